This design comes from an exercise in tuning for small area and a short achievable clock period on the open sky130 flow, not from production work. At most, simulation tests tie the RTL to the original design; equivalence was not proved. Order is by start time. A run may have started before the one above it ended, and the first run may already hold edits. Some runs may be left out. An edit can pass the tests and still lose a function that they never use. The RTL of runs 3, 7 and 9 was laid out without a check of its function. Power figures rest on the tool's default switching activity, not on a simulated workload.

[flow/config.mk]
export PLATFORM = sky130hd
export DESIGN_NAME = fir_chip
export DESIGN_NICKNAME = fir_chip
export VERILOG_FILES = /design/flow/design.v
export SDC_FILE = /design/flow/constraint.sdc
export NUM_CORES = 4
export LEC_CHECK = 0
export CAP_MARGIN = 20
export CORE_MARGIN = 2
export CORE_UTILIZATION = 40
export SLEW_MARGIN = 20
[flow/constraint.sdc]
create_clock -name core_clock -period 10.5 [get_ports {clock}]
set_input_delay 2.1000 -clock core_clock [delete_from_list [all_inputs] [get_ports {clock}]]
set_output_delay 2.1000 -clock core_clock [all_outputs]
set_load 0.01 [all_outputs]
[flow/design.v]
package fir_pkg;
   typedef struct packed {
      logic neg_out;   
      logic pre_sub;   
   } slice_mode_t;
   typedef struct packed {
      logic                    psel;
      logic                    penable;
      logic                    pwrite;
      logic [8-1:0]  paddr;
      logic [32-1:0]  pwdata;
   } apb_req_t;
   typedef struct packed {
      logic [32-1:0]  prdata;
      logic                    pready;    
      logic                    pslverr;   
   } apb_rsp_t;
   typedef struct packed {
      logic                          valid;
      logic signed [16-1:0] data;
   } sample_t;
endpackage
`timescale 1ns/1ps
module mac_slice (
   input  logic                          clock,
   input  logic                          arst_n,
   input  logic                          ce,      
   input  fir_pkg::slice_mode_t          mode,
   input  logic signed [16-1:0] a,
   input  logic signed [16-1:0] d,       
   input  logic signed [18-1:0] b,
   input  logic signed [48-1:0]  pcin,    
   output logic signed [48-1:0]  p,
   output logic signed [48-1:0]  pcout    
);
   localparam int AD_W = 16 + 1;       
   localparam int M_W  = AD_W + 18;    
   logic signed [16-1:0] a1;    
   logic signed [16-1:0] a2;    
   logic signed [18-1:0] b1;
   logic signed [18-1:0] b2;
   logic signed [AD_W-1:0]        ad;    
   logic signed [M_W-1:0]         m;     
   logic signed [48-1:0]  m_ext;
   logic signed [48-1:0]  post;  
   logic signed [48-1:0]  p_r;   
   always_ff @(posedge clock or negedge arst_n) begin
      if (!arst_n) begin
         a1 <= '0;
         a2 <= '0;
         b1 <= '0;
         b2 <= '0;
      end else if (ce) begin
         a1 <= a;
         a2 <= a1;
         b1 <= b;
         b2 <= b1;
      end
   end
   always_comb begin
      if (mode.pre_sub)
         ad = a2 - d;    
      else
         ad = a2 + d;    
   end
   always_ff @(posedge clock or negedge arst_n) begin
      if (!arst_n)
         m <= '0;
      else if (ce)
         m <= ad * b2;    
   end
   assign m_ext = {{(48 - M_W){m[M_W-1]}}, m};
   always_comb begin
      if (mode.neg_out)
         post = pcin - m_ext;
      else
         post = pcin + m_ext;
   end
   always_ff @(posedge clock or negedge arst_n) begin
      if (!arst_n)
         p_r <= '0;
      else if (ce)
         p_r <= post;
   end
   assign p     = p_r;
   assign pcout = p_r;    
endmodule
`timescale 1ns/1ps
module sym_fir (
   input  logic                                              clock,
   input  logic                                              arst_n,
   input  fir_pkg::sample_t                                  in,
   input  logic signed [4-1:0][18-1:0] coef,
   input  fir_pkg::slice_mode_t                              mode,
   output fir_pkg::sample_t                                  out
);
   localparam int H   = 4;
   localparam int DW  = 16;
   localparam int AW  = 48;
   localparam int LAT = 4 + H - 1;        
   localparam int A_DLY    = LAT - 4 - 1;  
   localparam int LINE_LEN = LAT - 4 + 2 * H;
   logic signed [DW-1:0] hist [1:LINE_LEN];   
   logic signed [AW-1:0] cas  [1:H];          
   logic signed [AW-1:0] acc_sum;             
   logic signed [AW-1:0] acc_shr;
   logic                 ovf;
   logic signed [DW-1:0] sat_data;
   always_ff @(posedge clock or negedge arst_n) begin
      if (!arst_n) begin
         for (int i = 1; i <= LINE_LEN; i++)
            hist[i] <= '0;
      end else if (in.valid) begin
         hist[1] <= in.data;
         for (int i = 2; i <= LINE_LEN; i++)
            hist[i] <= hist[i-1];
      end
   end
   assign cas[H] = '0;    
   genvar k;
   generate
      for (k = 0; k < H; k++) begin : g_tap
         localparam int D_DLY = LINE_LEN - 2 * k;    
         if (k == 0) begin : g_head
            mac_slice u_slice (
               .clock  (clock),
               .arst_n (arst_n),
               .ce     (in.valid),
               .mode   (mode),
               .a      (hist[A_DLY]),
               .d      (hist[D_DLY]),
               .b      (coef[k]),
               .pcin   (cas[k+1]),
               .p      (acc_sum),    
               .pcout  ()
            );
         end else begin : g_body
            mac_slice u_slice (
               .clock  (clock),
               .arst_n (arst_n),
               .ce     (in.valid),
               .mode   (mode),
               .a      (hist[A_DLY]),
               .d      (hist[D_DLY]),
               .b      (coef[k]),
               .pcin   (cas[k+1]),
               .p      (),
               .pcout  (cas[k])      
            );
         end
      end
   endgenerate
   assign acc_shr  = acc_sum >>> 17;
   assign ovf      = acc_shr[AW-1:DW-1] != {(AW - DW + 1){acc_shr[AW-1]}};
   assign sat_data = !ovf ? acc_shr[DW-1:0] :
                     acc_shr[AW-1] ? {1'b1, {(DW - 1){1'b0}}}    
                                   : {1'b0, {(DW - 1){1'b1}}};   
   always_ff @(posedge clock or negedge arst_n) begin
      if (!arst_n) begin
         out <= '0;
      end else begin
         out.valid <= in.valid;
         if (in.valid)
            out.data <= sat_data;
      end
   end
endmodule
`timescale 1ns/1ps
module fir_regs (
   input  logic                                              clock,
   input  logic                                              arst_n,
   input  fir_pkg::apb_req_t                                 req,
   output fir_pkg::apb_rsp_t                                 rsp,
   output logic signed [4-1:0][18-1:0] coef,
   output fir_pkg::slice_mode_t                              mode
);
   localparam int H      = 4;
   localparam int CW     = 18;
   localparam int DATA_W = 32;
   localparam int MODE_W = 2;    
   logic              access;     
   logic              wr_en;
   logic              mode_sel;
   logic [H-1:0]      coef_sel;   
   logic              mapped;
   logic [DATA_W-1:0] rd_data;
   assign access = req.psel & req.penable;
   assign wr_en  = access & req.pwrite;
   always_comb begin
      mode_sel = (req.paddr == 8'h00);
      for (int k = 0; k < H; k++)
         coef_sel[k] = (req.paddr == 8'(8'h10 + 4 * k));
   end
   assign mapped = mode_sel | (|coef_sel);
   always_ff @(posedge clock or negedge arst_n) begin
      if (!arst_n) begin
         mode <= '0;
         coef <= '0;    
      end else if (wr_en) begin
         if (mode_sel)
            mode <= fir_pkg::slice_mode_t'(req.pwdata[MODE_W-1:0]);
         for (int k = 0; k < H; k++) begin
            if (coef_sel[k])
               coef[k] <= req.pwdata[CW-1:0];    
         end
      end
   end
   always_comb begin
      rd_data = '0;
      if (mode_sel)
         rd_data = {{(DATA_W - MODE_W){1'b0}}, mode};
      for (int k = 0; k < H; k++) begin
         if (coef_sel[k])
            rd_data = {{(DATA_W - CW){coef[k][CW-1]}}, coef[k]};
      end
   end
   assign rsp.prdata  = (access & ~req.pwrite) ? rd_data : '0;
   assign rsp.pready  = 1'b1;
   assign rsp.pslverr = access & ~mapped;
endmodule
`timescale 1ns/1ps
module fir_top (
   input  logic              clock,
   input  logic              arst_n,
   input  fir_pkg::apb_req_t apb_req,
   output fir_pkg::apb_rsp_t apb_rsp,
   input  fir_pkg::sample_t  in,
   output fir_pkg::sample_t  out
);
   logic signed [4-1:0][18-1:0] coef;   
   fir_pkg::slice_mode_t                              mode;
   fir_regs u_regs (
      .clock  (clock),
      .arst_n (arst_n),
      .req    (apb_req),
      .rsp    (apb_rsp),
      .coef   (coef),
      .mode   (mode)
   );
   sym_fir u_fir (
      .clock  (clock),
      .arst_n (arst_n),
      .in     (in),
      .coef   (coef),
      .mode   (mode),
      .out    (out)
   );
endmodule
`timescale 1ns/1ps
module fir_chip (
   input  logic                   clock,
   input  logic                   arst_n,
   input  logic                   psel,
   input  logic                   penable,
   input  logic                   pwrite,
   input  logic [8-1:0] paddr,
   input  logic [32-1:0] pwdata,
   output logic [32-1:0] prdata,
   output logic                   pready,
   output logic                   pslverr,
   input  logic                   in_valid,
   input  logic [16-1:0] in_data,
   output logic                   out_valid,
   output logic [16-1:0] out_data
);
   fir_pkg::apb_req_t apb_req;
   fir_pkg::apb_rsp_t apb_rsp;
   fir_pkg::sample_t  samp_in;
   fir_pkg::sample_t  samp_out;
   assign apb_req.psel    = psel;
   assign apb_req.penable = penable;
   assign apb_req.pwrite  = pwrite;
   assign apb_req.paddr   = paddr;
   assign apb_req.pwdata  = pwdata;
   assign samp_in.valid   = in_valid;
   assign samp_in.data    = in_data;
   fir_top u_top (
      .clock   (clock),
      .arst_n  (arst_n),
      .apb_req (apb_req),
      .apb_rsp (apb_rsp),
      .in      (samp_in),
      .out     (samp_out)
   );
   assign prdata    = apb_rsp.prdata;
   assign pready    = apb_rsp.pready;
   assign pslverr   = apb_rsp.pslverr;
   assign out_valid = samp_out.valid;
   assign out_data  = samp_out.data;
endmodule
[flow/run.sh]
#!/bin/bash
# synth_recipe.tcl (not shown) runs the flow's synth.tcl, then flattens the netlist and writes it again
# the make line also repeats each setting of config.mk as NAME=value (left out here)
make -C /OpenROAD-flow-scripts/flow DESIGN_CONFIG=/design/flow/config.mk WORK_HOME=/design/flow/orfs CLKGATE_MAP_FILE= SYNTH_SCRIPT=/design/flow/synth_recipe.tcl finish
==> flow_metrics.tcl, run 1 <==
set metrics [dict create \
    status "finished clean" \
    syn_inst 8961 \
    hold_path_end "u_top.u_fir.g_tap[1].g_body.u_slice.p_r[0]" \
    cp_num_buf_inv 5 \
    synth-edff-count 0 \
    ff2ff_path_depth 32 \
    die_y_um 470 \
    dp.cells 11600 \
    drive_above_1_share_pct 10.0 \
    peakVddDrop_v 0.000234 \
    slew_viol_final 0 \
    maxCapViolations 0 \
    clockPowerShare_pct 11.5 \
    placed_area_sq_um 90600 \
    syn_nets 10800 \
    first_iter_violations 4037 \
    ys_ff_latch 714 \
    dp_hpwl_um 187000 \
    ys.flop_type "dfrtp_1" \
    grt_pass1_wl_um 375000 \
    grt_pass1_vias 65700 \
    holdBufCountCts 0 \
    grt_max_degree 163 \
    switching_share_pct 52.6 \
    dr.pass1.iters 6 \
    final_area_sq_um 93600 \
    drc 0 \
    max_freq_mhz 103 \
    yosysSeqAreaShare_pct 20.6 \
    whs_ps 475 \
    internal-power_w 0.0126 \
    max_stage_delay_ps 560 \
    ys_async_sr_fraction_pct 100 \
    design.portCount 113 \
    detail-route-antenna-nets 0 \
    ctsResizeCount 0 \
    worst_path_most_repeated_cell "fa_1" \
    critPathKind "flip-flop to flip-flop" \
    p_sw_w 0.0140 \
    arrival_ps 10220 \
    rrSetupSlack_ps 820 \
    clk_pin_slew_worst_paths_ps 60 \
    powerDensity_nw_per_um2 285 \
    crit_family "adder cells" \
    r2r_end "u_top.u_fir.g_tap[1].g_body.u_slice.m[28]" \
    finalSetupTns_ps 0 \
    nets 10700 \
    cts_tree "done" \
    period_share_pct 92.2 \
    holdCritStartpoint "u_top.u_fir.g_tap[1].g_body.u_slice.p_r[0]" \
    seqPwrFrac_pct 17.1 \
    p_leak_nw 45.8 \
    r2r-start "u_top.u_fir.hist[9][8]" \
    routabilityCongestion 0.907 \
    antenna_found_initial 7 \
    worst_path_max_delay_cell "or4_1" \
    setup_viol 0 \
    cts_setup_buffers 0 \
    grtUsageTotal_pct 21.4 \
    wl_um 235000 \
    start_util_pct 40.3 \
    die_area_sq_um 220000 \
    cp-end-kind "flip-flop" \
    rsz0062_at_grt "false" \
    hold_violations 0 \
    syn-mean-instance-area_sq_um 9.67 \
    htree_levels 3 \
    max_slew_margin_pct 26.0 \
    num_rows 170 \
    finalCriticalPeriod_ps 9680 \
    holdPathStages 2 \
    start_kind "flip-flop" \
    grt-ovfl-total 0 \
    route.vias.total 62400 \
    die_w_um 470 \
    synth.distinct_cells 90 \
    hold_path_class "flip-flop to flip-flop" \
    cts_root_buf "clkbuf_16" \
    cts_buffers 85 \
    layout.cells.non_filler 11800 \
    netlist_area_sq_um 86700 \
    power.share.combinational_pct 71.3 \
    viasPerCell 5.30 \
    core-area_sq_um 215000 \
    syn2layout_area_growth_pct 7.96 \
    clk_latency_ps 710 \
    crit_fanout 15 \
    required_ps 11040 \
    yosys_warnings 7 \
    clock-sinks 714 \
    tightest_slew_ps 1100 \
    clk_path_buf_depth 3 \
    routedWlPerCell_um 20.0 \
    io_buffers 97 \
    skew_ps 48.9 \
]
==> cells by family (layout without fill, tap and decap cells) <==
family	after synthesis	after routing	share of synthesized area (%)
and+or+nand+nor	2379	2379	13.3
buffers and inverters	1802	1783	7.87
muxes	601	601	7.76
adders and majority gates	1810	1810	37.0
AOI/OAI and AO/OA	1176	1176	8.65
xor gates and xnor gates	478	478	4.83
DFF	714	714	20.6
other	1	5	0.00433
==> power by group through the flow <==
stage | registers [W] | logic, W | clock network (W)
final | 0.00457 | 0.0190 | 0.00308
after global routing | 0.00466 | 0.0211 | 0.00327
after CTS | 0.00457 | 0.0190 | 0.00316
after detailed placement | 0.00461 | 0.0189 | 0
after global placement | 0.00459 | 0.0186 | 0
after floorplan | 0.00408 | 0.0132 | 0
==> synth_stat cells (129+ instances only) <==
cell,instances,share of area [%]
a21o_1,149,1.3
a21oi_1,429,2.5
and2_1,422,3.0
clkbuf_1,347,1.5
dfrtp_1,714,21
fa_1,1251,29
ha_1,559,8.1
inv_1,1418,6.1
mux2_2,570,7.4
nand2_1,905,3.9
nand3_1,129,0.74
nor2_1,404,1.7
o21ai_0,183,1.1
xnor2_1,373,3.8
==> layout make-up <==
type                            instances  area (sq um)
Sequential cell                       714         17900
Inverter                             1418          5320
Tap cell                             2838          3550
Multi-Input combinational cell       6445         62100
Fill cell                           20600        121000
Antenna cell                            4          10.0
Timing Repair Buffer                  208          1840
Clock buffer                          119          2450
Clock inverter                         38           474
==> worst min-delay path, stage by stage, from the launching register on <==
cell and delay [ps]:
dfrtp_1 340, nand2_1 40, o21ai_0 60
==> how the worst max path moves through the flow <==
stage | cells after the start | slack [ps] | endpoint | from
after detailed placement | 32 | 970 | u_top.u_fir.g_tap[2].g_body.u_slice.m[28] | u_top.u_fir.hist[7][4]
after floorplan | 38 | 1540 | u_top.u_fir.g_tap[0].g_head.u_slice.m[26] | u_top.u_regs.mode[0]
after global placement | 32 | 950 | u_top.u_fir.g_tap[1].g_body.u_slice.m[28] | u_top.u_fir.hist[9][8]
after global routing | 34 | 170 | u_top.u_fir.g_tap[3].g_body.u_slice.m[34] | u_top.u_fir.hist[5][2]
after CTS | 32 | 920 | u_top.u_fir.g_tap[2].g_body.u_slice.m[28] | u_top.u_fir.hist[7][4]
final | 32 | 820 | u_top.u_fir.g_tap[1].g_body.u_slice.m[28] | u_top.u_fir.hist[9][8]
==> per-stage QoR <==
stage          setup WS [ps]  utilization [%]  power, W
2_1_floorplan           1540                -    0.0172
3_5_place_dp             968             42.1    0.0235
4_1_cts                  925             43.5    0.0267
6_report                 821             43.5    0.0267
5_1_grt                  167             43.5    0.0290
3_3_place_gp             950             42.1    0.0231
==> metal layers <==
layer	track usage [%]	wire (um)
met2	34.8	108000
met1	28.9	104000
met4	7.18	8600
met3	3.75	14000
met5	0	23
==> state kept, by name, summed over array words and instances, names as in the netlist <==
name	count
u_top.u_fir.g_tap.g_head.u_slice.p_r	31
u_top.u_fir.g_tap.g_head.u_slice.b1	18
u_top.u_fir.g_tap.g_head.u_slice.m	35
u_top.u_fir.hist	144
u_top.u_fir.g_tap.g_body.u_slice.b2	54
u_top.u_regs.coef	72
u_top.u_regs.mode	2
u_top.u_fir.g_tap.g_body.u_slice.p_r	132
u_top.u_fir.out	17
u_top.u_fir.g_tap.g_body.u_slice.m	105
u_top.u_fir.g_tap.g_head.u_slice.b2	18
u_top.u_fir.g_tap.g_body.u_slice.a1	16
u_top.u_fir.g_tap.g_body.u_slice.a2	16
u_top.u_fir.g_tap.g_body.u_slice.b1	54
==> placed cells by master (no fill, tap or decap), drive strengths merged, types with 21 or more instances in the layout <==
cell | netlist | routed
xnor2 | 373 | 373
nand3 | 129 | 129
ha | 559 | 559
a21oi | 431 | 431
a31oi | 51 | 51
or3 | 21 | 21
clkbuf | 347 | 119
nor2b | 104 | 104
nand4 | 32 | 32
nor3 | 111 | 111
nor4 | 39 | 39
inv | 1418 | 1427
or2 | 21 | 21
a21o | 149 | 149
xor2 | 105 | 105
a211oi | 40 | 40
and2 | 422 | 422
o211ai | 27 | 27
o21ai | 191 | 191
nor3b | 24 | 24
o21bai | 30 | 30
fa | 1251 | 1251
clkdlybuf4s50 | 0 | 95
dfrtp | 714 | 714
nand2b | 50 | 50
o21a | 33 | 33
mux2i | 31 | 31
nand2 | 905 | 905
buf | 37 | 113
o31ai | 37 | 37
nor2 | 404 | 404
mux2 | 570 | 570
and3 | 53 | 53
==> run 2, diff against run 1 <==
==> flow/design.v (replaced) <==
package fir_pkg;
   typedef struct packed {
      logic neg_out;   
      logic pre_sub;   
   } slice_mode_t;
   typedef struct packed {
      logic                    psel;
      logic                    penable;
      logic                    pwrite;
      logic [8-1:0]  paddr;
      logic [32-1:0]  pwdata;
   } apb_req_t;
   typedef struct packed {
      logic [32-1:0]  prdata;
      logic                    pready;    
      logic                    pslverr;   
   } apb_rsp_t;
   typedef struct packed {
      logic                          valid;
      logic signed [16-1:0] data;
   } sample_t;
endpackage
`timescale 1ns/1ps
module fa_cell (
   input  logic a,
   input  logic b,
   input  logic c,
   output logic s,
   output logic co
);
   assign s  = a ^ b ^ c;
   assign co = (a & b) | (a & c) | (b & c);
endmodule
module ha_cell (
   input  logic a,
   input  logic b,
   output logic s,
   output logic co
);
   assign s  = a ^ b;
   assign co = a & b;
endmodule
`timescale 1ns/1ps
module sym_fir (
   input  logic                                              clock,
   input  logic                                              arst_n,
   input  fir_pkg::sample_t                                  in,
   input  logic signed [4-1:0][18-1:0] coef,
   input  fir_pkg::slice_mode_t                              mode,
   output fir_pkg::sample_t                                  out
);
   localparam int H   = 4;
   localparam int DW  = 16;
   localparam int AW  = 37;                  
   localparam int ND  = 18 / 2;     
   localparam int OFS = 5;                   
   localparam int LEN = OFS + 2 * H - 1;     
   logic signed [DW-1:0] hist [1:LEN];   
   logic signed [DW:0]   pre  [H];       
   always_ff @(posedge clock) begin
      if (in.valid) begin
         hist[1] <= in.data;
         for (int i = 2; i <= LEN; i++)
            hist[i] <= hist[i-1];
         for (int k = 0; k < H; k++)
            pre[k] <= mode.pre_sub ? hist[OFS+k] - hist[LEN-k]
                                   : hist[OFS+k] + hist[LEN-k];
      end
   end
   logic [H-1:0][ND-1:0][DW+1:0] row;
   logic [H-1:0][ND-1:0]         neg;
   always_comb begin
      for (int t = 0; t < H; t++) begin
         logic [18:0] bx;
         bx = {coef[t], 1'b0};
         for (int i = 0; i < ND; i++) begin
            logic one, two, ng;
            logic [DW+1:0] m, e;
            one = bx[2*i+1] ^ bx[2*i];
            two = (bx[2*i+2] & ~bx[2*i+1] & ~bx[2*i]) | (~bx[2*i+2] & bx[2*i+1] & bx[2*i]);
            ng  = bx[2*i+2] ^ mode.neg_out;
            for (int j = 0; j <= DW + 1; j++) begin
               logic sj, sj1;
               sj  = (j == DW + 1) ? pre[t][DW] : pre[t][j];
               sj1 = (j == 0)      ? 1'b0      : pre[t][j-1];
               m[j] = (one & sj) | (two & sj1);
            end
            e = m ^ {(DW+2){ng}};
            row[t][i] = {~e[DW+1], e[DW:0]};
            neg[t][i] = ng;
         end
      end
   end
   logic [AW-1:0] sa, sb;
   logic fs0, fc0, fs1, fc1, fs2, fc2, fs3, fc3;
   logic fs4, fc4, hs0, hc0, fs5, fc5, fs6, fc6;
   logic fs7, fc7, fs8, fc8, fs9, fc9, fs10, fc10;
   logic hs1, hc1, fs11, fc11, fs12, fc12, fs13, fc13;
   logic fs14, fc14, fs15, fc15, fs16, fc16, hs2, hc2;
   logic fs17, fc17, fs18, fc18, fs19, fc19, fs20, fc20;
   logic fs21, fc21, fs22, fc22, fs23, fc23, fs24, fc24;
   logic fs25, fc25, fs26, fc26, hs3, hc3, fs27, fc27;
   logic fs28, fc28, fs29, fc29, fs30, fc30, fs31, fc31;
   logic fs32, fc32, fs33, fc33, fs34, fc34, fs35, fc35;
   logic fs36, fc36, hs4, hc4, fs37, fc37, fs38, fc38;
   logic fs39, fc39, fs40, fc40, fs41, fc41, fs42, fc42;
   logic fs43, fc43, fs44, fc44, fs45, fc45, fs46, fc46;
   logic fs47, fc47, fs48, fc48, fs49, fc49, fs50, fc50;
   logic hs5, hc5, fs51, fc51, fs52, fc52, fs53, fc53;
   logic fs54, fc54, fs55, fc55, fs56, fc56, fs57, fc57;
   logic fs58, fc58, fs59, fc59, fs60, fc60, fs61, fc61;
   logic fs62, fc62, fs63, fc63, fs64, fc64, hs6, hc6;
   logic fs65, fc65, fs66, fc66, fs67, fc67, fs68, fc68;
   logic fs69, fc69, fs70, fc70, fs71, fc71, fs72, fc72;
   logic fs73, fc73, fs74, fc74, fs75, fc75, fs76, fc76;
   logic fs77, fc77, fs78, fc78, fs79, fc79, fs80, fc80;
   logic fs81, fc81, fs82, fc82, hs7, hc7, fs83, fc83;
   logic fs84, fc84, fs85, fc85, fs86, fc86, fs87, fc87;
   logic fs88, fc88, fs89, fc89, fs90, fc90, fs91, fc91;
   logic fs92, fc92, fs93, fc93, fs94, fc94, fs95, fc95;
   logic fs96, fc96, fs97, fc97, fs98, fc98, fs99, fc99;
   logic fs100, fc100, hs8, hc8, fs101, fc101, fs102, fc102;
   logic fs103, fc103, fs104, fc104, fs105, fc105, fs106, fc106;
   logic fs107, fc107, fs108, fc108, fs109, fc109, fs110, fc110;
   logic fs111, fc111, fs112, fc112, fs113, fc113, fs114, fc114;
   logic fs115, fc115, fs116, fc116, fs117, fc117, fs118, fc118;
   logic fs119, fc119, fs120, fc120, fs121, fc121, fs122, fc122;
   logic hs9, hc9, fs123, fc123, fs124, fc124, fs125, fc125;
   logic fs126, fc126, fs127, fc127, fs128, fc128, fs129, fc129;
   logic fs130, fc130, fs131, fc131, fs132, fc132, fs133, fc133;
   logic fs134, fc134, fs135, fc135, fs136, fc136, fs137, fc137;
   logic fs138, fc138, fs139, fc139, fs140, fc140, fs141, fc141;
   logic fs142, fc142, fs143, fc143, fs144, fc144, hs10, hc10;
   logic fs145, fc145, fs146, fc146, fs147, fc147, fs148, fc148;
   logic fs149, fc149, fs150, fc150, fs151, fc151, fs152, fc152;
   logic fs153, fc153, fs154, fc154, fs155, fc155, fs156, fc156;
   logic fs157, fc157, fs158, fc158, fs159, fc159, fs160, fc160;
   logic fs161, fc161, fs162, fc162, fs163, fc163, fs164, fc164;
   logic fs165, fc165, fs166, fc166, fs167, fc167, fs168, fc168;
   logic fs169, fc169, fs170, fc170, hs11, hc11, fs171, fc171;
   logic fs172, fc172, fs173, fc173, fs174, fc174, fs175, fc175;
   logic fs176, fc176, fs177, fc177, fs178, fc178, fs179, fc179;
   logic fs180, fc180, fs181, fc181, fs182, fc182, fs183, fc183;
   logic fs184, fc184, fs185, fc185, fs186, fc186, fs187, fc187;
   logic fs188, fc188, fs189, fc189, fs190, fc190, fs191, fc191;
   logic fs192, fc192, fs193, fc193, fs194, fc194, fs195, fc195;
   logic fs196, fc196, hs12, hc12, fs197, fc197, fs198, fc198;
   logic fs199, fc199, fs200, fc200, fs201, fc201, fs202, fc202;
   logic fs203, fc203, fs204, fc204, fs205, fc205, fs206, fc206;
   logic fs207, fc207, fs208, fc208, fs209, fc209, fs210, fc210;
   logic fs211, fc211, fs212, fc212, fs213, fc213, fs214, fc214;
   logic fs215, fc215, fs216, fc216, fs217, fc217, fs218, fc218;
   logic fs219, fc219, fs220, fc220, fs221, fc221, fs222, fc222;
   logic fs223, fc223, fs224, fc224, fs225, fc225, fs226, fc226;
   logic hs13, hc13, fs227, fc227, fs228, fc228, fs229, fc229;
   logic fs230, fc230, fs231, fc231, fs232, fc232, fs233, fc233;
   logic fs234, fc234, fs235, fc235, fs236, fc236, fs237, fc237;
   logic fs238, fc238, fs239, fc239, fs240, fc240, fs241, fc241;
   logic fs242, fc242, fs243, fc243, fs244, fc244, fs245, fc245;
   logic fs246, fc246, fs247, fc247, fs248, fc248, fs249, fc249;
   logic fs250, fc250, fs251, fc251, fs252, fc252, fs253, fc253;
   logic fs254, fc254, fs255, fc255, fs256, fc256, hs14, hc14;
   logic fs257, fc257, fs258, fc258, fs259, fc259, fs260, fc260;
   logic fs261, fc261, fs262, fc262, fs263, fc263, fs264, fc264;
   logic fs265, fc265, fs266, fc266, fs267, fc267, fs268, fc268;
   logic fs269, fc269, fs270, fc270, fs271, fc271, fs272, fc272;
   logic fs273, fc273, fs274, fc274, fs275, fc275, fs276, fc276;
   logic fs277, fc277, fs278, fc278, fs279, fc279, fs280, fc280;
   logic fs281, fc281, fs282, fc282, fs283, fc283, fs284, fc284;
   logic fs285, fc285, fs286, fc286, fs287, fc287, fs288, fc288;
   logic fs289, fc289, fs290, fc290, hs15, hc15, fs291, fc291;
   logic fs292, fc292, fs293, fc293, fs294, fc294, fs295, fc295;
   logic fs296, fc296, fs297, fc297, fs298, fc298, fs299, fc299;
   logic fs300, fc300, fs301, fc301, fs302, fc302, fs303, fc303;
   logic fs304, fc304, fs305, fc305, fs306, fc306, fs307, fc307;
   logic fs308, fc308, fs309, fc309, fs310, fc310, fs311, fc311;
   logic fs312, fc312, fs313, fc313, fs314, fc314, fs315, fc315;
   logic fs316, fc316, fs317, fc317, fs318, fc318, fs319, fc319;
   logic fs320, fc320, fs321, fc321, fs322, fc322, fs323, fc323;
   logic fs324, fc324, hs16, hc16, fs325, fc325, fs326, fc326;
   logic fs327, fc327, fs328, fc328, fs329, fc329, fs330, fc330;
   logic fs331, fc331, fs332, fc332, fs333, fc333, fs334, fc334;
   logic fs335, fc335, fs336, fc336, fs337, fc337, fs338, fc338;
   logic fs339, fc339, fs340, fc340, fs341, fc341, fs342, fc342;
   logic fs343, fc343, fs344, fc344, fs345, fc345, fs346, fc346;
   logic fs347, fc347, fs348, fc348, fs349, fc349, fs350, fc350;
   logic fs351, fc351, fs352, fc352, fs353, fc353, fs354, fc354;
   logic fs355, fc355, fs356, fc356, hs17, hc17, fs357, fc357;
   logic fs358, fc358, fs359, fc359, fs360, fc360, fs361, fc361;
   logic fs362, fc362, fs363, fc363, fs364, fc364, fs365, fc365;
   logic fs366, fc366, fs367, fc367, fs368, fc368, fs369, fc369;
   logic fs370, fc370, fs371, fc371, fs372, fc372, fs373, fc373;
   logic fs374, fc374, fs375, fc375, fs376, fc376, fs377, fc377;
   logic fs378, fc378, fs379, fc379, fs380, fc380, fs381, fc381;
   logic fs382, fc382, fs383, fc383, fs384, fc384, fs385, fc385;
   logic fs386, fc386, fs387, fc387, fs388, fc388, fs389, fc389;
   logic fs390, fc390, fs391, fc391, fs392, fc392, fs393, fc393;
   logic fs394, fc394, fs395, fc395, fs396, fc396, fs397, fc397;
   logic fs398, fc398, fs399, fc399, fs400, fc400, fs401, fc401;
   logic fs402, fc402, fs403, fc403, fs404, fc404, fs405, fc405;
   logic fs406, fc406, fs407, fc407, fs408, fc408, fs409, fc409;
   logic fs410, fc410, fs411, fc411, fs412, fc412, fs413, fc413;
   logic fs414, fc414, fs415, fc415, fs416, fc416, fs417, fc417;
   logic hs18, hc18, fs418, fc418, fs419, fc419, fs420, fc420;
   logic fs421, fc421, fs422, fc422, fs423, fc423, fs424, fc424;
   logic fs425, fc425, fs426, fc426, fs427, fc427, fs428, fc428;
   logic fs429, fc429, fs430, fc430, fs431, fc431, fs432, fc432;
   logic fs433, fc433, fs434, fc434, fs435, fc435, fs436, fc436;
   logic fs437, fc437, fs438, fc438, fs439, fc439, fs440, fc440;
   logic fs441, fc441, fs442, fc442, fs443, fc443, fs444, fc444;
   logic fs445, fc445, fs446, fc446, fs447, fc447, fs448, fc448;
   logic fs449, fc449, fs450, fc450, fs451, fc451, fs452, fc452;
   logic fs453, fc453, fs454, fc454, fs455, fc455, fs456, fc456;
   logic fs457, fc457, fs458, fc458, fs459, fc459, fs460, fc460;
   logic fs461, fc461, fs462, fc462, fs463, fc463, fs464, fc464;
   logic fs465, fc465, fs466, fc466, fs467, fc467, fs468, fc468;
   logic fs469, fc469, fs470, fc470, hs19, hc19, fs471, fc471;
   logic fs472, fc472, fs473, fc473, fs474, fc474, fs475, fc475;
   logic fs476, fc476, fs477, fc477, fs478, fc478, fs479, fc479;
   logic fs480, fc480, fs481, fc481, fs482, fc482, fs483, fc483;
   logic fs484, fc484, fs485, fc485, fs486, fc486, fs487, fc487;
   logic fs488, fc488, fs489, fc489, fs490, fc490, fs491, fc491;
   logic fs492, fc492, fs493, fc493, fs494, fc494, fs495, fc495;
   logic fs496, fc496, fs497, fc497, fs498, fc498, fs499, fc499;
   logic fs500, fc500, fs501, fc501, fs502, fc502, fs503, fc503;
   logic fs504, fc504, fs505, fc505, fs506, fc506, fs507, fc507;
   logic fs508, fc508, fs509, fc509, fs510, fc510, fs511, fc511;
   logic fs512, fc512, fs513, fc513, fs514, fc514, fs515, fc515;
   logic hs20, hc20, fs516, fc516, fs517, fc517, fs518, fc518;
   logic fs519, fc519, fs520, fc520, fs521, fc521, fs522, fc522;
   logic fs523, fc523, fs524, fc524, fs525, fc525, fs526, fc526;
   logic fs527, fc527, fs528, fc528, fs529, fc529, fs530, fc530;
   logic fs531, fc531, fs532, fc532, fs533, fc533, fs534, fc534;
   logic fs535, fc535, fs536, fc536, fs537, fc537, fs538, fc538;
   logic fs539, fc539, fs540, fc540, fs541, fc541, fs542, fc542;
   logic fs543, fc543, fs544, fc544, fs545, fc545, fs546, fc546;
   logic fs547, fc547, fs548, fc548, fs549, fc549, fs550, fc550;
   logic fs551, fc551, fs552, fc552, hs21, hc21, fs553, fc553;
   logic fs554, fc554, fs555, fc555, fs556, fc556, fs557, fc557;
   logic fs558, fc558, fs559, fc559, fs560, fc560, fs561, fc561;
   logic fs562, fc562, fs563, fc563, fs564, fc564, fs565, fc565;
   logic fs566, fc566, fs567, fc567, fs568, fc568, fs569, fc569;
   logic fs570, fc570, fs571, fc571, fs572, fc572, fs573, fc573;
   logic fs574, fc574, fs575, fc575, fs576, fc576, fs577, fc577;
   logic fs578, fc578, fs579, fc579, fs580, fc580, fs581, fc581;
   logic hs22, hc22, fs582, fc582, fs583, fc583, fs584, fc584;
   logic fs585, fc585, fs586, fc586, fs587, fc587, fs588, fc588;
   logic fs589, fc589, fs590, fc590, fs591, fc591, fs592, fc592;
   logic fs593, fc593, fs594, fc594, fs595, fc595, fs596, fc596;
   logic fs597, fc597, fs598, fc598, fs599, fc599, fs600, fc600;
   logic fs601, fc601, fs602, fc602, hs23, hc23, fs603, fc603;
   logic fs604, fc604, fs605, fc605, fs606, fc606, fs607, fc607;
   logic fs608, fc608, fs609, fc609, fs610, fc610, fs611, fc611;
   logic fs612, fc612, fs613, fc613, fs614, fc614, fs615, fc615;
   logic hs24, hc24, fs616, fc616, fs617, fc617, fs618, fc618;
   logic fs619, fc619, fs620, fc620, hs25, hc25;
   fa_cell u_fs0 (.a(neg[0][0]), .b(neg[1][0]), .c(neg[2][0]), .s(fs0), .co(fc0));
   fa_cell u_fs1 (.a(neg[3][0]), .b(row[0][0][0]), .c(row[1][0][0]), .s(fs1), .co(fc1));
   fa_cell u_fs2 (.a(row[2][0][0]), .b(row[3][0][0]), .c(fs0), .s(fs2), .co(fc2));
   fa_cell u_fs3 (.a(row[0][0][1]), .b(row[1][0][1]), .c(row[2][0][1]), .s(fs3), .co(fc3));
   fa_cell u_fs4 (.a(row[3][0][1]), .b(fc0), .c(fc1), .s(fs4), .co(fc4));
   ha_cell u_hs0 (.a(fs3), .b(fc2), .s(hs0), .co(hc0));
   fa_cell u_fs5 (.a(neg[0][1]), .b(neg[1][1]), .c(neg[2][1]), .s(fs5), .co(fc5));
   fa_cell u_fs6 (.a(neg[3][1]), .b(row[0][0][2]), .c(row[0][1][0]), .s(fs6), .co(fc6));
   fa_cell u_fs7 (.a(row[1][0][2]), .b(row[1][1][0]), .c(row[2][0][2]), .s(fs7), .co(fc7));
   fa_cell u_fs8 (.a(row[2][1][0]), .b(row[3][0][2]), .c(row[3][1][0]), .s(fs8), .co(fc8));
   fa_cell u_fs9 (.a(fs5), .b(fc3), .c(fs6), .s(fs9), .co(fc9));
   fa_cell u_fs10 (.a(fs7), .b(fs8), .c(fc4), .s(fs10), .co(fc10));
   ha_cell u_hs1 (.a(hc0), .b(fs9), .s(hs1), .co(hc1));
   fa_cell u_fs11 (.a(row[0][0][3]), .b(row[0][1][1]), .c(row[1][0][3]), .s(fs11), .co(fc11));
   fa_cell u_fs12 (.a(row[1][1][1]), .b(row[2][0][3]), .c(row[2][1][1]), .s(fs12), .co(fc12));
   fa_cell u_fs13 (.a(row[3][0][3]), .b(row[3][1][1]), .c(fc5), .s(fs13), .co(fc13));
   fa_cell u_fs14 (.a(fc6), .b(fc7), .c(fc8), .s(fs14), .co(fc14));
   fa_cell u_fs15 (.a(fs11), .b(fs12), .c(fs13), .s(fs15), .co(fc15));
   fa_cell u_fs16 (.a(fc9), .b(fs14), .c(fs15), .s(fs16), .co(fc16));
   ha_cell u_hs2 (.a(hc1), .b(fc10), .s(hs2), .co(hc2));
   fa_cell u_fs17 (.a(neg[0][2]), .b(neg[1][2]), .c(neg[2][2]), .s(fs17), .co(fc17));
   fa_cell u_fs18 (.a(neg[3][2]), .b(row[0][0][4]), .c(row[0][1][2]), .s(fs18), .co(fc18));
   fa_cell u_fs19 (.a(row[0][2][0]), .b(row[1][0][4]), .c(row[1][1][2]), .s(fs19), .co(fc19));
   fa_cell u_fs20 (.a(row[1][2][0]), .b(row[2][0][4]), .c(row[2][1][2]), .s(fs20), .co(fc20));
   fa_cell u_fs21 (.a(row[2][2][0]), .b(row[3][0][4]), .c(row[3][1][2]), .s(fs21), .co(fc21));
   fa_cell u_fs22 (.a(row[3][2][0]), .b(fs17), .c(fc11), .s(fs22), .co(fc22));
   fa_cell u_fs23 (.a(fc12), .b(fs18), .c(fs19), .s(fs23), .co(fc23));
   fa_cell u_fs24 (.a(fs20), .b(fs21), .c(fc13), .s(fs24), .co(fc24));
   fa_cell u_fs25 (.a(fc14), .b(fs22), .c(fs23), .s(fs25), .co(fc25));
   fa_cell u_fs26 (.a(fc15), .b(fs24), .c(fs25), .s(fs26), .co(fc26));
   ha_cell u_hs3 (.a(fc16), .b(hc2), .s(hs3), .co(hc3));
   fa_cell u_fs27 (.a(row[0][0][5]), .b(row[0][1][3]), .c(row[0][2][1]), .s(fs27), .co(fc27));
   fa_cell u_fs28 (.a(row[1][0][5]), .b(row[1][1][3]), .c(row[1][2][1]), .s(fs28), .co(fc28));
   fa_cell u_fs29 (.a(row[2][0][5]), .b(row[2][1][3]), .c(row[2][2][1]), .s(fs29), .co(fc29));
   fa_cell u_fs30 (.a(row[3][0][5]), .b(row[3][1][3]), .c(row[3][2][1]), .s(fs30), .co(fc30));
   fa_cell u_fs31 (.a(fc17), .b(fc18), .c(fc19), .s(fs31), .co(fc31));
   fa_cell u_fs32 (.a(fc20), .b(fc21), .c(fs27), .s(fs32), .co(fc32));
   fa_cell u_fs33 (.a(fs28), .b(fs29), .c(fs30), .s(fs33), .co(fc33));
   fa_cell u_fs34 (.a(fc22), .b(fc23), .c(fs31), .s(fs34), .co(fc34));
   fa_cell u_fs35 (.a(fc24), .b(fs32), .c(fs33), .s(fs35), .co(fc35));
   fa_cell u_fs36 (.a(fc25), .b(fs34), .c(fs35), .s(fs36), .co(fc36));
   ha_cell u_hs4 (.a(hc3), .b(fc26), .s(hs4), .co(hc4));
   fa_cell u_fs37 (.a(neg[0][3]), .b(neg[1][3]), .c(neg[2][3]), .s(fs37), .co(fc37));
   fa_cell u_fs38 (.a(neg[3][3]), .b(row[0][0][6]), .c(row[0][1][4]), .s(fs38), .co(fc38));
   fa_cell u_fs39 (.a(row[0][2][2]), .b(row[0][3][0]), .c(row[1][0][6]), .s(fs39), .co(fc39));
   fa_cell u_fs40 (.a(row[1][1][4]), .b(row[1][2][2]), .c(row[1][3][0]), .s(fs40), .co(fc40));
   fa_cell u_fs41 (.a(row[2][0][6]), .b(row[2][1][4]), .c(row[2][2][2]), .s(fs41), .co(fc41));
   fa_cell u_fs42 (.a(row[2][3][0]), .b(row[3][0][6]), .c(row[3][1][4]), .s(fs42), .co(fc42));
   fa_cell u_fs43 (.a(row[3][2][2]), .b(row[3][3][0]), .c(fs37), .s(fs43), .co(fc43));
   fa_cell u_fs44 (.a(fc27), .b(fc28), .c(fc29), .s(fs44), .co(fc44));
   fa_cell u_fs45 (.a(fc30), .b(fs38), .c(fs39), .s(fs45), .co(fc45));
   fa_cell u_fs46 (.a(fs40), .b(fs41), .c(fs42), .s(fs46), .co(fc46));
   fa_cell u_fs47 (.a(fs43), .b(fc31), .c(fc32), .s(fs47), .co(fc47));
   fa_cell u_fs48 (.a(fc33), .b(fs44), .c(fs45), .s(fs48), .co(fc48));
   fa_cell u_fs49 (.a(fs46), .b(fc34), .c(fc35), .s(fs49), .co(fc49));
   fa_cell u_fs50 (.a(fs47), .b(fs48), .c(fc36), .s(fs50), .co(fc50));
   ha_cell u_hs5 (.a(fs49), .b(hc4), .s(hs5), .co(hc5));
   fa_cell u_fs51 (.a(row[0][0][7]), .b(row[0][1][5]), .c(row[0][2][3]), .s(fs51), .co(fc51));
   fa_cell u_fs52 (.a(row[0][3][1]), .b(row[1][0][7]), .c(row[1][1][5]), .s(fs52), .co(fc52));
   fa_cell u_fs53 (.a(row[1][2][3]), .b(row[1][3][1]), .c(row[2][0][7]), .s(fs53), .co(fc53));
   fa_cell u_fs54 (.a(row[2][1][5]), .b(row[2][2][3]), .c(row[2][3][1]), .s(fs54), .co(fc54));
   fa_cell u_fs55 (.a(row[3][0][7]), .b(row[3][1][5]), .c(row[3][2][3]), .s(fs55), .co(fc55));
   fa_cell u_fs56 (.a(row[3][3][1]), .b(fc37), .c(fc38), .s(fs56), .co(fc56));
   fa_cell u_fs57 (.a(fc39), .b(fc40), .c(fc41), .s(fs57), .co(fc57));
   fa_cell u_fs58 (.a(fc42), .b(fs51), .c(fs52), .s(fs58), .co(fc58));
   fa_cell u_fs59 (.a(fs53), .b(fs54), .c(fs55), .s(fs59), .co(fc59));
   fa_cell u_fs60 (.a(fc43), .b(fc44), .c(fc45), .s(fs60), .co(fc60));
   fa_cell u_fs61 (.a(fc46), .b(fs56), .c(fs57), .s(fs61), .co(fc61));
   fa_cell u_fs62 (.a(fs58), .b(fs59), .c(fc47), .s(fs62), .co(fc62));
   fa_cell u_fs63 (.a(fc48), .b(fs60), .c(fs61), .s(fs63), .co(fc63));
   fa_cell u_fs64 (.a(fc49), .b(fs62), .c(fs63), .s(fs64), .co(fc64));
   ha_cell u_hs6 (.a(fc50), .b(fs64), .s(hs6), .co(hc6));
   fa_cell u_fs65 (.a(neg[0][4]), .b(neg[1][4]), .c(neg[2][4]), .s(fs65), .co(fc65));
   fa_cell u_fs66 (.a(neg[3][4]), .b(row[0][0][8]), .c(row[0][1][6]), .s(fs66), .co(fc66));
   fa_cell u_fs67 (.a(row[0][2][4]), .b(row[0][3][2]), .c(row[0][4][0]), .s(fs67), .co(fc67));
   fa_cell u_fs68 (.a(row[1][0][8]), .b(row[1][1][6]), .c(row[1][2][4]), .s(fs68), .co(fc68));
   fa_cell u_fs69 (.a(row[1][3][2]), .b(row[1][4][0]), .c(row[2][0][8]), .s(fs69), .co(fc69));
   fa_cell u_fs70 (.a(row[2][1][6]), .b(row[2][2][4]), .c(row[2][3][2]), .s(fs70), .co(fc70));
   fa_cell u_fs71 (.a(row[2][4][0]), .b(row[3][0][8]), .c(row[3][1][6]), .s(fs71), .co(fc71));
   fa_cell u_fs72 (.a(row[3][2][4]), .b(row[3][3][2]), .c(row[3][4][0]), .s(fs72), .co(fc72));
   fa_cell u_fs73 (.a(fs65), .b(fc51), .c(fc52), .s(fs73), .co(fc73));
   fa_cell u_fs74 (.a(fc53), .b(fc54), .c(fc55), .s(fs74), .co(fc74));
   fa_cell u_fs75 (.a(fs66), .b(fs67), .c(fs68), .s(fs75), .co(fc75));
   fa_cell u_fs76 (.a(fs69), .b(fs70), .c(fs71), .s(fs76), .co(fc76));
   fa_cell u_fs77 (.a(fs72), .b(fc56), .c(fc57), .s(fs77), .co(fc77));
   fa_cell u_fs78 (.a(fc58), .b(fc59), .c(fs73), .s(fs78), .co(fc78));
   fa_cell u_fs79 (.a(fs74), .b(fs75), .c(fs76), .s(fs79), .co(fc79));
   fa_cell u_fs80 (.a(fc60), .b(fc61), .c(fs77), .s(fs80), .co(fc80));
   fa_cell u_fs81 (.a(fs78), .b(fs79), .c(fc62), .s(fs81), .co(fc81));
   fa_cell u_fs82 (.a(fc63), .b(fs80), .c(fs81), .s(fs82), .co(fc82));
   ha_cell u_hs7 (.a(fc64), .b(hc6), .s(hs7), .co(hc7));
   fa_cell u_fs83 (.a(row[0][0][9]), .b(row[0][1][7]), .c(row[0][2][5]), .s(fs83), .co(fc83));
   fa_cell u_fs84 (.a(row[0][3][3]), .b(row[0][4][1]), .c(row[1][0][9]), .s(fs84), .co(fc84));
   fa_cell u_fs85 (.a(row[1][1][7]), .b(row[1][2][5]), .c(row[1][3][3]), .s(fs85), .co(fc85));
   fa_cell u_fs86 (.a(row[1][4][1]), .b(row[2][0][9]), .c(row[2][1][7]), .s(fs86), .co(fc86));
   fa_cell u_fs87 (.a(row[2][2][5]), .b(row[2][3][3]), .c(row[2][4][1]), .s(fs87), .co(fc87));
   fa_cell u_fs88 (.a(row[3][0][9]), .b(row[3][1][7]), .c(row[3][2][5]), .s(fs88), .co(fc88));
   fa_cell u_fs89 (.a(row[3][3][3]), .b(row[3][4][1]), .c(fc65), .s(fs89), .co(fc89));
   fa_cell u_fs90 (.a(fc66), .b(fc67), .c(fc68), .s(fs90), .co(fc90));
   fa_cell u_fs91 (.a(fc69), .b(fc70), .c(fc71), .s(fs91), .co(fc91));
   fa_cell u_fs92 (.a(fc72), .b(fs83), .c(fs84), .s(fs92), .co(fc92));
   fa_cell u_fs93 (.a(fs85), .b(fs86), .c(fs87), .s(fs93), .co(fc93));
   fa_cell u_fs94 (.a(fs88), .b(fs89), .c(fc73), .s(fs94), .co(fc94));
   fa_cell u_fs95 (.a(fc74), .b(fc75), .c(fc76), .s(fs95), .co(fc95));
   fa_cell u_fs96 (.a(fs90), .b(fs91), .c(fs92), .s(fs96), .co(fc96));
   fa_cell u_fs97 (.a(fs93), .b(fc77), .c(fc78), .s(fs97), .co(fc97));
   fa_cell u_fs98 (.a(fs94), .b(fc79), .c(fs95), .s(fs98), .co(fc98));
   fa_cell u_fs99 (.a(fs96), .b(fc80), .c(fs97), .s(fs99), .co(fc99));
   fa_cell u_fs100 (.a(fs98), .b(fc81), .c(fs99), .s(fs100), .co(fc100));
   ha_cell u_hs8 (.a(fc82), .b(fs100), .s(hs8), .co(hc8));
   fa_cell u_fs101 (.a(neg[0][5]), .b(neg[1][5]), .c(neg[2][5]), .s(fs101), .co(fc101));
   fa_cell u_fs102 (.a(neg[3][5]), .b(row[0][0][10]), .c(row[0][1][8]), .s(fs102), .co(fc102));
   fa_cell u_fs103 (.a(row[0][2][6]), .b(row[0][3][4]), .c(row[0][4][2]), .s(fs103), .co(fc103));
   fa_cell u_fs104 (.a(row[0][5][0]), .b(row[1][0][10]), .c(row[1][1][8]), .s(fs104), .co(fc104));
   fa_cell u_fs105 (.a(row[1][2][6]), .b(row[1][3][4]), .c(row[1][4][2]), .s(fs105), .co(fc105));
   fa_cell u_fs106 (.a(row[1][5][0]), .b(row[2][0][10]), .c(row[2][1][8]), .s(fs106), .co(fc106));
   fa_cell u_fs107 (.a(row[2][2][6]), .b(row[2][3][4]), .c(row[2][4][2]), .s(fs107), .co(fc107));
   fa_cell u_fs108 (.a(row[2][5][0]), .b(row[3][0][10]), .c(row[3][1][8]), .s(fs108), .co(fc108));
   fa_cell u_fs109 (.a(row[3][2][6]), .b(row[3][3][4]), .c(row[3][4][2]), .s(fs109), .co(fc109));
   fa_cell u_fs110 (.a(row[3][5][0]), .b(fs101), .c(fc83), .s(fs110), .co(fc110));
   fa_cell u_fs111 (.a(fc84), .b(fc85), .c(fc86), .s(fs111), .co(fc111));
   fa_cell u_fs112 (.a(fc87), .b(fc88), .c(fs102), .s(fs112), .co(fc112));
   fa_cell u_fs113 (.a(fs103), .b(fs104), .c(fs105), .s(fs113), .co(fc113));
   fa_cell u_fs114 (.a(fs106), .b(fs107), .c(fs108), .s(fs114), .co(fc114));
   fa_cell u_fs115 (.a(fs109), .b(fc89), .c(fc90), .s(fs115), .co(fc115));
   fa_cell u_fs116 (.a(fc91), .b(fc92), .c(fc93), .s(fs116), .co(fc116));
   fa_cell u_fs117 (.a(fs110), .b(fs111), .c(fs112), .s(fs117), .co(fc117));
   fa_cell u_fs118 (.a(fs113), .b(fs114), .c(fc94), .s(fs118), .co(fc118));
   fa_cell u_fs119 (.a(fc95), .b(fs115), .c(fc96), .s(fs119), .co(fc119));
   fa_cell u_fs120 (.a(fs116), .b(fs117), .c(fs118), .s(fs120), .co(fc120));
   fa_cell u_fs121 (.a(fc97), .b(fc98), .c(fs119), .s(fs121), .co(fc121));
   fa_cell u_fs122 (.a(fs120), .b(fc99), .c(fs121), .s(fs122), .co(fc122));
   ha_cell u_hs9 (.a(fc100), .b(fs122), .s(hs9), .co(hc9));
   fa_cell u_fs123 (.a(row[0][0][11]), .b(row[0][1][9]), .c(row[0][2][7]), .s(fs123), .co(fc123));
   fa_cell u_fs124 (.a(row[0][3][5]), .b(row[0][4][3]), .c(row[0][5][1]), .s(fs124), .co(fc124));
   fa_cell u_fs125 (.a(row[1][0][11]), .b(row[1][1][9]), .c(row[1][2][7]), .s(fs125), .co(fc125));
   fa_cell u_fs126 (.a(row[1][3][5]), .b(row[1][4][3]), .c(row[1][5][1]), .s(fs126), .co(fc126));
   fa_cell u_fs127 (.a(row[2][0][11]), .b(row[2][1][9]), .c(row[2][2][7]), .s(fs127), .co(fc127));
   fa_cell u_fs128 (.a(row[2][3][5]), .b(row[2][4][3]), .c(row[2][5][1]), .s(fs128), .co(fc128));
   fa_cell u_fs129 (.a(row[3][0][11]), .b(row[3][1][9]), .c(row[3][2][7]), .s(fs129), .co(fc129));
   fa_cell u_fs130 (.a(row[3][3][5]), .b(row[3][4][3]), .c(row[3][5][1]), .s(fs130), .co(fc130));
   fa_cell u_fs131 (.a(fc101), .b(fc102), .c(fc103), .s(fs131), .co(fc131));
   fa_cell u_fs132 (.a(fc104), .b(fc105), .c(fc106), .s(fs132), .co(fc132));
   fa_cell u_fs133 (.a(fc107), .b(fc108), .c(fc109), .s(fs133), .co(fc133));
   fa_cell u_fs134 (.a(fs123), .b(fs124), .c(fs125), .s(fs134), .co(fc134));
   fa_cell u_fs135 (.a(fs126), .b(fs127), .c(fs128), .s(fs135), .co(fc135));
   fa_cell u_fs136 (.a(fs129), .b(fs130), .c(fc110), .s(fs136), .co(fc136));
   fa_cell u_fs137 (.a(fc111), .b(fc112), .c(fc113), .s(fs137), .co(fc137));
   fa_cell u_fs138 (.a(fc114), .b(fs131), .c(fs132), .s(fs138), .co(fc138));
   fa_cell u_fs139 (.a(fs133), .b(fs134), .c(fs135), .s(fs139), .co(fc139));
   fa_cell u_fs140 (.a(fc115), .b(fc116), .c(fs136), .s(fs140), .co(fc140));
   fa_cell u_fs141 (.a(fc117), .b(fs137), .c(fs138), .s(fs141), .co(fc141));
   fa_cell u_fs142 (.a(fs139), .b(fc118), .c(fc119), .s(fs142), .co(fc142));
   fa_cell u_fs143 (.a(fs140), .b(fs141), .c(fc120), .s(fs143), .co(fc143));
   fa_cell u_fs144 (.a(fs142), .b(fc121), .c(fs143), .s(fs144), .co(fc144));
   ha_cell u_hs10 (.a(fc122), .b(hc9), .s(hs10), .co(hc10));
   fa_cell u_fs145 (.a(neg[0][6]), .b(neg[1][6]), .c(neg[2][6]), .s(fs145), .co(fc145));
   fa_cell u_fs146 (.a(neg[3][6]), .b(row[0][0][12]), .c(row[0][1][10]), .s(fs146), .co(fc146));
   fa_cell u_fs147 (.a(row[0][2][8]), .b(row[0][3][6]), .c(row[0][4][4]), .s(fs147), .co(fc147));
   fa_cell u_fs148 (.a(row[0][5][2]), .b(row[0][6][0]), .c(row[1][0][12]), .s(fs148), .co(fc148));
   fa_cell u_fs149 (.a(row[1][1][10]), .b(row[1][2][8]), .c(row[1][3][6]), .s(fs149), .co(fc149));
   fa_cell u_fs150 (.a(row[1][4][4]), .b(row[1][5][2]), .c(row[1][6][0]), .s(fs150), .co(fc150));
   fa_cell u_fs151 (.a(row[2][0][12]), .b(row[2][1][10]), .c(row[2][2][8]), .s(fs151), .co(fc151));
   fa_cell u_fs152 (.a(row[2][3][6]), .b(row[2][4][4]), .c(row[2][5][2]), .s(fs152), .co(fc152));
   fa_cell u_fs153 (.a(row[2][6][0]), .b(row[3][0][12]), .c(row[3][1][10]), .s(fs153), .co(fc153));
   fa_cell u_fs154 (.a(row[3][2][8]), .b(row[3][3][6]), .c(row[3][4][4]), .s(fs154), .co(fc154));
   fa_cell u_fs155 (.a(row[3][5][2]), .b(row[3][6][0]), .c(fs145), .s(fs155), .co(fc155));
   fa_cell u_fs156 (.a(fc123), .b(fc124), .c(fc125), .s(fs156), .co(fc156));
   fa_cell u_fs157 (.a(fc126), .b(fc127), .c(fc128), .s(fs157), .co(fc157));
   fa_cell u_fs158 (.a(fc129), .b(fc130), .c(fs146), .s(fs158), .co(fc158));
   fa_cell u_fs159 (.a(fs147), .b(fs148), .c(fs149), .s(fs159), .co(fc159));
   fa_cell u_fs160 (.a(fs150), .b(fs151), .c(fs152), .s(fs160), .co(fc160));
   fa_cell u_fs161 (.a(fs153), .b(fs154), .c(fs155), .s(fs161), .co(fc161));
   fa_cell u_fs162 (.a(fc131), .b(fc132), .c(fc133), .s(fs162), .co(fc162));
   fa_cell u_fs163 (.a(fc134), .b(fc135), .c(fs156), .s(fs163), .co(fc163));
   fa_cell u_fs164 (.a(fs157), .b(fs158), .c(fs159), .s(fs164), .co(fc164));
   fa_cell u_fs165 (.a(fs160), .b(fs161), .c(fc136), .s(fs165), .co(fc165));
   fa_cell u_fs166 (.a(fc137), .b(fc138), .c(fs162), .s(fs166), .co(fc166));
   fa_cell u_fs167 (.a(fc139), .b(fs163), .c(fs164), .s(fs167), .co(fc167));
   fa_cell u_fs168 (.a(fs165), .b(fc140), .c(fc141), .s(fs168), .co(fc168));
   fa_cell u_fs169 (.a(fs166), .b(fs167), .c(fc142), .s(fs169), .co(fc169));
   fa_cell u_fs170 (.a(fs168), .b(fc143), .c(fs169), .s(fs170), .co(fc170));
   ha_cell u_hs11 (.a(fc144), .b(fs170), .s(hs11), .co(hc11));
   fa_cell u_fs171 (.a(row[0][0][13]), .b(row[0][1][11]), .c(row[0][2][9]), .s(fs171), .co(fc171));
   fa_cell u_fs172 (.a(row[0][3][7]), .b(row[0][4][5]), .c(row[0][5][3]), .s(fs172), .co(fc172));
   fa_cell u_fs173 (.a(row[0][6][1]), .b(row[1][0][13]), .c(row[1][1][11]), .s(fs173), .co(fc173));
   fa_cell u_fs174 (.a(row[1][2][9]), .b(row[1][3][7]), .c(row[1][4][5]), .s(fs174), .co(fc174));
   fa_cell u_fs175 (.a(row[1][5][3]), .b(row[1][6][1]), .c(row[2][0][13]), .s(fs175), .co(fc175));
   fa_cell u_fs176 (.a(row[2][1][11]), .b(row[2][2][9]), .c(row[2][3][7]), .s(fs176), .co(fc176));
   fa_cell u_fs177 (.a(row[2][4][5]), .b(row[2][5][3]), .c(row[2][6][1]), .s(fs177), .co(fc177));
   fa_cell u_fs178 (.a(row[3][0][13]), .b(row[3][1][11]), .c(row[3][2][9]), .s(fs178), .co(fc178));
   fa_cell u_fs179 (.a(row[3][3][7]), .b(row[3][4][5]), .c(row[3][5][3]), .s(fs179), .co(fc179));
   fa_cell u_fs180 (.a(row[3][6][1]), .b(fc145), .c(fc146), .s(fs180), .co(fc180));
   fa_cell u_fs181 (.a(fc147), .b(fc148), .c(fc149), .s(fs181), .co(fc181));
   fa_cell u_fs182 (.a(fc150), .b(fc151), .c(fc152), .s(fs182), .co(fc182));
   fa_cell u_fs183 (.a(fc153), .b(fc154), .c(fs171), .s(fs183), .co(fc183));
   fa_cell u_fs184 (.a(fs172), .b(fs173), .c(fs174), .s(fs184), .co(fc184));
   fa_cell u_fs185 (.a(fs175), .b(fs176), .c(fs177), .s(fs185), .co(fc185));
   fa_cell u_fs186 (.a(fs178), .b(fs179), .c(fc155), .s(fs186), .co(fc186));
   fa_cell u_fs187 (.a(fc156), .b(fc157), .c(fc158), .s(fs187), .co(fc187));
   fa_cell u_fs188 (.a(fc159), .b(fc160), .c(fs180), .s(fs188), .co(fc188));
   fa_cell u_fs189 (.a(fs181), .b(fs182), .c(fs183), .s(fs189), .co(fc189));
   fa_cell u_fs190 (.a(fs184), .b(fs185), .c(fc161), .s(fs190), .co(fc190));
   fa_cell u_fs191 (.a(fs186), .b(fc162), .c(fc163), .s(fs191), .co(fc191));
   fa_cell u_fs192 (.a(fc164), .b(fs187), .c(fs188), .s(fs192), .co(fc192));
   fa_cell u_fs193 (.a(fs189), .b(fs190), .c(fc165), .s(fs193), .co(fc193));
   fa_cell u_fs194 (.a(fc166), .b(fs191), .c(fc167), .s(fs194), .co(fc194));
   fa_cell u_fs195 (.a(fs192), .b(fs193), .c(fc168), .s(fs195), .co(fc195));
   fa_cell u_fs196 (.a(fs194), .b(fc169), .c(fs195), .s(fs196), .co(fc196));
   ha_cell u_hs12 (.a(fc170), .b(fs196), .s(hs12), .co(hc12));
   fa_cell u_fs197 (.a(neg[0][7]), .b(neg[1][7]), .c(neg[2][7]), .s(fs197), .co(fc197));
   fa_cell u_fs198 (.a(neg[3][7]), .b(row[0][0][14]), .c(row[0][1][12]), .s(fs198), .co(fc198));
   fa_cell u_fs199 (.a(row[0][2][10]), .b(row[0][3][8]), .c(row[0][4][6]), .s(fs199), .co(fc199));
   fa_cell u_fs200 (.a(row[0][5][4]), .b(row[0][6][2]), .c(row[0][7][0]), .s(fs200), .co(fc200));
   fa_cell u_fs201 (.a(row[1][0][14]), .b(row[1][1][12]), .c(row[1][2][10]), .s(fs201), .co(fc201));
   fa_cell u_fs202 (.a(row[1][3][8]), .b(row[1][4][6]), .c(row[1][5][4]), .s(fs202), .co(fc202));
   fa_cell u_fs203 (.a(row[1][6][2]), .b(row[1][7][0]), .c(row[2][0][14]), .s(fs203), .co(fc203));
   fa_cell u_fs204 (.a(row[2][1][12]), .b(row[2][2][10]), .c(row[2][3][8]), .s(fs204), .co(fc204));
   fa_cell u_fs205 (.a(row[2][4][6]), .b(row[2][5][4]), .c(row[2][6][2]), .s(fs205), .co(fc205));
   fa_cell u_fs206 (.a(row[2][7][0]), .b(row[3][0][14]), .c(row[3][1][12]), .s(fs206), .co(fc206));
   fa_cell u_fs207 (.a(row[3][2][10]), .b(row[3][3][8]), .c(row[3][4][6]), .s(fs207), .co(fc207));
   fa_cell u_fs208 (.a(row[3][5][4]), .b(row[3][6][2]), .c(row[3][7][0]), .s(fs208), .co(fc208));
   fa_cell u_fs209 (.a(fs197), .b(fc171), .c(fc172), .s(fs209), .co(fc209));
   fa_cell u_fs210 (.a(fc173), .b(fc174), .c(fc175), .s(fs210), .co(fc210));
   fa_cell u_fs211 (.a(fc176), .b(fc177), .c(fc178), .s(fs211), .co(fc211));
   fa_cell u_fs212 (.a(fc179), .b(fs198), .c(fs199), .s(fs212), .co(fc212));
   fa_cell u_fs213 (.a(fs200), .b(fs201), .c(fs202), .s(fs213), .co(fc213));
   fa_cell u_fs214 (.a(fs203), .b(fs204), .c(fs205), .s(fs214), .co(fc214));
   fa_cell u_fs215 (.a(fs206), .b(fs207), .c(fs208), .s(fs215), .co(fc215));
   fa_cell u_fs216 (.a(fc180), .b(fc181), .c(fc182), .s(fs216), .co(fc216));
   fa_cell u_fs217 (.a(fc183), .b(fc184), .c(fc185), .s(fs217), .co(fc217));
   fa_cell u_fs218 (.a(fs209), .b(fs210), .c(fs211), .s(fs218), .co(fc218));
   fa_cell u_fs219 (.a(fs212), .b(fs213), .c(fs214), .s(fs219), .co(fc219));
   fa_cell u_fs220 (.a(fs215), .b(fc186), .c(fc187), .s(fs220), .co(fc220));
   fa_cell u_fs221 (.a(fc188), .b(fs216), .c(fc189), .s(fs221), .co(fc221));
   fa_cell u_fs222 (.a(fs217), .b(fs218), .c(fs219), .s(fs222), .co(fc222));
   fa_cell u_fs223 (.a(fc190), .b(fc191), .c(fc192), .s(fs223), .co(fc223));
   fa_cell u_fs224 (.a(fs220), .b(fs221), .c(fs222), .s(fs224), .co(fc224));
   fa_cell u_fs225 (.a(fc193), .b(fs223), .c(fc194), .s(fs225), .co(fc225));
   fa_cell u_fs226 (.a(fs224), .b(fc195), .c(fs225), .s(fs226), .co(fc226));
   ha_cell u_hs13 (.a(fc196), .b(fs226), .s(hs13), .co(hc13));
   fa_cell u_fs227 (.a(row[0][0][15]), .b(row[0][1][13]), .c(row[0][2][11]), .s(fs227), .co(fc227));
   fa_cell u_fs228 (.a(row[0][3][9]), .b(row[0][4][7]), .c(row[0][5][5]), .s(fs228), .co(fc228));
   fa_cell u_fs229 (.a(row[0][6][3]), .b(row[0][7][1]), .c(row[1][0][15]), .s(fs229), .co(fc229));
   fa_cell u_fs230 (.a(row[1][1][13]), .b(row[1][2][11]), .c(row[1][3][9]), .s(fs230), .co(fc230));
   fa_cell u_fs231 (.a(row[1][4][7]), .b(row[1][5][5]), .c(row[1][6][3]), .s(fs231), .co(fc231));
   fa_cell u_fs232 (.a(row[1][7][1]), .b(row[2][0][15]), .c(row[2][1][13]), .s(fs232), .co(fc232));
   fa_cell u_fs233 (.a(row[2][2][11]), .b(row[2][3][9]), .c(row[2][4][7]), .s(fs233), .co(fc233));
   fa_cell u_fs234 (.a(row[2][5][5]), .b(row[2][6][3]), .c(row[2][7][1]), .s(fs234), .co(fc234));
   fa_cell u_fs235 (.a(row[3][0][15]), .b(row[3][1][13]), .c(row[3][2][11]), .s(fs235), .co(fc235));
   fa_cell u_fs236 (.a(row[3][3][9]), .b(row[3][4][7]), .c(row[3][5][5]), .s(fs236), .co(fc236));
   fa_cell u_fs237 (.a(row[3][6][3]), .b(row[3][7][1]), .c(fc197), .s(fs237), .co(fc237));
   fa_cell u_fs238 (.a(fc198), .b(fc199), .c(fc200), .s(fs238), .co(fc238));
   fa_cell u_fs239 (.a(fc201), .b(fc202), .c(fc203), .s(fs239), .co(fc239));
   fa_cell u_fs240 (.a(fc204), .b(fc205), .c(fc206), .s(fs240), .co(fc240));
   fa_cell u_fs241 (.a(fc207), .b(fc208), .c(fs227), .s(fs241), .co(fc241));
   fa_cell u_fs242 (.a(fs228), .b(fs229), .c(fs230), .s(fs242), .co(fc242));
   fa_cell u_fs243 (.a(fs231), .b(fs232), .c(fs233), .s(fs243), .co(fc243));
   fa_cell u_fs244 (.a(fs234), .b(fs235), .c(fs236), .s(fs244), .co(fc244));
   fa_cell u_fs245 (.a(fs237), .b(fc209), .c(fc210), .s(fs245), .co(fc245));
   fa_cell u_fs246 (.a(fc211), .b(fc212), .c(fc213), .s(fs246), .co(fc246));
   fa_cell u_fs247 (.a(fc214), .b(fc215), .c(fs238), .s(fs247), .co(fc247));
   fa_cell u_fs248 (.a(fs239), .b(fs240), .c(fs241), .s(fs248), .co(fc248));
   fa_cell u_fs249 (.a(fs242), .b(fs243), .c(fs244), .s(fs249), .co(fc249));
   fa_cell u_fs250 (.a(fc216), .b(fc217), .c(fc218), .s(fs250), .co(fc250));
   fa_cell u_fs251 (.a(fs245), .b(fc219), .c(fs246), .s(fs251), .co(fc251));
   fa_cell u_fs252 (.a(fs247), .b(fs248), .c(fs249), .s(fs252), .co(fc252));
   fa_cell u_fs253 (.a(fc220), .b(fc221), .c(fs250), .s(fs253), .co(fc253));
   fa_cell u_fs254 (.a(fc222), .b(fs251), .c(fs252), .s(fs254), .co(fc254));
   fa_cell u_fs255 (.a(fc223), .b(fs253), .c(fc224), .s(fs255), .co(fc255));
   fa_cell u_fs256 (.a(fs254), .b(fc225), .c(fs255), .s(fs256), .co(fc256));
   ha_cell u_hs14 (.a(fc226), .b(fs256), .s(hs14), .co(hc14));
   fa_cell u_fs257 (.a(neg[0][8]), .b(neg[1][8]), .c(neg[2][8]), .s(fs257), .co(fc257));
   fa_cell u_fs258 (.a(neg[3][8]), .b(row[0][0][16]), .c(row[0][1][14]), .s(fs258), .co(fc258));
   fa_cell u_fs259 (.a(row[0][2][12]), .b(row[0][3][10]), .c(row[0][4][8]), .s(fs259), .co(fc259));
   fa_cell u_fs260 (.a(row[0][5][6]), .b(row[0][6][4]), .c(row[0][7][2]), .s(fs260), .co(fc260));
   fa_cell u_fs261 (.a(row[0][8][0]), .b(row[1][0][16]), .c(row[1][1][14]), .s(fs261), .co(fc261));
   fa_cell u_fs262 (.a(row[1][2][12]), .b(row[1][3][10]), .c(row[1][4][8]), .s(fs262), .co(fc262));
   fa_cell u_fs263 (.a(row[1][5][6]), .b(row[1][6][4]), .c(row[1][7][2]), .s(fs263), .co(fc263));
   fa_cell u_fs264 (.a(row[1][8][0]), .b(row[2][0][16]), .c(row[2][1][14]), .s(fs264), .co(fc264));
   fa_cell u_fs265 (.a(row[2][2][12]), .b(row[2][3][10]), .c(row[2][4][8]), .s(fs265), .co(fc265));
   fa_cell u_fs266 (.a(row[2][5][6]), .b(row[2][6][4]), .c(row[2][7][2]), .s(fs266), .co(fc266));
   fa_cell u_fs267 (.a(row[2][8][0]), .b(row[3][0][16]), .c(row[3][1][14]), .s(fs267), .co(fc267));
   fa_cell u_fs268 (.a(row[3][2][12]), .b(row[3][3][10]), .c(row[3][4][8]), .s(fs268), .co(fc268));
   fa_cell u_fs269 (.a(row[3][5][6]), .b(row[3][6][4]), .c(row[3][7][2]), .s(fs269), .co(fc269));
   fa_cell u_fs270 (.a(row[3][8][0]), .b(fs257), .c(fc227), .s(fs270), .co(fc270));
   fa_cell u_fs271 (.a(fc228), .b(fc229), .c(fc230), .s(fs271), .co(fc271));
   fa_cell u_fs272 (.a(fc231), .b(fc232), .c(fc233), .s(fs272), .co(fc272));
   fa_cell u_fs273 (.a(fc234), .b(fc235), .c(fc236), .s(fs273), .co(fc273));
   fa_cell u_fs274 (.a(fs258), .b(fs259), .c(fs260), .s(fs274), .co(fc274));
   fa_cell u_fs275 (.a(fs261), .b(fs262), .c(fs263), .s(fs275), .co(fc275));
   fa_cell u_fs276 (.a(fs264), .b(fs265), .c(fs266), .s(fs276), .co(fc276));
   fa_cell u_fs277 (.a(fs267), .b(fs268), .c(fs269), .s(fs277), .co(fc277));
   fa_cell u_fs278 (.a(fc237), .b(fc238), .c(fc239), .s(fs278), .co(fc278));
   fa_cell u_fs279 (.a(fc240), .b(fc241), .c(fc242), .s(fs279), .co(fc279));
   fa_cell u_fs280 (.a(fc243), .b(fc244), .c(fs270), .s(fs280), .co(fc280));
   fa_cell u_fs281 (.a(fs271), .b(fs272), .c(fs273), .s(fs281), .co(fc281));
   fa_cell u_fs282 (.a(fs274), .b(fs275), .c(fs276), .s(fs282), .co(fc282));
   fa_cell u_fs283 (.a(fs277), .b(fc245), .c(fc246), .s(fs283), .co(fc283));
   fa_cell u_fs284 (.a(fc247), .b(fs278), .c(fc248), .s(fs284), .co(fc284));
   fa_cell u_fs285 (.a(fc249), .b(fs279), .c(fs280), .s(fs285), .co(fc285));
   fa_cell u_fs286 (.a(fs281), .b(fs282), .c(fc250), .s(fs286), .co(fc286));
   fa_cell u_fs287 (.a(fc251), .b(fs283), .c(fc252), .s(fs287), .co(fc287));
   fa_cell u_fs288 (.a(fs284), .b(fs285), .c(fc253), .s(fs288), .co(fc288));
   fa_cell u_fs289 (.a(fs286), .b(fc254), .c(fs287), .s(fs289), .co(fc289));
   fa_cell u_fs290 (.a(fs288), .b(fc255), .c(fs289), .s(fs290), .co(fc290));
   ha_cell u_hs15 (.a(fc256), .b(fs290), .s(hs15), .co(hc15));
   fa_cell u_fs291 (.a(row[0][0][17]), .b(row[0][1][15]), .c(row[0][2][13]), .s(fs291), .co(fc291));
   fa_cell u_fs292 (.a(row[0][3][11]), .b(row[0][4][9]), .c(row[0][5][7]), .s(fs292), .co(fc292));
   fa_cell u_fs293 (.a(row[0][6][5]), .b(row[0][7][3]), .c(row[0][8][1]), .s(fs293), .co(fc293));
   fa_cell u_fs294 (.a(row[1][0][17]), .b(row[1][1][15]), .c(row[1][2][13]), .s(fs294), .co(fc294));
   fa_cell u_fs295 (.a(row[1][3][11]), .b(row[1][4][9]), .c(row[1][5][7]), .s(fs295), .co(fc295));
   fa_cell u_fs296 (.a(row[1][6][5]), .b(row[1][7][3]), .c(row[1][8][1]), .s(fs296), .co(fc296));
   fa_cell u_fs297 (.a(row[2][0][17]), .b(row[2][1][15]), .c(row[2][2][13]), .s(fs297), .co(fc297));
   fa_cell u_fs298 (.a(row[2][3][11]), .b(row[2][4][9]), .c(row[2][5][7]), .s(fs298), .co(fc298));
   fa_cell u_fs299 (.a(row[2][6][5]), .b(row[2][7][3]), .c(row[2][8][1]), .s(fs299), .co(fc299));
   fa_cell u_fs300 (.a(row[3][0][17]), .b(row[3][1][15]), .c(row[3][2][13]), .s(fs300), .co(fc300));
   fa_cell u_fs301 (.a(row[3][3][11]), .b(row[3][4][9]), .c(row[3][5][7]), .s(fs301), .co(fc301));
   fa_cell u_fs302 (.a(row[3][6][5]), .b(row[3][7][3]), .c(row[3][8][1]), .s(fs302), .co(fc302));
   fa_cell u_fs303 (.a(fc257), .b(fc258), .c(fc259), .s(fs303), .co(fc303));
   fa_cell u_fs304 (.a(fc260), .b(fc261), .c(fc262), .s(fs304), .co(fc304));
   fa_cell u_fs305 (.a(fc263), .b(fc264), .c(fc265), .s(fs305), .co(fc305));
   fa_cell u_fs306 (.a(fc266), .b(fc267), .c(fc268), .s(fs306), .co(fc306));
   fa_cell u_fs307 (.a(fc269), .b(fs291), .c(fs292), .s(fs307), .co(fc307));
   fa_cell u_fs308 (.a(fs293), .b(fs294), .c(fs295), .s(fs308), .co(fc308));
   fa_cell u_fs309 (.a(fs296), .b(fs297), .c(fs298), .s(fs309), .co(fc309));
   fa_cell u_fs310 (.a(fs299), .b(fs300), .c(fs301), .s(fs310), .co(fc310));
   fa_cell u_fs311 (.a(fs302), .b(fc270), .c(fc271), .s(fs311), .co(fc311));
   fa_cell u_fs312 (.a(fc272), .b(fc273), .c(fc274), .s(fs312), .co(fc312));
   fa_cell u_fs313 (.a(fc275), .b(fc276), .c(fc277), .s(fs313), .co(fc313));
   fa_cell u_fs314 (.a(fs303), .b(fs304), .c(fs305), .s(fs314), .co(fc314));
   fa_cell u_fs315 (.a(fs306), .b(fs307), .c(fs308), .s(fs315), .co(fc315));
   fa_cell u_fs316 (.a(fs309), .b(fs310), .c(fc278), .s(fs316), .co(fc316));
   fa_cell u_fs317 (.a(fc279), .b(fc280), .c(fc281), .s(fs317), .co(fc317));
   fa_cell u_fs318 (.a(fs311), .b(fc282), .c(fs312), .s(fs318), .co(fc318));
   fa_cell u_fs319 (.a(fs313), .b(fs314), .c(fs315), .s(fs319), .co(fc319));
   fa_cell u_fs320 (.a(fs316), .b(fc283), .c(fc284), .s(fs320), .co(fc320));
   fa_cell u_fs321 (.a(fc285), .b(fs317), .c(fs318), .s(fs321), .co(fc321));
   fa_cell u_fs322 (.a(fs319), .b(fc286), .c(fs320), .s(fs322), .co(fc322));
   fa_cell u_fs323 (.a(fc287), .b(fs321), .c(fc288), .s(fs323), .co(fc323));
   fa_cell u_fs324 (.a(fs322), .b(fc289), .c(fs323), .s(fs324), .co(fc324));
   ha_cell u_hs16 (.a(fc290), .b(hc15), .s(hs16), .co(hc16));
   fa_cell u_fs325 (.a(row[0][1][16]), .b(row[0][2][14]), .c(row[0][3][12]), .s(fs325), .co(fc325));
   fa_cell u_fs326 (.a(row[0][4][10]), .b(row[0][5][8]), .c(row[0][6][6]), .s(fs326), .co(fc326));
   fa_cell u_fs327 (.a(row[0][7][4]), .b(row[0][8][2]), .c(row[1][1][16]), .s(fs327), .co(fc327));
   fa_cell u_fs328 (.a(row[1][2][14]), .b(row[1][3][12]), .c(row[1][4][10]), .s(fs328), .co(fc328));
   fa_cell u_fs329 (.a(row[1][5][8]), .b(row[1][6][6]), .c(row[1][7][4]), .s(fs329), .co(fc329));
   fa_cell u_fs330 (.a(row[1][8][2]), .b(row[2][1][16]), .c(row[2][2][14]), .s(fs330), .co(fc330));
   fa_cell u_fs331 (.a(row[2][3][12]), .b(row[2][4][10]), .c(row[2][5][8]), .s(fs331), .co(fc331));
   fa_cell u_fs332 (.a(row[2][6][6]), .b(row[2][7][4]), .c(row[2][8][2]), .s(fs332), .co(fc332));
   fa_cell u_fs333 (.a(row[3][1][16]), .b(row[3][2][14]), .c(row[3][3][12]), .s(fs333), .co(fc333));
   fa_cell u_fs334 (.a(row[3][4][10]), .b(row[3][5][8]), .c(row[3][6][6]), .s(fs334), .co(fc334));
   fa_cell u_fs335 (.a(row[3][7][4]), .b(row[3][8][2]), .c(fc291), .s(fs335), .co(fc335));
   fa_cell u_fs336 (.a(fc292), .b(fc293), .c(fc294), .s(fs336), .co(fc336));
   fa_cell u_fs337 (.a(fc295), .b(fc296), .c(fc297), .s(fs337), .co(fc337));
   fa_cell u_fs338 (.a(fc298), .b(fc299), .c(fc300), .s(fs338), .co(fc338));
   fa_cell u_fs339 (.a(fc301), .b(fc302), .c(fs325), .s(fs339), .co(fc339));
   fa_cell u_fs340 (.a(fs326), .b(fs327), .c(fs328), .s(fs340), .co(fc340));
   fa_cell u_fs341 (.a(fs329), .b(fs330), .c(fs331), .s(fs341), .co(fc341));
   fa_cell u_fs342 (.a(fs332), .b(fs333), .c(fs334), .s(fs342), .co(fc342));
   fa_cell u_fs343 (.a(fc303), .b(fc304), .c(fc305), .s(fs343), .co(fc343));
   fa_cell u_fs344 (.a(fc306), .b(fc307), .c(fc308), .s(fs344), .co(fc344));
   fa_cell u_fs345 (.a(fc309), .b(fc310), .c(fs335), .s(fs345), .co(fc345));
   fa_cell u_fs346 (.a(fs336), .b(fs337), .c(fs338), .s(fs346), .co(fc346));
   fa_cell u_fs347 (.a(fs339), .b(fs340), .c(fs341), .s(fs347), .co(fc347));
   fa_cell u_fs348 (.a(fs342), .b(fc311), .c(fc312), .s(fs348), .co(fc348));
   fa_cell u_fs349 (.a(fc313), .b(fc314), .c(fs343), .s(fs349), .co(fc349));
   fa_cell u_fs350 (.a(fc315), .b(fs344), .c(fs345), .s(fs350), .co(fc350));
   fa_cell u_fs351 (.a(fs346), .b(fs347), .c(fc316), .s(fs351), .co(fc351));
   fa_cell u_fs352 (.a(fc317), .b(fc318), .c(fs348), .s(fs352), .co(fc352));
   fa_cell u_fs353 (.a(fs349), .b(fc319), .c(fs350), .s(fs353), .co(fc353));
   fa_cell u_fs354 (.a(fs351), .b(fc320), .c(fs352), .s(fs354), .co(fc354));
   fa_cell u_fs355 (.a(fc321), .b(fs353), .c(fc322), .s(fs355), .co(fc355));
   fa_cell u_fs356 (.a(fs354), .b(fc323), .c(fs355), .s(fs356), .co(fc356));
   ha_cell u_hs17 (.a(fc324), .b(fs356), .s(hs17), .co(hc17));
   assign fs357 = ~(row[0][1][17] ^ row[0][2][15]);
   assign fc357 = row[0][1][17] | row[0][2][15];
   fa_cell u_fs358 (.a(row[0][3][13]), .b(row[0][4][11]), .c(row[0][5][9]), .s(fs358), .co(fc358));
   fa_cell u_fs359 (.a(row[0][6][7]), .b(row[0][7][5]), .c(row[0][8][3]), .s(fs359), .co(fc359));
   fa_cell u_fs360 (.a(row[1][1][17]), .b(row[1][2][15]), .c(row[1][3][13]), .s(fs360), .co(fc360));
   fa_cell u_fs361 (.a(row[1][4][11]), .b(row[1][5][9]), .c(row[1][6][7]), .s(fs361), .co(fc361));
   fa_cell u_fs362 (.a(row[1][7][5]), .b(row[1][8][3]), .c(row[2][1][17]), .s(fs362), .co(fc362));
   fa_cell u_fs363 (.a(row[2][2][15]), .b(row[2][3][13]), .c(row[2][4][11]), .s(fs363), .co(fc363));
   fa_cell u_fs364 (.a(row[2][5][9]), .b(row[2][6][7]), .c(row[2][7][5]), .s(fs364), .co(fc364));
   fa_cell u_fs365 (.a(row[2][8][3]), .b(row[3][1][17]), .c(row[3][2][15]), .s(fs365), .co(fc365));
   fa_cell u_fs366 (.a(row[3][3][13]), .b(row[3][4][11]), .c(row[3][5][9]), .s(fs366), .co(fc366));
   fa_cell u_fs367 (.a(row[3][6][7]), .b(row[3][7][5]), .c(row[3][8][3]), .s(fs367), .co(fc367));
   fa_cell u_fs368 (.a(fc325), .b(fc326), .c(fc327), .s(fs368), .co(fc368));
   fa_cell u_fs369 (.a(fc328), .b(fc329), .c(fc330), .s(fs369), .co(fc369));
   fa_cell u_fs370 (.a(fc331), .b(fc332), .c(fc333), .s(fs370), .co(fc370));
   fa_cell u_fs371 (.a(fc334), .b(fs357), .c(fs358), .s(fs371), .co(fc371));
   fa_cell u_fs372 (.a(fs359), .b(fs360), .c(fs361), .s(fs372), .co(fc372));
   fa_cell u_fs373 (.a(fs362), .b(fs363), .c(fs364), .s(fs373), .co(fc373));
   fa_cell u_fs374 (.a(fs365), .b(fs366), .c(fs367), .s(fs374), .co(fc374));
   fa_cell u_fs375 (.a(fc335), .b(fc336), .c(fc337), .s(fs375), .co(fc375));
   fa_cell u_fs376 (.a(fc338), .b(fc339), .c(fc340), .s(fs376), .co(fc376));
   fa_cell u_fs377 (.a(fc341), .b(fc342), .c(fs368), .s(fs377), .co(fc377));
   fa_cell u_fs378 (.a(fs369), .b(fs370), .c(fs371), .s(fs378), .co(fc378));
   fa_cell u_fs379 (.a(fs372), .b(fs373), .c(fs374), .s(fs379), .co(fc379));
   fa_cell u_fs380 (.a(fc343), .b(fc344), .c(fc345), .s(fs380), .co(fc380));
   fa_cell u_fs381 (.a(fc346), .b(fs375), .c(fc347), .s(fs381), .co(fc381));
   fa_cell u_fs382 (.a(fs376), .b(fs377), .c(fs378), .s(fs382), .co(fc382));
   fa_cell u_fs383 (.a(fs379), .b(fc348), .c(fc349), .s(fs383), .co(fc383));
   fa_cell u_fs384 (.a(fc350), .b(fs380), .c(fs381), .s(fs384), .co(fc384));
   fa_cell u_fs385 (.a(fs382), .b(fc351), .c(fc352), .s(fs385), .co(fc385));
   fa_cell u_fs386 (.a(fs383), .b(fc353), .c(fs384), .s(fs386), .co(fc386));
   fa_cell u_fs387 (.a(fc354), .b(fs385), .c(fs386), .s(fs387), .co(fc387));
   fa_cell u_fs388 (.a(fc355), .b(fs387), .c(fc356), .s(fs388), .co(fc388));
   assign fs389 = ~(row[0][2][16] ^ row[0][3][14]);
   assign fc389 = row[0][2][16] | row[0][3][14];
   fa_cell u_fs390 (.a(row[0][4][12]), .b(row[0][5][10]), .c(row[0][6][8]), .s(fs390), .co(fc390));
   fa_cell u_fs391 (.a(row[0][7][6]), .b(row[0][8][4]), .c(row[1][2][16]), .s(fs391), .co(fc391));
   fa_cell u_fs392 (.a(row[1][3][14]), .b(row[1][4][12]), .c(row[1][5][10]), .s(fs392), .co(fc392));
   fa_cell u_fs393 (.a(row[1][6][8]), .b(row[1][7][6]), .c(row[1][8][4]), .s(fs393), .co(fc393));
   fa_cell u_fs394 (.a(row[2][2][16]), .b(row[2][3][14]), .c(row[2][4][12]), .s(fs394), .co(fc394));
   fa_cell u_fs395 (.a(row[2][5][10]), .b(row[2][6][8]), .c(row[2][7][6]), .s(fs395), .co(fc395));
   fa_cell u_fs396 (.a(row[2][8][4]), .b(row[3][2][16]), .c(row[3][3][14]), .s(fs396), .co(fc396));
   fa_cell u_fs397 (.a(row[3][4][12]), .b(row[3][5][10]), .c(row[3][6][8]), .s(fs397), .co(fc397));
   fa_cell u_fs398 (.a(row[3][7][6]), .b(row[3][8][4]), .c(fc357), .s(fs398), .co(fc398));
   fa_cell u_fs399 (.a(fc358), .b(fc359), .c(fc360), .s(fs399), .co(fc399));
   fa_cell u_fs400 (.a(fc361), .b(fc362), .c(fc363), .s(fs400), .co(fc400));
   fa_cell u_fs401 (.a(fc364), .b(fc365), .c(fc366), .s(fs401), .co(fc401));
   fa_cell u_fs402 (.a(fc367), .b(fs389), .c(fs390), .s(fs402), .co(fc402));
   fa_cell u_fs403 (.a(fs391), .b(fs392), .c(fs393), .s(fs403), .co(fc403));
   fa_cell u_fs404 (.a(fs394), .b(fs395), .c(fs396), .s(fs404), .co(fc404));
   fa_cell u_fs405 (.a(fs397), .b(fc368), .c(fc369), .s(fs405), .co(fc405));
   fa_cell u_fs406 (.a(fc370), .b(fc371), .c(fc372), .s(fs406), .co(fc406));
   fa_cell u_fs407 (.a(fc373), .b(fc374), .c(fs398), .s(fs407), .co(fc407));
   fa_cell u_fs408 (.a(fs399), .b(fs400), .c(fs401), .s(fs408), .co(fc408));
   fa_cell u_fs409 (.a(fs402), .b(fs403), .c(fs404), .s(fs409), .co(fc409));
   fa_cell u_fs410 (.a(fc375), .b(fc376), .c(fc377), .s(fs410), .co(fc410));
   fa_cell u_fs411 (.a(fs405), .b(fc378), .c(fc379), .s(fs411), .co(fc411));
   fa_cell u_fs412 (.a(fs406), .b(fs407), .c(fs408), .s(fs412), .co(fc412));
   fa_cell u_fs413 (.a(fs409), .b(fc380), .c(fc381), .s(fs413), .co(fc413));
   fa_cell u_fs414 (.a(fs410), .b(fc382), .c(fs411), .s(fs414), .co(fc414));
   fa_cell u_fs415 (.a(fs412), .b(fc383), .c(fs413), .s(fs415), .co(fc415));
   fa_cell u_fs416 (.a(fc384), .b(fs414), .c(fc385), .s(fs416), .co(fc416));
   fa_cell u_fs417 (.a(fs415), .b(fc386), .c(fs416), .s(fs417), .co(fc417));
   ha_cell u_hs18 (.a(fc387), .b(fs417), .s(hs18), .co(hc18));
   fa_cell u_fs418 (.a(row[0][2][17]), .b(row[0][3][15]), .c(row[0][4][13]), .s(fs418), .co(fc418));
   fa_cell u_fs419 (.a(row[0][5][11]), .b(row[0][6][9]), .c(row[0][7][7]), .s(fs419), .co(fc419));
   fa_cell u_fs420 (.a(row[0][8][5]), .b(row[1][2][17]), .c(row[1][3][15]), .s(fs420), .co(fc420));
   fa_cell u_fs421 (.a(row[1][4][13]), .b(row[1][5][11]), .c(row[1][6][9]), .s(fs421), .co(fc421));
   fa_cell u_fs422 (.a(row[1][7][7]), .b(row[1][8][5]), .c(row[2][2][17]), .s(fs422), .co(fc422));
   fa_cell u_fs423 (.a(row[2][3][15]), .b(row[2][4][13]), .c(row[2][5][11]), .s(fs423), .co(fc423));
   fa_cell u_fs424 (.a(row[2][6][9]), .b(row[2][7][7]), .c(row[2][8][5]), .s(fs424), .co(fc424));
   fa_cell u_fs425 (.a(row[3][2][17]), .b(row[3][3][15]), .c(row[3][4][13]), .s(fs425), .co(fc425));
   fa_cell u_fs426 (.a(row[3][5][11]), .b(row[3][6][9]), .c(row[3][7][7]), .s(fs426), .co(fc426));
   fa_cell u_fs427 (.a(row[3][8][5]), .b(fc389), .c(fc390), .s(fs427), .co(fc427));
   fa_cell u_fs428 (.a(fc391), .b(fc392), .c(fc393), .s(fs428), .co(fc428));
   fa_cell u_fs429 (.a(fc394), .b(fc395), .c(fc396), .s(fs429), .co(fc429));
   fa_cell u_fs430 (.a(fc397), .b(fs418), .c(fs419), .s(fs430), .co(fc430));
   fa_cell u_fs431 (.a(fs420), .b(fs421), .c(fs422), .s(fs431), .co(fc431));
   fa_cell u_fs432 (.a(fs423), .b(fs424), .c(fs425), .s(fs432), .co(fc432));
   fa_cell u_fs433 (.a(fs426), .b(fc398), .c(fc399), .s(fs433), .co(fc433));
   fa_cell u_fs434 (.a(fc400), .b(fc401), .c(fc402), .s(fs434), .co(fc434));
   fa_cell u_fs435 (.a(fc403), .b(fc404), .c(fs427), .s(fs435), .co(fc435));
   fa_cell u_fs436 (.a(fs428), .b(fs429), .c(fs430), .s(fs436), .co(fc436));
   fa_cell u_fs437 (.a(fs431), .b(fs432), .c(fc405), .s(fs437), .co(fc437));
   fa_cell u_fs438 (.a(fc406), .b(fc407), .c(fc408), .s(fs438), .co(fc438));
   fa_cell u_fs439 (.a(fs433), .b(fc409), .c(fs434), .s(fs439), .co(fc439));
   fa_cell u_fs440 (.a(fs435), .b(fs436), .c(fs437), .s(fs440), .co(fc440));
   fa_cell u_fs441 (.a(fc410), .b(fc411), .c(fc412), .s(fs441), .co(fc441));
   fa_cell u_fs442 (.a(fs438), .b(fs439), .c(fs440), .s(fs442), .co(fc442));
   fa_cell u_fs443 (.a(fc413), .b(fs441), .c(fc414), .s(fs443), .co(fc443));
   fa_cell u_fs444 (.a(fs442), .b(fc415), .c(fs443), .s(fs444), .co(fc444));
   fa_cell u_fs445 (.a(fc416), .b(fs444), .c(fc417), .s(fs445), .co(fc445));
   assign fs446 = ~(row[0][3][16] ^ row[0][4][14]);
   assign fc446 = row[0][3][16] | row[0][4][14];
   fa_cell u_fs447 (.a(row[0][5][12]), .b(row[0][6][10]), .c(row[0][7][8]), .s(fs447), .co(fc447));
   fa_cell u_fs448 (.a(row[0][8][6]), .b(row[1][3][16]), .c(row[1][4][14]), .s(fs448), .co(fc448));
   fa_cell u_fs449 (.a(row[1][5][12]), .b(row[1][6][10]), .c(row[1][7][8]), .s(fs449), .co(fc449));
   fa_cell u_fs450 (.a(row[1][8][6]), .b(row[2][3][16]), .c(row[2][4][14]), .s(fs450), .co(fc450));
   fa_cell u_fs451 (.a(row[2][5][12]), .b(row[2][6][10]), .c(row[2][7][8]), .s(fs451), .co(fc451));
   fa_cell u_fs452 (.a(row[2][8][6]), .b(row[3][3][16]), .c(row[3][4][14]), .s(fs452), .co(fc452));
   fa_cell u_fs453 (.a(row[3][5][12]), .b(row[3][6][10]), .c(row[3][7][8]), .s(fs453), .co(fc453));
   fa_cell u_fs454 (.a(row[3][8][6]), .b(fc418), .c(fc419), .s(fs454), .co(fc454));
   fa_cell u_fs455 (.a(fc420), .b(fc421), .c(fc422), .s(fs455), .co(fc455));
   fa_cell u_fs456 (.a(fc423), .b(fc424), .c(fc425), .s(fs456), .co(fc456));
   fa_cell u_fs457 (.a(fc426), .b(fs446), .c(fs447), .s(fs457), .co(fc457));
   fa_cell u_fs458 (.a(fs448), .b(fs449), .c(fs450), .s(fs458), .co(fc458));
   fa_cell u_fs459 (.a(fs451), .b(fs452), .c(fs453), .s(fs459), .co(fc459));
   fa_cell u_fs460 (.a(fc427), .b(fc428), .c(fc429), .s(fs460), .co(fc460));
   fa_cell u_fs461 (.a(fc430), .b(fc431), .c(fc432), .s(fs461), .co(fc461));
   fa_cell u_fs462 (.a(fs454), .b(fs455), .c(fs456), .s(fs462), .co(fc462));
   fa_cell u_fs463 (.a(fs457), .b(fs458), .c(fs459), .s(fs463), .co(fc463));
   fa_cell u_fs464 (.a(fc433), .b(fc434), .c(fc435), .s(fs464), .co(fc464));
   fa_cell u_fs465 (.a(fs460), .b(fc436), .c(fs461), .s(fs465), .co(fc465));
   fa_cell u_fs466 (.a(fs462), .b(fs463), .c(fc437), .s(fs466), .co(fc466));
   fa_cell u_fs467 (.a(fc438), .b(fc439), .c(fs464), .s(fs467), .co(fc467));
   fa_cell u_fs468 (.a(fs465), .b(fc440), .c(fs466), .s(fs468), .co(fc468));
   fa_cell u_fs469 (.a(fc441), .b(fs467), .c(fc442), .s(fs469), .co(fc469));
   fa_cell u_fs470 (.a(fs468), .b(fc443), .c(fs469), .s(fs470), .co(fc470));
   ha_cell u_hs19 (.a(fc444), .b(fs470), .s(hs19), .co(hc19));
   fa_cell u_fs471 (.a(row[0][3][17]), .b(row[0][4][15]), .c(row[0][5][13]), .s(fs471), .co(fc471));
   fa_cell u_fs472 (.a(row[0][6][11]), .b(row[0][7][9]), .c(row[0][8][7]), .s(fs472), .co(fc472));
   fa_cell u_fs473 (.a(row[1][3][17]), .b(row[1][4][15]), .c(row[1][5][13]), .s(fs473), .co(fc473));
   fa_cell u_fs474 (.a(row[1][6][11]), .b(row[1][7][9]), .c(row[1][8][7]), .s(fs474), .co(fc474));
   fa_cell u_fs475 (.a(row[2][3][17]), .b(row[2][4][15]), .c(row[2][5][13]), .s(fs475), .co(fc475));
   fa_cell u_fs476 (.a(row[2][6][11]), .b(row[2][7][9]), .c(row[2][8][7]), .s(fs476), .co(fc476));
   fa_cell u_fs477 (.a(row[3][3][17]), .b(row[3][4][15]), .c(row[3][5][13]), .s(fs477), .co(fc477));
   fa_cell u_fs478 (.a(row[3][6][11]), .b(row[3][7][9]), .c(row[3][8][7]), .s(fs478), .co(fc478));
   fa_cell u_fs479 (.a(fc446), .b(fc447), .c(fc448), .s(fs479), .co(fc479));
   fa_cell u_fs480 (.a(fc449), .b(fc450), .c(fc451), .s(fs480), .co(fc480));
   fa_cell u_fs481 (.a(fc452), .b(fc453), .c(fs471), .s(fs481), .co(fc481));
   fa_cell u_fs482 (.a(fs472), .b(fs473), .c(fs474), .s(fs482), .co(fc482));
   fa_cell u_fs483 (.a(fs475), .b(fs476), .c(fs477), .s(fs483), .co(fc483));
   fa_cell u_fs484 (.a(fs478), .b(fc454), .c(fc455), .s(fs484), .co(fc484));
   fa_cell u_fs485 (.a(fc456), .b(fc457), .c(fc458), .s(fs485), .co(fc485));
   fa_cell u_fs486 (.a(fc459), .b(fs479), .c(fs480), .s(fs486), .co(fc486));
   fa_cell u_fs487 (.a(fs481), .b(fs482), .c(fs483), .s(fs487), .co(fc487));
   fa_cell u_fs488 (.a(fc460), .b(fc461), .c(fc462), .s(fs488), .co(fc488));
   fa_cell u_fs489 (.a(fs484), .b(fc463), .c(fs485), .s(fs489), .co(fc489));
   fa_cell u_fs490 (.a(fs486), .b(fs487), .c(fc464), .s(fs490), .co(fc490));
   fa_cell u_fs491 (.a(fc465), .b(fs488), .c(fs489), .s(fs491), .co(fc491));
   fa_cell u_fs492 (.a(fc466), .b(fc467), .c(fs490), .s(fs492), .co(fc492));
   fa_cell u_fs493 (.a(fs491), .b(fc468), .c(fs492), .s(fs493), .co(fc493));
   fa_cell u_fs494 (.a(fc469), .b(fs493), .c(fc470), .s(fs494), .co(fc494));
   assign fs495 = ~(row[0][4][16] ^ row[0][5][14]);
   assign fc495 = row[0][4][16] | row[0][5][14];
   fa_cell u_fs496 (.a(row[0][6][12]), .b(row[0][7][10]), .c(row[0][8][8]), .s(fs496), .co(fc496));
   fa_cell u_fs497 (.a(row[1][4][16]), .b(row[1][5][14]), .c(row[1][6][12]), .s(fs497), .co(fc497));
   fa_cell u_fs498 (.a(row[1][7][10]), .b(row[1][8][8]), .c(row[2][4][16]), .s(fs498), .co(fc498));
   fa_cell u_fs499 (.a(row[2][5][14]), .b(row[2][6][12]), .c(row[2][7][10]), .s(fs499), .co(fc499));
   fa_cell u_fs500 (.a(row[2][8][8]), .b(row[3][4][16]), .c(row[3][5][14]), .s(fs500), .co(fc500));
   fa_cell u_fs501 (.a(row[3][6][12]), .b(row[3][7][10]), .c(row[3][8][8]), .s(fs501), .co(fc501));
   fa_cell u_fs502 (.a(fc471), .b(fc472), .c(fc473), .s(fs502), .co(fc502));
   fa_cell u_fs503 (.a(fc474), .b(fc475), .c(fc476), .s(fs503), .co(fc503));
   fa_cell u_fs504 (.a(fc477), .b(fc478), .c(fs495), .s(fs504), .co(fc504));
   fa_cell u_fs505 (.a(fs496), .b(fs497), .c(fs498), .s(fs505), .co(fc505));
   fa_cell u_fs506 (.a(fs499), .b(fs500), .c(fs501), .s(fs506), .co(fc506));
   fa_cell u_fs507 (.a(fc479), .b(fc480), .c(fc481), .s(fs507), .co(fc507));
   fa_cell u_fs508 (.a(fc482), .b(fc483), .c(fs502), .s(fs508), .co(fc508));
   fa_cell u_fs509 (.a(fs503), .b(fs504), .c(fs505), .s(fs509), .co(fc509));
   fa_cell u_fs510 (.a(fs506), .b(fc484), .c(fc485), .s(fs510), .co(fc510));
   fa_cell u_fs511 (.a(fc486), .b(fc487), .c(fs507), .s(fs511), .co(fc511));
   fa_cell u_fs512 (.a(fs508), .b(fs509), .c(fc488), .s(fs512), .co(fc512));
   fa_cell u_fs513 (.a(fc489), .b(fs510), .c(fs511), .s(fs513), .co(fc513));
   fa_cell u_fs514 (.a(fc490), .b(fs512), .c(fc491), .s(fs514), .co(fc514));
   fa_cell u_fs515 (.a(fs513), .b(fc492), .c(fs514), .s(fs515), .co(fc515));
   ha_cell u_hs20 (.a(fc493), .b(fs515), .s(hs20), .co(hc20));
   fa_cell u_fs516 (.a(row[0][4][17]), .b(row[0][5][15]), .c(row[0][6][13]), .s(fs516), .co(fc516));
   fa_cell u_fs517 (.a(row[0][7][11]), .b(row[0][8][9]), .c(row[1][4][17]), .s(fs517), .co(fc517));
   fa_cell u_fs518 (.a(row[1][5][15]), .b(row[1][6][13]), .c(row[1][7][11]), .s(fs518), .co(fc518));
   fa_cell u_fs519 (.a(row[1][8][9]), .b(row[2][4][17]), .c(row[2][5][15]), .s(fs519), .co(fc519));
   fa_cell u_fs520 (.a(row[2][6][13]), .b(row[2][7][11]), .c(row[2][8][9]), .s(fs520), .co(fc520));
   fa_cell u_fs521 (.a(row[3][4][17]), .b(row[3][5][15]), .c(row[3][6][13]), .s(fs521), .co(fc521));
   fa_cell u_fs522 (.a(row[3][7][11]), .b(row[3][8][9]), .c(fc495), .s(fs522), .co(fc522));
   fa_cell u_fs523 (.a(fc496), .b(fc497), .c(fc498), .s(fs523), .co(fc523));
   fa_cell u_fs524 (.a(fc499), .b(fc500), .c(fc501), .s(fs524), .co(fc524));
   fa_cell u_fs525 (.a(fs516), .b(fs517), .c(fs518), .s(fs525), .co(fc525));
   fa_cell u_fs526 (.a(fs519), .b(fs520), .c(fs521), .s(fs526), .co(fc526));
   fa_cell u_fs527 (.a(fc502), .b(fc503), .c(fc504), .s(fs527), .co(fc527));
   fa_cell u_fs528 (.a(fc505), .b(fc506), .c(fs522), .s(fs528), .co(fc528));
   fa_cell u_fs529 (.a(fs523), .b(fs524), .c(fs525), .s(fs529), .co(fc529));
   fa_cell u_fs530 (.a(fs526), .b(fc507), .c(fc508), .s(fs530), .co(fc530));
   fa_cell u_fs531 (.a(fc509), .b(fs527), .c(fs528), .s(fs531), .co(fc531));
   fa_cell u_fs532 (.a(fs529), .b(fc510), .c(fc511), .s(fs532), .co(fc532));
   fa_cell u_fs533 (.a(fs530), .b(fs531), .c(fc512), .s(fs533), .co(fc533));
   fa_cell u_fs534 (.a(fs532), .b(fc513), .c(fs533), .s(fs534), .co(fc534));
   fa_cell u_fs535 (.a(fc514), .b(fs534), .c(fc515), .s(fs535), .co(fc535));
   assign fs536 = ~(row[0][5][16] ^ row[0][6][14]);
   assign fc536 = row[0][5][16] | row[0][6][14];
   fa_cell u_fs537 (.a(row[0][7][12]), .b(row[0][8][10]), .c(row[1][5][16]), .s(fs537), .co(fc537));
   fa_cell u_fs538 (.a(row[1][6][14]), .b(row[1][7][12]), .c(row[1][8][10]), .s(fs538), .co(fc538));
   fa_cell u_fs539 (.a(row[2][5][16]), .b(row[2][6][14]), .c(row[2][7][12]), .s(fs539), .co(fc539));
   fa_cell u_fs540 (.a(row[2][8][10]), .b(row[3][5][16]), .c(row[3][6][14]), .s(fs540), .co(fc540));
   fa_cell u_fs541 (.a(row[3][7][12]), .b(row[3][8][10]), .c(fc516), .s(fs541), .co(fc541));
   fa_cell u_fs542 (.a(fc517), .b(fc518), .c(fc519), .s(fs542), .co(fc542));
   fa_cell u_fs543 (.a(fc520), .b(fc521), .c(fs536), .s(fs543), .co(fc543));
   fa_cell u_fs544 (.a(fs537), .b(fs538), .c(fs539), .s(fs544), .co(fc544));
   fa_cell u_fs545 (.a(fs540), .b(fc522), .c(fc523), .s(fs545), .co(fc545));
   fa_cell u_fs546 (.a(fc524), .b(fc525), .c(fc526), .s(fs546), .co(fc546));
   fa_cell u_fs547 (.a(fs541), .b(fs542), .c(fs543), .s(fs547), .co(fc547));
   fa_cell u_fs548 (.a(fs544), .b(fc527), .c(fc528), .s(fs548), .co(fc548));
   fa_cell u_fs549 (.a(fs545), .b(fc529), .c(fs546), .s(fs549), .co(fc549));
   fa_cell u_fs550 (.a(fs547), .b(fc530), .c(fc531), .s(fs550), .co(fc550));
   fa_cell u_fs551 (.a(fs548), .b(fs549), .c(fc532), .s(fs551), .co(fc551));
   fa_cell u_fs552 (.a(fs550), .b(fc533), .c(fs551), .s(fs552), .co(fc552));
   ha_cell u_hs21 (.a(fc534), .b(fs552), .s(hs21), .co(hc21));
   fa_cell u_fs553 (.a(row[0][5][17]), .b(row[0][6][15]), .c(row[0][7][13]), .s(fs553), .co(fc553));
   fa_cell u_fs554 (.a(row[0][8][11]), .b(row[1][5][17]), .c(row[1][6][15]), .s(fs554), .co(fc554));
   fa_cell u_fs555 (.a(row[1][7][13]), .b(row[1][8][11]), .c(row[2][5][17]), .s(fs555), .co(fc555));
   fa_cell u_fs556 (.a(row[2][6][15]), .b(row[2][7][13]), .c(row[2][8][11]), .s(fs556), .co(fc556));
   fa_cell u_fs557 (.a(row[3][5][17]), .b(row[3][6][15]), .c(row[3][7][13]), .s(fs557), .co(fc557));
   fa_cell u_fs558 (.a(row[3][8][11]), .b(fc536), .c(fc537), .s(fs558), .co(fc558));
   fa_cell u_fs559 (.a(fc538), .b(fc539), .c(fc540), .s(fs559), .co(fc559));
   fa_cell u_fs560 (.a(fs553), .b(fs554), .c(fs555), .s(fs560), .co(fc560));
   fa_cell u_fs561 (.a(fs556), .b(fs557), .c(fc541), .s(fs561), .co(fc561));
   fa_cell u_fs562 (.a(fc542), .b(fc543), .c(fc544), .s(fs562), .co(fc562));
   fa_cell u_fs563 (.a(fs558), .b(fs559), .c(fs560), .s(fs563), .co(fc563));
   fa_cell u_fs564 (.a(fc545), .b(fc546), .c(fs561), .s(fs564), .co(fc564));
   fa_cell u_fs565 (.a(fc547), .b(fs562), .c(fs563), .s(fs565), .co(fc565));
   fa_cell u_fs566 (.a(fc548), .b(fc549), .c(fs564), .s(fs566), .co(fc566));
   fa_cell u_fs567 (.a(fs565), .b(fc550), .c(fs566), .s(fs567), .co(fc567));
   fa_cell u_fs568 (.a(fc551), .b(fs567), .c(fc552), .s(fs568), .co(fc568));
   assign fs569 = ~(row[0][6][16] ^ row[0][7][14]);
   assign fc569 = row[0][6][16] | row[0][7][14];
   fa_cell u_fs570 (.a(row[0][8][12]), .b(row[1][6][16]), .c(row[1][7][14]), .s(fs570), .co(fc570));
   fa_cell u_fs571 (.a(row[1][8][12]), .b(row[2][6][16]), .c(row[2][7][14]), .s(fs571), .co(fc571));
   fa_cell u_fs572 (.a(row[2][8][12]), .b(row[3][6][16]), .c(row[3][7][14]), .s(fs572), .co(fc572));
   fa_cell u_fs573 (.a(row[3][8][12]), .b(fc553), .c(fc554), .s(fs573), .co(fc573));
   fa_cell u_fs574 (.a(fc555), .b(fc556), .c(fc557), .s(fs574), .co(fc574));
   fa_cell u_fs575 (.a(fs569), .b(fs570), .c(fs571), .s(fs575), .co(fc575));
   fa_cell u_fs576 (.a(fs572), .b(fc558), .c(fc559), .s(fs576), .co(fc576));
   fa_cell u_fs577 (.a(fc560), .b(fs573), .c(fs574), .s(fs577), .co(fc577));
   fa_cell u_fs578 (.a(fs575), .b(fc561), .c(fc562), .s(fs578), .co(fc578));
   fa_cell u_fs579 (.a(fs576), .b(fc563), .c(fs577), .s(fs579), .co(fc579));
   fa_cell u_fs580 (.a(fc564), .b(fs578), .c(fc565), .s(fs580), .co(fc580));
   fa_cell u_fs581 (.a(fs579), .b(fc566), .c(fs580), .s(fs581), .co(fc581));
   ha_cell u_hs22 (.a(fc567), .b(fs581), .s(hs22), .co(hc22));
   fa_cell u_fs582 (.a(row[0][6][17]), .b(row[0][7][15]), .c(row[0][8][13]), .s(fs582), .co(fc582));
   fa_cell u_fs583 (.a(row[1][6][17]), .b(row[1][7][15]), .c(row[1][8][13]), .s(fs583), .co(fc583));
   fa_cell u_fs584 (.a(row[2][6][17]), .b(row[2][7][15]), .c(row[2][8][13]), .s(fs584), .co(fc584));
   fa_cell u_fs585 (.a(row[3][6][17]), .b(row[3][7][15]), .c(row[3][8][13]), .s(fs585), .co(fc585));
   fa_cell u_fs586 (.a(fc569), .b(fc570), .c(fc571), .s(fs586), .co(fc586));
   fa_cell u_fs587 (.a(fc572), .b(fs582), .c(fs583), .s(fs587), .co(fc587));
   fa_cell u_fs588 (.a(fs584), .b(fs585), .c(fc573), .s(fs588), .co(fc588));
   fa_cell u_fs589 (.a(fc574), .b(fc575), .c(fs586), .s(fs589), .co(fc589));
   fa_cell u_fs590 (.a(fs587), .b(fc576), .c(fc577), .s(fs590), .co(fc590));
   fa_cell u_fs591 (.a(fs588), .b(fs589), .c(fc578), .s(fs591), .co(fc591));
   fa_cell u_fs592 (.a(fc579), .b(fs590), .c(fs591), .s(fs592), .co(fc592));
   fa_cell u_fs593 (.a(fc580), .b(fs592), .c(fc581), .s(fs593), .co(fc593));
   assign fs594 = ~(row[0][7][16] ^ row[0][8][14]);
   assign fc594 = row[0][7][16] | row[0][8][14];
   fa_cell u_fs595 (.a(row[1][7][16]), .b(row[1][8][14]), .c(row[2][7][16]), .s(fs595), .co(fc595));
   fa_cell u_fs596 (.a(row[2][8][14]), .b(row[3][7][16]), .c(row[3][8][14]), .s(fs596), .co(fc596));
   fa_cell u_fs597 (.a(fc582), .b(fc583), .c(fc584), .s(fs597), .co(fc597));
   fa_cell u_fs598 (.a(fc585), .b(fs594), .c(fs595), .s(fs598), .co(fc598));
   fa_cell u_fs599 (.a(fs596), .b(fc586), .c(fc587), .s(fs599), .co(fc599));
   fa_cell u_fs600 (.a(fs597), .b(fs598), .c(fc588), .s(fs600), .co(fc600));
   fa_cell u_fs601 (.a(fc589), .b(fs599), .c(fs600), .s(fs601), .co(fc601));
   fa_cell u_fs602 (.a(fc590), .b(fc591), .c(fs601), .s(fs602), .co(fc602));
   ha_cell u_hs23 (.a(fc592), .b(fs602), .s(hs23), .co(hc23));
   fa_cell u_fs603 (.a(row[0][7][17]), .b(row[0][8][15]), .c(row[1][7][17]), .s(fs603), .co(fc603));
   fa_cell u_fs604 (.a(row[1][8][15]), .b(row[2][7][17]), .c(row[2][8][15]), .s(fs604), .co(fc604));
   fa_cell u_fs605 (.a(row[3][7][17]), .b(row[3][8][15]), .c(fc594), .s(fs605), .co(fc605));
   fa_cell u_fs606 (.a(fc595), .b(fc596), .c(fs603), .s(fs606), .co(fc606));
   fa_cell u_fs607 (.a(fs604), .b(fc597), .c(fc598), .s(fs607), .co(fc607));
   fa_cell u_fs608 (.a(fs605), .b(fs606), .c(fc599), .s(fs608), .co(fc608));
   fa_cell u_fs609 (.a(fs607), .b(fc600), .c(fs608), .s(fs609), .co(fc609));
   fa_cell u_fs610 (.a(fc601), .b(fs609), .c(fc602), .s(fs610), .co(fc610));
   assign fs611 = ~(row[0][8][16] ^ row[1][8][16]);
   assign fc611 = row[0][8][16] | row[1][8][16];
   fa_cell u_fs612 (.a(row[2][8][16]), .b(row[3][8][16]), .c(fc603), .s(fs612), .co(fc612));
   fa_cell u_fs613 (.a(fc604), .b(fs611), .c(fc605), .s(fs613), .co(fc613));
   fa_cell u_fs614 (.a(fc606), .b(fs612), .c(fc607), .s(fs614), .co(fc614));
   fa_cell u_fs615 (.a(fs613), .b(fc608), .c(fs614), .s(fs615), .co(fc615));
   ha_cell u_hs24 (.a(fc609), .b(fs615), .s(hs24), .co(hc24));
   fa_cell u_fs616 (.a(row[0][8][17]), .b(row[1][8][17]), .c(row[2][8][17]), .s(fs616), .co(fc616));
   fa_cell u_fs617 (.a(row[3][8][17]), .b(fc611), .c(fs616), .s(fs617), .co(fc617));
   fa_cell u_fs618 (.a(fc612), .b(fs617), .c(fc613), .s(fs618), .co(fc618));
   fa_cell u_fs619 (.a(fs618), .b(fc614), .c(fc615), .s(fs619), .co(fc619));
   assign fs620 = ~(fc616 ^ fc617);
   assign fc620 = fc616 | fc617;
   ha_cell u_hs25 (.a(fs620), .b(fc618), .s(hs25), .co(hc25));
   assign sa = {1'b1, fc620, hs25, hc24, hs24, hc23, hs23, hc22, hs22, hc21, hs21, hc20, hs20, hc19, hs19, hc18, hs18, hc17, hc16, fs324, hc14, hc13, hc12, hc11, hc10, fs144, hc8, hc7, fs82, hc5, fs50, fs36, hs3, fs16, hs1, hs0, fs1};
   assign sb = {1'b0, hc25, fc619, fs619, fc610, fs610, fc593, fs593, fc568, fs568, fc535, fs535, fc494, fs494, fc445, fs445, fc388, fs388, hs17, hs16, hs15, hs14, hs13, hs12, hs11, hs10, hs9, hs8, hs7, hs6, hs5, hs4, fs26, hs2, fs10, fs4, fs2};
   logic [AW-1:0] acc_a, acc_b;
   always_ff @(posedge clock or negedge arst_n) begin
      if (!arst_n) begin
         acc_a <= '0;
         acc_b <= '0;
      end else if (in.valid) begin
         acc_a <= sa;
         acc_b <= sb;
      end
   end
   logic signed [AW-1:0] acc;
   logic signed [AW-1:0] acc_shr;
   logic                 ovf;
   assign acc      = acc_a + acc_b;
   assign acc_shr  = acc >>> 17;
   assign ovf      = acc_shr[AW-1:DW-1] != {(AW - DW + 1){acc_shr[AW-1]}};
   assign out.data = !ovf ? acc_shr[DW-1:0] :
                     acc_shr[AW-1] ? {1'b1, {(DW - 1){1'b0}}}
                                   : {1'b0, {(DW - 1){1'b1}}};
   always_ff @(posedge clock or negedge arst_n) begin
      if (!arst_n)
         out.valid <= 1'b0;
      else
         out.valid <= in.valid;
   end
endmodule
`timescale 1ns/1ps
module fir_regs (
   input  logic                                              clock,
   input  logic                                              arst_n,
   input  fir_pkg::apb_req_t                                 req,
   output fir_pkg::apb_rsp_t                                 rsp,
   output logic signed [4-1:0][18-1:0] coef,
   output fir_pkg::slice_mode_t                              mode
);
   localparam int H      = 4;
   localparam int CW     = 18;
   localparam int DATA_W = 32;
   localparam int MODE_W = 2;    
   logic              access;     
   logic              wr_en;
   logic              mode_sel;
   logic [H-1:0]      coef_sel;   
   logic              mapped;
   logic [DATA_W-1:0] rd_data;
   assign access = req.psel & req.penable;
   assign wr_en  = access & req.pwrite;
   always_comb begin
      mode_sel = (req.paddr == 8'h00);
      for (int k = 0; k < H; k++)
         coef_sel[k] = (req.paddr == 8'(8'h10 + 4 * k));
   end
   assign mapped = mode_sel | (|coef_sel);
   always_ff @(posedge clock or negedge arst_n) begin
      if (!arst_n) begin
         mode <= '0;
         coef <= '0;    
      end else if (wr_en) begin
         if (mode_sel)
            mode <= fir_pkg::slice_mode_t'(req.pwdata[MODE_W-1:0]);
         for (int k = 0; k < H; k++) begin
            if (coef_sel[k])
               coef[k] <= req.pwdata[CW-1:0];    
         end
      end
   end
   always_comb begin
      rd_data = '0;
      if (mode_sel)
         rd_data = {{(DATA_W - MODE_W){1'b0}}, mode};
      for (int k = 0; k < H; k++) begin
         if (coef_sel[k])
            rd_data = {{(DATA_W - CW){coef[k][CW-1]}}, coef[k]};
      end
   end
   assign rsp.prdata  = (access & ~req.pwrite) ? rd_data : '0;
   assign rsp.pready  = 1'b1;
   assign rsp.pslverr = access & ~mapped;
endmodule
`timescale 1ns/1ps
module fir_top (
   input  logic              clock,
   input  logic              arst_n,
   input  fir_pkg::apb_req_t apb_req,
   output fir_pkg::apb_rsp_t apb_rsp,
   input  fir_pkg::sample_t  in,
   output fir_pkg::sample_t  out
);
   logic signed [4-1:0][18-1:0] coef;   
   fir_pkg::slice_mode_t                              mode;
   fir_regs u_regs (
      .clock  (clock),
      .arst_n (arst_n),
      .req    (apb_req),
      .rsp    (apb_rsp),
      .coef   (coef),
      .mode   (mode)
   );
   sym_fir u_fir (
      .clock  (clock),
      .arst_n (arst_n),
      .in     (in),
      .coef   (coef),
      .mode   (mode),
      .out    (out)
   );
endmodule
`timescale 1ns/1ps
module fir_chip (
   input  logic                   clock,
   input  logic                   arst_n,
   input  logic                   psel,
   input  logic                   penable,
   input  logic                   pwrite,
   input  logic [8-1:0] paddr,
   input  logic [32-1:0] pwdata,
   output logic [32-1:0] prdata,
   output logic                   pready,
   output logic                   pslverr,
   input  logic                   in_valid,
   input  logic [16-1:0] in_data,
   output logic                   out_valid,
   output logic [16-1:0] out_data
);
   fir_pkg::apb_req_t apb_req;
   fir_pkg::apb_rsp_t apb_rsp;
   fir_pkg::sample_t  samp_in;
   fir_pkg::sample_t  samp_out;
   assign apb_req.psel    = psel;
   assign apb_req.penable = penable;
   assign apb_req.pwrite  = pwrite;
   assign apb_req.paddr   = paddr;
   assign apb_req.pwdata  = pwdata;
   assign samp_in.valid   = in_valid;
   assign samp_in.data    = in_data;
   fir_top u_top (
      .clock   (clock),
      .arst_n  (arst_n),
      .apb_req (apb_req),
      .apb_rsp (apb_rsp),
      .in      (samp_in),
      .out     (samp_out)
   );
   assign prdata    = apb_rsp.prdata;
   assign pready    = apb_rsp.pready;
   assign pslverr   = apb_rsp.pslverr;
   assign out_valid = samp_out.valid;
   assign out_data  = samp_out.data;
endmodule
--- a/flow/config.mk
+++ b/flow/config.mk
@@ -5,7 +5,9 @@
 export SDC_FILE = /design/flow/constraint.sdc
 export NUM_CORES = 4
 export LEC_CHECK = 0
+export ABC_AREA = 1
 export CAP_MARGIN = 20
 export CORE_MARGIN = 2
 export CORE_UTILIZATION = 40
 export SLEW_MARGIN = 20
+export SYNTH_HIERARCHICAL = 1
==> run 2 against run 1 <==
  * Utilization barely moved
  * Synthesized cell count fell by 48%
  * Sequential share of layout area rose by 4.1 points
  * Register-to-register slack improved by 2400 ps
  * Via count fell by 41%
  * Clock skew fell by 24 ps
  * Fmax rose by 31%
  * Sequential power fell by 54%
  * Count of clock-buffer cells in the layout fell by 58
  * Die area fell by 47%
  * Largest cell class unchanged
==> flow_metrics.tcl, run 2 <==
set metrics [dict create \
    drive_above_1_share_pct 5.65 \
    p_leak_nw 25.5 \
    synthTopCellsByArea "fa_1 27%, edfxtp_1 17%, xor2_1 14%" \
    drc 0 \
    grt-ovfl-total 0 \
    cts_setup_buffers 0 \
    design.portCount 113 \
    finalCriticalPeriod_ps 7410 \
    r2r_end "u_top.u_fir.acc_b[19]" \
    peakVddDrop_v 0.000141 \
    yosysTopAreaCellShare_pct 27.0 \
    cp_cell_sequence "clkdlybuf4s50_1 -> nand2_1 -> nor2_4 -> nand3_1 -> o21ai_0 -> a31oi_1 -> clkdlybuf4s50_1" \
    rrSetupSlack_ps 3190 \
    clk_latency_ps 630 \
    max_stage_delay_ps 810 \
    routabilityCongestion 1.01 \
    dp_hpwl_um 124000 \
    synth.most_common_cell "xor2_1" \
    utilization_pct 43.5 \
    holdBufCountCts 0 \
    die_y_um 342 \
    grtUsageTotal_pct 28.3 \
    tightest_slew_ps 1200 \
    rsz0062_at_grt "false" \
    antenna_found_initial 1 \
    ys.flop_type "edfxtp_1" \
    grt_pass1_wl_um 245000 \
    top_register "u_top.u_fir.hist" \
    synth_top_cell_by_area "fa_1" \
    setup_viol 0 \
    period_share_pct 70.6 \
    ff2ff_path_depth 15 \
    cts_tree "done" \
    nets 5466 \
    syn2layout_area_growth_pct 8.40 \
    cts_buffers 47 \
    viasPerCell 5.90 \
    grt_max_degree 186 \
    io_buffers 97 \
    holdPathStages 0 \
    grt_pass1_vias 36600 \
    cp-end-kind "output pin" \
    diodes 0 \
    holdCritStartpoint "u_top.u_fir.hist[4][7]" \
    route.vias.total 36600 \
    yosys_warnings 10 \
    r2r-start "u_top.u_regs.coef[54]" \
    start_util_pct 40.1 \
    netlist_area_sq_um 45700 \
    worst_path_max_delay_cell "nand3_1" \
    routedWlPerCell_um 27.0 \
    syn-mean-instance-area_sq_um 9.76 \
    status "finished clean" \
    clk_path_buf_depth 3 \
    reg_top3 "u_top.u_fir.hist (192), u_top.u_regs.coef (72), u_top.u_fir.pre (68)" \
    finalSetupTns_ps 0 \
    first_iter_violations 4364 \
    worst_path_most_repeated_cell "clkdlybuf4s50_1" \
    skew_ps 25.4 \
    slew_viol_final 0 \
    clock-sinks 408 \
    hold_path_end "u_top.u_fir.hist[5][7]" \
    die_area_sq_um 117000 \
    ctsResizeCount 0 \
    max_freq_mhz 135 \
    cp_num_buf_inv 2 \
    synth.distinct_cells 52 \
    final_common_cell "xor2_1" \
    die_w_um 342 \
    wl_um 167000 \
    cts_root_buf "clkbuf_16" \
    crit_fanout 23 \
    syn_inst 4685 \
    dr.pass1.iters 6 \
    critPathKind "input port to output pin" \
    num_rows 124 \
    largest_reg_flops 192 \
    core-area_sq_um 114000 \
    hold_violations 0 \
    syn_nets 5501 \
    clk_pin_slew_worst_paths_ps 60 \
    yosys-top-cells-count "730 x xor2_1, 721 x nand2_1, 616 x fa_1" \
    ys_ff_latch 408 \
    detail-route-antenna-nets 0 \
    start_kind "input port" \
    required_ps 8400 \
    maxCapViolations 0 \
    yosysSeqAreaShare_pct 25.2 \
    htree_levels 2 \
    arrival_ps 5310 \
    max_slew_margin_pct 19.3 \
    final_cell_mix "730 x xor2_1, 721 x nand2_1, 616 x fa_1" \
    hold_path_class "flip-flop to flip-flop" \
    whs_ps 417 \
    crit_family "simple AND/OR/NAND/NOR gates" \
    powerDensity_nw_per_um2 178 \
    ys_async_sr_fraction_pct 36.3 \
    startpoint "paddr[4]" \
    synth-edff-count 260 \
]
run 2: changes by cell type in the layout (fill, tap and decap cells not counted), moves of 290 or more:
cell	before	now
ha_1	558	138
fa_1	1251	616
dfrtp_1	712	147
and2_1	422	5
inv_1	1417	279
mux2_2	570	0
o22ai_1	15	576
xnor2_1	367	77
xor2_1	105	730
run 2: Yosys stat by module (local to each module, per instance), a selection:
module | area, sq um | flip-flops and latches | cells
sym_fir | 29400 | 334 | 3623
fir_regs | 3730 | 74 | 424
ha_cell | 12.5 | 0 | 1
fa_cell | 20.0 | 0 | 1
run 2: cell families (layout without fill, tap and decap cells):
kind of cell	count (synthesis)	after routing	share of synthesized area (%)
simple gates	1110	1110	10.2
compound gates	965	965	12.6
xor+xnor	807	807	15.5
fa+ha+maj	754	754	30.7
buf+inv	640	643	5.80
flops	408	408	25.2
other cells	1	1	0.00820
run 2: where the power goes:
| group | switching, W | internal, W |
|---|---|---|
| Sequential | 0.000123 | 0.00195 |
| Combinational | 0.00305 | 0.00200 |
| Clock | 0.000725 | 0.000964 |
| Total | 0.00389 | 0.00492 |
run 2: stage by stage:
| stage | total power [W] | area (sq um) | setup slack, ps | cells |
|---|---|---|---|---|
| finish | 0.00881 | 49600 | 3090 | 6200 |
| global route | 0.00957 | 49600 | 2850 | 6200 |
| CTS | 0.00885 | 49500 | 3120 | 6199 |
| detailed placement | 0.00713 | 47900 | 3110 | 6112 |
| global placement | 0.00708 | 47900 | 3180 | 6111 |
| floorplan | 0.00550 | 45700 | 4630 | 4685 |
run 2: area by class of cell:
| class | instances | area (sq um) |
|---|---|---|
| flip-flops and latches | 408 | 11500 |
| clock buffers | 61 | 1380 |
| well taps | 1512 | 1890 |
| repair buffers | 162 | 1510 |
| multi-input cells | 3637 | 31600 |
| clock inverters | 26 | 236 |
| inverters | 394 | 1480 |
| fillers | 11100 | 64300 |
run 2: worst register-to-register path: stages (launching register included):
cell and delay [ps]:
dfrtp_1 490, clkinv_1 870, nand2_1 1170, o22ai_1 220, xor2_1 230, fa_1 500
fa_1 440, fa_1 500, fa_1 430, fa_1 490, fa_1 390, fa_1 460
fa_1 400, fa_1 490, nand2_1 50, nand2_1 100
run 2: worst max-delay path by stage:
stage	end	slack [ps]	cells past startpoint
2_1_floorplan	prdata[18]	4630	8
3_3_place_gp	prdata[25]	3180	7
3_5_place_dp	prdata[28]	3110	7
4_1_cts	prdata[28]	3120	7
5_1_grt	prdata[28]	2850	7
6_report	prdata[28]	3090	7
run 2: metal layers:
metal / wire length [um] / track usage [%] / up-vias
li1: - / - / 15700
met1: 64800 / 36.2 / 18100
met2: 72700 / 43.2 / 2279
met3: 22000 / 10.9 / 509
met4: 7570 / 11.0 / 4
met5: 96 / 0.490 / -
## Run 3: large edit since run 2, in outline
flow/design.v: 1063 -> 1263 lines; modules unchanged: 5
  sym_fir: edited, 897 -> 1097 lines, shown in part
==> module sym_fir, changes in run 3, first 48 of 1905 lines <==
@@ -13,15 +13,26 @@
    localparam int OFS = 5;                   
    localparam int LEN = OFS + 2 * H - 1;     
    logic signed [DW-1:0] hist [1:LEN];   
-   logic signed [DW:0]   pre  [H];       
+   logic [H-1:0][DW:0]   pa, pd;         
+   logic [H-1:0][DW:0]   pre_d;          
+   logic [H-1:0][DW:0]   pre;            
+   logic                 sub;
+   logic                 neg_out, neg_out_n;
+   assign sub       = mode.pre_sub;
+   assign neg_out   = mode.neg_out;
+   assign neg_out_n = ~mode.neg_out;
+   always_comb begin
+      for (int k = 0; k < H; k++) begin
+         pa[k] = {hist[OFS+k][DW-1], hist[OFS+k]};
+         pd[k] = {hist[LEN-k][DW-1], hist[LEN-k]} ^ {(DW+1){sub}};
+      end
+   end
    always_ff @(posedge clock) begin
       if (in.valid) begin
          hist[1] <= in.data;
          for (int i = 2; i <= LEN; i++)
             hist[i] <= hist[i-1];
-         for (int k = 0; k < H; k++)
-            pre[k] <= mode.pre_sub ? hist[OFS+k] - hist[LEN-k]
-                                   : hist[OFS+k] + hist[LEN-k];
+         pre <= pre_d;
       end
    end
    logic [H-1:0][ND-1:0][DW+1:0] row;
@@ -35,7 +46,7 @@
             logic [DW+1:0] m, e;
             one = bx[2*i+1] ^ bx[2*i];
             two = (bx[2*i+2] & ~bx[2*i+1] & ~bx[2*i]) | (~bx[2*i+2] & bx[2*i+1] & bx[2*i]);
-            ng  = bx[2*i+2] ^ mode.neg_out;
+            ng  = bx[2*i+2];
             for (int j = 0; j <= DW + 1; j++) begin
                logic sj, sj1;
                sj  = (j == DW + 1) ? pre[t][DW] : pre[t][j];
@@ -48,846 +59,1035 @@
          end
       end
    end
-   logic [AW-1:0] sa, sb;
-   logic fs0, fc0, fs1, fc1, fs2, fc2, fs3, fc3;
-   logic fs4, fc4, hs0, hc0, fs5, fc5, fs6, fc6;
-   logic fs7, fc7, fs8, fc8, fs9, fc9, fs10, fc10;
--- a/flow/config.mk
+++ b/flow/config.mk
@@ -9,5 +9,6 @@
 export CAP_MARGIN = 20
 export CORE_MARGIN = 2
 export CORE_UTILIZATION = 40
+export SETUP_SLACK_MARGIN = 4.5
 export SLEW_MARGIN = 20
 export SYNTH_HIERARCHICAL = 1
==> run 3 against run 2 <==
  * Still clean on timing, DRC and antenna
  * Cell count down 6.1%
  * Worst setup slack better by 1400 ps
  * Via count down 3.3%
  * Die area down 2.3%
  * Area after synthesis down 2.3%
  * Count of clock-buffer cells in the layout unchanged
  * Design area up 4.4%
  * Sequential share of layout area down 0.20 points
  * Global-route usage up 2.0 points
  * Power down 6.9%
  * Highest routed layer unchanged
==> flow_metrics.tcl, run 3 <==
set metrics [dict create \
    num_rows 122 \
    synth_compound_area_share_pct 12.4 \
    yosys_warnings 9 \
    dr.pass1.iters 12 \
    synth.distinct_cells 50 \
    rsz0062_at_grt "true" \
    slew_viol_final 0 \
    cts_root_buf "clkbuf_16" \
    hold_violations 0 \
    p_leak_nw 24.4 \
    grt-ovfl-total 0 \
    synthSimpleGateAreaFrac_pct 6.94 \
    timing.final.ws_setup_ps 4480 \
    grt_max_degree 166 \
    clk_latency_ps 630 \
    cts_buffers 45 \
    detail-route-antenna-nets 0 \
    p_sw_w 0.00349 \
    grtUsageTotal_pct 30.3 \
    largest_reg_flops 192 \
    ys.flop_type "edfxtp_1" \
    crit_family "adder cells" \
    die_w_um 338 \
    drive_above_1_share_pct 18.1 \
    maxCapViolations 0 \
    max_stage_delay_ps 540 \
    powerDensity_nw_per_um2 159 \
    status "finished clean" \
    htree_levels 2 \
    first_iter_violations 4544 \
    yosys-top-cells-count "728 x fa_1, 627 x xor2_1, 512 x o22ai_1" \
    die_area_sq_um 114000 \
    hold_path_class "flip-flop to flip-flop" \
    synthTopCellsByArea "fa_1 33%, edfxtp_1 22%, xor2_1 12%" \
    reg_top3 "u_top.u_fir.hist (192), u_top.u_regs.coef (72), u_top.u_fir.pre (68)" \
    grt_pass1_vias 35400 \
    wl_um 177000 \
    final_common_cell "fa_1" \
    internal-power_w 0.00472 \
    route.vias.total 35400 \
    clk_pin_slew_worst_paths_ps 60 \
    pre_cts_ws_ps 3190 \
    worst_path_most_repeated_cell "fa_1" \
    synth_comb_area_leader "adder cells" \
    synth_top_cell_by_area "fa_1" \
    syn-mean-instance-area_sq_um 10.7 \
    setup_viol 0 \
    max_freq_mhz 166 \
    critPathKind "flip-flop to flip-flop" \
    die_y_um 338 \
    yosysSeqAreaShare_pct 26.6 \
    power.share.combinational_pct 52.3 \
    cts_tree "done" \
    tightest_slew_ps 990 \
    synth_fa_ha_area_share_pct 35.0 \
    cp_cell_sequence "buf_12 -> clkinv_1 -> buf_4 -> nand2_1 -> a21boi_1 -> fa_1 -> fa_2 -> fa_1 -> fa_1 -> fa_1 -> fa_2 -> fa_1 -> fa_2 -> fa_1" \
    clk_path_buf_depth 3 \
    synth_xor_area_share_pct 12.6 \
    syn_inst 4162 \
    io_buffers 97 \
    cp_num_buf_inv 3 \
    syn2layout_area_growth_pct 15.8 \
    diodes 0 \
    start_util_pct 40.4 \
    skew_ps 40.6 \
    top_register "u_top.u_fir.hist" \
    ys_ff_latch 408 \
    synthMuxAreaShare_pct 1.01 \
    drc 0 \
    totalPowerFinal_w 0.00820 \
    period_share_pct 57.4 \
    ys_async_sr_fraction_pct 18.6 \
    finalCriticalPeriod_ps 6020 \
    worst_path_max_delay_cell "fa_1" \
    routabilityCongestion 1.03 \
    viasPerCell 6.08 \
    holdBufCountCts 0 \
    syn_nets 5038 \
    start_kind "flip-flop" \
    clock-sinks 408 \
    synth.most_common_cell "fa_1" \
    required_ps 10840 \
    core-area_sq_um 111000 \
    switching_share_pct 42.5 \
    final_cell_mix "655 x fa_1, 620 x xor2_1, 484 x o22ai_1" \
    seqPwrFrac_pct 27.7 \
    design.portCount 113 \
    dp_hpwl_um 129000 \
    utilization_pct 46.7 \
    finalSetupTns_ps 0 \
    cp-end-kind "flip-flop" \
    antenna_found_initial 2 \
    max_slew_margin_pct 33.6 \
    nets 5174 \
    arrival_ps 6370 \
    crit_fanout 22 \
    clockPowerShare_pct 19.9 \
    synth-edff-count 332 \
    routedWlPerCell_um 30.3 \
    yosysTopAreaCellShare_pct 32.6 \
    peakVddDrop_v 0.000130 \
    netlist_area_sq_um 44700 \
    grt_pass1_wl_um 250000 \
]
-- run 3: changes by cell type after synthesis, sizes merged, moves of 24 or more --
cell	before	now
a211oi	4	33
buf	80	104
dfrtp	148	75
edfxtp	260	332
fa	616	728
ha	138	86
inv	322	240
mux2	0	40
nand2	760	462
nand3	65	25
o21ai	156	210
o22ai	576	512
xnor2	77	15
xor2	730	627
-- run 3: layout make-up --
type | instances | area, sq um
clock inverters | 23 | 314
inverters | 309 | 1380
flip-flops and latches | 408 | 11900
multi-input cells | 3170 | 31300
fillers | 10200 | 59000
repair buffers | 361 | 3680
repair inverters | 3 | 22.5
well taps | 1488 | 1860
clock buffers | 61 | 1230
-- run 3: modules after synthesis (local to each module, per instance), a selection --
module	area (sq um)	copies in the design	cells	flops+latches
fir_regs	3730	1	424	74
fa_cell	20.0	728	1	0
sym_fir	25900	1	2975	334
ha_cell	12.5	35	1	0
-- run 3: cell families (layout without fill, tap and decap cells) --
kind of cell               after synthesis  count (layout)
other                                    1               1
adders and majority gates              814             814
and+or+nand+nor                        734             736
muxes                                   40              40
buffers and inverters                  586             757
DFF                                    408             408
AOI/OAI and AO/OA                      937             937
xor gates and xnor gates               642             642
-- run 3: metrics by stage --
step	hold WS, ps	instances	instance area, sq um
2_1_floorplan	400	4162	44700
6_report	412	5823	51700
4_1_cts	415	5771	50500
3_5_place_dp	405	5559	47000
3_3_place_gp	401	5559	47000
5_1_grt	421	5823	51700
-- run 3: path summary, 6_finish.rpt --
check                                       startpoint                endpoint  slack [ps]  depth (start not counted)
worst max-delay path             u_top.u_regs.coef[37]   u_top.u_fir.acc_b[20]        4480                         14
worst min-delay path            u_top.u_fir.hist[3][5]  u_top.u_fir.hist[4][5]         410                          0
worst max register to register   u_top.u_regs.coef[37]   u_top.u_fir.acc_b[20]        4480                         14
worst min register to register  u_top.u_fir.hist[3][5]  u_top.u_fir.hist[4][5]         410                          0
max in group asynchronous                       arst_n    u_top.u_regs.mode[0]        7920                          2
min in group asynchronous                       arst_n   u_top.u_regs.coef[33]        1380                          1
-- run 3: power by group through the flow --
| stage | Sequential (W) | Clock, W | Combinational, W |
|---|---|---|---|
| after floorplan | 0.00222 | 0 | 0.00248 |
| after global placement | 0.00229 | 0 | 0.00401 |
| after detailed placement | 0.00230 | 0 | 0.00403 |
| after CTS | 0.00227 | 0.00168 | 0.00411 |
| after global routing | 0.00229 | 0.00174 | 0.00467 |
| final | 0.00227 | 0.00164 | 0.00429 |
-- run 3: routing by layer --
metal / global-route usage [%] / wire length (um) / vias to the layer above
li1: - / - / 14400
met1: 39.3 / 66600 / 17900
met2: 44.1 / 74100 / 2458
met3: 7.18 / 18800 / 634
met4: 22.8 / 17100 / 2
met5: 0 / 13 / -
-- run 3: repair_timing --
action                     in CTS  in global routing
cloned                          9                  6
pin swaps                      24                113
setup endpoints to repair      70                 74
resized for setup             280                272
setup buffers                 119                 46
==> run 4, diff against run 3 <==
--- a/flow/design.v
+++ b/flow/design.v
@@ -45,7 +45,9 @@
    input  logic                                              clock,
    input  logic                                              arst_n,
    input  fir_pkg::sample_t                                  in,
-   input  logic signed [4-1:0][18-1:0] coef,
+   input  logic [4-1:0][18/2-1:0]      cneg,    
+   input  logic [4-1:0][18/2-1:0]      cone,
+   input  logic [4-1:0][18/2-1:0]      ctwo,
    input  fir_pkg::slice_mode_t                              mode,
    output fir_pkg::sample_t                                  out
 );
@@ -53,7 +55,7 @@
    localparam int DW  = 16;
    localparam int AW  = 37;                  
    localparam int ND  = 18 / 2;     
-   localparam int OFS = 5;                   
+   localparam int OFS = 4;                   
    localparam int LEN = OFS + 2 * H - 1;     
    logic signed [DW-1:0] hist [1:LEN];   
    logic [H-1:0][DW:0]   pa, pd;         
@@ -82,14 +84,12 @@
    logic [H-1:0][ND-1:0]         neg;
    always_comb begin
       for (int t = 0; t < H; t++) begin
-         logic [18:0] bx;
-         bx = {coef[t], 1'b0};
          for (int i = 0; i < ND; i++) begin
             logic one, two, ng;
             logic [DW+1:0] m, e;
-            one = bx[2*i+1] ^ bx[2*i];
-            two = (bx[2*i+2] & ~bx[2*i+1] & ~bx[2*i]) | (~bx[2*i+2] & bx[2*i+1] & bx[2*i]);
-            ng  = bx[2*i+2];
+            one = cone[t][i];
+            two = ctwo[t][i];
+            ng  = cneg[t][i];
             for (int j = 0; j <= DW + 1; j++) begin
                logic sj, sj1;
                sj  = (j == DW + 1) ? pre[t][DW] : pre[t][j];
@@ -1130,64 +1130,95 @@
    assign sat_data = !ovf ? acc_shr[DW-1:0] :
                      acc_shr[AW-1] ? {1'b1, {(DW - 1){1'b0}}}
                                    : {1'b0, {(DW - 1){1'b1}}};
-   assign out.data = zero ? '0 : sat_data;
    always_ff @(posedge clock or negedge arst_n) begin
-      if (!arst_n)
-         out.valid <= 1'b0;
-      else
+      if (!arst_n) begin
+         out <= '0;
+      end else begin
          out.valid <= in.valid;
+         if (in.valid)
+            out.data <= zero ? '0 : sat_data;
+      end
    end
 endmodule
 `timescale 1ns/1ps
 module fir_regs (
-   input  logic                                              clock,
-   input  logic                                              arst_n,
-   input  fir_pkg::apb_req_t                                 req,
-   output fir_pkg::apb_rsp_t                                 rsp,
-   output logic signed [4-1:0][18-1:0] coef,
-   output fir_pkg::slice_mode_t                              mode
+   input  logic                                     clock,
+   input  logic                                     arst_n,
+   input  fir_pkg::apb_req_t                        req,
+   output fir_pkg::apb_rsp_t                        rsp,
+   output logic [4-1:0][18/2-1:0] cneg,
+   output logic [4-1:0][18/2-1:0] cone,
+   output logic [4-1:0][18/2-1:0] ctwo,
+   output fir_pkg::slice_mode_t                     mode
 );
    localparam int H      = 4;
    localparam int CW     = 18;
+   localparam int ND     = 18 / 2;
    localparam int DATA_W = 32;
    localparam int MODE_W = 2;    
    logic              access;     
    logic              wr_en;
+   logic              rd_en;
    logic              mode_sel;
    logic [H-1:0]      coef_sel;   
    logic              mapped;
-   logic [DATA_W-1:0] rd_data;
    assign access = req.psel & req.penable;
    assign wr_en  = access & req.pwrite;
+   assign rd_en  = access & ~req.pwrite;
    always_comb begin
       mode_sel = (req.paddr == 8'h00);
       for (int k = 0; k < H; k++)
          coef_sel[k] = (req.paddr == 8'(8'h10 + 4 * k));
    end
    assign mapped = mode_sel | (|coef_sel);
+   logic [ND-1:0] wneg, wone, wtwo;
+   always_comb begin
+      logic [CW:0] bx;
+      bx = {req.pwdata[CW-1:0], 1'b0};
+      for (int i = 0; i < ND; i++) begin
+         wneg[i] = bx[2*i+2];
+         wone[i] = bx[2*i+1] ^ bx[2*i];
+         wtwo[i] = (bx[2*i+2] & ~bx[2*i+1] & ~bx[2*i]) | (~bx[2*i+2] & bx[2*i+1] & bx[2*i]);
+      end
+   end
    always_ff @(posedge clock or negedge arst_n) begin
       if (!arst_n) begin
          mode <= '0;
-         coef <= '0;    
+         cneg <= '0;    
+         cone <= '0;
+         ctwo <= '0;
       end else if (wr_en) begin
          if (mode_sel)
             mode <= fir_pkg::slice_mode_t'(req.pwdata[MODE_W-1:0]);
          for (int k = 0; k < H; k++) begin
-            if (coef_sel[k])
-               coef[k] <= req.pwdata[CW-1:0];    
+            if (coef_sel[k]) begin    
+               cneg[k] <= wneg;
+               cone[k] <= wone;
+               ctwo[k] <= wtwo;
+            end
          end
       end
    end
+   logic [H-1:0][CW-1:0] coef;
    always_comb begin
-      rd_data = '0;
-      if (mode_sel)
-         rd_data = {{(DATA_W - MODE_W){1'b0}}, mode};
-      for (int k = 0; k < H; k++) begin
-         if (coef_sel[k])
-            rd_data = {{(DATA_W - CW){coef[k][CW-1]}}, coef[k]};
-      end
+      for (int k = 0; k < H; k++)
+         for (int i = 0; i < ND; i++) begin
+            coef[k][2*i+1] = cneg[k][i];
+            coef[k][2*i]   = cone[k][i] ^ ((i == 0) ? 1'b0 : cneg[k][i-1]);
+         end
+   end
+   logic              rsel_mode;
+   logic [H-1:0]      rsel_coef;
+   logic [CW-1:0]     rd_coef;
+   assign rsel_mode = rd_en & mode_sel;
+   assign rsel_coef = {H{rd_en}} & coef_sel;
+   always_comb begin
+      rd_coef = '0;
+      for (int k = 0; k < H; k++)
+         rd_coef = rd_coef | ({CW{rsel_coef[k]}} & coef[k]);
    end
-   assign rsp.prdata  = (access & ~req.pwrite) ? rd_data : '0;
+   assign rsp.prdata  = {{(DATA_W - CW){rd_coef[CW-1]}}, rd_coef[CW-1:MODE_W],
+                         rd_coef[MODE_W-1:0] | ({MODE_W{rsel_mode}} & mode)};
    assign rsp.pready  = 1'b1;
    assign rsp.pslverr = access & ~mapped;
 endmodule
@@ -1200,21 +1231,25 @@
    input  fir_pkg::sample_t  in,
    output fir_pkg::sample_t  out
 );
-   logic signed [4-1:0][18-1:0] coef;   
-   fir_pkg::slice_mode_t                              mode;
+   logic [4-1:0][18/2-1:0] cneg, cone, ctwo;
+   fir_pkg::slice_mode_t                         mode;
    fir_regs u_regs (
       .clock  (clock),
       .arst_n (arst_n),
       .req    (apb_req),
       .rsp    (apb_rsp),
-      .coef   (coef),
+      .cneg   (cneg),
+      .cone   (cone),
+      .ctwo   (ctwo),
       .mode   (mode)
    );
    sym_fir u_fir (
       .clock  (clock),
       .arst_n (arst_n),
       .in     (in),
-      .coef   (coef),
+      .cneg   (cneg),
+      .cone   (cone),
+      .ctwo   (ctwo),
       .mode   (mode),
       .out    (out)
    );
--- a/flow/config.mk
+++ b/flow/config.mk
@@ -9,6 +9,6 @@
 export CAP_MARGIN = 20
 export CORE_MARGIN = 2
 export CORE_UTILIZATION = 40
-export SETUP_SLACK_MARGIN = 4.5
+export SETUP_SLACK_MARGIN = 5.0
 export SLEW_MARGIN = 20
 export SYNTH_HIERARCHICAL = 1
==> run 4 against run 3 <==
  * Hold slack gained 5.4 ps
  * Non-clock buffer count grew 97
  * Fmax grew 9.1%
  * Synthesized cell count shrank 0.38%
  * Wire length grew 0.41%
  * Design area grew 3.2%
  * Largest cell class unchanged
==> flow_metrics.tcl, run 4 <==
set metrics [dict create \
    crit_fanout 5 \
    clock-sinks 444 \
    wl_um 177000 \
    viasPerCell 6.08 \
    die_area_sq_um 118000 \
    tightest_slew_ps 1060 \
    routedWlPerCell_um 29.9 \
    antenna_found_initial 4 \
    cts_buffers 47 \
    dp.cells 5583 \
    rsz0062_at_grt "true" \
    p_leak_nw 26.4 \
    syn_nets 5022 \
    yosys-top-cells-count "728 x fa_1, 723 x xor2_1, 576 x o22ai_1" \
    start_util_pct 40.2 \
    clk_path_buf_depth 3 \
    hold_path_class "flip-flop to flip-flop" \
    period_share_pct 52.6 \
    cts_tree "done" \
    grtUsageTotal_pct 29.7 \
    io_buffers 97 \
    status "finished clean" \
    nets 5263 \
    syn_inst 4146 \
    critPathKind "flip-flop to flip-flop" \
    required_ps 10830 \
    synth.most_common_cell "fa_1" \
    drive_above_1_share_pct 19.0 \
    hold_violations 0 \
    num_rows 124 \
    dp_hpwl_um 123000 \
    grt-ovfl-total 0 \
    holdPathStages 0 \
    clk_pin_slew_worst_paths_ps 70 \
    design.portCount 113 \
    cp-end-kind "flip-flop" \
    ys_ff_latch 444 \
    reg_top3 "u_top.u_fir.hist (176), u_top.u_fir.pre (68)" \
    ff2ff_path_depth 13 \
    layout.cells.non_filler 5938 \
    holdBufCountCts 0 \
    dr.pass1.iters 7 \
    netlist_area_sq_um 46000 \
    finalCriticalPeriod_ps 5520 \
    grt_max_degree 107 \
    top_register "u_top.u_fir.hist" \
    final_cell_mix "709 x xor2_1, 673 x fa_1, 566 x o22ai_1" \
    yosys_warnings 9 \
    grt_pass1_wl_um 251000 \
    start_kind "flip-flop" \
    cts_root_buf "clkbuf_16" \
    skew_ps 58.6 \
    die_w_um 343 \
    drc 0 \
    ys.flop_type "edfxtp_1" \
    synth-edff-count 316 \
    largest_reg_flops 176 \
    powerDensity_nw_per_um2 141 \
    synth.distinct_cells 50 \
    ys_async_sr_fraction_pct 28.8 \
    maxCapViolations 0 \
    core-area_sq_um 114000 \
    syn2layout_area_growth_pct 16.1 \
    clk_latency_ps 670 \
    slew_viol_final 0 \
    final_common_cell "xor2_1" \
    max_slew_margin_pct 29.2 \
    synth_top_cell_by_area "fa_1" \
    peakVddDrop_v 0.000123 \
    arrival_ps 5850 \
    setup_viol 0 \
    htree_levels 2 \
    max_freq_mhz 181 \
    whs_ps 417 \
    yosysTopAreaCellShare_pct 31.7 \
    detail-route-antenna-nets 0 \
    synthTopCellsByArea "fa_1 32%, edfxtp_1 21%, xor2_1 14%" \
    first_iter_violations 4969 \
    yosysSeqAreaShare_pct 27.6 \
    route.vias.total 36100 \
    routabilityCongestion 1.04 \
    finalSetupTns_ps 0 \
    syn-mean-instance-area_sq_um 11.1 \
    grt_pass1_vias 35900 \
    die_y_um 343 \
]
run 4: changes by cell type in the layout (fill, tap and decap cells not counted), sizes merged, moves of 23 or more:
cell,before,now
a211oi,33,1
xor2,627,723
o22ai,512,576
nand3,25,102
o21ai,210,121
dfrtp,75,127
buf,259,401
a21oi,137,45
xnor2,15,49
nor2,229,102
nand4,5,35
clkbuf,92,69
run 4: layout make-up:
type	instances	area [sq um]
fill	10500	60800
multi-input combinational	3116	31300
sequential	444	12800
timing repair buffer	458	4380
tap	1512	1890
inverter	314	1530
clock buffer	65	1310
clock inverter	22	176
timing repair inverter	6	40.0
antenna	1	2.50
run 4: cell families (layout without fill, tap and decap cells):
group	count (synthesis)	count (layout)	synth area share (%)
adder cells (fa/ha/maj)	814	814	34.1
XOR/XNOR	772	772	14.7
AO/OA/AOI/OAI	759	759	10.1
AND/OR/NAND/NOR	729	730	7.17
buffers and inverters	587	865	5.30
flip-flops	444	444	27.6
multiplexers	40	40	0.980
other	1	2	0.00816
run 4: what timing repair did:
item | 4_1_cts | 5_1_grt
gates cloned | 6 | 4
gates resized for setup | 411 | 156
setup endpoints to repair | 64 | 48
pin swaps | 24 | 57
setup buffers | 191 | 66
run 4: path summary, 6_finish.rpt:
kind / from / to / slack (ps)
worst max register to register: u_top.u_regs.cone[4] / u_top.u_fir.acc_b[27] / 4980
worst max-delay path: u_top.u_regs.cone[4] / u_top.u_fir.acc_b[27] / 4980
worst min register to register: u_top.u_fir.hist[2][6] / u_top.u_fir.hist[3][6] / 420
worst min-delay path: u_top.u_fir.hist[2][6] / u_top.u_fir.hist[3][6] / 420
min in group asynchronous: arst_n / u_top.u_fir.out[11] / 1410
max in group asynchronous: arst_n / u_top.u_regs.cone[6] / 7860
run 4: per-stage QoR:
stage | instance area [sq um] | utilization [%] | total power (W) | setup slack [ps]
final | 53400 | 46.7 | 0.00750 | 4980
after global routing | 53400 | 46.7 | 0.00791 | 4900
after CTS | 52400 | 45.9 | 0.00741 | 5000
after detailed placement | 48400 | 42.3 | 0.00569 | 3550
after global placement | 48400 | 42.3 | 0.00564 | 3640
after floorplan | 46000 | - | 0.00443 | 5000
run 4: routing by layer:
| metal | global-route usage [%] | part of all wire [%] | vias to the layer above |
|---|---|---|---|
| met1 | 38.2 | 37 | 18100 |
| met2 | 42.9 | 42 | 2826 |
| li1 | - | - | 14400 |
| met3 | 9.76 | 13 | 740 |
| met4 | 19.6 | 8.4 | 6 |
| met5 | 0 | 0.051 | - |
run 4: report_power, final:
part / leakage (nW) / switching, W / internal [W]
logic: 20.9 / 0.00219 / 0.00130
clock network: 0.719 / 0.000756 / 0.000884
registers: 4.77 / 0.000145 / 0.00223
run 4: worst max-delay path, cell delays in order (launching register included):
cell	delay, ps
dfrtp_2	410
clkinvlp_4	200
buf_4	210
buf_4	140
o22ai_1	210
xor2_1	230
fa_1	550
fa_1	510
fa_1	460
fa_1	460
fa_1	400
fa_1	450
fa_1	390
fa_1	550
run 4: Yosys stat by module (local to each module, per instance), a selection:
module	cells	flops+latches	cell area, sq um
ha_cell	1	0	12.5
sym_fir	2718	334	25200
fir_regs	665	110	5720
fa_cell	1	0	20.0
==> run 5, diff against run 4 <==
--- a/flow/config.mk
+++ b/flow/config.mk
@@ -9,6 +9,6 @@
 export CAP_MARGIN = 20
 export CORE_MARGIN = 2
 export CORE_UTILIZATION = 40
-export SETUP_SLACK_MARGIN = 5.0
+export SETUP_SLACK_MARGIN = 4.5
 export SLEW_MARGIN = 20
 export SYNTH_HIERARCHICAL = 1
==> run 5 against run 4 <==
  * Hold slack lost 5.2 ps
  * Critical path type is now input port to output pin
  * Global-route usage is 1.1 points lower
  * Sequential power about the same
  * Via count shrank 3.5%
  * Worst setup slack worse by 450 ps
  * Clock skew down 34 ps
  * Still clean
  * First-iteration DRC count decreased by 3.9%
  * Critical path depth fell by 5
  * Synthesized cell count did not move
  * Fmax decreased by 7.5%
  * Design area shrank 4.5%
==> flow_metrics.tcl, run 5 <==
set metrics [dict create \
    status "finished clean" \
    slew_viol_final 0 \
    maxCapViolations 0 \
    synth.most_common_cell "fa_1" \
    peakVddDrop_v 0.000119 \
    required_ps 8400 \
    synth-edff-count 316 \
    ys_ff_latch 444 \
    num_rows 124 \
    arrival_ps 3870 \
    drive_above_1_share_pct 10.3 \
    reg_top3 "u_top.u_fir.hist (176), u_top.u_fir.pre (68)" \
    routedWlPerCell_um 29.6 \
    rrSetupSlack_ps 4570 \
    cts_root_buf "clkbuf_16" \
    cts_tree "done" \
    yosys-top-cells-count "728 x fa_1, 723 x xor2_1, 576 x o22ai_1" \
    ys_async_sr_fraction_pct 28.8 \
    dp_hpwl_um 124000 \
    tightest_slew_ps 1200 \
    cts_buffers 49 \
    die_w_um 343 \
    hold_path_class "flip-flop to flip-flop" \
    setup_viol 0 \
    top_register "u_top.u_fir.hist" \
    utilization_pct 44.6 \
    final_cell_mix "728 x fa_1, 722 x xor2_1, 576 x o22ai_1" \
    ys.flop_type "edfxtp_1" \
    htree_levels 2 \
    pre_cts_ws_ps 3510 \
    yosys_warnings 9 \
    grt_max_degree 106 \
    route.vias.total 34900 \
    finalSetupTns_ps 0 \
    critPathKind "input port to output pin" \
    start_kind "input port" \
    r2r-start "u_top.u_regs.cone[10]" \
    routabilityCongestion 1.02 \
    period_share_pct 56.8 \
    clk_latency_ps 640 \
    yosysSeqAreaShare_pct 27.6 \
    synth.distinct_cells 50 \
    syn_nets 5022 \
    max_slew_margin_pct 19.2 \
    cp-end-kind "output pin" \
    synthTopCellsByArea "fa_1 32%, edfxtp_1 21%, xor2_1 14%" \
    largest_reg_flops 176 \
    syn_inst 4146 \
    p_leak_nw 25.4 \
    diodes 0 \
    io_buffers 97 \
    skew_ps 24.8 \
    netlist_area_sq_um 46000 \
    antenna_found_initial 2 \
    detail-route-antenna-nets 0 \
    yosysTopAreaCellShare_pct 31.7 \
    first_iter_violations 4773 \
    core-area_sq_um 114000 \
    fillers 10800 \
    viasPerCell 6.06 \
    finalCriticalPeriod_ps 5970 \
    clock-sinks 444 \
    syn-mean-instance-area_sq_um 11.1 \
    start_util_pct 40.2 \
    rsz0062_at_grt "true" \
    max_freq_mhz 168 \
    synth_top_cell_by_area "fa_1" \
    grt_pass1_wl_um 243000 \
    design.portCount 113 \
    dr.pass1.iters 8 \
    clk_pin_slew_worst_paths_ps 60 \
    wl_um 170000 \
    holdCritStartpoint "u_top.u_fir.hist[3][8]" \
    powerDensity_nw_per_um2 150 \
    grtUsageTotal_pct 28.6 \
    clk_path_buf_depth 3 \
    drc 0 \
    hold_violations 0 \
    die_area_sq_um 118000 \
    crit_fanout 29 \
    grt-ovfl-total 0 \
    startpoint "penable" \
    timing.final.ws_setup_ps 4530 \
    syn2layout_area_growth_pct 10.9 \
    holdBufCountCts 0 \
    die_y_um 343 \
    grt_pass1_vias 35200 \
    nets 5075 \
    final_common_cell "fa_1" \
]
-- run 5: cell counts after synthesis --
Identical to the previous run, type by type.
-- run 5: where the power goes --
group | total [W] | switching [W] | leakage, nW | internal, W
Clock | 0.00185 | 0.000766 | 0.816 | 0.00108
Combinational | 0.00343 | 0.00218 | 19.8 | 0.00125
Sequential | 0.00237 | 0.000143 | 4.85 | 0.00223
Total | 0.00765 | 0.00309 | 25.4 | 0.00456
-- run 5: per-module statistics from Yosys (local to each module, per instance), excerpt --
module / flip-flops and latches / area, sq um
sym_fir: 334 / 25200
fir_regs: 110 / 5720
fa_cell: 0 / 20.0
ha_cell: 0 / 12.5
-- run 5: area by class of cell --
cell class                 instances  area (sq um)  share of cell area (%)
tap                             1512          1890                    3.71
multi-input combinational       3117         30900                    60.6
clock buffer                      62          1290                    2.54
sequential                       444         12700                    24.9
inverter                         314          1340                    2.62
timing repair buffer             273          2450                    4.81
clock inverter                    29           415                   0.815
-- run 5: layer usage --
layer | vias to the layer above | wire (um) | global-route usage, %
li1 | 14100 | - | -
met1 | 17800 | 64700 | 37.4
met2 | 2410 | 73100 | 42.1
met3 | 643 | 18900 | 7.88
met4 | 2 | 13300 | 18.0
met5 | - | 15 | 0
-- run 5: kinds of logic after synthesis --
group           after synthesis  synth area share [%]
buf+inv                     587                  5.30
flops                       444                  27.6
compound gates              759                  10.1
xor+xnor                    772                  14.7
fa+ha+maj                   814                  34.1
mux                          40                 0.980
other cells                   1               0.00816
simple gates                729                  7.17
-- run 5: through the flow --
| step | hold WS, ps | area, sq um | instances | total power [W] |
|---|---|---|---|---|
| 3_3_place_gp | 401 | 48400 | 5589 | 0.00566 |
| 4_1_cts | 416 | 50500 | 5713 | 0.00761 |
| 5_1_grt | 422 | 51000 | 5751 | 0.00807 |
| 2_1_floorplan | 400 | 46000 | 4146 | 0.00443 |
| 6_report | 412 | 51000 | 5751 | 0.00765 |
| 3_5_place_dp | 405 | 48400 | 5589 | 0.00573 |
-- run 5: what timing repair did --
| action | CTS | global route |
|---|---|---|
| gates cloned | 4 | 0 |
| gates resized for setup | 51 | 46 |
| setup buffers | 29 | 38 |
| endpoints found under the hold margin | 0 | 0 |
| endpoints found under the setup margin | 39 | 28 |
| pin swaps | 7 | 3 |
-- run 5: path summary, 6_finish.rpt --
check                                          to  depth (start not counted)
max                                     prdata[9]                          8
min                        u_top.u_fir.hist[4][8]                          0
max reg2reg                 u_top.u_fir.acc_b[20]                         12
min reg2reg                u_top.u_fir.hist[4][8]                          0
max in group asynchronous   u_top.u_regs.cneg[12]                          2
min in group asynchronous     u_top.u_fir.out[10]                          1
-- run 5: worst max-delay path, cell delays in order --
cell	delay (ps)
clkdlybuf4s50_1	470
nand2_2	120
nor2_4	170
buf_4	130
bufbuf_16	310
nand3_1	100
nand4_1	150
dlygate4sd2_1	310
==> run 6: too many edits to list; what changed since run 5 <==
flow/design.v: 1298 -> 1300 lines; modules unchanged: 5
  sym_fir: edited, 1099 -> 1101 lines, shown in part
==> module sym_fir as of run 6, first 48 of 1101 lines <==
module sym_fir (
   input  logic                                              clock,
   input  logic                                              arst_n,
   input  fir_pkg::sample_t                                  in,
   input  logic [4-1:0][18/2-1:0]      cneg,    
   input  logic [4-1:0][18/2-1:0]      cone,
   input  logic [4-1:0][18/2-1:0]      ctwo,
   input  fir_pkg::slice_mode_t                              mode,
   output fir_pkg::sample_t                                  out
);
   localparam int H   = 4;
   localparam int DW  = 16;
   localparam int AW  = 37;                  
   localparam int ND  = 18 / 2;     
   localparam int OFS = 4;                   
   localparam int LEN = OFS + 2 * H - 1;     
   logic signed [DW-1:0] hist [1:LEN];   
   logic [H-1:0][DW:0]   pa, pd;         
   logic [H-1:0][DW:0]   pre_d;          
   logic [H-1:0][DW:0]   pre;            
   logic                 sub;
   logic                 neg_out, neg_out_n;
   assign sub       = mode.pre_sub;
   assign neg_out   = mode.neg_out;
   assign neg_out_n = ~mode.neg_out;
   always_comb begin
      for (int k = 0; k < H; k++) begin
         pa[k] = {hist[OFS+k][DW-1], hist[OFS+k]};
         pd[k] = {hist[LEN-k][DW-1], hist[LEN-k]} ^ {(DW+1){sub}};
      end
   end
   always_ff @(posedge clock) begin
      if (in.valid) begin
         hist[1] <= in.data;
         for (int i = 2; i <= LEN; i++)
            hist[i] <= hist[i-1];
         pre <= pre_d;
      end
   end
   logic [H-1:0][ND-1:0][DW+1:0] row;
   logic [H-1:0][ND-1:0]         neg;
   always_comb begin
      for (int t = 0; t < H; t++) begin
         for (int i = 0; i < ND; i++) begin
            logic one, two, ng;
            logic [DW+1:0] m, e;
            one = cone[t][i];
            two = ctwo[t][i];
--- a/flow/config.mk
+++ b/flow/config.mk
@@ -9,6 +9,6 @@
 export CAP_MARGIN = 20
 export CORE_MARGIN = 2
 export CORE_UTILIZATION = 40
-export SETUP_SLACK_MARGIN = 4.5
+export SETUP_SLACK_MARGIN = 5.0
 export SLEW_MARGIN = 20
 export SYNTH_HIERARCHICAL = 1
==> run 6 against run 5 <==
  * Wire length is 2.2% higher
  * Critical path depth is 1 higher
  * Area after synthesis barely moved
  * Clock power hardly changed
  * Combinational power decreased by 5%
==> flow_metrics.tcl, run 6 <==
set metrics [dict create \
    grt_max_degree 77 \
    die_area_sq_um 118000 \
    htree_levels 2 \
    max_freq_mhz 182 \
    hold_path_end "u_top.u_fir.hist[3][8]" \
    skew_ps 76.4 \
    yosys_warnings 9 \
    clk_path_buf_depth 3 \
    worst_path_max_delay_cell "nand4_1" \
    grtUsageTotal_pct 29.3 \
    layout.cells.non_filler 5862 \
    peakVddDrop_v 0.000128 \
    design.portCount 113 \
    r2r_end "u_top.u_fir.acc_b[18]" \
    wl_um 174000 \
    drive_above_1_share_pct 15.2 \
    syn_nets 5033 \
    holdCritStartpoint "u_top.u_fir.hist[2][8]" \
    crit_fanout 7 \
    r2r-start "u_top.u_fir.pre[32]" \
    cp_num_buf_inv 5 \
    syn2layout_area_growth_pct 13.5 \
    reg_top3 "u_top.u_fir.hist (176), u_top.u_fir.pre (68)" \
    dp_hpwl_um 125000 \
    cp-end-kind "output pin" \
    holdPathStages 0 \
    nets 5186 \
    rsz0062_at_grt "true" \
    yosys-top-cells-count "730 x fa_1, 723 x xor2_1, 576 x o22ai_1" \
    routedWlPerCell_um 29.7 \
    ys.flop_type "edfxtp_1" \
    cts_buffers 48 \
    ys_async_sr_fraction_pct 28.8 \
    yosysTopAreaCellShare_pct 31.8 \
    grt-ovfl-total 0 \
    yosysSeqAreaShare_pct 27.6 \
    ys_ff_latch 444 \
    top_register "u_top.u_fir.hist" \
    synth-edff-count 316 \
    viasPerCell 6.01 \
    die_w_um 343 \
    rrSetupSlack_ps 5040 \
    tightest_slew_ps 1010 \
    whs_ps 417 \
    num_rows 124 \
    finalSetupTns_ps 0 \
    clk_latency_ps 680 \
    required_ps 8400 \
    max_stage_delay_ps 260 \
    cts_tree "done" \
    route.vias.total 35200 \
    start_kind "input port" \
    clock-sinks 444 \
    grt_pass1_wl_um 248000 \
    arrival_ps 3380 \
    hold_violations 0 \
    syn-mean-instance-area_sq_um 11.1 \
    synth.distinct_cells 49 \
    final_cell_mix "726 x fa_1, 720 x xor2_1, 574 x o22ai_1" \
    utilization_pct 45.7 \
    cp_cell_sequence "clkdlybuf4s15_2 -> nor2_4 -> buf_12 -> inv_2 -> nor2_8 -> nand2_2 -> nand4_1 -> clkbuf_16 -> buf_6" \
    slew_viol_final 0 \
    grt_pass1_vias 35600 \
    clk_pin_slew_worst_paths_ps 60 \
    dp.cells 5573 \
    first_iter_violations 4450 \
    synthTopCellsByArea "fa_1 32%, edfxtp_1 21%, xor2_1 14%" \
    synth.most_common_cell "fa_1" \
    core-area_sq_um 114000 \
    routabilityCongestion 1.02 \
    detail-route-antenna-nets 0 \
    synth_top_cell_by_area "fa_1" \
    period_share_pct 52.2 \
    io_buffers 97 \
    start_util_pct 40.3 \
    syn_inst 4157 \
    die_y_um 343 \
    ff2ff_path_depth 12 \
    holdBufCountCts 0 \
    drc 0 \
    final_common_cell "fa_1" \
    maxCapViolations 0 \
    max_slew_margin_pct 32.6 \
    p_leak_nw 26.0 \
    largest_reg_flops 176 \
    antenna_found_initial 2 \
    critPathKind "input port to output pin" \
    cts_root_buf "clkbuf_16" \
    finalCriticalPeriod_ps 5480 \
    setup_viol 0 \
    powerDensity_nw_per_um2 142 \
    dr.pass1.iters 5 \
    hold_path_class "flip-flop to flip-flop" \
    crit_family "buffers and inverters" \
    netlist_area_sq_um 46000 \
    status "finished clean" \
]
run 6: cell types whose count changed in the layout (fill, tap and decap cells not counted), sizes merged, moves of 3 or more:
cell	previous run	this run
clkinvlp	41	66
nor2	103	108
clkdlybuf4s50	63	51
inv	231	212
clkinv	63	60
buf	176	315
dlygate4sd2	29	1
a21oi	45	48
run 6: per-module statistics from Yosys, one instance, submodules excluded, excerpt:
module,cells inside,copies in the design,flip-flops and latches
ha_cell,1,35,0
fa_cell,1,730,0
sym_fir,2727,1,334
fir_regs,665,1,110
run 6: area by class of cell:
class	instances	area, sq um
diodes	1	2.50
clock buffers	62	1260
clock inverters	27	405
fillers	10600	62000
inverters	316	1500
multi-input cells	3125	31000
flip-flops and latches	444	12700
well taps	1512	1890
repair buffers	372	3350
repair inverters	3	15.0
run 6: logic make-up after synthesis:
| logic type | share of synthesized area [%] |
|---|---|
| AOI/OAI and AO/OA | 10.2 |
| xor gates and xnor gates | 14.7 |
| adders and majority gates | 34.1 |
| buffers and inverters | 5.27 |
| DFF | 27.6 |
| muxes | 0.980 |
| other | 0.00816 |
| and+or+nand+nor | 7.15 |
run 6: stage by stage:
stage                     setup WS (ps)  total power [W]  instance area, sq um
final                              5020          0.00743                 52200
after global routing               4960          0.00786                 52200
after CTS                          4980          0.00738                 51300
after detailed placement           3550          0.00552                 48200
after global placement             3620          0.00545                 48200
after floorplan                    5050          0.00431                 46000
run 6: what timing repair did:
| action | 4_1_cts | 5_1_grt |
|---|---|---|
| cloned | 4 | 3 |
| setup buffers | 118 | 74 |
| setup endpoints to repair | 56 | 48 |
| resized for setup | 284 | 93 |
| pin swaps | 25 | 13 |
run 6: worst max path at each step:
stage / from / endpoint / slack [ps] / depth (start not counted)
3_3_place_gp: psel / prdata[30] / 3620 / 9
5_1_grt: u_top.u_fir.pre[31] / u_top.u_fir.acc_b[22] / 4960 / 11
4_1_cts: paddr[6] / prdata[28] / 4980 / 10
6_report: pwrite / prdata[28] / 5020 / 9
3_5_place_dp: psel / prdata[26] / 3550 / 9
2_1_floorplan: psel / prdata[18] / 5050 / 7
run 6: where the power goes:
part	leakage (nW)	internal [W]	switching, W
combinational	20.4	0.00117	0.00208
clock	0.802	0.00106	0.000764
sequential	4.81	0.00222	0.000134
total	26.0	0.00444	0.00298
run 6: metal layers:
| metal | track usage [%] | vias up | share of wire [%] |
|---|---|---|---|
| met1 | 38.9 | 17900 | 38 |
| met4 | 18.4 | 2 | 7.7 |
| li1 | - | 14300 | - |
| met3 | 8.89 | 586 | 12 |
| met5 | 0.280 | - | 0.026 |
| met2 | 41.9 | 2453 | 42 |
==> run 7, diff against run 6 <==
--- a/flow/design.v
+++ b/flow/design.v
@@ -102,7 +102,7 @@
          end
       end
    end
-   logic [AW-1:0] sa, sb;    
+   logic [AW-1:0] sa, sb, sc;    
    logic p0b0_0_s, p0b0_0_c, p0b0_1_s, p0b0_1_c, p0b0_2_s, p0b0_2_c, p0b0_3_s, p0b0_3_c;
    logic p0b0_4_s, p0b0_4_c, p0b0_5_s, p0b0_5_c, p0b1z_0_s, p0b1z_0_c, p0b1z_1_s, p0b1z_1_c;
    logic p0b1z_2_s, p0b1z_2_c, p0b1z_3_s, p0b1z_3_c, p0b1z_4_s, p0b1z_4_c, p0b1z_5_s, p0b1z_5_c;
@@ -290,15 +290,6 @@
    logic t622_s, t622_c, t623_s, t623_c, t624_s, t624_c, t625_s, t625_c;
    logic t626_s, t626_c, t627_s, t627_c, t628_s, t628_c, t629_s, t629_c;
    logic t630_s, t630_c, t631_s, t631_c, t632_s, t632_c, t633_s, t633_c;
-   logic t634_s, t634_c, t635_s, t635_c, t636_s, t636_c, t637_s, t637_c;
-   logic t638_s, t638_c, t639_s, t639_c, t640_s, t640_c, t641_s, t641_c;
-   logic t642_s, t642_c, t643_s, t643_c, t644_s, t644_c, t645_s, t645_c;
-   logic t646_s, t646_c, t647_s, t647_c, t648_s, t648_c, t649_s, t649_c;
-   logic t650_s, t650_c, t651_s, t651_c, t652_s, t652_c, t653_s, t653_c;
-   logic t654_s, t654_c, t655_s, t655_c, t656_s, t656_c, t657_s, t657_c;
-   logic t658_s, t658_c, t659_s, t659_c, t660_s, t660_c, t661_s, t661_c;
-   logic t662_s, t662_c, t663_s, t663_c, t664_s, t664_c, t665_s, t665_c;
-   logic t666_s, t666_c, t667_s, t667_c, t668_s, t668_c;
    fa_cell u_p0b0_0 (.a(pa[0][0]), .b(pd[0][0]), .c(sub), .s(p0b0_0_s), .co(p0b0_0_c));
    fa_cell u_p0b0_1 (.a(pa[0][1]), .b(pd[0][1]), .c(p0b0_0_c), .s(p0b0_1_s), .co(p0b0_1_c));
    fa_cell u_p0b0_2 (.a(pa[0][2]), .b(pd[0][2]), .c(p0b0_1_c), .s(p0b0_2_s), .co(p0b0_2_c));
@@ -1069,48 +1060,15 @@
    fa_cell u_t632 (.a(t597_s), .b(t595_c), .c(t598_s), .s(t632_s), .co(t632_c));
    assign t633_s = ~t597_c;
    assign t633_c = t597_c;
-   ha_cell u_t634 (.a(t438_s), .b(t599_s), .s(t634_s), .co(t634_c));
-   fa_cell u_t635 (.a(t599_c), .b(t533_s), .c(t600_s), .s(t635_s), .co(t635_c));
-   fa_cell u_t636 (.a(t600_c), .b(t536_s), .c(t601_s), .s(t636_s), .co(t636_c));
-   fa_cell u_t637 (.a(t538_s), .b(t601_c), .c(t602_s), .s(t637_s), .co(t637_c));
-   fa_cell u_t638 (.a(t602_c), .b(t540_s), .c(t603_s), .s(t638_s), .co(t638_c));
-   fa_cell u_t639 (.a(t542_s), .b(t603_c), .c(t604_s), .s(t639_s), .co(t639_c));
-   fa_cell u_t640 (.a(t604_c), .b(t605_s), .c(t544_s), .s(t640_s), .co(t640_c));
-   fa_cell u_t641 (.a(t605_c), .b(t546_s), .c(t606_s), .s(t641_s), .co(t641_c));
-   fa_cell u_t642 (.a(t548_s), .b(t606_c), .c(t607_s), .s(t642_s), .co(t642_c));
-   fa_cell u_t643 (.a(t550_s), .b(t607_c), .c(t608_s), .s(t643_s), .co(t643_c));
-   fa_cell u_t644 (.a(t608_c), .b(t552_s), .c(t609_s), .s(t644_s), .co(t644_c));
-   fa_cell u_t645 (.a(t554_s), .b(t609_c), .c(t610_s), .s(t645_s), .co(t645_c));
-   fa_cell u_t646 (.a(t556_s), .b(t610_c), .c(t611_s), .s(t646_s), .co(t646_c));
-   fa_cell u_t647 (.a(t558_s), .b(t611_c), .c(t612_s), .s(t647_s), .co(t647_c));
-   fa_cell u_t648 (.a(t560_s), .b(t612_c), .c(t613_s), .s(t648_s), .co(t648_c));
-   fa_cell u_t649 (.a(t562_s), .b(t613_c), .c(t614_s), .s(t649_s), .co(t649_c));
-   fa_cell u_t650 (.a(t564_s), .b(t614_c), .c(t615_s), .s(t650_s), .co(t650_c));
-   fa_cell u_t651 (.a(t566_s), .b(t615_c), .c(t616_s), .s(t651_s), .co(t651_c));
-   fa_cell u_t652 (.a(t568_s), .b(t616_c), .c(t617_s), .s(t652_s), .co(t652_c));
-   fa_cell u_t653 (.a(t570_s), .b(t617_c), .c(t618_s), .s(t653_s), .co(t653_c));
-   fa_cell u_t654 (.a(t572_s), .b(t618_c), .c(t619_s), .s(t654_s), .co(t654_c));
-   fa_cell u_t655 (.a(t574_s), .b(t619_c), .c(t620_s), .s(t655_s), .co(t655_c));
-   fa_cell u_t656 (.a(t576_s), .b(t620_c), .c(t621_s), .s(t656_s), .co(t656_c));
-   fa_cell u_t657 (.a(t578_s), .b(t621_c), .c(t622_s), .s(t657_s), .co(t657_c));
-   fa_cell u_t658 (.a(t580_s), .b(t622_c), .c(t623_s), .s(t658_s), .co(t658_c));
-   fa_cell u_t659 (.a(t580_c), .b(t624_s), .c(t623_c), .s(t659_s), .co(t659_c));
-   fa_cell u_t660 (.a(t584_s), .b(t624_c), .c(t625_s), .s(t660_s), .co(t660_c));
-   fa_cell u_t661 (.a(t584_c), .b(t625_c), .c(t626_s), .s(t661_s), .co(t661_c));
-   fa_cell u_t662 (.a(t588_s), .b(t626_c), .c(t627_s), .s(t662_s), .co(t662_c));
-   fa_cell u_t663 (.a(t588_c), .b(t628_s), .c(t627_c), .s(t663_s), .co(t663_c));
-   fa_cell u_t664 (.a(t592_s), .b(t629_s), .c(t628_c), .s(t664_s), .co(t664_c));
-   fa_cell u_t665 (.a(t592_c), .b(t630_s), .c(t629_c), .s(t665_s), .co(t665_c));
-   fa_cell u_t666 (.a(t594_c), .b(t631_s), .c(t630_c), .s(t666_s), .co(t666_c));
-   fa_cell u_t667 (.a(t596_c), .b(t632_s), .c(t631_c), .s(t667_s), .co(t667_c));
-   fa_cell u_t668 (.a(t633_s), .b(t598_c), .c(t632_c), .s(t668_s), .co(t668_c));
-   assign sa = {1'b1, t633_c, t668_s, t667_s, t666_s, t665_s, t664_s, t662_c, t661_c, t660_c, t660_s, t658_c, t657_c, t656_c, t655_c, t654_c, t653_c, t652_c, t651_c, t650_c, t649_c, t648_c, t647_c, t646_c, t645_c, t644_c, t643_c, t642_c, t641_c, t640_c, t639_c, t638_c, t637_c, t636_c, t635_c, t634_c, t532_s};
-   assign sb = {1'b0, t668_c, t667_c, t666_c, t665_c, t664_c, t663_c, t663_s, t662_s, t661_s, t659_c, t659_s, t658_s, t657_s, t656_s, t655_s, t654_s, t653_s, t652_s, t651_s, t650_s, t649_s, t648_s, t647_s, t646_s, t645_s, t644_s, t643_s, t642_s, t641_s, t640_s, t639_s, t638_s, t637_s, t636_s, t635_s, t634_s};
-   logic [AW-1:0] acc_a, acc_b;
+   assign sa = {1'b1, t633_c, t633_s, t596_c, t594_c, t592_c, t592_s, t588_c, t588_s, t584_c, t584_s, t580_c, t580_s, t578_s, t576_s, t574_s, t572_s, t570_s, t568_s, t566_s, t564_s, t562_s, t560_s, t558_s, t556_s, t554_s, t608_c, t550_s, t548_s, t605_c, t604_c, t542_s, t602_c, t538_s, t600_c, t599_c, t438_s};
+   assign sb = {1'b0, 1'b0, t598_c, t632_s, t631_s, t630_s, t629_s, t628_s, t626_c, t625_c, t624_c, t624_s, t622_c, t621_c, t620_c, t619_c, t618_c, t617_c, t616_c, t615_c, t614_c, t613_c, t612_c, t611_c, t610_c, t609_c, t552_s, t607_c, t606_c, t546_s, t605_s, t603_c, t540_s, t601_c, t536_s, t533_s, t599_s};
+   assign sc = {1'b0, 1'b0, t632_c, t631_c, t630_c, t629_c, t628_c, t627_c, t627_s, t626_s, t625_s, t623_c, t623_s, t622_s, t621_s, t620_s, t619_s, t618_s, t617_s, t616_s, t615_s, t614_s, t613_s, t612_s, t611_s, t610_s, t609_s, t608_s, t607_s, t606_s, t544_s, t604_s, t603_s, t602_s, t601_s, t600_s, t532_s};
+   logic [AW-1:0] acc_a, acc_b, acc_c;
    always_ff @(posedge clock) begin
       if (in.valid) begin
          acc_a <= sa;
          acc_b <= sb;
+         acc_c <= sc;
       end
    end
    logic zero;
@@ -1125,7 +1083,7 @@
    logic signed [AW-1:0] acc_shr;
    logic                 ovf;
    logic [DW-1:0]        sat_data;
-   assign acc      = acc_a + acc_b;
+   assign acc      = acc_a + acc_b + acc_c;
    assign acc_y    = acc ^ {AW{neg_out}};
    assign acc_shr  = acc_y >>> 17;
    assign ovf      = acc_shr[AW-1:DW-1] != {(AW - DW + 1){acc_shr[AW-1]}};
--- a/flow/config.mk
+++ b/flow/config.mk
@@ -9,6 +9,7 @@
 export CAP_MARGIN = 20
 export CORE_MARGIN = 2
 export CORE_UTILIZATION = 40
+export CTS_BUF_LIST = sky130_fd_sc_hd__clkbuf_4 sky130_fd_sc_hd__clkbuf_8
 export SETUP_SLACK_MARGIN = 5.0
 export SLEW_MARGIN = 20
 export SYNTH_HIERARCHICAL = 1
==> run 7 against run 6 <==
  * Area after synthesis is 2.0% higher
  * First-iteration DRC count is 0.90% higher
  * Flip-flop and latch count is 34 higher
  * Clock skew hardly changed
  * Sequential power is 6% higher
  * Combinational power is 13% higher
  * Hold slack hardly changed
==> flow_metrics.tcl, run 7 <==
set metrics [dict create \
    viasPerCell 6.05 \
    ys_async_sr_fraction_pct 26.8 \
    yosysSeqAreaShare_pct 29.3 \
    finalSetupTns_ps 0 \
    syn_inst 4172 \
    grt_pass1_wl_um 248000 \
    ys.flop_type "edfxtp_1" \
    critPathKind "flip-flop to flip-flop" \
    htree_levels 3 \
    max_slew_margin_pct 17.9 \
    finalCriticalPeriod_ps 5540 \
    peakVddDrop_v 0.000130 \
    internal-power_w 0.00455 \
    cp-end-kind "flip-flop" \
    clk_path_buf_depth 3 \
    p_sw_w 0.00337 \
    clk_latency_ps 770 \
    syn2layout_area_growth_pct 9.68 \
    io_buffers 97 \
    clk_pin_slew_worst_paths_ps 60 \
    seqPwrFrac_pct 31.4 \
    synth_top_cell_by_area "fa_1" \
    syn-mean-instance-area_sq_um 11.2 \
    tightest_slew_ps 1230 \
    utilization_pct 44.2 \
    powerDensity_nw_per_um2 154 \
    antenna_found_initial 4 \
    dp.cells 5600 \
    p_leak_nw 25.5 \
    clock-sinks 478 \
    rsz0062_at_grt "true" \
    design.portCount 113 \
    grt-ovfl-total 0 \
    dr.pass1.iters 6 \
    pre_cts_ws_ps 3580 \
    status "finished clean" \
    totalPowerFinal_w 0.00792 \
    slew_viol_final 0 \
    synth.most_common_cell "fa_1" \
    timing.final.ws_setup_ps 4960 \
    hold_violations 0 \
    arrival_ps 5970 \
    grt_pass1_vias 35800 \
    final_cell_mix "730 x fa_1, 722 x xor2_1, 576 x o22ai_1" \
    cts_tree "done" \
    start_kind "flip-flop" \
    synth.distinct_cells 48 \
    cts_root_buf "clkbuf_8" \
    largest_reg_flops 176 \
    power.share.combinational_pct 46.3 \
    final_common_cell "fa_1" \
    num_rows 125 \
    clockPowerShare_pct 22.3 \
    reg_top3 "u_top.u_fir.hist (176), u_top.u_fir.pre (68)" \
    holdBufCountCts 0 \
    detail-route-antenna-nets 0 \
    synth-edff-count 350 \
    drc 0 \
    die_area_sq_um 120000 \
    routedWlPerCell_um 29.7 \
    first_iter_violations 4490 \
    nets 5095 \
    netlist_area_sq_um 46900 \
    hold_path_class "flip-flop to flip-flop" \
    maxCapViolations 0 \
    period_share_pct 52.8 \
    max_freq_mhz 180 \
    route.vias.total 35100 \
    syn_nets 5047 \
    ys_ff_latch 478 \
    crit_fanout 18 \
    grt_max_degree 71 \
    yosysTopAreaCellShare_pct 31.2 \
    layout.cells.non_filler 5804 \
    cts_buffers 80 \
    die_w_um 346 \
    yosys-top-cells-count "730 x fa_1, 722 x xor2_1, 576 x o22ai_1" \
    yosys_warnings 9 \
    core-area_sq_um 116000 \
    die_y_um 346 \
    start_util_pct 40.3 \
    setup_viol 0 \
    drive_above_1_share_pct 10.8 \
    skew_ps 76.6 \
    wl_um 172000 \
    routabilityCongestion 1.02 \
    synthTopCellsByArea "fa_1 31%, edfxtp_1 22%, xor2_1 13%" \
    grtUsageTotal_pct 28.5 \
    required_ps 10930 \
    switching_share_pct 42.6 \
    top_register "u_top.u_fir.hist" \
    dp_hpwl_um 125000 \
]
## run 7: changes by cell type after synthesis, sizes merged, moves of 3 or more
cell,delta
clkbuf,-3
a21oi,+5
buf,+4
edfxtp,+34
inv,+4
nor2,-9
xnor2,-3
nor3,+5
nand3,-14
nand2,-29
nand4,+18
o21ai,+6
## run 7: final cells by class
type	count	area [sq um]
Multi-Input combinational cell	3101	30800
Timing Repair Buffer	239	2070
Sequential cell	478	13700
Clock buffer	111	1350
Tap cell	1524	1910
Clock inverter	29	307
Inverter	320	1240
Fill cell	10900	64800
Antenna cell	2	5.00
## run 7: routing by layer
metal  vias up  share of wire, %  track usage, %
li1      14200                 -               -
met1     17900                39            38.0
met5         -             0.013               0
met3       614                11            7.41
met2      2394                43            41.2
met4         4               7.6            17.9
## run 7: stage by stage
step                cell area [sq um]  hold slack [ps]
floorplan                       46900              400
global placement                49200              402
detailed placement              49200              405
CTS                             51400              418
global route                    51400              419
finish                          51400              417
## run 7: what timing repair did
item,in CTS,in global routing
cloned,5,0
setup endpoints to repair,57,41
setup buffers,48,9
pin swaps,18,8
gates resized for setup,191,30
## run 7: power groups by stage
stage | logic, W | registers (W) | clock network [W]
after CTS | 0.00358 | 0.00249 | 0.00181
after detailed placement | 0.00355 | 0.00253 | 0
after global placement | 0.00351 | 0.00252 | 0
after floorplan | 0.00227 | 0.00249 | 0
after global routing | 0.00397 | 0.00251 | 0.00189
final | 0.00367 | 0.00249 | 0.00177
## run 7: worst paths after layout
check,startpoint,end,slack [ps],cells after the start
setup / recovery,u_top.u_fir.pre[24],u_top.u_fir.acc_c[22],4960,10
hold / removal,u_top.u_fir.hist[2][12],u_top.u_fir.hist[3][12],420,0
setup reg to reg,u_top.u_fir.pre[24],u_top.u_fir.acc_c[22],4960,10
hold reg to reg,u_top.u_fir.hist[2][12],u_top.u_fir.hist[3][12],420,0
max in group asynchronous,arst_n,u_top.u_fir.out[16],7690,2
min in group asynchronous,arst_n,u_top.u_fir.out[7],1330,1
## run 7: logic make-up after synthesis
logic type | count (synthesis) | share of synthesized area, %
other | 1 | 0.00800
AOI/OAI and AO/OA | 777 | 10.1
muxes | 40 | 0.961
DFF | 478 | 29.3
adders and majority gates | 813 | 33.4
buffers and inverters | 594 | 5.18
xor gates and xnor gates | 769 | 14.4
and+or+nand+nor | 700 | 6.72
## run 7: worst max-delay path, cell delays in order, from the launching register on
cell and delay [ps]:
edfxtp_1 410, clkinv_1 770, o22ai_1 490, xor2_1 220, fa_1 460, fa_1 410
fa_1 490, fa_1 600, fa_1 490, fa_1 430, fa_1 440
## run 7: per-module statistics from Yosys (local to each module, per instance), excerpt
module / copies in the design / cells inside / cell area, sq um / flops+latches
fa_cell: 696 / 1 / 20.0 / 0
fir_regs: 1 / 665 / 5720 / 110
ha_cell: 34 / 1 / 12.5 / 0
sym_fir: 1 / 2777 / 26800 / 368
==> run 8, diff against run 7 <==
==> flow/design.v: back to that of run 6 <==
==> run 8 against run 7 <==
  * Sequential share of layout area shrank 2.1 points
  * Worst setup slack better by 26 ps
  * Highest routed layer unchanged
  * Sequential power fell by 6%
  * Clock power about the same
  * Utilization is 1.1 points higher
  * Still clean on timing, DRC and antenna
  * Power is 6.9% lower
==> flow_metrics.tcl, run 8 <==
set metrics [dict create \
    top_register "u_top.u_fir.hist" \
    route.vias.total 35200 \
    synth.distinct_cells 49 \
    tightest_slew_ps 1210 \
    cp-end-kind "output pin" \
    period_share_pct 52.5 \
    viasPerCell 5.99 \
    hold_violations 0 \
    core-area_sq_um 114000 \
    syn2layout_area_growth_pct 12.7 \
    cts_root_buf "clkbuf_8" \
    ys_ff_latch 444 \
    design.portCount 113 \
    nets 5182 \
    powerDensity_nw_per_um2 142 \
    die_y_um 343 \
    finalCriticalPeriod_ps 5510 \
    p_leak_nw 25.9 \
    worst_path_max_delay_cell "clkdlybuf4s15_2" \
    rsz0062_at_grt "true" \
    finalSetupTns_ps 0 \
    reg_top3 "u_top.u_fir.hist (176), u_top.u_fir.pre (68)" \
    clk_latency_ps 720 \
    num_rows 124 \
    arrival_ps 3410 \
    crit_fanout 5 \
    fillers 10700 \
    syn_nets 5033 \
    worst_path_most_repeated_cell "buf_6" \
    syn_inst 4157 \
    max_stage_delay_ps 230 \
    drive_above_1_share_pct 15.4 \
    routabilityCongestion 1.02 \
    max_freq_mhz 181 \
    netlist_area_sq_um 46000 \
    antenna_found_initial 4 \
    synth-edff-count 316 \
    yosys_warnings 9 \
    final_cell_mix "729 x fa_1, 721 x xor2_1, 575 x o22ai_1" \
    grt_pass1_wl_um 249000 \
    die_w_um 343 \
    final_common_cell "fa_1" \
    start_util_pct 40.3 \
    maxCapViolations 0 \
    synth.most_common_cell "fa_1" \
    skew_ps 43.2 \
    pre_cts_ws_ps 3550 \
    required_ps 8400 \
    grt-ovfl-total 0 \
    max_slew_margin_pct 19.4 \
    peakVddDrop_v 0.0000988 \
    hold_path_class "flip-flop to flip-flop" \
    synthTopCellsByArea "fa_1 32%, edfxtp_1 21%, xor2_1 14%" \
    clk_path_buf_depth 3 \
    htree_levels 3 \
    clock-sinks 444 \
    ys_async_sr_fraction_pct 28.8 \
    crit_family "simple AND/OR/NAND/NOR gates" \
    synth_top_cell_by_area "fa_1" \
    slew_viol_final 0 \
    yosys-top-cells-count "730 x fa_1, 723 x xor2_1, 576 x o22ai_1" \
    routedWlPerCell_um 29.6 \
    io_buffers 97 \
    yosysSeqAreaShare_pct 27.6 \
    dp_hpwl_um 125000 \
    yosysTopAreaCellShare_pct 31.8 \
    status "finished clean" \
    wl_um 174000 \
    drc 0 \
    detail-route-antenna-nets 0 \
    grtUsageTotal_pct 29.5 \
    cp_cell_sequence "buf_6 -> nor2_4 -> nand2_4 -> nor2_8 -> buf_4 -> buf_6 -> nand3_1 -> nand2_1 -> inv_1 -> nand2_2 -> clkdlybuf4s15_2" \
    cts_buffers 77 \
    grt_max_degree 77 \
    setup_viol 0 \
    clk_pin_slew_worst_paths_ps 60 \
    timing.final.ws_setup_ps 4990 \
    start_kind "input port" \
    first_iter_violations 4325 \
    ys.flop_type "edfxtp_1" \
    grt_pass1_vias 35800 \
    cts_tree "done" \
    dr.pass1.iters 6 \
    die_area_sq_um 118000 \
    cp_num_buf_inv 5 \
    largest_reg_flops 176 \
    syn-mean-instance-area_sq_um 11.1 \
    critPathKind "input port to output pin" \
]
==> run 8: cell types whose count changed after synthesis, sizes merged, moves of 4 or more <==
cell / delta
nand4: -18
nor2: +9
a21oi: -5
buf: -4
edfxtp: -34
nand2: +29
nand3: +14
nor3: -5
inv: -4
o21ai: -6
==> run 8: Yosys stat by module (local to each module, per instance), excerpt <==
module    flip-flops and latches  cell area [sq um]  cells inside
sym_fir                      334              25200          2727
fa_cell                        0               20.0             1
fir_regs                     110               5720           665
ha_cell                        0               12.5             1
==> run 8: path summary, 6_finish.rpt <==
path / from / to / slack (ps) / cells after the start
setup / recovery: paddr[7] / prdata[0] / 4990 / 11
hold / removal: u_top.u_fir.hist[1][8] / u_top.u_fir.hist[2][8] / 390 / 0
setup reg to reg: u_top.u_regs.ctwo[7] / u_top.u_fir.acc_b[17] / 5010 / 12
hold reg to reg: u_top.u_fir.hist[1][8] / u_top.u_fir.hist[2][8] / 390 / 0
max in group asynchronous: arst_n / u_top.u_regs.cone[15] / 7510 / 2
min in group asynchronous: arst_n / u_top.u_fir.out[8] / 1320 / 1
==> run 8: power breakdown <==
| part | internal (W) | switching (W) |
|---|---|---|
| Combinational | 0.00116 | 0.00208 |
| Sequential | 0.00222 | 0.000138 |
| Clock | 0.000998 | 0.000782 |
| Total | 0.00438 | 0.00300 |
==> run 8: stage by stage <==
step	utilization, %	instance area [sq um]	hold WS [ps]	total power, W	std cells
2_1_floorplan	-	46000	400	0.00431	4157
3_3_place_gp	42.2	48200	400	0.00545	5573
3_5_place_dp	42.2	48200	405	0.00552	5573
4_1_cts	44.8	51100	403	0.00735	5815
5_1_grt	45.4	51800	415	0.00782	5874
6_report	45.4	51800	395	0.00737	5875
==> run 8: cell families (layout without fill, tap and decap cells) <==
kind of cell	count (synthesis)	in the layout	synth area share [%]
adders and majority gates	814	814	34.1
xor gates and xnor gates	773	773	14.7
AOI/OAI and AO/OA	764	764	10.2
and+or+nand+nor	732	733	7.15
buffers and inverters	589	792	5.27
DFF	444	444	27.6
muxes	40	40	0.980
other	1	3	0.00816
==> run 8: layout make-up <==
cell class	count	area [sq um]	share of cell area (%)
clock inverter	25	337	0.649
timing repair buffer	342	3060	5.90
tap	1512	1890	3.65
clock buffer	109	1360	2.63
multi-input combinational	3125	31000	59.8
sequential	444	12700	24.6
inverter	316	1460	2.81
antenna	2	5.00	0.00966
==> run 8: routing by layer <==
metal  global-route usage (%)  up-vias  share of wire [%]
li1                         -    14300                  -
met1                     38.6    17800                 38
met2                     42.0     2447                 42
met3                     9.28      610                 12
met4                     19.1        4                7.9
met5                    0.280        -              0.031
==> run 8: worst register-to-register path, stage by stage (launching register included) <==
cell	delay, ps
dfrtp_1	420
clkinvlp_4	200
buf_4	220
o22ai_1	140
xor2_1	340
fa_1	560
fa_1	460
fa_1	500
fa_1	590
fa_1	450
fa_1	400
fa_1	520
fa_1	430
==> run 8: what timing repair did <==
item / in CTS / in global routing
resized for setup: 268 / 82
pin swaps: 21 / 10
hold buffers: 0 / 0
setup buffers: 104 / 58
hold endpoints to repair: 0 / 0
gates cloned: 4 / 0
setup endpoints to repair: 54 / 44
==> run 9, diff against run 8 <==
==> flow/design.v: back to that of run 7 <==
==> flow/flow/run.sh (new file) <==
#!/bin/bash
set -euo pipefail
bash standard.sh SETUP_SLACK_MARGIN=5.3 finish > make.log 2>&1
==> flow/standard.sh (new file) <==
#!/bin/bash
# synth_recipe.tcl (not shown) runs the flow's synth.tcl, then flattens the netlist and writes it again
# the make line also repeats each setting of config.mk as NAME=value (left out here)
make -C /OpenROAD-flow-scripts/flow DESIGN_CONFIG=/design/flow/config.mk WORK_HOME=/design/flow/orfs CLKGATE_MAP_FILE= SYNTH_SCRIPT=/design/flow/synth_recipe.tcl "${@:-finish}"
removed: flow/run.sh
==> run 9 against run 8 <==
  * Clock skew grew 9.3 ps
  * Area after synthesis grew 2.0%
  * Design area grew 0.40%
==> flow_metrics.tcl, run 9 <==
set metrics [dict create \
    status "finished clean" \
    holdCritStartpoint "u_top.u_fir.hist[3][13]" \
    syn-mean-instance-area_sq_um 11.2 \
    r2r-start "u_top.u_regs.cone[25]" \
    detail-route-antenna-nets 0 \
    die_y_um 346 \
    cts_root_buf "clkbuf_8" \
    first_iter_violations 4196 \
    yosysTopAreaCellShare_pct 31.2 \
    clk_pin_slew_worst_paths_ps 60 \
    whs_ps 411 \
    period_share_pct 52.5 \
    top_usage_layer "met2" \
    grt-ovfl-total 0 \
    io_buffers 97 \
    skew_ps 52.5 \
    die_area_sq_um 120000 \
    wl_um 167000 \
    netlist_area_sq_um 46900 \
    syn_inst 4172 \
    grtUsageTotal_pct 27.5 \
    core-area_sq_um 116000 \
    cts_tree "done" \
    p_leak_nw 25.8 \
    pre_cts_ws_ps 3540 \
    route.vias.total 35100 \
    ys_async_sr_fraction_pct 26.8 \
    routedWlPerCell_um 28.5 \
    reg_top3 "u_top.u_fir.hist (176), u_top.u_fir.pre (68)" \
    use_met2_pct 39.7 \
    timing.final.ws_setup_ps 4990 \
    final_common_cell "fa_1" \
    yosys_warnings 9 \
    required_ps 8400 \
    slew_viol_final 0 \
    gr-usage-met3_pct 8.08 \
    max_stage_delay_ps 180 \
    synth-edff-count 350 \
    hold_path_end "u_top.u_fir.hist[4][13]" \
    grt_max_degree 99 \
    num_rows 125 \
    ff2ff_path_depth 10 \
    viasPerCell 6.00 \
    clk_latency_ps 760 \
    drc 0 \
    cp-end-kind "output pin" \
    maxCapViolations 0 \
    grt_pass1_vias 35600 \
    start_kind "input port" \
    dp_hpwl_um 122000 \
    syn2layout_area_growth_pct 11.0 \
    htree_levels 3 \
    r2r_end "u_top.u_fir.acc_c[20]" \
    rrSetupSlack_ps 5260 \
    crit_fanout 7 \
    max_freq_mhz 181 \
    clk_path_buf_depth 3 \
    synth.distinct_cells 48 \
    dr.pass1.iters 6 \
    peakVddDrop_v 0.000144 \
    final_cell_mix "730 x fa_1, 720 x xor2_1, 576 x o22ai_1" \
    routabilityCongestion 1.01 \
    synth.most_common_cell "fa_1" \
    cts_buffers 80 \
    top_register "u_top.u_fir.hist" \
    die_w_um 346 \
    design.portCount 113 \
    holdBufCountCts 0 \
    ys.flop_type "edfxtp_1" \
    cp_cell_sequence "buf_6 -> nand2_8 -> nor2_4 -> buf_12 -> inv_4 -> nor2_8 -> buf_12 -> nand2_4 -> nand4_1 -> buf_4 -> clkbuf_16 -> buf_6" \
    setup_viol 0 \
    critPathKind "input port to output pin" \
    grt_pass1_wl_um 241000 \
    hold_violations 0 \
    synth_top_cell_by_area "fa_1" \
    yosys-top-cells-count "730 x fa_1, 722 x xor2_1, 576 x o22ai_1" \
    yosysSeqAreaShare_pct 29.3 \
    rsz0062_at_grt "true" \
    antenna_found_initial 5 \
    holdPathStages 0 \
    totalPowerFinal_w 0.00785 \
    finalSetupTns_ps 0 \
    arrival_ps 3410 \
    hold_path_class "flip-flop to flip-flop" \
    ys_ff_latch 478 \
    largest_reg_flops 176 \
    max_slew_margin_pct 32.1 \
    powerDensity_nw_per_um2 151 \
    grt.met1_usage_pct 36.2 \
    syn_nets 5047 \
    start_util_pct 40.3 \
    drive_above_1_share_pct 12.9 \
    clock-sinks 478 \
    tightest_slew_ps 1020 \
    synthTopCellsByArea "fa_1 31%, edfxtp_1 22%, xor2_1 13%" \
    nets 5130 \
    worst_path_max_delay_cell "nand4_1" \
    finalCriticalPeriod_ps 5510 \
]
==> run 9: cell types whose count changed in the layout (fill, tap and decap cells not counted), sizes merged, moves of 6 or more <==
cell | previous run | this run
buf | 285 | 222
edfxtp | 316 | 350
nand2 | 476 | 447
nand4 | 35 | 53
inv | 213 | 230
nand3 | 101 | 87
nor2 | 108 | 99
clkinv | 68 | 76
o21ai | 123 | 129
==> run 9: how the worst max path moves through the flow <==
stage          startpoint    endpoint  cells after the start
2_1_floorplan    paddr[7]  prdata[18]                      8
3_3_place_gp         psel  prdata[28]                      9
3_5_place_dp         psel  prdata[31]                      9
4_1_cts          paddr[6]  prdata[25]                     11
5_1_grt          paddr[7]  prdata[22]                     12
6_report          penable  prdata[22]                     12
==> run 9: modules after synthesis (local to each module, per instance), excerpt <==
module	times used	flip-flops and latches	cell area (sq um)
fa_cell	696	0	20.0
fir_regs	1	110	5720
ha_cell	34	0	12.5
sym_fir	1	368	26800
==> run 9: per-stage QoR <==
step                cell area [sq um]  std cells  utilization [%]
global placement                49100       5591             42.3
floorplan                       46900       4172                -
CTS                             51300       5791             44.1
detailed placement              49100       5591             42.3
global route                    52000       5845             44.8
finish                          52000       5846             44.8
==> run 9: cell type report <==
type                            count  area, sq um
Timing Repair Buffer              274         2530
Fill cell                       10800        64200
Antenna cell                        4         10.0
Clock buffer                      107         1320
Multi-Input combinational cell   3101        30800
Clock inverter                     38          292
Sequential cell                   478        13700
Inverter                          320         1420
Tap cell                         1524         1910
==> run 9: power breakdown <==
group / switching, W / internal, W / total (W)
clock: 0.000823 / 0.000887 / 0.00171
sequential: 0.000137 / 0.00235 / 0.00248
combinational: 0.00239 / 0.00126 / 0.00366
==> run 9: kinds of logic (layout without fill, tap and decap cells) <==
| kind of cell | Yosys count | after routing | synth area share, % |
|---|---|---|---|
| adders and majority gates | 813 | 813 | 33.4 |
| AOI/OAI and AO/OA | 777 | 777 | 10.1 |
| xor gates and xnor gates | 769 | 769 | 14.4 |
| and+or+nand+nor | 700 | 701 | 6.72 |
| buffers and inverters | 594 | 739 | 5.18 |
| DFF | 478 | 478 | 29.3 |
| muxes | 40 | 40 | 0.961 |
| other | 1 | 5 | 0.00800 |
==> run 9: repair_timing <==
action / 4_1_cts / 5_1_grt
setup buffers: 51 / 50
pin swaps: 17 / 20
cloned: 4 / 0
setup endpoints to repair: 62 / 49
resized for setup: 238 / 82
==> run 9: worst max-delay path, delay by kind of cell <==
kind	cells	cell delay [ps]
and+or+nand+nor	5	530
buffers and inverters	7	780
==> run 9: metal layers <==
layer / vias up / part of all wire, %
met2: 2409 / 43
met4: 2 / 7.8
met5: - / 0.0078
met3: 611 / 11
li1: 14300 / -
met1: 17700 / 38
==> run 10, diff against run 9 <==
--- a/flow/design.v
+++ b/flow/design.v
@@ -102,7 +102,9 @@
          end
       end
    end
-   logic [AW-1:0] sa, sb, sc;    
+   logic [AW-1:0] sa, sb;    
+   logic [AW-1:0] acc_a, acc_b;
+   logic [AW-17-1:0] acc_hi;    
    logic p0b0_0_s, p0b0_0_c, p0b0_1_s, p0b0_1_c, p0b0_2_s, p0b0_2_c, p0b0_3_s, p0b0_3_c;
    logic p0b0_4_s, p0b0_4_c, p0b0_5_s, p0b0_5_c, p0b1z_0_s, p0b1z_0_c, p0b1z_1_s, p0b1z_1_c;
    logic p0b1z_2_s, p0b1z_2_c, p0b1z_3_s, p0b1z_3_c, p0b1z_4_s, p0b1z_4_c, p0b1z_5_s, p0b1z_5_c;
@@ -290,6 +292,40 @@
    logic t622_s, t622_c, t623_s, t623_c, t624_s, t624_c, t625_s, t625_c;
    logic t626_s, t626_c, t627_s, t627_c, t628_s, t628_c, t629_s, t629_c;
    logic t630_s, t630_c, t631_s, t631_c, t632_s, t632_c, t633_s, t633_c;
+   logic t634_s, t634_c, t635_s, t635_c, t636_s, t636_c, t637_s, t637_c;
+   logic t638_s, t638_c, t639_s, t639_c, t640_s, t640_c, t641_s, t641_c;
+   logic t642_s, t642_c, t643_s, t643_c, t644_s, t644_c, t645_s, t645_c;
+   logic t646_s, t646_c, t647_s, t647_c, t648_s, t648_c, t649_s, t649_c;
+   logic t650_s, t650_c, t651_s, t651_c, t652_s, t652_c, t653_s, t653_c;
+   logic t654_s, t654_c, t655_s, t655_c, t656_s, t656_c, t657_s, t657_c;
+   logic t658_s, t658_c, t659_s, t659_c, t660_s, t660_c, t661_s, t661_c;
+   logic t662_s, t662_c, t663_s, t663_c, t664_s, t664_c, t665_s, t665_c;
+   logic t666_s, t666_c, t667_s, t667_c, t668_s, t668_c, pg0_s, pg0_c;
+   logic pg1_s, pg1_c, pg2_s, pg2_c, pg3_s, pg3_c, pg4_s, pg4_c;
+   logic pg5_s, pg5_c, pg6_s, pg6_c, pg7_s, pg7_c, pg8_s, pg8_c;
+   logic pg9_s, pg9_c, pg10_s, pg10_c, pg11_s, pg11_c, pg12_s, pg12_c;
+   logic pg13_s, pg13_c, pg14_s, pg14_c, pg15_s, pg15_c, pg16_s, pg16_c;
+   logic pg17_s, pg17_c, pg18_s, pg18_c, pg19_s, pg19_c, pg20_s, pg20_c;
+   logic pg21_s, pg21_c, pg22_s, pg22_c, pg23_s, pg23_c, pg24_s, pg24_c;
+   logic pg25_s, pg25_c, pg26_s, pg26_c, pg27_s, pg27_c, pg28_s, pg28_c;
+   logic pg29_s, pg29_c, pg30_s, pg30_c, pg31_s, pg31_c, pg32_s, pg32_c;
+   logic pg33_s, pg33_c, pg34_s, pg34_c, pg35_s, pg35_c, bku1_1_g, bku1_1_p;
+   logic bku1_3_g, bku1_3_p, bku1_5_g, bku1_5_p, bku1_7_g, bku1_7_p, bku1_9_g, bku1_9_p;
+   logic bku1_11_g, bku1_11_p, bku1_13_g, bku1_13_p, bku1_15_g, bku1_15_p, bku1_17_g, bku1_17_p;
+   logic bku1_19_g, bku1_19_p, bku1_21_g, bku1_21_p, bku1_23_g, bku1_23_p, bku1_25_g, bku1_25_p;
+   logic bku1_27_g, bku1_27_p, bku1_29_g, bku1_29_p, bku1_31_g, bku1_31_p, bku1_33_g, bku1_33_p;
+   logic bku1_35_g, bku1_35_p, bku2_3_g, bku2_3_p, bku2_7_g, bku2_7_p, bku2_11_g, bku2_11_p;
+   logic bku2_15_g, bku2_15_p, bku2_19_g, bku2_19_p, bku2_23_g, bku2_23_p, bku2_27_g, bku2_27_p;
+   logic bku2_31_g, bku2_31_p, bku2_35_g, bku2_35_p, bku4_7_g, bku4_7_p, bku4_15_g, bku4_15_p;
+   logic bku4_23_g, bku4_23_p, bku4_31_g, bku4_31_p, bku8_15_g, bku8_15_p, bku8_31_g, bku8_31_p;
+   logic bku16_31_g, bku16_31_p, bkd8_23_g, bkd8_23_p, bkd4_11_g, bkd4_11_p, bkd4_19_g, bkd4_19_p;
+   logic bkd4_27_g, bkd4_27_p, bkd4_35_g, bkd4_35_p, bkd2_5_g, bkd2_5_p, bkd2_9_g, bkd2_9_p;
+   logic bkd2_13_g, bkd2_13_p, bkd2_17_g, bkd2_17_p, bkd2_21_g, bkd2_21_p, bkd2_25_g, bkd2_25_p;
+   logic bkd2_29_g, bkd2_29_p, bkd2_33_g, bkd2_33_p, bkd1_2_g, bkd1_2_p, bkd1_4_g, bkd1_4_p;
+   logic bkd1_6_g, bkd1_6_p, bkd1_8_g, bkd1_8_p, bkd1_10_g, bkd1_10_p, bkd1_12_g, bkd1_12_p;
+   logic bkd1_14_g, bkd1_14_p, bkd1_16_g, bkd1_16_p, bkd1_18_g, bkd1_18_p, bkd1_20_g, bkd1_20_p;
+   logic bkd1_22_g, bkd1_22_p, bkd1_24_g, bkd1_24_p, bkd1_26_g, bkd1_26_p, bkd1_28_g, bkd1_28_p;
+   logic bkd1_30_g, bkd1_30_p, bkd1_32_g, bkd1_32_p, bkd1_34_g, bkd1_34_p, bkd1_36_g, bkd1_36_p;
    fa_cell u_p0b0_0 (.a(pa[0][0]), .b(pd[0][0]), .c(sub), .s(p0b0_0_s), .co(p0b0_0_c));
    fa_cell u_p0b0_1 (.a(pa[0][1]), .b(pd[0][1]), .c(p0b0_0_c), .s(p0b0_1_s), .co(p0b0_1_c));
    fa_cell u_p0b0_2 (.a(pa[0][2]), .b(pd[0][2]), .c(p0b0_1_c), .s(p0b0_2_s), .co(p0b0_2_c));
@@ -1060,15 +1096,233 @@
    fa_cell u_t632 (.a(t597_s), .b(t595_c), .c(t598_s), .s(t632_s), .co(t632_c));
    assign t633_s = ~t597_c;
    assign t633_c = t597_c;
-   assign sa = {1'b1, t633_c, t633_s, t596_c, t594_c, t592_c, t592_s, t588_c, t588_s, t584_c, t584_s, t580_c, t580_s, t578_s, t576_s, t574_s, t572_s, t570_s, t568_s, t566_s, t564_s, t562_s, t560_s, t558_s, t556_s, t554_s, t608_c, t550_s, t548_s, t605_c, t604_c, t542_s, t602_c, t538_s, t600_c, t599_c, t438_s};
-   assign sb = {1'b0, 1'b0, t598_c, t632_s, t631_s, t630_s, t629_s, t628_s, t626_c, t625_c, t624_c, t624_s, t622_c, t621_c, t620_c, t619_c, t618_c, t617_c, t616_c, t615_c, t614_c, t613_c, t612_c, t611_c, t610_c, t609_c, t552_s, t607_c, t606_c, t546_s, t605_s, t603_c, t540_s, t601_c, t536_s, t533_s, t599_s};
-   assign sc = {1'b0, 1'b0, t632_c, t631_c, t630_c, t629_c, t628_c, t627_c, t627_s, t626_s, t625_s, t623_c, t623_s, t622_s, t621_s, t620_s, t619_s, t618_s, t617_s, t616_s, t615_s, t614_s, t613_s, t612_s, t611_s, t610_s, t609_s, t608_s, t607_s, t606_s, t544_s, t604_s, t603_s, t602_s, t601_s, t600_s, t532_s};
-   logic [AW-1:0] acc_a, acc_b, acc_c;
+   ha_cell u_t634 (.a(t438_s), .b(t599_s), .s(t634_s), .co(t634_c));
+   fa_cell u_t635 (.a(t599_c), .b(t533_s), .c(t600_s), .s(t635_s), .co(t635_c));
+   fa_cell u_t636 (.a(t600_c), .b(t536_s), .c(t601_s), .s(t636_s), .co(t636_c));
+   fa_cell u_t637 (.a(t538_s), .b(t601_c), .c(t602_s), .s(t637_s), .co(t637_c));
+   fa_cell u_t638 (.a(t602_c), .b(t540_s), .c(t603_s), .s(t638_s), .co(t638_c));
+   fa_cell u_t639 (.a(t542_s), .b(t603_c), .c(t604_s), .s(t639_s), .co(t639_c));
+   fa_cell u_t640 (.a(t604_c), .b(t605_s), .c(t544_s), .s(t640_s), .co(t640_c));
+   fa_cell u_t641 (.a(t605_c), .b(t546_s), .c(t606_s), .s(t641_s), .co(t641_c));
+   fa_cell u_t642 (.a(t548_s), .b(t606_c), .c(t607_s), .s(t642_s), .co(t642_c));
+   fa_cell u_t643 (.a(t550_s), .b(t607_c), .c(t608_s), .s(t643_s), .co(t643_c));
+   fa_cell u_t644 (.a(t608_c), .b(t552_s), .c(t609_s), .s(t644_s), .co(t644_c));
+   fa_cell u_t645 (.a(t554_s), .b(t609_c), .c(t610_s), .s(t645_s), .co(t645_c));
+   fa_cell u_t646 (.a(t556_s), .b(t610_c), .c(t611_s), .s(t646_s), .co(t646_c));
+   fa_cell u_t647 (.a(t558_s), .b(t611_c), .c(t612_s), .s(t647_s), .co(t647_c));
+   fa_cell u_t648 (.a(t560_s), .b(t612_c), .c(t613_s), .s(t648_s), .co(t648_c));
+   fa_cell u_t649 (.a(t562_s), .b(t613_c), .c(t614_s), .s(t649_s), .co(t649_c));
+   fa_cell u_t650 (.a(t564_s), .b(t614_c), .c(t615_s), .s(t650_s), .co(t650_c));
+   fa_cell u_t651 (.a(t566_s), .b(t615_c), .c(t616_s), .s(t651_s), .co(t651_c));
+   fa_cell u_t652 (.a(t568_s), .b(t616_c), .c(t617_s), .s(t652_s), .co(t652_c));
+   fa_cell u_t653 (.a(t570_s), .b(t617_c), .c(t618_s), .s(t653_s), .co(t653_c));
+   fa_cell u_t654 (.a(t572_s), .b(t618_c), .c(t619_s), .s(t654_s), .co(t654_c));
+   fa_cell u_t655 (.a(t574_s), .b(t619_c), .c(t620_s), .s(t655_s), .co(t655_c));
+   fa_cell u_t656 (.a(t576_s), .b(t620_c), .c(t621_s), .s(t656_s), .co(t656_c));
+   fa_cell u_t657 (.a(t578_s), .b(t621_c), .c(t622_s), .s(t657_s), .co(t657_c));
+   fa_cell u_t658 (.a(t580_s), .b(t622_c), .c(t623_s), .s(t658_s), .co(t658_c));
+   fa_cell u_t659 (.a(t580_c), .b(t624_s), .c(t623_c), .s(t659_s), .co(t659_c));
+   fa_cell u_t660 (.a(t584_s), .b(t624_c), .c(t625_s), .s(t660_s), .co(t660_c));
+   fa_cell u_t661 (.a(t584_c), .b(t625_c), .c(t626_s), .s(t661_s), .co(t661_c));
+   fa_cell u_t662 (.a(t588_s), .b(t626_c), .c(t627_s), .s(t662_s), .co(t662_c));
+   fa_cell u_t663 (.a(t588_c), .b(t628_s), .c(t627_c), .s(t663_s), .co(t663_c));
+   fa_cell u_t664 (.a(t592_s), .b(t629_s), .c(t628_c), .s(t664_s), .co(t664_c));
+   fa_cell u_t665 (.a(t592_c), .b(t630_s), .c(t629_c), .s(t665_s), .co(t665_c));
+   fa_cell u_t666 (.a(t594_c), .b(t631_s), .c(t630_c), .s(t666_s), .co(t666_c));
+   fa_cell u_t667 (.a(t596_c), .b(t632_s), .c(t631_c), .s(t667_s), .co(t667_c));
+   fa_cell u_t668 (.a(t633_s), .b(t598_c), .c(t632_c), .s(t668_s), .co(t668_c));
+   assign sa = {1'b1, t633_c, t668_s, t667_s, t666_s, t665_s, t664_s, t662_c, t661_c, t660_c, t660_s, t658_c, t657_c, t656_c, t655_c, t654_c, t653_c, t652_c, t651_c, t650_c, t649_c, t648_c, t647_c, t646_c, t645_c, t644_c, t643_c, t642_c, t641_c, t640_c, t639_c, t638_c, t637_c, t636_c, t635_c, t634_c, t532_s};
+   assign sb = {1'b0, t668_c, t667_c, t666_c, t665_c, t664_c, t663_c, t663_s, t662_s, t661_s, t659_c, t659_s, t658_s, t657_s, t656_s, t655_s, t654_s, t653_s, t652_s, t651_s, t650_s, t649_s, t648_s, t647_s, t646_s, t645_s, t644_s, t643_s, t642_s, t641_s, t640_s, t639_s, t638_s, t637_s, t636_s, t635_s, t634_s};
+   ha_cell u_pg0 (.a(acc_a[0]), .b(acc_b[0]), .s(pg0_s), .co(pg0_c));
+   ha_cell u_pg1 (.a(acc_a[1]), .b(acc_b[1]), .s(pg1_s), .co(pg1_c));
+   ha_cell u_pg2 (.a(acc_a[2]), .b(acc_b[2]), .s(pg2_s), .co(pg2_c));
+   ha_cell u_pg3 (.a(acc_a[3]), .b(acc_b[3]), .s(pg3_s), .co(pg3_c));
+   ha_cell u_pg4 (.a(acc_a[4]), .b(acc_b[4]), .s(pg4_s), .co(pg4_c));
+   ha_cell u_pg5 (.a(acc_a[5]), .b(acc_b[5]), .s(pg5_s), .co(pg5_c));
+   ha_cell u_pg6 (.a(acc_a[6]), .b(acc_b[6]), .s(pg6_s), .co(pg6_c));
+   ha_cell u_pg7 (.a(acc_a[7]), .b(acc_b[7]), .s(pg7_s), .co(pg7_c));
+   ha_cell u_pg8 (.a(acc_a[8]), .b(acc_b[8]), .s(pg8_s), .co(pg8_c));
+   ha_cell u_pg9 (.a(acc_a[9]), .b(acc_b[9]), .s(pg9_s), .co(pg9_c));
+   ha_cell u_pg10 (.a(acc_a[10]), .b(acc_b[10]), .s(pg10_s), .co(pg10_c));
+   ha_cell u_pg11 (.a(acc_a[11]), .b(acc_b[11]), .s(pg11_s), .co(pg11_c));
+   ha_cell u_pg12 (.a(acc_a[12]), .b(acc_b[12]), .s(pg12_s), .co(pg12_c));
+   ha_cell u_pg13 (.a(acc_a[13]), .b(acc_b[13]), .s(pg13_s), .co(pg13_c));
+   ha_cell u_pg14 (.a(acc_a[14]), .b(acc_b[14]), .s(pg14_s), .co(pg14_c));
+   ha_cell u_pg15 (.a(acc_a[15]), .b(acc_b[15]), .s(pg15_s), .co(pg15_c));
+   ha_cell u_pg16 (.a(acc_a[16]), .b(acc_b[16]), .s(pg16_s), .co(pg16_c));
+   ha_cell u_pg17 (.a(acc_a[17]), .b(acc_b[17]), .s(pg17_s), .co(pg17_c));
+   ha_cell u_pg18 (.a(acc_a[18]), .b(acc_b[18]), .s(pg18_s), .co(pg18_c));
+   ha_cell u_pg19 (.a(acc_a[19]), .b(acc_b[19]), .s(pg19_s), .co(pg19_c));
+   ha_cell u_pg20 (.a(acc_a[20]), .b(acc_b[20]), .s(pg20_s), .co(pg20_c));
+   ha_cell u_pg21 (.a(acc_a[21]), .b(acc_b[21]), .s(pg21_s), .co(pg21_c));
+   ha_cell u_pg22 (.a(acc_a[22]), .b(acc_b[22]), .s(pg22_s), .co(pg22_c));
+   ha_cell u_pg23 (.a(acc_a[23]), .b(acc_b[23]), .s(pg23_s), .co(pg23_c));
+   ha_cell u_pg24 (.a(acc_a[24]), .b(acc_b[24]), .s(pg24_s), .co(pg24_c));
+   ha_cell u_pg25 (.a(acc_a[25]), .b(acc_b[25]), .s(pg25_s), .co(pg25_c));
+   ha_cell u_pg26 (.a(acc_a[26]), .b(acc_b[26]), .s(pg26_s), .co(pg26_c));
+   ha_cell u_pg27 (.a(acc_a[27]), .b(acc_b[27]), .s(pg27_s), .co(pg27_c));
+   ha_cell u_pg28 (.a(acc_a[28]), .b(acc_b[28]), .s(pg28_s), .co(pg28_c));
+   ha_cell u_pg29 (.a(acc_a[29]), .b(acc_b[29]), .s(pg29_s), .co(pg29_c));
+   ha_cell u_pg30 (.a(acc_a[30]), .b(acc_b[30]), .s(pg30_s), .co(pg30_c));
+   ha_cell u_pg31 (.a(acc_a[31]), .b(acc_b[31]), .s(pg31_s), .co(pg31_c));
+   ha_cell u_pg32 (.a(acc_a[32]), .b(acc_b[32]), .s(pg32_s), .co(pg32_c));
+   ha_cell u_pg33 (.a(acc_a[33]), .b(acc_b[33]), .s(pg33_s), .co(pg33_c));
+   ha_cell u_pg34 (.a(acc_a[34]), .b(acc_b[34]), .s(pg34_s), .co(pg34_c));
+   ha_cell u_pg35 (.a(acc_a[35]), .b(acc_b[35]), .s(pg35_s), .co(pg35_c));
+   assign bku1_1_g = pg1_c | (pg1_s & pg0_c);
+   assign bku1_1_p = pg1_s & pg0_s;
+   assign bku1_3_g = pg3_c | (pg3_s & pg2_c);
+   assign bku1_3_p = pg3_s & pg2_s;
+   assign bku1_5_g = pg5_c | (pg5_s & pg4_c);
+   assign bku1_5_p = pg5_s & pg4_s;
+   assign bku1_7_g = pg7_c | (pg7_s & pg6_c);
+   assign bku1_7_p = pg7_s & pg6_s;
+   assign bku1_9_g = pg9_c | (pg9_s & pg8_c);
+   assign bku1_9_p = pg9_s & pg8_s;
+   assign bku1_11_g = pg11_c | (pg11_s & pg10_c);
+   assign bku1_11_p = pg11_s & pg10_s;
+   assign bku1_13_g = pg13_c | (pg13_s & pg12_c);
+   assign bku1_13_p = pg13_s & pg12_s;
+   assign bku1_15_g = pg15_c | (pg15_s & pg14_c);
+   assign bku1_15_p = pg15_s & pg14_s;
+   assign bku1_17_g = pg17_c | (pg17_s & pg16_c);
+   assign bku1_17_p = pg17_s & pg16_s;
+   assign bku1_19_g = pg19_c | (pg19_s & pg18_c);
+   assign bku1_19_p = pg19_s & pg18_s;
+   assign bku1_21_g = pg21_c | (pg21_s & pg20_c);
+   assign bku1_21_p = pg21_s & pg20_s;
+   assign bku1_23_g = pg23_c | (pg23_s & pg22_c);
+   assign bku1_23_p = pg23_s & pg22_s;
+   assign bku1_25_g = pg25_c | (pg25_s & pg24_c);
+   assign bku1_25_p = pg25_s & pg24_s;
+   assign bku1_27_g = pg27_c | (pg27_s & pg26_c);
+   assign bku1_27_p = pg27_s & pg26_s;
+   assign bku1_29_g = pg29_c | (pg29_s & pg28_c);
+   assign bku1_29_p = pg29_s & pg28_s;
+   assign bku1_31_g = pg31_c | (pg31_s & pg30_c);
+   assign bku1_31_p = pg31_s & pg30_s;
+   assign bku1_33_g = pg33_c | (pg33_s & pg32_c);
+   assign bku1_33_p = pg33_s & pg32_s;
+   assign bku1_35_g = pg35_c | (pg35_s & pg34_c);
+   assign bku1_35_p = pg35_s & pg34_s;
+   assign bku2_3_g = bku1_3_g | (bku1_3_p & bku1_1_g);
+   assign bku2_3_p = bku1_3_p & bku1_1_p;
+   assign bku2_7_g = bku1_7_g | (bku1_7_p & bku1_5_g);
+   assign bku2_7_p = bku1_7_p & bku1_5_p;
+   assign bku2_11_g = bku1_11_g | (bku1_11_p & bku1_9_g);
+   assign bku2_11_p = bku1_11_p & bku1_9_p;
+   assign bku2_15_g = bku1_15_g | (bku1_15_p & bku1_13_g);
+   assign bku2_15_p = bku1_15_p & bku1_13_p;
+   assign bku2_19_g = bku1_19_g | (bku1_19_p & bku1_17_g);
+   assign bku2_19_p = bku1_19_p & bku1_17_p;
+   assign bku2_23_g = bku1_23_g | (bku1_23_p & bku1_21_g);
+   assign bku2_23_p = bku1_23_p & bku1_21_p;
+   assign bku2_27_g = bku1_27_g | (bku1_27_p & bku1_25_g);
+   assign bku2_27_p = bku1_27_p & bku1_25_p;
+   assign bku2_31_g = bku1_31_g | (bku1_31_p & bku1_29_g);
+   assign bku2_31_p = bku1_31_p & bku1_29_p;
+   assign bku2_35_g = bku1_35_g | (bku1_35_p & bku1_33_g);
+   assign bku2_35_p = bku1_35_p & bku1_33_p;
+   assign bku4_7_g = bku2_7_g | (bku2_7_p & bku2_3_g);
+   assign bku4_7_p = bku2_7_p & bku2_3_p;
+   assign bku4_15_g = bku2_15_g | (bku2_15_p & bku2_11_g);
+   assign bku4_15_p = bku2_15_p & bku2_11_p;
+   assign bku4_23_g = bku2_23_g | (bku2_23_p & bku2_19_g);
+   assign bku4_23_p = bku2_23_p & bku2_19_p;
+   assign bku4_31_g = bku2_31_g | (bku2_31_p & bku2_27_g);
+   assign bku4_31_p = bku2_31_p & bku2_27_p;
+   assign bku8_15_g = bku4_15_g | (bku4_15_p & bku4_7_g);
+   assign bku8_15_p = bku4_15_p & bku4_7_p;
+   assign bku8_31_g = bku4_31_g | (bku4_31_p & bku4_23_g);
+   assign bku8_31_p = bku4_31_p & bku4_23_p;
+   assign bku16_31_g = bku8_31_g | (bku8_31_p & bku8_15_g);
+   assign bku16_31_p = bku8_31_p & bku8_15_p;
+   assign bkd8_23_g = bku4_23_g | (bku4_23_p & bku8_15_g);
+   assign bkd8_23_p = bku4_23_p & bku8_15_p;
+   assign bkd4_11_g = bku2_11_g | (bku2_11_p & bku4_7_g);
+   assign bkd4_11_p = bku2_11_p & bku4_7_p;
+   assign bkd4_19_g = bku2_19_g | (bku2_19_p & bku8_15_g);
+   assign bkd4_19_p = bku2_19_p & bku8_15_p;
+   assign bkd4_27_g = bku2_27_g | (bku2_27_p & bkd8_23_g);
+   assign bkd4_27_p = bku2_27_p & bkd8_23_p;
+   assign bkd4_35_g = bku2_35_g | (bku2_35_p & bku16_31_g);
+   assign bkd4_35_p = bku2_35_p & bku16_31_p;
+   assign bkd2_5_g = bku1_5_g | (bku1_5_p & bku2_3_g);
+   assign bkd2_5_p = bku1_5_p & bku2_3_p;
+   assign bkd2_9_g = bku1_9_g | (bku1_9_p & bku4_7_g);
+   assign bkd2_9_p = bku1_9_p & bku4_7_p;
+   assign bkd2_13_g = bku1_13_g | (bku1_13_p & bkd4_11_g);
+   assign bkd2_13_p = bku1_13_p & bkd4_11_p;
+   assign bkd2_17_g = bku1_17_g | (bku1_17_p & bku8_15_g);
+   assign bkd2_17_p = bku1_17_p & bku8_15_p;
+   assign bkd2_21_g = bku1_21_g | (bku1_21_p & bkd4_19_g);
+   assign bkd2_21_p = bku1_21_p & bkd4_19_p;
+   assign bkd2_25_g = bku1_25_g | (bku1_25_p & bkd8_23_g);
+   assign bkd2_25_p = bku1_25_p & bkd8_23_p;
+   assign bkd2_29_g = bku1_29_g | (bku1_29_p & bkd4_27_g);
+   assign bkd2_29_p = bku1_29_p & bkd4_27_p;
+   assign bkd2_33_g = bku1_33_g | (bku1_33_p & bku16_31_g);
+   assign bkd2_33_p = bku1_33_p & bku16_31_p;
+   assign bkd1_2_g = pg2_c | (pg2_s & bku1_1_g);
+   assign bkd1_2_p = pg2_s & bku1_1_p;
+   assign bkd1_4_g = pg4_c | (pg4_s & bku2_3_g);
+   assign bkd1_4_p = pg4_s & bku2_3_p;
+   assign bkd1_6_g = pg6_c | (pg6_s & bkd2_5_g);
+   assign bkd1_6_p = pg6_s & bkd2_5_p;
+   assign bkd1_8_g = pg8_c | (pg8_s & bku4_7_g);
+   assign bkd1_8_p = pg8_s & bku4_7_p;
+   assign bkd1_10_g = pg10_c | (pg10_s & bkd2_9_g);
+   assign bkd1_10_p = pg10_s & bkd2_9_p;
+   assign bkd1_12_g = pg12_c | (pg12_s & bkd4_11_g);
+   assign bkd1_12_p = pg12_s & bkd4_11_p;
+   assign bkd1_14_g = pg14_c | (pg14_s & bkd2_13_g);
+   assign bkd1_14_p = pg14_s & bkd2_13_p;
+   assign bkd1_16_g = pg16_c | (pg16_s & bku8_15_g);
+   assign bkd1_16_p = pg16_s & bku8_15_p;
+   assign bkd1_18_g = pg18_c | (pg18_s & bkd2_17_g);
+   assign bkd1_18_p = pg18_s & bkd2_17_p;
+   assign bkd1_20_g = pg20_c | (pg20_s & bkd4_19_g);
+   assign bkd1_20_p = pg20_s & bkd4_19_p;
+   assign bkd1_22_g = pg22_c | (pg22_s & bkd2_21_g);
+   assign bkd1_22_p = pg22_s & bkd2_21_p;
+   assign bkd1_24_g = pg24_c | (pg24_s & bkd8_23_g);
+   assign bkd1_24_p = pg24_s & bkd8_23_p;
+   assign bkd1_26_g = pg26_c | (pg26_s & bkd2_25_g);
+   assign bkd1_26_p = pg26_s & bkd2_25_p;
+   assign bkd1_28_g = pg28_c | (pg28_s & bkd4_27_g);
+   assign bkd1_28_p = pg28_s & bkd4_27_p;
+   assign bkd1_30_g = pg30_c | (pg30_s & bkd2_29_g);
+   assign bkd1_30_p = pg30_s & bkd2_29_p;
+   assign bkd1_32_g = pg32_c | (pg32_s & bku16_31_g);
+   assign bkd1_32_p = pg32_s & bku16_31_p;
+   assign bkd1_34_g = pg34_c | (pg34_s & bkd2_33_g);
+   assign bkd1_34_p = pg34_s & bkd2_33_p;
+   assign bkd1_36_g = 1'b0 | (acc_a[36] & bkd4_35_g);
+   assign bkd1_36_p = acc_a[36] & bkd4_35_p;
+   assign acc_hi[0] = pg17_s ^ bkd1_16_g;
+   assign acc_hi[1] = pg18_s ^ bkd2_17_g;
+   assign acc_hi[2] = pg19_s ^ bkd1_18_g;
+   assign acc_hi[3] = pg20_s ^ bkd4_19_g;
+   assign acc_hi[4] = pg21_s ^ bkd1_20_g;
+   assign acc_hi[5] = pg22_s ^ bkd2_21_g;
+   assign acc_hi[6] = pg23_s ^ bkd1_22_g;
+   assign acc_hi[7] = pg24_s ^ bkd8_23_g;
+   assign acc_hi[8] = pg25_s ^ bkd1_24_g;
+   assign acc_hi[9] = pg26_s ^ bkd2_25_g;
+   assign acc_hi[10] = pg27_s ^ bkd1_26_g;
+   assign acc_hi[11] = pg28_s ^ bkd4_27_g;
+   assign acc_hi[12] = pg29_s ^ bkd1_28_g;
+   assign acc_hi[13] = pg30_s ^ bkd2_29_g;
+   assign acc_hi[14] = pg31_s ^ bkd1_30_g;
+   assign acc_hi[15] = pg32_s ^ bku16_31_g;
+   assign acc_hi[16] = pg33_s ^ bkd1_32_g;
+   assign acc_hi[17] = pg34_s ^ bkd2_33_g;
+   assign acc_hi[18] = pg35_s ^ bkd1_34_g;
+   assign acc_hi[19] = acc_a[36] ^ bkd4_35_g;
    always_ff @(posedge clock) begin
       if (in.valid) begin
          acc_a <= sa;
          acc_b <= sb;
-         acc_c <= sc;
       end
    end
    logic zero;
@@ -1078,13 +1332,11 @@
       else if (in.valid)
          zero <= 1'b0;
    end
-   logic [AW-1:0]        acc;
-   logic signed [AW-1:0] acc_y;
+   logic signed [AW-1:0] acc_y;      
    logic signed [AW-1:0] acc_shr;
    logic                 ovf;
    logic [DW-1:0]        sat_data;
-   assign acc      = acc_a + acc_b + acc_c;
-   assign acc_y    = acc ^ {AW{neg_out}};
+   assign acc_y    = {acc_hi ^ {(AW-17){neg_out}}, {17{1'b0}}};
    assign acc_shr  = acc_y >>> 17;
    assign ovf      = acc_shr[AW-1:DW-1] != {(AW - DW + 1){acc_shr[AW-1]}};
    assign sat_data = !ovf ? acc_shr[DW-1:0] :
==> flow/run.sh (new file) <==
#!/bin/bash
# synth_recipe.tcl (not shown) runs the flow's synth.tcl, then flattens the netlist and writes it again
# the make line also repeats each setting of config.mk as NAME=value (left out here)
make -C /OpenROAD-flow-scripts/flow DESIGN_CONFIG=/design/flow/config.mk WORK_HOME=/design/flow/orfs CLKGATE_MAP_FILE= SYNTH_SCRIPT=/design/flow/synth_recipe.tcl finish
removed: flow/flow/run.sh
removed: flow/standard.sh
==> run 10 against run 9 <==
  * Synthesized cell count is 7.0% lower
  * Combinational power is 24% lower
  * Still clean
  * Sequential power is 6% lower
  * Die area is 4.1% lower
  * First-iteration DRC count is 3.1% higher
  * Fmax hardly changed
  * Area after synthesis is 4.1% lower
==> flow_metrics.tcl, run 10 <==
set metrics [dict create \
    status "finished clean" \
    antenna_found_initial 1 \
    skew_ps 66.3 \
    slew_viol_final 0 \
    die_w_um 339 \
    max_slew_margin_pct 26.8 \
    ys_async_sr_fraction_pct 28.8 \
    ys_ff_latch 444 \
    num_rows 122 \
    required_ps 8400 \
    die_area_sq_um 115000 \
    p_leak_nw 25.1 \
    crit_fanout 4 \
    first_iter_violations 4328 \
    drc 0 \
    max_freq_mhz 181 \
    die_y_um 339 \
    synth.most_common_cell "fa_1" \
    core-area_sq_um 111000 \
    routabilityCongestion 1.01 \
    grt-ovfl-total 0 \
    multi_input_area_sq_um 30200 \
    grt_pass1_wl_um 238000 \
    top_register "u_top.u_fir.hist" \
    rsz0062_at_grt "true" \
    dp_hpwl_um 118000 \
    syn-mean-instance-area_sq_um 11.6 \
    period_share_pct 52.5 \
    viasPerCell 6.01 \
    drive_above_1_share_pct 16.0 \
    utilization_pct 45.4 \
    finalCriticalPeriod_ps 5510 \
    yosys_warnings 9 \
    whs_ps 414 \
    synth_top_cell_by_area "fa_1" \
    seqPwrFrac_pct 34.5 \
    hold_violations 0 \
    dr.pass1.iters 10 \
    routedWlPerCell_um 29.6 \
    layout.cells.non_filler 5572 \
    power.share.combinational_pct 40.9 \
    synth.distinct_cells 45 \
    maxCapViolations 0 \
    final_common_cell "fa_1" \
    ys.flop_type "edfxtp_1" \
    grt_max_degree 81 \
    clk_pin_slew_worst_paths_ps 60 \
    reg_top3 "u_top.u_fir.hist (176), u_top.u_fir.pre (68)" \
    regArea_sq_um 12700 \
    clockPowerShare_pct 24.6 \
    cts_root_buf "clkbuf_8" \
    internal-power_w 0.00418 \
    syn_inst 3879 \
    cts_buffers 79 \
    powerDensity_nw_per_um2 134 \
    p_sw_w 0.00260 \
    clk_latency_ps 750 \
    netlist_area_sq_um 45000 \
    yosys-top-cells-count "730 x fa_1, 702 x xor2_1, 576 x o22ai_1" \
    syn_nets 4765 \
    critPathKind "input port to output pin" \
    io_buffers 97 \
    nets 4909 \
    hold_path_class "flip-flop to flip-flop" \
    cp-end-kind "output pin" \
    yosysSeqAreaShare_pct 28.2 \
    totalPowerFinal_w 0.00678 \
    finalSetupTns_ps 0 \
    synth-edff-count 316 \
    switching_share_pct 38.4 \
    tightest_slew_ps 1090 \
    wl_um 165000 \
    synthTopCellsByArea "fa_1 33%, edfxtp_1 21%, xor2_1 14%" \
    largest_reg_flops 176 \
    clock-sinks 444 \
    peakVddDrop_v 0.000117 \
    start_util_pct 40.5 \
    start_kind "input port" \
    htree_levels 3 \
    fillers 10400 \
    grtUsageTotal_pct 28.4 \
    yosysTopAreaCellShare_pct 32.5 \
    arrival_ps 3410 \
    cts_tree "done" \
    grt_pass1_vias 34000 \
    setup_viol 0 \
    design.portCount 113 \
    detail-route-antenna-nets 0 \
    clk_path_buf_depth 3 \
    route.vias.total 33500 \
    final_cell_mix "730 x fa_1, 698 x xor2_1, 575 x o22ai_1" \
    dp.cells 5270 \
    syn2layout_area_growth_pct 12.2 \
]
run 10: changes by cell type after synthesis, moves of 10 or more:
cell / previous run / this run
inv_1: 240 / 160
nand2_1: 426 / 359
edfxtp_1: 350 / 316
a21oi_1: 52 / 20
buf_2: 16 / 47
nand3_1: 82 / 53
clkbuf_1: 206 / 178
nor2_1: 82 / 57
xnor2_1: 47 / 68
xor2_1: 722 / 702
o21ai_0: 52 / 38
ha_1: 83 / 94
buf_1: 20 / 10
run 10: cells by family (layout without fill, tap and decap cells):
kind of cell | after synthesis | after routing | share of synthesized area, %
adder cells (fa/ha/maj) | 824 | 824 | 35.1
XOR/XNOR | 770 | 770 | 15.0
AO/OA/AOI/OAI | 720 | 720 | 9.95
AND/OR/NAND/NOR | 568 | 574 | 5.80
buffers and inverters | 512 | 710 | 4.88
flip-flops | 444 | 444 | 28.2
multiplexers | 40 | 40 | 1.00
other | 1 | 2 | 0.00834
run 10: power groups by stage:
stage | clock network, W | registers [W] | logic [W]
2_1_floorplan | 0 | 0.00233 | 0.00178
3_3_place_gp | 0 | 0.00237 | 0.00266
3_5_place_dp | 0 | 0.00237 | 0.00270
4_1_cts | 0.00172 | 0.00234 | 0.00275
5_1_grt | 0.00178 | 0.00236 | 0.00306
6_report | 0.00167 | 0.00234 | 0.00278
run 10: final timing paths:
| kind | start | end | slack (ps) | depth (start not counted) |
|---|---|---|---|---|
| setup / recovery | psel | prdata[7] | 4990 | 10 |
| hold / removal | u_top.u_fir.hist[3][8] | u_top.u_fir.hist[4][8] | 410 | 0 |
| setup reg to reg | u_top.u_regs.cone[7] | u_top.u_fir.acc_b[22] | 5040 | 11 |
| hold reg to reg | u_top.u_fir.hist[3][8] | u_top.u_fir.hist[4][8] | 410 | 0 |
| max in group asynchronous | arst_n | u_top.u_regs.cone[25] | 7930 | 2 |
| min in group asynchronous | arst_n | u_top.u_fir.out[3] | 1290 | 1 |
run 10: routing by layer:
| layer | GRT usage, % | up-vias | part of all wire (%) |
|---|---|---|---|
| li1 | - | 13500 | - |
| met5 | 0 | - | 0 |
| met2 | 42.1 | 2234 | 43 |
| met1 | 37.4 | 17200 | 39 |
| met3 | 7.27 | 585 | 10 |
| met4 | 17.5 | 0 | 7.7 |
run 10: per-module statistics from Yosys (local to each module, per instance), a selection:
module / cells / cell area [sq um] / copies in the design
fa_cell: 1 / 20.0 / 730
fir_regs: 665 / 5720 / 1
sym_fir: 2413 / 23700 / 1
ha_cell: 1 / 12.5 / 71
run 10: stage by stage:
| stage | instance area, sq um | setup slack [ps] |
|---|---|---|
| final | 50400 | 4990 |
| after global placement | 47100 | 3230 |
| after detailed placement | 47100 | 3140 |
| after floorplan | 45000 | 5050 |
| after global routing | 50400 | 4940 |
| after CTS | 49700 | 4950 |
run 10: final cells by class:
class	instances	area share, %
Clock buffer	108	2.69
Clock inverter	33	0.481
Multi-Input combinational cell	2929	59.9
Sequential cell	444	25.2
Tap cell	1488	3.69
Inverter	239	2.26
Timing Repair Buffer	330	5.71
Antenna cell	1	0.00496
run 10: repair_timing:
action                                  in CTS  in global routing
gates resized for setup                    249                 83
endpoints found under the setup margin      55                 52
cloned                                       7                  0
pin swaps                                   24                 16
setup buffers                               93                 59
hold buffers                                 0                  0
run 10: worst max-delay path, cell delays in order:
cell and delay, ps:
clkdlybuf4s15_1 240, nand2_4 80, nor2_4 130, inv_2 80, nor2_8 140, buf_6 140
buf_4 110, nand2_1 60, nand4_1 160, buf_2 160
==> run 11, diff against run 10 <==
--- a/flow/config.mk
+++ b/flow/config.mk
@@ -8,7 +8,7 @@
 export ABC_AREA = 1
 export CAP_MARGIN = 20
 export CORE_MARGIN = 2
-export CORE_UTILIZATION = 40
+export CORE_UTILIZATION = 55
 export CTS_BUF_LIST = sky130_fd_sc_hd__clkbuf_4 sky130_fd_sc_hd__clkbuf_8
 export SETUP_SLACK_MARGIN = 5.0
 export SLEW_MARGIN = 20
==> run 11 against run 10 <==
  * Still clean on timing, DRC and antenna
  * Fmax fell by 1.3%
  * Critical path depth stayed put
  * First-iteration DRC count increased by 3.5%
  * Register-to-register slack lost 100 ps
  * Clock skew is 22 ps higher
  * Worst setup slack got worse by 74 ps
  * Power is 1.4% higher
  * Sequential power about the same
  * Design area decreased by 0.26%
  * Wire length up 6.1%
  * Utilization increased by 17 points
  * Largest cell class unchanged
  * Largest power group unchanged
==> flow_metrics.tcl, run 11 <==
set metrics [dict create \
    yosysTopAreaCellShare_pct 32.5 \
    dp.cells 4866 \
    final_cell_mix "730 x fa_1, 700 x xor2_1, 576 x o22ai_1" \
    syn2layout_area_growth_pct 11.9 \
    dr_wl_met2_um 75000 \
    routabilityCongestion 1.06 \
    hold_path_class "flip-flop to flip-flop" \
    clock-sinks 444 \
    die_w_um 290 \
    cts_buffers 77 \
    grt_pass1_wl_um 251000 \
    peakVddDrop_v 0.000130 \
    whs_ps 412 \
    htree_levels 3 \
    arrival_ps 3490 \
    fillers 6463 \
    dp_hpwl_um 123000 \
    first_iter_violations 4479 \
    p_sw_w 0.00273 \
    dr.pass1.iters 6 \
    design.portCount 113 \
    drc 0 \
    ys_async_sr_fraction_pct 28.8 \
    layout.cells.non_filler 5175 \
    regArea_sq_um 12700 \
    cp-end-kind "output pin" \
    required_ps 8400 \
    viasPerCell 6.71 \
    clk_path_buf_depth 3 \
    cp_cell_sequence "buf_6 -> nor2_4 -> nand2_4 -> buf_6 -> buf_6 -> nor2_4 -> buf_6 -> nand3_2 -> nand4_1 -> buf_2" \
    syn-mean-instance-area_sq_um 11.6 \
    slew_viol_final 0 \
    dr.max_layer_used "met4" \
    num_rows 104 \
    antenna_found_initial 1 \
    tightest_slew_ps 1290 \
    max_stage_delay_ps 220 \
    wl_met1_um 63900 \
    clk_pin_slew_worst_paths_ps 60 \
    critPathKind "input port to output pin" \
    reg_top3 "u_top.u_fir.hist (176), u_top.u_fir.pre (68)" \
    seqPwrFrac_pct 34.0 \
    wl_met3_um 22000 \
    max_freq_mhz 179 \
    io_buffers 97 \
    rsz0062_at_grt "true" \
    core-area_sq_um 80700 \
    drive_above_1_share_pct 16.4 \
    synthTopCellsByArea "fa_1 33%, edfxtp_1 21%, xor2_1 14%" \
    yosysSeqAreaShare_pct 28.2 \
    grtUsageTotal_pct 41.7 \
    detail-route-antenna-nets 0 \
    cts_root_buf "clkbuf_8" \
    grt-ovfl-total 0 \
    period_share_pct 53.2 \
    synth-edff-count 316 \
    p_leak_nw 25.3 \
    powerDensity_nw_per_um2 137 \
    die_area_sq_um 84000 \
    maxCapViolations 0 \
    syn_inst 3879 \
    utilization_pct 62.3 \
    hold_violations 0 \
    finalCriticalPeriod_ps 5590 \
    start_kind "input port" \
    clk_latency_ps 750 \
    clockPowerShare_pct 23.3 \
    worst_path_max_delay_cell "nor2_4" \
    grt_pass1_vias 36000 \
    top_register "u_top.u_fir.hist" \
    cts_tree "done" \
    grt_max_degree 76 \
    internal-power_w 0.00414 \
    largest_reg_flops 176 \
    netlist_area_sq_um 45000 \
    finalSetupTns_ps 0 \
    routedWlPerCell_um 33.8 \
    yosys_warnings 9 \
    setup_viol 0 \
    ys.flop_type "edfxtp_1" \
    power.share.combinational_pct 42.6 \
    synth_top_cell_by_area "fa_1" \
    synth.distinct_cells 45 \
    nets 4939 \
    worst_path_most_repeated_cell "buf_6" \
    wl_um 175000 \
    syn_nets 4765 \
    status "finished clean" \
    max_slew_margin_pct 12.8 \
    rrSetupSlack_ps 4940 \
    crit_fanout 6 \
    ys_ff_latch 444 \
    switching_share_pct 39.7 \
    synth.most_common_cell "fa_1" \
    start_util_pct 55.7 \
    route.vias.total 34700 \
    yosys-top-cells-count "730 x fa_1, 702 x xor2_1, 576 x o22ai_1" \
    die_y_um 290 \
    multi_input_area_sq_um 30200 \
    final_common_cell "fa_1" \
    skew_ps 88.3 \
]
## run 11: worst max-delay path: cells and delay by family
family        cells  cell delay (ps)
simple gates      5              710
buf+inv           5              680
## run 11: per-module statistics from Yosys, one instance, submodules excluded, a selection
module | copies in the design | cell area [sq um] | flip-flops and latches
fa_cell | 730 | 20.0 | 0
ha_cell | 71 | 12.5 | 0
sym_fir | 1 | 23700 | 334
fir_regs | 1 | 5720 | 110
## run 11: per-stage QoR
step                      power (W)  area [sq um]  setup WS (ps)
final                       0.00687         50300           4910
after global routing        0.00723         50300           4890
after CTS                   0.00683         49300           4950
after detailed placement    0.00517         46700           3410
after global placement      0.00508         46700           3560
after floorplan             0.00412         45000           5050
## run 11: power groups by stage
stage	clock network [W]	registers [W]	logic, W
floorplan	0	0.00233	0.00178
CTS	0.00165	0.00234	0.00284
global placement	0	0.00236	0.00272
detailed placement	0	0.00237	0.00279
finish	0.00160	0.00234	0.00293
global route	0.00171	0.00236	0.00316
## run 11: cells by family after synthesis
kind of cell,share of synthesized area (%)
adder cells (fa/ha/maj),35.1
XOR/XNOR,15.0
AO/OA/AOI/OAI,9.95
AND/OR/NAND/NOR,5.80
buffers and inverters,4.88
flip-flops,28.2
multiplexers,1.00
other,0.00834
## run 11: final cells by class
| type | instances | share of cell area (%) |
|---|---|---|
| antenna | 1 | 0.00498 |
| sequential | 444 | 25.3 |
| inverter | 239 | 2.22 |
| clock buffer | 97 | 2.46 |
| timing repair inverter | 1 | 0.00995 |
| timing repair buffer | 364 | 6.76 |
| multi-input combinational | 2926 | 60.1 |
| tap | 1060 | 2.64 |
| clock inverter | 43 | 0.527 |
## run 11: timing repair
item	CTS	global route
gates cloned	8	1
pin swaps	24	25
setup buffers	88	71
hold buffers	0	0
gates resized for setup	267	94
endpoints found under the setup margin	57	69
## run 11: path summary, 6_finish.rpt
kind,start,to,cells past startpoint
setup / recovery,paddr[7],prdata[6],10
hold / removal,u_top.u_fir.hist[2][4],u_top.u_fir.hist[3][4],0
setup reg to reg,u_top.u_regs.cone[32],u_top.u_fir.acc_b[21],10
hold reg to reg,u_top.u_fir.hist[2][4],u_top.u_fir.hist[3][4],0
max in group asynchronous,arst_n,u_top.u_regs.mode[0],2
min in group asynchronous,arst_n,u_top.u_fir.out[15],1
## run 11: per-layer routing
metal | global-route usage, % | vias to the layer above
met1 | 53.8 | 17600
met4 | 26.3 | 0
met3 | 13.8 | 764
met2 | 60.9 | 2861
li1 | - | 13500
met5 | 0 | -
==> run 12, diff against run 11 <==
--- a/flow/design.v
+++ b/flow/design.v
@@ -46,8 +46,7 @@
    input  logic                                              arst_n,
    input  fir_pkg::sample_t                                  in,
    input  logic [4-1:0][18/2-1:0]      cneg,    
-   input  logic [4-1:0][18/2-1:0]      cone,
-   input  logic [4-1:0][18/2-1:0]      ctwo,
+   input  logic [4-1:0][18/2-1:0]      cone,    
    input  fir_pkg::slice_mode_t                              mode,
    output fir_pkg::sample_t                                  out
 );
@@ -88,7 +87,7 @@
             logic one, two, ng;
             logic [DW+1:0] m, e;
             one = cone[t][i];
-            two = ctwo[t][i];
+            two = ~cone[t][i] & (cneg[t][i] ^ ((i == 0) ? 1'b0 : cneg[t][i-1]));
             ng  = cneg[t][i];
             for (int j = 0; j <= DW + 1; j++) begin
                logic sj, sj1;
@@ -1360,7 +1359,6 @@
    output fir_pkg::apb_rsp_t                        rsp,
    output logic [4-1:0][18/2-1:0] cneg,
    output logic [4-1:0][18/2-1:0] cone,
-   output logic [4-1:0][18/2-1:0] ctwo,
    output fir_pkg::slice_mode_t                     mode
 );
    localparam int H      = 4;
@@ -1383,14 +1381,13 @@
          coef_sel[k] = (req.paddr == 8'(8'h10 + 4 * k));
    end
    assign mapped = mode_sel | (|coef_sel);
-   logic [ND-1:0] wneg, wone, wtwo;
+   logic [ND-1:0] wneg, wone;
    always_comb begin
       logic [CW:0] bx;
       bx = {req.pwdata[CW-1:0], 1'b0};
       for (int i = 0; i < ND; i++) begin
          wneg[i] = bx[2*i+2];
          wone[i] = bx[2*i+1] ^ bx[2*i];
-         wtwo[i] = (bx[2*i+2] & ~bx[2*i+1] & ~bx[2*i]) | (~bx[2*i+2] & bx[2*i+1] & bx[2*i]);
       end
    end
    always_ff @(posedge clock or negedge arst_n) begin
@@ -1398,7 +1395,6 @@
          mode <= '0;
          cneg <= '0;    
          cone <= '0;
-         ctwo <= '0;
       end else if (wr_en) begin
          if (mode_sel)
             mode <= fir_pkg::slice_mode_t'(req.pwdata[MODE_W-1:0]);
@@ -1406,7 +1402,6 @@
             if (coef_sel[k]) begin    
                cneg[k] <= wneg;
                cone[k] <= wone;
-               ctwo[k] <= wtwo;
             end
          end
       end
@@ -1443,7 +1438,7 @@
    input  fir_pkg::sample_t  in,
    output fir_pkg::sample_t  out
 );
-   logic [4-1:0][18/2-1:0] cneg, cone, ctwo;
+   logic [4-1:0][18/2-1:0] cneg, cone;
    fir_pkg::slice_mode_t                         mode;
    fir_regs u_regs (
       .clock  (clock),
@@ -1452,7 +1447,6 @@
       .rsp    (apb_rsp),
       .cneg   (cneg),
       .cone   (cone),
-      .ctwo   (ctwo),
       .mode   (mode)
    );
    sym_fir u_fir (
@@ -1461,7 +1455,6 @@
       .in     (in),
       .cneg   (cneg),
       .cone   (cone),
-      .ctwo   (ctwo),
       .mode   (mode),
       .out    (out)
    );
--- a/flow/config.mk
+++ b/flow/config.mk
@@ -8,7 +8,7 @@
 export ABC_AREA = 1
 export CAP_MARGIN = 20
 export CORE_MARGIN = 2
-export CORE_UTILIZATION = 55
+export CORE_UTILIZATION = 40
 export CTS_BUF_LIST = sky130_fd_sc_hd__clkbuf_4 sky130_fd_sc_hd__clkbuf_8
 export SETUP_SLACK_MARGIN = 5.0
 export SLEW_MARGIN = 20
==> run 12 against run 11 <==
  * Count of clock-buffer cells in the layout grew 6
  * Clock power up 6%
  * Fmax up 0.77%
  * Die area increased by 35%
  * Register-to-register slack barely moved
  * Flip-flop and latch count shrank 36
  * Via count decreased by 5.9%
  * Highest routed layer unchanged
==> flow_metrics.tcl, run 12 <==
set metrics [dict create \
    status "finished clean" \
    holdBufCountCts 0 \
    required_ps 10950 \
    rrSetupSlack_ps 4950 \
    clk_latency_ps 760 \
    reg_top3 "u_top.u_fir.hist (176), u_top.u_fir.pre (68)" \
    wl_um 160000 \
    finalSetupTns_ps 0 \
    route.vias.total 32700 \
    p_sw_w 0.00288 \
    slew_viol_final 0 \
    peakVddDrop_v 0.000141 \
    yosysSeqAreaShare_pct 26.7 \
    final_common_cell "xor2_1" \
    clockPowerShare_pct 23.0 \
    startpoint "u_top.u_regs.cneg[1]" \
    grt-ovfl-total 0 \
    hold_violations 0 \
    ys_async_sr_fraction_pct 22.5 \
    synth-edff-count 316 \
    yosys_warnings 9 \
    max_freq_mhz 180 \
    internal-power_w 0.00446 \
    dr.pass1.iters 9 \
    synth.most_common_cell "fa_1" \
    hold_path_class "flip-flop to flip-flop" \
    grt_max_degree 173 \
    maxCapViolations 0 \
    dp_hpwl_um 118000 \
    core-area_sq_um 109000 \
    cp-endpoint "u_top.u_fir.acc_b[17]" \
    drive_above_1_share_pct 20.6 \
    grt_pass1_vias 33000 \
    clk_path_buf_depth 3 \
    die_w_um 336 \
    first_iter_violations 3974 \
    grtUsageTotal_pct 28.3 \
    drc 0 \
    antenna_found_initial 2 \
    finalCriticalPeriod_ps 5550 \
    clk_pin_slew_worst_paths_ps 60 \
    crit_fanout 7 \
    rsz0062_at_grt "true" \
    utilization_pct 46.6 \
    tightest_slew_ps 990 \
    pre_cts_ws_ps 3390 \
    cts_root_buf "clkbuf_8" \
    period_share_pct 52.8 \
    ff2ff_path_depth 16 \
    top_register "u_top.u_fir.hist" \
    switching_share_pct 39.3 \
    htree_levels 3 \
    cts_tree "done" \
    clock-sinks 408 \
    syn-mean-instance-area_sq_um 11.4 \
    synth_top_cell_by_area "fa_1" \
    syn_nets 4778 \
    synth.distinct_cells 52 \
    start_kind "flip-flop" \
    detail-route-antenna-nets 0 \
    syn2layout_area_growth_pct 15.0 \
    max_slew_margin_pct 34.0 \
    setup_viol 0 \
    p_leak_nw 24.1 \
    skew_ps 84.0 \
    grt_pass1_wl_um 230000 \
    power.share.combinational_pct 45.9 \
    synthTopCellsByArea "fa_1 33%, edfxtp_1 21%, xor2_1 13%" \
    design.portCount 113 \
    ys_ff_latch 408 \
    num_rows 121 \
    r2r_end "u_top.u_fir.acc_b[17]" \
    final_cell_mix "668 x xor2_1, 658 x fa_1, 495 x o22ai_1" \
    routabilityCongestion 1.01 \
    netlist_area_sq_um 44200 \
    die_y_um 336 \
    routedWlPerCell_um 28.8 \
    timing.final.ws_setup_ps 4950 \
    syn_inst 3892 \
    critPathKind "flip-flop to flip-flop" \
    viasPerCell 5.88 \
    seqPwrFrac_pct 31.1 \
    cts_buffers 76 \
    largest_reg_flops 176 \
    nets 4902 \
    arrival_ps 6000 \
    yosys-top-cells-count "730 x fa_1, 677 x xor2_1, 513 x o22ai_1" \
    cp-end-kind "flip-flop" \
    die_area_sq_um 113000 \
    powerDensity_nw_per_um2 144 \
    r2r-start "u_top.u_regs.cneg[1]" \
    yosysTopAreaCellShare_pct 33.1 \
    io_buffers 97 \
    start_util_pct 40.5 \
    ys.flop_type "edfxtp_1" \
]
## run 12: critical path: stages (launching register included)
cell and delay (ps):
dfrtp_2 420, buf_12 150, clkinv_8 100, a21oi_4 70, buf_4 150, buf_12 120, o21ai_4 90, o22ai_2 120
xor2_2 200, fa_2 570, fa_2 470, fa_2 400, fa_2 650, fa_1 460, fa_2 360, fa_1 510
fa_1 410
## run 12: layout make-up
class | instances | area (sq um)
inverter | 243 | 1220
clock inverter | 36 | 395
sequential | 408 | 11800
timing repair buffer | 320 | 3400
antenna | 3 | 7.51
tap | 1476 | 1850
clock buffer | 103 | 1250
timing repair inverter | 1 | 5.00
multi-input combinational | 2966 | 30900
fill | 9976 | 58300
## run 12: kinds of logic (layout without fill, tap and decap cells)
kind of cell	after synthesis	after routing	share of synthesized area (%)
mux	40	40	1.02
xor+xnor	704	704	14.0
compound gates	848	849	11.5
fa+ha+maj	824	824	35.7
other cells	1	4	0.00848
flops	408	408	26.7
simple gates	547	548	5.95
buf+inv	520	703	5.10
## run 12: worst min path at each step
stage / endpoint / cells after the start / start
after floorplan: u_top.u_fir.hist[2][0] / 0 / u_top.u_fir.hist[1][0]
after global placement: u_top.u_fir.hist[3][3] / 0 / u_top.u_fir.hist[2][3]
after detailed placement: u_top.u_fir.hist[2][6] / 0 / u_top.u_fir.hist[1][6]
after CTS: u_top.u_fir.hist[4][8] / 0 / u_top.u_fir.hist[3][8]
after global routing: u_top.u_fir.hist[4][8] / 0 / u_top.u_fir.hist[3][8]
final: u_top.u_fir.hist[4][8] / 0 / u_top.u_fir.hist[3][8]
## run 12: layer usage
layer	routed length, um	up-vias	track usage [%]
met1	62700	16800	37.5
met2	69300	1881	42.1
li1	-	13500	-
met5	0	-	0
met3	20100	413	9.91
met4	8000	0	11.7
## run 12: timing repair
action | in CTS | in global routing
pin swaps | 62 | 55
setup endpoints to repair | 77 | 60
cloned | 15 | 2
setup buffers | 94 | 26
gates resized for setup | 443 | 126
## run 12: Yosys stat by module, one instance, submodules excluded, excerpt
module,cell area (sq um),cells inside
ha_cell,12.5,1
fa_cell,20.0,1
sym_fir,24300,2602
fir_regs,4360,489
## run 12: power by group through the flow
stage	combinational, W	clock [W]	sequential [W]
global placement	0.00316	0	0.00230
finish	0.00337	0.00169	0.00228
detailed placement	0.00324	0	0.00231
CTS	0.00331	0.00175	0.00228
floorplan	0.00225	0	0.00225
global route	0.00374	0.00181	0.00231
## run 12: stage by stage
step / power, W / instances / hold slack (ps) / instance area (sq um)
global placement: 0.00546 / 5276 / 401 / 46500
CTS: 0.00734 / 5525 / 408 / 50200
detailed placement: 0.00555 / 5277 / 405 / 46500
floorplan: 0.00450 / 3892 / 400 / 44300
global route: 0.00786 / 5555 / 408 / 50800
finish: 0.00734 / 5556 / 410 / 50800
==> run 13, diff against run 12 <==
--- a/flow/design.v
+++ b/flow/design.v
@@ -105,354 +105,331 @@
    logic [AW-1:0] acc_a, acc_b;
    logic [AW-17-1:0] acc_hi;    
    logic p0b0_0_s, p0b0_0_c, p0b0_1_s, p0b0_1_c, p0b0_2_s, p0b0_2_c, p0b0_3_s, p0b0_3_c;
-   logic p0b0_4_s, p0b0_4_c, p0b0_5_s, p0b0_5_c, p0b1z_0_s, p0b1z_0_c, p0b1z_1_s, p0b1z_1_c;
-   logic p0b1z_2_s, p0b1z_2_c, p0b1z_3_s, p0b1z_3_c, p0b1z_4_s, p0b1z_4_c, p0b1z_5_s, p0b1z_5_c;
-   logic p0b1o_0_s, p0b1o_0_c, p0b1o_1_s, p0b1o_1_c, p0b1o_2_s, p0b1o_2_c, p0b1o_3_s, p0b1o_3_c;
-   logic p0b1o_4_s, p0b1o_4_c, p0b1o_5_s, p0b1o_5_c, p0c12, p0b2z_0_s, p0b2z_0_c, p0b2z_1_s;
-   logic p0b2z_1_c, p0b2z_2_s, p0b2z_2_c, p0b2z_3_s, p0b2z_3_c, p0b2z_4_s, p0b2z_4_c, p0b2o_0_s;
-   logic p0b2o_0_c, p0b2o_1_s, p0b2o_1_c, p0b2o_2_s, p0b2o_2_c, p0b2o_3_s, p0b2o_3_c, p0b2o_4_s;
-   logic p0b2o_4_c, p1b0_0_s, p1b0_0_c, p1b0_1_s, p1b0_1_c, p1b0_2_s, p1b0_2_c, p1b0_3_s;
-   logic p1b0_3_c, p1b0_4_s, p1b0_4_c, p1b0_5_s, p1b0_5_c, p1b1z_0_s, p1b1z_0_c, p1b1z_1_s;
-   logic p1b1z_1_c, p1b1z_2_s, p1b1z_2_c, p1b1z_3_s, p1b1z_3_c, p1b1z_4_s, p1b1z_4_c, p1b1z_5_s;
-   logic p1b1z_5_c, p1b1o_0_s, p1b1o_0_c, p1b1o_1_s, p1b1o_1_c, p1b1o_2_s, p1b1o_2_c, p1b1o_3_s;
-   logic p1b1o_3_c, p1b1o_4_s, p1b1o_4_c, p1b1o_5_s, p1b1o_5_c, p1c12, p1b2z_0_s, p1b2z_0_c;
-   logic p1b2z_1_s, p1b2z_1_c, p1b2z_2_s, p1b2z_2_c, p1b2z_3_s, p1b2z_3_c, p1b2z_4_s, p1b2z_4_c;
-   logic p1b2o_0_s, p1b2o_0_c, p1b2o_1_s, p1b2o_1_c, p1b2o_2_s, p1b2o_2_c, p1b2o_3_s, p1b2o_3_c;
-   logic p1b2o_4_s, p1b2o_4_c, p2b0_0_s, p2b0_0_c, p2b0_1_s, p2b0_1_c, p2b0_2_s, p2b0_2_c;
-   logic p2b0_3_s, p2b0_3_c, p2b0_4_s, p2b0_4_c, p2b0_5_s, p2b0_5_c, p2b1z_0_s, p2b1z_0_c;
+   logic p0b0_4_s, p0b0_4_c, p0b0_5_s, p0b0_5_c, p0b0_6_s, p0b0_6_c, p0b0_7_s, p0b0_7_c;
+   logic p0b0_8_s, p0b0_8_c, p0b1z_0_s, p0b1z_0_c, p0b1z_1_s, p0b1z_1_c, p0b1z_2_s, p0b1z_2_c;
+   logic p0b1z_3_s, p0b1z_3_c, p0b1z_4_s, p0b1z_4_c, p0b1z_5_s, p0b1z_5_c, p0b1z_6_s, p0b1z_6_c;
+   logic p0b1z_7_s, p0b1z_7_c, p0b1o_0_s, p0b1o_0_c, p0b1o_1_s, p0b1o_1_c, p0b1o_2_s, p0b1o_2_c;
+   logic p0b1o_3_s, p0b1o_3_c, p0b1o_4_s, p0b1o_4_c, p0b1o_5_s, p0b1o_5_c, p0b1o_6_s, p0b1o_6_c;
+   logic p0b1o_7_s, p0b1o_7_c, p1b0_0_s, p1b0_0_c, p1b0_1_s, p1b0_1_c, p1b0_2_s, p1b0_2_c;
+   logic p1b0_3_s, p1b0_3_c, p1b0_4_s, p1b0_4_c, p1b0_5_s, p1b0_5_c, p1b0_6_s, p1b0_6_c;
+   logic p1b0_7_s, p1b0_7_c, p1b0_8_s, p1b0_8_c, p1b1z_0_s, p1b1z_0_c, p1b1z_1_s, p1b1z_1_c;
+   logic p1b1z_2_s, p1b1z_2_c, p1b1z_3_s, p1b1z_3_c, p1b1z_4_s, p1b1z_4_c, p1b1z_5_s, p1b1z_5_c;
+   logic p1b1z_6_s, p1b1z_6_c, p1b1z_7_s, p1b1z_7_c, p1b1o_0_s, p1b1o_0_c, p1b1o_1_s, p1b1o_1_c;
+   logic p1b1o_2_s, p1b1o_2_c, p1b1o_3_s, p1b1o_3_c, p1b1o_4_s, p1b1o_4_c, p1b1o_5_s, p1b1o_5_c;
+   logic p1b1o_6_s, p1b1o_6_c, p1b1o_7_s, p1b1o_7_c, p2b0_0_s, p2b0_0_c, p2b0_1_s, p2b0_1_c;
+   logic p2b0_2_s, p2b0_2_c, p2b0_3_s, p2b0_3_c, p2b0_4_s, p2b0_4_c, p2b0_5_s, p2b0_5_c;
+   logic p2b0_6_s, p2b0_6_c, p2b0_7_s, p2b0_7_c, p2b0_8_s, p2b0_8_c, p2b1z_0_s, p2b1z_0_c;
    logic p2b1z_1_s, p2b1z_1_c, p2b1z_2_s, p2b1z_2_c, p2b1z_3_s, p2b1z_3_c, p2b1z_4_s, p2b1z_4_c;
-   logic p2b1z_5_s, p2b1z_5_c, p2b1o_0_s, p2b1o_0_c, p2b1o_1_s, p2b1o_1_c, p2b1o_2_s, p2b1o_2_c;
-   logic p2b1o_3_s, p2b1o_3_c, p2b1o_4_s, p2b1o_4_c, p2b1o_5_s, p2b1o_5_c, p2c12, p2b2z_0_s;
-   logic p2b2z_0_c, p2b2z_1_s, p2b2z_1_c, p2b2z_2_s, p2b2z_2_c, p2b2z_3_s, p2b2z_3_c, p2b2z_4_s;
-   logic p2b2z_4_c, p2b2o_0_s, p2b2o_0_c, p2b2o_1_s, p2b2o_1_c, p2b2o_2_s, p2b2o_2_c, p2b2o_3_s;
-   logic p2b2o_3_c, p2b2o_4_s, p2b2o_4_c, p3b0_0_s, p3b0_0_c, p3b0_1_s, p3b0_1_c, p3b0_2_s;
-   logic p3b0_2_c, p3b0_3_s, p3b0_3_c, p3b0_4_s, p3b0_4_c, p3b0_5_s, p3b0_5_c, p3b1z_0_s;
-   logic p3b1z_0_c, p3b1z_1_s, p3b1z_1_c, p3b1z_2_s, p3b1z_2_c, p3b1z_3_s, p3b1z_3_c, p3b1z_4_s;
-   logic p3b1z_4_c, p3b1z_5_s, p3b1z_5_c, p3b1o_0_s, p3b1o_0_c, p3b1o_1_s, p3b1o_1_c, p3b1o_2_s;
-   logic p3b1o_2_c, p3b1o_3_s, p3b1o_3_c, p3b1o_4_s, p3b1o_4_c, p3b1o_5_s, p3b1o_5_c, p3c12;
-   logic p3b2z_0_s, p3b2z_0_c, p3b2z_1_s, p3b2z_1_c, p3b2z_2_s, p3b2z_2_c, p3b2z_3_s, p3b2z_3_c;
-   logic p3b2z_4_s, p3b2z_4_c, p3b2o_0_s, p3b2o_0_c, p3b2o_1_s, p3b2o_1_c, p3b2o_2_s, p3b2o_2_c;
-   logic p3b2o_3_s, p3b2o_3_c, p3b2o_4_s, p3b2o_4_c, t0_s, t0_c, t1_s, t1_c;
-   logic t2_s, t2_c, t3_s, t3_c, t4_s, t4_c, t5_s, t5_c;
-   logic t6_s, t6_c, t7_s, t7_c, t8_s, t8_c, t9_s, t9_c;
-   logic t10_s, t10_c, t11_s, t11_c, t12_s, t12_c, t13_s, t13_c;
-   logic t14_s, t14_c, t15_s, t15_c, t16_s, t16_c, t17_s, t17_c;
-   logic t18_s, t18_c, t19_s, t19_c, t20_s, t20_c, t21_s, t21_c;
-   logic t22_s, t22_c, t23_s, t23_c, t24_s, t24_c, t25_s, t25_c;
-   logic t26_s, t26_c, t27_s, t27_c, t28_s, t28_c, t29_s, t29_c;
-   logic t30_s, t30_c, t31_s, t31_c, t32_s, t32_c, t33_s, t33_c;
-   logic t34_s, t34_c, t35_s, t35_c, t36_s, t36_c, t37_s, t37_c;
-   logic t38_s, t38_c, t39_s, t39_c, t40_s, t40_c, t41_s, t41_c;
-   logic t42_s, t42_c, t43_s, t43_c, t44_s, t44_c, t45_s, t45_c;
-   logic t46_s, t46_c, t47_s, t47_c, t48_s, t48_c, t49_s, t49_c;
-   logic t50_s, t50_c, t51_s, t51_c, t52_s, t52_c, t53_s, t53_c;
-   logic t54_s, t54_c, t55_s, t55_c, t56_s, t56_c, t57_s, t57_c;
-   logic t58_s, t58_c, t59_s, t59_c, t60_s, t60_c, t61_s, t61_c;
-   logic t62_s, t62_c, t63_s, t63_c, t64_s, t64_c, t65_s, t65_c;
-   logic t66_s, t66_c, t67_s, t67_c, t68_s, t68_c, t69_s, t69_c;
-   logic t70_s, t70_c, t71_s, t71_c, t72_s, t72_c, t73_s, t73_c;
-   logic t74_s, t74_c, t75_s, t75_c, t76_s, t76_c, t77_s, t77_c;
-   logic t78_s, t78_c, t79_s, t79_c, t80_s, t80_c, t81_s, t81_c;
-   logic t82_s, t82_c, t83_s, t83_c, t84_s, t84_c, t85_s, t85_c;
-   logic t86_s, t86_c, t87_s, t87_c, t88_s, t88_c, t89_s, t89_c;
-   logic t90_s, t90_c, t91_s, t91_c, t92_s, t92_c, t93_s, t93_c;
-   logic t94_s, t94_c, t95_s, t95_c, t96_s, t96_c, t97_s, t97_c;
-   logic t98_s, t98_c, t99_s, t99_c, t100_s, t100_c, t101_s, t101_c;
-   logic t102_s, t102_c, t103_s, t103_c, t104_s, t104_c, t105_s, t105_c;
-   logic t106_s, t106_c, t107_s, t107_c, t108_s, t108_c, t109_s, t109_c;
-   logic t110_s, t110_c, t111_s, t111_c, t112_s, t112_c, t113_s, t113_c;
-   logic t114_s, t114_c, t115_s, t115_c, t116_s, t116_c, t117_s, t117_c;
-   logic t118_s, t118_c, t119_s, t119_c, t120_s, t120_c, t121_s, t121_c;
-   logic t122_s, t122_c, t123_s, t123_c, t124_s, t124_c, t125_s, t125_c;
-   logic t126_s, t126_c, t127_s, t127_c, t128_s, t128_c, t129_s, t129_c;
-   logic t130_s, t130_c, t131_s, t131_c, t132_s, t132_c, t133_s, t133_c;
-   logic t134_s, t134_c, t135_s, t135_c, t136_s, t136_c, t137_s, t137_c;
-   logic t138_s, t138_c, t139_s, t139_c, t140_s, t140_c, t141_s, t141_c;
-   logic t142_s, t142_c, t143_s, t143_c, t144_s, t144_c, t145_s, t145_c;
-   logic t146_s, t146_c, t147_s, t147_c, t148_s, t148_c, t149_s, t149_c;
-   logic t150_s, t150_c, t151_s, t151_c, t152_s, t152_c, t153_s, t153_c;
-   logic t154_s, t154_c, t155_s, t155_c, t156_s, t156_c, t157_s, t157_c;
-   logic t158_s, t158_c, t159_s, t159_c, t160_s, t160_c, t161_s, t161_c;
-   logic t162_s, t162_c, t163_s, t163_c, t164_s, t164_c, t165_s, t165_c;
-   logic t166_s, t166_c, t167_s, t167_c, t168_s, t168_c, t169_s, t169_c;
-   logic t170_s, t170_c, t171_s, t171_c, t172_s, t172_c, t173_s, t173_c;
-   logic t174_s, t174_c, t175_s, t175_c, t176_s, t176_c, t177_s, t177_c;
-   logic t178_s, t178_c, t179_s, t179_c, t180_s, t180_c, t181_s, t181_c;
-   logic t182_s, t182_c, t183_s, t183_c, t184_s, t184_c, t185_s, t185_c;
-   logic t186_s, t186_c, t187_s, t187_c, t188_s, t188_c, t189_s, t189_c;
-   logic t190_s, t190_c, t191_s, t191_c, t192_s, t192_c, t193_s, t193_c;
-   logic t194_s, t194_c, t195_s, t195_c, t196_s, t196_c, t197_s, t197_c;
-   logic t198_s, t198_c, t199_s, t199_c, t200_s, t200_c, t201_s, t201_c;
-   logic t202_s, t202_c, t203_s, t203_c, t204_s, t204_c, t205_s, t205_c;
-   logic t206_s, t206_c, t207_s, t207_c, t208_s, t208_c, t209_s, t209_c;
-   logic t210_s, t210_c, t211_s, t211_c, t212_s, t212_c, t213_s, t213_c;
-   logic t214_s, t214_c, t215_s, t215_c, t216_s, t216_c, t217_s, t217_c;
-   logic t218_s, t218_c, t219_s, t219_c, t220_s, t220_c, t221_s, t221_c;
-   logic t222_s, t222_c, t223_s, t223_c, t224_s, t224_c, t225_s, t225_c;
-   logic t226_s, t226_c, t227_s, t227_c, t228_s, t228_c, t229_s, t229_c;
-   logic t230_s, t230_c, t231_s, t231_c, t232_s, t232_c, t233_s, t233_c;
-   logic t234_s, t234_c, t235_s, t235_c, t236_s, t236_c, t237_s, t237_c;
-   logic t238_s, t238_c, t239_s, t239_c, t240_s, t240_c, t241_s, t241_c;
-   logic t242_s, t242_c, t243_s, t243_c, t244_s, t244_c, t245_s, t245_c;
-   logic t246_s, t246_c, t247_s, t247_c, t248_s, t248_c, t249_s, t249_c;
-   logic t250_s, t250_c, t251_s, t251_c, t252_s, t252_c, t253_s, t253_c;
-   logic t254_s, t254_c, t255_s, t255_c, t256_s, t256_c, t257_s, t257_c;
-   logic t258_s, t258_c, t259_s, t259_c, t260_s, t260_c, t261_s, t261_c;
-   logic t262_s, t262_c, t263_s, t263_c, t264_s, t264_c, t265_s, t265_c;
-   logic t266_s, t266_c, t267_s, t267_c, t268_s, t268_c, t269_s, t269_c;
-   logic t270_s, t270_c, t271_s, t271_c, t272_s, t272_c, t273_s, t273_c;
-   logic t274_s, t274_c, t275_s, t275_c, t276_s, t276_c, t277_s, t277_c;
-   logic t278_s, t278_c, t279_s, t279_c, t280_s, t280_c, t281_s, t281_c;
-   logic t282_s, t282_c, t283_s, t283_c, t284_s, t284_c, t285_s, t285_c;
-   logic t286_s, t286_c, t287_s, t287_c, t288_s, t288_c, t289_s, t289_c;
-   logic t290_s, t290_c, t291_s, t291_c, t292_s, t292_c, t293_s, t293_c;
-   logic t294_s, t294_c, t295_s, t295_c, t296_s, t296_c, t297_s, t297_c;
-   logic t298_s, t298_c, t299_s, t299_c, t300_s, t300_c, t301_s, t301_c;
-   logic t302_s, t302_c, t303_s, t303_c, t304_s, t304_c, t305_s, t305_c;
-   logic t306_s, t306_c, t307_s, t307_c, t308_s, t308_c, t309_s, t309_c;
-   logic t310_s, t310_c, t311_s, t311_c, t312_s, t312_c, t313_s, t313_c;
-   logic t314_s, t314_c, t315_s, t315_c, t316_s, t316_c, t317_s, t317_c;
-   logic t318_s, t318_c, t319_s, t319_c, t320_s, t320_c, t321_s, t321_c;
-   logic t322_s, t322_c, t323_s, t323_c, t324_s, t324_c, t325_s, t325_c;
-   logic t326_s, t326_c, t327_s, t327_c, t328_s, t328_c, t329_s, t329_c;
-   logic t330_s, t330_c, t331_s, t331_c, t332_s, t332_c, t333_s, t333_c;
-   logic t334_s, t334_c, t335_s, t335_c, t336_s, t336_c, t337_s, t337_c;
-   logic t338_s, t338_c, t339_s, t339_c, t340_s, t340_c, t341_s, t341_c;
-   logic t342_s, t342_c, t343_s, t343_c, t344_s, t344_c, t345_s, t345_c;
-   logic t346_s, t346_c, t347_s, t347_c, t348_s, t348_c, t349_s, t349_c;
-   logic t350_s, t350_c, t351_s, t351_c, t352_s, t352_c, t353_s, t353_c;
-   logic t354_s, t354_c, t355_s, t355_c, t356_s, t356_c, t357_s, t357_c;
-   logic t358_s, t358_c, t359_s, t359_c, t360_s, t360_c, t361_s, t361_c;
-   logic t362_s, t362_c, t363_s, t363_c, t364_s, t364_c, t365_s, t365_c;
-   logic t366_s, t366_c, t367_s, t367_c, t368_s, t368_c, t369_s, t369_c;
-   logic t370_s, t370_c, t371_s, t371_c, t372_s, t372_c, t373_s, t373_c;
-   logic t374_s, t374_c, t375_s, t375_c, t376_s, t376_c, t377_s, t377_c;
-   logic t378_s, t378_c, t379_s, t379_c, t380_s, t380_c, t381_s, t381_c;
-   logic t382_s, t382_c, t383_s, t383_c, t384_s, t384_c, t385_s, t385_c;
-   logic t386_s, t386_c, t387_s, t387_c, t388_s, t388_c, t389_s, t389_c;
-   logic t390_s, t390_c, t391_s, t391_c, t392_s, t392_c, t393_s, t393_c;
-   logic t394_s, t394_c, t395_s, t395_c, t396_s, t396_c, t397_s, t397_c;
-   logic t398_s, t398_c, t399_s, t399_c, t400_s, t400_c, t401_s, t401_c;
-   logic t402_s, t402_c, t403_s, t403_c, t404_s, t404_c, t405_s, t405_c;
-   logic t406_s, t406_c, t407_s, t407_c, t408_s, t408_c, t409_s, t409_c;
-   logic t410_s, t410_c, t411_s, t411_c, t412_s, t412_c, t413_s, t413_c;
-   logic t414_s, t414_c, t415_s, t415_c, t416_s, t416_c, t417_s, t417_c;
-   logic t418_s, t418_c, t419_s, t419_c, t420_s, t420_c, t421_s, t421_c;
-   logic t422_s, t422_c, t423_s, t423_c, t424_s, t424_c, t425_s, t425_c;
-   logic t426_s, t426_c, t427_s, t427_c, t428_s, t428_c, t429_s, t429_c;
-   logic t430_s, t430_c, t431_s, t431_c, t432_s, t432_c, t433_s, t433_c;
-   logic t434_s, t434_c, t435_s, t435_c, t436_s, t436_c, t437_s, t437_c;
-   logic t438_s, t438_c, t439_s, t439_c, t440_s, t440_c, t441_s, t441_c;
-   logic t442_s, t442_c, t443_s, t443_c, t444_s, t444_c, t445_s, t445_c;
-   logic t446_s, t446_c, t447_s, t447_c, t448_s, t448_c, t449_s, t449_c;
-   logic t450_s, t450_c, t451_s, t451_c, t452_s, t452_c, t453_s, t453_c;
-   logic t454_s, t454_c, t455_s, t455_c, t456_s, t456_c, t457_s, t457_c;
-   logic t458_s, t458_c, t459_s, t459_c, t460_s, t460_c, t461_s, t461_c;
-   logic t462_s, t462_c, t463_s, t463_c, t464_s, t464_c, t465_s, t465_c;
-   logic t466_s, t466_c, t467_s, t467_c, t468_s, t468_c, t469_s, t469_c;
-   logic t470_s, t470_c, t471_s, t471_c, t472_s, t472_c, t473_s, t473_c;
-   logic t474_s, t474_c, t475_s, t475_c, t476_s, t476_c, t477_s, t477_c;
-   logic t478_s, t478_c, t479_s, t479_c, t480_s, t480_c, t481_s, t481_c;
-   logic t482_s, t482_c, t483_s, t483_c, t484_s, t484_c, t485_s, t485_c;
-   logic t486_s, t486_c, t487_s, t487_c, t488_s, t488_c, t489_s, t489_c;
-   logic t490_s, t490_c, t491_s, t491_c, t492_s, t492_c, t493_s, t493_c;
-   logic t494_s, t494_c, t495_s, t495_c, t496_s, t496_c, t497_s, t497_c;
-   logic t498_s, t498_c, t499_s, t499_c, t500_s, t500_c, t501_s, t501_c;
-   logic t502_s, t502_c, t503_s, t503_c, t504_s, t504_c, t505_s, t505_c;
-   logic t506_s, t506_c, t507_s, t507_c, t508_s, t508_c, t509_s, t509_c;
-   logic t510_s, t510_c, t511_s, t511_c, t512_s, t512_c, t513_s, t513_c;
-   logic t514_s, t514_c, t515_s, t515_c, t516_s, t516_c, t517_s, t517_c;
-   logic t518_s, t518_c, t519_s, t519_c, t520_s, t520_c, t521_s, t521_c;
-   logic t522_s, t522_c, t523_s, t523_c, t524_s, t524_c, t525_s, t525_c;
-   logic t526_s, t526_c, t527_s, t527_c, t528_s, t528_c, t529_s, t529_c;
-   logic t530_s, t530_c, t531_s, t531_c, t532_s, t532_c, t533_s, t533_c;
-   logic t534_s, t534_c, t535_s, t535_c, t536_s, t536_c, t537_s, t537_c;
-   logic t538_s, t538_c, t539_s, t539_c, t540_s, t540_c, t541_s, t541_c;
-   logic t542_s, t542_c, t543_s, t543_c, t544_s, t544_c, t545_s, t545_c;
-   logic t546_s, t546_c, t547_s, t547_c, t548_s, t548_c, t549_s, t549_c;
-   logic t550_s, t550_c, t551_s, t551_c, t552_s, t552_c, t553_s, t553_c;
-   logic t554_s, t554_c, t555_s, t555_c, t556_s, t556_c, t557_s, t557_c;
-   logic t558_s, t558_c, t559_s, t559_c, t560_s, t560_c, t561_s, t561_c;
-   logic t562_s, t562_c, t563_s, t563_c, t564_s, t564_c, t565_s, t565_c;
-   logic t566_s, t566_c, t567_s, t567_c, t568_s, t568_c, t569_s, t569_c;
-   logic t570_s, t570_c, t571_s, t571_c, t572_s, t572_c, t573_s, t573_c;
-   logic t574_s, t574_c, t575_s, t575_c, t576_s, t576_c, t577_s, t577_c;
-   logic t578_s, t578_c, t579_s, t579_c, t580_s, t580_c, t581_s, t581_c;
-   logic t582_s, t582_c, t583_s, t583_c, t584_s, t584_c, t585_s, t585_c;
-   logic t586_s, t586_c, t587_s, t587_c, t588_s, t588_c, t589_s, t589_c;
-   logic t590_s, t590_c, t591_s, t591_c, t592_s, t592_c, t593_s, t593_c;
-   logic t594_s, t594_c, t595_s, t595_c, t596_s, t596_c, t597_s, t597_c;
-   logic t598_s, t598_c, t599_s, t599_c, t600_s, t600_c, t601_s, t601_c;
-   logic t602_s, t602_c, t603_s, t603_c, t604_s, t604_c, t605_s, t605_c;
-   logic t606_s, t606_c, t607_s, t607_c, t608_s, t608_c, t609_s, t609_c;
-   logic t610_s, t610_c, t611_s, t611_c, t612_s, t612_c, t613_s, t613_c;
-   logic t614_s, t614_c, t615_s, t615_c, t616_s, t616_c, t617_s, t617_c;
-   logic t618_s, t618_c, t619_s, t619_c, t620_s, t620_c, t621_s, t621_c;
-   logic t622_s, t622_c, t623_s, t623_c, t624_s, t624_c, t625_s, t625_c;
-   logic t626_s, t626_c, t627_s, t627_c, t628_s, t628_c, t629_s, t629_c;
-   logic t630_s, t630_c, t631_s, t631_c, t632_s, t632_c, t633_s, t633_c;
-   logic t634_s, t634_c, t635_s, t635_c, t636_s, t636_c, t637_s, t637_c;
-   logic t638_s, t638_c, t639_s, t639_c, t640_s, t640_c, t641_s, t641_c;
-   logic t642_s, t642_c, t643_s, t643_c, t644_s, t644_c, t645_s, t645_c;
-   logic t646_s, t646_c, t647_s, t647_c, t648_s, t648_c, t649_s, t649_c;
-   logic t650_s, t650_c, t651_s, t651_c, t652_s, t652_c, t653_s, t653_c;
-   logic t654_s, t654_c, t655_s, t655_c, t656_s, t656_c, t657_s, t657_c;
-   logic t658_s, t658_c, t659_s, t659_c, t660_s, t660_c, t661_s, t661_c;
-   logic t662_s, t662_c, t663_s, t663_c, t664_s, t664_c, t665_s, t665_c;
-   logic t666_s, t666_c, t667_s, t667_c, t668_s, t668_c, pg0_s, pg0_c;
-   logic pg1_s, pg1_c, pg2_s, pg2_c, pg3_s, pg3_c, pg4_s, pg4_c;
-   logic pg5_s, pg5_c, pg6_s, pg6_c, pg7_s, pg7_c, pg8_s, pg8_c;
-   logic pg9_s, pg9_c, pg10_s, pg10_c, pg11_s, pg11_c, pg12_s, pg12_c;
-   logic pg13_s, pg13_c, pg14_s, pg14_c, pg15_s, pg15_c, pg16_s, pg16_c;
-   logic pg17_s, pg17_c, pg18_s, pg18_c, pg19_s, pg19_c, pg20_s, pg20_c;
-   logic pg21_s, pg21_c, pg22_s, pg22_c, pg23_s, pg23_c, pg24_s, pg24_c;
-   logic pg25_s, pg25_c, pg26_s, pg26_c, pg27_s, pg27_c, pg28_s, pg28_c;
-   logic pg29_s, pg29_c, pg30_s, pg30_c, pg31_s, pg31_c, pg32_s, pg32_c;
-   logic pg33_s, pg33_c, pg34_s, pg34_c, pg35_s, pg35_c, bku1_1_g, bku1_1_p;
-   logic bku1_3_g, bku1_3_p, bku1_5_g, bku1_5_p, bku1_7_g, bku1_7_p, bku1_9_g, bku1_9_p;
-   logic bku1_11_g, bku1_11_p, bku1_13_g, bku1_13_p, bku1_15_g, bku1_15_p, bku1_17_g, bku1_17_p;
-   logic bku1_19_g, bku1_19_p, bku1_21_g, bku1_21_p, bku1_23_g, bku1_23_p, bku1_25_g, bku1_25_p;
-   logic bku1_27_g, bku1_27_p, bku1_29_g, bku1_29_p, bku1_31_g, bku1_31_p, bku1_33_g, bku1_33_p;
-   logic bku1_35_g, bku1_35_p, bku2_3_g, bku2_3_p, bku2_7_g, bku2_7_p, bku2_11_g, bku2_11_p;
-   logic bku2_15_g, bku2_15_p, bku2_19_g, bku2_19_p, bku2_23_g, bku2_23_p, bku2_27_g, bku2_27_p;
-   logic bku2_31_g, bku2_31_p, bku2_35_g, bku2_35_p, bku4_7_g, bku4_7_p, bku4_15_g, bku4_15_p;
-   logic bku4_23_g, bku4_23_p, bku4_31_g, bku4_31_p, bku8_15_g, bku8_15_p, bku8_31_g, bku8_31_p;
-   logic bku16_31_g, bku16_31_p, bkd8_23_g, bkd8_23_p, bkd4_11_g, bkd4_11_p, bkd4_19_g, bkd4_19_p;
-   logic bkd4_27_g, bkd4_27_p, bkd4_35_g, bkd4_35_p, bkd2_5_g, bkd2_5_p, bkd2_9_g, bkd2_9_p;
-   logic bkd2_13_g, bkd2_13_p, bkd2_17_g, bkd2_17_p, bkd2_21_g, bkd2_21_p, bkd2_25_g, bkd2_25_p;
-   logic bkd2_29_g, bkd2_29_p, bkd2_33_g, bkd2_33_p, bkd1_2_g, bkd1_2_p, bkd1_4_g, bkd1_4_p;
-   logic bkd1_6_g, bkd1_6_p, bkd1_8_g, bkd1_8_p, bkd1_10_g, bkd1_10_p, bkd1_12_g, bkd1_12_p;
-   logic bkd1_14_g, bkd1_14_p, bkd1_16_g, bkd1_16_p, bkd1_18_g, bkd1_18_p, bkd1_20_g, bkd1_20_p;
-   logic bkd1_22_g, bkd1_22_p, bkd1_24_g, bkd1_24_p, bkd1_26_g, bkd1_26_p, bkd1_28_g, bkd1_28_p;
-   logic bkd1_30_g, bkd1_30_p, bkd1_32_g, bkd1_32_p, bkd1_34_g, bkd1_34_p, bkd1_36_g, bkd1_36_p;
+   logic p2b1z_5_s, p2b1z_5_c, p2b1z_6_s, p2b1z_6_c, p2b1z_7_s, p2b1z_7_c, p2b1o_0_s, p2b1o_0_c;
+   logic p2b1o_1_s, p2b1o_1_c, p2b1o_2_s, p2b1o_2_c, p2b1o_3_s, p2b1o_3_c, p2b1o_4_s, p2b1o_4_c;
+   logic p2b1o_5_s, p2b1o_5_c, p2b1o_6_s, p2b1o_6_c, p2b1o_7_s, p2b1o_7_c, p3b0_0_s, p3b0_0_c;
+   logic p3b0_1_s, p3b0_1_c, p3b0_2_s, p3b0_2_c, p3b0_3_s, p3b0_3_c, p3b0_4_s, p3b0_4_c;
+   logic p3b0_5_s, p3b0_5_c, p3b0_6_s, p3b0_6_c, p3b0_7_s, p3b0_7_c, p3b0_8_s, p3b0_8_c;
+   logic p3b1z_0_s, p3b1z_0_c, p3b1z_1_s, p3b1z_1_c, p3b1z_2_s, p3b1z_2_c, p3b1z_3_s, p3b1z_3_c;
+   logic p3b1z_4_s, p3b1z_4_c, p3b1z_5_s, p3b1z_5_c, p3b1z_6_s, p3b1z_6_c, p3b1z_7_s, p3b1z_7_c;
+   logic p3b1o_0_s, p3b1o_0_c, p3b1o_1_s, p3b1o_1_c, p3b1o_2_s, p3b1o_2_c, p3b1o_3_s, p3b1o_3_c;
+   logic p3b1o_4_s, p3b1o_4_c, p3b1o_5_s, p3b1o_5_c, p3b1o_6_s, p3b1o_6_c, p3b1o_7_s, p3b1o_7_c;
+   logic t0_s, t0_c, t1_s, t1_c, t2_s, t2_c, t3_s, t3_c;
+   logic t4_s, t4_c, t5_s, t5_c, t6_s, t6_c, t7_s, t7_c;
+   logic t8_s, t8_c, t9_s, t9_c, t10_s, t10_c, t11_s, t11_c;
+   logic t12_s, t12_c, t13_s, t13_c, t14_s, t14_c, t15_s, t15_c;
+   logic t16_s, t16_c, t17_s, t17_c, t18_s, t18_c, t19_s, t19_c;
+   logic t20_s, t20_c, t21_s, t21_c, t22_s, t22_c, t23_s, t23_c;
+   logic t24_s, t24_c, t25_s, t25_c, t26_s, t26_c, t27_s, t27_c;
+   logic t28_s, t28_c, t29_s, t29_c, t30_s, t30_c, t31_s, t31_c;
+   logic t32_s, t32_c, t33_s, t33_c, t34_s, t34_c, t35_s, t35_c;
+   logic t36_s, t36_c, t37_s, t37_c, t38_s, t38_c, t39_s, t39_c;
+   logic t40_s, t40_c, t41_s, t41_c, t42_s, t42_c, t43_s, t43_c;
+   logic t44_s, t44_c, t45_s, t45_c, t46_s, t46_c, t47_s, t47_c;
+   logic t48_s, t48_c, t49_s, t49_c, t50_s, t50_c, t51_s, t51_c;
+   logic t52_s, t52_c, t53_s, t53_c, t54_s, t54_c, t55_s, t55_c;
+   logic t56_s, t56_c, t57_s, t57_c, t58_s, t58_c, t59_s, t59_c;
+   logic t60_s, t60_c, t61_s, t61_c, t62_s, t62_c, t63_s, t63_c;
+   logic t64_s, t64_c, t65_s, t65_c, t66_s, t66_c, t67_s, t67_c;
+   logic t68_s, t68_c, t69_s, t69_c, t70_s, t70_c, t71_s, t71_c;
+   logic t72_s, t72_c, t73_s, t73_c, t74_s, t74_c, t75_s, t75_c;
+   logic t76_s, t76_c, t77_s, t77_c, t78_s, t78_c, t79_s, t79_c;
+   logic t80_s, t80_c, t81_s, t81_c, t82_s, t82_c, t83_s, t83_c;
+   logic t84_s, t84_c, t85_s, t85_c, t86_s, t86_c, t87_s, t87_c;
+   logic t88_s, t88_c, t89_s, t89_c, t90_s, t90_c, t91_s, t91_c;
+   logic t92_s, t92_c, t93_s, t93_c, t94_s, t94_c, t95_s, t95_c;
+   logic t96_s, t96_c, t97_s, t97_c, t98_s, t98_c, t99_s, t99_c;
+   logic t100_s, t100_c, t101_s, t101_c, t102_s, t102_c, t103_s, t103_c;
+   logic t104_s, t104_c, t105_s, t105_c, t106_s, t106_c, t107_s, t107_c;
+   logic t108_s, t108_c, t109_s, t109_c, t110_s, t110_c, t111_s, t111_c;
+   logic t112_s, t112_c, t113_s, t113_c, t114_s, t114_c, t115_s, t115_c;
+   logic t116_s, t116_c, t117_s, t117_c, t118_s, t118_c, t119_s, t119_c;
+   logic t120_s, t120_c, t121_s, t121_c, t122_s, t122_c, t123_s, t123_c;
+   logic t124_s, t124_c, t125_s, t125_c, t126_s, t126_c, t127_s, t127_c;
+   logic t128_s, t128_c, t129_s, t129_c, t130_s, t130_c, t131_s, t131_c;
+   logic t132_s, t132_c, t133_s, t133_c, t134_s, t134_c, t135_s, t135_c;
+   logic t136_s, t136_c, t137_s, t137_c, t138_s, t138_c, t139_s, t139_c;
+   logic t140_s, t140_c, t141_s, t141_c, t142_s, t142_c, t143_s, t143_c;
+   logic t144_s, t144_c, t145_s, t145_c, t146_s, t146_c, t147_s, t147_c;
+   logic t148_s, t148_c, t149_s, t149_c, t150_s, t150_c, t151_s, t151_c;
+   logic t152_s, t152_c, t153_s, t153_c, t154_s, t154_c, t155_s, t155_c;
+   logic t156_s, t156_c, t157_s, t157_c, t158_s, t158_c, t159_s, t159_c;
+   logic t160_s, t160_c, t161_s, t161_c, t162_s, t162_c, t163_s, t163_c;
+   logic t164_s, t164_c, t165_s, t165_c, t166_s, t166_c, t167_s, t167_c;
+   logic t168_s, t168_c, t169_s, t169_c, t170_s, t170_c, t171_s, t171_c;
+   logic t172_s, t172_c, t173_s, t173_c, t174_s, t174_c, t175_s, t175_c;
+   logic t176_s, t176_c, t177_s, t177_c, t178_s, t178_c, t179_s, t179_c;
+   logic t180_s, t180_c, t181_s, t181_c, t182_s, t182_c, t183_s, t183_c;
+   logic t184_s, t184_c, t185_s, t185_c, t186_s, t186_c, t187_s, t187_c;
+   logic t188_s, t188_c, t189_s, t189_c, t190_s, t190_c, t191_s, t191_c;
+   logic t192_s, t192_c, t193_s, t193_c, t194_s, t194_c, t195_s, t195_c;
+   logic t196_s, t196_c, t197_s, t197_c, t198_s, t198_c, t199_s, t199_c;
+   logic t200_s, t200_c, t201_s, t201_c, t202_s, t202_c, t203_s, t203_c;
+   logic t204_s, t204_c, t205_s, t205_c, t206_s, t206_c, t207_s, t207_c;
+   logic t208_s, t208_c, t209_s, t209_c, t210_s, t210_c, t211_s, t211_c;
+   logic t212_s, t212_c, t213_s, t213_c, t214_s, t214_c, t215_s, t215_c;
+   logic t216_s, t216_c, t217_s, t217_c, t218_s, t218_c, t219_s, t219_c;
+   logic t220_s, t220_c, t221_s, t221_c, t222_s, t222_c, t223_s, t223_c;
+   logic t224_s, t224_c, t225_s, t225_c, t226_s, t226_c, t227_s, t227_c;
+   logic t228_s, t228_c, t229_s, t229_c, t230_s, t230_c, t231_s, t231_c;
+   logic t232_s, t232_c, t233_s, t233_c, t234_s, t234_c, t235_s, t235_c;
+   logic t236_s, t236_c, t237_s, t237_c, t238_s, t238_c, t239_s, t239_c;
+   logic t240_s, t240_c, t241_s, t241_c, t242_s, t242_c, t243_s, t243_c;
+   logic t244_s, t244_c, t245_s, t245_c, t246_s, t246_c, t247_s, t247_c;
+   logic t248_s, t248_c, t249_s, t249_c, t250_s, t250_c, t251_s, t251_c;
+   logic t252_s, t252_c, t253_s, t253_c, t254_s, t254_c, t255_s, t255_c;
+   logic t256_s, t256_c, t257_s, t257_c, t258_s, t258_c, t259_s, t259_c;
+   logic t260_s, t260_c, t261_s, t261_c, t262_s, t262_c, t263_s, t263_c;
+   logic t264_s, t264_c, t265_s, t265_c, t266_s, t266_c, t267_s, t267_c;
+   logic t268_s, t268_c, t269_s, t269_c, t270_s, t270_c, t271_s, t271_c;
+   logic t272_s, t272_c, t273_s, t273_c, t274_s, t274_c, t275_s, t275_c;
+   logic t276_s, t276_c, t277_s, t277_c, t278_s, t278_c, t279_s, t279_c;
+   logic t280_s, t280_c, t281_s, t281_c, t282_s, t282_c, t283_s, t283_c;
+   logic t284_s, t284_c, t285_s, t285_c, t286_s, t286_c, t287_s, t287_c;
+   logic t288_s, t288_c, t289_s, t289_c, t290_s, t290_c, t291_s, t291_c;
+   logic t292_s, t292_c, t293_s, t293_c, t294_s, t294_c, t295_s, t295_c;
+   logic t296_s, t296_c, t297_s, t297_c, t298_s, t298_c, t299_s, t299_c;
+   logic t300_s, t300_c, t301_s, t301_c, t302_s, t302_c, t303_s, t303_c;
+   logic t304_s, t304_c, t305_s, t305_c, t306_s, t306_c, t307_s, t307_c;
+   logic t308_s, t308_c, t309_s, t309_c, t310_s, t310_c, t311_s, t311_c;
+   logic t312_s, t312_c, t313_s, t313_c, t314_s, t314_c, t315_s, t315_c;
+   logic t316_s, t316_c, t317_s, t317_c, t318_s, t318_c, t319_s, t319_c;
+   logic t320_s, t320_c, t321_s, t321_c, t322_s, t322_c, t323_s, t323_c;
+   logic t324_s, t324_c, t325_s, t325_c, t326_s, t326_c, t327_s, t327_c;
+   logic t328_s, t328_c, t329_s, t329_c, t330_s, t330_c, t331_s, t331_c;
+   logic t332_s, t332_c, t333_s, t333_c, t334_s, t334_c, t335_s, t335_c;
+   logic t336_s, t336_c, t337_s, t337_c, t338_s, t338_c, t339_s, t339_c;
+   logic t340_s, t340_c, t341_s, t341_c, t342_s, t342_c, t343_s, t343_c;
+   logic t344_s, t344_c, t345_s, t345_c, t346_s, t346_c, t347_s, t347_c;
+   logic t348_s, t348_c, t349_s, t349_c, t350_s, t350_c, t351_s, t351_c;
+   logic t352_s, t352_c, t353_s, t353_c, t354_s, t354_c, t355_s, t355_c;
+   logic t356_s, t356_c, t357_s, t357_c, t358_s, t358_c, t359_s, t359_c;
+   logic t360_s, t360_c, t361_s, t361_c, t362_s, t362_c, t363_s, t363_c;
+   logic t364_s, t364_c, t365_s, t365_c, t366_s, t366_c, t367_s, t367_c;
+   logic t368_s, t368_c, t369_s, t369_c, t370_s, t370_c, t371_s, t371_c;
+   logic t372_s, t372_c, t373_s, t373_c, t374_s, t374_c, t375_s, t375_c;
+   logic t376_s, t376_c, t377_s, t377_c, t378_s, t378_c, t379_s, t379_c;
+   logic t380_s, t380_c, t381_s, t381_c, t382_s, t382_c, t383_s, t383_c;
+   logic t384_s, t384_c, t385_s, t385_c, t386_s, t386_c, t387_s, t387_c;
+   logic t388_s, t388_c, t389_s, t389_c, t390_s, t390_c, t391_s, t391_c;
+   logic t392_s, t392_c, t393_s, t393_c, t394_s, t394_c, t395_s, t395_c;
+   logic t396_s, t396_c, t397_s, t397_c, t398_s, t398_c, t399_s, t399_c;
+   logic t400_s, t400_c, t401_s, t401_c, t402_s, t402_c, t403_s, t403_c;
+   logic t404_s, t404_c, t405_s, t405_c, t406_s, t406_c, t407_s, t407_c;
+   logic t408_s, t408_c, t409_s, t409_c, t410_s, t410_c, t411_s, t411_c;
+   logic t412_s, t412_c, t413_s, t413_c, t414_s, t414_c, t415_s, t415_c;
+   logic t416_s, t416_c, t417_s, t417_c, t418_s, t418_c, t419_s, t419_c;
+   logic t420_s, t420_c, t421_s, t421_c, t422_s, t422_c, t423_s, t423_c;
+   logic t424_s, t424_c, t425_s, t425_c, t426_s, t426_c, t427_s, t427_c;
+   logic t428_s, t428_c, t429_s, t429_c, t430_s, t430_c, t431_s, t431_c;
+   logic t432_s, t432_c, t433_s, t433_c, t434_s, t434_c, t435_s, t435_c;
+   logic t436_s, t436_c, t437_s, t437_c, t438_s, t438_c, t439_s, t439_c;
+   logic t440_s, t440_c, t441_s, t441_c, t442_s, t442_c, t443_s, t443_c;
+   logic t444_s, t444_c, t445_s, t445_c, t446_s, t446_c, t447_s, t447_c;
+   logic t448_s, t448_c, t449_s, t449_c, t450_s, t450_c, t451_s, t451_c;
+   logic t452_s, t452_c, t453_s, t453_c, t454_s, t454_c, t455_s, t455_c;
+   logic t456_s, t456_c, t457_s, t457_c, t458_s, t458_c, t459_s, t459_c;
+   logic t460_s, t460_c, t461_s, t461_c, t462_s, t462_c, t463_s, t463_c;
+   logic t464_s, t464_c, t465_s, t465_c, t466_s, t466_c, t467_s, t467_c;
+   logic t468_s, t468_c, t469_s, t469_c, t470_s, t470_c, t471_s, t471_c;
+   logic t472_s, t472_c, t473_s, t473_c, t474_s, t474_c, t475_s, t475_c;
+   logic t476_s, t476_c, t477_s, t477_c, t478_s, t478_c, t479_s, t479_c;
+   logic t480_s, t480_c, t481_s, t481_c, t482_s, t482_c, t483_s, t483_c;
+   logic t484_s, t484_c, t485_s, t485_c, t486_s, t486_c, t487_s, t487_c;
+   logic t488_s, t488_c, t489_s, t489_c, t490_s, t490_c, t491_s, t491_c;
+   logic t492_s, t492_c, t493_s, t493_c, t494_s, t494_c, t495_s, t495_c;
+   logic t496_s, t496_c, t497_s, t497_c, t498_s, t498_c, t499_s, t499_c;
+   logic t500_s, t500_c, t501_s, t501_c, t502_s, t502_c, t503_s, t503_c;
+   logic t504_s, t504_c, t505_s, t505_c, t506_s, t506_c, t507_s, t507_c;
+   logic t508_s, t508_c, t509_s, t509_c, t510_s, t510_c, t511_s, t511_c;
+   logic t512_s, t512_c, t513_s, t513_c, t514_s, t514_c, t515_s, t515_c;
+   logic t516_s, t516_c, t517_s, t517_c, t518_s, t518_c, t519_s, t519_c;
+   logic t520_s, t520_c, t521_s, t521_c, t522_s, t522_c, t523_s, t523_c;
+   logic t524_s, t524_c, t525_s, t525_c, t526_s, t526_c, t527_s, t527_c;
+   logic t528_s, t528_c, t529_s, t529_c, t530_s, t530_c, t531_s, t531_c;
+   logic t532_s, t532_c, t533_s, t533_c, t534_s, t534_c, t535_s, t535_c;
+   logic t536_s, t536_c, t537_s, t537_c, t538_s, t538_c, t539_s, t539_c;
+   logic t540_s, t540_c, t541_s, t541_c, t542_s, t542_c, t543_s, t543_c;
+   logic t544_s, t544_c, t545_s, t545_c, t546_s, t546_c, t547_s, t547_c;
+   logic t548_s, t548_c, t549_s, t549_c, t550_s, t550_c, t551_s, t551_c;
+   logic t552_s, t552_c, t553_s, t553_c, t554_s, t554_c, t555_s, t555_c;
+   logic t556_s, t556_c, t557_s, t557_c, t558_s, t558_c, t559_s, t559_c;
+   logic t560_s, t560_c, t561_s, t561_c, t562_s, t562_c, t563_s, t563_c;
+   logic t564_s, t564_c, t565_s, t565_c, t566_s, t566_c, t567_s, t567_c;
+   logic t568_s, t568_c, t569_s, t569_c, t570_s, t570_c, t571_s, t571_c;
+   logic t572_s, t572_c, t573_s, t573_c, t574_s, t574_c, t575_s, t575_c;
+   logic t576_s, t576_c, t577_s, t577_c, t578_s, t578_c, t579_s, t579_c;
+   logic t580_s, t580_c, t581_s, t581_c, t582_s, t582_c, t583_s, t583_c;
+   logic t584_s, t584_c, t585_s, t585_c, t586_s, t586_c, t587_s, t587_c;
+   logic t588_s, t588_c, t589_s, t589_c, t590_s, t590_c, t591_s, t591_c;
+   logic t592_s, t592_c, t593_s, t593_c, t594_s, t594_c, t595_s, t595_c;
+   logic t596_s, t596_c, t597_s, t597_c, t598_s, t598_c, t599_s, t599_c;
+   logic t600_s, t600_c, t601_s, t601_c, t602_s, t602_c, t603_s, t603_c;
+   logic t604_s, t604_c, t605_s, t605_c, t606_s, t606_c, t607_s, t607_c;
+   logic t608_s, t608_c, t609_s, t609_c, t610_s, t610_c, t611_s, t611_c;
+   logic t612_s, t612_c, t613_s, t613_c, t614_s, t614_c, t615_s, t615_c;
+   logic t616_s, t616_c, t617_s, t617_c, t618_s, t618_c, t619_s, t619_c;
+   logic t620_s, t620_c, t621_s, t621_c, t622_s, t622_c, t623_s, t623_c;
+   logic t624_s, t624_c, t625_s, t625_c, t626_s, t626_c, t627_s, t627_c;
+   logic t628_s, t628_c, t629_s, t629_c, t630_s, t630_c, t631_s, t631_c;
+   logic t632_s, t632_c, t633_s, t633_c, t634_s, t634_c, t635_s, t635_c;
+   logic t636_s, t636_c, t637_s, t637_c, t638_s, t638_c, t639_s, t639_c;
+   logic t640_s, t640_c, t641_s, t641_c, t642_s, t642_c, t643_s, t643_c;
+   logic t644_s, t644_c, t645_s, t645_c, t646_s, t646_c, t647_s, t647_c;
+   logic t648_s, t648_c, t649_s, t649_c, t650_s, t650_c, t651_s, t651_c;
+   logic t652_s, t652_c, t653_s, t653_c, t654_s, t654_c, t655_s, t655_c;
+   logic t656_s, t656_c, t657_s, t657_c, t658_s, t658_c, t659_s, t659_c;
+   logic t660_s, t660_c, t661_s, t661_c, t662_s, t662_c, t663_s, t663_c;
+   logic t664_s, t664_c, t665_s, t665_c, t666_s, t666_c, t667_s, t667_c;
+   logic t668_s, t668_c, pg0_s, pg0_c, pg1_s, pg1_c, pg2_s, pg2_c;
+   logic pg3_s, pg3_c, pg4_s, pg4_c, pg5_s, pg5_c, pg6_s, pg6_c;
+   logic pg7_s, pg7_c, pg8_s, pg8_c, pg9_s, pg9_c, pg10_s, pg10_c;
+   logic pg11_s, pg11_c, pg12_s, pg12_c, pg13_s, pg13_c, pg14_s, pg14_c;
+   logic pg15_s, pg15_c, pg16_s, pg16_c, pg17_s, pg17_c, pg18_s, pg18_c;
+   logic pg19_s, pg19_c, pg20_s, pg20_c, pg21_s, pg21_c, pg22_s, pg22_c;
+   logic pg23_s, pg23_c, pg24_s, pg24_c, pg25_s, pg25_c, pg26_s, pg26_c;
+   logic pg27_s, pg27_c, pg28_s, pg28_c, pg29_s, pg29_c, pg30_s, pg30_c;
+   logic pg31_s, pg31_c, pg32_s, pg32_c, pg33_s, pg33_c, pg34_s, pg34_c;
+   logic pg35_s, pg35_c, bku1_1_g, bku1_1_p, bku1_3_g, bku1_3_p, bku1_5_g, bku1_5_p;
+   logic bku1_7_g, bku1_7_p, bku1_9_g, bku1_9_p, bku1_11_g, bku1_11_p, bku1_13_g, bku1_13_p;
+   logic bku1_15_g, bku1_15_p, bku1_17_g, bku1_17_p, bku1_19_g, bku1_19_p, bku1_21_g, bku1_21_p;
+   logic bku1_23_g, bku1_23_p, bku1_25_g, bku1_25_p, bku1_27_g, bku1_27_p, bku1_29_g, bku1_29_p;
+   logic bku1_31_g, bku1_31_p, bku1_33_g, bku1_33_p, bku1_35_g, bku1_35_p, bku2_3_g, bku2_3_p;
+   logic bku2_7_g, bku2_7_p, bku2_11_g, bku2_11_p, bku2_15_g, bku2_15_p, bku2_19_g, bku2_19_p;
+   logic bku2_23_g, bku2_23_p, bku2_27_g, bku2_27_p, bku2_31_g, bku2_31_p, bku2_35_g, bku2_35_p;
+   logic bku4_7_g, bku4_7_p, bku4_15_g, bku4_15_p, bku4_23_g, bku4_23_p, bku4_31_g, bku4_31_p;
+   logic bku8_15_g, bku8_15_p, bku8_31_g, bku8_31_p, bku16_31_g, bku16_31_p, bkd8_23_g, bkd8_23_p;
+   logic bkd4_11_g, bkd4_11_p, bkd4_19_g, bkd4_19_p, bkd4_27_g, bkd4_27_p, bkd4_35_g, bkd4_35_p;
+   logic bkd2_5_g, bkd2_5_p, bkd2_9_g, bkd2_9_p, bkd2_13_g, bkd2_13_p, bkd2_17_g, bkd2_17_p;
+   logic bkd2_21_g, bkd2_21_p, bkd2_25_g, bkd2_25_p, bkd2_29_g, bkd2_29_p, bkd2_33_g, bkd2_33_p;
+   logic bkd1_2_g, bkd1_2_p, bkd1_4_g, bkd1_4_p, bkd1_6_g, bkd1_6_p, bkd1_8_g, bkd1_8_p;
+   logic bkd1_10_g, bkd1_10_p, bkd1_12_g, bkd1_12_p, bkd1_14_g, bkd1_14_p, bkd1_16_g, bkd1_16_p;
+   logic bkd1_18_g, bkd1_18_p, bkd1_20_g, bkd1_20_p, bkd1_22_g, bkd1_22_p, bkd1_24_g, bkd1_24_p;
+   logic bkd1_26_g, bkd1_26_p, bkd1_28_g, bkd1_28_p, bkd1_30_g, bkd1_30_p, bkd1_32_g, bkd1_32_p;
+   logic bkd1_34_g, bkd1_34_p, bkd1_36_g, bkd1_36_p;
    fa_cell u_p0b0_0 (.a(pa[0][0]), .b(pd[0][0]), .c(sub), .s(p0b0_0_s), .co(p0b0_0_c));
    fa_cell u_p0b0_1 (.a(pa[0][1]), .b(pd[0][1]), .c(p0b0_0_c), .s(p0b0_1_s), .co(p0b0_1_c));
    fa_cell u_p0b0_2 (.a(pa[0][2]), .b(pd[0][2]), .c(p0b0_1_c), .s(p0b0_2_s), .co(p0b0_2_c));
    fa_cell u_p0b0_3 (.a(pa[0][3]), .b(pd[0][3]), .c(p0b0_2_c), .s(p0b0_3_s), .co(p0b0_3_c));
    fa_cell u_p0b0_4 (.a(pa[0][4]), .b(pd[0][4]), .c(p0b0_3_c), .s(p0b0_4_s), .co(p0b0_4_c));
    fa_cell u_p0b0_5 (.a(pa[0][5]), .b(pd[0][5]), .c(p0b0_4_c), .s(p0b0_5_s), .co(p0b0_5_c));
-   ha_cell u_p0b1z_0 (.a(pa[0][6]), .b(pd[0][6]), .s(p0b1z_0_s), .co(p0b1z_0_c));
-   fa_cell u_p0b1z_1 (.a(pa[0][7]), .b(pd[0][7]), .c(p0b1z_0_c), .s(p0b1z_1_s), .co(p0b1z_1_c));
-   fa_cell u_p0b1z_2 (.a(pa[0][8]), .b(pd[0][8]), .c(p0b1z_1_c), .s(p0b1z_2_s), .co(p0b1z_2_c));
-   fa_cell u_p0b1z_3 (.a(pa[0][9]), .b(pd[0][9]), .c(p0b1z_2_c), .s(p0b1z_3_s), .co(p0b1z_3_c));
-   fa_cell u_p0b1z_4 (.a(pa[0][10]), .b(pd[0][10]), .c(p0b1z_3_c), .s(p0b1z_4_s), .co(p0b1z_4_c));
-   fa_cell u_p0b1z_5 (.a(pa[0][11]), .b(pd[0][11]), .c(p0b1z_4_c), .s(p0b1z_5_s), .co(p0b1z_5_c));
-   assign p0b1o_0_s = ~(pa[0][6] ^ pd[0][6]);
-   assign p0b1o_0_c = pa[0][6] | pd[0][6];
-   fa_cell u_p0b1o_1 (.a(pa[0][7]), .b(pd[0][7]), .c(p0b1o_0_c), .s(p0b1o_1_s), .co(p0b1o_1_c));
-   fa_cell u_p0b1o_2 (.a(pa[0][8]), .b(pd[0][8]), .c(p0b1o_1_c), .s(p0b1o_2_s), .co(p0b1o_2_c));
-   fa_cell u_p0b1o_3 (.a(pa[0][9]), .b(pd[0][9]), .c(p0b1o_2_c), .s(p0b1o_3_s), .co(p0b1o_3_c));
-   fa_cell u_p0b1o_4 (.a(pa[0][10]), .b(pd[0][10]), .c(p0b1o_3_c), .s(p0b1o_4_s), .co(p0b1o_4_c));
-   fa_cell u_p0b1o_5 (.a(pa[0][11]), .b(pd[0][11]), .c(p0b1o_4_c), .s(p0b1o_5_s), .co(p0b1o_5_c));
-   assign p0c12 = p0b0_5_c ? p0b1o_5_c : p0b1z_5_c;
-   ha_cell u_p0b2z_0 (.a(pa[0][12]), .b(pd[0][12]), .s(p0b2z_0_s), .co(p0b2z_0_c));
-   fa_cell u_p0b2z_1 (.a(pa[0][13]), .b(pd[0][13]), .c(p0b2z_0_c), .s(p0b2z_1_s), .co(p0b2z_1_c));
-   fa_cell u_p0b2z_2 (.a(pa[0][14]), .b(pd[0][14]), .c(p0b2z_1_c), .s(p0b2z_2_s), .co(p0b2z_2_c));
-   fa_cell u_p0b2z_3 (.a(pa[0][15]), .b(pd[0][15]), .c(p0b2z_2_c), .s(p0b2z_3_s), .co(p0b2z_3_c));
-   fa_cell u_p0b2z_4 (.a(pa[0][16]), .b(pd[0][16]), .c(p0b2z_3_c), .s(p0b2z_4_s), .co(p0b2z_4_c));
-   assign p0b2o_0_s = ~(pa[0][12] ^ pd[0][12]);
-   assign p0b2o_0_c = pa[0][12] | pd[0][12];
-   fa_cell u_p0b2o_1 (.a(pa[0][13]), .b(pd[0][13]), .c(p0b2o_0_c), .s(p0b2o_1_s), .co(p0b2o_1_c));
-   fa_cell u_p0b2o_2 (.a(pa[0][14]), .b(pd[0][14]), .c(p0b2o_1_c), .s(p0b2o_2_s), .co(p0b2o_2_c));
-   fa_cell u_p0b2o_3 (.a(pa[0][15]), .b(pd[0][15]), .c(p0b2o_2_c), .s(p0b2o_3_s), .co(p0b2o_3_c));
-   fa_cell u_p0b2o_4 (.a(pa[0][16]), .b(pd[0][16]), .c(p0b2o_3_c), .s(p0b2o_4_s), .co(p0b2o_4_c));
-   assign pre_d[0] = {(p0c12 ? p0b2o_4_s : p0b2z_4_s), (p0c12 ? p0b2o_3_s : p0b2z_3_s), (p0c12 ? p0b2o_2_s : p0b2z_2_s), (p0c12 ? p0b2o_1_s : p0b2z_1_s), (p0c12 ? p0b2o_0_s : p0b2z_0_s), (p0b0_5_c ? p0b1o_5_s : p0b1z_5_s), (p0b0_5_c ? p0b1o_4_s : p0b1z_4_s), (p0b0_5_c ? p0b1o_3_s : p0b1z_3_s), (p0b0_5_c ? p0b1o_2_s : p0b1z_2_s), (p0b0_5_c ? p0b1o_1_s : p0b1z_1_s), (p0b0_5_c ? p0b1o_0_s : p0b1z_0_s), p0b0_5_s, p0b0_4_s, p0b0_3_s, p0b0_2_s, p0b0_1_s, p0b0_0_s};
+   fa_cell u_p0b0_6 (.a(pa[0][6]), .b(pd[0][6]), .c(p0b0_5_c), .s(p0b0_6_s), .co(p0b0_6_c));
+   fa_cell u_p0b0_7 (.a(pa[0][7]), .b(pd[0][7]), .c(p0b0_6_c), .s(p0b0_7_s), .co(p0b0_7_c));
+   fa_cell u_p0b0_8 (.a(pa[0][8]), .b(pd[0][8]), .c(p0b0_7_c), .s(p0b0_8_s), .co(p0b0_8_c));
+   ha_cell u_p0b1z_0 (.a(pa[0][9]), .b(pd[0][9]), .s(p0b1z_0_s), .co(p0b1z_0_c));
+   fa_cell u_p0b1z_1 (.a(pa[0][10]), .b(pd[0][10]), .c(p0b1z_0_c), .s(p0b1z_1_s), .co(p0b1z_1_c));
+   fa_cell u_p0b1z_2 (.a(pa[0][11]), .b(pd[0][11]), .c(p0b1z_1_c), .s(p0b1z_2_s), .co(p0b1z_2_c));
+   fa_cell u_p0b1z_3 (.a(pa[0][12]), .b(pd[0][12]), .c(p0b1z_2_c), .s(p0b1z_3_s), .co(p0b1z_3_c));
+   fa_cell u_p0b1z_4 (.a(pa[0][13]), .b(pd[0][13]), .c(p0b1z_3_c), .s(p0b1z_4_s), .co(p0b1z_4_c));
+   fa_cell u_p0b1z_5 (.a(pa[0][14]), .b(pd[0][14]), .c(p0b1z_4_c), .s(p0b1z_5_s), .co(p0b1z_5_c));
+   fa_cell u_p0b1z_6 (.a(pa[0][15]), .b(pd[0][15]), .c(p0b1z_5_c), .s(p0b1z_6_s), .co(p0b1z_6_c));
+   fa_cell u_p0b1z_7 (.a(pa[0][16]), .b(pd[0][16]), .c(p0b1z_6_c), .s(p0b1z_7_s), .co(p0b1z_7_c));
+   assign p0b1o_0_s = ~(pa[0][9] ^ pd[0][9]);
+   assign p0b1o_0_c = pa[0][9] | pd[0][9];
+   fa_cell u_p0b1o_1 (.a(pa[0][10]), .b(pd[0][10]), .c(p0b1o_0_c), .s(p0b1o_1_s), .co(p0b1o_1_c));
+   fa_cell u_p0b1o_2 (.a(pa[0][11]), .b(pd[0][11]), .c(p0b1o_1_c), .s(p0b1o_2_s), .co(p0b1o_2_c));
+   fa_cell u_p0b1o_3 (.a(pa[0][12]), .b(pd[0][12]), .c(p0b1o_2_c), .s(p0b1o_3_s), .co(p0b1o_3_c));
+   fa_cell u_p0b1o_4 (.a(pa[0][13]), .b(pd[0][13]), .c(p0b1o_3_c), .s(p0b1o_4_s), .co(p0b1o_4_c));
+   fa_cell u_p0b1o_5 (.a(pa[0][14]), .b(pd[0][14]), .c(p0b1o_4_c), .s(p0b1o_5_s), .co(p0b1o_5_c));
+   fa_cell u_p0b1o_6 (.a(pa[0][15]), .b(pd[0][15]), .c(p0b1o_5_c), .s(p0b1o_6_s), .co(p0b1o_6_c));
+   fa_cell u_p0b1o_7 (.a(pa[0][16]), .b(pd[0][16]), .c(p0b1o_6_c), .s(p0b1o_7_s), .co(p0b1o_7_c));
+   assign pre_d[0] = {(p0b0_8_c ? p0b1o_7_s : p0b1z_7_s), (p0b0_8_c ? p0b1o_6_s : p0b1z_6_s), (p0b0_8_c ? p0b1o_5_s : p0b1z_5_s), (p0b0_8_c ? p0b1o_4_s : p0b1z_4_s), (p0b0_8_c ? p0b1o_3_s : p0b1z_3_s), (p0b0_8_c ? p0b1o_2_s : p0b1z_2_s), (p0b0_8_c ? p0b1o_1_s : p0b1z_1_s), (p0b0_8_c ? p0b1o_0_s : p0b1z_0_s), p0b0_8_s, p0b0_7_s, p0b0_6_s, p0b0_5_s, p0b0_4_s, p0b0_3_s, p0b0_2_s, p0b0_1_s, p0b0_0_s};
    fa_cell u_p1b0_0 (.a(pa[1][0]), .b(pd[1][0]), .c(sub), .s(p1b0_0_s), .co(p1b0_0_c));
    fa_cell u_p1b0_1 (.a(pa[1][1]), .b(pd[1][1]), .c(p1b0_0_c), .s(p1b0_1_s), .co(p1b0_1_c));
    fa_cell u_p1b0_2 (.a(pa[1][2]), .b(pd[1][2]), .c(p1b0_1_c), .s(p1b0_2_s), .co(p1b0_2_c));
    fa_cell u_p1b0_3 (.a(pa[1][3]), .b(pd[1][3]), .c(p1b0_2_c), .s(p1b0_3_s), .co(p1b0_3_c));
    fa_cell u_p1b0_4 (.a(pa[1][4]), .b(pd[1][4]), .c(p1b0_3_c), .s(p1b0_4_s), .co(p1b0_4_c));
    fa_cell u_p1b0_5 (.a(pa[1][5]), .b(pd[1][5]), .c(p1b0_4_c), .s(p1b0_5_s), .co(p1b0_5_c));
-   ha_cell u_p1b1z_0 (.a(pa[1][6]), .b(pd[1][6]), .s(p1b1z_0_s), .co(p1b1z_0_c));
-   fa_cell u_p1b1z_1 (.a(pa[1][7]), .b(pd[1][7]), .c(p1b1z_0_c), .s(p1b1z_1_s), .co(p1b1z_1_c));
-   fa_cell u_p1b1z_2 (.a(pa[1][8]), .b(pd[1][8]), .c(p1b1z_1_c), .s(p1b1z_2_s), .co(p1b1z_2_c));
-   fa_cell u_p1b1z_3 (.a(pa[1][9]), .b(pd[1][9]), .c(p1b1z_2_c), .s(p1b1z_3_s), .co(p1b1z_3_c));
-   fa_cell u_p1b1z_4 (.a(pa[1][10]), .b(pd[1][10]), .c(p1b1z_3_c), .s(p1b1z_4_s), .co(p1b1z_4_c));
-   fa_cell u_p1b1z_5 (.a(pa[1][11]), .b(pd[1][11]), .c(p1b1z_4_c), .s(p1b1z_5_s), .co(p1b1z_5_c));
-   assign p1b1o_0_s = ~(pa[1][6] ^ pd[1][6]);
-   assign p1b1o_0_c = pa[1][6] | pd[1][6];
-   fa_cell u_p1b1o_1 (.a(pa[1][7]), .b(pd[1][7]), .c(p1b1o_0_c), .s(p1b1o_1_s), .co(p1b1o_1_c));
-   fa_cell u_p1b1o_2 (.a(pa[1][8]), .b(pd[1][8]), .c(p1b1o_1_c), .s(p1b1o_2_s), .co(p1b1o_2_c));
-   fa_cell u_p1b1o_3 (.a(pa[1][9]), .b(pd[1][9]), .c(p1b1o_2_c), .s(p1b1o_3_s), .co(p1b1o_3_c));
-   fa_cell u_p1b1o_4 (.a(pa[1][10]), .b(pd[1][10]), .c(p1b1o_3_c), .s(p1b1o_4_s), .co(p1b1o_4_c));
-   fa_cell u_p1b1o_5 (.a(pa[1][11]), .b(pd[1][11]), .c(p1b1o_4_c), .s(p1b1o_5_s), .co(p1b1o_5_c));
-   assign p1c12 = p1b0_5_c ? p1b1o_5_c : p1b1z_5_c;
-   ha_cell u_p1b2z_0 (.a(pa[1][12]), .b(pd[1][12]), .s(p1b2z_0_s), .co(p1b2z_0_c));
-   fa_cell u_p1b2z_1 (.a(pa[1][13]), .b(pd[1][13]), .c(p1b2z_0_c), .s(p1b2z_1_s), .co(p1b2z_1_c));
-   fa_cell u_p1b2z_2 (.a(pa[1][14]), .b(pd[1][14]), .c(p1b2z_1_c), .s(p1b2z_2_s), .co(p1b2z_2_c));
-   fa_cell u_p1b2z_3 (.a(pa[1][15]), .b(pd[1][15]), .c(p1b2z_2_c), .s(p1b2z_3_s), .co(p1b2z_3_c));
-   fa_cell u_p1b2z_4 (.a(pa[1][16]), .b(pd[1][16]), .c(p1b2z_3_c), .s(p1b2z_4_s), .co(p1b2z_4_c));
-   assign p1b2o_0_s = ~(pa[1][12] ^ pd[1][12]);
-   assign p1b2o_0_c = pa[1][12] | pd[1][12];
-   fa_cell u_p1b2o_1 (.a(pa[1][13]), .b(pd[1][13]), .c(p1b2o_0_c), .s(p1b2o_1_s), .co(p1b2o_1_c));
-   fa_cell u_p1b2o_2 (.a(pa[1][14]), .b(pd[1][14]), .c(p1b2o_1_c), .s(p1b2o_2_s), .co(p1b2o_2_c));
-   fa_cell u_p1b2o_3 (.a(pa[1][15]), .b(pd[1][15]), .c(p1b2o_2_c), .s(p1b2o_3_s), .co(p1b2o_3_c));
-   fa_cell u_p1b2o_4 (.a(pa[1][16]), .b(pd[1][16]), .c(p1b2o_3_c), .s(p1b2o_4_s), .co(p1b2o_4_c));
-   assign pre_d[1] = {(p1c12 ? p1b2o_4_s : p1b2z_4_s), (p1c12 ? p1b2o_3_s : p1b2z_3_s), (p1c12 ? p1b2o_2_s : p1b2z_2_s), (p1c12 ? p1b2o_1_s : p1b2z_1_s), (p1c12 ? p1b2o_0_s : p1b2z_0_s), (p1b0_5_c ? p1b1o_5_s : p1b1z_5_s), (p1b0_5_c ? p1b1o_4_s : p1b1z_4_s), (p1b0_5_c ? p1b1o_3_s : p1b1z_3_s), (p1b0_5_c ? p1b1o_2_s : p1b1z_2_s), (p1b0_5_c ? p1b1o_1_s : p1b1z_1_s), (p1b0_5_c ? p1b1o_0_s : p1b1z_0_s), p1b0_5_s, p1b0_4_s, p1b0_3_s, p1b0_2_s, p1b0_1_s, p1b0_0_s};
+   fa_cell u_p1b0_6 (.a(pa[1][6]), .b(pd[1][6]), .c(p1b0_5_c), .s(p1b0_6_s), .co(p1b0_6_c));
+   fa_cell u_p1b0_7 (.a(pa[1][7]), .b(pd[1][7]), .c(p1b0_6_c), .s(p1b0_7_s), .co(p1b0_7_c));
+   fa_cell u_p1b0_8 (.a(pa[1][8]), .b(pd[1][8]), .c(p1b0_7_c), .s(p1b0_8_s), .co(p1b0_8_c));
+   ha_cell u_p1b1z_0 (.a(pa[1][9]), .b(pd[1][9]), .s(p1b1z_0_s), .co(p1b1z_0_c));
+   fa_cell u_p1b1z_1 (.a(pa[1][10]), .b(pd[1][10]), .c(p1b1z_0_c), .s(p1b1z_1_s), .co(p1b1z_1_c));
+   fa_cell u_p1b1z_2 (.a(pa[1][11]), .b(pd[1][11]), .c(p1b1z_1_c), .s(p1b1z_2_s), .co(p1b1z_2_c));
+   fa_cell u_p1b1z_3 (.a(pa[1][12]), .b(pd[1][12]), .c(p1b1z_2_c), .s(p1b1z_3_s), .co(p1b1z_3_c));
+   fa_cell u_p1b1z_4 (.a(pa[1][13]), .b(pd[1][13]), .c(p1b1z_3_c), .s(p1b1z_4_s), .co(p1b1z_4_c));
+   fa_cell u_p1b1z_5 (.a(pa[1][14]), .b(pd[1][14]), .c(p1b1z_4_c), .s(p1b1z_5_s), .co(p1b1z_5_c));
+   fa_cell u_p1b1z_6 (.a(pa[1][15]), .b(pd[1][15]), .c(p1b1z_5_c), .s(p1b1z_6_s), .co(p1b1z_6_c));
+   fa_cell u_p1b1z_7 (.a(pa[1][16]), .b(pd[1][16]), .c(p1b1z_6_c), .s(p1b1z_7_s), .co(p1b1z_7_c));
+   assign p1b1o_0_s = ~(pa[1][9] ^ pd[1][9]);
+   assign p1b1o_0_c = pa[1][9] | pd[1][9];
+   fa_cell u_p1b1o_1 (.a(pa[1][10]), .b(pd[1][10]), .c(p1b1o_0_c), .s(p1b1o_1_s), .co(p1b1o_1_c));
+   fa_cell u_p1b1o_2 (.a(pa[1][11]), .b(pd[1][11]), .c(p1b1o_1_c), .s(p1b1o_2_s), .co(p1b1o_2_c));
+   fa_cell u_p1b1o_3 (.a(pa[1][12]), .b(pd[1][12]), .c(p1b1o_2_c), .s(p1b1o_3_s), .co(p1b1o_3_c));
+   fa_cell u_p1b1o_4 (.a(pa[1][13]), .b(pd[1][13]), .c(p1b1o_3_c), .s(p1b1o_4_s), .co(p1b1o_4_c));
+   fa_cell u_p1b1o_5 (.a(pa[1][14]), .b(pd[1][14]), .c(p1b1o_4_c), .s(p1b1o_5_s), .co(p1b1o_5_c));
+   fa_cell u_p1b1o_6 (.a(pa[1][15]), .b(pd[1][15]), .c(p1b1o_5_c), .s(p1b1o_6_s), .co(p1b1o_6_c));
+   fa_cell u_p1b1o_7 (.a(pa[1][16]), .b(pd[1][16]), .c(p1b1o_6_c), .s(p1b1o_7_s), .co(p1b1o_7_c));
+   assign pre_d[1] = {(p1b0_8_c ? p1b1o_7_s : p1b1z_7_s), (p1b0_8_c ? p1b1o_6_s : p1b1z_6_s), (p1b0_8_c ? p1b1o_5_s : p1b1z_5_s), (p1b0_8_c ? p1b1o_4_s : p1b1z_4_s), (p1b0_8_c ? p1b1o_3_s : p1b1z_3_s), (p1b0_8_c ? p1b1o_2_s : p1b1z_2_s), (p1b0_8_c ? p1b1o_1_s : p1b1z_1_s), (p1b0_8_c ? p1b1o_0_s : p1b1z_0_s), p1b0_8_s, p1b0_7_s, p1b0_6_s, p1b0_5_s, p1b0_4_s, p1b0_3_s, p1b0_2_s, p1b0_1_s, p1b0_0_s};
    fa_cell u_p2b0_0 (.a(pa[2][0]), .b(pd[2][0]), .c(sub), .s(p2b0_0_s), .co(p2b0_0_c));
    fa_cell u_p2b0_1 (.a(pa[2][1]), .b(pd[2][1]), .c(p2b0_0_c), .s(p2b0_1_s), .co(p2b0_1_c));
    fa_cell u_p2b0_2 (.a(pa[2][2]), .b(pd[2][2]), .c(p2b0_1_c), .s(p2b0_2_s), .co(p2b0_2_c));
    fa_cell u_p2b0_3 (.a(pa[2][3]), .b(pd[2][3]), .c(p2b0_2_c), .s(p2b0_3_s), .co(p2b0_3_c));
    fa_cell u_p2b0_4 (.a(pa[2][4]), .b(pd[2][4]), .c(p2b0_3_c), .s(p2b0_4_s), .co(p2b0_4_c));
    fa_cell u_p2b0_5 (.a(pa[2][5]), .b(pd[2][5]), .c(p2b0_4_c), .s(p2b0_5_s), .co(p2b0_5_c));
-   ha_cell u_p2b1z_0 (.a(pa[2][6]), .b(pd[2][6]), .s(p2b1z_0_s), .co(p2b1z_0_c));
-   fa_cell u_p2b1z_1 (.a(pa[2][7]), .b(pd[2][7]), .c(p2b1z_0_c), .s(p2b1z_1_s), .co(p2b1z_1_c));
-   fa_cell u_p2b1z_2 (.a(pa[2][8]), .b(pd[2][8]), .c(p2b1z_1_c), .s(p2b1z_2_s), .co(p2b1z_2_c));
-   fa_cell u_p2b1z_3 (.a(pa[2][9]), .b(pd[2][9]), .c(p2b1z_2_c), .s(p2b1z_3_s), .co(p2b1z_3_c));
-   fa_cell u_p2b1z_4 (.a(pa[2][10]), .b(pd[2][10]), .c(p2b1z_3_c), .s(p2b1z_4_s), .co(p2b1z_4_c));
-   fa_cell u_p2b1z_5 (.a(pa[2][11]), .b(pd[2][11]), .c(p2b1z_4_c), .s(p2b1z_5_s), .co(p2b1z_5_c));
-   assign p2b1o_0_s = ~(pa[2][6] ^ pd[2][6]);
-   assign p2b1o_0_c = pa[2][6] | pd[2][6];
-   fa_cell u_p2b1o_1 (.a(pa[2][7]), .b(pd[2][7]), .c(p2b1o_0_c), .s(p2b1o_1_s), .co(p2b1o_1_c));
-   fa_cell u_p2b1o_2 (.a(pa[2][8]), .b(pd[2][8]), .c(p2b1o_1_c), .s(p2b1o_2_s), .co(p2b1o_2_c));
-   fa_cell u_p2b1o_3 (.a(pa[2][9]), .b(pd[2][9]), .c(p2b1o_2_c), .s(p2b1o_3_s), .co(p2b1o_3_c));
-   fa_cell u_p2b1o_4 (.a(pa[2][10]), .b(pd[2][10]), .c(p2b1o_3_c), .s(p2b1o_4_s), .co(p2b1o_4_c));
-   fa_cell u_p2b1o_5 (.a(pa[2][11]), .b(pd[2][11]), .c(p2b1o_4_c), .s(p2b1o_5_s), .co(p2b1o_5_c));
-   assign p2c12 = p2b0_5_c ? p2b1o_5_c : p2b1z_5_c;
-   ha_cell u_p2b2z_0 (.a(pa[2][12]), .b(pd[2][12]), .s(p2b2z_0_s), .co(p2b2z_0_c));
-   fa_cell u_p2b2z_1 (.a(pa[2][13]), .b(pd[2][13]), .c(p2b2z_0_c), .s(p2b2z_1_s), .co(p2b2z_1_c));
-   fa_cell u_p2b2z_2 (.a(pa[2][14]), .b(pd[2][14]), .c(p2b2z_1_c), .s(p2b2z_2_s), .co(p2b2z_2_c));
-   fa_cell u_p2b2z_3 (.a(pa[2][15]), .b(pd[2][15]), .c(p2b2z_2_c), .s(p2b2z_3_s), .co(p2b2z_3_c));
-   fa_cell u_p2b2z_4 (.a(pa[2][16]), .b(pd[2][16]), .c(p2b2z_3_c), .s(p2b2z_4_s), .co(p2b2z_4_c));
-   assign p2b2o_0_s = ~(pa[2][12] ^ pd[2][12]);
-   assign p2b2o_0_c = pa[2][12] | pd[2][12];
-   fa_cell u_p2b2o_1 (.a(pa[2][13]), .b(pd[2][13]), .c(p2b2o_0_c), .s(p2b2o_1_s), .co(p2b2o_1_c));
-   fa_cell u_p2b2o_2 (.a(pa[2][14]), .b(pd[2][14]), .c(p2b2o_1_c), .s(p2b2o_2_s), .co(p2b2o_2_c));
-   fa_cell u_p2b2o_3 (.a(pa[2][15]), .b(pd[2][15]), .c(p2b2o_2_c), .s(p2b2o_3_s), .co(p2b2o_3_c));
-   fa_cell u_p2b2o_4 (.a(pa[2][16]), .b(pd[2][16]), .c(p2b2o_3_c), .s(p2b2o_4_s), .co(p2b2o_4_c));
-   assign pre_d[2] = {(p2c12 ? p2b2o_4_s : p2b2z_4_s), (p2c12 ? p2b2o_3_s : p2b2z_3_s), (p2c12 ? p2b2o_2_s : p2b2z_2_s), (p2c12 ? p2b2o_1_s : p2b2z_1_s), (p2c12 ? p2b2o_0_s : p2b2z_0_s), (p2b0_5_c ? p2b1o_5_s : p2b1z_5_s), (p2b0_5_c ? p2b1o_4_s : p2b1z_4_s), (p2b0_5_c ? p2b1o_3_s : p2b1z_3_s), (p2b0_5_c ? p2b1o_2_s : p2b1z_2_s), (p2b0_5_c ? p2b1o_1_s : p2b1z_1_s), (p2b0_5_c ? p2b1o_0_s : p2b1z_0_s), p2b0_5_s, p2b0_4_s, p2b0_3_s, p2b0_2_s, p2b0_1_s, p2b0_0_s};
+   fa_cell u_p2b0_6 (.a(pa[2][6]), .b(pd[2][6]), .c(p2b0_5_c), .s(p2b0_6_s), .co(p2b0_6_c));
+   fa_cell u_p2b0_7 (.a(pa[2][7]), .b(pd[2][7]), .c(p2b0_6_c), .s(p2b0_7_s), .co(p2b0_7_c));
+   fa_cell u_p2b0_8 (.a(pa[2][8]), .b(pd[2][8]), .c(p2b0_7_c), .s(p2b0_8_s), .co(p2b0_8_c));
+   ha_cell u_p2b1z_0 (.a(pa[2][9]), .b(pd[2][9]), .s(p2b1z_0_s), .co(p2b1z_0_c));
+   fa_cell u_p2b1z_1 (.a(pa[2][10]), .b(pd[2][10]), .c(p2b1z_0_c), .s(p2b1z_1_s), .co(p2b1z_1_c));
+   fa_cell u_p2b1z_2 (.a(pa[2][11]), .b(pd[2][11]), .c(p2b1z_1_c), .s(p2b1z_2_s), .co(p2b1z_2_c));
+   fa_cell u_p2b1z_3 (.a(pa[2][12]), .b(pd[2][12]), .c(p2b1z_2_c), .s(p2b1z_3_s), .co(p2b1z_3_c));
+   fa_cell u_p2b1z_4 (.a(pa[2][13]), .b(pd[2][13]), .c(p2b1z_3_c), .s(p2b1z_4_s), .co(p2b1z_4_c));
+   fa_cell u_p2b1z_5 (.a(pa[2][14]), .b(pd[2][14]), .c(p2b1z_4_c), .s(p2b1z_5_s), .co(p2b1z_5_c));
+   fa_cell u_p2b1z_6 (.a(pa[2][15]), .b(pd[2][15]), .c(p2b1z_5_c), .s(p2b1z_6_s), .co(p2b1z_6_c));
+   fa_cell u_p2b1z_7 (.a(pa[2][16]), .b(pd[2][16]), .c(p2b1z_6_c), .s(p2b1z_7_s), .co(p2b1z_7_c));
+   assign p2b1o_0_s = ~(pa[2][9] ^ pd[2][9]);
+   assign p2b1o_0_c = pa[2][9] | pd[2][9];
+   fa_cell u_p2b1o_1 (.a(pa[2][10]), .b(pd[2][10]), .c(p2b1o_0_c), .s(p2b1o_1_s), .co(p2b1o_1_c));
+   fa_cell u_p2b1o_2 (.a(pa[2][11]), .b(pd[2][11]), .c(p2b1o_1_c), .s(p2b1o_2_s), .co(p2b1o_2_c));
+   fa_cell u_p2b1o_3 (.a(pa[2][12]), .b(pd[2][12]), .c(p2b1o_2_c), .s(p2b1o_3_s), .co(p2b1o_3_c));
+   fa_cell u_p2b1o_4 (.a(pa[2][13]), .b(pd[2][13]), .c(p2b1o_3_c), .s(p2b1o_4_s), .co(p2b1o_4_c));
+   fa_cell u_p2b1o_5 (.a(pa[2][14]), .b(pd[2][14]), .c(p2b1o_4_c), .s(p2b1o_5_s), .co(p2b1o_5_c));
+   fa_cell u_p2b1o_6 (.a(pa[2][15]), .b(pd[2][15]), .c(p2b1o_5_c), .s(p2b1o_6_s), .co(p2b1o_6_c));
+   fa_cell u_p2b1o_7 (.a(pa[2][16]), .b(pd[2][16]), .c(p2b1o_6_c), .s(p2b1o_7_s), .co(p2b1o_7_c));
+   assign pre_d[2] = {(p2b0_8_c ? p2b1o_7_s : p2b1z_7_s), (p2b0_8_c ? p2b1o_6_s : p2b1z_6_s), (p2b0_8_c ? p2b1o_5_s : p2b1z_5_s), (p2b0_8_c ? p2b1o_4_s : p2b1z_4_s), (p2b0_8_c ? p2b1o_3_s : p2b1z_3_s), (p2b0_8_c ? p2b1o_2_s : p2b1z_2_s), (p2b0_8_c ? p2b1o_1_s : p2b1z_1_s), (p2b0_8_c ? p2b1o_0_s : p2b1z_0_s), p2b0_8_s, p2b0_7_s, p2b0_6_s, p2b0_5_s, p2b0_4_s, p2b0_3_s, p2b0_2_s, p2b0_1_s, p2b0_0_s};
    fa_cell u_p3b0_0 (.a(pa[3][0]), .b(pd[3][0]), .c(sub), .s(p3b0_0_s), .co(p3b0_0_c));
    fa_cell u_p3b0_1 (.a(pa[3][1]), .b(pd[3][1]), .c(p3b0_0_c), .s(p3b0_1_s), .co(p3b0_1_c));
    fa_cell u_p3b0_2 (.a(pa[3][2]), .b(pd[3][2]), .c(p3b0_1_c), .s(p3b0_2_s), .co(p3b0_2_c));
    fa_cell u_p3b0_3 (.a(pa[3][3]), .b(pd[3][3]), .c(p3b0_2_c), .s(p3b0_3_s), .co(p3b0_3_c));
    fa_cell u_p3b0_4 (.a(pa[3][4]), .b(pd[3][4]), .c(p3b0_3_c), .s(p3b0_4_s), .co(p3b0_4_c));
    fa_cell u_p3b0_5 (.a(pa[3][5]), .b(pd[3][5]), .c(p3b0_4_c), .s(p3b0_5_s), .co(p3b0_5_c));
-   ha_cell u_p3b1z_0 (.a(pa[3][6]), .b(pd[3][6]), .s(p3b1z_0_s), .co(p3b1z_0_c));
-   fa_cell u_p3b1z_1 (.a(pa[3][7]), .b(pd[3][7]), .c(p3b1z_0_c), .s(p3b1z_1_s), .co(p3b1z_1_c));
-   fa_cell u_p3b1z_2 (.a(pa[3][8]), .b(pd[3][8]), .c(p3b1z_1_c), .s(p3b1z_2_s), .co(p3b1z_2_c));
-   fa_cell u_p3b1z_3 (.a(pa[3][9]), .b(pd[3][9]), .c(p3b1z_2_c), .s(p3b1z_3_s), .co(p3b1z_3_c));
-   fa_cell u_p3b1z_4 (.a(pa[3][10]), .b(pd[3][10]), .c(p3b1z_3_c), .s(p3b1z_4_s), .co(p3b1z_4_c));
-   fa_cell u_p3b1z_5 (.a(pa[3][11]), .b(pd[3][11]), .c(p3b1z_4_c), .s(p3b1z_5_s), .co(p3b1z_5_c));
-   assign p3b1o_0_s = ~(pa[3][6] ^ pd[3][6]);
-   assign p3b1o_0_c = pa[3][6] | pd[3][6];
-   fa_cell u_p3b1o_1 (.a(pa[3][7]), .b(pd[3][7]), .c(p3b1o_0_c), .s(p3b1o_1_s), .co(p3b1o_1_c));
-   fa_cell u_p3b1o_2 (.a(pa[3][8]), .b(pd[3][8]), .c(p3b1o_1_c), .s(p3b1o_2_s), .co(p3b1o_2_c));
-   fa_cell u_p3b1o_3 (.a(pa[3][9]), .b(pd[3][9]), .c(p3b1o_2_c), .s(p3b1o_3_s), .co(p3b1o_3_c));
-   fa_cell u_p3b1o_4 (.a(pa[3][10]), .b(pd[3][10]), .c(p3b1o_3_c), .s(p3b1o_4_s), .co(p3b1o_4_c));
-   fa_cell u_p3b1o_5 (.a(pa[3][11]), .b(pd[3][11]), .c(p3b1o_4_c), .s(p3b1o_5_s), .co(p3b1o_5_c));
-   assign p3c12 = p3b0_5_c ? p3b1o_5_c : p3b1z_5_c;
-   ha_cell u_p3b2z_0 (.a(pa[3][12]), .b(pd[3][12]), .s(p3b2z_0_s), .co(p3b2z_0_c));
-   fa_cell u_p3b2z_1 (.a(pa[3][13]), .b(pd[3][13]), .c(p3b2z_0_c), .s(p3b2z_1_s), .co(p3b2z_1_c));
-   fa_cell u_p3b2z_2 (.a(pa[3][14]), .b(pd[3][14]), .c(p3b2z_1_c), .s(p3b2z_2_s), .co(p3b2z_2_c));
-   fa_cell u_p3b2z_3 (.a(pa[3][15]), .b(pd[3][15]), .c(p3b2z_2_c), .s(p3b2z_3_s), .co(p3b2z_3_c));
-   fa_cell u_p3b2z_4 (.a(pa[3][16]), .b(pd[3][16]), .c(p3b2z_3_c), .s(p3b2z_4_s), .co(p3b2z_4_c));
-   assign p3b2o_0_s = ~(pa[3][12] ^ pd[3][12]);
-   assign p3b2o_0_c = pa[3][12] | pd[3][12];
-   fa_cell u_p3b2o_1 (.a(pa[3][13]), .b(pd[3][13]), .c(p3b2o_0_c), .s(p3b2o_1_s), .co(p3b2o_1_c));
-   fa_cell u_p3b2o_2 (.a(pa[3][14]), .b(pd[3][14]), .c(p3b2o_1_c), .s(p3b2o_2_s), .co(p3b2o_2_c));
-   fa_cell u_p3b2o_3 (.a(pa[3][15]), .b(pd[3][15]), .c(p3b2o_2_c), .s(p3b2o_3_s), .co(p3b2o_3_c));
-   fa_cell u_p3b2o_4 (.a(pa[3][16]), .b(pd[3][16]), .c(p3b2o_3_c), .s(p3b2o_4_s), .co(p3b2o_4_c));
-   assign pre_d[3] = {(p3c12 ? p3b2o_4_s : p3b2z_4_s), (p3c12 ? p3b2o_3_s : p3b2z_3_s), (p3c12 ? p3b2o_2_s : p3b2z_2_s), (p3c12 ? p3b2o_1_s : p3b2z_1_s), (p3c12 ? p3b2o_0_s : p3b2z_0_s), (p3b0_5_c ? p3b1o_5_s : p3b1z_5_s), (p3b0_5_c ? p3b1o_4_s : p3b1z_4_s), (p3b0_5_c ? p3b1o_3_s : p3b1z_3_s), (p3b0_5_c ? p3b1o_2_s : p3b1z_2_s), (p3b0_5_c ? p3b1o_1_s : p3b1z_1_s), (p3b0_5_c ? p3b1o_0_s : p3b1z_0_s), p3b0_5_s, p3b0_4_s, p3b0_3_s, p3b0_2_s, p3b0_1_s, p3b0_0_s};
+   fa_cell u_p3b0_6 (.a(pa[3][6]), .b(pd[3][6]), .c(p3b0_5_c), .s(p3b0_6_s), .co(p3b0_6_c));
+   fa_cell u_p3b0_7 (.a(pa[3][7]), .b(pd[3][7]), .c(p3b0_6_c), .s(p3b0_7_s), .co(p3b0_7_c));
+   fa_cell u_p3b0_8 (.a(pa[3][8]), .b(pd[3][8]), .c(p3b0_7_c), .s(p3b0_8_s), .co(p3b0_8_c));
+   ha_cell u_p3b1z_0 (.a(pa[3][9]), .b(pd[3][9]), .s(p3b1z_0_s), .co(p3b1z_0_c));
+   fa_cell u_p3b1z_1 (.a(pa[3][10]), .b(pd[3][10]), .c(p3b1z_0_c), .s(p3b1z_1_s), .co(p3b1z_1_c));
+   fa_cell u_p3b1z_2 (.a(pa[3][11]), .b(pd[3][11]), .c(p3b1z_1_c), .s(p3b1z_2_s), .co(p3b1z_2_c));
+   fa_cell u_p3b1z_3 (.a(pa[3][12]), .b(pd[3][12]), .c(p3b1z_2_c), .s(p3b1z_3_s), .co(p3b1z_3_c));
+   fa_cell u_p3b1z_4 (.a(pa[3][13]), .b(pd[3][13]), .c(p3b1z_3_c), .s(p3b1z_4_s), .co(p3b1z_4_c));
+   fa_cell u_p3b1z_5 (.a(pa[3][14]), .b(pd[3][14]), .c(p3b1z_4_c), .s(p3b1z_5_s), .co(p3b1z_5_c));
+   fa_cell u_p3b1z_6 (.a(pa[3][15]), .b(pd[3][15]), .c(p3b1z_5_c), .s(p3b1z_6_s), .co(p3b1z_6_c));
+   fa_cell u_p3b1z_7 (.a(pa[3][16]), .b(pd[3][16]), .c(p3b1z_6_c), .s(p3b1z_7_s), .co(p3b1z_7_c));
+   assign p3b1o_0_s = ~(pa[3][9] ^ pd[3][9]);
+   assign p3b1o_0_c = pa[3][9] | pd[3][9];
+   fa_cell u_p3b1o_1 (.a(pa[3][10]), .b(pd[3][10]), .c(p3b1o_0_c), .s(p3b1o_1_s), .co(p3b1o_1_c));
+   fa_cell u_p3b1o_2 (.a(pa[3][11]), .b(pd[3][11]), .c(p3b1o_1_c), .s(p3b1o_2_s), .co(p3b1o_2_c));
+   fa_cell u_p3b1o_3 (.a(pa[3][12]), .b(pd[3][12]), .c(p3b1o_2_c), .s(p3b1o_3_s), .co(p3b1o_3_c));
+   fa_cell u_p3b1o_4 (.a(pa[3][13]), .b(pd[3][13]), .c(p3b1o_3_c), .s(p3b1o_4_s), .co(p3b1o_4_c));
+   fa_cell u_p3b1o_5 (.a(pa[3][14]), .b(pd[3][14]), .c(p3b1o_4_c), .s(p3b1o_5_s), .co(p3b1o_5_c));
+   fa_cell u_p3b1o_6 (.a(pa[3][15]), .b(pd[3][15]), .c(p3b1o_5_c), .s(p3b1o_6_s), .co(p3b1o_6_c));
+   fa_cell u_p3b1o_7 (.a(pa[3][16]), .b(pd[3][16]), .c(p3b1o_6_c), .s(p3b1o_7_s), .co(p3b1o_7_c));
+   assign pre_d[3] = {(p3b0_8_c ? p3b1o_7_s : p3b1z_7_s), (p3b0_8_c ? p3b1o_6_s : p3b1z_6_s), (p3b0_8_c ? p3b1o_5_s : p3b1z_5_s), (p3b0_8_c ? p3b1o_4_s : p3b1z_4_s), (p3b0_8_c ? p3b1o_3_s : p3b1z_3_s), (p3b0_8_c ? p3b1o_2_s : p3b1z_2_s), (p3b0_8_c ? p3b1o_1_s : p3b1z_1_s), (p3b0_8_c ? p3b1o_0_s : p3b1z_0_s), p3b0_8_s, p3b0_7_s, p3b0_6_s, p3b0_5_s, p3b0_4_s, p3b0_3_s, p3b0_2_s, p3b0_1_s, p3b0_0_s};
    ha_cell u_t0 (.a(neg[0][5]), .b(neg[1][5]), .s(t0_s), .co(t0_c));
    fa_cell u_t1 (.a(neg[0][6]), .b(neg[1][6]), .c(neg[2][6]), .s(t1_s), .co(t1_c));
    fa_cell u_t2 (.a(neg[3][6]), .b(neg_out), .c(row[0][0][12]), .s(t2_s), .co(t2_c));
==> run 13 against run 12 <==
  * Worst setup slack better by 35 ps
  * Count of clock-buffer cells in the layout grew 2
  * Flip-flop and latch count stayed put
  * Hold slack got worse by 1.1 ps
  * Area after synthesis fell by 1.2%
  * Utilization down 0.28 points
  * Fmax increased by 0.64%
==> flow_metrics.tcl, run 13 <==
set metrics [dict create \
    clk_latency_ps 730 \
    grt_pass1_vias 33300 \
    top_register "u_top.u_fir.hist" \
    finalCriticalPeriod_ps 5510 \
    r2r-start "u_top.u_regs.cone[12]" \
    syn_nets 4602 \
    p_sw_w 0.00297 \
    drc 0 \
    switching_share_pct 40.1 \
    max_stage_delay_ps 620 \
    seqPwrFrac_pct 30.3 \
    holdBufCountCts 0 \
    antenna_found_initial 1 \
    num_rows 121 \
    yosysSeqAreaShare_pct 27.0 \
    status "finished clean" \
    internal-power_w 0.00443 \
    reg_top3 "u_top.u_fir.hist (176), u_top.u_fir.pre (68)" \
    p_leak_nw 24.4 \
    skew_ps 39.7 \
    synthTopCellsByArea "fa_1 33%, edfxtp_1 22%, xor2_1 15%" \
    syn-mean-instance-area_sq_um 11.7 \
    timing.final.ws_setup_ps 4990 \
    r2r_end "u_top.u_fir.acc_b[19]" \
    clk_path_buf_depth 3 \
    max_freq_mhz 181 \
    period_share_pct 52.5 \
    required_ps 10970 \
    powerDensity_nw_per_um2 147 \
    first_iter_violations 3779 \
    viasPerCell 6.07 \
    clock-sinks 408 \
    design.portCount 113 \
    grtUsageTotal_pct 28.6 \
    core-area_sq_um 109000 \
    cts_buffers 75 \
    start_kind "flip-flop" \
    ys_async_sr_fraction_pct 22.5 \
    crit_fanout 17 \
    arrival_ps 5980 \
    finalSetupTns_ps 0 \
    synth-edff-count 316 \
    synth.most_common_cell "xor2_1" \
    hold_path_class "flip-flop to flip-flop" \
    die_area_sq_um 112000 \
    route.vias.total 32500 \
    final_common_cell "xor2_1" \
    routabilityCongestion 1.04 \
    netlist_area_sq_um 43700 \
    ys_ff_latch 408 \
    peakVddDrop_v 0.000104 \
    cp-endpoint "u_top.u_fir.acc_b[19]" \
    slew_viol_final 0 \
    critPathKind "flip-flop to flip-flop" \
    tightest_slew_ps 987 \
    maxCapViolations 0 \
    yosys_warnings 9 \
    die_w_um 334 \
    dp_hpwl_um 112000 \
    htree_levels 3 \
    grt_pass1_wl_um 231000 \
    rsz0062_at_grt "true" \
    grt-ovfl-total 0 \
    final_cell_mix "733 x xor2_1, 681 x fa_1, 553 x o22ai_1" \
    start_util_pct 40.2 \
    detail-route-antenna-nets 0 \
    ff2ff_path_depth 11 \
    drive_above_1_share_pct 21.1 \
    max_slew_margin_pct 33.8 \
    routedWlPerCell_um 30.2 \
    clk_pin_slew_worst_paths_ps 60 \
    pre_cts_ws_ps 3440 \
    cts_root_buf "clkbuf_8" \
    largest_reg_flops 176 \
    setup_viol 0 \
    rrSetupSlack_ps 4990 \
    cts_tree "done" \
    power.share.combinational_pct 47.3 \
    dr.pass1.iters 6 \
    syn_inst 3728 \
    syn2layout_area_growth_pct 15.1 \
    wl_um 162000 \
    nets 4753 \
    clockPowerShare_pct 22.4 \
    worst_path_max_delay_cell "fa_2" \
    startpoint "u_top.u_regs.cone[12]" \
    cp_cell_sequence "clkinv_2 -> o22ai_1 -> xor2_1 -> fa_1 -> fa_2 -> fa_1 -> fa_2 -> fa_2 -> fa_2 -> fa_1 -> fa_1" \
    yosysTopAreaCellShare_pct 33.3 \
    io_buffers 97 \
    ys.flop_type "edfxtp_1" \
    grt_max_degree 182 \
    synth.distinct_cells 52 \
    die_y_um 334 \
    yosys-top-cells-count "741 x xor2_1, 726 x fa_1, 573 x o22ai_1" \
    synth_top_cell_by_area "fa_1" \
    hold_violations 0 \
    cp-end-kind "flip-flop" \
]
run 13: cell types whose count changed after synthesis, moves of 8 or more:
cell	previous run	this run
inv_1	103	95
xor2_1	677	741
nand2_1	274	218
o21ai_0	71	11
ha_1	94	86
clkbuf_1	153	142
o22ai_1	513	573
a21oi_1	141	77
nor2_1	109	45
mux2_2	40	28
run 13: worst max-delay path: cells and delay by family (launching register included):
family,cells,cell delay [ps]
adders and majority gates,8,3840
DFF,1,520
buffers and inverters,1,380
AOI/OAI and AO/OA,1,300
xor gates and xnor gates,1,190
run 13: worst min path at each step:
| stage | slack, ps | from | to | cells past startpoint |
|---|---|---|---|---|
| 4_1_cts | 410 | u_top.u_fir.hist[1][10] | u_top.u_fir.hist[2][10] | 0 |
| 3_3_place_gp | 400 | u_top.u_fir.hist[2][11] | u_top.u_fir.hist[3][11] | 0 |
| 6_report | 410 | u_top.u_fir.hist[1][10] | u_top.u_fir.hist[2][10] | 0 |
| 2_1_floorplan | 400 | u_top.u_fir.hist[1][0] | u_top.u_fir.hist[2][0] | 0 |
| 5_1_grt | 410 | u_top.u_fir.hist[1][10] | u_top.u_fir.hist[2][10] | 0 |
| 3_5_place_dp | 400 | u_top.u_fir.hist[1][10] | u_top.u_fir.hist[2][10] | 0 |
run 13: power groups by stage:
stage	combinational, W	sequential [W]	clock (W)
floorplan	0.00229	0.00225	0
global placement	0.00333	0.00227	0
detailed placement	0.00339	0.00227	0
CTS	0.00345	0.00225	0.00171
global route	0.00388	0.00227	0.00176
finish	0.00350	0.00224	0.00166
run 13: metrics by stage:
| stage | hold slack, ps | utilization (%) | cell area [sq um] | power, W | instances |
|---|---|---|---|---|---|
| floorplan | 400 | - | 43800 | 0.00454 | 3728 |
| global placement | 401 | 42.4 | 46000 | 0.00560 | 5072 |
| detailed placement | 405 | 42.4 | 46000 | 0.00566 | 5072 |
| CTS | 406 | 45.4 | 49300 | 0.00741 | 5315 |
| global route | 410 | 46.3 | 50300 | 0.00791 | 5356 |
| finish | 409 | 46.3 | 50300 | 0.00740 | 5357 |
run 13: final cells by class:
class	count	area (sq um)
fillers	9917	58300
multi-input cells	2817	30400
flip-flops and latches	408	11800
repair buffers	342	3520
well taps	1414	1770
clock buffers	105	1320
inverters	235	1150
clock inverters	34	285
diodes	2	5.00
run 13: Yosys stat by module, one instance, submodules excluded, excerpt:
module,times used,flip-flops and latches,cell area (sq um),cells
fir_regs,1,74,4360,489
ha_cell,67,0,12.5,1
fa_cell,726,0,20.0,1
sym_fir,1,334,23900,2446
run 13: cells by family after synthesis:
kind of cell | synth area share (%)
fa+ha+maj | 35.8
compound gates | 11.1
buf+inv | 5.03
flops | 27.0
other cells | 0.00859
simple gates | 5.00
mux | 0.722
xor+xnor | 15.4
run 13: layer usage:
layer | GRT usage, % | share of wire [%] | vias to the layer above
met5 | 0 | 0 | -
met4 | 19.3 | 8.8 | 0
met3 | 8.05 | 11 | 642
met2 | 42.7 | 43 | 2278
met1 | 36.1 | 37 | 16500
li1 | - | - | 13100
run 13: repair_timing:
item,4_1_cts,5_1_grt
setup buffers,93,33
gates resized for setup,394,159
pin swaps,39,65
cloned,11,7
endpoints found under the setup margin,104,87
==> run 14, diff against run 13 <==
--- a/flow/design.v
+++ b/flow/design.v
@@ -46,7 +46,8 @@
    input  logic                                              arst_n,
    input  fir_pkg::sample_t                                  in,
    input  logic [4-1:0][18/2-1:0]      cneg,    
-   input  logic [4-1:0][18/2-1:0]      cone,    
+   input  logic [4-1:0][18/2-1:0]      cone,
+   input  logic [4-1:0][18/2-1:0]      ctwo,
    input  fir_pkg::slice_mode_t                              mode,
    output fir_pkg::sample_t                                  out
 );
@@ -87,7 +88,7 @@
             logic one, two, ng;
             logic [DW+1:0] m, e;
             one = cone[t][i];
-            two = ~cone[t][i] & (cneg[t][i] ^ ((i == 0) ? 1'b0 : cneg[t][i-1]));
+            two = ctwo[t][i];
             ng  = cneg[t][i];
             for (int j = 0; j <= DW + 1; j++) begin
                logic sj, sj1;
@@ -1336,6 +1337,7 @@
    output fir_pkg::apb_rsp_t                        rsp,
    output logic [4-1:0][18/2-1:0] cneg,
    output logic [4-1:0][18/2-1:0] cone,
+   output logic [4-1:0][18/2-1:0] ctwo,
    output fir_pkg::slice_mode_t                     mode
 );
    localparam int H      = 4;
@@ -1358,13 +1360,14 @@
          coef_sel[k] = (req.paddr == 8'(8'h10 + 4 * k));
    end
    assign mapped = mode_sel | (|coef_sel);
-   logic [ND-1:0] wneg, wone;
+   logic [ND-1:0] wneg, wone, wtwo;
    always_comb begin
       logic [CW:0] bx;
       bx = {req.pwdata[CW-1:0], 1'b0};
       for (int i = 0; i < ND; i++) begin
          wneg[i] = bx[2*i+2];
          wone[i] = bx[2*i+1] ^ bx[2*i];
+         wtwo[i] = (bx[2*i+2] & ~bx[2*i+1] & ~bx[2*i]) | (~bx[2*i+2] & bx[2*i+1] & bx[2*i]);
       end
    end
    always_ff @(posedge clock or negedge arst_n) begin
@@ -1372,6 +1375,7 @@
          mode <= '0;
          cneg <= '0;    
          cone <= '0;
+         ctwo <= '0;
       end else if (wr_en) begin
          if (mode_sel)
             mode <= fir_pkg::slice_mode_t'(req.pwdata[MODE_W-1:0]);
@@ -1379,6 +1383,7 @@
             if (coef_sel[k]) begin    
                cneg[k] <= wneg;
                cone[k] <= wone;
+               ctwo[k] <= wtwo;
             end
          end
       end
@@ -1415,7 +1420,7 @@
    input  fir_pkg::sample_t  in,
    output fir_pkg::sample_t  out
 );
-   logic [4-1:0][18/2-1:0] cneg, cone;
+   logic [4-1:0][18/2-1:0] cneg, cone, ctwo;
    fir_pkg::slice_mode_t                         mode;
    fir_regs u_regs (
       .clock  (clock),
@@ -1424,6 +1429,7 @@
       .rsp    (apb_rsp),
       .cneg   (cneg),
       .cone   (cone),
+      .ctwo   (ctwo),
       .mode   (mode)
    );
    sym_fir u_fir (
@@ -1432,6 +1438,7 @@
       .in     (in),
       .cneg   (cneg),
       .cone   (cone),
+      .ctwo   (ctwo),
       .mode   (mode),
       .out    (out)
    );
==> run 14 against run 13 <==
  * Hold slack improved by 2.5 ps
  * Design area about the same
  * Count of clock-buffer cells in the layout increased by 16
  * Highest routed layer is now met5
  * Clock power increased by 4%
  * Flip-flop and latch count increased by 36
==> flow_metrics.tcl, run 14 <==
set metrics [dict create \
    startpoint "paddr[7]" \
    synthSimpleGateAreaFrac_pct 5.84 \
    grt_max_degree 82 \
    synthMuxAreaShare_pct 0.706 \
    cts_tree "done" \
    nets 4864 \
    max_slew_margin_pct 26.9 \
    syn-mean-instance-area_sq_um 11.6 \
    power.share.combinational_pct 40.4 \
    hold_path_class "flip-flop to flip-flop" \
    syn2layout_area_growth_pct 12.5 \
    final_cell_mix "724 x fa_1, 712 x xor2_1, 577 x o22ai_1" \
    clock-sinks 444 \
    hold_violations 0 \
    peakVddDrop_v 0.000129 \
    route.vias.total 33100 \
    slew_viol_final 0 \
    setup_viol 0 \
    utilization_pct 45.4 \
    largest_reg_flops 176 \
    skew_ps 50.7 \
    rsz0062_at_grt "true" \
    synth_compound_area_share_pct 10.0 \
    synth.distinct_cells 50 \
    grt-ovfl-total 0 \
    p_leak_nw 25.1 \
    yosysTopAreaCellShare_pct 32.5 \
    grtUsageTotal_pct 28.1 \
    ys_async_sr_fraction_pct 28.8 \
    netlist_area_sq_um 44700 \
    die_y_um 338 \
    synth_fa_ha_area_share_pct 34.9 \
    period_share_pct 52.5 \
    detail-route-antenna-nets 0 \
    clk_latency_ps 740 \
    switching_share_pct 37.9 \
    maxCapViolations 0 \
    critPathKind "input port to output pin" \
    synth-edff-count 316 \
    timing.final.ws_setup_ps 4990 \
    die_w_um 338 \
    grt_pass1_vias 34000 \
    start_util_pct 40.4 \
    top_register "u_top.u_fir.hist" \
    yosysSeqAreaShare_pct 28.4 \
    final_common_cell "fa_1" \
    core-area_sq_um 111000 \
    viasPerCell 5.98 \
    synth_top_cell_by_area "fa_1" \
    antenna_found_initial 2 \
    grt_pass1_wl_um 235000 \
    tightest_slew_ps 1100 \
    internal-power_w 0.00424 \
    routedWlPerCell_um 29.4 \
    holdCritStartpoint "u_top.u_fir.hist[2][10]" \
    syn_nets 4714 \
    ys_ff_latch 444 \
    first_iter_violations 4179 \
    drive_above_1_share_pct 16.5 \
    clk_path_buf_depth 3 \
    drc 0 \
    routabilityCongestion 1.01 \
    dp_hpwl_um 114000 \
    cts_buffers 78 \
    crit_fanout 8 \
    clockPowerShare_pct 25.4 \
    whs_ps 411 \
    powerDensity_nw_per_um2 136 \
    start_kind "input port" \
    design.portCount 113 \
    finalCriticalPeriod_ps 5510 \
    synth.most_common_cell "fa_1" \
    yosys-top-cells-count "726 x fa_1, 713 x xor2_1, 577 x o22ai_1" \
    cp-end-kind "output pin" \
    dr.pass1.iters 6 \
    htree_levels 3 \
    seqPwrFrac_pct 34.1 \
    num_rows 122 \
    arrival_ps 3410 \
    max_freq_mhz 181 \
    finalSetupTns_ps 0 \
    io_buffers 97 \
    die_area_sq_um 114000 \
    p_sw_w 0.00258 \
    ys.flop_type "edfxtp_1" \
    reg_top3 "u_top.u_fir.hist (176), u_top.u_fir.pre (68)" \
    fillers 10200 \
    syn_inst 3840 \
    pre_cts_ws_ps 3150 \
    yosys_warnings 9 \
    required_ps 8400 \
    r2r-start "u_top.u_fir.pre[17]" \
    synthTopCellsByArea "fa_1 33%, edfxtp_1 21%, xor2_1 14%" \
    synth_comb_area_leader "adder cells" \
    wl_um 163000 \
    cts_root_buf "clkbuf_8" \
    clk_pin_slew_worst_paths_ps 60 \
    synth_xor_area_share_pct 15.1 \
    status "finished clean" \
    holdBufCountCts 0 \
]
-- run 14: per-module statistics from Yosys, one instance, submodules excluded, excerpt --
module / times used / cell area, sq um / flops+latches
ha_cell: 67 / 12.5 / 0
sym_fir: 1 / 23600 / 334
fa_cell: 726 / 20.0 / 0
fir_regs: 1 / 5720 / 110
-- run 14: path summary, 6_finish.rpt --
kind	to	slack (ps)	cells after the start
max	prdata[31]	4990	11
min	u_top.u_fir.hist[3][10]	410	0
max reg2reg	u_top.u_fir.acc_b[18]	5020	11
min reg2reg	u_top.u_fir.hist[3][10]	410	0
max in group asynchronous	u_top.u_regs.mode[0]	7740	2
min in group asynchronous	u_top.u_fir.out[0]	1390	1
-- run 14: power by group through the flow --
stage	clock network [W]	registers [W]	logic, W
2_1_floorplan	0	0.00233	0.00181
3_3_place_gp	0	0.00236	0.00264
3_5_place_dp	0	0.00237	0.00269
4_1_cts	0.00180	0.00233	0.00273
5_1_grt	0.00186	0.00235	0.00305
6_report	0.00173	0.00233	0.00276
-- run 14: kinds of logic after synthesis --
kind of cell               Yosys count
AOI/OAI and AO/OA                  718
xor gates and xnor gates           771
adders and majority gates          812
buffers and inverters              512
DFF                                444
muxes                               28
other                                1
and+or+nand+nor                    554
-- run 14: stage by stage --
stage	power, W	cell area [sq um]	cells
after global routing	0.00726	50300	5539
after global placement	0.00500	46900	5240
after CTS	0.00686	49300	5464
final	0.00682	50300	5540
after detailed placement	0.00506	46900	5240
after floorplan	0.00413	44700	3840
-- run 14: layout make-up --
cell class | instances | area [sq um] | area share (%)
Multi-Input combinational cell | 2888 | 29900 | 59.4
Timing Repair Buffer | 338 | 3020 | 6.00
Antenna cell | 2 | 5.00 | 0.00996
Tap cell | 1488 | 1860 | 3.70
Inverter | 239 | 1130 | 2.24
Clock inverter | 19 | 240 | 0.478
Timing Repair inverter | 1 | 5.00 | 0.00996
Clock buffer | 121 | 1420 | 2.83
Sequential cell | 444 | 12700 | 25.3
-- run 14: repair_timing --
item	4_1_cts	5_1_grt
pin swaps	20	9
setup endpoints to repair	59	86
setup buffers	79	72
resized for setup	239	65
cloned	5	1
-- run 14: per-layer routing --
metal | wire (um) | track usage (%) | up-vias
met2 | 69700 | 40.5 | 2368
met3 | 18300 | 8.76 | 606
met1 | 61100 | 35.8 | 16800
met4 | 13600 | 19.8 | 2
met5 | 11 | 0 | -
li1 | - | - | 13400
-- run 14: critical path, cell delays in order --
cell             delay, ps
buf_6                   90
nor2_4                 160
inv_4                   70
nor2_8                 150
nand2_4                 90
nor2_8                 110
nand2_2                 60
nand4_1                120
buf_4                  130
buf_12                 100
clkdlybuf4s15_2        220
==> run 15, diff against run 14 <==
--- a/flow/config.mk
+++ b/flow/config.mk
@@ -10,6 +10,7 @@
 export CORE_MARGIN = 2
 export CORE_UTILIZATION = 40
 export CTS_BUF_LIST = sky130_fd_sc_hd__clkbuf_4 sky130_fd_sc_hd__clkbuf_8
+export PLACE_DENSITY = 0.8
 export SETUP_SLACK_MARGIN = 5.0
 export SLEW_MARGIN = 20
 export SYNTH_HIERARCHICAL = 1
==> run 15 against run 14 <==
  * Worst setup slack got worse by 14 ps
  * Critical path type is now flip-flop to flip-flop
  * Wire length barely moved
  * Die area did not move
  * Non-clock buffer count rose by 15
  * Via count rose by 4.0%
  * Still clean on timing, DRC and antenna
  * Global-route usage fell by 0.20 points
==> flow_metrics.tcl, run 15 <==
set metrics [dict create \
    status "finished clean" \
    critPathKind "flip-flop to flip-flop" \
    final_area_sq_um 50500 \
    yosys_warnings 9 \
    peakVddDrop_v 0.000138 \
    syn_nets 4714 \
    num_rows 122 \
    powerDensity_nw_per_um2 136 \
    design.portCount 113 \
    finalCriticalPeriod_ps 5520 \
    hold_path_class "flip-flop to flip-flop" \
    synth.most_common_cell "fa_1" \
    first_iter_violations 4946 \
    start_kind "flip-flop" \
    cts_buffers 80 \
    grt_pass1_wl_um 235000 \
    drive_above_1_share_pct 17.2 \
    r2r_end "u_top.u_fir.acc_b[16]" \
    io_buffers 97 \
    synth-edff-count 316 \
    tightest_slew_ps 1240 \
    drc 0 \
    routabilityCongestion 1.04 \
    arrival_ps 5980 \
    grtUsageTotal_pct 27.9 \
    route.vias.total 34400 \
    largest_reg_flops 176 \
    grt-ovfl-total 0 \
    final_common_cell "fa_1" \
    skew_ps 53.9 \
    clk_pin_slew_worst_paths_ps 60 \
    dr.pass1.iters 7 \
    syn2layout_area_growth_pct 13.0 \
    setup_viol 0 \
    yosys-top-cells-count "726 x fa_1, 713 x xor2_1, 577 x o22ai_1" \
    viasPerCell 6.20 \
    startpoint "u_top.u_regs.cone[11]" \
    power.share.combinational_pct 40.9 \
    nets 4877 \
    seqPwrFrac_pct 34.1 \
    core-area_sq_um 111000 \
    rsz0062_at_grt "true" \
    maxCapViolations 0 \
    netlist_area_sq_um 44700 \
    dp_hpwl_um 113000 \
    cts_tree "done" \
    top_register "u_top.u_fir.hist" \
    die_y_um 338 \
    final_cell_mix "721 x fa_1, 712 x xor2_1, 577 x o22ai_1" \
    slew_viol_final 0 \
    period_share_pct 52.6 \
    ys_ff_latch 444 \
    dp.cells 5233 \
    internal-power_w 0.00424 \
    p_sw_w 0.00261 \
    clk_path_buf_depth 3 \
    cp-end-kind "flip-flop" \
    required_ps 10960 \
    p_leak_nw 25.1 \
    r2r-start "u_top.u_regs.cone[11]" \
    clk_latency_ps 740 \
    timing.final.ws_setup_ps 4980 \
    htree_levels 3 \
    grt_max_degree 161 \
    yosysSeqAreaShare_pct 28.4 \
    max_slew_margin_pct 17.2 \
    clock-sinks 444 \
    ys.flop_type "edfxtp_1" \
    ys_async_sr_fraction_pct 28.8 \
    layout.cells.non_filler 5552 \
    clockPowerShare_pct 25.0 \
    syn_inst 3840 \
    placed_area_sq_um 46800 \
    hold_violations 0 \
    wl_um 163000 \
    detail-route-antenna-nets 0 \
    cts_root_buf "clkbuf_8" \
    reg_top3 "u_top.u_fir.hist (176), u_top.u_fir.pre (68)" \
    pre_cts_ws_ps 3500 \
    switching_share_pct 38.1 \
    start_util_pct 40.4 \
    ff2ff_path_depth 13 \
    yosysTopAreaCellShare_pct 32.5 \
    holdBufCountCts 0 \
    whs_ps 405 \
    syn-mean-instance-area_sq_um 11.6 \
    die_w_um 338 \
    rrSetupSlack_ps 4980 \
    antenna_found_initial 2 \
    synthTopCellsByArea "fa_1 33%, edfxtp_1 21%, xor2_1 14%" \
    cp-endpoint "u_top.u_fir.acc_b[16]" \
    synth.distinct_cells 50 \
    die_area_sq_um 114000 \
    routedWlPerCell_um 29.3 \
    synth_top_cell_by_area "fa_1" \
    max_freq_mhz 181 \
    grt_pass1_vias 35200 \
    finalSetupTns_ps 0 \
    crit_fanout 10 \
]
-- run 15: area by class of cell --
type	count	area, sq um
timing repair buffer	353	3230
multi-input combinational	2885	29900
fill	9798	60200
tap	1488	1860
clock buffer	118	1440
sequential	444	12700
inverter	239	1150
antenna	2	5.00
clock inverter	23	211
-- run 15: worst min path at each step --
stage                       startpoint                      end  slack [ps]  cells after the start
4_1_cts         u_top.u_fir.hist[2][0]   u_top.u_fir.hist[3][0]         400                      0
6_report        u_top.u_fir.hist[2][0]   u_top.u_fir.hist[3][0]         400                      0
5_1_grt        u_top.u_fir.hist[2][12]  u_top.u_fir.hist[3][12]         420                      0
3_5_place_dp    u_top.u_fir.hist[2][9]   u_top.u_fir.hist[3][9]         400                      0
3_3_place_gp   u_top.u_fir.hist[3][12]  u_top.u_fir.hist[4][12]         400                      0
2_1_floorplan   u_top.u_fir.hist[1][0]   u_top.u_fir.hist[2][0]         400                      0
-- run 15: power groups by stage --
stage	registers, W	clock network, W	logic, W
5_1_grt	0.00235	0.00181	0.00304
3_3_place_gp	0.00236	0	0.00258
3_5_place_dp	0.00237	0	0.00268
6_report	0.00233	0.00171	0.00280
4_1_cts	0.00233	0.00175	0.00273
2_1_floorplan	0.00233	0	0.00181
-- run 15: per-stage QoR --
step | utilization [%] | power (W)
after floorplan | - | 0.00413
after global placement | 42.3 | 0.00493
after detailed placement | 42.3 | 0.00505
after CTS | 44.8 | 0.00681
after global routing | 45.6 | 0.00720
final | 45.6 | 0.00685
-- run 15: per-module statistics from Yosys, one instance, submodules excluded, excerpt --
module    flip-flops and latches  copies in the design  cells inside
fa_cell                        0                   726             1
sym_fir                      334                     1          2382
ha_cell                        0                    67             1
fir_regs                     110                     1           665
-- run 15: layer usage --
layer / routed length [um] / part of all wire [%] / track usage (%)
met4: 14800 / 9.1 / 18.7
met2: 69400 / 43 / 40.7
met5: 0 / 0 / 0
met1: 56600 / 35 / 34.3
met3: 21900 / 13 / 10.3
-- run 15: kinds of logic (layout without fill, tap and decap cells) --
logic type | Yosys count | in the layout | share of synthesized area (%)
AOI/OAI and AO/OA | 718 | 718 | 10.0
xor gates and xnor gates | 771 | 771 | 15.1
adders and majority gates | 812 | 812 | 34.9
buffers and inverters | 512 | 733 | 4.95
DFF | 444 | 444 | 28.4
muxes | 28 | 28 | 0.706
other | 1 | 3 | 0.00839
and+or+nand+nor | 554 | 555 | 5.84
-- run 15: timing repair --
item / in CTS / in global routing
resized for setup: 264 / 72
setup buffers: 94 / 78
cloned: 4 / 0
endpoints found under the setup margin: 86 / 76
pin swaps: 16 / 15
-- run 15: critical path, stage by stage, from the launching register on --
cell	delay, ps
dfrtp_1	540
clkinvlp_4	320
buf_4	210
buf_4	190
o22ai_1	190
xor2_1	200
ha_1	280
fa_1	460
fa_1	580
fa_1	460
fa_1	470
fa_1	400
fa_1	530
fa_1	420
==> run 16, diff against run 15 <==
--- a/flow/design.v
+++ b/flow/design.v
@@ -1396,18 +1396,19 @@
             coef[k][2*i]   = cone[k][i] ^ ((i == 0) ? 1'b0 : cneg[k][i-1]);
          end
    end
-   logic              rsel_mode;
-   logic [H-1:0]      rsel_coef;
-   logic [CW-1:0]     rd_coef;
-   assign rsel_mode = rd_en & mode_sel;
-   assign rsel_coef = {H{rd_en}} & coef_sel;
+   logic          rd_any;     
+   logic [CW-1:0] rd_coef;    
+   logic [CW-1:0] rd_word;    
+   assign rd_any = rd_en & ~|req.paddr[7:5] & ~|req.paddr[1:0];
    always_comb begin
-      rd_coef = '0;
-      for (int k = 0; k < H; k++)
-         rd_coef = rd_coef | ({CW{rsel_coef[k]}} & coef[k]);
+      rd_coef = coef[req.paddr[3:2]];
+      rd_word = '0;
+      if (req.paddr[4])
+         rd_word = rd_coef;
+      else if (req.paddr[3:2] == 2'b00)
+         rd_word[MODE_W-1:0] = mode;
    end
-   assign rsp.prdata  = {{(DATA_W - CW){rd_coef[CW-1]}}, rd_coef[CW-1:MODE_W],
-                         rd_coef[MODE_W-1:0] | ({MODE_W{rsel_mode}} & mode)};
+   assign rsp.prdata  = {(DATA_W){rd_any}} & {{(DATA_W - CW){rd_word[CW-1]}}, rd_word};
    assign rsp.pready  = 1'b1;
    assign rsp.pslverr = access & ~mapped;
 endmodule
--- a/flow/config.mk
+++ b/flow/config.mk
@@ -10,7 +10,6 @@
 export CORE_MARGIN = 2
 export CORE_UTILIZATION = 40
 export CTS_BUF_LIST = sky130_fd_sc_hd__clkbuf_4 sky130_fd_sc_hd__clkbuf_8
-export PLACE_DENSITY = 0.8
 export SETUP_SLACK_MARGIN = 5.0
 export SLEW_MARGIN = 20
 export SYNTH_HIERARCHICAL = 1
==> run 16 against run 15 <==
  * Die area rose by 1.1%
  * Combinational power about the same
  * Via count down 1.7%
  * Critical path type is now input port to output pin
  * Fmax rose by 0.97%
  * Design area is 0.33% lower
  * Clock power barely moved
  * Non-clock buffer count shrank 50
  * Global-route usage increased by 0.28 points
  * Register-to-register slack better by 70 ps
  * Wire length increased by 0.60%
  * Largest power group unchanged
  * Critical path depth shrank 4
  * Largest cell class unchanged
  * First-iteration DRC count fell by 18%
==> flow_metrics.tcl, run 16 <==
set metrics [dict create \
    largest_reg_flops 176 \
    cts_root_buf "clkbuf_8" \
    holdCritStartpoint "u_top.u_fir.hist[2][9]" \
    skew_ps 49.7 \
    syn-mean-instance-area_sq_um 11.2 \
    yosysSeqAreaShare_pct 28.1 \
    grt_pass1_wl_um 237000 \
    die_y_um 340 \
    holdPathStages 0 \
    ys_ff_latch 444 \
    synth.distinct_cells 47 \
    status "finished clean" \
    ys.flop_type "edfxtp_1" \
    yosysTopAreaCellShare_pct 32.2 \
    crit_fanout 8 \
    final_cell_mix "724 x fa_1, 695 x xor2_1, 584 x o22ai_1" \
    ff2ff_path_depth 11 \
    holdBufCountCts 0 \
    tightest_slew_ps 1130 \
    ys_async_sr_fraction_pct 28.8 \
    p_leak_nw 25.1 \
    grtUsageTotal_pct 28.1 \
    timing.final.ws_setup_ps 5030 \
    max_stage_delay_ps 250 \
    pre_cts_ws_ps 3150 \
    route.vias.total 33800 \
    peakVddDrop_v 0.000115 \
    r2r-start "u_top.u_fir.pre[17]" \
    synth_comb_area_leader "adder cells" \
    whs_ps 416 \
    antenna_found_initial 2 \
    syn_nets 4895 \
    io_buffers 97 \
    synth_compound_area_share_pct 9.24 \
    clk_latency_ps 730 \
    grt_pass1_vias 34800 \
    design.portCount 113 \
    syn_inst 4021 \
    synthSimpleGateAreaFrac_pct 7.32 \
    cp-end-kind "output pin" \
    routabilityCongestion 0.997 \
    finalCriticalPeriod_ps 5470 \
    slew_viol_final 0 \
    hold_path_class "flip-flop to flip-flop" \
    max_freq_mhz 183 \
    powerDensity_nw_per_um2 135 \
    reg_top3 "u_top.u_fir.hist (176), u_top.u_fir.pre (68)" \
    cts_buffers 79 \
    maxCapViolations 0 \
    top_register "u_top.u_fir.hist" \
    hold_violations 0 \
    routedWlPerCell_um 28.8 \
    yosys-top-cells-count "726 x fa_1, 696 x xor2_1, 584 x o22ai_1" \
    worst_path_max_delay_cell "dlygate4sd2_1" \
    drive_above_1_share_pct 14.5 \
    first_iter_violations 4049 \
    nets 4998 \
    cp_num_cells 9 \
    cp_cell_sequence "dlygate4sd2_1 -> nor2_4 -> inv_4 -> nor2_4 -> buf_6 -> buf_4 -> nand3_4 -> nor2_2 -> buf_2" \
    rsz0062_at_grt "true" \
    period_share_pct 52.1 \
    num_rows 123 \
    grt-ovfl-total 0 \
    netlist_area_sq_um 45200 \
    synth-edff-count 316 \
    dr.pass1.iters 6 \
    cp_num_buf_inv 5 \
    viasPerCell 5.95 \
    wl_um 164000 \
    clk_path_buf_depth 3 \
    die_area_sq_um 116000 \
    required_ps 8400 \
    fillers 10500 \
    yosys_warnings 9 \
    drc 0 \
    synth_xor_area_share_pct 14.5 \
    synth.most_common_cell "fa_1" \
    arrival_ps 3370 \
    setup_viol 0 \
    max_slew_margin_pct 24.7 \
    clk_pin_slew_worst_paths_ps 60 \
    synthTopCellsByArea "fa_1 32%, edfxtp_1 21%, xor2_1 13%" \
    clock-sinks 444 \
    die_w_um 340 \
    r2r_end "u_top.u_fir.acc_b[18]" \
    worst_path_most_repeated_cell "nor2_4" \
    dp_hpwl_um 117000 \
    crit_family "buffers and inverters" \
    rrSetupSlack_ps 5050 \
    start_kind "input port" \
    cts_tree "done" \
    critPathKind "input port to output pin" \
    grt_max_degree 87 \
    synth_top_cell_by_area "fa_1" \
    finalSetupTns_ps 0 \
    synthMuxAreaShare_pct 0.698 \
    hold_path_end "u_top.u_fir.hist[3][9]" \
    final_common_cell "fa_1" \
    start_util_pct 40.3 \
    synth_fa_ha_area_share_pct 34.6 \
    detail-route-antenna-nets 0 \
    htree_levels 3 \
    syn2layout_area_growth_pct 11.4 \
    core-area_sq_um 112000 \
]
## run 16: changes by cell type in the layout (fill, tap and decap cells not counted), sizes merged, moves of 34 or more
cell | before | now
buf | 297 | 232
inv | 134 | 200
nand2 | 380 | 475
nand4 | 51 | 17
nand3 | 55 | 171
o21ai | 111 | 55
## run 16: kinds of logic (layout without fill, tap and decap cells)
group	after synthesis	count (layout)
AO/OA/AOI/OAI	669	669
AND/OR/NAND/NOR	731	734
multiplexers	28	28
adder cells (fa/ha/maj)	812	812
buffers and inverters	589	752
flip-flops	444	444
XOR/XNOR	747	747
other	1	2
## run 16: metal layers
layer	up-vias	wire [um]	GRT usage, %
li1	13700	-	-
met1	17200	62700	36.6
met2	2252	70600	41.4
met3	612	17300	7.43
met4	2	13200	18.7
met5	-	12	0
## run 16: worst max path at each step
stage / start / end / slack [ps]
3_5_place_dp: paddr[2] / prdata[19] / 3150
3_3_place_gp: paddr[2] / prdata[23] / 3180
2_1_floorplan: paddr[2] / prdata[18] / 5060
5_1_grt: u_top.u_fir.pre[3] / u_top.u_fir.acc_b[19] / 4970
4_1_cts: u_top.u_regs.cone[7] / u_top.u_fir.acc_b[19] / 5000
6_report: paddr[0] / prdata[12] / 5030
## run 16: per-stage QoR
| step | utilization, % | instance area (sq um) | instances | total power, W |
|---|---|---|---|---|
| 2_1_floorplan | - | 45200 | 4021 | 0.00415 |
| 3_3_place_gp | 42.1 | 47300 | 5415 | 0.00505 |
| 3_5_place_dp | 42.1 | 47300 | 5415 | 0.00511 |
| 4_1_cts | 44.2 | 49500 | 5627 | 0.00683 |
| 5_1_grt | 44.8 | 50300 | 5688 | 0.00723 |
| 6_report | 44.8 | 50300 | 5688 | 0.00681 |
## run 16: per-module statistics from Yosys, one instance, submodules excluded, excerpt
module	cell area [sq um]	times used	flip-flops and latches	cells
fa_cell	20.0	726	0	1
fir_regs	6210	1	110	846
ha_cell	12.5	67	0	1
sym_fir	23600	1	334	2382
## run 16: final cells by class
cell class	instances	area (sq um)	share of cell area [%]
well taps	1500	1880	3.73
clock inverters	37	293	0.582
repair inverters	1	7.51	0.0149
repair buffers	303	2630	5.23
diodes	1	2.50	0.00497
multi-input cells	2991	30100	59.8
flip-flops and latches	444	12700	25.3
inverters	304	1380	2.74
clock buffers	107	1320	2.62
## run 16: power breakdown
group	internal (W)	switching, W
clock	0.000898	0.000779
combinational	0.00108	0.00173
sequential	0.00221	0.000114
total	0.00419	0.00262
## run 16: what timing repair did
item | 4_1_cts | 5_1_grt
resized for setup | 214 | 77
setup buffers | 65 | 59
pin swaps | 21 | 7
gates cloned | 3 | 1
setup endpoints to repair | 69 | 59
==> run 17, diff against run 16 <==
==> flow/flow/run.sh (new file) <==
#!/bin/bash
set -euo pipefail
bash standard.sh "BUFFER_PORTS_ARGS=-buffer_cell sky130_fd_sc_hd__buf_4" \
   SETUP_SLACK_MARGIN=5.3 finish > make.log 2>&1
==> flow/standard.sh (new file) <==
#!/bin/bash
# synth_recipe.tcl (not shown) runs the flow's synth.tcl, then flattens the netlist and writes it again
# the make line also repeats each setting of config.mk as NAME=value (left out here)
make -C /OpenROAD-flow-scripts/flow DESIGN_CONFIG=/design/flow/config.mk WORK_HOME=/design/flow/orfs CLKGATE_MAP_FILE= SYNTH_SCRIPT=/design/flow/synth_recipe.tcl "${@:-finish}"
removed: flow/run.sh
==> run 17 against run 16 <==
  * Wire length grew 2.0%
  * Die area unchanged
  * Largest power group unchanged
  * Count of clock-buffer cells in the layout rose by 11
  * Hold slack lost 20 ps
  * Via count grew 2.5%
  * Clock power about the same
==> flow_metrics.tcl, run 17 <==
set metrics [dict create \
    reg_top3 "u_top.u_fir.hist (176), u_top.u_fir.pre (68)" \
    maxCapViolations 0 \
    worst_path_most_repeated_cell "fa_1" \
    yosys_warnings 9 \
    die_area_sq_um 116000 \
    cp_num_buf_inv 2 \
    rrSetupSlack_ps 5280 \
    clk_pin_slew_worst_paths_ps 60 \
    final_cell_mix "689 x xor2_1, 687 x fa_1, 553 x o22ai_1" \
    syn-mean-instance-area_sq_um 11.2 \
    fillers 10200 \
    nets 5113 \
    synth-edff-count 316 \
    max_slew_margin_pct 35.5 \
    cts_buffers 81 \
    design.portCount 113 \
    die_w_um 340 \
    yosys-top-cells-count "726 x fa_1, 696 x xor2_1, 584 x o22ai_1" \
    top_register "u_top.u_fir.hist" \
    hold_path_end "u_top.u_fir.hist[4][2]" \
    dr.pass1.iters 6 \
    dp_hpwl_um 115000 \
    tightest_slew_ps 968 \
    cts_tree "done" \
    syn_inst 4021 \
    synth.distinct_cells 47 \
    peakVddDrop_v 0.000109 \
    antenna_found_initial 3 \
    syn2layout_area_growth_pct 15.4 \
    wl_um 167000 \
    io_buffers 97 \
    detail-route-antenna-nets 0 \
    ys.flop_type "edfxtp_1" \
    clk_path_buf_depth 3 \
    clk_latency_ps 760 \
    ff2ff_path_depth 12 \
    p_leak_nw 25.9 \
    grt-ovfl-total 0 \
    regArea_sq_um 12700 \
    status "finished clean" \
    setup_viol 0 \
    num_rows 123 \
    timing.final.ws_setup_ps 5280 \
    grt_pass1_vias 35300 \
    period_share_pct 49.7 \
    hold_violations 0 \
    drc 0 \
    finalCriticalPeriod_ps 5220 \
    finalSetupTns_ps 0 \
    syn_nets 4895 \
    utilization_pct 46.5 \
    viasPerCell 5.97 \
    multi_input_area_sq_um 30500 \
    hold_path_class "flip-flop to flip-flop" \
    r2r-start "u_top.u_regs.cone[7]" \
    crit_family "adder cells" \
    holdPathStages 0 \
    skew_ps 61.8 \
    r2r_end "u_top.u_fir.acc_b[17]" \
    routedWlPerCell_um 28.8 \
    grt_max_degree 85 \
    drive_above_1_share_pct 21.3 \
    holdCritStartpoint "u_top.u_fir.hist[3][2]" \
    ys_ff_latch 444 \
    critPathKind "flip-flop to flip-flop" \
    route.vias.total 34700 \
    htree_levels 3 \
    first_iter_violations 4827 \
    largest_reg_flops 176 \
    final_common_cell "xor2_1" \
    holdBufCountCts 0 \
    cp-end-kind "flip-flop" \
    rsz0062_at_grt "true" \
    arrival_ps 5710 \
    start_kind "flip-flop" \
    worst_path_max_delay_cell "fa_2" \
    routabilityCongestion 1.01 \
    grtUsageTotal_pct 28.5 \
    cts_root_buf "clkbuf_8" \
    max_freq_mhz 192 \
    core-area_sq_um 112000 \
    cp_cell_sequence "clkinvlp_4 -> buf_6 -> o22ai_2 -> xor2_1 -> fa_1 -> fa_2 -> fa_1 -> fa_2 -> fa_1 -> fa_2 -> fa_1 -> fa_1" \
    synth_top_cell_by_area "fa_1" \
    start_util_pct 40.3 \
    powerDensity_nw_per_um2 132 \
    synth.most_common_cell "fa_1" \
    yosysTopAreaCellShare_pct 32.2 \
    crit_fanout 6 \
    yosysSeqAreaShare_pct 28.1 \
    synthTopCellsByArea "fa_1 32%, edfxtp_1 21%, xor2_1 13%" \
    slew_viol_final 0 \
    grt_pass1_wl_um 240000 \
    max_stage_delay_ps 640 \
    netlist_area_sq_um 45200 \
    totalPowerFinal_w 0.00689 \
    ys_async_sr_fraction_pct 28.8 \
    startpoint "u_top.u_regs.cone[7]" \
    required_ps 10990 \
    clock-sinks 444 \
    pre_cts_ws_ps 4590 \
    die_y_um 340 \
]
## run 17: layer usage
metal	track usage [%]	share of wire (%)	vias to the layer above
met5	0	0	-
met4	20.1	8.2	0
met3	8.38	12	665
met2	41.3	43	2601
met1	36.5	37	17400
li1	-	-	14000
## run 17: kinds of logic (layout without fill, tap and decap cells)
group | Yosys count | count (layout) | share of synthesized area (%)
AOI/OAI and AO/OA | 669 | 669 | 9.24
xor gates and xnor gates | 747 | 747 | 14.5
adders and majority gates | 812 | 812 | 34.6
buffers and inverters | 589 | 868 | 5.57
DFF | 444 | 444 | 28.1
muxes | 28 | 28 | 0.698
other | 1 | 6 | 0.00830
and+or+nand+nor | 731 | 731 | 7.32
## run 17: metrics by stage
stage,instance area (sq um),cells,hold WS [ps]
3_3_place_gp,47100,5416,402
2_1_floorplan,45200,4021,400
4_1_cts,50700,5719,391
5_1_grt,52100,5804,399
3_5_place_dp,47100,5416,405
6_report,52100,5805,396
## run 17: final cells by class
cell class	count	share of cell area, %
Tap cell	1500	3.60
Antenna cell	5	0.0240
Clock inverter	26	0.384
Inverter	304	2.99
Timing Repair Buffer	415	7.19
Timing Repair inverter	5	0.0720
Sequential cell	444	24.4
Multi-Input combinational cell	2988	58.5
Clock buffer	118	2.75
## run 17: per-module statistics from Yosys (local to each module, per instance), excerpt
module	flip-flops and latches	times used
sym_fir	334	1
fir_regs	110	1
fa_cell	0	726
ha_cell	0	67
## run 17: power by group
group | switching, W | internal (W)
Sequential | 0.000119 | 0.00221
Clock | 0.000790 | 0.000912
Combinational | 0.00175 | 0.00111
Total | 0.00265 | 0.00424
## run 17: worst max-delay path by stage
| stage | end | slack, ps | cells after the start |
|---|---|---|---|
| global placement | prdata[27] | 4620 | 8 |
| CTS | u_top.u_fir.acc_b[18] | 5290 | 11 |
| global route | u_top.u_fir.acc_b[19] | 5220 | 12 |
| detailed placement | u_top.u_fir.acc_b[18] | 4590 | 11 |
| finish | u_top.u_fir.acc_b[17] | 5280 | 12 |
| floorplan | u_top.u_fir.pre[27] | 5240 | 14 |
## run 17: what timing repair did
| item | 4_1_cts | 5_1_grt |
|---|---|---|
| hold endpoints to repair | 0 | 0 |
| setup buffers | 157 | 77 |
| gates resized for setup | 199 | 177 |
| pin swaps | 10 | 60 |
| gates cloned | 2 | 3 |
| setup endpoints to repair | 97 | 86 |
==> run 18, diff against run 17 <==
==> flow/flow/run.sh (replaced) <==
#!/bin/bash
set -euo pipefail
bash standard.sh "BUFFER_PORTS_ARGS=-buffer_cell sky130_fd_sc_hd__buf_4" \
   SETUP_SLACK_MARGIN=5.5 finish > make.log 2>&1
==> run 18 against run 17 <==
  * Still clean
  * Flip-flop and latch count did not move
  * First-iteration DRC count fell by 0.21%
  * Worst setup slack got worse by 31 ps
  * Largest power group unchanged
==> flow_metrics.tcl, run 18 <==
set metrics [dict create \
    skew_ps 50.4 \
    seqPwrFrac_pct 33.6 \
    crit_fanout 15 \
    synth-edff-count 316 \
    critPathKind "input port to output pin" \
    routabilityCongestion 1.01 \
    arrival_ps 3150 \
    synth_top_cell_by_area "fa_1" \
    internal-power_w 0.00428 \
    finalCriticalPeriod_ps 5250 \
    first_iter_violations 4817 \
    yosys_warnings 9 \
    drive_above_1_share_pct 26.4 \
    peakVddDrop_v 0.000130 \
    clockPowerShare_pct 24.0 \
    pre_cts_ws_ps 4640 \
    clk_path_buf_depth 3 \
    synth_comb_area_leader "adder cells" \
    gr-usage-met3_pct 9.87 \
    hold_violations 0 \
    syn_inst 4021 \
    die_y_um 340 \
    switching_share_pct 38.4 \
    ys_ff_latch 444 \
    synthTopCellsByArea "fa_1 32%, edfxtp_1 21%, xor2_1 13%" \
    cp-end-kind "output pin" \
    detail-route-antenna-nets 0 \
    tightest_slew_ps 1050 \
    max_freq_mhz 190 \
    synthMuxAreaShare_pct 0.698 \
    max_slew_margin_pct 29.9 \
    maxCapViolations 0 \
    design.portCount 113 \
    top_register "u_top.u_fir.hist" \
    holdBufCountCts 0 \
    yosysSeqAreaShare_pct 28.1 \
    grtUsageTotal_pct 29.5 \
    use_met2_pct 43.0 \
    setup_viol 0 \
    htree_levels 3 \
    rsz0062_at_grt "true" \
    syn-mean-instance-area_sq_um 11.2 \
    route.vias.total 34900 \
    status "finished clean" \
    hold_path_class "flip-flop to flip-flop" \
    wl_um 172000 \
    clk_pin_slew_worst_paths_ps 60 \
    finalSetupTns_ps 0 \
    yosys-top-cells-count "726 x fa_1, 696 x xor2_1, 584 x o22ai_1" \
    viasPerCell 5.96 \
    grt.met1_usage_pct 36.9 \
    ys_async_sr_fraction_pct 28.8 \
    ys.flop_type "edfxtp_1" \
    grt_pass1_wl_um 246000 \
    grt-ovfl-total 0 \
    synth_fa_ha_area_share_pct 34.6 \
    top_usage_layer "met2" \
    grt_max_degree 99 \
    num_rows 123 \
    grt_pass1_vias 35600 \
    synth_xor_area_share_pct 14.5 \
    synth.most_common_cell "fa_1" \
    final_cell_mix "664 x xor2_1, 585 x fa_1, 530 x o22ai_1" \
    powerDensity_nw_per_um2 130 \
    routedWlPerCell_um 29.4 \
    cts_root_buf "clkbuf_8" \
    power.share.combinational_pct 42.4 \
    die_area_sq_um 116000 \
    dr.pass1.iters 8 \
    synth.distinct_cells 47 \
    yosysTopAreaCellShare_pct 32.2 \
    slew_viol_final 0 \
    start_util_pct 40.3 \
    period_share_pct 50.0 \
    cts_tree "done" \
    nets 5168 \
    cts_buffers 78 \
    largest_reg_flops 176 \
    dp_hpwl_um 116000 \
    final_common_cell "xor2_1" \
    p_sw_w 0.00267 \
    antenna_found_initial 3 \
    die_w_um 340 \
    required_ps 8400 \
    timing.final.ws_setup_ps 5250 \
    drc 0 \
    whs_ps 415 \
    io_buffers 97 \
    synthSimpleGateAreaFrac_pct 7.32 \
    clock-sinks 444 \
    p_leak_nw 26.1 \
    syn2layout_area_growth_pct 18.7 \
    netlist_area_sq_um 45200 \
    reg_top3 "u_top.u_fir.hist (176), u_top.u_fir.pre (68)" \
    syn_nets 4895 \
    core-area_sq_um 112000 \
    clk_latency_ps 750 \
    start_kind "input port" \
    synth_compound_area_share_pct 9.24 \
]
==> run 18: cell counts after synthesis <==
Identical to the previous run, type by type.
==> run 18: per-module statistics from Yosys, one instance, submodules excluded, excerpt <==
module    cells  flip-flops and latches  times used
sym_fir    2382                     334           1
fir_regs    846                     110           1
fa_cell       1                       0         726
ha_cell       1                       0          67
==> run 18: final timing paths <==
check	start	end	slack, ps	cells after the start
hold reg to reg	u_top.u_fir.hist[2][4]	u_top.u_fir.hist[3][4]	410	0
setup / recovery	paddr[3]	prdata[24]	5250	9
min in group asynchronous	arst_n	u_top.u_fir.out[7]	1310	1
hold / removal	u_top.u_fir.hist[2][4]	u_top.u_fir.hist[3][4]	410	0
setup reg to reg	u_top.u_regs.cone[2]	u_top.u_fir.acc_b[18]	5290	11
max in group asynchronous	arst_n	u_top.u_regs.ctwo[14]	7900	3
==> run 18: metrics by stage <==
stage | utilization [%] | power (W) | area, sq um | instances
2_1_floorplan | - | 0.00415 | 45400 | 4021
3_3_place_gp | 42.0 | 0.00503 | 47200 | 5420
3_5_place_dp | 42.0 | 0.00507 | 47200 | 5420
4_1_cts | 46.6 | 0.00691 | 52200 | 5794
5_1_grt | 47.8 | 0.00737 | 53600 | 5851
6_report | 47.8 | 0.00695 | 53600 | 5854
==> run 18: area by class of cell <==
cell class	instances	area, sq um
fillers	10000	58600
multi-input cells	2988	31300
flip-flops and latches	444	12700
repair buffers	477	4520
well taps	1500	1880
inverters	304	1600
clock buffers	118	1430
clock inverters	18	151
diodes	4	10.0
repair inverters	1	7.51
==> run 18: repair_timing <==
item                                    4_1_cts  5_1_grt
resized for setup                           411      191
setup buffers                               237       53
pin swaps                                    87       78
gates cloned                                  1        2
endpoints found under the setup margin      108       98
==> run 18: power by group through the flow <==
stage,combinational [W],clock (W),sequential [W]
finish,0.00295,0.00167,0.00234
global route,0.00323,0.00178,0.00236
CTS,0.00284,0.00172,0.00234
detailed placement,0.00270,0,0.00237
global placement,0.00267,0,0.00236
floorplan,0.00182,0,0.00233
==> run 18: critical path: stages <==
cell	delay, ps
buf_16	130
nor2_8	160
buf_12	150
nand2_1	70
nand2_2	90
nor2_4	50
nor2_4	130
buf_12	140
buf_4	120
==> run 18: cells by family after synthesis <==
family	Yosys count
AOI/OAI and AO/OA	669
xor gates and xnor gates	747
adders and majority gates	812
buffers and inverters	589
DFF	444
muxes	28
other	1
and+or+nand+nor	731
==> run 18: metal layers <==
layer	part of all wire, %	vias to the layer above
li1	-	14100
met1	37	17600
met2	43	2538
met3	12	676
met4	8.6	0
met5	0	-
==> run 19, diff against run 18 <==
==> flow/flow/run.sh (replaced) <==
#!/bin/bash
set -euo pipefail
bash standard.sh "BUFFER_PORTS_ARGS=-buffer_cell sky130_fd_sc_hd__buf_4" \
   SETUP_SLACK_MARGIN=5.15 finish > make.log 2>&1
==> run 19 against run 18 <==
  * Critical path depth grew 2
  * Hold slack is essentially flat
  * Via count shrank 1.8%
  * Count of clock-buffer cells in the layout shrank 8
  * Die area is the same
  * First-iteration DRC count shrank 9.9%
  * Largest cell class unchanged
==> flow_metrics.tcl, run 19 <==
set metrics [dict create \
    ys_ff_latch 444 \
    route.vias.total 34200 \
    grtUsageTotal_pct 28.9 \
    multi_input_area_sq_um 30300 \
    synth_fa_ha_area_share_pct 34.6 \
    synthSimpleGateAreaFrac_pct 7.32 \
    crit_fanout 6 \
    hold_path_class "flip-flop to flip-flop" \
    drc 0 \
    max_freq_mhz 187 \
    status "finished clean" \
    synthTopCellsByArea "fa_1 32%, edfxtp_1 21%, xor2_1 13%" \
    yosysTopAreaCellShare_pct 32.2 \
    peakVddDrop_v 0.000118 \
    p_leak_nw 25.5 \
    die_area_sq_um 116000 \
    syn_nets 4895 \
    timing.final.ws_setup_ps 5160 \
    worst_path_max_delay_cell "dfrtp_2" \
    required_ps 10940 \
    holdCritStartpoint "u_top.u_fir.hist[2][11]" \
    design.portCount 113 \
    skew_ps 60.6 \
    cp_num_buf_inv 2 \
    largest_reg_flops 176 \
    period_share_pct 50.8 \
    slew_viol_final 0 \
    final_cell_mix "695 x fa_1, 684 x xor2_1, 566 x o22ai_1" \
    grt_max_degree 126 \
    cp_num_cells 11 \
    core-area_sq_um 112000 \
    grt_pass1_vias 34900 \
    tightest_slew_ps 1010 \
    critPathKind "flip-flop to flip-flop" \
    syn2layout_area_growth_pct 13.4 \
    reg_top3 "u_top.u_fir.hist (176), u_top.u_fir.pre (68)" \
    num_rows 123 \
    start_kind "flip-flop" \
    routabilityCongestion 0.993 \
    utilization_pct 45.7 \
    max_stage_delay_ps 580 \
    rsz0062_at_grt "true" \
    routedWlPerCell_um 29.2 \
    synth.most_common_cell "fa_1" \
    grt_pass1_wl_um 242000 \
    setup_viol 0 \
    yosys-top-cells-count "726 x fa_1, 696 x xor2_1, 584 x o22ai_1" \
    htree_levels 3 \
    syn-mean-instance-area_sq_um 11.2 \
    synth_xor_area_share_pct 14.5 \
    viasPerCell 5.96 \
    clock-sinks 444 \
    r2r_end "u_top.u_fir.acc_b[15]" \
    startpoint "u_top.u_regs.cone[24]" \
    maxCapViolations 0 \
    die_y_um 340 \
    cts_buffers 81 \
    worst_path_most_repeated_cell "fa_1" \
    drive_above_1_share_pct 19.1 \
    grt-ovfl-total 0 \
    whs_ps 414 \
    antenna_found_initial 5 \
    cts_root_buf "clkbuf_8" \
    top_register "u_top.u_fir.hist" \
    yosysSeqAreaShare_pct 28.1 \
    fillers 10400 \
    cp-endpoint "u_top.u_fir.acc_b[15]" \
    clk_pin_slew_worst_paths_ps 50 \
    arrival_ps 5770 \
    synth-edff-count 316 \
    pre_cts_ws_ps 4570 \
    max_slew_margin_pct 32.9 \
    dr.pass1.iters 6 \
    hold_violations 0 \
    synth_compound_area_share_pct 9.24 \
    first_iter_violations 4339 \
    dp_hpwl_um 117000 \
    final_common_cell "fa_1" \
    r2r-start "u_top.u_regs.cone[24]" \
    nets 5057 \
    syn_inst 4021 \
    synthMuxAreaShare_pct 0.698 \
    ys.flop_type "edfxtp_1" \
    synth.distinct_cells 47 \
    clk_latency_ps 770 \
    ff2ff_path_depth 11 \
    finalCriticalPeriod_ps 5340 \
    ys_async_sr_fraction_pct 28.8 \
    die_w_um 340 \
    regArea_sq_um 12700 \
    rrSetupSlack_ps 5160 \
    synth_comb_area_leader "adder cells" \
    crit_family "adder cells" \
    holdBufCountCts 0 \
    powerDensity_nw_per_um2 134 \
    wl_um 168000 \
    finalSetupTns_ps 0 \
    netlist_area_sq_um 45200 \
    io_buffers 97 \
    clk_path_buf_depth 3 \
    cp-end-kind "flip-flop" \
    start_util_pct 40.3 \
    synth_top_cell_by_area "fa_1" \
    cp_cell_sequence "clkinvlp_4 -> buf_4 -> o22ai_1 -> xor2_1 -> fa_1 -> fa_1 -> fa_1 -> fa_1 -> fa_1 -> fa_1 -> fa_1" \
    yosys_warnings 9 \
    cts_tree "done" \
    detail-route-antenna-nets 0 \
]
-- run 19: cell counts after synthesis --
No cell type changed its count.
-- run 19: routing by layer --
layer  track usage, %  vias to the layer above  share of wire (%)
met5                0                        -             0.0065
met4             20.3                        2                8.1
met3             8.15                      603                 11
met2             41.5                     2344                 43
met1             37.7                    17400                 38
li1                 -                    13900                  -
-- run 19: worst reg2reg max path: stages, from the launching register on --
cell	delay, ps
dfrtp_2	580
clkinvlp_4	360
buf_4	260
o22ai_1	180
xor2_1	350
fa_1	500
fa_1	470
fa_1	550
fa_1	440
fa_1	390
fa_1	510
fa_1	460
-- run 19: final cells by class --
type / instances / share of cell area (%)
inverter: 304 / 2.90
timing repair inverter: 1 / 0.0147
clock buffer: 110 / 2.71
clock inverter: 36 / 0.532
tap: 1500 / 3.66
antenna: 4 / 0.0195
multi-input combinational: 2988 / 59.2
sequential: 444 / 24.9
timing repair buffer: 363 / 6.12
-- run 19: Yosys stat by module (local to each module, per instance), a selection --
module,flops+latches,times used
ha_cell,0,67
fir_regs,110,1
fa_cell,0,726
sym_fir,334,1
-- run 19: logic make-up (layout without fill, tap and decap cells) --
logic type | after synthesis | in the layout
xor gates and xnor gates | 747 | 747
buffers and inverters | 589 | 814
AOI/OAI and AO/OA | 669 | 669
adders and majority gates | 812 | 812
and+or+nand+nor | 731 | 731
muxes | 28 | 28
other | 1 | 5
DFF | 444 | 444
-- run 19: what timing repair did --
| item | CTS | global route |
|---|---|---|
| hold endpoints to repair | 0 | 0 |
| resized for setup | 128 | 145 |
| cloned | 2 | 0 |
| setup buffers | 115 | 68 |
| pin swaps | 4 | 28 |
| endpoints found under the setup margin | 92 | 81 |
-- run 19: report_power, final --
group | internal [W] | switching (W)
Combinational | 0.00108 | 0.00174
Clock | 0.000921 | 0.000792
Sequential | 0.00221 | 0.000119
Total | 0.00421 | 0.00265
-- run 19: how the worst min path moves through the flow --
stage,end,slack [ps],cells past startpoint
final,u_top.u_fir.hist[3][11],410,0
after global routing,u_top.u_fir.hist[3][11],420,0
after CTS,u_top.u_fir.hist[4][13],420,0
after detailed placement,u_top.u_fir.hist[4][12],400,0
after global placement,u_top.u_fir.hist[4][13],400,0
after floorplan,u_top.u_fir.hist[2][0],400,0
-- run 19: per-stage QoR --
stage / total power (W) / cells / area (sq um)
2_1_floorplan: 0.00415 / 4021 / 45200
3_3_place_gp: 0.00502 / 5415 / 47100
3_5_place_dp: 0.00507 / 5415 / 47100
4_1_cts: 0.00686 / 5678 / 50100
5_1_grt: 0.00729 / 5748 / 51200
6_report: 0.00686 / 5750 / 51200
==> run 20, diff against run 19 <==
--- a/flow/design.v
+++ b/flow/design.v
@@ -102,8 +102,8 @@
          end
       end
    end
-   logic [AW-1:0] sa, sb;    
-   logic [AW-1:0] acc_a, acc_b;
+   logic [AW-1:0] sa, sb, sc;    
+   logic [AW-1:0] acc_a, acc_b, acc_c;
    logic [AW-17-1:0] acc_hi;    
    logic p0b0_0_s, p0b0_0_c, p0b0_1_s, p0b0_1_c, p0b0_2_s, p0b0_2_c, p0b0_3_s, p0b0_3_c;
    logic p0b0_4_s, p0b0_4_c, p0b0_5_s, p0b0_5_c, p0b0_6_s, p0b0_6_c, p0b0_7_s, p0b0_7_c;
@@ -288,16 +288,16 @@
    logic t620_s, t620_c, t621_s, t621_c, t622_s, t622_c, t623_s, t623_c;
    logic t624_s, t624_c, t625_s, t625_c, t626_s, t626_c, t627_s, t627_c;
    logic t628_s, t628_c, t629_s, t629_c, t630_s, t630_c, t631_s, t631_c;
-   logic t632_s, t632_c, t633_s, t633_c, t634_s, t634_c, t635_s, t635_c;
-   logic t636_s, t636_c, t637_s, t637_c, t638_s, t638_c, t639_s, t639_c;
-   logic t640_s, t640_c, t641_s, t641_c, t642_s, t642_c, t643_s, t643_c;
-   logic t644_s, t644_c, t645_s, t645_c, t646_s, t646_c, t647_s, t647_c;
-   logic t648_s, t648_c, t649_s, t649_c, t650_s, t650_c, t651_s, t651_c;
-   logic t652_s, t652_c, t653_s, t653_c, t654_s, t654_c, t655_s, t655_c;
-   logic t656_s, t656_c, t657_s, t657_c, t658_s, t658_c, t659_s, t659_c;
-   logic t660_s, t660_c, t661_s, t661_c, t662_s, t662_c, t663_s, t663_c;
-   logic t664_s, t664_c, t665_s, t665_c, t666_s, t666_c, t667_s, t667_c;
-   logic t668_s, t668_c, pg0_s, pg0_c, pg1_s, pg1_c, pg2_s, pg2_c;
+   logic t632_s, t632_c, t633_s, t633_c, o634_s, o634_c, o635_s, o635_c;
+   logic o636_s, o636_c, o637_s, o637_c, o638_s, o638_c, o639_s, o639_c;
+   logic o640_s, o640_c, o641_s, o641_c, o642_s, o642_c, o643_s, o643_c;
+   logic o644_s, o644_c, o645_s, o645_c, o646_s, o646_c, o647_s, o647_c;
+   logic o648_s, o648_c, o649_s, o649_c, o650_s, o650_c, o651_s, o651_c;
+   logic o652_s, o652_c, o653_s, o653_c, o654_s, o654_c, o655_s, o655_c;
+   logic o656_s, o656_c, o657_s, o657_c, o658_s, o658_c, o659_s, o659_c;
+   logic o660_s, o660_c, o661_s, o661_c, o662_s, o662_c, o663_s, o663_c;
+   logic o664_s, o664_c, o665_s, o665_c, o666_s, o666_c, o667_s, o667_c;
+   logic o668_s, o668_c, pg0_s, pg0_c, pg1_s, pg1_c, pg2_s, pg2_c;
    logic pg3_s, pg3_c, pg4_s, pg4_c, pg5_s, pg5_c, pg6_s, pg6_c;
    logic pg7_s, pg7_c, pg8_s, pg8_c, pg9_s, pg9_c, pg10_s, pg10_c;
    logic pg11_s, pg11_c, pg12_s, pg12_c, pg13_s, pg13_c, pg14_s, pg14_c;
@@ -1073,79 +1073,80 @@
    fa_cell u_t632 (.a(t597_s), .b(t595_c), .c(t598_s), .s(t632_s), .co(t632_c));
    assign t633_s = ~t597_c;
    assign t633_c = t597_c;
-   ha_cell u_t634 (.a(t438_s), .b(t599_s), .s(t634_s), .co(t634_c));
-   fa_cell u_t635 (.a(t599_c), .b(t533_s), .c(t600_s), .s(t635_s), .co(t635_c));
-   fa_cell u_t636 (.a(t600_c), .b(t536_s), .c(t601_s), .s(t636_s), .co(t636_c));
-   fa_cell u_t637 (.a(t538_s), .b(t601_c), .c(t602_s), .s(t637_s), .co(t637_c));
-   fa_cell u_t638 (.a(t602_c), .b(t540_s), .c(t603_s), .s(t638_s), .co(t638_c));
-   fa_cell u_t639 (.a(t542_s), .b(t603_c), .c(t604_s), .s(t639_s), .co(t639_c));
-   fa_cell u_t640 (.a(t604_c), .b(t605_s), .c(t544_s), .s(t640_s), .co(t640_c));
-   fa_cell u_t641 (.a(t605_c), .b(t546_s), .c(t606_s), .s(t641_s), .co(t641_c));
-   fa_cell u_t642 (.a(t548_s), .b(t606_c), .c(t607_s), .s(t642_s), .co(t642_c));
-   fa_cell u_t643 (.a(t550_s), .b(t607_c), .c(t608_s), .s(t643_s), .co(t643_c));
-   fa_cell u_t644 (.a(t608_c), .b(t552_s), .c(t609_s), .s(t644_s), .co(t644_c));
-   fa_cell u_t645 (.a(t554_s), .b(t609_c), .c(t610_s), .s(t645_s), .co(t645_c));
-   fa_cell u_t646 (.a(t556_s), .b(t610_c), .c(t611_s), .s(t646_s), .co(t646_c));
-   fa_cell u_t647 (.a(t558_s), .b(t611_c), .c(t612_s), .s(t647_s), .co(t647_c));
-   fa_cell u_t648 (.a(t560_s), .b(t612_c), .c(t613_s), .s(t648_s), .co(t648_c));
-   fa_cell u_t649 (.a(t562_s), .b(t613_c), .c(t614_s), .s(t649_s), .co(t649_c));
-   fa_cell u_t650 (.a(t564_s), .b(t614_c), .c(t615_s), .s(t650_s), .co(t650_c));
-   fa_cell u_t651 (.a(t566_s), .b(t615_c), .c(t616_s), .s(t651_s), .co(t651_c));
-   fa_cell u_t652 (.a(t568_s), .b(t616_c), .c(t617_s), .s(t652_s), .co(t652_c));
-   fa_cell u_t653 (.a(t570_s), .b(t617_c), .c(t618_s), .s(t653_s), .co(t653_c));
-   fa_cell u_t654 (.a(t572_s), .b(t618_c), .c(t619_s), .s(t654_s), .co(t654_c));
-   fa_cell u_t655 (.a(t574_s), .b(t619_c), .c(t620_s), .s(t655_s), .co(t655_c));
-   fa_cell u_t656 (.a(t576_s), .b(t620_c), .c(t621_s), .s(t656_s), .co(t656_c));
-   fa_cell u_t657 (.a(t578_s), .b(t621_c), .c(t622_s), .s(t657_s), .co(t657_c));
-   fa_cell u_t658 (.a(t580_s), .b(t622_c), .c(t623_s), .s(t658_s), .co(t658_c));
-   fa_cell u_t659 (.a(t580_c), .b(t624_s), .c(t623_c), .s(t659_s), .co(t659_c));
-   fa_cell u_t660 (.a(t584_s), .b(t624_c), .c(t625_s), .s(t660_s), .co(t660_c));
-   fa_cell u_t661 (.a(t584_c), .b(t625_c), .c(t626_s), .s(t661_s), .co(t661_c));
-   fa_cell u_t662 (.a(t588_s), .b(t626_c), .c(t627_s), .s(t662_s), .co(t662_c));
-   fa_cell u_t663 (.a(t588_c), .b(t628_s), .c(t627_c), .s(t663_s), .co(t663_c));
-   fa_cell u_t664 (.a(t592_s), .b(t629_s), .c(t628_c), .s(t664_s), .co(t664_c));
-   fa_cell u_t665 (.a(t592_c), .b(t630_s), .c(t629_c), .s(t665_s), .co(t665_c));
-   fa_cell u_t666 (.a(t594_c), .b(t631_s), .c(t630_c), .s(t666_s), .co(t666_c));
-   fa_cell u_t667 (.a(t596_c), .b(t632_s), .c(t631_c), .s(t667_s), .co(t667_c));
-   fa_cell u_t668 (.a(t633_s), .b(t598_c), .c(t632_c), .s(t668_s), .co(t668_c));
-   assign sa = {1'b1, t633_c, t668_s, t667_s, t666_s, t665_s, t664_s, t662_c, t661_c, t660_c, t660_s, t658_c, t657_c, t656_c, t655_c, t654_c, t653_c, t652_c, t651_c, t650_c, t649_c, t648_c, t647_c, t646_c, t645_c, t644_c, t643_c, t642_c, t641_c, t640_c, t639_c, t638_c, t637_c, t636_c, t635_c, t634_c, t532_s};
-   assign sb = {1'b0, t668_c, t667_c, t666_c, t665_c, t664_c, t663_c, t663_s, t662_s, t661_s, t659_c, t659_s, t658_s, t657_s, t656_s, t655_s, t654_s, t653_s, t652_s, t651_s, t650_s, t649_s, t648_s, t647_s, t646_s, t645_s, t644_s, t643_s, t642_s, t641_s, t640_s, t639_s, t638_s, t637_s, t636_s, t635_s, t634_s};
-   ha_cell u_pg0 (.a(acc_a[0]), .b(acc_b[0]), .s(pg0_s), .co(pg0_c));
-   ha_cell u_pg1 (.a(acc_a[1]), .b(acc_b[1]), .s(pg1_s), .co(pg1_c));
-   ha_cell u_pg2 (.a(acc_a[2]), .b(acc_b[2]), .s(pg2_s), .co(pg2_c));
-   ha_cell u_pg3 (.a(acc_a[3]), .b(acc_b[3]), .s(pg3_s), .co(pg3_c));
-   ha_cell u_pg4 (.a(acc_a[4]), .b(acc_b[4]), .s(pg4_s), .co(pg4_c));
-   ha_cell u_pg5 (.a(acc_a[5]), .b(acc_b[5]), .s(pg5_s), .co(pg5_c));
-   ha_cell u_pg6 (.a(acc_a[6]), .b(acc_b[6]), .s(pg6_s), .co(pg6_c));
-   ha_cell u_pg7 (.a(acc_a[7]), .b(acc_b[7]), .s(pg7_s), .co(pg7_c));
-   ha_cell u_pg8 (.a(acc_a[8]), .b(acc_b[8]), .s(pg8_s), .co(pg8_c));
-   ha_cell u_pg9 (.a(acc_a[9]), .b(acc_b[9]), .s(pg9_s), .co(pg9_c));
-   ha_cell u_pg10 (.a(acc_a[10]), .b(acc_b[10]), .s(pg10_s), .co(pg10_c));
-   ha_cell u_pg11 (.a(acc_a[11]), .b(acc_b[11]), .s(pg11_s), .co(pg11_c));
-   ha_cell u_pg12 (.a(acc_a[12]), .b(acc_b[12]), .s(pg12_s), .co(pg12_c));
-   ha_cell u_pg13 (.a(acc_a[13]), .b(acc_b[13]), .s(pg13_s), .co(pg13_c));
-   ha_cell u_pg14 (.a(acc_a[14]), .b(acc_b[14]), .s(pg14_s), .co(pg14_c));
-   ha_cell u_pg15 (.a(acc_a[15]), .b(acc_b[15]), .s(pg15_s), .co(pg15_c));
-   ha_cell u_pg16 (.a(acc_a[16]), .b(acc_b[16]), .s(pg16_s), .co(pg16_c));
-   ha_cell u_pg17 (.a(acc_a[17]), .b(acc_b[17]), .s(pg17_s), .co(pg17_c));
-   ha_cell u_pg18 (.a(acc_a[18]), .b(acc_b[18]), .s(pg18_s), .co(pg18_c));
-   ha_cell u_pg19 (.a(acc_a[19]), .b(acc_b[19]), .s(pg19_s), .co(pg19_c));
-   ha_cell u_pg20 (.a(acc_a[20]), .b(acc_b[20]), .s(pg20_s), .co(pg20_c));
-   ha_cell u_pg21 (.a(acc_a[21]), .b(acc_b[21]), .s(pg21_s), .co(pg21_c));
-   ha_cell u_pg22 (.a(acc_a[22]), .b(acc_b[22]), .s(pg22_s), .co(pg22_c));
-   ha_cell u_pg23 (.a(acc_a[23]), .b(acc_b[23]), .s(pg23_s), .co(pg23_c));
-   ha_cell u_pg24 (.a(acc_a[24]), .b(acc_b[24]), .s(pg24_s), .co(pg24_c));
-   ha_cell u_pg25 (.a(acc_a[25]), .b(acc_b[25]), .s(pg25_s), .co(pg25_c));
-   ha_cell u_pg26 (.a(acc_a[26]), .b(acc_b[26]), .s(pg26_s), .co(pg26_c));
-   ha_cell u_pg27 (.a(acc_a[27]), .b(acc_b[27]), .s(pg27_s), .co(pg27_c));
-   ha_cell u_pg28 (.a(acc_a[28]), .b(acc_b[28]), .s(pg28_s), .co(pg28_c));
-   ha_cell u_pg29 (.a(acc_a[29]), .b(acc_b[29]), .s(pg29_s), .co(pg29_c));
-   ha_cell u_pg30 (.a(acc_a[30]), .b(acc_b[30]), .s(pg30_s), .co(pg30_c));
-   ha_cell u_pg31 (.a(acc_a[31]), .b(acc_b[31]), .s(pg31_s), .co(pg31_c));
-   ha_cell u_pg32 (.a(acc_a[32]), .b(acc_b[32]), .s(pg32_s), .co(pg32_c));
-   ha_cell u_pg33 (.a(acc_a[33]), .b(acc_b[33]), .s(pg33_s), .co(pg33_c));
-   ha_cell u_pg34 (.a(acc_a[34]), .b(acc_b[34]), .s(pg34_s), .co(pg34_c));
-   ha_cell u_pg35 (.a(acc_a[35]), .b(acc_b[35]), .s(pg35_s), .co(pg35_c));
+   assign sa = {1'b1, t633_c, t633_s, t596_c, t594_c, t592_c, t592_s, t588_c, t588_s, t584_c, t584_s, t580_c, t580_s, t578_s, t576_s, t574_s, t572_s, t570_s, t568_s, t566_s, t564_s, t562_s, t560_s, t558_s, t556_s, t554_s, t608_c, t550_s, t548_s, t605_c, t604_c, t542_s, t602_c, t538_s, t600_c, t599_c, t438_s};
+   assign sb = {1'b0, 1'b0, t598_c, t632_s, t631_s, t630_s, t629_s, t628_s, t626_c, t625_c, t624_c, t624_s, t622_c, t621_c, t620_c, t619_c, t618_c, t617_c, t616_c, t615_c, t614_c, t613_c, t612_c, t611_c, t610_c, t609_c, t552_s, t607_c, t606_c, t546_s, t605_s, t603_c, t540_s, t601_c, t536_s, t533_s, t599_s};
+   assign sc = {1'b0, 1'b0, t632_c, t631_c, t630_c, t629_c, t628_c, t627_c, t627_s, t626_s, t625_s, t623_c, t623_s, t622_s, t621_s, t620_s, t619_s, t618_s, t617_s, t616_s, t615_s, t614_s, t613_s, t612_s, t611_s, t610_s, t609_s, t608_s, t607_s, t606_s, t544_s, t604_s, t603_s, t602_s, t601_s, t600_s, t532_s};
+   ha_cell u_o634 (.a(acc_a[0]), .b(acc_b[0]), .s(o634_s), .co(o634_c));
+   fa_cell u_o635 (.a(acc_a[1]), .b(acc_b[1]), .c(acc_c[1]), .s(o635_s), .co(o635_c));
+   fa_cell u_o636 (.a(acc_a[2]), .b(acc_b[2]), .c(acc_c[2]), .s(o636_s), .co(o636_c));
+   fa_cell u_o637 (.a(acc_a[3]), .b(acc_b[3]), .c(acc_c[3]), .s(o637_s), .co(o637_c));
+   fa_cell u_o638 (.a(acc_a[4]), .b(acc_b[4]), .c(acc_c[4]), .s(o638_s), .co(o638_c));
+   fa_cell u_o639 (.a(acc_a[5]), .b(acc_b[5]), .c(acc_c[5]), .s(o639_s), .co(o639_c));
+   fa_cell u_o640 (.a(acc_a[6]), .b(acc_b[6]), .c(acc_c[6]), .s(o640_s), .co(o640_c));
+   fa_cell u_o641 (.a(acc_a[7]), .b(acc_b[7]), .c(acc_c[7]), .s(o641_s), .co(o641_c));
+   fa_cell u_o642 (.a(acc_a[8]), .b(acc_b[8]), .c(acc_c[8]), .s(o642_s), .co(o642_c));
+   fa_cell u_o643 (.a(acc_a[9]), .b(acc_b[9]), .c(acc_c[9]), .s(o643_s), .co(o643_c));
+   fa_cell u_o644 (.a(acc_a[10]), .b(acc_b[10]), .c(acc_c[10]), .s(o644_s), .co(o644_c));
+   fa_cell u_o645 (.a(acc_a[11]), .b(acc_b[11]), .c(acc_c[11]), .s(o645_s), .co(o645_c));
+   fa_cell u_o646 (.a(acc_a[12]), .b(acc_b[12]), .c(acc_c[12]), .s(o646_s), .co(o646_c));
+   fa_cell u_o647 (.a(acc_a[13]), .b(acc_b[13]), .c(acc_c[13]), .s(o647_s), .co(o647_c));
+   fa_cell u_o648 (.a(acc_a[14]), .b(acc_b[14]), .c(acc_c[14]), .s(o648_s), .co(o648_c));
+   fa_cell u_o649 (.a(acc_a[15]), .b(acc_b[15]), .c(acc_c[15]), .s(o649_s), .co(o649_c));
+   fa_cell u_o650 (.a(acc_a[16]), .b(acc_b[16]), .c(acc_c[16]), .s(o650_s), .co(o650_c));
+   fa_cell u_o651 (.a(acc_a[17]), .b(acc_b[17]), .c(acc_c[17]), .s(o651_s), .co(o651_c));
+   fa_cell u_o652 (.a(acc_a[18]), .b(acc_b[18]), .c(acc_c[18]), .s(o652_s), .co(o652_c));
+   fa_cell u_o653 (.a(acc_a[19]), .b(acc_b[19]), .c(acc_c[19]), .s(o653_s), .co(o653_c));
+   fa_cell u_o654 (.a(acc_a[20]), .b(acc_b[20]), .c(acc_c[20]), .s(o654_s), .co(o654_c));
+   fa_cell u_o655 (.a(acc_a[21]), .b(acc_b[21]), .c(acc_c[21]), .s(o655_s), .co(o655_c));
+   fa_cell u_o656 (.a(acc_a[22]), .b(acc_b[22]), .c(acc_c[22]), .s(o656_s), .co(o656_c));
+   fa_cell u_o657 (.a(acc_a[23]), .b(acc_b[23]), .c(acc_c[23]), .s(o657_s), .co(o657_c));
+   fa_cell u_o658 (.a(acc_a[24]), .b(acc_b[24]), .c(acc_c[24]), .s(o658_s), .co(o658_c));
+   fa_cell u_o659 (.a(acc_a[25]), .b(acc_b[25]), .c(acc_c[25]), .s(o659_s), .co(o659_c));
+   fa_cell u_o660 (.a(acc_a[26]), .b(acc_b[26]), .c(acc_c[26]), .s(o660_s), .co(o660_c));
+   fa_cell u_o661 (.a(acc_a[27]), .b(acc_b[27]), .c(acc_c[27]), .s(o661_s), .co(o661_c));
+   fa_cell u_o662 (.a(acc_a[28]), .b(acc_b[28]), .c(acc_c[28]), .s(o662_s), .co(o662_c));
+   fa_cell u_o663 (.a(acc_a[29]), .b(acc_b[29]), .c(acc_c[29]), .s(o663_s), .co(o663_c));
+   fa_cell u_o664 (.a(acc_a[30]), .b(acc_b[30]), .c(acc_c[30]), .s(o664_s), .co(o664_c));
+   fa_cell u_o665 (.a(acc_a[31]), .b(acc_b[31]), .c(acc_c[31]), .s(o665_s), .co(o665_c));
+   fa_cell u_o666 (.a(acc_a[32]), .b(acc_b[32]), .c(acc_c[32]), .s(o666_s), .co(o666_c));
+   fa_cell u_o667 (.a(acc_a[33]), .b(acc_b[33]), .c(acc_c[33]), .s(o667_s), .co(o667_c));
+   fa_cell u_o668 (.a(acc_a[34]), .b(acc_b[34]), .c(acc_c[34]), .s(o668_s), .co(o668_c));
+   ha_cell u_pg0 (.a(acc_c[0]), .b(o634_s), .s(pg0_s), .co(pg0_c));
+   ha_cell u_pg1 (.a(o634_c), .b(o635_s), .s(pg1_s), .co(pg1_c));
+   ha_cell u_pg2 (.a(o635_c), .b(o636_s), .s(pg2_s), .co(pg2_c));
+   ha_cell u_pg3 (.a(o636_c), .b(o637_s), .s(pg3_s), .co(pg3_c));
+   ha_cell u_pg4 (.a(o637_c), .b(o638_s), .s(pg4_s), .co(pg4_c));
+   ha_cell u_pg5 (.a(o638_c), .b(o639_s), .s(pg5_s), .co(pg5_c));
+   ha_cell u_pg6 (.a(o639_c), .b(o640_s), .s(pg6_s), .co(pg6_c));
+   ha_cell u_pg7 (.a(o640_c), .b(o641_s), .s(pg7_s), .co(pg7_c));
+   ha_cell u_pg8 (.a(o641_c), .b(o642_s), .s(pg8_s), .co(pg8_c));
+   ha_cell u_pg9 (.a(o642_c), .b(o643_s), .s(pg9_s), .co(pg9_c));
+   ha_cell u_pg10 (.a(o643_c), .b(o644_s), .s(pg10_s), .co(pg10_c));
+   ha_cell u_pg11 (.a(o644_c), .b(o645_s), .s(pg11_s), .co(pg11_c));
+   ha_cell u_pg12 (.a(o645_c), .b(o646_s), .s(pg12_s), .co(pg12_c));
+   ha_cell u_pg13 (.a(o646_c), .b(o647_s), .s(pg13_s), .co(pg13_c));
+   ha_cell u_pg14 (.a(o647_c), .b(o648_s), .s(pg14_s), .co(pg14_c));
+   ha_cell u_pg15 (.a(o648_c), .b(o649_s), .s(pg15_s), .co(pg15_c));
+   ha_cell u_pg16 (.a(o649_c), .b(o650_s), .s(pg16_s), .co(pg16_c));
+   ha_cell u_pg17 (.a(o650_c), .b(o651_s), .s(pg17_s), .co(pg17_c));
+   ha_cell u_pg18 (.a(o651_c), .b(o652_s), .s(pg18_s), .co(pg18_c));
+   ha_cell u_pg19 (.a(o652_c), .b(o653_s), .s(pg19_s), .co(pg19_c));
+   ha_cell u_pg20 (.a(o653_c), .b(o654_s), .s(pg20_s), .co(pg20_c));
+   ha_cell u_pg21 (.a(o654_c), .b(o655_s), .s(pg21_s), .co(pg21_c));
+   ha_cell u_pg22 (.a(o655_c), .b(o656_s), .s(pg22_s), .co(pg22_c));
+   ha_cell u_pg23 (.a(o656_c), .b(o657_s), .s(pg23_s), .co(pg23_c));
+   ha_cell u_pg24 (.a(o657_c), .b(o658_s), .s(pg24_s), .co(pg24_c));
+   ha_cell u_pg25 (.a(o658_c), .b(o659_s), .s(pg25_s), .co(pg25_c));
+   ha_cell u_pg26 (.a(o659_c), .b(o660_s), .s(pg26_s), .co(pg26_c));
+   ha_cell u_pg27 (.a(o660_c), .b(o661_s), .s(pg27_s), .co(pg27_c));
+   ha_cell u_pg28 (.a(o661_c), .b(o662_s), .s(pg28_s), .co(pg28_c));
+   ha_cell u_pg29 (.a(o662_c), .b(o663_s), .s(pg29_s), .co(pg29_c));
+   ha_cell u_pg30 (.a(o663_c), .b(o664_s), .s(pg30_s), .co(pg30_c));
+   ha_cell u_pg31 (.a(o664_c), .b(o665_s), .s(pg31_s), .co(pg31_c));
+   ha_cell u_pg32 (.a(o665_c), .b(o666_s), .s(pg32_s), .co(pg32_c));
+   ha_cell u_pg33 (.a(o666_c), .b(o667_s), .s(pg33_s), .co(pg33_c));
+   ha_cell u_pg34 (.a(o667_c), .b(o668_s), .s(pg34_s), .co(pg34_c));
+   ha_cell u_pg35 (.a(o668_c), .b(acc_a[35]), .s(pg35_s), .co(pg35_c));
    assign bku1_1_g = pg1_c | (pg1_s & pg0_c);
    assign bku1_1_p = pg1_s & pg0_s;
    assign bku1_3_g = pg3_c | (pg3_s & pg2_c);
@@ -1300,6 +1301,7 @@
       if (in.valid) begin
          acc_a <= sa;
          acc_b <= sb;
+         acc_c <= sc;
       end
    end
    logic zero;
==> flow/flow/run.sh (replaced) <==
#!/bin/bash
set -euo pipefail
bash standard.sh "BUFFER_PORTS_ARGS=-buffer_cell sky130_fd_sc_hd__buf_4" \
   SETUP_SLACK_MARGIN=5.3 finish > make.log 2>&1
==> run 20 against run 19 <==
  * Combinational power increased by 7%
  * Global-route usage decreased by 1.5 points
  * Flip-flop and latch count increased by 34
  * Fmax increased by 2.8%
  * Worst setup slack improved by 150 ps
  * Critical path depth decreased by 2
  * Cell count decreased by 1.2%
  * Largest cell class unchanged
==> flow_metrics.tcl, run 20 <==
set metrics [dict create \
    design.portCount 113 \
    yosysTopAreaCellShare_pct 31.5 \
    worst_path_most_repeated_cell "buf_12" \
    cts_tree "done" \
    cp-end-kind "output pin" \
    cp_num_cells 9 \
    p_leak_nw 25.2 \
    maxCapViolations 0 \
    drc 0 \
    max_slew_margin_pct 26.9 \
    first_iter_violations 4155 \
    finalCriticalPeriod_ps 5190 \
    hold_path_class "flip-flop to flip-flop" \
    p_sw_w 0.00284 \
    core-area_sq_um 115000 \
    crit_fanout 15 \
    grt_max_degree 85 \
    syn_nets 4929 \
    worst_path_max_delay_cell "nor2_8" \
    syn-mean-instance-area_sq_um 11.4 \
    clk_latency_ps 740 \
    nets 4977 \
    die_area_sq_um 118000 \
    netlist_area_sq_um 46200 \
    cts_buffers 84 \
    synthTopCellsByArea "fa_1 31%, edfxtp_1 23%, xor2_1 13%" \
    synth-edff-count 350 \
    top_register "u_top.u_fir.hist" \
    timing.final.ws_setup_ps 5310 \
    viasPerCell 5.99 \
    tightest_slew_ps 1090 \
    critPathKind "input port to output pin" \
    grt_pass1_wl_um 235000 \
    required_ps 8400 \
    route.vias.total 34000 \
    yosys_warnings 9 \
    holdPathStages 0 \
    hold_violations 0 \
    clock-sinks 478 \
    largest_reg_flops 176 \
    cp_num_buf_inv 4 \
    max_stage_delay_ps 140 \
    crit_family "buffers and inverters" \
    num_rows 124 \
    ys.flop_type "edfxtp_1" \
    arrival_ps 3090 \
    die_y_um 344 \
    syn_inst 4055 \
    htree_levels 3 \
    power.share.combinational_pct 41.0 \
    routedWlPerCell_um 28.6 \
    utilization_pct 44.4 \
    ff2ff_path_depth 10 \
    peakVddDrop_v 0.000139 \
    clk_pin_slew_worst_paths_ps 60 \
    totalPowerFinal_w 0.00734 \
    pre_cts_ws_ps 4680 \
    powerDensity_nw_per_um2 144 \
    wl_um 162000 \
    clockPowerShare_pct 25.2 \
    rsz0062_at_grt "true" \
    period_share_pct 49.4 \
    cts_root_buf "clkbuf_8" \
    grt-ovfl-total 0 \
    drive_above_1_share_pct 13.9 \
    grt_pass1_vias 34900 \
    antenna_found_initial 2 \
    synth.distinct_cells 47 \
    seqPwrFrac_pct 33.8 \
    cp_cell_sequence "buf_16 -> nor2_8 -> buf_12 -> nand2_1 -> nand2_2 -> nor2_2 -> nor2_4 -> buf_12 -> buf_4" \
    slew_viol_final 0 \
    yosys-top-cells-count "726 x fa_1, 696 x xor2_1, 584 x o22ai_1" \
    final_cell_mix "722 x fa_1, 695 x xor2_1, 584 x o22ai_1" \
    routabilityCongestion 1.02 \
    finalSetupTns_ps 0 \
    internal-power_w 0.00450 \
    detail-route-antenna-nets 0 \
    grtUsageTotal_pct 27.4 \
    ys_ff_latch 478 \
    start_util_pct 40.3 \
    skew_ps 45.4 \
    max_freq_mhz 193 \
    status "finished clean" \
    setup_viol 0 \
    clk_path_buf_depth 3 \
    holdBufCountCts 0 \
    synth.most_common_cell "fa_1" \
    synth_top_cell_by_area "fa_1" \
    io_buffers 97 \
    die_w_um 344 \
    dp_hpwl_um 117000 \
    ys_async_sr_fraction_pct 26.8 \
    switching_share_pct 38.7 \
    syn2layout_area_growth_pct 10.1 \
    reg_top3 "u_top.u_fir.hist (176), u_top.u_fir.pre (68)" \
    dr.pass1.iters 8 \
    final_common_cell "fa_1" \
    start_kind "input port" \
    yosysSeqAreaShare_pct 29.7 \
]
## run 20: final cells by class
| class | instances | area (sq um) |
|---|---|---|
| Clock buffer | 113 | 1410 |
| Fill cell | 10700 | 63600 |
| Antenna cell | 2 | 5.00 |
| Multi-Input combinational cell | 2988 | 30100 |
| Tap cell | 1512 | 1890 |
| Clock inverter | 37 | 357 |
| Inverter | 304 | 1320 |
| Timing Repair Buffer | 247 | 2050 |
| Sequential cell | 478 | 13700 |
## run 20: worst reg2reg max path, cell delays in order (launching register included)
cell,delay (ps)
dfrtp_1,600
inv_1,510
o22ai_1,370
xor2_1,210
fa_1,460
fa_1,410
fa_1,540
fa_1,450
fa_1,540
fa_1,410
fa_1,420
## run 20: worst paths after layout
path	to	start	slack, ps
worst max-delay path	prdata[30]	paddr[3]	5310
worst min-delay path	u_top.u_fir.hist[4][7]	u_top.u_fir.hist[3][7]	410
worst max register to register	u_top.u_fir.acc_c[19]	u_top.u_regs.cone[22]	5310
worst min register to register	u_top.u_fir.hist[4][7]	u_top.u_fir.hist[3][7]	410
max in group asynchronous	u_top.u_regs.mode[0]	arst_n	7970
min in group asynchronous	u_top.u_regs.cneg[1]	arst_n	1350
## run 20: power groups by stage
stage	Clock (W)	Combinational (W)	Sequential [W]
6_report	0.00185	0.00301	0.00248
3_5_place_dp	0	0.00293	0.00253
2_1_floorplan	0	0.00197	0.00249
5_1_grt	0.00198	0.00331	0.00251
3_3_place_gp	0	0.00290	0.00252
4_1_cts	0.00191	0.00296	0.00249
## run 20: per-layer routing
| metal | track usage, % | wire length, um |
|---|---|---|
| met2 | 40.3 | 70000 |
| met5 | 0 | 13 |
| met3 | 7.91 | 17600 |
| met1 | 35.5 | 62100 |
| met4 | 17.5 | 12700 |
## run 20: logic make-up after synthesis
family                   after synthesis  share of synthesized area [%]
AO/OA/AOI/OAI                        669                           9.04
XOR/XNOR                             747                           14.2
adder cells (fa/ha/maj)              812                           33.8
buffers and inverters                589                           5.44
flip-flops                           478                           29.7
multiplexers                          28                          0.683
other                                  1                        0.00812
AND/OR/NAND/NOR                      731                           7.16
## run 20: timing repair
item	CTS	global route
setup endpoints to repair	79	53
setup buffers	15	50
cloned	0	0
pin swaps	7	10
resized for setup	36	80
## run 20: Yosys stat by module, one instance, submodules excluded, a selection
module | flip-flops and latches | times used | cell area, sq um
sym_fir | 368 | 1 | 24600
fir_regs | 110 | 1 | 6210
fa_cell | 0 | 726 | 20.0
ha_cell | 0 | 67 | 12.5
## run 20: stage by stage
| step | hold slack, ps | instances | instance area (sq um) |
|---|---|---|---|
| after floorplan | 400 | 4055 | 46200 |
| final | 414 | 5681 | 50900 |
| after CTS | 418 | 5629 | 50200 |
| after global routing | 418 | 5680 | 50900 |
| after detailed placement | 405 | 5464 | 48100 |
| after global placement | 401 | 5464 | 48100 |

==> afterwards: timing with drivers on the ports <==
In the flow no input, the clock included, has a driving cell. The finished layouts below were timed again as built, in two steps. Step 1, drivers: a clkbuf_16 drives clock and a buf_2 each remaining input, both assumed. Step 2 moves the port delays by t, midway between the first and last clock arrival at a register: inputs arrive t later, outputs are due t later. That takes back most of the time a late clock gives input paths. a / b / c = no drivers / after step 1 / after step 2; a / b = the first two.
run | shift t [ns] | setup slack, ns | slew at the worst register clock pin (ns) | worst slew at a driven data input, ns | pins driven straight from the clock port
run 1 | 0.780 | 0.821 / 0.821 / 0.821 | 0.09 / 0.09 | 0.06 | 1
run 2 | 0.686 | 3.088 / 3.060 / 3.060 | 0.07 / 0.07 | 0.06 | 1
run 3 | 0.686 | 4.477 / 4.477 / 4.477 | 0.06 / 0.06 | 0.05 | 1
run 4 | 0.715 | 4.977 / 4.977 / 4.977 | 0.07 / 0.07 | 0.06 | 1
run 5 | 0.701 | 4.532 / 4.502 / 4.502 | 0.06 / 0.06 | 0.05 | 1
run 6 | 0.711 | 5.017 / 4.996 / 4.996 | 0.07 / 0.07 | 0.06 | 1
run 7 | 0.804 | 4.959 / 4.959 / 4.959 | 0.07 / 0.07 | 0.06 | 1
run 8 | 0.768 | 4.985 / 4.954 / 4.954 | 0.07 / 0.07 | 0.06 | 1
run 9 | 0.803 | 4.985 / 4.945 / 4.945 | 0.07 / 0.07 | 0.06 | 1
run 10 | 0.785 | 4.986 / 4.937 / 4.937 | 0.07 / 0.07 | 0.05 | 1
run 11 | 0.773 | 4.911 / 4.873 / 4.873 | 0.07 / 0.07 | 0.06 | 1
run 12 | 0.786 | 4.954 / 4.944 / 4.944 | 0.06 / 0.06 | 0.05 | 1
run 13 | 0.779 | 4.989 / 4.989 / 4.989 | 0.07 / 0.07 | 0.06 | 1
run 14 | 0.784 | 4.990 / 4.957 / 4.957 | 0.07 / 0.07 | 0.05 | 1
run 15 | 0.769 | 4.976 / 4.955 / 4.955 | 0.06 / 0.06 | 0.06 | 1
run 16 | 0.778 | 5.029 / 5.009 / 5.009 | 0.07 / 0.07 | 0.09 | 1
run 17 | 0.799 | 5.281 / 5.217 / 5.217 | 0.06 / 0.06 | 0.10 | 1
run 18 | 0.788 | 5.250 / 5.190 / 5.190 | 0.07 / 0.07 | 0.10 | 1
run 19 | 0.808 | 5.163 / 5.159 / 5.159 | 0.06 / 0.06 | 0.06 | 1
run 20 | 0.784 | 5.308 / 5.246 / 5.246 | 0.07 / 0.07 | 0.10 | 1
After both steps setup and hold are still met in every run listed. For run 17, which loses most, drivers alone change the setup slack by -0.064 ns; drivers and shift together by -0.064 ns.
